Background: an optimization exercise with open tools, aiming at small area and a short achievable clock period. Do not read the settings as production practice.
At most, simulation tests tie the RTL to the original design; equivalence was not proved.
The runs stand in the order in which they began. Some may have run side by side, so a run need not build on the results above it, and the first need not be the original design.
The series may have gaps, and a smaller design here may also do less where the tests do not look.
For runs 1 to 6, 18, 19, 27 to 29, 35 to 38 and 44, only the layout was checked, not whether the RTL still works.
No driver is modelled on the clock port, so clock power and skew are understated where the tree is cut down; a real chip needs a root buffer or a tree.
No activity file was given, so power comes from the tool's default toggle rates.

==> config.mk <==
export PLATFORM = sky130hd
export DESIGN_NAME = frameReadout
export DESIGN_NICKNAME = frameReadout
export VERILOG_FILES = /design/flow/design.v
export SDC_FILE = /design/flow/constraint.sdc
export NUM_CORES = 4
export LEC_CHECK = 0
export CAP_MARGIN = 20
export CORE_MARGIN = 2
export CORE_UTILIZATION = 40
export SLEW_MARGIN = 20
==> constraint.sdc <==
create_clock -name core_clock -period 5.0 [get_ports {clk}]
set_input_delay 1.0000 -clock core_clock [delete_from_list [all_inputs] [get_ports {clk}]]
set_output_delay 1.0000 -clock core_clock [all_outputs]
set_load 0.01 [all_outputs]
==> design.v <==
`default_nettype none
package frameReadoutPkg;
	localparam int NumChan = 5;
	localparam int FrameWords = 18;
	localparam int AdrWidth = 5;
	localparam int ChanWidth = 3;
	localparam int DataWidth = 8;
	localparam int RingA = 16;
	localparam int RingB = 2;
	localparam int SlotWidth = 8;
	localparam logic [SlotWidth-1:0] SlotFirst = 8'd199;  
	localparam logic [SlotWidth-1:0] SlotLast = 8'd166;   
	localparam logic [SlotWidth-1:0] WinFirst = 8'd192;   
	localparam logic [SlotWidth-1:0] CapLast = 8'd240;    
	localparam logic [SlotWidth-1:0] FwdLast = 8'd238;    
	localparam logic [AdrWidth-1:0] WordLast = AdrWidth'(FrameWords - 1);
endpackage
`default_nettype wire
`timescale 1ns/1ns
`default_nettype none
module strobeSync (
	input logic clk,
	input logic rst,
	input logic [frameReadoutPkg::NumChan-1:0] strobe,
	input logic [frameReadoutPkg::NumChan-1:0] grant,
	output logic [frameReadoutPkg::NumChan-1:0] pending
);
	logic [frameReadoutPkg::NumChan-1:0] syncA;
	logic [frameReadoutPkg::NumChan-1:0] syncB;
	logic [frameReadoutPkg::NumChan-1:0] strobePrev;
	logic [frameReadoutPkg::NumChan-1:0] rise;
	assign rise = syncB & ~strobePrev;
	always_ff @(posedge clk or negedge rst) begin
		if (!rst) begin
			syncA <= '0;
			syncB <= '0;
			strobePrev <= '0;
			pending <= '0;
		end else begin
			syncA <= strobe;
			syncB <= syncA;
			strobePrev <= syncB;  
			pending <= (pending & ~grant) | rise;
		end
	end
endmodule
`default_nettype wire
`timescale 1ns/1ns
`default_nettype none
module readSequencer (
	input logic clk,
	input logic rst,
	input logic [frameReadoutPkg::NumChan-1:0] pending,
	output logic [frameReadoutPkg::NumChan-1:0] grant,
	output logic busy,
	output logic [frameReadoutPkg::SlotWidth-1:0] slotCnt,
	output logic [frameReadoutPkg::AdrWidth-1:0] wordCnt,
	output logic [frameReadoutPkg::NumChan-1:0] chanSel
);
	logic reading;
	logic [frameReadoutPkg::NumChan-1:0] lowest;
	logic slotEnd;
	assign lowest = pending & (~pending + 1'b1);
	assign grant = reading ? '0 : lowest;  
	assign busy = reading;
	assign slotEnd = (slotCnt == frameReadoutPkg::SlotLast);
	always_ff @(posedge clk or negedge rst) begin
		if (!rst) begin
			reading <= 1'b0;
		end else if (!reading) begin
			reading <= |pending;
		end else if (slotEnd && (wordCnt == frameReadoutPkg::WordLast)) begin
			reading <= 1'b0;  
		end
	end
	always_ff @(posedge clk) begin
		if (!reading) begin
			slotCnt <= frameReadoutPkg::SlotFirst;
			wordCnt <= '0;
			chanSel <= lowest;
		end else if (slotEnd) begin
			slotCnt <= frameReadoutPkg::SlotFirst;
			wordCnt <= wordCnt + 1'b1;
		end else begin
			slotCnt <= slotCnt + 1'b1;
		end
	end
endmodule
`default_nettype wire
`timescale 1ns/1ns
`default_nettype none
module frameBuffer (
	input logic clk,
	input logic wrEn,
	input logic [frameReadoutPkg::ChanWidth-1:0] wrChan,
	input logic [frameReadoutPkg::AdrWidth-1:0] wrAdr,
	input logic [frameReadoutPkg::DataWidth-1:0] wrData,
	input logic [frameReadoutPkg::NumChan-1:0] rdChan,  
	input logic [frameReadoutPkg::AdrWidth-1:0] rdAdr,
	input logic [frameReadoutPkg::SlotWidth-1:0] slotCnt,
	output logic [frameReadoutPkg::DataWidth-1:0] byteOut
);
	localparam int NC = frameReadoutPkg::NumChan;
	localparam int DW = frameReadoutPkg::DataWidth;
	localparam int RA = frameReadoutPkg::RingA;
	localparam int RB = frameReadoutPkg::RingB;
	logic [DW-1:0] ringA [NC][RA];
	logic [DW-1:0] ringB [NC][RB];
	logic [3:0] phase;
	logic [NC-1:0] wrSel;
	logic [4:0] wrPos;  
	logic [DW-1:0] wrByte;
	logic fwdHit;
	logic [DW-1:0] dataReg;
	logic adrOk;
	logic [NC-1:0] chanDec;
	logic fwdWin;
	logic capWin;
	logic matchA;
	logic matchB;
	logic [DW-1:0] tapByte;
	assign adrOk = ~wrAdr[4] | (wrAdr[3:1] == 3'd0);
	always_comb begin
		for (int c = 0; c < NC; c++) begin
			chanDec[c] = (wrChan == frameReadoutPkg::ChanWidth'(c));
		end
	end
	assign fwdWin = (slotCnt >= frameReadoutPkg::WinFirst) && (slotCnt <= frameReadoutPkg::FwdLast);
	assign capWin = (slotCnt >= frameReadoutPkg::WinFirst) && (slotCnt <= frameReadoutPkg::CapLast);
	always_ff @(posedge clk) begin
		phase <= phase + 1'b1;
		wrSel <= chanDec & {NC{wrEn & adrOk}};
		wrPos <= wrAdr[4] ? {1'b1, 3'b000, wrAdr[0] ^ phase[0]} : {1'b0, phase - wrAdr[3:0]};
		wrByte <= wrData;
		fwdHit <= wrEn && fwdWin && ((chanDec & rdChan) != '0) && (wrAdr == rdAdr);
	end
	always_ff @(posedge clk) begin
		for (int c = 0; c < NC; c++) begin
			for (int p = 0; p < RA; p++) begin
				if (wrSel[c] && (wrPos == 5'(p))) begin
					ringA[c][p] <= wrByte ^ {DW{p[0]}};
				end else begin
					ringA[c][p] <= ~ringA[c][(p + RA - 1) % RA];
				end
			end
			for (int q = 0; q < RB; q++) begin
				if (wrSel[c] && (wrPos == 5'(16 + q))) begin
					ringB[c][q] <= wrByte ^ {DW{q[0]}};
				end else begin
					ringB[c][q] <= ~ringB[c][1 - q];
				end
			end
		end
	end
	assign matchA = ~rdAdr[4] && (rdAdr[3:0] == phase);
	assign matchB = rdAdr[4] && (rdAdr[0] == phase[0]);
	always_comb begin
		tapByte = '0;
		for (int c = 0; c < NC; c++) begin
			if (rdChan[c]) begin
				tapByte = tapByte | (rdAdr[4] ? ringB[c][0] : ringA[c][14]);
			end
		end
	end
	always_ff @(posedge clk) begin
		if (fwdHit) begin
			dataReg <= wrByte;
		end else if (capWin && (matchA || matchB)) begin
			dataReg <= tapByte;
		end
	end
	assign byteOut = dataReg;
endmodule
`default_nettype wire
`timescale 1ns/1ns
`default_nettype none
module uartTx (
	input logic clk,
	input logic rst,
	input logic reading,
	input logic [frameReadoutPkg::SlotWidth-1:0] slotCnt,
	input logic [frameReadoutPkg::DataWidth-1:0] byteIn,
	output logic txd
);
	logic [3:0] bitNo;
	assign bitNo = slotCnt[7:4];
	always_ff @(posedge clk or negedge rst) begin
		if (!rst) begin
			txd <= 1'b1;  
		end else if (!reading) begin
			txd <= 1'b1;
		end else if (bitNo[3]) begin
			txd <= (bitNo != 4'd15);
		end else begin
			txd <= byteIn[bitNo[2:0]];  
		end
	end
endmodule
`default_nettype wire
`timescale 1ns/1ns
`default_nettype none
module frameReadout (
	input logic clk,
	input logic rst,
	input logic [frameReadoutPkg::NumChan-1:0] strobe,
	input logic wrEn,
	input logic [frameReadoutPkg::ChanWidth-1:0] wrChan,
	input logic [frameReadoutPkg::AdrWidth-1:0] wrAdr,
	input logic [frameReadoutPkg::DataWidth-1:0] wrData,
	output logic txd,
	output logic busy
);
	logic [frameReadoutPkg::NumChan-1:0] pending;
	logic [frameReadoutPkg::NumChan-1:0] grant;
	logic [frameReadoutPkg::DataWidth-1:0] byteOut;
	logic [frameReadoutPkg::SlotWidth-1:0] slotCnt;
	logic [frameReadoutPkg::AdrWidth-1:0] wordCnt;
	logic [frameReadoutPkg::NumChan-1:0] chanSel;
	strobeSync i_strobeSync (
		.clk(clk),
		.rst(rst),
		.strobe(strobe),
		.grant(grant),
		.pending(pending)
	);
	readSequencer i_readSequencer (
		.clk(clk),
		.rst(rst),
		.pending(pending),
		.grant(grant),
		.busy(busy),
		.slotCnt(slotCnt),
		.wordCnt(wordCnt),
		.chanSel(chanSel)
	);
	frameBuffer i_frameBuffer (
		.clk(clk),
		.wrEn(wrEn),
		.wrChan(wrChan),
		.wrAdr(wrAdr),
		.wrData(wrData),
		.rdChan(chanSel),
		.rdAdr(wordCnt),
		.slotCnt(slotCnt),
		.byteOut(byteOut)
	);
	uartTx i_uartTx (
		.clk(clk),
		.rst(rst),
		.reading(busy),
		.slotCnt(slotCnt),
		.byteIn(byteOut),
		.txd(txd)
	);
endmodule
`default_nettype wire
==> run.sh <==
#!/bin/bash
# synth_recipe.tcl (not shown) runs the flow's synth.tcl, then flattens the netlist and writes it again
# the make line also repeats each setting of config.mk as NAME=value (left out here)
make -C /OpenROAD-flow-scripts/flow DESIGN_CONFIG=/design/flow/config.mk WORK_HOME=/design/flow/orfs CLKGATE_MAP_FILE= SYNTH_SCRIPT=/design/flow/synth_recipe.tcl finish
==> results of run 1 <==
## sequential cells by signal, summed over array words and instances (netlist names), 4 cells and up
name	count
i_frameBuffer.wrSel	5
i_strobeSync.syncB	5
i_frameBuffer.wrByte	8
i_frameBuffer.ringA	640
i_frameBuffer.ringB	80
i_frameBuffer.wrPos	5
i_readSequencer.chanSel	5
i_frameBuffer.phase	4
i_strobeSync.pending	5
i_strobeSync.syncA	5
i_readSequencer.slotCnt	8
i_frameBuffer.dataReg	8
i_strobeSync.strobePrev	5
i_readSequencer.wordCnt	5
## layout make-up
cell class                 instances  area [sq um]
clock inverter                    20           270
clock buffer                     124          2360
fill                            5850         34900
inverter                          18          67.6
sequential                       791         16100
timing repair buffer              43           385
multi-input combinational       1381          9060
tap                              855          1070
## worst max path at each step
stage / from / endpoint / slack [ns]
finish: i_frameBuffer.wrPos[1]$_SDFF_PP0_ / i_frameBuffer.ringA[23][4]$_DFF_P_ / 1.84
global route: i_frameBuffer.wrPos[1]$_SDFF_PP0_ / i_frameBuffer.ringA[23][2]$_DFF_P_ / 1.70
CTS: i_frameBuffer.wrPos[1]$_SDFF_PP0_ / i_frameBuffer.ringA[23][4]$_DFF_P_ / 1.84
detailed placement: i_frameBuffer.wrPos[1]$_SDFF_PP0_ / i_frameBuffer.ringA[23][4]$_DFF_P_ / 1.86
global placement: i_frameBuffer.wrPos[1]$_SDFF_PP0_ / i_frameBuffer.ringA[39][6]$_DFF_P_ / 2.03
floorplan: i_readSequencer.wordCnt[4]$_SDFFE_PN0N_ / i_frameBuffer.dataReg[0]$_DFFE_PP_ / 2.59
## metal layers
metal / share of wire, % / vias to the layer above
li1: - / 7914
met1: 49 / 7697
met2: 43 / 407
met3: 5.9 / 86
met4: 2.1 / 0
met5: 0 / -
## per-stage QoR
stage	worst slack (ns)	power, mW
after floorplan	2.59	7.36
after global placement	2.03	7.59
after detailed placement	1.86	7.62
after CTS	1.84	13.6
after global routing	1.70	13.9
final	1.84	13.4
## cell families after synthesis
kind of cell               count (synthesis)  synth area share (%)
buffers and inverters                    183                  2.93
DFF                                      791                  62.1
adders and majority gates                 10                 0.513
and+or+nand+nor                          538                  9.42
AOI/OAI and AO/OA                        406                  8.32
xor gates and xnor gates                  23                 0.778
muxes                                    404                  15.9
## cell usage in the layout, fill, tap and decap left out, types with 3 or more instances in the layout
master,count
a21oi_1,364
a221oi_1,8
a222oi_1,8
a2bb2oi_1,8
and3_1,3
buf_4,18
bufinv_16,6
clkbuf_1,28
clkbuf_16,83
clkbuf_8,13
clkdlybuf4s50_1,25
clkinv_1,3
clkinv_2,9
dfrtp_1,21
dfxtp_1,747
dfxtp_4,9
edfxtp_1,13
ha_1,9
inv_1,16
mux2_2,40
mux2i_1,362
nand2_1,26
nand2_2,7
nand3_1,42
nand3_2,17
nor2_1,377
nor2_2,20
nor2b_1,12
nor3_1,4
nor3b_1,8
o21ai_0,10
o31ai_1,4
xnor2_1,8
xor2_1,15
## power groups by stage
| stage | combinational, mW | clock (mW) | sequential [mW] |
|---|---|---|---|
| 3_5_place_dp | 0.558 | 0 | 7.06 |
| 6_report | 0.561 | 5.95 | 6.93 |
| 2_1_floorplan | 0.439 | 0 | 6.92 |
| 5_1_grt | 0.617 | 6.33 | 6.97 |
| 3_3_place_gp | 0.536 | 0 | 7.05 |
| 4_1_cts | 0.563 | 6.07 | 6.93 |
==> impl_metrics.toml, run 1 <==
[sta]
setup_viol = 0
tightest_slew_ns = 1.03
tns_ns = 0
slew_violations = 0
rsz0062_at_grt = "no"
period_minus_slack_ns = 3.16
max-slew-margin-rel_pct = 31.0
skew_ns = 0.0295
final.period_utilization_pct = 63.2
max_freq_mhz = 316
hold_viol_final = 0
timing.hold.ws_ns = 0.343

[global_route]
grtUsageTotal_pct = 17.4
grt_first_pass_wirelength_mm = 91.9
top_usage_layer = "met2"
grtUsageMet2_pct = 26.3
grt_max_degree = 60
first_global_vias = 15891
use_met3_pct = 3.67
antenna_found_initial = 0
use_met1_pct = 25.0
globalRouteOverflowTotal = 0

[power]
power.share.clock_pct = 44.2
pwr-share-seq_pct = 51.6
combPwrFrac_pct = 4.2
p_sw_mw = 2.94
vdd_ir_drop_max_v = 0.000274
p_per_area_mw_per_mm2 = 458
switching_share_pct = 21.9
p_leak_nw = 12.9
p_int_mw = 10.5

[critical_path]
critPathMaxStageDelay_ns = 0.95
cp_max_fo = 12
critPathTopFamily = "simple AND/OR/NAND/NOR gates"
crit_required_ns = 5.52
path_depth = 4
worstPathCellList = "and2b_1 > nand3_2 > nor2b_1 > mux2i_1"
critPathSlowestCell = "nor2b_1"
crit_path_end_kind = "flop"
rr_startpoint = "i_frameBuffer.wrPos[1]$_SDFF_PP0_"
r2r-end = "i_frameBuffer.ringA[23][4]$_DFF_P_"
r2r_slack_ns = 1.84
timing_worst_setup_path_type = "flop to flop"
path_buf_inv = 0
worstPathArrival_ns = 3.68
start_kind = "flop"
ff2ff_path_depth = 4

[place]
hpwl_mm = 34.3
place_inst = 3088
io_buffers = 25
placed_area_sq_mm = 0.0267
gp_congestion = 0.809

[final_layout]
finish.utilization_pct = 45.7
final_nets = 2349
area_delta_synth_final_pct = 13.3
n_antenna_cell = 0
drive_gt1_share_pct = 9.89
stdcell_area_sq_mm = 0.0293
stdcell_count = 3232

[synthesis]
ys_top_cells_by_count = "dfxtp_1, nor2_1, a21oi_1"
synth-async-reset-ratio_pct = 2.78
mappedNetlistArea_sq_mm = 0.0259
synth_edf_count = 13
syn-mean-instance-area_sq_um = 11.0
yosys-top-cells-area = "dfxtp_1, mux2i_1, a21oi_1"
ys_types = 52
synth_cells = 2355
synth_most_common_cell = "dfxtp_1"
ys_ff_latch = 791
yosys.area.top_type = "dfxtp_1"
ys.warnings.count = 6
yosysSeqAreaShare_pct = 62.1
synth_ff_type = "dfxtp_1"
synth_fp_nets = 2389
synth_top_area_share_pct = 58.5

[job]
max_cap_violations = 0

[floorplanning]
dieWidth_um = 258
std_cell_rows = 93
die-area_sq_mm = 0.0667
start_util_pct = 40.3
ioPinCount = 26
core_sq_mm = 0.0642
die_y_um = 258

[clock_network]
cts_setup_buffers = 0
clk_pin_slew_worst_paths_ns = 0.06
ctsHoldBuffers = 0
cts_root_buffer = "clkbuf_16"
numCtsBuffers = 80
post_cts_resized = 0
insertion_delay_ns = 0.62
cts.htree.levels = 3
clockBufferDepth = 3
cts.sinks = 791
cts_tree = "built"

[routing]
routed_wl_mm = 58.3
drc = 0
viasPerCell = 4.98
vias = 16104
first_pass_iters = 8
wire_per_inst_um = 18.0
antenna_left = 0
drt-initial-drc-count = 1213

[run_status]
status = "no timing/DRC/antenna violations"

[worst_hold_path]
hold_depth = 0
min_path_type = "flop to flop"
min_to = "i_strobeSync.syncB[2]$_DFF_PN0_"
min_from = "i_strobeSync.syncA[2]$_DFF_PN0_"
==> run 2: changes to the inputs <==
--- a/config.mk
+++ b/config.mk
@@ -9,3 +9,4 @@
 export CORE_MARGIN = 2
 export CORE_UTILIZATION = 40
+export SETUP_SLACK_MARGIN = 3.2
 export SLEW_MARGIN = 20
==> run 2 against run 1 <==
Compared with the run above:
- count of clock-buffer cells in the layout decreased by 9
- sequential power about the same
- global-route usage increased by 0.63 points
- still clean
- final cell count increased by 2.3%
- first-iteration DRC count increased by 13%
- synthesized area unchanged
- maximum frequency increased by 41%
- die area unchanged
- register-to-register slack improved by 1.3 ns
==> impl_metrics.toml, run 2 <==
[synthesis]
synth_most_common_cell = "dfxtp_1"
yosys.area_share.adder_pct = 0.512
ys.warnings.count = 6
synth_edf_count = 13
yosys-top-cells-area = "dfxtp_1, mux2i_1, a21oi_1"
synth-xor-area-share_pct = 0.778
ys_types = 52
muxShareOfSynthArea_pct = 15.9
ys_top_cells_by_count = "dfxtp_1, nor2_1, a21oi_1"
synth_ff_type = "dfxtp_1"
synth_compound_area_share_pct = 8.32
mappedNetlistArea_sq_mm = 0.0259
syn-mean-instance-area_sq_um = 11.0
synth_fp_nets = 2389
synth-async-reset-ratio_pct = 2.78
synth_comb_area_leader = "multiplexers"
ys_ff_latch = 791
yosys.area.top_type = "dfxtp_1"
yosysSeqAreaShare_pct = 62.1
yosys.area_share.simple_pct = 9.42
synth_top_area_share_pct = 58.5
synth_cells = 2355

[routing]
vias = 16412
drc = 0
wire_per_inst_um = 18.3
antenna_left = 0
first_pass_iters = 6
drt-initial-drc-count = 1370
viasPerCell = 4.97
routed_wl_mm = 60.6

[final_layout]
largest_register_ffs = 640
stdcell_count = 3305
multi_input_area_sq_mm = 0.00977
area_delta_synth_final_pct = 20.2
layout_common_cells = "dfxtp_1, nor2_1, a21oi_1, mux2i_1, clkbuf_16"
final-seq-area_sq_mm = 0.0161
final_nets = 2421
fill_cells = 5650
final_common_cell = "dfxtp_1"
drive_gt1_share_pct = 16.4
n_antenna_cell = 0
reg_top3 = "i_frameBuffer.ringA: 640 flops, i_frameBuffer.ringB: 80 flops"
regMostFlops = "i_frameBuffer.ringA"
stdcell_area_sq_mm = 0.0311

[floorplanning]
die-area_sq_mm = 0.0667
start_util_pct = 40.3
die_y_um = 258
dieWidth_um = 258
std_cell_rows = 93
ioPinCount = 26
core_sq_mm = 0.0642

[critical_path]
cp_max_fo = 1
crit_path_end_kind = "output port"
start_kind = "flop"
critPathSlowestCell = "dfstp_2"
timing_worst_setup_path_type = "flop to output port"
critPathMaxStageDelay_ns = 0.53
crit_required_ns = 4.00
worstPathArrival_ns = 1.25
critPathTopFamily = "flip-flops"
worstPathCellList = "buf_6"
path_buf_inv = 1

[sta]
setup_viol = 0
tns_ns = 0
tightest_slew_ns = 0.935
skew_ns = 0.0184
max-slew-margin-rel_pct = 37.4
rsz0062_at_grt = "yes"
hold_viol_final = 0
slew_violations = 0
period_minus_slack_ns = 2.25
max_freq_mhz = 445
final.period_utilization_pct = 44.9

[worst_hold_path]
min_path_type = "flop to flop"

[global_route]
antenna_found_initial = 0
first_global_vias = 16373
grt_first_pass_wirelength_mm = 94.5
grt_max_degree = 68
globalRouteOverflowTotal = 0
grtUsageTotal_pct = 18.0

[clock_network]
numCtsBuffers = 79
insertion_delay_ns = 0.63
cts.sinks = 791
cts.htree.levels = 3
clk_pin_slew_worst_paths_ns = 0.06
clockBufferDepth = 3
cts_tree = "built"
cts_root_buffer = "clkbuf_16"
cts_setup_buffers = 41
post_cts_resized = 121
ctsHoldBuffers = 0

[place]
place_inst = 3087
placed_area_sq_mm = 0.0267
gp_congestion = 0.783
io_buffers = 25
hpwl_mm = 33.9

[power]
power.total_mw = 13.4
p_leak_nw = 13.5
p_per_area_mw_per_mm2 = 431
vdd_ir_drop_max_v = 0.000293

[job]
max_cap_violations = 0

[run_status]
status = "no timing/DRC/antenna violations"
run 2: cell count changes in the layout (fill, tap and decap cells not counted), moves of 10 or more:
cell	delta
nand3_1	-35
nand3_4	+22
clkinv_2	+11
buf_6	+13
buf_4	+21
nor2b_4	+10
nor2_2	-19
nand2_1	-15
nand3_2	+13
nor2_4	+20
buf_12	+39
run 2: per-stage QoR:
step / utilization, % / setup WS, ns / hold WS, ns
floorplan: - / 3.17 / 0.331
CTS: 47.3 / 2.72 / 0.351
detailed placement: 41.6 / 1.97 / 0.337
finish: 48.4 / 2.75 / 0.350
global route: 48.4 / 2.72 / 0.355
global placement: 41.6 / 2.15 / 0.336
run 2: logic make-up after synthesis:
kind of cell,Yosys count
DFF,791
and+or+nand+nor,538
AOI/OAI and AO/OA,406
muxes,404
buffers and inverters,183
xor gates and xnor gates,23
adders and majority gates,10
run 2: worst paths after layout:
| check | startpoint | end | slack, ns | depth (start not counted) |
|---|---|---|---|---|
| max | i_uartTx.txd$_DFF_PN1_ | txd | 2.75 | 1 |
| min | i_strobeSync.syncA[4]$_DFF_PN0_ | i_strobeSync.syncB[4]$_DFF_PN0_ | 0.35 | 0 |
| max reg2reg | i_frameBuffer.wrSel[4]$_DFF_P_ | i_frameBuffer.ringA[65][7]$_DFF_P_ | 3.18 | 4 |
| min reg2reg | i_strobeSync.syncA[4]$_DFF_PN0_ | i_strobeSync.syncB[4]$_DFF_PN0_ | 0.35 | 0 |
| max in group asynchronous | rst | i_readSequencer.reading$_DFF_PN0_ | 3.47 | 1 |
| min in group asynchronous | rst | i_strobeSync.strobePrev[3]$_DFF_PN0_ | 0.90 | 1 |
run 2: cell type report:
type / count / area share (%)
clock inverters: 29 / 0.825
well taps: 855 / 3.44
flip-flops and latches: 791 / 51.9
inverters: 18 / 0.225
multi-input cells: 1381 / 31.4
repair buffers: 116 / 4.78
clock buffers: 115 / 7.45
run 2: layer usage:
layer	wire, um	vias up	track usage (%)
li1	-	8075	-
met1	28600	7833	24.9
met2	26900	402	28.2
met3	3420	102	3.27
met4	1680	0	6.79
met5	0	-	0
run 2: power breakdown:
group          total (mW)  switching [mW]  leakage [nW]  internal [mW]
logic               0.662           0.369          5.53          0.293
registers            6.93           0.238          6.73           6.69
clock network        5.81            2.46          1.28           3.34
==> run 3: changes to the inputs <==
--- a/config.mk
+++ b/config.mk
@@ -9,4 +9,4 @@
 export CORE_MARGIN = 2
 export CORE_UTILIZATION = 40
-export SETUP_SLACK_MARGIN = 3.2
+export SETUP_SLACK_MARGIN = 2.8
 export SLEW_MARGIN = 20
==> run 3 against run 2 <==
Compared with the run above:
- global-route usage down 0.53 points
- first-iteration DRC count down 7.4%
- sequential cell count unchanged
- power down 1.3%
- maximum frequency down 0.65%
- clock power down 2%
==> impl_metrics.toml, run 3 <==
[power]
p_per_area_mw_per_mm2 = 447
p_leak_nw = 12.9
vdd_ir_drop_max_v = 0.000299
power.total_mw = 13.2

[global_route]
antenna_found_initial = 0
grt_first_pass_wirelength_mm = 92.1
globalRouteOverflowTotal = 0
grt_max_degree = 64
first_global_vias = 15964
grtUsageTotal_pct = 17.5

[routing]
highest_layer = "met4"
routed_wl_mm = 58.5
wl_met1_mm = 28.6
drc = 0
met2_length_mm = 25.3
viasPerCell = 5.02
wire_per_inst_um = 18.1
antenna_left = 0
vias = 16265
first_pass_iters = 8
drt-initial-drc-count = 1269
wl_met3_mm = 2.93

[synthesis]
syn-mean-instance-area_sq_um = 11.0
synth_compound_area_share_pct = 8.32
synth_cells = 2355
synth_ff_type = "dfxtp_1"
synth-xor-area-share_pct = 0.778
yosys-top-cells-area = "dfxtp_1, mux2i_1, a21oi_1"
ys_ff_latch = 791
ys_types = 52
yosys.area_share.simple_pct = 9.42
synth-async-reset-ratio_pct = 2.78
ys.warnings.count = 6
synth_edf_count = 13
synth_comb_area_leader = "multiplexers"
synth_fp_nets = 2389
mappedNetlistArea_sq_mm = 0.0259
muxShareOfSynthArea_pct = 15.9
yosys.area.top_type = "dfxtp_1"
yosysSeqAreaShare_pct = 62.1
synth_top_area_share_pct = 58.5
synth_most_common_cell = "dfxtp_1"
yosys.area_share.adder_pct = 0.512
ys_top_cells_by_count = "dfxtp_1, nor2_1, a21oi_1"

[run_status]
status = "no timing/DRC/antenna violations"

[sta]
skew_ns = 0.0224
tightest_slew_ns = 0.971
hold_viol_final = 0
slew_violations = 0
max_freq_mhz = 442
period_minus_slack_ns = 2.26
setup_viol = 0
max-slew-margin-rel_pct = 35.2
rsz0062_at_grt = "yes"
tns_ns = 0
final.period_utilization_pct = 45.2

[worst_hold_path]
min_path_type = "flop to flop"
min_to = "i_strobeSync.syncB[3]$_DFF_PN0_"
min_from = "i_strobeSync.syncA[3]$_DFF_PN0_"
hold_depth = 0

[floorplanning]
dieWidth_um = 258
core_sq_mm = 0.0642
die-area_sq_mm = 0.0667
ioPinCount = 26
start_util_pct = 40.3
std_cell_rows = 93
die_y_um = 258

[critical_path]
crit_required_ns = 5.54
critPathSlowestCell = "nor2_2"
critPathTopFamily = "simple AND/OR/NAND/NOR gates"
worstPathArrival_ns = 2.80
ff2ff_path_depth = 5
critPathMaxStageDelay_ns = 0.57
worstPathCellList = "nor2_1 > buf_4 > nand3_2 > nor2_2 > mux2i_1"
rr_startpoint = "i_frameBuffer.wrPos[4]$_DFF_P_"
r2r-end = "i_frameBuffer.ringA[61][2]$_DFF_P_"
cp_max_fo = 13
timing_worst_setup_path_type = "flop to flop"
path_buf_inv = 1
crit_path_end_kind = "flop"
r2r_slack_ns = 2.74
start_kind = "flop"

[clock_network]
clockBufferDepth = 3
clk_pin_slew_worst_paths_ns = 0.06
insertion_delay_ns = 0.62
cts.htree.levels = 3
cts_tree = "built"
cts_root_buffer = "clkbuf_16"
ctsHoldBuffers = 0
numCtsBuffers = 79
cts.sinks = 791

[final_layout]
reg_top3 = "i_frameBuffer.ringA: 640 flops, i_frameBuffer.ringB: 80 flops"
regMostFlops = "i_frameBuffer.ringA"
layout_common_cells = "dfxtp_1, nor2_1, a21oi_1, mux2i_1, clkbuf_16"
stdcell_count = 3242
final_common_cell = "dfxtp_1"
n_antenna_cell = 0
finish.utilization_pct = 46.1
stdcell_area_sq_mm = 0.0296
largest_register_ffs = 640
fill_cells = 5823
final_nets = 2358
area_delta_synth_final_pct = 14.4
drive_gt1_share_pct = 11.7

[place]
gp_congestion = 0.810
io_buffers = 25
placed_area_sq_mm = 0.0267
hpwl_mm = 34.3
place_inst = 3086

[job]
max_cap_violations = 0
## run 3: cell counts after synthesis
No cell type changed its count.
## run 3: cell type report
class	count	area [sq um]	share of cell area [%]
Tap cell	855	1070	3.61
Clock buffer	120	2290	7.75
Multi-Input combinational cell	1381	9310	31.5
Inverter	18	67.6	0.228
Timing Repair Buffer	53	538	1.82
Clock inverter	24	204	0.689
Sequential cell	791	16100	54.4
## run 3: how the worst max path moves through the flow
stage                                                 start                                  to  slack (ns)  cells after the start
CTS                                  i_uartTx.txd$_DFF_PN1_                                 txd        2.72                      1
global placement          i_frameBuffer.wrPos[1]$_SDFF_PP0_  i_frameBuffer.ringA[39][2]$_DFF_P_        1.96                      4
floorplan           i_readSequencer.wordCnt[4]$_SDFFE_PN0N_  i_frameBuffer.dataReg[0]$_DFFE_PP_        2.94                      4
detailed placement        i_frameBuffer.wrPos[1]$_SDFF_PP0_  i_frameBuffer.ringA[39][5]$_DFF_P_        1.83                      4
finish                       i_frameBuffer.wrPos[4]$_DFF_P_  i_frameBuffer.ringA[61][2]$_DFF_P_        2.74                      5
global route                 i_frameBuffer.wrPos[4]$_DFF_P_  i_frameBuffer.ringA[61][2]$_DFF_P_        2.66                      5
## run 3: logic make-up after synthesis
logic type,Yosys count
AO/OA/AOI/OAI,406
XOR/XNOR,23
adder cells (fa/ha/maj),10
buffers and inverters,183
flip-flops,791
multiplexers,404
AND/OR/NAND/NOR,538
## run 3: metrics by stage
stage	setup slack, ns	hold WS, ns
after global placement	1.96	0.335
after CTS	2.72	0.350
after detailed placement	1.83	0.336
final	2.74	0.346
after global routing	2.66	0.354
after floorplan	2.94	0.331
## run 3: worst register-to-register path, stage by stage (launching register included)
cell and delay, ns:
dfxtp_1 0.44, nor2_1 0.15, buf_4 0.29, nand3_2 0.44, nor2_2 0.57, mux2i_1 0.29
## run 3: report_power, final
| part | switching, mW | internal (mW) |
|---|---|---|
| sequential | 0.241 | 6.69 |
| combinational | 0.328 | 0.252 |
| clock | 2.42 | 3.28 |
## run 3: repair_timing
action,4_1_cts,5_1_grt
setup buffers,8,4
pin swaps,1,5
gates resized for setup,54,13
setup endpoints to repair,677,102
gates cloned,0,0
## run 3: layer usage
metal | global-route usage (%) | vias up
met5 | 0 | -
met4 | 6.02 | 0
met3 | 3.20 | 120
met2 | 26.7 | 377
met1 | 25.0 | 7826
li1 | - | 7942
==> run 4: changes to the inputs <==
--- a/design.v
+++ b/design.v
@@ -109,10 +109,14 @@
 	logic [3:0] phase;
 	logic [NC-1:0] wrSel;
+	logic [NC-1:0] wrSelN;
 	logic [4:0] wrPos;  
+	logic [4:0] wrPosN;
 	logic [DW-1:0] wrByte;
+	logic [DW-1:0] wrByteN;
 	logic fwdHit;
 	logic [DW-1:0] dataReg;
 	logic adrOk;
 	logic [NC-1:0] chanDec;
+	logic [4:0] posNext;
 	logic fwdWin;
 	logic capWin;
@@ -120,4 +124,8 @@
 	logic matchB;
 	logic [DW-1:0] tapByte;
+	logic [RA+RB-1:0] posHit;   
+	logic [RA+RB-1:0] posMiss;  
+	logic [DW-1:0] ring0 [NC][RA+RB];  
+	logic [DW-1:0] ringD [NC][RA+RB];
 	assign adrOk = ~wrAdr[4] | (wrAdr[3:1] == 3'd0);
 	always_comb begin
@@ -126,4 +134,5 @@
 		end
 	end
+	assign posNext = wrAdr[4] ? {1'b1, 3'b000, wrAdr[0] ^ phase[0]} : {1'b0, phase - wrAdr[3:0]};
 	assign fwdWin = (slotCnt >= frameReadoutPkg::WinFirst) && (slotCnt <= frameReadoutPkg::FwdLast);
 	assign capWin = (slotCnt >= frameReadoutPkg::WinFirst) && (slotCnt <= frameReadoutPkg::CapLast);
@@ -131,34 +140,59 @@
 		phase <= phase + 1'b1;
 		wrSel <= chanDec & {NC{wrEn & adrOk}};
-		wrPos <= wrAdr[4] ? {1'b1, 3'b000, wrAdr[0] ^ phase[0]} : {1'b0, phase - wrAdr[3:0]};
+		wrSelN <= ~(chanDec & {NC{wrEn & adrOk}});
+		wrPos <= posNext;
+		wrPosN <= ~posNext;
 		wrByte <= wrData;
+		wrByteN <= ~wrData;
 		fwdHit <= wrEn && fwdWin && ((chanDec & rdChan) != '0) && (wrAdr == rdAdr);
 	end
-	always_ff @(posedge clk) begin
+	always_comb begin
+		for (int p = 0; p < RA + RB; p++) begin
+			posHit[p] = (wrPos == 5'(p));
+			posMiss[p] = (wrPosN != ~5'(p));
+		end
+	end
+	always_comb begin
 		for (int c = 0; c < NC; c++) begin
 			for (int p = 0; p < RA; p++) begin
-				if (wrSel[c] && (wrPos == 5'(p))) begin
-					ringA[c][p] <= wrByte ^ {DW{p[0]}};
-				end else begin
-					ringA[c][p] <= ~ringA[c][(p + RA - 1) % RA];
-				end
+				ring0[c][p] = ringA[c][p];
 			end
 			for (int q = 0; q < RB; q++) begin
-				if (wrSel[c] && (wrPos == 5'(16 + q))) begin
-					ringB[c][q] <= wrByte ^ {DW{q[0]}};
-				end else begin
-					ringB[c][q] <= ~ringB[c][1 - q];
-				end
-			end
-		end
-	end
-	assign matchA = ~rdAdr[4] && (rdAdr[3:0] == phase);
-	assign matchB = rdAdr[4] && (rdAdr[0] == phase[0]);
+				ring0[c][RA + q] = ringB[c][q];
+			end
+		end
+	end
+	always_comb begin
+		for (int c = 0; c < NC; c++) begin
+			for (int p = 0; p < RA + RB; p++) begin
+				logic hit;
+				logic miss;
+				logic [DW-1:0] prev;
+				logic [DW-1:0] wr;
+				hit = ~(wrSelN[c] | posMiss[p]);
+				miss = ~(wrSel[c] & posHit[p]);
+				prev = (p < RA) ? ring0[c][(p + RA - 1) % RA] : ring0[c][RA + ((p - RA) ^ 1)];
+				wr = p[0] ? wrByte : wrByteN;
+				ringD[c][p] = ~((prev | {DW{hit}}) & ({DW{miss}} | wr));
+			end
+		end
+	end
+	always_ff @(posedge clk) begin
+		for (int c = 0; c < NC; c++) begin
+			for (int p = 0; p < RA; p++) begin
+				ringA[c][p] <= ringD[c][p];
+			end
+			for (int q = 0; q < RB; q++) begin
+				ringB[c][q] <= ringD[c][RA + q];
+			end
+		end
+	end
+	assign matchA = capWin && ~rdAdr[4] && (rdAdr[3:0] == phase);
+	assign matchB = capWin && rdAdr[4] && (rdAdr[0] == phase[0]);
 	always_comb begin
 		tapByte = '0;
 		for (int c = 0; c < NC; c++) begin
-			if (rdChan[c]) begin
-				tapByte = tapByte | (rdAdr[4] ? ringB[c][0] : ringA[c][14]);
-			end
+			tapByte = tapByte | (ringA[c][14] & {DW{rdChan[c] & matchA}})
+				| (ringB[c][0] & {DW{rdChan[c] & matchB}});
 		end
 	end
@@ -166,5 +200,5 @@
 		if (fwdHit) begin
 			dataReg <= wrByte;
-		end else if (capWin && (matchA || matchB)) begin
+		end else if (matchA || matchB) begin
 			dataReg <= tapByte;
 		end
--- a/config.mk
+++ b/config.mk
@@ -9,4 +9,4 @@
 export CORE_MARGIN = 2
 export CORE_UTILIZATION = 40
-export SETUP_SLACK_MARGIN = 2.8
+export SETUP_SLACK_MARGIN = 3.2
 export SLEW_MARGIN = 20
==> run 4 against run 3 <==
Compared with the run above:
- still clean on timing, DRC and antenna
- sequential cell count increased by 18
- first-iteration DRC count grew 54%
- synthesized area fell by 7.7%
- global-route usage increased by 7.0 points
- register-to-register slack improved by 0.38 ns
- power grew 5.7%
- combinational power grew 21%
- via count is 12% higher
==> impl_metrics.toml, run 4 <==
[final_layout]
final_nets = 2196
final_common_cell = "dfxtp_1"
stdcell_count = 3003
layout_common_cells = "dfxtp_1, o22ai_1, nand2_1, nor2_4, clkbuf_16"
largest_register_ffs = 640
finish.utilization_pct = 49.6
drive_gt1_share_pct = 20.1
regMostFlops = "i_frameBuffer.ringA"
area_delta_synth_final_pct = 22.7
n_antenna_cell = 0
reg_top3 = "i_frameBuffer.ringA: 640 flops, i_frameBuffer.ringB: 80 flops"

[critical_path]
worstPathArrival_ns = 1.22
crit_path_end_kind = "output port"
critPathTopFamily = "flip-flops"
critPathMaxStageDelay_ns = 0.52
critPathSlowestCell = "dfstp_2"
cp_max_fo = 1
worstPathCellList = "buf_6"
path_buf_inv = 1
crit_required_ns = 4.00
timing_worst_setup_path_type = "flop to output port"
start_kind = "flop"

[routing]
first_pass_iters = 7
drt-initial-drc-count = 1959
drc = 0
highest_layer = "met5"
wl_met3_mm = 6.30
viasPerCell = 6.06
wl_met1_mm = 31.7
antenna_left = 0
wire_per_inst_um = 25.4
met2_length_mm = 34.6
routed_wl_mm = 76.2
vias = 18209

[floorplanning]
die_y_um = 248
start_util_pct = 40.5
dieWidth_um = 248
die-area_sq_mm = 0.0617
core_sq_mm = 0.0590
ioPinCount = 26
std_cell_rows = 89

[synthesis]
yosys-top-cells-area = "dfxtp_1, o22ai_1, dfrtp_1"
yosysSeqAreaShare_pct = 68.8
synth_ff_type = "dfxtp_1"
ys_top_cells_by_count = "dfxtp_1, o22ai_1, nand2_1"
syn-mean-instance-area_sq_um = 11.3
ys_types = 50
synth_top_area_share_pct = 64.9
synth_most_common_cell = "dfxtp_1"
ys.warnings.count = 8
mappedNetlistArea_sq_mm = 0.0239
synth_edf_count = 13
synth-async-reset-ratio_pct = 2.72
yosys.area.top_type = "dfxtp_1"
ys_ff_latch = 809
synth_cells = 2118
synth_fp_nets = 2151

[sta]
hold_viol_final = 0
skew_ns = 0.0241
max-slew-margin-rel_pct = 26.9
rsz0062_at_grt = "yes"
slew_violations = 0
period_minus_slack_ns = 2.22
tightest_slew_ns = 1.10
finalWorstSetupSlack_ns = 2.78
final.period_utilization_pct = 44.4
setup_viol = 0
max_freq_mhz = 451
tns_ns = 0

[job]
max_cap_violations = 0

[global_route]
grt_first_pass_wirelength_mm = 113
antenna_found_initial = 1
use_met3_pct = 4.56
grt_max_degree = 47
top_usage_layer = "met2"
use_met1_pct = 31.8
grtUsageTotal_pct = 24.5
first_global_vias = 18076
grtUsageMet2_pct = 38.6
globalRouteOverflowTotal = 0

[clock_network]
cts.htree.levels = 3
cts_tree = "built"
numCtsBuffers = 79
clockBufferDepth = 3
cts.sinks = 809
cts_root_buffer = "clkbuf_16"
clk_pin_slew_worst_paths_ns = 0.06
insertion_delay_ns = 0.63

[power]
vdd_ir_drop_max_v = 0.000437
p_leak_nw = 11.0
power.total_mw = 14.0
p_per_area_mw_per_mm2 = 477

[worst_hold_path]
min_path_type = "flop to flop"

[place]
io_buffers = 25
hpwl_mm = 42.3
gp_congestion = 0.877
place_inst = 2808
dp_slack_ns = 2.05

[run_status]
status = "no timing/DRC/antenna violations"
[run 4: changes by cell type after synthesis, sizes merged, moves of 36 or more]
cell / change
o22ai: +719
nand2: +101
nand3: -36
a21oi: -353
nor2: -279
mux2i: -361
mux2: -39
[run 4: repair_timing]
action / CTS / global route
pin swaps: 11 / 17
hold buffers: 0 / 0
setup buffers: 29 / 18
hold endpoints to repair: 0 / 0
resized for setup: 224 / 135
setup endpoints to repair: 727 / 711
[run 4: cell families (layout without fill, tap and decap cells)]
logic type / Yosys count / after routing / synth area share [%]
xor gates and xnor gates: 22 / 22 / 0.807
and+or+nand+nor: 333 / 333 / 6.16
buffers and inverters: 149 / 261 / 2.35
DFF: 809 / 809 / 68.8
adders and majority gates: 9 / 9 / 0.503
muxes: 4 / 4 / 0.278
AOI/OAI and AO/OA: 792 / 792 / 21.1
[run 4: final cells by class]
class / count / area (sq um)
clock buffer: 118 / 2300
sequential: 809 / 16500
multi-input combinational: 1160 / 8170
timing repair buffer: 86 / 833
inverter: 27 / 109
fill: 5141 / 29700
clock inverter: 30 / 402
tap: 773 / 967
[run 4: power by group]
group	switching, mW	internal, mW
Combinational	0.405	0.294
Sequential	0.328	6.86
Clock	2.51	3.58
Total	3.24	10.7
[run 4: metrics by stage]
stage,hold WS [ns],area (sq um)
after CTS,0.352,28500
after global placement,0.332,24800
final,0.349,29300
after global routing,0.355,29300
after floorplan,0.331,23900
after detailed placement,0.338,24800
[run 4: worst paths after layout]
path	startpoint	to	slack, ns	cells after the start
max	i_uartTx.txd$_DFF_PN1_	txd	2.78	1
min	i_strobeSync.syncA[4]$_DFF_PN0_	i_strobeSync.syncB[4]$_DFF_PN0_	0.35	0
max reg2reg	i_frameBuffer.wrPos[2]$_DFF_P_	i_frameBuffer.ringA[37][3]$_DFF_P_	3.12	6
min reg2reg	i_strobeSync.syncA[4]$_DFF_PN0_	i_strobeSync.syncB[4]$_DFF_PN0_	0.35	0
max in group asynchronous	rst	i_readSequencer.reading$_DFF_PN0_	4.27	1
min in group asynchronous	rst	i_strobeSync.pending[4]$_DFF_PN0_	0.36	1
==> run 5: changes to the inputs <==
--- a/config.mk
+++ b/config.mk
@@ -9,4 +9,7 @@
 export CORE_MARGIN = 2
 export CORE_UTILIZATION = 40
-export SETUP_SLACK_MARGIN = 3.2
+export CTS_BUF_LIST = sky130_fd_sc_hd__clkbuf_8 sky130_fd_sc_hd__clkbuf_16
+export CTS_CLUSTER_DIAMETER = 60
+export CTS_CLUSTER_SIZE = 20
+export SETUP_SLACK_MARGIN = 2.8
 export SLEW_MARGIN = 20
==> run 5 against run 4 <==
Compared with the run above:
- non-clock buffer count down 43
- still clean on timing, DRC and antenna
- largest power group unchanged
- critical path depth up 3
- critical path type is now flop to flop
- combinational power down 3%
- utilization down 4.6 points
==> impl_metrics.toml, run 5 <==
[sta]
hold_viol_final = 0
skew_ns = 0.0272
max-slew-margin-rel_pct = 18.2
tightest_slew_ns = 1.23
timing.hold.ws_ns = 0.348
tns_ns = 0
period_minus_slack_ns = 2.26
max_freq_mhz = 443
finalWorstSetupSlack_ns = 2.74
setup_viol = 0
slew_violations = 0
final.period_utilization_pct = 45.2
rsz0062_at_grt = "yes"

[routing]
antenna_left = 0
wire_per_inst_um = 25.8
drt-initial-drc-count = 1911
viasPerCell = 6.09
first_pass_iters = 7
vias = 17572
routed_wl_mm = 74.5
drc = 0

[floorplanning]
dieWidth_um = 248
core_sq_mm = 0.0590
std_cell_rows = 89
die_y_um = 248
start_util_pct = 40.5
die-area_sq_mm = 0.0617
ioPinCount = 26

[synthesis]
mappedNetlistArea_sq_mm = 0.0239
yosys-top-cells-area = "dfxtp_1, o22ai_1, dfrtp_1"
ys_ff_latch = 809
synth_top_area_share_pct = 64.9
yosysSeqAreaShare_pct = 68.8
synth_edf_count = 13
yosys.area.top_type = "dfxtp_1"
synth_cells = 2118
synth_most_common_cell = "dfxtp_1"
ys.warnings.count = 8
synth_fp_nets = 2151
syn-mean-instance-area_sq_um = 11.3
synth-async-reset-ratio_pct = 2.72
synth_ff_type = "dfxtp_1"
ys_top_cells_by_count = "dfxtp_1, o22ai_1, nand2_1"
ys_types = 50

[final_layout]
n_antenna_cell = 0
fill_cells = 5433
area_delta_synth_final_pct = 11.3
stdcell_area_sq_mm = 0.0266
multi_input_area_sq_mm = 0.00709
final_nets = 2124
drive_gt1_share_pct = 8.85
largest_register_ffs = 640
reg_top3 = "i_frameBuffer.ringA: 640 flops, i_frameBuffer.ringB: 80 flops"
layout_common_cells = "dfxtp_1, o22ai_1, nand2_1, nor2_1, clkbuf_16"
stdcell_count = 2886
finish.utilization_pct = 45.0
regMostFlops = "i_frameBuffer.ringA"
final_common_cell = "dfxtp_1"
final-seq-area_sq_mm = 0.0165

[critical_path]
timing_worst_setup_path_type = "flop to flop"
ff2ff_path_depth = 4
worstPathArrival_ns = 2.73
rr_startpoint = "i_frameBuffer.wrPosN[3]$_DFF_P_"
path_depth = 4
cp_max_fo = 8
path_buf_inv = 0
crit_required_ns = 5.47
start_kind = "flop"
crit_path_end_kind = "flop"
worstPathCellList = "nor3_1 > nand2_1 > nor2_1 > o22ai_1"
crit_start = "i_frameBuffer.wrPosN[3]$_DFF_P_"
r2r-end = "i_frameBuffer.ringA[66][4]$_DFF_P_"
critPathMaxStageDelay_ns = 0.58
critPathSlowestCell = "nor2_1"
crit_end = "i_frameBuffer.ringA[66][4]$_DFF_P_"
r2r_slack_ns = 2.74
critPathTopFamily = "simple AND/OR/NAND/NOR gates"

[power]
vdd_ir_drop_max_v = 0.000362
p_leak_nw = 9.87
p_per_area_mw_per_mm2 = 453
power.total_mw = 12.0

[clock_network]
cts_tree = "built"
cts.sinks = 809
clockBufferDepth = 3
insertion_delay_ns = 0.63
clk_pin_slew_worst_paths_ns = 0.08
ctsHoldBuffers = 0
numCtsBuffers = 50
cts.htree.levels = 2
cts_root_buffer = "clkbuf_16"

[place]
io_buffers = 25
place_inst = 2811
gp_congestion = 0.886
placed_area_sq_mm = 0.0248
dp_slack_ns = 2.12
hpwl_mm = 41.8

[global_route]
globalRouteOverflowTotal = 0
antenna_found_initial = 1
grt_max_degree = 47
grtUsageTotal_pct = 23.8
first_global_vias = 17326
grt_first_pass_wirelength_mm = 110

[worst_hold_path]
min_path_type = "input pin to async pin"

[job]
max_cap_violations = 0

[run_status]
status = "no timing/DRC/antenna violations"
run 5: cell counts after synthesis:
No cell type changed its count.
run 5: worst reg2reg max path: cells and delay by family, from the launching register on:
kind / cells / cell delay, ns
simple gates: 3 / 1.59
flops: 1 / 0.36
compound gates: 1 / 0.17
run 5: report_power, final:
part | total (mW) | switching [mW] | leakage, nW | internal [mW]
sequential | 7.12 | 0.271 | 6.87 | 6.85
combinational | 0.680 | 0.423 | 2.20 | 0.257
clock | 4.25 | 2.14 | 0.791 | 2.11
total | 12.0 | 2.84 | 9.87 | 9.21
run 5: repair_timing:
action / 4_1_cts / 5_1_grt
setup buffers: 1 / 0
resized for setup: 39 / 43
setup endpoints to repair: 346 / 489
pin swaps: 0 / 0
run 5: kinds of logic after synthesis:
group,count (synthesis),synth area share [%]
multiplexers,4,0.278
adder cells (fa/ha/maj),9,0.503
AND/OR/NAND/NOR,333,6.16
buffers and inverters,149,2.35
flip-flops,809,68.8
XOR/XNOR,22,0.807
AO/OA/AOI/OAI,792,21.1
run 5: worst min-delay path by stage:
stage | startpoint | endpoint | slack [ns] | depth (start not counted)
floorplan | i_strobeSync.syncA[0]$_DFF_PN0_ | i_strobeSync.syncB[0]$_DFF_PN0_ | 0.33 | 0
global placement | i_strobeSync.syncA[3]$_DFF_PN0_ | i_strobeSync.syncB[3]$_DFF_PN0_ | 0.33 | 0
detailed placement | i_strobeSync.syncA[2]$_DFF_PN0_ | i_strobeSync.syncB[2]$_DFF_PN0_ | 0.34 | 0
CTS | i_strobeSync.syncA[2]$_DFF_PN0_ | i_strobeSync.syncB[2]$_DFF_PN0_ | 0.35 | 0
global route | rst | i_strobeSync.strobePrev[3]$_DFF_PN0_ | 0.37 | 1
finish | rst | i_strobeSync.pending[3]$_DFF_PN0_ | 0.35 | 1
run 5: area by class of cell:
cell class / count / area share [%]
Sequential cell: 809 / 62.0
Multi-Input combinational cell: 1160 / 26.7
Clock buffer: 58 / 5.25
Tap cell: 773 / 3.64
Timing Repair Buffer: 43 / 1.44
Clock inverter: 16 / 0.640
Inverter: 27 / 0.381
run 5: per-layer routing:
metal / global-route usage [%] / routed length, um
met3: 4.77 / 5830
met5: 0 / 0
met1: 30.5 / 30700
met2: 38.4 / 34400
met4: 11.3 / 3510
==> run 6: changes to the inputs <==
--- a/config.mk
+++ b/config.mk
@@ -9,7 +9,7 @@
 export CORE_MARGIN = 2
 export CORE_UTILIZATION = 40
-export CTS_BUF_LIST = sky130_fd_sc_hd__clkbuf_8 sky130_fd_sc_hd__clkbuf_16
-export CTS_CLUSTER_DIAMETER = 60
-export CTS_CLUSTER_SIZE = 20
+export CTS_BUF_LIST = sky130_fd_sc_hd__clkbuf_16
+export CTS_CLUSTER_DIAMETER = 80
+export CTS_CLUSTER_SIZE = 30
 export SETUP_SLACK_MARGIN = 2.8
 export SLEW_MARGIN = 20
==> run 6 against run 5 <==
Compared with the run above:
- maximum frequency shrank 4.8%
- non-clock buffer count did not move
- die area unchanged
- sequential power hardly changed
- first-iteration DRC count shrank 4.0%
- critical path type unchanged
==> impl_metrics.toml, run 6 <==
[routing]
vias = 17538
antenna_left = 0
drc = 0
viasPerCell = 6.13
routed_wl_mm = 74.2
met2_length_mm = 34.4
first_pass_iters = 6
drt-initial-drc-count = 1835
wl_met3_mm = 5.66
wl_met1_mm = 30.9
highest_layer = "met4"
wire_per_inst_um = 26.0

[final_layout]
n_antenna_cell = 0
drive_gt1_share_pct = 7.81
regMostFlops = "i_frameBuffer.ringA"
finish.utilization_pct = 44.0
final_common_cell = "dfxtp_1"
area_delta_synth_final_pct = 8.80
largest_register_ffs = 640
layout_common_cells = "dfxtp_1, o22ai_1, nand2_1, nor2_1, nor2_2"
reg_top3 = "i_frameBuffer.ringA: 640 flops, i_frameBuffer.ringB: 80 flops"
fill_cells = 5486
final_nets = 2108

[clock_network]
cts.htree.levels = 2
numCtsBuffers = 34
cts_root_buffer = "clkbuf_16"
cts_tree = "built"
cts.sinks = 809
clk_pin_slew_worst_paths_ns = 0.11
clockBufferDepth = 3
ctsHoldBuffers = 0
insertion_delay_ns = 0.60

[critical_path]
r2r-end = "i_frameBuffer.ringA[58][7]$_DFF_P_"
worstPathArrival_ns = 2.90
critPathTopFamily = "simple AND/OR/NAND/NOR gates"
critPathSlowestCell = "nor2_2"
start_kind = "flop"
crit_required_ns = 5.52
ff2ff_path_depth = 4
r2r_slack_ns = 2.63
crit_path_end_kind = "flop"
critPathMaxStageDelay_ns = 0.71
cp_max_fo = 8
worstPathCellList = "or3b_2 > nor2_2 > nand2_1 > o22ai_1"
timing_worst_setup_path_type = "flop to flop"
rr_startpoint = "i_frameBuffer.wrPos[3]$_DFF_P_"
path_buf_inv = 0

[power]
vdd_ir_drop_max_v = 0.000290
switching_share_pct = 24.2
pwr-share-seq_pct = 64.1
combPwrFrac_pct = 6.1
p_int_mw = 8.42
p_sw_mw = 2.69
p_per_area_mw_per_mm2 = 428
power.share.clock_pct = 29.7
p_leak_nw = 9.57

[synthesis]
yosys.area.top_type = "dfxtp_1"
synth-xor-area-share_pct = 0.807
synth_cells = 2118
mappedNetlistArea_sq_mm = 0.0239
syn-mean-instance-area_sq_um = 11.3
muxShareOfSynthArea_pct = 0.278
synth_compound_area_share_pct = 21.1
ys_ff_latch = 809
synth_comb_area_leader = "compound AO/OA/AOI/OAI gates"
yosys-top-cells-area = "dfxtp_1, o22ai_1, dfrtp_1"
yosysSeqAreaShare_pct = 68.8
yosys.area_share.simple_pct = 6.16
synth_most_common_cell = "dfxtp_1"
yosys.area_share.adder_pct = 0.503
synth_edf_count = 13
synth-async-reset-ratio_pct = 2.72
ys_top_cells_by_count = "dfxtp_1, o22ai_1, nand2_1"
ys.warnings.count = 8
synth_fp_nets = 2151
ys_types = 50
synth_ff_type = "dfxtp_1"
synth_top_area_share_pct = 64.9

[worst_hold_path]
min_to = "i_strobeSync.syncB[3]$_DFF_PN0_"
hold_depth = 0
min_path_type = "flop to flop"
min_from = "i_strobeSync.syncA[3]$_DFF_PN0_"

[sta]
timing.hold.ws_ns = 0.361
max_freq_mhz = 421
final.period_utilization_pct = 47.5
max-slew-margin-rel_pct = 15.0
hold_viol_final = 0
tightest_slew_ns = 1.27
period_minus_slack_ns = 2.37
rsz0062_at_grt = "yes"
skew_ns = 0.0256
tns_ns = 0
slew_violations = 0
setup_viol = 0

[global_route]
grtUsageMet2_pct = 38.5
grt_max_degree = 47
top_usage_layer = "met2"
use_met3_pct = 4.46
globalRouteOverflowTotal = 0
grt_first_pass_wirelength_mm = 109
use_met1_pct = 30.4
antenna_found_initial = 0
first_global_vias = 17102
grtUsageTotal_pct = 23.6

[floorplanning]
die-area_sq_mm = 0.0617
ioPinCount = 26
core_sq_mm = 0.0590
std_cell_rows = 89
die_y_um = 248
start_util_pct = 40.5
dieWidth_um = 248

[run_status]
status = "no timing/DRC/antenna violations"

[place]
io_buffers = 25
hpwl_mm = 41.8
gp_congestion = 0.886

[job]
max_cap_violations = 0
[run 6: cell type report]
| cell class | count | area, sq um | share of cell area (%) |
|---|---|---|---|
| clock buffers | 35 | 876 | 3.37 |
| clock inverters | 13 | 103 | 0.395 |
| inverters | 27 | 101 | 0.390 |
| multi-input cells | 1160 | 7080 | 27.2 |
| flip-flops and latches | 809 | 16500 | 63.4 |
| well taps | 773 | 967 | 3.72 |
| repair buffers | 43 | 382 | 1.47 |
[run 6: worst max path at each step]
stage / from / to / slack (ns) / cells after the start
floorplan: wrAdr[1] / i_frameBuffer.wrPos[3]$_DFF_P_ / 2.81 / 6
global placement: wrAdr[1] / i_frameBuffer.wrPos[3]$_DFF_P_ / 2.08 / 7
CTS: i_frameBuffer.wrPosN[3]$_DFF_P_ / i_frameBuffer.ringA[72][4]$_DFF_P_ / 2.62 / 4
finish: i_frameBuffer.wrPos[3]$_DFF_P_ / i_frameBuffer.ringA[58][7]$_DFF_P_ / 2.63 / 4
global route: i_frameBuffer.wrPosN[0]$_DFF_P_ / i_frameBuffer.ringB[3][1]$_DFF_P_ / 2.66 / 4
detailed placement: wrAdr[1] / i_frameBuffer.wrPos[3]$_DFF_P_ / 2.12 / 7
[run 6: metrics by stage]
step / worst slack (ns) / cell area [sq um] / instances / total power, mW
2_1_floorplan: 2.81 / 23900 / 2118 / 7.61
3_3_place_gp: 2.08 / 24800 / 2811 / 7.91
3_5_place_dp: 2.12 / 24800 / 2811 / 7.92
4_1_cts: 2.62 / 25900 / 2860 / 11.1
5_1_grt: 2.66 / 26000 / 2860 / 11.5
6_report: 2.63 / 26000 / 2860 / 11.1
[run 6: power by group through the flow]
stage | clock network (mW) | logic (mW) | registers, mW
after floorplan | 0 | 0.517 | 7.09
after global placement | 0 | 0.647 | 7.26
after detailed placement | 0 | 0.661 | 7.26
after CTS | 3.33 | 0.670 | 7.12
after global routing | 3.57 | 0.738 | 7.15
final | 3.30 | 0.682 | 7.12
[run 6: repair_timing]
action,4_1_cts,5_1_grt
endpoints found under the setup margin,359,446
resized for setup,41,40
setup buffers,1,0
[run 6: worst register-to-register path: stages, from the launching register on]
cell and delay, ns:
dfxtp_1 0.39, or3b_2 0.54, nor2_2 0.71, nand2_1 0.40
o22ai_1 0.28
==> run 7: changes to the inputs <==
--- a/design.v
+++ b/design.v
@@ -110,6 +110,10 @@
 	logic [NC-1:0] wrSel;
 	logic [NC-1:0] wrSelN;
-	logic [4:0] wrPos;  
-	logic [4:0] wrPosN;
+	logic [3:0] posHi;
+	logic [3:0] posHiN;
+	logic [3:0] posLo;
+	logic [3:0] posLoN;
+	logic [RB-1:0] posB;
+	logic [RB-1:0] posBN;
 	logic [DW-1:0] wrByte;
 	logic [DW-1:0] wrByteN;
@@ -118,5 +122,8 @@
 	logic adrOk;
 	logic [NC-1:0] chanDec;
-	logic [4:0] posNext;
+	logic [3:0] placeA;
+	logic [3:0] hiNext;
+	logic [3:0] loNext;
+	logic [RB-1:0] bNext;
 	logic fwdWin;
 	logic capWin;
@@ -124,6 +131,4 @@
 	logic matchB;
 	logic [DW-1:0] tapByte;
-	logic [RA+RB-1:0] posHit;   
-	logic [RA+RB-1:0] posMiss;  
 	logic [DW-1:0] ring0 [NC][RA+RB];  
 	logic [DW-1:0] ringD [NC][RA+RB];
@@ -134,5 +139,14 @@
 		end
 	end
-	assign posNext = wrAdr[4] ? {1'b1, 3'b000, wrAdr[0] ^ phase[0]} : {1'b0, phase - wrAdr[3:0]};
+	assign placeA = phase - wrAdr[3:0];
+	always_comb begin
+		for (int i = 0; i < 4; i++) begin
+			hiNext[i] = ~wrAdr[4] && (placeA[3:2] == 2'(i));
+			loNext[i] = (placeA[1:0] == 2'(i));
+		end
+		for (int q = 0; q < RB; q++) begin
+			bNext[q] = wrAdr[4] && ((wrAdr[0] ^ phase[0]) == 1'(q));
+		end
+	end
 	assign fwdWin = (slotCnt >= frameReadoutPkg::WinFirst) && (slotCnt <= frameReadoutPkg::FwdLast);
 	assign capWin = (slotCnt >= frameReadoutPkg::WinFirst) && (slotCnt <= frameReadoutPkg::CapLast);
@@ -141,15 +155,13 @@
 		wrSel <= chanDec & {NC{wrEn & adrOk}};
 		wrSelN <= ~(chanDec & {NC{wrEn & adrOk}});
-		wrPos <= posNext;
-		wrPosN <= ~posNext;
+		posHi <= hiNext;
+		posHiN <= ~hiNext;
+		posLo <= loNext;
+		posLoN <= ~loNext;
+		posB <= bNext;
+		posBN <= ~bNext;
 		wrByte <= wrData;
 		wrByteN <= ~wrData;
 		fwdHit <= wrEn && fwdWin && ((chanDec & rdChan) != '0) && (wrAdr == rdAdr);
-	end
-	always_comb begin
-		for (int p = 0; p < RA + RB; p++) begin
-			posHit[p] = (wrPos == 5'(p));
-			posMiss[p] = (wrPosN != ~5'(p));
-		end
 	end
 	always_comb begin
@@ -163,17 +175,21 @@
 		end
 	end
-	always_comb begin
-		for (int c = 0; c < NC; c++) begin
-			for (int p = 0; p < RA + RB; p++) begin
-				logic hit;
-				logic miss;
-				logic [DW-1:0] prev;
-				logic [DW-1:0] wr;
-				hit = ~(wrSelN[c] | posMiss[p]);
-				miss = ~(wrSel[c] & posHit[p]);
-				prev = (p < RA) ? ring0[c][(p + RA - 1) % RA] : ring0[c][RA + ((p - RA) ^ 1)];
-				wr = p[0] ? wrByte : wrByteN;
-				ringD[c][p] = ~((prev | {DW{hit}}) & ({DW{miss}} | wr));
-			end
+	for (genvar c = 0; c < NC; c++) begin : g_chan
+		for (genvar p = 0; p < RA + RB; p++) begin : g_place
+			logic hit;
+			logic miss;
+			logic [DW-1:0] prev;
+			logic [DW-1:0] wr;
+			if (p < RA) begin : g_a
+				assign hit = ~(wrSelN[c] | posHiN[p / 4] | posLoN[p % 4]);
+				assign miss = ~(wrSel[c] & posHi[p / 4] & posLo[p % 4]);
+				assign prev = ring0[c][(p + RA - 1) % RA];
+			end else begin : g_b
+				assign hit = ~(wrSelN[c] | posBN[p - RA]);
+				assign miss = ~(wrSel[c] & posB[p - RA]);
+				assign prev = ring0[c][RA + ((p - RA) ^ 1)];
+			end
+			assign wr = (p % 2 == 1) ? wrByte : wrByteN;
+			assign ringD[c][p] = ~((prev | {DW{hit}}) & ({DW{miss}} | wr));
 		end
 	end
@@ -218,16 +234,18 @@
 );
 	logic [3:0] bitNo;
+	logic txdLow;  
 	assign bitNo = slotCnt[7:4];
 	always_ff @(posedge clk or negedge rst) begin
 		if (!rst) begin
-			txd <= 1'b1;  
+			txdLow <= 1'b0;  
 		end else if (!reading) begin
-			txd <= 1'b1;
+			txdLow <= 1'b0;
 		end else if (bitNo[3]) begin
-			txd <= (bitNo != 4'd15);
+			txdLow <= (bitNo == 4'd15);
 		end else begin
-			txd <= byteIn[bitNo[2:0]];  
-		end
-	end
+			txdLow <= ~byteIn[bitNo[2:0]];  
+		end
+	end
+	assign txd = ~txdLow;
 endmodule
 `default_nettype wire
--- a/config.mk
+++ b/config.mk
@@ -8,8 +8,8 @@
 export CAP_MARGIN = 20
 export CORE_MARGIN = 2
-export CORE_UTILIZATION = 40
-export CTS_BUF_LIST = sky130_fd_sc_hd__clkbuf_16
-export CTS_CLUSTER_DIAMETER = 80
-export CTS_CLUSTER_SIZE = 30
+export CORE_UTILIZATION = 60
+export CTS_BUF_LIST = sky130_fd_sc_hd__clkbuf_8 sky130_fd_sc_hd__clkbuf_16
+export CTS_CLUSTER_DIAMETER = 60
+export CTS_CLUSTER_SIZE = 20
 export SETUP_SLACK_MARGIN = 2.8
 export SLEW_MARGIN = 20
==> run 7 against run 6 <==
Compared with the run above:
- synthesized area increased by 1.6%
- non-clock buffer count decreased by 2
- via count increased by 0.83%
- critical endpoint is now busy
- highest routed layer unchanged
==> impl_metrics.toml, run 7 <==
[final_layout]
layout_common_cells = "dfxtp_1, o22ai_1, nand3_1, nor3_1, clkbuf_16"
final-seq-area_sq_mm = 0.0167
regMostFlops = "i_frameBuffer.ringA"
fill_cells = 3095
largest_register_ffs = 640
n_antenna_cell = 0
area_delta_synth_final_pct = 8.06
multi_input_area_sq_mm = 0.00696
final_common_cell = "dfxtp_1"
final_nets = 2100
stdcell_count = 2610
reg_top3 = "i_frameBuffer.ringA: 640 flops, i_frameBuffer.ringB: 80 flops"
drive_gt1_share_pct = 5.85

[sta]
tightest_slew_ns = 1.21
finalWorstSetupSlack_ns = 2.86
slew_violations = 0
final.period_utilization_pct = 42.7
tns_ns = 0
hold_viol_final = 0
rsz0062_at_grt = "yes"
skew_ns = 0.0317
period_minus_slack_ns = 2.14
max-slew-margin-rel_pct = 19.1
setup_viol = 0
max_freq_mhz = 468

[place]
hpwl_mm = 37.3
dp_slack_ns = 1.76
place_inst = 2537
gp_congestion = 0.866
io_buffers = 25

[routing]
antenna_left = 0
routed_wl_mm = 71.4
wl_met3_mm = 6.81
drc = 0
drt-initial-drc-count = 1943
viasPerCell = 6.78
highest_layer = "met4"
first_pass_iters = 8
vias = 17684
met2_length_mm = 32.1
wire_per_inst_um = 27.3
wl_met1_mm = 29.9

[power]
vdd_ir_drop_max_v = 0.000346
p_leak_nw = 9.88
p_per_area_mw_per_mm2 = 468

[synthesis]
synth-async-reset-ratio_pct = 2.69
synth_ff_type = "dfxtp_1"
synth_top_area_share_pct = 64.7
ys_types = 50
yosys.area.top_type = "dfxtp_1"
synth_edf_count = 13
synth_fp_nets = 2160
mappedNetlistArea_sq_mm = 0.0243
syn-mean-instance-area_sq_um = 11.4
yosysSeqAreaShare_pct = 68.6
yosys-top-cells-area = "dfxtp_1, o22ai_1, dfrtp_1"
synth_cells = 2126
synth_most_common_cell = "dfxtp_1"
ys_top_cells_by_count = "dfxtp_1, o22ai_1, clkbuf_1"
ys_ff_latch = 819
ys.warnings.count = 8

[critical_path]
crit_required_ns = 4.00
critPathTopFamily = "flip-flops"
critPathSlowestCell = "dfrtp_2"
timing_worst_setup_path_type = "flop to output port"
critPathMaxStageDelay_ns = 0.42
crit_path_end_kind = "output port"
worstPathCellList = "buf_6"
path_buf_inv = 1
start_kind = "flop"
worstPathArrival_ns = 1.14
cp_max_fo = 2
r2r_slack_ns = 2.90

[floorplanning]
core_sq_mm = 0.0398
die_y_um = 205
ioPinCount = 26
die-area_sq_mm = 0.0421
dieWidth_um = 205
start_util_pct = 60.9
std_cell_rows = 73

[global_route]
grtUsageMet2_pct = 52.4
grtUsageTotal_pct = 33.7
use_met1_pct = 46.9
grt_max_degree = 47
first_global_vias = 17149
antenna_found_initial = 0
grt_first_pass_wirelength_mm = 106
use_met3_pct = 6.24
top_usage_layer = "met2"
globalRouteOverflowTotal = 0

[clock_network]
numCtsBuffers = 49
cts_root_buffer = "clkbuf_16"
cts.htree.levels = 2
clockBufferDepth = 3
cts.sinks = 819
clk_pin_slew_worst_paths_ns = 0.08
insertion_delay_ns = 0.62
cts_tree = "built"
ctsHoldBuffers = 0

[job]
max_cap_violations = 0

[worst_hold_path]
min_path_type = "flop to flop"

[run_status]
status = "no timing/DRC/antenna violations"
run 7: cell count changes after synthesis, sizes merged, moves of 10 or more:
| cell | before | now |
|---|---|---|
| nand2 | 134 | 39 |
| nor2 | 118 | 29 |
| nand3 | 23 | 99 |
| nor3 | 8 | 81 |
| clkbuf | 101 | 129 |
| dfxtp | 774 | 784 |
run 7: layout make-up:
class | instances | area share (%)
Clock inverter | 19 | 0.639
Tap cell | 525 | 2.50
Multi-Input combinational cell | 1121 | 26.5
Inverter | 34 | 0.549
Sequential cell | 819 | 63.6
Timing Repair Buffer | 41 | 1.39
Clock buffer | 51 | 4.78
run 7: power breakdown:
| part | switching [mW] | total, mW | internal, mW | leakage (nW) |
|---|---|---|---|---|
| registers | 0.397 | 7.45 | 7.05 | 6.95 |
| clock network | 2.11 | 4.03 | 1.92 | 0.732 |
| logic | 0.448 | 0.782 | 0.334 | 2.19 |
run 7: worst paths after layout:
check | to | startpoint | cells past startpoint
worst max-delay path | busy | i_readSequencer.reading$_DFF_PN0_ | 1
worst min-delay path | i_strobeSync.syncB[4]$_DFF_PN0_ | i_strobeSync.syncA[4]$_DFF_PN0_ | 0
worst max register to register | i_frameBuffer.dataReg[1]$_DFFE_PP_ | i_readSequencer.slotCnt[0]$_SDFF_PP1_ | 5
worst min register to register | i_strobeSync.syncB[4]$_DFF_PN0_ | i_strobeSync.syncA[4]$_DFF_PN0_ | 0
max in group asynchronous | i_readSequencer.reading$_DFF_PN0_ | rst | 1
min in group asynchronous | i_strobeSync.syncA[1]$_DFF_PN0_ | rst | 1
run 7: cell families (layout without fill, tap and decap cells):
kind of cell,after synthesis,count (layout),synth area share [%]
compound gates,795,795,21.0
xor+xnor,24,24,0.866
fa+ha+maj,10,10,0.547
buf+inv,186,145,2.89
flops,819,819,68.6
mux,4,4,0.278
simple gates,288,288,5.90
run 7: metrics by stage:
stage	cell area, sq um	hold WS [ns]	power, mW	util (%)
finish	26200	0.352	12.3	65.9
global route	26200	0.360	12.6	65.9
CTS	26200	0.357	12.2	65.8
detailed placement	24800	0.339	8.31	62.2
global placement	24800	0.334	8.30	62.2
floorplan	24300	0.331	7.94	-
run 7: repair_timing:
action                                  in CTS  in global routing
pin swaps                                    1                  1
setup buffers                                1                  2
resized for setup                           15                  2
endpoints found under the setup margin      10                 11
hold endpoints to repair                     0                  0
==> run 8: changes to the inputs <==
--- a/config.mk
+++ b/config.mk
@@ -8,5 +8,5 @@
 export CAP_MARGIN = 20
 export CORE_MARGIN = 2
-export CORE_UTILIZATION = 60
+export CORE_UTILIZATION = 40
 export CTS_BUF_LIST = sky130_fd_sc_hd__clkbuf_8 sky130_fd_sc_hd__clkbuf_16
 export CTS_CLUSTER_DIAMETER = 60
==> run 8 against run 7 <==
Compared with the run above:
- final cell count rose by 10%
- critical path type unchanged
- setup slack got worse by 0.029 ns
- largest power group unchanged
- global-route usage fell by 11 points
- count of clock-buffer cells in the layout rose by 1
- highest routed layer unchanged
- synthesized area did not move
==> impl_metrics.toml, run 8 <==
[critical_path]
path_buf_inv = 1
worstPathCellList = "buf_2"
start_kind = "flop"
critPathMaxStageDelay_ns = 0.42
cp_max_fo = 2
ff2ff_path_depth = 5
crit_required_ns = 4.00
crit_path_end_kind = "output port"
critPathSlowestCell = "dfrtp_2"
path_depth = 1
critPathTopFamily = "flip-flops"
timing_worst_setup_path_type = "flop to output port"
worstPathArrival_ns = 1.16

[routing]
vias = 17951
antenna_left = 0
drc = 0
viasPerCell = 6.25
first_pass_iters = 6
wire_per_inst_um = 25.2
routed_wl_mm = 72.4
drt-initial-drc-count = 2076

[run_status]
status = "no timing/DRC/antenna violations"

[final_layout]
reg_top3 = "i_frameBuffer.ringA: 640 flops, i_frameBuffer.ringB: 80 flops"
final_nets = 2102
finish.utilization_pct = 44.2
fill_cells = 5552
regMostFlops = "i_frameBuffer.ringA"
area_delta_synth_final_pct = 9.53
n_antenna_cell = 0
drive_gt1_share_pct = 5.94
largest_register_ffs = 640
layout_common_cells = "dfxtp_1, o22ai_1, nand3_1, nor3_1, clkbuf_16"
final_common_cell = "dfxtp_1"

[sta]
max-slew-margin-rel_pct = 18.6
rsz0062_at_grt = "yes"
timing.hold.ws_ns = 0.352
final.period_utilization_pct = 43.3
hold_viol_final = 0
slew_violations = 0
setup_viol = 0
period_minus_slack_ns = 2.16
tns_ns = 0
max_freq_mhz = 462
tightest_slew_ns = 1.22
skew_ns = 0.0215

[synthesis]
synth_ff_type = "dfxtp_1"
yosys.area.top_type = "dfxtp_1"
mappedNetlistArea_sq_mm = 0.0243
synth_edf_count = 13
synth-async-reset-ratio_pct = 2.69
synth_cells = 2126
synth_most_common_cell = "dfxtp_1"
yosysSeqAreaShare_pct = 68.6
syn-mean-instance-area_sq_um = 11.4
ys_top_cells_by_count = "dfxtp_1, o22ai_1, clkbuf_1"
yosys-top-cells-area = "dfxtp_1, o22ai_1, dfrtp_1"
ys.warnings.count = 8
synth_top_area_share_pct = 64.7
synth_fp_nets = 2160
ys_ff_latch = 819
ys_types = 50

[global_route]
first_global_vias = 17643
grt_first_pass_wirelength_mm = 110
antenna_found_initial = 0
globalRouteOverflowTotal = 0
grt_max_degree = 47
grtUsageTotal_pct = 22.7

[clock_network]
insertion_delay_ns = 0.61
cts.htree.levels = 2
clockBufferDepth = 3
clk_pin_slew_worst_paths_ns = 0.07
numCtsBuffers = 49
cts.sinks = 819
cts_root_buffer = "clkbuf_16"
cts_tree = "built"

[floorplanning]
dieWidth_um = 250
start_util_pct = 40.4
ioPinCount = 26
std_cell_rows = 90
die-area_sq_mm = 0.0627
die_y_um = 250
core_sq_mm = 0.0601

[place]
gp_congestion = 0.816
io_buffers = 25
hpwl_mm = 39.8

[power]
power.total_mw = 12.3
vdd_ir_drop_max_v = 0.000269
p_per_area_mw_per_mm2 = 461
p_leak_nw = 9.88

[worst_hold_path]
min_path_type = "flop to flop"
hold_depth = 0

[job]
max_cap_violations = 0
## run 8: kinds of logic (layout without fill, tap and decap cells)
kind of cell	after synthesis	count (layout)	share of synthesized area, %
fa+ha+maj	10	10	0.547
compound gates	795	795	21.0
simple gates	288	288	5.90
flops	819	819	68.6
mux	4	4	0.278
buf+inv	186	148	2.89
xor+xnor	24	24	0.866
## run 8: per-layer routing
layer  wire length (um)  track usage [%]  share of wire [%]
met1              31200             31.3                 43
met2              32000             35.2                 44
met3               6430             4.45                8.9
met4               2670             8.79                3.7
met5                  0                0                  0
## run 8: final timing paths
check                                                       from                            endpoint  slack [ns]
max reg2reg                i_readSequencer.slotCnt[0]$_SDFF_PP1_  i_frameBuffer.dataReg[6]$_DFFE_PP_        2.92
min in group asynchronous                                    rst     i_strobeSync.syncA[2]$_DFF_PN0_        0.90
min                              i_strobeSync.syncA[0]$_DFF_PN0_     i_strobeSync.syncB[0]$_DFF_PN0_        0.35
min reg2reg                      i_strobeSync.syncA[0]$_DFF_PN0_     i_strobeSync.syncB[0]$_DFF_PN0_        0.35
max                            i_readSequencer.reading$_DFF_PN0_                                busy        2.84
max in group asynchronous                                    rst   i_readSequencer.reading$_DFF_PN0_        3.49
## run 8: repair_timing
action,4_1_cts,5_1_grt
pin swaps,0,4
resized for setup,13,8
setup buffers,1,1
endpoints found under the setup margin,10,12
hold buffers,0,0
## run 8: metrics by stage
step                cell area [sq um]  setup slack (ns)  instances
finish                          26600              2.84       2870
global route                    26600              2.80       2870
CTS                             26600              2.71       2869
detailed placement              25100              1.77       2797
global placement                25100              1.83       2797
floorplan                       24300              2.64       2126
## run 8: layout make-up
cell class / count / area, sq um / area share [%]
tap: 782 / 978 / 3.68
clock inverter: 19 / 165 / 0.621
timing repair buffer: 43 / 382 / 1.44
sequential: 819 / 16700 / 62.7
inverter: 34 / 144 / 0.541
multi-input combinational: 1121 / 6970 / 26.2
clock buffer: 52 / 1270 / 4.77
## run 8: power breakdown
group	internal (mW)	switching [mW]
Sequential	7.05	0.403
Clock	1.93	2.10
Combinational	0.332	0.445
==> run 9: changes to the inputs <==
--- a/config.mk
+++ b/config.mk
@@ -9,7 +9,7 @@
 export CORE_MARGIN = 2
 export CORE_UTILIZATION = 40
-export CTS_BUF_LIST = sky130_fd_sc_hd__clkbuf_8 sky130_fd_sc_hd__clkbuf_16
-export CTS_CLUSTER_DIAMETER = 60
-export CTS_CLUSTER_SIZE = 20
+export CTS_BUF_LIST = sky130_fd_sc_hd__clkbuf_8
+export CTS_CLUSTER_DIAMETER = 50
+export CTS_CLUSTER_SIZE = 15
 export SETUP_SLACK_MARGIN = 2.8
 export SLEW_MARGIN = 20
==> run 9 against run 8 <==
Compared with the run above:
- highest routed layer unchanged
- count of clock-buffer cells in the layout grew 23
- maximum frequency down 2.3%
- via count up 0.45%
- critical endpoint unchanged
- global-route usage increased by 0.14 points
- still clean on timing, DRC and antenna
- power is 4.6% lower
- die area is the same
- non-clock buffer count unchanged
- clock skew rose by 0.0044 ns
==> impl_metrics.toml, run 9 <==
[synthesis]
yosys-top-cells-area = "dfxtp_1, o22ai_1, dfrtp_1"
yosys.area.top_type = "dfxtp_1"
muxShareOfSynthArea_pct = 0.278
synth_top_area_share_pct = 64.7
ys_top_cells_by_count = "dfxtp_1, o22ai_1, clkbuf_1"
synth_ff_type = "dfxtp_1"
ys_ff_latch = 819
synth-xor-area-share_pct = 0.866
mappedNetlistArea_sq_mm = 0.0243
synth_fp_nets = 2160
yosysSeqAreaShare_pct = 68.6
synth_cells = 2126
ys_types = 50
ys.warnings.count = 8
synth_most_common_cell = "dfxtp_1"
yosys.area_share.adder_pct = 0.547
synth_edf_count = 13
synth-async-reset-ratio_pct = 2.69
synth_compound_area_share_pct = 21.0
synth_comb_area_leader = "compound AO/OA/AOI/OAI gates"
yosys.area_share.simple_pct = 5.90
syn-mean-instance-area_sq_um = 11.4

[final_layout]
regMostFlops = "i_frameBuffer.ringA"
multi_input_area_sq_mm = 0.00696
area_delta_synth_final_pct = 8.25
final_common_cell = "dfxtp_1"
layout_common_cells = "dfxtp_1, o22ai_1, nand3_1, nor3_1, clkbuf_8"
final-seq-area_sq_mm = 0.0167
drive_gt1_share_pct = 6.60
reg_top3 = "i_frameBuffer.ringA: 640 flops, i_frameBuffer.ringB: 80 flops"
stdcell_count = 2889
fill_cells = 5612
final_nets = 2119
largest_register_ffs = 640

[critical_path]
critPathMaxStageDelay_ns = 0.43
path_depth = 1
worstPathArrival_ns = 1.22
crit_path_end_kind = "output port"
path_buf_inv = 1
ff2ff_path_depth = 4
critPathTopFamily = "flip-flops"
crit_required_ns = 4.00
start_kind = "flop"
timing_worst_setup_path_type = "flop to output port"
cp_max_fo = 2
worstPathCellList = "buf_6"
crit_start = "i_readSequencer.reading$_DFF_PN0_"
critPathSlowestCell = "dfrtp_2"
rr_startpoint = "i_readSequencer.chanSel[0]$_DFFE_PN_"

[sta]
tns_ns = 0
timing.hold.ws_ns = 0.354
hold_viol_final = 0
period_minus_slack_ns = 2.22
setup_viol = 0
max_freq_mhz = 451
skew_ns = 0.0259
slew_violations = 0
tightest_slew_ns = 1.24
rsz0062_at_grt = "yes"
final.period_utilization_pct = 44.3
max-slew-margin-rel_pct = 17.4

[routing]
antenna_left = 0
routed_wl_mm = 72.8
viasPerCell = 6.24
wire_per_inst_um = 25.2
drc = 0
drt-initial-drc-count = 2054
first_pass_iters = 6
vias = 18031

[clock_network]
cts_root_buffer = "clkbuf_8"
cts.sinks = 819
cts_tree = "built"
clockBufferDepth = 3
numCtsBuffers = 66
cts.htree.levels = 3
clk_pin_slew_worst_paths_ns = 0.09
ctsHoldBuffers = 0
insertion_delay_ns = 0.67

[worst_hold_path]
hold_depth = 0
min_from = "i_strobeSync.syncA[2]$_DFF_PN0_"
min_path_type = "flop to flop"

[floorplanning]
ioPinCount = 26
core_sq_mm = 0.0601
start_util_pct = 40.4
dieWidth_um = 250
die_y_um = 250
die-area_sq_mm = 0.0627
std_cell_rows = 90

[job]
max_cap_violations = 0

[place]
place_inst = 2797
hpwl_mm = 39.8
io_buffers = 25
gp_congestion = 0.816

[power]
power.total_mw = 11.7
p_per_area_mw_per_mm2 = 445
vdd_ir_drop_max_v = 0.000211
p_leak_nw = 9.77

[global_route]
grtUsageTotal_pct = 22.8
first_global_vias = 17790
grt_max_degree = 47
globalRouteOverflowTotal = 0
antenna_found_initial = 1
grt_first_pass_wirelength_mm = 110

[run_status]
status = "no timing/DRC/antenna violations"
## run 9: cell types whose count changed in the layout (fill, tap and decap cells not counted), moves of 2 or more
| cell | delta |
|---|---|
| clkinv_4 | -4 |
| clkbuf_8 | +72 |
| inv_6 | -2 |
| clkbuf_16 | -49 |
## run 9: worst paths after layout
path | end | slack, ns
max reg2reg | i_frameBuffer.dataReg[6]$_DFFE_PP_ | 2.92
min | i_strobeSync.syncB[2]$_DFF_PN0_ | 0.35
min in group asynchronous | i_strobeSync.pending[2]$_DFF_PN0_ | 0.84
max | busy | 2.78
max in group asynchronous | i_readSequencer.reading$_DFF_PN0_ | 3.55
min reg2reg | i_strobeSync.syncB[2]$_DFF_PN0_ | 0.35
## run 9: cell type report
| cell class | count | share of cell area (%) |
|---|---|---|
| diodes | 1 | 0.00953 |
| inverters | 34 | 0.548 |
| multi-input cells | 1121 | 26.5 |
| clock inverters | 14 | 0.362 |
| clock buffers | 75 | 3.93 |
| repair buffers | 43 | 1.45 |
| well taps | 782 | 3.72 |
| flip-flops and latches | 819 | 63.5 |
## run 9: report_power, final
part           leakage [nW]  total [mW]  switching (mW)  internal [mW]
registers              6.95        7.45           0.404           7.05
logic                  2.20       0.776           0.445          0.331
clock network         0.613        3.46            2.05           1.41
## run 9: per-layer routing
metal	up-vias	part of all wire (%)	track usage (%)
met1	8783	43	31.3
met5	-	0	0
met2	957	44	35.4
met4	0	3.6	8.85
met3	225	8.8	4.77
li1	8066	-	-
## run 9: cells by family (layout without fill, tap and decap cells)
group,after synthesis,after routing
flops,819,819
compound gates,795,795
simple gates,288,288
buf+inv,186,166
xor+xnor,24,24
fa+ha+maj,10,10
mux,4,4
other cells,0,1
## run 9: repair_timing
action | CTS | global route
setup buffers | 1 | 1
pin swaps | 0 | 2
setup endpoints to repair | 10 | 13
gates cloned | 0 | 0
resized for setup | 13 | 5
## run 9: stage by stage
step           setup slack, ns  cell area, sq um  utilization (%)
3_3_place_gp              1.83             25100             41.8
5_1_grt                   2.72             26300             43.7
2_1_floorplan             2.64             24300                -
4_1_cts                   2.73             26200             43.6
6_report                  2.78             26300             43.7
3_5_place_dp              1.77             25100             41.8
==> run 10: changes to the inputs <==
--- a/config.mk
+++ b/config.mk
@@ -9,7 +9,7 @@
 export CORE_MARGIN = 2
 export CORE_UTILIZATION = 40
-export CTS_BUF_LIST = sky130_fd_sc_hd__clkbuf_8
-export CTS_CLUSTER_DIAMETER = 50
-export CTS_CLUSTER_SIZE = 15
-export SETUP_SLACK_MARGIN = 2.8
+export CTS_BUF_LIST = sky130_fd_sc_hd__clkbuf_8 sky130_fd_sc_hd__clkbuf_16
+export CTS_CLUSTER_DIAMETER = 60
+export CTS_CLUSTER_SIZE = 20
+export SETUP_SLACK_MARGIN = 3.0
 export SLEW_MARGIN = 20
==> run 10 against run 9 <==
Compared with the run above:
- combinational power up 2.7%
- still clean
- via count about the same
- first-iteration DRC count up 1.9%
- highest routed layer unchanged
- non-clock buffer count up 6
- critical path type unchanged
- maximum frequency up 3.4%
==> impl_metrics.toml, run 10 <==
[sta]
final.period_utilization_pct = 42.9
period_minus_slack_ns = 2.14
slew_violations = 0
tightest_slew_ns = 1.38
skew_ns = 0.0258
max-slew-margin-rel_pct = 7.63
max_freq_mhz = 466
tns_ns = 0
hold_viol_final = 0
rsz0062_at_grt = "yes"
setup_viol = 0

[critical_path]
worstPathArrival_ns = 1.14
crit_start = "i_readSequencer.reading$_DFF_PN0_"
start_kind = "flop"
timing_worst_setup_path_type = "flop to output port"
critPathMaxStageDelay_ns = 0.42
critPathTopFamily = "flip-flops"
crit_path_end_kind = "output port"
ff2ff_path_depth = 2
rr_startpoint = "i_frameBuffer.posHiN[1]$_DFF_P_"
path_buf_inv = 1
crit_required_ns = 4.00
r2r-end = "i_frameBuffer.ringA[52][1]$_DFF_P_"
r2r_slack_ns = 2.97
crit_end = "busy"
path_depth = 1
critPathSlowestCell = "dfrtp_2"
worstPathCellList = "buf_6"
cp_max_fo = 2

[routing]
viasPerCell = 6.27
drt-initial-drc-count = 2092
antenna_left = 0
vias = 18027
drc = 0
wire_per_inst_um = 25.2
routed_wl_mm = 72.5
first_pass_iters = 8

[synthesis]
synth_top_area_share_pct = 64.7
mappedNetlistArea_sq_mm = 0.0243
synth_ff_type = "dfxtp_1"
yosysSeqAreaShare_pct = 68.6
synth-async-reset-ratio_pct = 2.69
ys_types = 50
synth_most_common_cell = "dfxtp_1"
ys_ff_latch = 819
yosys.area.top_type = "dfxtp_1"
yosys-top-cells-area = "dfxtp_1, o22ai_1, dfrtp_1"
synth_fp_nets = 2160
syn-mean-instance-area_sq_um = 11.4
ys_top_cells_by_count = "dfxtp_1, o22ai_1, clkbuf_1"
synth_edf_count = 13
ys.warnings.count = 8
synth_cells = 2126

[final_layout]
multi_input_area_sq_mm = 0.00704
fill_cells = 5573
drive_gt1_share_pct = 7.16
layout_common_cells = "dfxtp_1, o22ai_1, nand3_1, nor3_1, clkbuf_16"
stdcell_area_sq_mm = 0.0267
reg_top3 = "i_frameBuffer.ringA: 640 flops, i_frameBuffer.ringB: 80 flops"
final-seq-area_sq_mm = 0.0167
largest_register_ffs = 640
final_nets = 2108
area_delta_synth_final_pct = 10.2
n_antenna_cell = 0
regMostFlops = "i_frameBuffer.ringA"
final_common_cell = "dfxtp_1"

[place]
gp_congestion = 0.819
io_buffers = 25
hpwl_mm = 39.1
placed_area_sq_mm = 0.0251

[power]
vdd_ir_drop_max_v = 0.000256
p_per_area_mw_per_mm2 = 460
power.total_mw = 12.3
p_leak_nw = 9.94

[global_route]
grt_first_pass_wirelength_mm = 109
first_global_vias = 17775
grtUsageTotal_pct = 22.6
antenna_found_initial = 0
grt_max_degree = 47
globalRouteOverflowTotal = 0

[worst_hold_path]
min_from = "i_strobeSync.syncA[2]$_DFF_PN0_"
min_to = "i_strobeSync.syncB[2]$_DFF_PN0_"
min_path_type = "flop to flop"
hold_depth = 0

[clock_network]
cts.sinks = 819
insertion_delay_ns = 0.62
clockBufferDepth = 3
cts_tree = "built"
cts_root_buffer = "clkbuf_16"
numCtsBuffers = 49
cts.htree.levels = 2
clk_pin_slew_worst_paths_ns = 0.07

[floorplanning]
std_cell_rows = 90
core_sq_mm = 0.0601
die-area_sq_mm = 0.0627
die_y_um = 250
ioPinCount = 26
start_util_pct = 40.4
dieWidth_um = 250

[job]
max_cap_violations = 0

[run_status]
status = "no timing/DRC/antenna violations"
## run 10: repair_timing
item	4_1_cts	5_1_grt
hold buffers	0	0
setup buffers	3	6
setup endpoints to repair	22	146
endpoints found under the hold margin	0	0
resized for setup	20	25
cloned	0	0
pin swaps	2	3
## run 10: kinds of logic (layout without fill, tap and decap cells)
group / after synthesis / in the layout / share of synthesized area (%)
AO/OA/AOI/OAI: 795 / 795 / 21.0
buffers and inverters: 186 / 154 / 2.89
AND/OR/NAND/NOR: 288 / 288 / 5.90
multiplexers: 4 / 4 / 0.278
XOR/XNOR: 24 / 24 / 0.866
flip-flops: 819 / 819 / 68.6
adder cells (fa/ha/maj): 10 / 10 / 0.547
## run 10: metrics by stage
step / worst slack [ns] / cells / util, % / hold slack [ns]
2_1_floorplan: 2.64 / 2126 / - / 0.331
3_3_place_gp: 1.83 / 2796 / 41.8 / 0.337
3_5_place_dp: 1.79 / 2796 / 41.8 / 0.338
4_1_cts: 2.82 / 2870 / 44.2 / 0.350
5_1_grt: 2.83 / 2876 / 44.5 / 0.359
6_report: 2.86 / 2876 / 44.5 / 0.349
## run 10: layer usage
layer / up-vias / GRT usage, % / routed length, um
li1: 8047 / - / -
met1: 8879 / 31.4 / 31500
met2: 908 / 35.4 / 32500
met3: 193 / 3.69 / 6210
met4: 0 / 8.54 / 2360
met5: - / 0 / 0
## run 10: area by class of cell
| class | count | area share (%) |
|---|---|---|
| Sequential cell | 819 | 62.4 |
| Multi-Input combinational cell | 1121 | 26.3 |
| Clock buffer | 53 | 4.88 |
| Tap cell | 782 | 3.66 |
| Timing Repair Buffer | 49 | 1.67 |
| Inverter | 34 | 0.538 |
| Clock inverter | 18 | 0.510 |
## run 10: power by group
part	switching, mW	internal [mW]	total [mW]
clock network	2.12	1.93	4.05
registers	0.398	7.05	7.45
logic	0.461	0.336	0.797
==> run 11: changes to the inputs <==
==> flow/run.sh (new file) <==
#!/bin/bash
# Standard layout, logged.
set -o pipefail
bash standard.sh > standard.log 2>&1
==> standard.sh (new file) <==
#!/bin/bash
# synth_recipe.tcl (not shown) runs the flow's synth.tcl, then flattens the netlist and writes it again
# the make line also repeats each setting of config.mk as NAME=value (left out here)
make -C /OpenROAD-flow-scripts/flow DESIGN_CONFIG=/design/flow/config.mk WORK_HOME=/design/flow/orfs CLKGATE_MAP_FILE= SYNTH_SCRIPT=/design/flow/synth_recipe.tcl "${@:-finish}"
--- a/config.mk
+++ b/config.mk
@@ -12,4 +12,4 @@
 export CTS_CLUSTER_DIAMETER = 60
 export CTS_CLUSTER_SIZE = 20
-export SETUP_SLACK_MARGIN = 3.0
+export SETUP_SLACK_MARGIN = 2.8
 export SLEW_MARGIN = 20
removed: run.sh
==> run 11 against run 10 <==
Compared with the run above:
- sequential power about the same
- final cell count decreased by 0.21%
- still clean
- first-iteration DRC count decreased by 0.76%
- routed wire length down 0.21%
- clock power about the same
- design area decreased by 0.59%
- critical path depth unchanged
- count of clock-buffer cells in the layout fell by 1
==> impl_metrics.toml, run 11 <==
[power]
vdd_ir_drop_max_v = 0.000269
p_per_area_mw_per_mm2 = 461
power.total_mw = 12.3
p_leak_nw = 9.88

[floorplanning]
core_sq_mm = 0.0601
die-area_sq_mm = 0.0627
ioPinCount = 26
start_util_pct = 40.4
std_cell_rows = 90
dieWidth_um = 250
die_y_um = 250

[synthesis]
yosys.area_share.simple_pct = 5.90
synth_comb_area_leader = "compound AO/OA/AOI/OAI gates"
synth-async-reset-ratio_pct = 2.69
synth_most_common_cell = "dfxtp_1"
synth_cells = 2126
synth_ff_type = "dfxtp_1"
muxShareOfSynthArea_pct = 0.278
synth_top_area_share_pct = 64.7
synth-xor-area-share_pct = 0.866
synth_fp_nets = 2160
ys.warnings.count = 8
syn-mean-instance-area_sq_um = 11.4
ys_top_cells_by_count = "dfxtp_1, o22ai_1, clkbuf_1"
ys_types = 50
yosysSeqAreaShare_pct = 68.6
synth_edf_count = 13
synth_compound_area_share_pct = 21.0
yosys.area_share.adder_pct = 0.547
yosys-top-cells-area = "dfxtp_1, o22ai_1, dfrtp_1"
yosys.area.top_type = "dfxtp_1"
mappedNetlistArea_sq_mm = 0.0243
ys_ff_latch = 819

[worst_hold_path]
min_from = "i_strobeSync.syncA[0]$_DFF_PN0_"
hold_depth = 0
min_path_type = "flop to flop"
min_to = "i_strobeSync.syncB[0]$_DFF_PN0_"

[sta]
period_minus_slack_ns = 2.16
tightest_slew_ns = 1.22
final.period_utilization_pct = 43.3
setup_viol = 0
hold_viol_final = 0
rsz0062_at_grt = "yes"
max-slew-margin-rel_pct = 18.6
skew_ns = 0.0215
slew_violations = 0
tns_ns = 0
max_freq_mhz = 462

[final_layout]
drive_gt1_share_pct = 5.94
n_antenna_cell = 0
layout_common_cells = "dfxtp_1, o22ai_1, nand3_1, nor3_1, clkbuf_16"
final_common_cell = "dfxtp_1"
regMostFlops = "i_frameBuffer.ringA"
largest_register_ffs = 640
final_nets = 2102
stdcell_count = 2870
area_delta_synth_final_pct = 9.53
reg_top3 = "i_frameBuffer.ringA: 640 flops, i_frameBuffer.ringB: 80 flops"
finish.utilization_pct = 44.2

[routing]
antenna_left = 0
first_pass_iters = 6
viasPerCell = 6.25
drc = 0
drt-initial-drc-count = 2076
vias = 17951
wire_per_inst_um = 25.2
routed_wl_mm = 72.4

[global_route]
antenna_found_initial = 0
grt_max_degree = 47
first_global_vias = 17643
globalRouteOverflowTotal = 0
grtUsageTotal_pct = 22.7
grt_first_pass_wirelength_mm = 110

[clock_network]
clk_pin_slew_worst_paths_ns = 0.07
numCtsBuffers = 49
cts_tree = "built"
cts_root_buffer = "clkbuf_16"
insertion_delay_ns = 0.61
clockBufferDepth = 3
cts.sinks = 819
cts.htree.levels = 2

[critical_path]
r2r-end = "i_frameBuffer.dataReg[6]$_DFFE_PP_"
crit_path_end_kind = "output port"
r2r_slack_ns = 2.92
cp_max_fo = 2
ff2ff_path_depth = 5
critPathMaxStageDelay_ns = 0.42
critPathTopFamily = "flip-flops"
start_kind = "flop"
worstPathArrival_ns = 1.16
rr_startpoint = "i_readSequencer.slotCnt[0]$_SDFF_PP1_"
path_buf_inv = 1
worstPathCellList = "buf_2"
timing_worst_setup_path_type = "flop to output port"
critPathSlowestCell = "dfrtp_2"
crit_required_ns = 4.00

[place]
io_buffers = 25
place_inst = 2797
hpwl_mm = 39.8
gp_congestion = 0.816

[job]
max_cap_violations = 0

[run_status]
status = "no timing/DRC/antenna violations"
run 11: cell types whose count changed in the layout (fill, tap and decap cells not counted), moves of 6 or more:
cell     delta
dfxtp_2     -6
nor3_1     +14
dfxtp_1     +6
nor3_2     -14
run 11: what timing repair did:
item,in CTS,in global routing
pin swaps,0,4
hold buffers,0,0
setup endpoints to repair,10,12
setup buffers,1,1
gates resized for setup,13,8
run 11: cell type report:
type / count / area, sq um
clock buffers: 52 / 1270
clock inverters: 19 / 165
fillers: 5552 / 33600
inverters: 34 / 144
multi-input cells: 1121 / 6970
flip-flops and latches: 819 / 16700
well taps: 782 / 978
repair buffers: 43 / 382
run 11: logic make-up after synthesis:
logic type | after synthesis
adder cells (fa/ha/maj) | 10
multiplexers | 4
XOR/XNOR | 24
buffers and inverters | 186
AO/OA/AOI/OAI | 795
AND/OR/NAND/NOR | 288
flip-flops | 819
run 11: worst max-delay path by stage:
stage	slack, ns	start	endpoint	cells past startpoint
2_1_floorplan	2.64	wrAdr[1]	i_frameBuffer.posHiN[0]$_DFF_P_	7
3_3_place_gp	1.83	wrAdr[1]	i_frameBuffer.posHiN[0]$_DFF_P_	7
4_1_cts	2.71	i_readSequencer.reading$_DFF_PN0_	busy	1
5_1_grt	2.80	i_readSequencer.reading$_DFF_PN0_	busy	1
6_report	2.84	i_readSequencer.reading$_DFF_PN0_	busy	1
3_5_place_dp	1.77	wrAdr[1]	i_frameBuffer.posHiN[0]$_DFF_P_	7
run 11: power breakdown:
part	internal, mW	switching [mW]	total, mW
combinational	0.332	0.445	0.776
clock	1.93	2.10	4.03
sequential	7.05	0.403	7.45
run 11: metrics by stage:
step / worst slack (ns) / cell area, sq um / hold WS, ns
2_1_floorplan: 2.64 / 24300 / 0.331
3_3_place_gp: 1.83 / 25100 / 0.336
3_5_place_dp: 1.77 / 25100 / 0.338
4_1_cts: 2.71 / 26600 / 0.355
5_1_grt: 2.80 / 26600 / 0.362
6_report: 2.84 / 26600 / 0.352
run 11: routing by layer:
metal  wire length, um  share of wire, %  GRT usage, %
met1             31200                43          31.3
met2             32000                44          35.2
met3              6430               8.9          4.45
met4              2670               3.7          8.79
met5                 0                 0             0
==> run 12: changes to the inputs <==
==> run.sh (new file) <==
#!/bin/bash
# synth_recipe.tcl (not shown) runs the flow's synth.tcl, then flattens the netlist and writes it again
# the make line also repeats each setting of config.mk as NAME=value (left out here)
make -C /OpenROAD-flow-scripts/flow DESIGN_CONFIG=/design/flow/config.mk WORK_HOME=/design/flow/orfs CLKGATE_MAP_FILE= SYNTH_SCRIPT=/design/flow/synth_recipe.tcl finish
--- a/config.mk
+++ b/config.mk
@@ -9,7 +9,7 @@
 export CORE_MARGIN = 2
 export CORE_UTILIZATION = 40
-export CTS_BUF_LIST = sky130_fd_sc_hd__clkbuf_8 sky130_fd_sc_hd__clkbuf_16
-export CTS_CLUSTER_DIAMETER = 60
-export CTS_CLUSTER_SIZE = 20
-export SETUP_SLACK_MARGIN = 2.8
+export CTS_BUF_LIST = sky130_fd_sc_hd__clkbuf_16
+export CTS_CLUSTER_DIAMETER = 80
+export CTS_CLUSTER_SIZE = 30
+export SETUP_SLACK_MARGIN = 2.9
 export SLEW_MARGIN = 20
removed: flow/run.sh
removed: standard.sh
==> run 12 against run 11 <==
Compared with the run above:
- still clean on timing, DRC and antenna
- non-clock buffer count grew 1
- first-iteration DRC count shrank 8.4%
- sequential power is essentially flat
- setup slack gained 0.035 ns
- combinational power grew 3.0%
- synthesized cell count is the same
- largest power group unchanged
==> impl_metrics.toml, run 12 <==
[critical_path]
crit_required_ns = 4.00
crit_path_end_kind = "output port"
cp_max_fo = 2
critPathTopFamily = "flip-flops"
r2r-end = "i_frameBuffer.ringA[60][7]$_DFF_P_"
path_buf_inv = 1
r2r_slack_ns = 2.89
crit_start = "i_readSequencer.reading$_DFF_PN0_"
timing_worst_setup_path_type = "flop to output port"
rr_startpoint = "i_frameBuffer.posHi[3]$_DFF_P_"
ff2ff_path_depth = 2
critPathMaxStageDelay_ns = 0.43
worstPathCellList = "buf_6"
worstPathArrival_ns = 1.13
start_kind = "flop"
critPathSlowestCell = "dfrtp_2"

[clock_network]
cts_root_buffer = "clkbuf_16"
cts_tree = "built"
cts.sinks = 819
clockBufferDepth = 3
cts.htree.levels = 2
numCtsBuffers = 34
ctsHoldBuffers = 0
insertion_delay_ns = 0.59
clk_pin_slew_worst_paths_ns = 0.11

[sta]
final.period_utilization_pct = 42.6
slew_violations = 0
hold_viol_final = 0
tns_ns = 0
skew_ns = 0.0202
max_freq_mhz = 470
setup_viol = 0
rsz0062_at_grt = "yes"
tightest_slew_ns = 1.28
period_minus_slack_ns = 2.13
max-slew-margin-rel_pct = 14.8

[floorplanning]
std_cell_rows = 90
start_util_pct = 40.4
die-area_sq_mm = 0.0627
dieWidth_um = 250
die_y_um = 250
ioPinCount = 26
core_sq_mm = 0.0601

[synthesis]
ys.warnings.count = 8
synth_edf_count = 13
ys_types = 50
synth-xor-area-share_pct = 0.866
synth-async-reset-ratio_pct = 2.69
yosys.area.top_type = "dfxtp_1"
yosys.area_share.simple_pct = 5.90
synth_compound_area_share_pct = 21.0
synth_ff_type = "dfxtp_1"
mappedNetlistArea_sq_mm = 0.0243
synth_most_common_cell = "dfxtp_1"
synth_comb_area_leader = "compound AO/OA/AOI/OAI gates"
yosys-top-cells-area = "dfxtp_1, o22ai_1, dfrtp_1"
synth_fp_nets = 2160
yosys.area_share.adder_pct = 0.547
ys_ff_latch = 819
ys_top_cells_by_count = "dfxtp_1, o22ai_1, clkbuf_1"
muxShareOfSynthArea_pct = 0.278
synth_top_area_share_pct = 64.7
yosysSeqAreaShare_pct = 68.6
syn-mean-instance-area_sq_um = 11.4
synth_cells = 2126

[routing]
drc = 0
antenna_left = 0
vias = 17725
wire_per_inst_um = 25.5
routed_wl_mm = 72.7
viasPerCell = 6.22
drt-initial-drc-count = 1902
first_pass_iters = 7

[final_layout]
final_nets = 2088
regMostFlops = "i_frameBuffer.ringA"
n_antenna_cell = 0
stdcell_area_sq_mm = 0.0263
finish.utilization_pct = 43.7
layout_common_cells = "dfxtp_1, o22ai_1, nand3_1, nor3_1, nand2_1"
reg_top3 = "i_frameBuffer.ringA: 640 flops, i_frameBuffer.ringB: 80 flops"
largest_register_ffs = 640
final_common_cell = "dfxtp_1"
drive_gt1_share_pct = 5.22
area_delta_synth_final_pct = 8.29

[power]
combPwrFrac_pct = 6.8
switching_share_pct = 24.0
p_int_mw = 8.96
vdd_ir_drop_max_v = 0.000258
pwr-share-seq_pct = 63.2
power.share.clock_pct = 30.0
p_sw_mw = 2.84
p_per_area_mw_per_mm2 = 449
power.total_mw = 11.8
p_leak_nw = 9.72

[global_route]
antenna_found_initial = 0
first_global_vias = 17551
grt_first_pass_wirelength_mm = 109
grt_max_degree = 47
grtUsageTotal_pct = 22.5
globalRouteOverflowTotal = 0

[place]
gp_congestion = 0.821
hpwl_mm = 39.5
placed_area_sq_mm = 0.0251
io_buffers = 25

[run_status]
status = "no timing/DRC/antenna violations"

[worst_hold_path]
hold_depth = 0
min_path_type = "flop to flop"
min_from = "i_strobeSync.syncA[4]$_DFF_PN0_"
min_to = "i_strobeSync.syncB[4]$_DFF_PN0_"

[job]
max_cap_violations = 0
## run 12: per-stage QoR
stage,hold WS (ns),setup WS (ns),cells
final,0.357,2.87,2851
after global routing,0.368,2.80,2851
after CTS,0.360,2.83,2850
after detailed placement,0.335,1.81,2797
after global placement,0.336,1.83,2797
after floorplan,0.331,2.64,2126
## run 12: power groups by stage
stage	Sequential (mW)	Clock [mW]	Combinational, mW
6_report	7.46	3.54	0.799
5_1_grt	7.49	3.82	0.864
4_1_cts	7.44	3.60	0.771
3_3_place_gp	7.58	0	0.729
2_1_floorplan	7.33	0	0.616
3_5_place_dp	7.58	0	0.754
## run 12: cell type report
| cell class | instances | area, sq um |
|---|---|---|
| multi-input combinational | 1121 | 6980 |
| tap | 782 | 978 |
| fill | 5552 | 33900 |
| timing repair buffer | 44 | 382 |
| clock buffer | 37 | 926 |
| sequential | 819 | 16700 |
| clock inverter | 14 | 185 |
| inverter | 34 | 144 |
## run 12: layer usage
metal,up-vias,wire length (um),global-route usage (%)
li1,7986,-,-
met1,8671,31400,30.8
met2,894,32400,35.3
met3,174,6420,4.18
met4,0,2480,8.52
met5,-,0,0
## run 12: how the worst max path moves through the flow
stage                                      endpoint  slack (ns)  cells after the start
floorplan           i_frameBuffer.posHiN[0]$_DFF_P_        2.64                      7
global placement    i_frameBuffer.posHiN[0]$_DFF_P_        1.83                      7
detailed placement  i_frameBuffer.posHiN[1]$_DFF_P_        1.81                      7
CTS                                            busy        2.83                      1
global route                                    txd        2.80                      2
finish                                         busy        2.87                      1
## run 12: timing repair
item | 4_1_cts | 5_1_grt
gates cloned | 0 | 0
pin swaps | 3 | 1
gates resized for setup | 19 | 7
setup endpoints to repair | 19 | 28
setup buffers | 2 | 1
## run 12: cells by family (layout without fill, tap and decap cells)
group           after synthesis  in the layout
compound gates              795            795
xor+xnor                     24             24
fa+ha+maj                    10             10
buf+inv                     186            129
flops                       819            819
mux                           4              4
simple gates                288            288
==> run 13: changes to the inputs <==
--- a/config.mk
+++ b/config.mk
@@ -12,4 +12,4 @@
 export CTS_CLUSTER_DIAMETER = 80
 export CTS_CLUSTER_SIZE = 30
-export SETUP_SLACK_MARGIN = 2.9
+export SETUP_SLACK_MARGIN = 3.0
 export SLEW_MARGIN = 20
==> run 13 against run 12 <==
Compared with the run above:
- still clean on timing, DRC and antenna
- count of clock-buffer cells in the layout decreased by 6
- first-iteration DRC count is 18% higher
- final cell count about the same
- synthesized area unchanged
- clock skew increased by 0.0029 ns
- critical path depth unchanged
- sequential power barely moved
- synthesized cell count unchanged
- via count rose by 0.15%
- sequential cell count is the same
- non-clock buffer count grew 5
- largest cell class unchanged
- largest power group unchanged
==> impl_metrics.toml, run 13 <==
[worst_hold_path]
min_path_type = "flop to flop"
hold_depth = 0

[sta]
hold_viol_final = 0
skew_ns = 0.0230
period_minus_slack_ns = 2.18
timing.hold.ws_ns = 0.359
final.period_utilization_pct = 43.7
tns_ns = 0
rsz0062_at_grt = "yes"
setup_viol = 0
tightest_slew_ns = 1.45
max-slew-margin-rel_pct = 3.43
slew_violations = 0
max_freq_mhz = 458

[floorplanning]
ioPinCount = 26
std_cell_rows = 90
start_util_pct = 40.4
die_y_um = 250
die-area_sq_mm = 0.0627
dieWidth_um = 250
core_sq_mm = 0.0601

[clock_network]
cts_root_buffer = "clkbuf_16"
clockBufferDepth = 3
numCtsBuffers = 31
insertion_delay_ns = 0.64
cts_tree = "built"
cts.sinks = 819
clk_pin_slew_worst_paths_ns = 0.11
cts.htree.levels = 1

[place]
gp_congestion = 0.819
io_buffers = 25
hpwl_mm = 39.1

[power]
pg_clk_mw = 3.03
p_per_area_mw_per_mm2 = 432
maxPowerGroup = "registers"
p_leak_nw = 9.62
power.share.clock_pct = 26.8
power.total_mw = 11.3
p_sw_mw = 2.75
pg_seq_mw = 7.45
switching_share_pct = 24.4
vdd_ir_drop_max_v = 0.000292
combPwrFrac_pct = 7.1
pwr-share-seq_pct = 66.1
p_int_mw = 8.53
p_comb_mw = 0.801

[final_layout]
n_antenna_cell = 0
largest_register_ffs = 640
regMostFlops = "i_frameBuffer.ringA"
area_delta_synth_final_pct = 7.69
final_common_cell = "dfxtp_1"
drive_gt1_share_pct = 6.19
layout_common_cells = "dfxtp_1, o22ai_1, nand3_1, nor3_1, nand2_1"
final-seq-area_sq_mm = 0.0167
multi_input_area_sq_mm = 0.00705
final_nets = 2090
reg_top3 = "i_frameBuffer.ringA: 640 flops, i_frameBuffer.ringB: 80 flops"
fill_cells = 5651

[critical_path]
worstPathArrival_ns = 1.18
ff2ff_path_depth = 2
critPathMaxStageDelay_ns = 0.43
path_depth = 1
cp_max_fo = 2
path_buf_inv = 1
start_kind = "flop"
critPathTopFamily = "flip-flops"
timing_worst_setup_path_type = "flop to output port"
crit_required_ns = 4.00
critPathSlowestCell = "dfrtp_2"
crit_path_end_kind = "output port"
worstPathCellList = "buf_6"

[global_route]
antenna_found_initial = 0
grt_max_degree = 47
grtUsageTotal_pct = 22.2
first_global_vias = 17469
grt_first_pass_wirelength_mm = 108
globalRouteOverflowTotal = 0

[synthesis]
ys.warnings.count = 8
ys_top_cells_by_count = "dfxtp_1, o22ai_1, clkbuf_1"
synth_most_common_cell = "dfxtp_1"
synth-async-reset-ratio_pct = 2.69
synth_edf_count = 13
yosys-top-cells-area = "dfxtp_1, o22ai_1, dfrtp_1"
syn-mean-instance-area_sq_um = 11.4
synth_ff_type = "dfxtp_1"
yosysSeqAreaShare_pct = 68.6
synth_top_area_share_pct = 64.7
synth_fp_nets = 2160
mappedNetlistArea_sq_mm = 0.0243
yosys.area.top_type = "dfxtp_1"
synth_cells = 2126
ys_types = 50
ys_ff_latch = 819

[routing]
drt-initial-drc-count = 2236
wire_per_inst_um = 25.2
antenna_left = 0
viasPerCell = 6.23
wl_met3_mm = 6.51
wl_met1_mm = 31.1
drc = 0
met2_length_mm = 32.4
highest_layer = "met4"
first_pass_iters = 6
vias = 17751
routed_wl_mm = 71.8

[job]
max_cap_violations = 0

[run_status]
status = "no timing/DRC/antenna violations"
-- run 13: cell counts after synthesis --
No cell type changed its count.
-- run 13: cell families after synthesis --
logic type	Yosys count	synth area share, %
DFF	819	68.6
AOI/OAI and AO/OA	795	21.0
and+or+nand+nor	288	5.90
buffers and inverters	186	2.89
xor gates and xnor gates	24	0.866
adders and majority gates	10	0.547
muxes	4	0.278
-- run 13: metrics by stage --
| step | utilization, % | setup slack (ns) | cells | instance area, sq um |
|---|---|---|---|---|
| 3_5_place_dp | 41.8 | 1.79 | 2796 | 25100 |
| 6_report | 43.5 | 2.82 | 2849 | 26100 |
| 4_1_cts | 43.2 | 2.78 | 2843 | 26000 |
| 2_1_floorplan | - | 2.64 | 2126 | 24300 |
| 5_1_grt | 43.5 | 2.77 | 2849 | 26100 |
| 3_3_place_gp | 41.8 | 1.83 | 2796 | 25100 |
-- run 13: layout make-up --
type / instances / area share (%)
tap: 782 / 3.74
multi-input combinational: 1121 / 27.0
sequential: 819 / 63.9
clock buffer: 31 / 2.97
timing repair buffer: 49 / 1.64
clock inverter: 13 / 0.244
inverter: 34 / 0.551
-- run 13: per-layer routing --
layer  vias to the layer above  track usage (%)
li1                       8005                -
met1                      8705             31.5
met2                       899             35.3
met3                       142             3.00
met4                         0             6.67
met5                         -                0
-- run 13: path summary, 6_finish.rpt --
path                                              startpoint                           endpoint  slack [ns]
setup / recovery           i_readSequencer.reading$_DFF_PN0_                               busy        2.82
hold / removal               i_strobeSync.syncA[1]$_DFF_PN0_    i_strobeSync.syncB[1]$_DFF_PN0_        0.36
setup reg to reg             i_frameBuffer.posHiN[1]$_DFF_P_  i_frameBuffer.ringA[7][1]$_DFF_P_        2.90
hold reg to reg              i_strobeSync.syncA[1]$_DFF_PN0_    i_strobeSync.syncB[1]$_DFF_PN0_        0.36
max in group asynchronous                                rst  i_readSequencer.reading$_DFF_PN0_        3.51
min in group asynchronous                                rst    i_strobeSync.syncB[2]$_DFF_PN0_        0.87
-- run 13: repair_timing --
action                                  4_1_cts  5_1_grt
resized for setup                            20       29
setup buffers                                 3        6
pin swaps                                     3        4
endpoints found under the setup margin       25      154
hold buffers                                  0        0
==> run 14: changes to the inputs <==
==> flow/run.sh (new file) <==
#!/bin/bash
set -euo pipefail
here=$(pwd)
res=$here/orfs/results/sky130hd/frameReadout/base
bash standard.sh cts > standard_cts.log 2>&1
CTS_ODB=$res/4_cts.odb OUT_ODB=$res/4_cts.odb openroad -no_init -exit flow/unroot.tcl > unroot.log 2>&1
bash standard.sh finish > standard_finish.log 2>&1
==> flow/unroot.tcl (new file) <==
# Drop the clock tree's root buffer and let the clock port drive its loads, when they are few.
set db_file $::env(CTS_ODB)
read_db $db_file
set block [ord::get_db_block]
set port_net [[$block findBTerm clk] getNet]
set loads {}
foreach it [$port_net getITerms] { lappend loads $it }
puts "clock port loads: [llength $loads]"
if {[llength $loads] == 1} {
  set root [[lindex $loads 0] getInst]
  set out_net ""
  foreach it [$root getITerms] {
    if {[$it isOutputSignal]} { set out_net [$it getNet] }
  }
  set subs {}
  foreach it [$out_net getITerms] { if {[$it isInputSignal]} { lappend subs $it } }
  puts "root [$root getName] ([[$root getMaster] getName]) drives [llength $subs] pins"
  if {[llength $subs] <= 4} {
    foreach it $subs { $it disconnect; $it connect $port_net }
    odb::dbInst_destroy $root
    odb::dbNet_destroy $out_net
    puts "root buffer removed"
    write_db $::env(OUT_ODB)
  }
}
==> standard.sh (new file) <==
#!/bin/bash
# synth_recipe.tcl (not shown) runs the flow's synth.tcl, then flattens the netlist and writes it again
# the make line also repeats each setting of config.mk as NAME=value (left out here)
make -C /OpenROAD-flow-scripts/flow DESIGN_CONFIG=/design/flow/config.mk WORK_HOME=/design/flow/orfs CLKGATE_MAP_FILE= SYNTH_SCRIPT=/design/flow/synth_recipe.tcl "${@:-finish}"
--- a/config.mk
+++ b/config.mk
@@ -9,7 +9,7 @@
 export CORE_MARGIN = 2
 export CORE_UTILIZATION = 40
-export CTS_BUF_LIST = sky130_fd_sc_hd__clkbuf_16
-export CTS_CLUSTER_DIAMETER = 80
-export CTS_CLUSTER_SIZE = 30
+export CTS_BUF_LIST = sky130_fd_sc_hd__clkbuf_8 sky130_fd_sc_hd__clkbuf_16
+export CTS_CLUSTER_DIAMETER = 60
+export CTS_CLUSTER_SIZE = 20
 export SETUP_SLACK_MARGIN = 3.0
 export SLEW_MARGIN = 20
removed: run.sh
==> run 14 against run 13 <==
Compared with the run above:
- critical path depth is 6 higher
- setup slack improved by 0.14 ns
- count of clock-buffer cells in the layout rose by 21
- non-clock buffer count up 4
- sequential cell count is the same
- routed wire length up 1.1%
- via count up 0.75%
- critical endpoint is now i_frameBuffer.posHiN[1]$_DFF_P_
- largest cell class unchanged
==> impl_metrics.toml, run 14 <==
[critical_path]
crit_path_end_kind = "flop"
crit_start = "wrAdr[1]"
crit_required_ns = 5.30
rr_startpoint = "i_readSequencer.chanSel[4]$_DFFE_PN_"
timing_worst_setup_path_type = "input pin to flop"
worstPathCellList = "buf_12 > inv_16 > ha_4 > nor2b_4 > o21a_1 > or3_4 > a211o_1"
worstPathArrival_ns = 2.35
critPathSlowestCell = "or3_4"
start_kind = "input pin"
critPathMaxStageDelay_ns = 0.41
cp_max_fo = 8

[routing]
drt-initial-drc-count = 2088
antenna_left = 0
vias = 17884
wire_per_inst_um = 25.2
first_pass_iters = 6
viasPerCell = 6.21
drc = 0
routed_wl_mm = 72.6

[synthesis]
synth_most_common_cell = "dfxtp_1"
ys_ff_latch = 819
ys_types = 50
ys_top_cells_by_count = "dfxtp_1, o22ai_1, clkbuf_1"
synth_cells = 2126
synth_comb_area_leader = "compound AO/OA/AOI/OAI gates"
yosysSeqAreaShare_pct = 68.6
synth-xor-area-share_pct = 0.866
yosys.area_share.adder_pct = 0.547
yosys.area.top_type = "dfxtp_1"
ys.warnings.count = 8
synth_top_area_share_pct = 64.7
mappedNetlistArea_sq_mm = 0.0243
synth_compound_area_share_pct = 21.0
synth_fp_nets = 2160
synth-async-reset-ratio_pct = 2.69
yosys-top-cells-area = "dfxtp_1, o22ai_1, dfrtp_1"
synth_edf_count = 13
synth_ff_type = "dfxtp_1"
syn-mean-instance-area_sq_um = 11.4
muxShareOfSynthArea_pct = 0.278
yosys.area_share.simple_pct = 5.90

[floorplanning]
core_sq_mm = 0.0601
ioPinCount = 26
std_cell_rows = 90
start_util_pct = 40.4
die-area_sq_mm = 0.0627
die_y_um = 250
dieWidth_um = 250

[clock_network]
cts_tree = "built"
numCtsBuffers = 49
cts_root_buffer = "clkbuf_16"
clockBufferDepth = 3
insertion_delay_ns = 0.43
cts.htree.levels = 2
cts.sinks = 819
clk_pin_slew_worst_paths_ns = 0.08

[worst_hold_path]
min_from = "i_strobeSync.syncA[2]$_DFF_PN0_"
min_path_type = "flop to flop"

[sta]
hold_viol_final = 0
timing.hold.ws_ns = 0.348
finalWorstSetupSlack_ns = 2.95
tightest_slew_ns = 1.17
final.period_utilization_pct = 41.0
rsz0062_at_grt = "yes"
tns_ns = 0
max_freq_mhz = 488
setup_viol = 0
period_minus_slack_ns = 2.05
slew_violations = 0
max-slew-margin-rel_pct = 21.6
skew_ns = 0.0282

[final_layout]
n_antenna_cell = 0
area_delta_synth_final_pct = 10.1
stdcell_area_sq_mm = 0.0267
stdcell_count = 2879
drive_gt1_share_pct = 6.91
final_nets = 2111
layout_common_cells = "dfxtp_1, o22ai_1, nand3_1, nor3_1, clkbuf_16"
regMostFlops = "i_frameBuffer.ringA"
reg_top3 = "i_frameBuffer.ringA: 640 flops, i_frameBuffer.ringB: 80 flops"
finish.utilization_pct = 44.4
largest_register_ffs = 640
final_common_cell = "dfxtp_1"

[power]
power.total_mw = 12.2
p_leak_nw = 9.98
p_per_area_mw_per_mm2 = 457
vdd_ir_drop_max_v = 0.000259

[global_route]
antenna_found_initial = 0
grtUsageTotal_pct = 22.5
grt_first_pass_wirelength_mm = 109
grt_max_degree = 47
first_global_vias = 17765
globalRouteOverflowTotal = 0

[place]
placed_area_sq_mm = 0.0251
place_inst = 2796
gp_congestion = 0.819
dp_slack_ns = 1.79
hpwl_mm = 39.1
io_buffers = 25

[run_status]
status = "no timing/DRC/antenna violations"

[job]
max_cap_violations = 0
## run 14: cell counts after synthesis
Identical to the previous run, type by type.
## run 14: cell families (layout without fill, tap and decap cells)
kind of cell               Yosys count  in the layout
buffers and inverters              186            157
muxes                                4              4
AOI/OAI and AO/OA                  795            795
xor gates and xnor gates            24             24
adders and majority gates           10             10
and+or+nand+nor                    288            288
DFF                                819            819
## run 14: where the power goes
part	switching [mW]	internal, mW
Combinational	0.459	0.340
Clock	2.07	1.90
Sequential	0.396	7.05
Total	2.93	9.29
## run 14: final timing paths
check / to / slack (ns) / cells after the start
worst max-delay path: i_frameBuffer.posHiN[1]$_DFF_P_ / 2.95 / 7
max in group asynchronous: i_readSequencer.reading$_DFF_PN0_ / 3.28 / 1
worst max register to register: i_frameBuffer.dataReg[5]$_DFFE_PP_ / 3.01 / 4
min in group asynchronous: i_strobeSync.syncB[2]$_DFF_PN0_ / 1.10 / 1
worst min-delay path: i_strobeSync.syncB[2]$_DFF_PN0_ / 0.35 / 0
worst min register to register: i_strobeSync.syncB[2]$_DFF_PN0_ / 0.35 / 0
## run 14: cell type report
cell class,instances,area [sq um]
fill,5572,33400
sequential,819,16700
multi-input combinational,1121,7010
clock buffer,52,1280
tap,782,978
timing repair buffer,53,484
inverter,34,144
clock inverter,18,136
## run 14: worst max-delay path, delay by kind of cell
| kind | cells | cell delay, ns |
|---|---|---|
| buffers and inverters | 2 | 0.16 |
| AO/OA/AOI/OAI | 2 | 0.49 |
| AND/OR/NAND/NOR | 2 | 0.52 |
| adder cells (fa/ha/maj) | 1 | 0.18 |
## run 14: what timing repair did
action                     CTS  global route
setup buffers                3            10
setup endpoints to repair   22           156
pin swaps                    2             7
hold buffers                 0             0
gates resized for setup     20            25
## run 14: metal layers
metal / GRT usage, % / vias up / wire, um
met1: 31.4 / 8703 / 31200
met3: 3.35 / 199 / 6390
met2: 35.5 / 916 / 32500
met5: 0 / - / 0
li1: - / 8066 / -
met4: 8.20 / 0 / 2510
==> run 15: changes to the inputs <==
==> run.sh (new file) <==
#!/bin/bash
# synth_recipe.tcl (not shown) runs the flow's synth.tcl, then flattens the netlist and writes it again
# the make line also repeats each setting of config.mk as NAME=value (left out here)
make -C /OpenROAD-flow-scripts/flow DESIGN_CONFIG=/design/flow/config.mk WORK_HOME=/design/flow/orfs CLKGATE_MAP_FILE= SYNTH_SCRIPT=/design/flow/synth_recipe.tcl finish
--- a/config.mk
+++ b/config.mk
@@ -9,7 +9,7 @@
 export CORE_MARGIN = 2
 export CORE_UTILIZATION = 40
-export CTS_BUF_LIST = sky130_fd_sc_hd__clkbuf_8 sky130_fd_sc_hd__clkbuf_16
-export CTS_CLUSTER_DIAMETER = 60
-export CTS_CLUSTER_SIZE = 20
-export SETUP_SLACK_MARGIN = 3.0
+export CTS_BUF_LIST = sky130_fd_sc_hd__clkbuf_16
+export CTS_CLUSTER_DIAMETER = 80
+export CTS_CLUSTER_SIZE = 30
+export SETUP_SLACK_MARGIN = 2.8
 export SLEW_MARGIN = 20
removed: flow/run.sh
removed: flow/unroot.tcl
removed: standard.sh
==> run 15 against run 14 <==
Compared with the run above:
- via count is 0.75% lower
- setup slack worse by 0.096 ns
- critical path depth is 6 lower
- synthesized area stayed put
- first-iteration DRC count is 1.1% higher
- die area stayed put
- combinational power is 2.5% lower
- global-route usage hardly changed
- clock power is 14% lower
- still clean
- critical endpoint is now busy
- utilization is 0.88 points lower
==> impl_metrics.toml, run 15 <==
[synthesis]
synth_edf_count = 13
synth_top_area_share_pct = 64.7
synth-async-reset-ratio_pct = 2.69
synth_cells = 2126
mappedNetlistArea_sq_mm = 0.0243
muxShareOfSynthArea_pct = 0.278
synth_fp_nets = 2160
synth_compound_area_share_pct = 21.0
synth_ff_type = "dfxtp_1"
ys.warnings.count = 8
yosys.area_share.adder_pct = 0.547
yosys.area.top_type = "dfxtp_1"
syn-mean-instance-area_sq_um = 11.4
synth_most_common_cell = "dfxtp_1"
ys_top_cells_by_count = "dfxtp_1, o22ai_1, clkbuf_1"
ys_types = 50
ys_ff_latch = 819
yosys-top-cells-area = "dfxtp_1, o22ai_1, dfrtp_1"
yosysSeqAreaShare_pct = 68.6
synth-xor-area-share_pct = 0.866
yosys.area_share.simple_pct = 5.90
synth_comb_area_leader = "compound AO/OA/AOI/OAI gates"

[place]
placed_area_sq_mm = 0.0251
place_inst = 2797
io_buffers = 25
gp_congestion = 0.816
hpwl_mm = 39.8

[sta]
tns_ns = 0
hold_viol_final = 0
tightest_slew_ns = 1.18
rsz0062_at_grt = "no"
setup_viol = 0
slew_violations = 0
final.period_utilization_pct = 42.9
period_minus_slack_ns = 2.14
max-slew-margin-rel_pct = 21.0
max_freq_mhz = 466
skew_ns = 0.0219

[final_layout]
stdcell_count = 2851
reg_top3 = "i_frameBuffer.ringA: 640 flops, i_frameBuffer.ringB: 80 flops"
stdcell_area_sq_mm = 0.0262
layout_common_cells = "dfxtp_1, o22ai_1, nand3_1, nor3_1, nand2_1"
final_nets = 2087
drive_gt1_share_pct = 5.07
largest_register_ffs = 640
regMostFlops = "i_frameBuffer.ringA"
final_common_cell = "dfxtp_1"
n_antenna_cell = 0
area_delta_synth_final_pct = 7.94

[worst_hold_path]
min_to = "i_strobeSync.syncB[4]$_DFF_PN0_"
hold_depth = 0
min_from = "i_strobeSync.syncA[4]$_DFF_PN0_"
min_path_type = "flop to flop"

[critical_path]
cp_max_fo = 2
critPathSlowestCell = "dfrtp_2"
crit_required_ns = 4.00
crit_path_end_kind = "output port"
path_buf_inv = 1
start_kind = "flop"
path_depth = 1
critPathMaxStageDelay_ns = 0.43
r2r_slack_ns = 2.91
rr_startpoint = "i_readSequencer.slotCnt[0]$_SDFF_PP1_"
worstPathArrival_ns = 1.14
ff2ff_path_depth = 5
worstPathCellList = "clkbuf_2"
timing_worst_setup_path_type = "flop to output port"
critPathTopFamily = "flip-flops"
r2r-end = "i_frameBuffer.dataReg[5]$_DFFE_PP_"

[global_route]
grt_max_degree = 47
grt_first_pass_wirelength_mm = 109
antenna_found_initial = 0
globalRouteOverflowTotal = 0
first_global_vias = 17442
grtUsageTotal_pct = 22.5

[routing]
vias = 17749
routed_wl_mm = 72.3
drc = 0
wire_per_inst_um = 25.4
drt-initial-drc-count = 2112
antenna_left = 0
first_pass_iters = 10
viasPerCell = 6.23

[floorplanning]
std_cell_rows = 90
ioPinCount = 26
die_y_um = 250
dieWidth_um = 250
die-area_sq_mm = 0.0627
start_util_pct = 40.4
core_sq_mm = 0.0601

[clock_network]
cts.htree.levels = 2
clk_pin_slew_worst_paths_ns = 0.11
clockBufferDepth = 3
insertion_delay_ns = 0.60
cts_root_buffer = "clkbuf_16"
cts.sinks = 819
cts_tree = "built"
ctsHoldBuffers = 0
numCtsBuffers = 34

[power]
p_per_area_mw_per_mm2 = 445
p_leak_nw = 9.69
vdd_ir_drop_max_v = 0.000258
power.total_mw = 11.6

[job]
max_cap_violations = 0

[run_status]
status = "no timing/DRC/antenna violations"
-- run 15: cell counts after synthesis --
No cell type changed its count.
-- run 15: power by group --
part           leakage, nW  internal [mW]  switching (mW)  total (mW)
logic                 2.21          0.332           0.447       0.779
clock network        0.529           1.42            1.99        3.41
registers             6.95           7.05           0.404        7.46
-- run 15: through the flow --
step,setup WS [ns],util [%],hold slack [ns]
floorplan,2.64,-,0.331
global placement,1.83,41.8,0.336
detailed placement,1.77,41.8,0.338
CTS,2.72,43.5,0.360
global route,2.81,43.6,0.358
finish,2.86,43.6,0.358
-- run 15: final cells by class --
type                            instances  area (sq um)
Multi-Input combinational cell       1121          6970
Inverter                               34           144
Sequential cell                       819         16700
Clock inverter                         15           118
Fill cell                            5579         33900
Clock buffer                           37           926
Tap cell                              782           978
Timing Repair Buffer                   43           384
-- run 15: per-layer routing --
metal	up-vias	routed length [um]	GRT usage (%)
li1	8015	-	-
met1	8727	31600	31.3
met2	849	32300	35.2
met3	158	6150	3.80
met4	0	2210	8.50
met5	-	0	0
-- run 15: cell families after synthesis --
logic type               after synthesis
AO/OA/AOI/OAI                        795
XOR/XNOR                              24
adder cells (fa/ha/maj)               10
buffers and inverters                186
flip-flops                           819
multiplexers                           4
AND/OR/NAND/NOR                      288
-- run 15: repair_timing --
item,in CTS,in global routing
setup endpoints to repair,10,17
gates resized for setup,12,9
pin swaps,0,4
gates cloned,0,0
setup buffers,1,1
-- run 15: how the worst max path moves through the flow --
stage,from,endpoint,slack (ns)
3_5_place_dp,wrAdr[1],i_frameBuffer.posHiN[0]$_DFF_P_,1.77
3_3_place_gp,wrAdr[1],i_frameBuffer.posHiN[0]$_DFF_P_,1.83
6_report,i_readSequencer.reading$_DFF_PN0_,busy,2.86
5_1_grt,i_uartTx.txdLow$_DFF_PN0_,txd,2.81
2_1_floorplan,wrAdr[1],i_frameBuffer.posHiN[0]$_DFF_P_,2.64
4_1_cts,i_readSequencer.reading$_DFF_PN0_,busy,2.72
==> run 16: changes to the inputs <==
==> flow/run.sh (new file) <==
#!/bin/bash
set -euo pipefail
here=$(pwd)
res=$here/orfs/results/sky130hd/frameReadout/base
bash standard.sh cts > standard_cts.log 2>&1
CTS_ODB=$res/4_cts.odb OUT_ODB=$res/4_cts.odb openroad -no_init -exit flow/unroot.tcl > unroot.log 2>&1
bash standard.sh finish > standard_finish.log 2>&1
==> flow/unroot.tcl (new file) <==
# Drop the clock tree's root buffer and let the clock port drive its loads, when they are few.
set db_file $::env(CTS_ODB)
read_db $db_file
set block [ord::get_db_block]
set port_net [[$block findBTerm clk] getNet]
set loads {}
foreach it [$port_net getITerms] { lappend loads $it }
puts "clock port loads: [llength $loads]"
if {[llength $loads] == 1} {
  set root [[lindex $loads 0] getInst]
  set out_net ""
  foreach it [$root getITerms] {
    if {[$it isOutputSignal]} { set out_net [$it getNet] }
  }
  set subs {}
  foreach it [$out_net getITerms] { if {[$it isInputSignal]} { lappend subs $it } }
  puts "root [$root getName] ([[$root getMaster] getName]) drives [llength $subs] pins"
  if {[llength $subs] <= 4} {
    foreach it $subs { $it disconnect; $it connect $port_net }
    odb::dbInst_destroy $root
    odb::dbNet_destroy $out_net
    puts "root buffer removed"
    write_db $::env(OUT_ODB)
  }
}
==> standard.sh (new file) <==
#!/bin/bash
# synth_recipe.tcl (not shown) runs the flow's synth.tcl, then flattens the netlist and writes it again
# the make line also repeats each setting of config.mk as NAME=value (left out here)
make -C /OpenROAD-flow-scripts/flow DESIGN_CONFIG=/design/flow/config.mk WORK_HOME=/design/flow/orfs CLKGATE_MAP_FILE= SYNTH_SCRIPT=/design/flow/synth_recipe.tcl "${@:-finish}"
--- a/config.mk
+++ b/config.mk
@@ -9,7 +9,7 @@
 export CORE_MARGIN = 2
 export CORE_UTILIZATION = 40
-export CTS_BUF_LIST = sky130_fd_sc_hd__clkbuf_16
-export CTS_CLUSTER_DIAMETER = 80
-export CTS_CLUSTER_SIZE = 30
-export SETUP_SLACK_MARGIN = 2.8
+export CTS_BUF_LIST = sky130_fd_sc_hd__clkbuf_8 sky130_fd_sc_hd__clkbuf_16
+export CTS_CLUSTER_DIAMETER = 60
+export CTS_CLUSTER_SIZE = 20
+export SETUP_SLACK_MARGIN = 3.2
 export SLEW_MARGIN = 20
removed: run.sh
==> run 16 against run 15 <==
Compared with the run above:
- clock skew up 0.0021 ns
- routed wire length grew 1.5%
- utilization rose by 2.1 points
- sequential cell count did not move
- maximum frequency increased by 4.8%
- critical endpoint is now i_frameBuffer.posHi[2]$_DFF_P_
- still clean
- first-iteration DRC count fell by 8.5%
- critical path depth up 7
==> impl_metrics.toml, run 16 <==
[place]
hpwl_mm = 38.9
placed_area_sq_mm = 0.0251
gp_congestion = 0.832
place_inst = 2796
dp_slack_ns = 1.79
io_buffers = 25

[critical_path]
cp_max_fo = 6
r2r_slack_ns = 3.14
timing_worst_setup_path_type = "input pin to flop"
start_kind = "input pin"
rr_startpoint = "i_frameBuffer.posLo[2]$_DFF_P_"
crit_required_ns = 5.30
r2r-end = "i_frameBuffer.ringA[74][7]$_DFF_P_"
worstPathArrival_ns = 2.35
crit_start = "wrAdr[1]"
ff2ff_path_depth = 2
crit_path_end_kind = "flop"

[sta]
period_minus_slack_ns = 2.04
skew_ns = 0.0240
hold_viol_final = 0
tns_ns = 0
setup_viol = 0
max_freq_mhz = 489
finalWorstSetupSlack_ns = 2.96
timing.hold.ws_ns = 0.351
tightest_slew_ns = 1.21
max-slew-margin-rel_pct = 19.5
final.period_utilization_pct = 40.9
slew_violations = 0
rsz0062_at_grt = "yes"

[synthesis]
synth-async-reset-ratio_pct = 2.69
synth_cells = 2126
yosys.area.top_type = "dfxtp_1"
synth_ff_type = "dfxtp_1"
synth_top_area_share_pct = 64.7
ys.warnings.count = 8
yosys-top-cells-area = "dfxtp_1, o22ai_1, dfrtp_1"
ys_ff_latch = 819
syn-mean-instance-area_sq_um = 11.4
synth_most_common_cell = "dfxtp_1"
synth_fp_nets = 2160
ys_types = 50
ys_top_cells_by_count = "dfxtp_1, o22ai_1, clkbuf_1"
yosysSeqAreaShare_pct = 68.6
synth_edf_count = 13
mappedNetlistArea_sq_mm = 0.0243

[routing]
drt-initial-drc-count = 1933
routed_wl_mm = 73.4
viasPerCell = 6.20
drc = 0
first_pass_iters = 7
antenna_left = 0
vias = 17944
wire_per_inst_um = 25.4

[final_layout]
regMostFlops = "i_frameBuffer.ringA"
fill_cells = 5470
layout_common_cells = "dfxtp_1, o22ai_1, nand3_1, nor3_2, clkbuf_16"
n_antenna_cell = 0
final_common_cell = "dfxtp_1"
reg_top3 = "i_frameBuffer.ringA: 640 flops, i_frameBuffer.ringB: 80 flops"
largest_register_ffs = 640
drive_gt1_share_pct = 13.2
multi_input_area_sq_mm = 0.00755
stdcell_area_sq_mm = 0.0275
final-seq-area_sq_mm = 0.0167
area_delta_synth_final_pct = 13.2
final_nets = 2122
stdcell_count = 2893
finish.utilization_pct = 45.7

[clock_network]
clk_pin_slew_worst_paths_ns = 0.08
numCtsBuffers = 49
cts.sinks = 819
cts.htree.levels = 2
cts_tree = "built"
clockBufferDepth = 3
cts_root_buffer = "clkbuf_16"
insertion_delay_ns = 0.43

[global_route]
grtUsageTotal_pct = 22.6
grt_max_degree = 47
first_global_vias = 17572
grt_first_pass_wirelength_mm = 110
globalRouteOverflowTotal = 0
antenna_found_initial = 0

[power]
switching_share_pct = 24.1
p_sw_mw = 3.02
pwr-share-seq_pct = 59.9
vdd_ir_drop_max_v = 0.000260
power.share.clock_pct = 32.8
combPwrFrac_pct = 7.4
power.total_mw = 12.5
p_per_area_mw_per_mm2 = 455
p_int_mw = 9.47
p_leak_nw = 10.2

[floorplanning]
dieWidth_um = 250
std_cell_rows = 90
die_y_um = 250
core_sq_mm = 0.0601
die-area_sq_mm = 0.0627
start_util_pct = 40.4
ioPinCount = 26

[job]
max_cap_violations = 0

[run_status]
status = "no timing/DRC/antenna violations"

[worst_hold_path]
min_from = "i_strobeSync.syncA[4]$_DFF_PN0_"
min_path_type = "flop to flop"
hold_depth = 0
min_to = "i_strobeSync.syncB[4]$_DFF_PN0_"
run 16: cell counts after synthesis:
No cell type changed its count.
run 16: power groups by stage:
stage / sequential, mW / combinational (mW) / clock (mW)
after floorplan: 7.33 / 0.629 / 0
after global placement: 7.59 / 0.733 / 0
after detailed placement: 7.59 / 0.759 / 0
after CTS: 7.45 / 0.827 / 4.22
after global routing: 7.51 / 0.986 / 4.39
final: 7.47 / 0.922 / 4.09
run 16: timing repair:
| item | in CTS | in global routing |
|---|---|---|
| pin swaps | 11 | 27 |
| setup buffers | 14 | 10 |
| gates resized for setup | 89 | 90 |
| setup endpoints to repair | 535 | 531 |
| hold buffers | 0 | 0 |
run 16: critical path: stages:
cell and delay [ns]:
buf_12 0.12, inv_16 0.04, ha_4 0.18, nor2b_4 0.12, o21a_1 0.17, or3_4 0.42
buf_12 0.15, and3_1 0.15
run 16: layout make-up:
| class | count | area share (%) |
|---|---|---|
| repair buffers | 64 | 2.21 |
| flip-flops and latches | 819 | 60.9 |
| multi-input cells | 1121 | 27.5 |
| inverters | 34 | 0.524 |
| clock inverters | 21 | 0.697 |
| clock buffers | 52 | 4.66 |
| well taps | 782 | 3.56 |
run 16: worst max-delay path by stage:
| stage | endpoint | cells past startpoint | slack (ns) |
|---|---|---|---|
| floorplan | i_frameBuffer.posHiN[0]$_DFF_P_ | 7 | 2.64 |
| global placement | i_frameBuffer.posHiN[0]$_DFF_P_ | 7 | 1.83 |
| detailed placement | i_frameBuffer.posHiN[1]$_DFF_P_ | 7 | 1.79 |
| CTS | busy | 1 | 2.82 |
| global route | i_frameBuffer.posHi[3]$_DFF_P_ | 8 | 2.96 |
| finish | i_frameBuffer.posHi[2]$_DFF_P_ | 8 | 2.96 |
run 16: layer usage:
metal / global-route usage [%] / up-vias / part of all wire, %
met2: 35.4 / 867 / 45
met3: 3.83 / 164 / 8.1
met1: 31.2 / 8829 / 44
li1: - / 8084 / -
met4: 8.79 / 0 / 2.9
met5: 0 / - / 0
run 16: cells by family after synthesis:
family,count (synthesis),share of synthesized area [%]
DFF,819,68.6
muxes,4,0.278
AOI/OAI and AO/OA,795,21.0
buffers and inverters,186,2.89
xor gates and xnor gates,24,0.866
adders and majority gates,10,0.547
and+or+nand+nor,288,5.90
==> run 17: changes to the inputs <==
--- a/config.mk
+++ b/config.mk
@@ -6,4 +6,5 @@
 export NUM_CORES = 4
 export LEC_CHECK = 0
+export ABC_CLOCK_PERIOD_IN_PS = 2000
 export CAP_MARGIN = 20
 export CORE_MARGIN = 2
@@ -12,4 +13,4 @@
 export CTS_CLUSTER_DIAMETER = 60
 export CTS_CLUSTER_SIZE = 20
-export SETUP_SLACK_MARGIN = 3.2
+export SETUP_SLACK_MARGIN = 3.0
 export SLEW_MARGIN = 20
==> run 17 against run 16 <==
Compared with the run above:
- highest routed layer unchanged
- critical path depth fell by 1
- global-route usage fell by 0.091 points
- register-to-register slack got worse by 0.13 ns
- combinational power fell by 13%
- via count fell by 0.33%
- maximum frequency fell by 0.16%
- still clean
- count of clock-buffer cells in the layout did not move
- sequential cell count did not move
- critical endpoint is now i_frameBuffer.posHiN[1]$_DFF_P_
- die area did not move
- clock skew rose by 0.0041 ns
- sequential share of layout area rose by 1.6 points
- worst hold slack got worse by 0.0035 ns
==> impl_metrics.toml, run 17 <==
[global_route]
antenna_found_initial = 0
grtUsageTotal_pct = 22.5
first_global_vias = 17765
grt_max_degree = 47
globalRouteOverflowTotal = 0
grt_first_pass_wirelength_mm = 109

[place]
place_inst = 2796
gp_congestion = 0.819
io_buffers = 25
hpwl_mm = 39.1
dp_slack_ns = 1.79
placed_area_sq_mm = 0.0251

[critical_path]
critPathTopFamily = "simple AND/OR/NAND/NOR gates"
critPathSlowestCell = "or3_4"
cp_max_fo = 8
worstPathCellList = "buf_12 > inv_16 > ha_4 > nor2b_4 > o21a_1 > or3_4 > a211o_1"
crit_path_end_kind = "flop"
critPathMaxStageDelay_ns = 0.41
crit_required_ns = 5.30
timing_worst_setup_path_type = "input pin to flop"
worstPathArrival_ns = 2.35
path_buf_inv = 2
start_kind = "input pin"

[sta]
timing.hold.ws_ns = 0.348
tightest_slew_ns = 1.17
tns_ns = 0
setup_viol = 0
finalWorstSetupSlack_ns = 2.95
period_minus_slack_ns = 2.05
hold_viol_final = 0
max_freq_mhz = 488
slew_violations = 0
final.period_utilization_pct = 41.0
skew_ns = 0.0282
rsz0062_at_grt = "yes"
max-slew-margin-rel_pct = 21.6

[clock_network]
cts.sinks = 819
cts.htree.levels = 2
ctsHoldBuffers = 0
cts_root_buffer = "clkbuf_16"
insertion_delay_ns = 0.43
cts_tree = "built"
clockBufferDepth = 3
clk_pin_slew_worst_paths_ns = 0.08
numCtsBuffers = 49

[routing]
drc = 0
viasPerCell = 6.21
vias = 17884
drt-initial-drc-count = 2088
routed_wl_mm = 72.6
first_pass_iters = 6
wire_per_inst_um = 25.2
antenna_left = 0

[synthesis]
synth_ff_type = "dfxtp_1"
yosys.area.top_type = "dfxtp_1"
synth_most_common_cell = "dfxtp_1"
synth_fp_nets = 2160
yosysSeqAreaShare_pct = 68.6
synth_top_area_share_pct = 64.7
ys_types = 50
ys.warnings.count = 8
syn-mean-instance-area_sq_um = 11.4
ys_top_cells_by_count = "dfxtp_1, o22ai_1, clkbuf_1"
yosys-top-cells-area = "dfxtp_1, o22ai_1, dfrtp_1"
mappedNetlistArea_sq_mm = 0.0243
synth_edf_count = 13
ys_ff_latch = 819
synth_cells = 2126
synth-async-reset-ratio_pct = 2.69

[floorplanning]
ioPinCount = 26
die_y_um = 250
start_util_pct = 40.4
die-area_sq_mm = 0.0627
dieWidth_um = 250
core_sq_mm = 0.0601
std_cell_rows = 90

[final_layout]
largest_register_ffs = 640
area_delta_synth_final_pct = 10.1
reg_top3 = "i_frameBuffer.ringA: 640 flops, i_frameBuffer.ringB: 80 flops"
regMostFlops = "i_frameBuffer.ringA"
stdcell_count = 2879
stdcell_area_sq_mm = 0.0267
drive_gt1_share_pct = 6.91
final_nets = 2111
final_common_cell = "dfxtp_1"
finish.utilization_pct = 44.4
n_antenna_cell = 0
layout_common_cells = "dfxtp_1, o22ai_1, nand3_1, nor3_1, clkbuf_16"

[run_status]
status = "no timing/DRC/antenna violations"

[worst_hold_path]
min_path_type = "flop to flop"

[power]
p_per_area_mw_per_mm2 = 457
power.total_mw = 12.2
vdd_ir_drop_max_v = 0.000259
p_leak_nw = 9.98

[job]
max_cap_violations = 0
[run 17: kinds of logic (layout without fill, tap and decap cells)]
kind of cell,after synthesis,after routing,synth area share [%]
multiplexers,4,4,0.278
AND/OR/NAND/NOR,288,288,5.90
flip-flops,819,819,68.6
XOR/XNOR,24,24,0.866
AO/OA/AOI/OAI,795,795,21.0
adder cells (fa/ha/maj),10,10,0.547
buffers and inverters,186,157,2.89
[run 17: cell type report]
| type | instances | area, sq um |
|---|---|---|
| Sequential cell | 819 | 16700 |
| Clock inverter | 18 | 136 |
| Fill cell | 5572 | 33400 |
| Timing Repair Buffer | 53 | 484 |
| Multi-Input combinational cell | 1121 | 7010 |
| Tap cell | 782 | 978 |
| Clock buffer | 52 | 1280 |
| Inverter | 34 | 144 |
[run 17: path summary, 6_finish.rpt]
path                                                      start                                 end  slack [ns]  depth (start not counted)
max                                                    wrAdr[1]     i_frameBuffer.posHiN[1]$_DFF_P_        2.95                          7
min                             i_strobeSync.syncA[2]$_DFF_PN0_     i_strobeSync.syncB[2]$_DFF_PN0_        0.35                          0
max reg2reg                i_readSequencer.chanSel[4]$_DFFE_PN_  i_frameBuffer.dataReg[5]$_DFFE_PP_        3.01                          4
min reg2reg                     i_strobeSync.syncA[2]$_DFF_PN0_     i_strobeSync.syncB[2]$_DFF_PN0_        0.35                          0
max in group asynchronous                                   rst   i_readSequencer.reading$_DFF_PN0_        3.28                          1
min in group asynchronous                                   rst     i_strobeSync.syncB[2]$_DFF_PN0_        1.10                          1
[run 17: repair_timing]
item	in CTS	in global routing
pin swaps	2	7
endpoints found under the setup margin	22	156
resized for setup	20	25
setup buffers	3	10
[run 17: power by group]
part	leakage [nW]	switching [mW]	internal [mW]	total, mW
logic	2.29	0.459	0.340	0.799
registers	6.96	0.396	7.05	7.45
clock network	0.731	2.07	1.90	3.97
total	9.98	2.93	9.29	12.2
[run 17: per-layer routing]
metal | routed length [um] | share of wire [%] | up-vias | global-route usage (%)
met5 | 0 | 0 | - | 0
met4 | 2510 | 3.5 | 0 | 8.20
met3 | 6390 | 8.8 | 199 | 3.35
met2 | 32500 | 45 | 916 | 35.5
met1 | 31200 | 43 | 8703 | 31.4
li1 | - | - | 8066 | -
==> run 18: changes to the inputs <==
--- a/design.v
+++ b/design.v
@@ -11,5 +11,5 @@
 	localparam logic [SlotWidth-1:0] SlotFirst = 8'd199;  
 	localparam logic [SlotWidth-1:0] SlotLast = 8'd166;   
-	localparam logic [SlotWidth-1:0] WinFirst = 8'd192;   
+	localparam logic [SlotWidth-1:0] WinFirst = 8'd128;   
 	localparam logic [SlotWidth-1:0] CapLast = 8'd240;    
 	localparam logic [SlotWidth-1:0] FwdLast = 8'd238;    
@@ -56,5 +56,8 @@
 	output logic [frameReadoutPkg::SlotWidth-1:0] slotCnt,
 	output logic [frameReadoutPkg::AdrWidth-1:0] wordCnt,
-	output logic [frameReadoutPkg::NumChan-1:0] chanSel
+	output logic [frameReadoutPkg::NumChan-1:0] chanSel,
+	output logic [frameReadoutPkg::SlotWidth-1:0] slotNext,
+	output logic [frameReadoutPkg::AdrWidth-1:0] wordNext,
+	output logic [frameReadoutPkg::NumChan-1:0] chanNext
 );
 	logic reading;
@@ -74,16 +77,24 @@
 		end
 	end
-	always_ff @(posedge clk) begin
+	always_comb begin
 		if (!reading) begin
-			slotCnt <= frameReadoutPkg::SlotFirst;
-			wordCnt <= '0;
-			chanSel <= lowest;
+			slotNext = frameReadoutPkg::SlotFirst;
+			wordNext = '0;
+			chanNext = lowest;
 		end else if (slotEnd) begin
-			slotCnt <= frameReadoutPkg::SlotFirst;
-			wordCnt <= wordCnt + 1'b1;
+			slotNext = frameReadoutPkg::SlotFirst;
+			wordNext = wordCnt + 1'b1;
+			chanNext = chanSel;
 		end else begin
-			slotCnt <= slotCnt + 1'b1;
+			slotNext = slotCnt + 1'b1;
+			wordNext = wordCnt;
+			chanNext = chanSel;
 		end
 	end
+	always_ff @(posedge clk) begin
+		slotCnt <= slotNext;
+		wordCnt <= wordNext;
+		chanSel <= chanNext;
+	end
 endmodule
 `default_nettype wire
@@ -99,4 +110,7 @@
 	input logic [frameReadoutPkg::AdrWidth-1:0] rdAdr,
 	input logic [frameReadoutPkg::SlotWidth-1:0] slotCnt,
+	input logic [frameReadoutPkg::SlotWidth-1:0] slotNext,
+	input logic [frameReadoutPkg::AdrWidth-1:0] wordNext,
+	input logic [frameReadoutPkg::NumChan-1:0] chanNext,
 	output logic [frameReadoutPkg::DataWidth-1:0] byteOut
 );
@@ -122,12 +136,14 @@
 	logic adrOk;
 	logic [NC-1:0] chanDec;
-	logic [3:0] placeA;
+	logic borrow;
+	logic [3:0] hiSame;  
 	logic [3:0] hiNext;
 	logic [3:0] loNext;
 	logic [RB-1:0] bNext;
 	logic fwdWin;
-	logic capWin;
-	logic matchA;
-	logic matchB;
+	logic [NC-1:0] tapSelA;  
+	logic [NC-1:0] tapSelB;
+	logic capNext;
+	logic [3:0] phaseNext;
 	logic [DW-1:0] tapByte;
 	logic [DW-1:0] ring0 [NC][RA+RB];  
@@ -139,9 +155,12 @@
 		end
 	end
-	assign placeA = phase - wrAdr[3:0];
+	assign borrow = (wrAdr[1:0] > phase[1:0]);
 	always_comb begin
 		for (int i = 0; i < 4; i++) begin
-			hiNext[i] = ~wrAdr[4] && (placeA[3:2] == 2'(i));
-			loNext[i] = (placeA[1:0] == 2'(i));
+			hiSame[i] = (wrAdr[3:2] == 2'(phase[3:2] - 2'(i)));
+			loNext[i] = (wrAdr[1:0] == 2'(phase[1:0] - 2'(i)));
+		end
+		for (int i = 0; i < 4; i++) begin
+			hiNext[i] = ~wrAdr[4] && (borrow ? hiSame[(i + 1) % 4] : hiSame[i]);
 		end
 		for (int q = 0; q < RB; q++) begin
@@ -150,7 +169,6 @@
 	end
 	assign fwdWin = (slotCnt >= frameReadoutPkg::WinFirst) && (slotCnt <= frameReadoutPkg::FwdLast);
-	assign capWin = (slotCnt >= frameReadoutPkg::WinFirst) && (slotCnt <= frameReadoutPkg::CapLast);
 	always_ff @(posedge clk) begin
-		phase <= phase + 1'b1;
+		phase <= phaseNext;
 		wrSel <= chanDec & {NC{wrEn & adrOk}};
 		wrSelN <= ~(chanDec & {NC{wrEn & adrOk}});
@@ -204,11 +222,14 @@
 		end
 	end
-	assign matchA = capWin && ~rdAdr[4] && (rdAdr[3:0] == phase);
-	assign matchB = capWin && rdAdr[4] && (rdAdr[0] == phase[0]);
+	assign phaseNext = phase + 1'b1;
+	assign capNext = (slotNext >= frameReadoutPkg::WinFirst) && (slotNext <= frameReadoutPkg::CapLast);
+	always_ff @(posedge clk) begin
+		tapSelA <= chanNext & {NC{capNext && ~wordNext[4] && (wordNext[3:0] == phaseNext)}};
+		tapSelB <= chanNext & {NC{capNext && wordNext[4] && (wordNext[0] == phaseNext[0])}};
+	end
 	always_comb begin
 		tapByte = '0;
 		for (int c = 0; c < NC; c++) begin
-			tapByte = tapByte | (ringA[c][14] & {DW{rdChan[c] & matchA}})
-				| (ringB[c][0] & {DW{rdChan[c] & matchB}});
+			tapByte = tapByte | (ringA[c][14] & {DW{tapSelA[c]}}) | (ringB[c][0] & {DW{tapSelB[c]}});
 		end
 	end
@@ -216,5 +237,5 @@
 		if (fwdHit) begin
 			dataReg <= wrByte;
-		end else if (matchA || matchB) begin
+		end else if ((tapSelA | tapSelB) != '0) begin
 			dataReg <= tapByte;
 		end
@@ -269,4 +290,7 @@
 	logic [frameReadoutPkg::AdrWidth-1:0] wordCnt;
 	logic [frameReadoutPkg::NumChan-1:0] chanSel;
+	logic [frameReadoutPkg::SlotWidth-1:0] slotNext;
+	logic [frameReadoutPkg::AdrWidth-1:0] wordNext;
+	logic [frameReadoutPkg::NumChan-1:0] chanNext;
 	strobeSync i_strobeSync (
 		.clk(clk),
@@ -284,5 +308,8 @@
 		.slotCnt(slotCnt),
 		.wordCnt(wordCnt),
-		.chanSel(chanSel)
+		.chanSel(chanSel),
+		.slotNext(slotNext),
+		.wordNext(wordNext),
+		.chanNext(chanNext)
 	);
 	frameBuffer i_frameBuffer (
@@ -295,4 +322,7 @@
 		.rdAdr(wordCnt),
 		.slotCnt(slotCnt),
+		.slotNext(slotNext),
+		.wordNext(wordNext),
+		.chanNext(chanNext),
 		.byteOut(byteOut)
 	);
--- a/config.mk
+++ b/config.mk
@@ -6,5 +6,4 @@
 export NUM_CORES = 4
 export LEC_CHECK = 0
-export ABC_CLOCK_PERIOD_IN_PS = 2000
 export CAP_MARGIN = 20
 export CORE_MARGIN = 2
@@ -13,4 +12,4 @@
 export CTS_CLUSTER_DIAMETER = 60
 export CTS_CLUSTER_SIZE = 20
-export SETUP_SLACK_MARGIN = 3.0
+export SETUP_SLACK_MARGIN = 3.2
 export SLEW_MARGIN = 20
==> run 18 against run 17 <==
Compared with the run above:
- die area rose by 1.0%
- highest routed layer unchanged
- clock skew down 0.012 ns
- design area up 3.8%
- sequential cell count increased by 10
- synthesized cell count up 1.1%
- power grew 1.1%
- sequential share of layout area fell by 1.6 points
- setup slack worse by 0.14 ns
- sequential power is essentially flat
- synthesized area is 1.1% higher
==> impl_metrics.toml, run 18 <==
[routing]
wire_per_inst_um = 25.7
drt-initial-drc-count = 2072
drc = 0
routed_wl_mm = 74.8
viasPerCell = 6.24
antenna_left = 0
vias = 18180
first_pass_iters = 5

[clock_network]
insertion_delay_ns = 0.42
cts_tree = "built"
cts_root_buffer = "clkbuf_16"
post_cts_resized = 72
cts.htree.levels = 2
cts.sinks = 829
clk_pin_slew_worst_paths_ns = 0.08
ctsHoldBuffers = 0
cts_setup_buffers = 13
clockBufferDepth = 3
numCtsBuffers = 50

[sta]
timing.hold.ws_ns = 0.350
slew_violations = 0
tns_ns = 0
setup_viol = 0
max-slew-margin-rel_pct = 12.9
period_minus_slack_ns = 2.19
max_freq_mhz = 458
skew_ns = 0.0165
final.period_utilization_pct = 43.7
hold_viol_final = 0
finalWorstSetupSlack_ns = 2.81
tightest_slew_ns = 1.30
rsz0062_at_grt = "yes"

[final_layout]
stdcell_area_sq_mm = 0.0277
stdcell_count = 2914
largest_register_ffs = 640
regMostFlops = "i_frameBuffer.ringA"
final_nets = 2140
n_antenna_cell = 0
final_common_cell = "dfxtp_1"
finish.utilization_pct = 45.9
drive_gt1_share_pct = 13.7
area_delta_synth_final_pct = 13.1
reg_top3 = "i_frameBuffer.ringA: 640 flops, i_frameBuffer.ringB: 80 flops"
layout_common_cells = "dfxtp_1, o22ai_1, nand3_1, nor3_2, clkbuf_16"

[place]
dp_slack_ns = 1.87
io_buffers = 25
hpwl_mm = 40.1
gp_congestion = 0.871
place_inst = 2819
placed_area_sq_mm = 0.0254

[critical_path]
worstPathArrival_ns = 2.48
cp_max_fo = 8
timing_worst_setup_path_type = "flop to flop"
crit_path_end_kind = "flop"
start_kind = "flop"
crit_required_ns = 5.29

[global_route]
grt_first_pass_wirelength_mm = 112
grtUsageTotal_pct = 22.9
antenna_found_initial = 0
grt_max_degree = 47
globalRouteOverflowTotal = 0
first_global_vias = 18264

[synthesis]
ys_top_cells_by_count = "dfxtp_1, o22ai_1, clkbuf_1"
ys_types = 49
synth_comb_area_leader = "compound AO/OA/AOI/OAI gates"
synth_top_area_share_pct = 65.2
yosys.area.top_type = "dfxtp_1"
yosysSeqAreaShare_pct = 68.4
synth_most_common_cell = "dfxtp_1"
ys.warnings.count = 8
synth_edf_count = 8
mappedNetlistArea_sq_mm = 0.0245
yosys-top-cells-area = "dfxtp_1, o22ai_1, dfrtp_1"
synth_compound_area_share_pct = 20.6
syn-mean-instance-area_sq_um = 11.4
synth_fp_nets = 2181
ys_ff_latch = 829
synth_cells = 2150
yosys.area_share.simple_pct = 5.94
synth-async-reset-ratio_pct = 2.65
synth-xor-area-share_pct = 0.857
synth_ff_type = "dfxtp_1"
yosys.area_share.adder_pct = 0.357
muxShareOfSynthArea_pct = 0.796

[power]
p_int_mw = 9.40
switching_share_pct = 23.9
p_per_area_mw_per_mm2 = 445
power.total_mw = 12.3
pwr-share-seq_pct = 60.4
p_leak_nw = 10.2
p_sw_mw = 2.94
vdd_ir_drop_max_v = 0.000311
power.share.clock_pct = 33.2
combPwrFrac_pct = 6.4

[floorplanning]
core_sq_mm = 0.0605
dieWidth_um = 252
die-area_sq_mm = 0.0633
die_y_um = 252
start_util_pct = 40.6
ioPinCount = 26
std_cell_rows = 90

[worst_hold_path]
min_path_type = "flop to flop"

[run_status]
status = "no timing/DRC/antenna violations"

[job]
max_cap_violations = 0
run 18: worst max-delay path, cell delays in order, from the launching register on:
cell,delay (ns)
dfxtp_1,0.49
nand4b_1,0.15
buf_6,0.16
buf_4,0.15
nor3_1,0.25
xnor2_1,0.10
nor2_1,0.30
xor2_4,0.37
nor4b_2,0.09
run 18: path summary, 6_finish.rpt:
kind,slack [ns],end,cells past startpoint,from
max in group asynchronous,3.66,i_readSequencer.reading$_DFF_PN0_,1,rst
worst max register to register,2.81,i_frameBuffer.tapSelA[0]$_DFF_P_,8,i_readSequencer.slotCnt[2]$_DFF_P_
worst max-delay path,2.81,i_frameBuffer.tapSelA[0]$_DFF_P_,8,i_readSequencer.slotCnt[2]$_DFF_P_
worst min-delay path,0.35,i_strobeSync.syncB[0]$_DFF_PN0_,0,i_strobeSync.syncA[0]$_DFF_PN0_
worst min register to register,0.35,i_strobeSync.syncB[0]$_DFF_PN0_,0,i_strobeSync.syncA[0]$_DFF_PN0_
min in group asynchronous,0.71,i_strobeSync.pending[0]$_DFF_PN0_,1,rst
run 18: cells by family after synthesis:
| logic type | after synthesis |
|---|---|
| flip-flops | 829 |
| multiplexers | 15 |
| adder cells (fa/ha/maj) | 7 |
| AND/OR/NAND/NOR | 287 |
| XOR/XNOR | 24 |
| buffers and inverters | 191 |
| AO/OA/AOI/OAI | 797 |
run 18: power by group through the flow:
stage	clock (mW)	sequential [mW]	combinational [mW]
floorplan	0	7.33	0.575
global placement	0	7.59	0.631
detailed placement	0	7.60	0.650
CTS	4.23	7.43	0.746
global route	4.39	7.49	0.854
finish	4.09	7.46	0.792
run 18: final cells by class:
| cell class | instances | area (sq um) |
|---|---|---|
| Clock buffer | 55 | 1340 |
| Clock inverter | 19 | 135 |
| Fill cell | 5413 | 32700 |
| Inverter | 38 | 143 |
| Multi-Input combinational cell | 1130 | 7740 |
| Sequential cell | 829 | 16900 |
| Tap cell | 782 | 978 |
| Timing Repair Buffer | 61 | 523 |
run 18: metal layers:
| metal | wire length, um | vias up | track usage (%) |
|---|---|---|---|
| met2 | 33600 | 874 | 36.0 |
| li1 | - | 8168 | - |
| met5 | 0 | - | 0 |
| met4 | 2910 | 0 | 9.35 |
| met1 | 32400 | 8928 | 31.4 |
| met3 | 5930 | 210 | 3.65 |
==> run 19: changes to the inputs <==
--- a/config.mk
+++ b/config.mk
@@ -12,4 +12,4 @@
 export CTS_CLUSTER_DIAMETER = 60
 export CTS_CLUSTER_SIZE = 20
-export SETUP_SLACK_MARGIN = 3.2
+export SETUP_SLACK_MARGIN = 3.0
 export SLEW_MARGIN = 20
==> run 19 against run 18 <==
Compared with the run above:
- largest cell class unchanged
- design area shrank 1.5%
- synthesized area is the same
- maximum frequency grew 0.14%
- sequential power shrank 0.5%
- final cell count is the same
- critical path type unchanged
- highest routed layer unchanged
==> impl_metrics.toml, run 19 <==
[worst_hold_path]
min_path_type = "flop to flop"

[critical_path]
critPathTopFamily = "simple AND/OR/NAND/NOR gates"
timing_worst_setup_path_type = "flop to flop"
start_kind = "flop"
crit_required_ns = 5.33
cp_max_fo = 5
worstPathArrival_ns = 2.51
path_buf_inv = 1
crit_path_end_kind = "flop"
critPathSlowestCell = "or4_4"
worstPathCellList = "or3b_4 > or4_4 > a21oi_4 > xor2_2 > nor4_2 > buf_4 > nor4b_4"
critPathMaxStageDelay_ns = 0.54

[routing]
wire_per_inst_um = 25.4
first_pass_iters = 5
routed_wl_mm = 74.2
viasPerCell = 6.20
drt-initial-drc-count = 1973
antenna_left = 0
vias = 18054
drc = 0

[final_layout]
largest_register_ffs = 640
area_delta_synth_final_pct = 11.4
reg_top3 = "i_frameBuffer.ringA: 640 flops, i_frameBuffer.ringB: 80 flops"
final_nets = 2143
stdcell_area_sq_mm = 0.0273
n_antenna_cell = 0
layout_common_cells = "dfxtp_1, o22ai_1, nand3_1, nor3_1, clkbuf_16"
finish.utilization_pct = 45.2
stdcell_count = 2914
final_common_cell = "dfxtp_1"
drive_gt1_share_pct = 9.33
regMostFlops = "i_frameBuffer.ringA"

[power]
p_sw_mw = 2.89
vdd_ir_drop_max_v = 0.000294
power.share.clock_pct = 32.8
p_leak_nw = 10.1
combPwrFrac_pct = 6.5
pwr-share-seq_pct = 60.7
switching_share_pct = 23.7
p_per_area_mw_per_mm2 = 448
p_int_mw = 9.34

[synthesis]
synth_top_area_share_pct = 65.2
ys_top_cells_by_count = "dfxtp_1, o22ai_1, clkbuf_1"
synth_edf_count = 8
yosys.area.top_type = "dfxtp_1"
ys.warnings.count = 8
yosysSeqAreaShare_pct = 68.4
syn-mean-instance-area_sq_um = 11.4
synth_ff_type = "dfxtp_1"
ys_ff_latch = 829
synth-async-reset-ratio_pct = 2.65
synth_fp_nets = 2181
synth_most_common_cell = "dfxtp_1"
ys_types = 49
yosys-top-cells-area = "dfxtp_1, o22ai_1, dfrtp_1"
synth_cells = 2150
mappedNetlistArea_sq_mm = 0.0245

[sta]
setup_viol = 0
finalWorstSetupSlack_ns = 2.82
max_freq_mhz = 458
skew_ns = 0.0250
final.period_utilization_pct = 43.6
period_minus_slack_ns = 2.18
tns_ns = 0
slew_violations = 0
tightest_slew_ns = 1.24
max-slew-margin-rel_pct = 17.3
rsz0062_at_grt = "yes"
hold_viol_final = 0

[clock_network]
cts.sinks = 829
numCtsBuffers = 50
insertion_delay_ns = 0.42
cts.htree.levels = 2
clk_pin_slew_worst_paths_ns = 0.08
cts_root_buffer = "clkbuf_16"
cts_tree = "built"
ctsHoldBuffers = 0
clockBufferDepth = 3

[place]
hpwl_mm = 39.8
placed_area_sq_mm = 0.0254
gp_congestion = 0.876
dp_slack_ns = 1.90
io_buffers = 25
place_inst = 2821

[global_route]
globalRouteOverflowTotal = 0
grt_max_degree = 47
grt_first_pass_wirelength_mm = 110
grtUsageTotal_pct = 22.7
first_global_vias = 17992
antenna_found_initial = 1

[floorplanning]
dieWidth_um = 252
core_sq_mm = 0.0605
die_y_um = 252
die-area_sq_mm = 0.0633
start_util_pct = 40.6
ioPinCount = 26
std_cell_rows = 90

[job]
max_cap_violations = 0

[run_status]
status = "no timing/DRC/antenna violations"
## run 19: cell counts after synthesis
Identical to the previous run, type by type.
## run 19: through the flow
step / hold slack (ns) / power, mW
CTS: 0.348 / 12.3
floorplan: 0.331 / 7.90
global route: 0.345 / 12.6
global placement: 0.333 / 8.22
detailed placement: 0.339 / 8.25
finish: 0.345 / 12.2
## run 19: repair_timing
item | CTS | global route
pin swaps | 5 | 15
setup endpoints to repair | 31 | 55
gates resized for setup | 45 | 46
setup buffers | 13 | 9
## run 19: logic make-up after synthesis
group / share of synthesized area [%]
XOR/XNOR: 0.857
AND/OR/NAND/NOR: 5.94
AO/OA/AOI/OAI: 20.6
buffers and inverters: 2.98
flip-flops: 68.4
multiplexers: 0.796
adder cells (fa/ha/maj): 0.357
## run 19: per-layer routing
| metal | track usage, % | part of all wire (%) | vias to the layer above |
|---|---|---|---|
| li1 | - | - | 8165 |
| met1 | 30.8 | 42 | 8804 |
| met2 | 36.1 | 45 | 868 |
| met3 | 3.76 | 8.6 | 217 |
| met4 | 9.44 | 4.0 | 0 |
| met5 | 0 | 0 | - |
## run 19: worst paths after layout
path,start,end,slack (ns),cells after the start
max,i_readSequencer.slotCnt[6]$_DFF_P_,i_frameBuffer.tapSelA[2]$_DFF_P_,2.82,7
min,i_strobeSync.syncA[3]$_DFF_PN0_,i_strobeSync.syncB[3]$_DFF_PN0_,0.35,0
max reg2reg,i_readSequencer.slotCnt[6]$_DFF_P_,i_frameBuffer.tapSelA[2]$_DFF_P_,2.82,7
min reg2reg,i_strobeSync.syncA[3]$_DFF_PN0_,i_strobeSync.syncB[3]$_DFF_PN0_,0.35,0
max in group asynchronous,rst,i_readSequencer.reading$_DFF_PN0_,3.28,1
min in group asynchronous,rst,i_strobeSync.pending[0]$_DFF_PN0_,1.10,1
## run 19: power groups by stage
stage | Combinational (mW) | Sequential, mW | Clock, mW
5_1_grt | 0.863 | 7.46 | 4.31
3_5_place_dp | 0.675 | 7.57 | 0
4_1_cts | 0.768 | 7.41 | 4.16
3_3_place_gp | 0.653 | 7.57 | 0
6_report | 0.800 | 7.42 | 4.01
2_1_floorplan | 0.575 | 7.33 | 0
## run 19: final cells by class
type	instances	area (sq um)
fillers	5435	33200
inverters	38	145
clock buffers	50	1250
repair buffers	64	553
multi-input cells	1130	7350
clock inverters	21	181
flip-flops and latches	829	16900
well taps	782	978
==> run 20: changes to the inputs <==
--- a/design.v
+++ b/design.v
@@ -11,7 +11,4 @@
 	localparam logic [SlotWidth-1:0] SlotFirst = 8'd199;  
 	localparam logic [SlotWidth-1:0] SlotLast = 8'd166;   
-	localparam logic [SlotWidth-1:0] WinFirst = 8'd128;   
-	localparam logic [SlotWidth-1:0] CapLast = 8'd240;    
-	localparam logic [SlotWidth-1:0] FwdLast = 8'd238;    
 	localparam logic [AdrWidth-1:0] WordLast = AdrWidth'(FrameWords - 1);
 endpackage
@@ -56,8 +53,5 @@
 	output logic [frameReadoutPkg::SlotWidth-1:0] slotCnt,
 	output logic [frameReadoutPkg::AdrWidth-1:0] wordCnt,
-	output logic [frameReadoutPkg::NumChan-1:0] chanSel,
-	output logic [frameReadoutPkg::SlotWidth-1:0] slotNext,
-	output logic [frameReadoutPkg::AdrWidth-1:0] wordNext,
-	output logic [frameReadoutPkg::NumChan-1:0] chanNext
+	output logic [frameReadoutPkg::NumChan-1:0] chanSel
 );
 	logic reading;
@@ -77,24 +71,16 @@
 		end
 	end
-	always_comb begin
+	always_ff @(posedge clk) begin
 		if (!reading) begin
-			slotNext = frameReadoutPkg::SlotFirst;
-			wordNext = '0;
-			chanNext = lowest;
+			slotCnt <= frameReadoutPkg::SlotFirst;
+			wordCnt <= '0;
+			chanSel <= lowest;
 		end else if (slotEnd) begin
-			slotNext = frameReadoutPkg::SlotFirst;
-			wordNext = wordCnt + 1'b1;
-			chanNext = chanSel;
+			slotCnt <= frameReadoutPkg::SlotFirst;
+			wordCnt <= wordCnt + 1'b1;
 		end else begin
-			slotNext = slotCnt + 1'b1;
-			wordNext = wordCnt;
-			chanNext = chanSel;
+			slotCnt <= slotCnt + 1'b1;
 		end
 	end
-	always_ff @(posedge clk) begin
-		slotCnt <= slotNext;
-		wordCnt <= wordNext;
-		chanSel <= chanNext;
-	end
 endmodule
 `default_nettype wire
@@ -110,8 +96,5 @@
 	input logic [frameReadoutPkg::AdrWidth-1:0] rdAdr,
 	input logic [frameReadoutPkg::SlotWidth-1:0] slotCnt,
-	input logic [frameReadoutPkg::SlotWidth-1:0] slotNext,
-	input logic [frameReadoutPkg::AdrWidth-1:0] wordNext,
-	input logic [frameReadoutPkg::NumChan-1:0] chanNext,
-	output logic [frameReadoutPkg::DataWidth-1:0] byteOut
+	output logic [frameReadoutPkg::DataWidth-1:0] byteOutN  
 );
 	localparam int NC = frameReadoutPkg::NumChan;
@@ -133,18 +116,21 @@
 	logic [DW-1:0] wrByteN;
 	logic fwdHit;
-	logic [DW-1:0] dataReg;
+	logic [DW-1:0] dataRegN;
 	logic adrOk;
 	logic [NC-1:0] chanDec;
+	logic [3:0] adrLo;    
+	logic [3:0] adrHi;    
+	logic [3:0] phaseLo;  
+	logic [3:0] phaseHi;  
 	logic borrow;
-	logic [3:0] hiSame;  
+	logic [3:0] hiSame;   
 	logic [3:0] hiNext;
 	logic [3:0] loNext;
 	logic [RB-1:0] bNext;
+	logic capPre;
 	logic fwdWin;
-	logic [NC-1:0] tapSelA;  
+	logic [NC-1:0] tapSelA;
 	logic [NC-1:0] tapSelB;
-	logic capNext;
-	logic [3:0] phaseNext;
-	logic [DW-1:0] tapByte;
+	logic [DW-1:0] tapRawN;
 	logic [DW-1:0] ring0 [NC][RA+RB];  
 	logic [DW-1:0] ringD [NC][RA+RB];
@@ -154,21 +140,37 @@
 			chanDec[c] = (wrChan == frameReadoutPkg::ChanWidth'(c));
 		end
+		for (int i = 0; i < 4; i++) begin
+			adrLo[i] = (wrAdr[1:0] == 2'(i));
+			adrHi[i] = (wrAdr[3:2] == 2'(i));
+			phaseLo[i] = (phase[1:0] == 2'(i));
+			phaseHi[i] = (phase[3:2] == 2'(i));
+		end
 	end
-	assign borrow = (wrAdr[1:0] > phase[1:0]);
 	always_comb begin
+		borrow = 1'b0;
+		for (int j = 0; j < 4; j++) begin
+			for (int k = 0; k < j; k++) begin
+				borrow = borrow | (adrLo[j] & phaseLo[k]);
+			end
+		end
 		for (int i = 0; i < 4; i++) begin
-			hiSame[i] = (wrAdr[3:2] == 2'(phase[3:2] - 2'(i)));
-			loNext[i] = (wrAdr[1:0] == 2'(phase[1:0] - 2'(i)));
+			loNext[i] = 1'b0;
+			hiSame[i] = 1'b0;
+			for (int j = 0; j < 4; j++) begin
+				loNext[i] = loNext[i] | (adrLo[j] & phaseLo[(j + i) % 4]);
+				hiSame[i] = hiSame[i] | (adrHi[j] & phaseHi[(j + i) % 4]);
+			end
 		end
 		for (int i = 0; i < 4; i++) begin
-			hiNext[i] = ~wrAdr[4] && (borrow ? hiSame[(i + 1) % 4] : hiSame[i]);
+			hiNext[i] = ~wrAdr[4] & (borrow ? hiSame[(i + 1) % 4] : hiSame[i]);
 		end
 		for (int q = 0; q < RB; q++) begin
-			bNext[q] = wrAdr[4] && ((wrAdr[0] ^ phase[0]) == 1'(q));
+			bNext[q] = wrAdr[4] & ((wrAdr[0] ^ phase[0]) == 1'(q));
 		end
 	end
-	assign fwdWin = (slotCnt >= frameReadoutPkg::WinFirst) && (slotCnt <= frameReadoutPkg::FwdLast);
+	assign capPre = slotCnt[7] & slotCnt[6] & (slotCnt[5] ^ slotCnt[4]);  
+	assign fwdWin = capPre & ~(slotCnt == 8'd239);
 	always_ff @(posedge clk) begin
-		phase <= phaseNext;
+		phase <= phase + 1'b1;
 		wrSel <= chanDec & {NC{wrEn & adrOk}};
 		wrSelN <= ~(chanDec & {NC{wrEn & adrOk}});
@@ -181,5 +183,5 @@
 		wrByte <= wrData;
 		wrByteN <= ~wrData;
-		fwdHit <= wrEn && fwdWin && ((chanDec & rdChan) != '0) && (wrAdr == rdAdr);
+		fwdHit <= wrEn & fwdWin & ((chanDec & rdChan) != '0) & (wrAdr == rdAdr);
 	end
 	always_comb begin
@@ -222,24 +224,22 @@
 		end
 	end
-	assign phaseNext = phase + 1'b1;
-	assign capNext = (slotNext >= frameReadoutPkg::WinFirst) && (slotNext <= frameReadoutPkg::CapLast);
 	always_ff @(posedge clk) begin
-		tapSelA <= chanNext & {NC{capNext && ~wordNext[4] && (wordNext[3:0] == phaseNext)}};
-		tapSelB <= chanNext & {NC{capNext && wordNext[4] && (wordNext[0] == phaseNext[0])}};
+		tapSelA <= rdChan & {NC{capPre & ~rdAdr[4] & (rdAdr[3:0] == phase)}};
+		tapSelB <= rdChan & {NC{capPre & rdAdr[4] & (rdAdr[0] == phase[0])}};
 	end
 	always_comb begin
-		tapByte = '0;
+		tapRawN = '0;
 		for (int c = 0; c < NC; c++) begin
-			tapByte = tapByte | (ringA[c][14] & {DW{tapSelA[c]}}) | (ringB[c][0] & {DW{tapSelB[c]}});
+			tapRawN = tapRawN | (ringA[c][15] & {DW{tapSelA[c]}}) | (ringB[c][1] & {DW{tapSelB[c]}});
 		end
 	end
 	always_ff @(posedge clk) begin
 		if (fwdHit) begin
-			dataReg <= wrByte;
+			dataRegN <= wrByteN;
 		end else if ((tapSelA | tapSelB) != '0) begin
-			dataReg <= tapByte;
+			dataRegN <= tapRawN;
 		end
 	end
-	assign byteOut = dataReg;
+	assign byteOutN = dataRegN;
 endmodule
 `default_nettype wire
@@ -251,5 +251,5 @@
 	input logic reading,
 	input logic [frameReadoutPkg::SlotWidth-1:0] slotCnt,
-	input logic [frameReadoutPkg::DataWidth-1:0] byteIn,
+	input logic [frameReadoutPkg::DataWidth-1:0] byteInN,  
 	output logic txd
 );
@@ -265,5 +265,5 @@
 			txdLow <= (bitNo == 4'd15);
 		end else begin
-			txdLow <= ~byteIn[bitNo[2:0]];  
+			txdLow <= byteInN[bitNo[2:0]];  
 		end
 	end
@@ -286,11 +286,8 @@
 	logic [frameReadoutPkg::NumChan-1:0] pending;
 	logic [frameReadoutPkg::NumChan-1:0] grant;
-	logic [frameReadoutPkg::DataWidth-1:0] byteOut;
+	logic [frameReadoutPkg::DataWidth-1:0] byteOutN;
 	logic [frameReadoutPkg::SlotWidth-1:0] slotCnt;
 	logic [frameReadoutPkg::AdrWidth-1:0] wordCnt;
 	logic [frameReadoutPkg::NumChan-1:0] chanSel;
-	logic [frameReadoutPkg::SlotWidth-1:0] slotNext;
-	logic [frameReadoutPkg::AdrWidth-1:0] wordNext;
-	logic [frameReadoutPkg::NumChan-1:0] chanNext;
 	strobeSync i_strobeSync (
 		.clk(clk),
@@ -308,8 +305,5 @@
 		.slotCnt(slotCnt),
 		.wordCnt(wordCnt),
-		.chanSel(chanSel),
-		.slotNext(slotNext),
-		.wordNext(wordNext),
-		.chanNext(chanNext)
+		.chanSel(chanSel)
 	);
 	frameBuffer i_frameBuffer (
@@ -322,8 +316,5 @@
 		.rdAdr(wordCnt),
 		.slotCnt(slotCnt),
-		.slotNext(slotNext),
-		.wordNext(wordNext),
-		.chanNext(chanNext),
-		.byteOut(byteOut)
+		.byteOutN(byteOutN)
 	);
 	uartTx i_uartTx (
@@ -332,5 +323,5 @@
 		.reading(busy),
 		.slotCnt(slotCnt),
-		.byteIn(byteOut),
+		.byteInN(byteOutN),
 		.txd(txd)
 	);
--- a/config.mk
+++ b/config.mk
@@ -12,4 +12,4 @@
 export CTS_CLUSTER_DIAMETER = 60
 export CTS_CLUSTER_SIZE = 20
-export SETUP_SLACK_MARGIN = 3.0
+export SETUP_SLACK_MARGIN = 3.1
 export SLEW_MARGIN = 20
==> run 20 against run 19 <==
Compared with the run above:
- critical endpoint is now busy
- sequential cell count stayed put
- sequential share of layout area shrank 0.29 points
- worst hold slack improved by 0.014 ns
- utilization down 0.56 points
- power increased by 2.4%
- design area up 0.60%
- synthesized cell count barely moved
- synthesized area rose by 1.3%
- still clean
- setup slack improved by 0.22 ns
- clock power increased by 4%
- global-route usage up 0.30 points
==> impl_metrics.toml, run 20 <==
[critical_path]
crit_path_end_kind = "output port"
timing_worst_setup_path_type = "flop to output port"
critPathSlowestCell = "dfrtp_2"
worstPathArrival_ns = 0.96
cp_max_fo = 2
crit_required_ns = 4.00
path_buf_inv = 1
worstPathCellList = "buf_6"
critPathMaxStageDelay_ns = 0.43
start_kind = "flop"
critPathTopFamily = "flip-flops"

[floorplanning]
die_y_um = 253
die-area_sq_mm = 0.0641
std_cell_rows = 91
start_util_pct = 40.3
dieWidth_um = 253
core_sq_mm = 0.0616
ioPinCount = 26

[final_layout]
area_delta_synth_final_pct = 10.6
multi_input_area_sq_mm = 0.00742
stdcell_area_sq_mm = 0.0275
final-seq-area_sq_mm = 0.0169
final_nets = 2139
reg_top3 = "i_frameBuffer.ringA: 640 flops, i_frameBuffer.ringB: 80 flops"
drive_gt1_share_pct = 10.8
final_common_cell = "dfxtp_1"
fill_cells = 5626
regMostFlops = "i_frameBuffer.ringA"
layout_common_cells = "dfxtp_1, o22ai_1, nand3_1, nor3_2, clkbuf_16"
largest_register_ffs = 640
n_antenna_cell = 0

[power]
p_leak_nw = 10.1
pwr-share-seq_pct = 59.3
switching_share_pct = 24.0
pg_seq_mw = 7.43
pg_clk_mw = 4.18
p_comb_mw = 0.908
p_sw_mw = 3.00
p_per_area_mw_per_mm2 = 456
power.share.clock_pct = 33.4
combPwrFrac_pct = 7.3
p_int_mw = 9.52
maxPowerGroup = "registers"
vdd_ir_drop_max_v = 0.000262
power.total_mw = 12.5

[sta]
final.period_utilization_pct = 39.2
tns_ns = 0
skew_ns = 0.0326
setup_viol = 0
finalWorstSetupSlack_ns = 3.04
period_minus_slack_ns = 1.96
max_freq_mhz = 510
slew_violations = 0
tightest_slew_ns = 1.15
max-slew-margin-rel_pct = 23.3
rsz0062_at_grt = "yes"
hold_viol_final = 0

[routing]
vias = 18016
viasPerCell = 6.08
routed_wl_mm = 74.9
wire_per_inst_um = 25.3
antenna_left = 0
first_pass_iters = 5
drc = 0
drt-initial-drc-count = 1656

[synthesis]
synth_edf_count = 13
ys_types = 52
ys_top_cells_by_count = "dfxtp_1, o22ai_1, clkbuf_1"
synth_top_area_share_pct = 64.0
synth_most_common_cell = "dfxtp_1"
syn-mean-instance-area_sq_um = 11.6
yosysSeqAreaShare_pct = 67.8
synth_cells = 2148
synth_ff_type = "dfxtp_1"
yosys.area.top_type = "dfxtp_1"
synth-async-reset-ratio_pct = 2.65
ys_ff_latch = 829
ys.warnings.count = 8
yosys-top-cells-area = "dfxtp_1, o22ai_1, dfrtp_1"
mappedNetlistArea_sq_mm = 0.0249
synth_fp_nets = 2182

[worst_hold_path]
min_path_type = "flop to flop"

[place]
io_buffers = 25
hpwl_mm = 41.3
dp_slack_ns = 2.33
gp_congestion = 0.878
placed_area_sq_mm = 0.0258

[global_route]
globalRouteOverflowTotal = 0
grtUsageTotal_pct = 23.0
first_global_vias = 18064
grt_first_pass_wirelength_mm = 113
antenna_found_initial = 0
grt_max_degree = 47

[run_status]
status = "no timing/DRC/antenna violations"

[clock_network]
cts_root_buffer = "clkbuf_16"
clk_pin_slew_worst_paths_ns = 0.08
cts.sinks = 829
clockBufferDepth = 3
insertion_delay_ns = 0.43
numCtsBuffers = 51
cts.htree.levels = 2
cts_tree = "built"

[job]
max_cap_violations = 0
run 20: cell types whose count changed after synthesis, moves of 5 or more:
cell,before,now
nor2_1,35,30
buf_2,3,34
and2_1,0,12
nand2_1,27,38
nor3_2,0,47
nor3_1,88,37
dfxtp_1,799,794
clkbuf_1,129,99
edfxtp_1,8,13
nand3_1,91,84
nor4b_1,6,0
run 20: cells by family after synthesis:
| family | Yosys count | share of synthesized area (%) |
|---|---|---|
| simple gates | 284 | 6.64 |
| flops | 829 | 67.8 |
| mux | 16 | 0.801 |
| fa+ha+maj | 10 | 0.503 |
| buf+inv | 187 | 3.04 |
| compound gates | 796 | 20.4 |
| xor+xnor | 26 | 0.916 |
run 20: routing by layer:
layer  part of all wire [%]  vias to the layer above  track usage, %
met5                      0                        -               0
met4                    3.7                        0            9.20
met3                    9.2                      186            4.59
met2                     45                      915            36.7
met1                     42                     8780            30.7
li1                       -                     8135               -
run 20: repair_timing:
action | in CTS | in global routing
hold buffers | 0 | 0
cloned | 0 | 0
setup buffers | 1 | 0
pin swaps | 0 | 1
resized for setup | 30 | 31
setup endpoints to repair | 139 | 140
run 20: final timing paths:
path,from,endpoint,slack [ns],cells past startpoint
setup / recovery,i_readSequencer.reading$_DFF_PN0_,busy,3.04,1
hold reg to reg,i_strobeSync.syncA[3]$_DFF_PN0_,i_strobeSync.syncB[3]$_DFF_PN0_,0.36,0
hold / removal,i_strobeSync.syncA[3]$_DFF_PN0_,i_strobeSync.syncB[3]$_DFF_PN0_,0.36,0
min in group asynchronous,rst,i_strobeSync.strobePrev[2]$_DFF_PN0_,1.10,1
setup reg to reg,i_frameBuffer.posLoN[2]$_DFF_P_,i_frameBuffer.ringA[70][3]$_DFF_P_,3.07,3
max in group asynchronous,rst,i_readSequencer.reading$_DFF_PN0_,3.28,1
run 20: area by class of cell:
| cell class | count | share of cell area (%) |
|---|---|---|
| Tap cell | 837 | 3.81 |
| Sequential cell | 829 | 61.4 |
| Clock inverter | 16 | 0.637 |
| Multi-Input combinational cell | 1132 | 27.0 |
| Timing Repair Buffer | 56 | 1.73 |
| Inverter | 36 | 0.492 |
| Clock buffer | 55 | 4.93 |
run 20: stage by stage:
step                utilization, %  hold slack (ns)  std cells
floorplan                        -            0.331       2148
detailed placement            41.9            0.338       2889
finish                        44.6            0.359       2961
global placement              41.9            0.341       2889
global route                  44.6            0.364       2961
CTS                           44.5            0.361       2962
==> run 21: changes to the inputs <==
--- a/config.mk
+++ b/config.mk
@@ -12,4 +12,4 @@
 export CTS_CLUSTER_DIAMETER = 60
 export CTS_CLUSTER_SIZE = 20
-export SETUP_SLACK_MARGIN = 3.1
+export SETUP_SLACK_MARGIN = 3.0
 export SLEW_MARGIN = 20
==> run 21 against run 20 <==
Compared with the run above:
- critical endpoint is now i_frameBuffer.ringA[30][6]$_DFF_P_
- setup slack lost 0.080 ns
- still clean on timing, DRC and antenna
- count of clock-buffer cells in the layout shrank 1
- largest power group unchanged
- critical path depth grew 2
- register-to-register slack lost 0.11 ns
- final cell count is essentially flat
- non-clock buffer count shrank 3
- sequential cell count is the same
- combinational power shrank 2.3%
- power grew 0.44%
- clock power grew 1%
==> impl_metrics.toml, run 21 <==
[run_status]
status = "no timing/DRC/antenna violations"

[final_layout]
multi_input_area_sq_mm = 0.00734
drive_gt1_share_pct = 9.84
fill_cells = 5604
final-seq-area_sq_mm = 0.0169
area_delta_synth_final_pct = 10.3
final_nets = 2137
stdcell_area_sq_mm = 0.0274
largest_register_ffs = 640
regMostFlops = "i_frameBuffer.ringA"
reg_top3 = "i_frameBuffer.ringA: 640 flops, i_frameBuffer.ringB: 80 flops"
n_antenna_cell = 0
layout_common_cells = "dfxtp_1, o22ai_1, nand3_1, nor3_2, clkbuf_16"
final_common_cell = "dfxtp_1"

[sta]
setup_viol = 0
period_minus_slack_ns = 2.04
tns_ns = 0
rsz0062_at_grt = "yes"
slew_violations = 0
max-slew-margin-rel_pct = 28.8
timing.hold.ws_ns = 0.348
skew_ns = 0.0318
hold_viol_final = 0
max_freq_mhz = 490
final.period_utilization_pct = 40.8
tightest_slew_ns = 1.07
finalWorstSetupSlack_ns = 2.96

[clock_network]
cts.sinks = 829
clockBufferDepth = 3
clk_pin_slew_worst_paths_ns = 0.08
cts.htree.levels = 2
cts_tree = "built"
cts_root_buffer = "clkbuf_16"
numCtsBuffers = 52
ctsHoldBuffers = 0
insertion_delay_ns = 0.43

[synthesis]
mappedNetlistArea_sq_mm = 0.0249
synth_most_common_cell = "dfxtp_1"
ys_top_cells_by_count = "dfxtp_1, o22ai_1, clkbuf_1"
synth_ff_type = "dfxtp_1"
ys_types = 52
synth_top_area_share_pct = 64.0
syn-mean-instance-area_sq_um = 11.6
synth_cells = 2148
synth-async-reset-ratio_pct = 2.65
ys_ff_latch = 829
synth_edf_count = 13
yosys.area.top_type = "dfxtp_1"
ys.warnings.count = 8
yosys-top-cells-area = "dfxtp_1, o22ai_1, dfrtp_1"
yosysSeqAreaShare_pct = 67.8
synth_fp_nets = 2182

[floorplanning]
core_sq_mm = 0.0616
die-area_sq_mm = 0.0641
start_util_pct = 40.3
dieWidth_um = 253
ioPinCount = 26
die_y_um = 253
std_cell_rows = 91

[routing]
drt-initial-drc-count = 1945
wl_met3_mm = 6.99
routed_wl_mm = 74.3
wire_per_inst_um = 25.1
first_pass_iters = 5
antenna_left = 0
drc = 0
viasPerCell = 6.07
met2_length_mm = 33.6
vias = 17968
wl_met1_mm = 31.3
highest_layer = "met4"

[critical_path]
timing_worst_setup_path_type = "flop to flop"
cp_max_fo = 12
crit_start = "i_frameBuffer.posLoN[2]$_DFF_P_"
crit_path_end_kind = "flop"
rr_startpoint = "i_frameBuffer.posLoN[2]$_DFF_P_"
crit_required_ns = 5.27
start_kind = "flop"
worstPathArrival_ns = 2.31

[global_route]
grt_max_degree = 47
grt_first_pass_wirelength_mm = 111
globalRouteOverflowTotal = 0
antenna_found_initial = 0
first_global_vias = 17605
grtUsageTotal_pct = 22.8

[power]
power.total_mw = 12.6
p_per_area_mw_per_mm2 = 459
vdd_ir_drop_max_v = 0.000311
p_leak_nw = 10.1

[place]
placed_area_sq_mm = 0.0258
dp_slack_ns = 2.27
io_buffers = 25
gp_congestion = 0.854
hpwl_mm = 41.2

[worst_hold_path]
min_from = "i_strobeSync.syncA[1]$_DFF_PN0_"
min_path_type = "flop to flop"

[job]
max_cap_violations = 0
-- run 21: kinds of logic after synthesis --
group                      after synthesis  share of synthesized area (%)
xor gates and xnor gates                26                          0.916
AOI/OAI and AO/OA                      796                           20.4
DFF                                    829                           67.8
buffers and inverters                  187                           3.04
adders and majority gates               10                          0.503
and+or+nand+nor                        284                           6.64
muxes                                   16                          0.801
-- run 21: stage by stage --
step / utilization [%] / cells
finish: 44.5 / 2962
global route: 44.5 / 2962
global placement: 41.8 / 2885
CTS: 44.5 / 2962
detailed placement: 41.8 / 2885
floorplan: - / 2148
-- run 21: path summary, 6_finish.rpt --
kind	to	slack [ns]	cells past startpoint
max	i_frameBuffer.ringA[30][6]$_DFF_P_	2.96	3
min	i_strobeSync.syncB[1]$_DFF_PN0_	0.35	0
max in group asynchronous	i_readSequencer.reading$_DFF_PN0_	3.30	1
min reg2reg	i_strobeSync.syncB[1]$_DFF_PN0_	0.35	0
max reg2reg	i_frameBuffer.ringA[30][6]$_DFF_P_	2.96	3
min in group asynchronous	i_strobeSync.syncB[1]$_DFF_PN0_	1.09	1
-- run 21: power by group --
group | switching (mW) | total, mW | internal [mW]
Sequential | 0.349 | 7.45 | 7.10
Combinational | 0.531 | 0.887 | 0.357
Clock | 2.17 | 4.24 | 2.06
-- run 21: worst max-delay path: stages (launching register included) --
cell	delay, ns
dfxtp_1	0.62
buf_4	0.39
nor3_1	0.64
o22ai_1	0.23
-- run 21: timing repair --
action                                 4_1_cts  5_1_grt
gates cloned                                 0        0
endpoints found under the hold margin        0        0
gates resized for setup                     19       17
setup endpoints to repair                   50       87
pin swaps                                    0        1
setup buffers                                1        0
-- run 21: final cells by class --
class | instances | area share, %
clock buffer | 54 | 4.89
inverter | 36 | 0.493
clock inverter | 21 | 0.826
multi-input combinational | 1132 | 26.8
sequential | 829 | 61.5
timing repair buffer | 53 | 1.70
tap | 837 | 3.82
-- run 21: layer usage --
metal | GRT usage, % | vias up
met3 | 4.99 | 172
met5 | 0 | -
li1 | - | 8129
met1 | 30.6 | 8799
met2 | 36.3 | 868
met4 | 7.76 | 0
==> run 22: changes to the inputs <==
--- a/config.mk
+++ b/config.mk
@@ -12,4 +12,4 @@
 export CTS_CLUSTER_DIAMETER = 60
 export CTS_CLUSTER_SIZE = 20
-export SETUP_SLACK_MARGIN = 3.0
+export SETUP_SLACK_MARGIN = 3.3
 export SLEW_MARGIN = 20
==> run 22 against run 21 <==
Compared with the run above:
- worst hold slack improved by 0.0048 ns
- still clean on timing, DRC and antenna
- via count about the same
- setup slack improved by 0.095 ns
- first-iteration DRC count rose by 12%
- highest routed layer is now met5
- die area is the same
- routed wire length rose by 0.42%
- critical path depth down 1
- clock skew fell by 0.0015 ns
- utilization is 0.28 points higher
- sequential cell count did not move
- count of clock-buffer cells in the layout up 1
==> impl_metrics.toml, run 22 <==
[routing]
antenna_left = 0
routed_wl_mm = 74.6
drt-initial-drc-count = 2169
first_pass_iters = 6
viasPerCell = 6.07
drc = 0
wire_per_inst_um = 25.2
vias = 17971

[synthesis]
ys_types = 52
yosys.area.top_type = "dfxtp_1"
synth_fp_nets = 2182
mappedNetlistArea_sq_mm = 0.0249
synth_edf_count = 13
yosysSeqAreaShare_pct = 67.8
synth-async-reset-ratio_pct = 2.65
synth_cells = 2148
syn-mean-instance-area_sq_um = 11.6
ys_ff_latch = 829
yosys-top-cells-area = "dfxtp_1, o22ai_1, dfrtp_1"
ys.warnings.count = 8
ys_top_cells_by_count = "dfxtp_1, o22ai_1, clkbuf_1"
synth_ff_type = "dfxtp_1"
synth_most_common_cell = "dfxtp_1"
synth_top_area_share_pct = 64.0

[clock_network]
cts.htree.levels = 2
clockBufferDepth = 3
cts.sinks = 829
clk_pin_slew_worst_paths_ns = 0.07
cts_tree = "built"
insertion_delay_ns = 0.43
cts_root_buffer = "clkbuf_16"
numCtsBuffers = 51

[sta]
max-slew-margin-rel_pct = 37.4
setup_viol = 0
finalWorstSetupSlack_ns = 3.06
tightest_slew_ns = 0.939
hold_viol_final = 0
rsz0062_at_grt = "yes"
timing.hold.ws_ns = 0.352
skew_ns = 0.0303
tns_ns = 0
period_minus_slack_ns = 1.94
final.period_utilization_pct = 38.9
slew_violations = 0
max_freq_mhz = 514

[final_layout]
multi_input_area_sq_mm = 0.00751
stdcell_area_sq_mm = 0.0276
area_delta_synth_final_pct = 11.1
fill_cells = 5644
finish.utilization_pct = 44.8
stdcell_count = 2962
final_nets = 2138
n_antenna_cell = 0
largest_register_ffs = 640
layout_common_cells = "dfxtp_1, o22ai_1, nand3_1, nor3_2, clkbuf_16"
reg_top3 = "i_frameBuffer.ringA: 640 flops, i_frameBuffer.ringB: 80 flops"
final-seq-area_sq_mm = 0.0169
drive_gt1_share_pct = 12.2
final_common_cell = "dfxtp_1"
regMostFlops = "i_frameBuffer.ringA"

[critical_path]
crit_required_ns = 4.00
r2r-end = "i_frameBuffer.dataRegN[1]$_DFFE_PP_"
worstPathCellList = "inv_1 > buf_2"
start_kind = "flop"
path_depth = 2
timing_worst_setup_path_type = "flop to output port"
crit_path_end_kind = "output port"
cp_max_fo = 1
rr_startpoint = "i_frameBuffer.wrByteN[1]$_DFF_P_"
path_buf_inv = 2
critPathSlowestCell = "dfrtp_1"
ff2ff_path_depth = 2
critPathTopFamily = "flip-flops"
r2r_slack_ns = 3.35
worstPathArrival_ns = 0.94
critPathMaxStageDelay_ns = 0.37

[floorplanning]
die_y_um = 253
std_cell_rows = 91
core_sq_mm = 0.0616
die-area_sq_mm = 0.0641
dieWidth_um = 253
ioPinCount = 26
start_util_pct = 40.3

[place]
dp_slack_ns = 2.35
gp_congestion = 0.863
place_inst = 2888
hpwl_mm = 40.2
placed_area_sq_mm = 0.0258
io_buffers = 25

[global_route]
use_met1_pct = 30.1
grtUsageMet2_pct = 36.7
globalRouteOverflowTotal = 0
grtUsageTotal_pct = 22.9
use_met3_pct = 4.87
grt_max_degree = 47
first_global_vias = 17980
antenna_found_initial = 2
grt_first_pass_wirelength_mm = 111
top_usage_layer = "met2"

[power]
p_per_area_mw_per_mm2 = 454
p_leak_nw = 10.1
vdd_ir_drop_max_v = 0.000326
power.total_mw = 12.5

[run_status]
status = "no timing/DRC/antenna violations"

[worst_hold_path]
hold_depth = 0
min_to = "i_strobeSync.syncB[0]$_DFF_PN0_"
min_from = "i_strobeSync.syncA[0]$_DFF_PN0_"
min_path_type = "flop to flop"

[job]
max_cap_violations = 0
## run 22: how the worst max path moves through the flow
stage / start / to
floorplan: wrAdr[1] / i_frameBuffer.wrSelN[4]$_DFF_P_
global placement: wrAdr[0] / i_frameBuffer.posHiN[0]$_DFF_P_
detailed placement: wrAdr[0] / i_frameBuffer.posHiN[2]$_DFF_P_
CTS: i_readSequencer.reading$_DFF_PN0_ / busy
global route: i_uartTx.txdLow$_DFF_PN0_ / txd
finish: i_uartTx.txdLow$_DFF_PN0_ / txd
## run 22: layout make-up
class | instances | area share [%]
multi-input combinational | 1132 | 27.2
clock inverter | 18 | 0.703
sequential | 829 | 61.2
inverter | 36 | 0.490
tap | 837 | 3.79
timing repair buffer | 55 | 1.67
clock buffer | 55 | 4.86
## run 22: kinds of logic after synthesis
kind of cell	Yosys count	share of synthesized area [%]
adders and majority gates	10	0.503
DFF	829	67.8
xor gates and xnor gates	26	0.916
muxes	16	0.801
AOI/OAI and AO/OA	796	20.4
and+or+nand+nor	284	6.64
buffers and inverters	187	3.04
## run 22: repair_timing
| item | 4_1_cts | 5_1_grt |
|---|---|---|
| hold buffers | 0 | 0 |
| hold endpoints to repair | 0 | 0 |
| setup buffers | 1 | 0 |
| pin swaps | 1 | 4 |
| endpoints found under the setup margin | 433 | 294 |
| gates resized for setup | 53 | 53 |
## run 22: layer usage
layer / share of wire [%] / up-vias
met5: 0.036 / -
met4: 3.9 / 4
met3: 8.9 / 200
met2: 45 / 874
met1: 42 / 8750
li1: - / 8143
## run 22: worst register-to-register path, cell delays in order (launching register included)
cell and delay [ns]:
dfxtp_2 0.82, buf_6 0.45, mux2_2 0.25
## run 22: power breakdown
part           internal (mW)  total [mW]  switching, mW
clock network           2.05        4.20           2.15
logic                  0.362       0.924          0.562
registers               7.11        7.41          0.309
total                   9.52        12.5           3.02
==> run 23: changes to the inputs <==
--- a/config.mk
+++ b/config.mk
@@ -12,4 +12,4 @@
 export CTS_CLUSTER_DIAMETER = 60
 export CTS_CLUSTER_SIZE = 20
-export SETUP_SLACK_MARGIN = 3.3
+export SETUP_SLACK_MARGIN = 3.2
 export SLEW_MARGIN = 20
==> run 23 against run 22 <==
Compared with the run above:
- global-route usage is 0.24 points lower
- synthesized area stayed put
- sequential cell count is the same
- highest routed layer unchanged
==> impl_metrics.toml, run 23 <==
[final_layout]
reg_top3 = "i_frameBuffer.ringA: 640 flops, i_frameBuffer.ringB: 80 flops"
n_antenna_cell = 0
area_delta_synth_final_pct = 10.7
final_nets = 2135
layout_common_cells = "dfxtp_1, o22ai_1, nand3_1, nor3_2, clkbuf_16"
largest_register_ffs = 640
regMostFlops = "i_frameBuffer.ringA"
drive_gt1_share_pct = 11.2
final_common_cell = "dfxtp_1"

[synthesis]
ys.warnings.count = 8
synth_cells = 2148
ys_types = 52
synth_fp_nets = 2182
yosys-top-cells-area = "dfxtp_1, o22ai_1, dfrtp_1"
ys_top_cells_by_count = "dfxtp_1, o22ai_1, clkbuf_1"
synth_ff_type = "dfxtp_1"
yosys.area.top_type = "dfxtp_1"
synth_most_common_cell = "dfxtp_1"
ys_ff_latch = 829
synth-async-reset-ratio_pct = 2.65
syn-mean-instance-area_sq_um = 11.6
synth_top_area_share_pct = 64.0
yosysSeqAreaShare_pct = 67.8
synth_edf_count = 13
mappedNetlistArea_sq_mm = 0.0249

[clock_network]
ctsHoldBuffers = 0
cts.htree.levels = 2
clk_pin_slew_worst_paths_ns = 0.08
numCtsBuffers = 51
cts_tree = "built"
cts_root_buffer = "clkbuf_16"
insertion_delay_ns = 0.42
cts.sinks = 829
clockBufferDepth = 3

[global_route]
globalRouteOverflowTotal = 0
first_global_vias = 17793
grt_max_degree = 47
antenna_found_initial = 1
grtUsageTotal_pct = 22.7
grt_first_pass_wirelength_mm = 111

[routing]
highest_layer = "met5"
vias = 17933
wl_met1_mm = 31.8
drt-initial-drc-count = 2072
drc = 0
routed_wl_mm = 74.1
antenna_left = 0
wl_met3_mm = 5.86
viasPerCell = 6.06
met2_length_mm = 33.7
first_pass_iters = 5
wire_per_inst_um = 25.0

[floorplanning]
ioPinCount = 26
die_y_um = 253
core_sq_mm = 0.0616
std_cell_rows = 91
start_util_pct = 40.3
die-area_sq_mm = 0.0641
dieWidth_um = 253

[power]
vdd_ir_drop_max_v = 0.000380
p_per_area_mw_per_mm2 = 456
p_leak_nw = 10.1

[critical_path]
worstPathCellList = "inv_1 > buf_2"
critPathMaxStageDelay_ns = 0.38
critPathTopFamily = "flip-flops"
crit_required_ns = 4.00
timing_worst_setup_path_type = "flop to output port"
path_buf_inv = 2
start_kind = "flop"
cp_max_fo = 1
crit_start = "i_uartTx.txdLow$_DFF_PN0_"
worstPathArrival_ns = 0.95
rr_startpoint = "i_frameBuffer.wrByteN[0]$_DFF_P_"
critPathSlowestCell = "dfrtp_1"
crit_path_end_kind = "output port"

[sta]
setup_viol = 0
skew_ns = 0.0197
slew_violations = 0
period_minus_slack_ns = 1.95
final.period_utilization_pct = 39.0
rsz0062_at_grt = "yes"
max-slew-margin-rel_pct = 26.8
max_freq_mhz = 513
tightest_slew_ns = 1.10
timing.hold.ws_ns = 0.357
tns_ns = 0
hold_viol_final = 0

[worst_hold_path]
min_from = "i_strobeSync.syncA[4]$_DFF_PN0_"
min_path_type = "flop to flop"

[place]
gp_congestion = 0.864
hpwl_mm = 39.6
io_buffers = 25

[job]
max_cap_violations = 0

[run_status]
status = "no timing/DRC/antenna violations"
## run 23: cells by family (layout without fill, tap and decap cells)
kind of cell | after synthesis | in the layout | share of synthesized area [%]
AO/OA/AOI/OAI | 796 | 796 | 20.4
adder cells (fa/ha/maj) | 10 | 10 | 0.503
AND/OR/NAND/NOR | 284 | 284 | 6.64
buffers and inverters | 187 | 160 | 3.04
XOR/XNOR | 26 | 26 | 0.916
multiplexers | 16 | 16 | 0.801
flip-flops | 829 | 829 | 67.8
## run 23: path summary, 6_finish.rpt
path                       slack, ns  depth (start not counted)                                  end
max reg2reg                     3.21                          2  i_frameBuffer.dataRegN[0]$_DFFE_PP_
max in group asynchronous       3.69                          1    i_readSequencer.reading$_DFF_PN0_
min                             0.36                          0      i_strobeSync.syncB[4]$_DFF_PN0_
min in group asynchronous       0.70                          1      i_strobeSync.syncA[4]$_DFF_PN0_
min reg2reg                     0.36                          0      i_strobeSync.syncB[4]$_DFF_PN0_
max                             3.05                          2                                  txd
## run 23: power breakdown
group          internal, mW  leakage [nW]  switching, mW
Sequential             7.10          7.04          0.327
Clock                  2.08         0.770           2.14
Combinational         0.357          2.32          0.533
## run 23: timing repair
action                     CTS  global route
pin swaps                    0             2
resized for setup           23            56
setup endpoints to repair   38           439
setup buffers                1             0
## run 23: metrics by stage
step | power (mW) | std cells | util [%] | cell area, sq um | setup WS (ns)
after floorplan | 8.02 | 2148 | - | 24900 | 3.10
after global placement | 8.41 | 2885 | 41.9 | 25800 | 2.41
after detailed placement | 8.43 | 2885 | 41.9 | 25800 | 2.34
after CTS | 12.6 | 2959 | 44.4 | 27400 | 2.82
after global routing | 13.0 | 2958 | 44.7 | 27500 | 3.01
final | 12.5 | 2958 | 44.7 | 27500 | 3.05
## run 23: layout make-up
type / count / area, sq um
Clock buffer: 52 / 1290
Clock inverter: 20 / 240
Fill cell: 5629 / 34100
Inverter: 36 / 135
Multi-Input combinational cell: 1132 / 7470
Sequential cell: 829 / 16900
Tap cell: 837 / 1050
Timing Repair Buffer: 52 / 434
## run 23: per-layer routing
| layer | vias up | GRT usage [%] |
|---|---|---|
| met3 | 182 | 4.21 |
| met4 | 2 | 9.54 |
| met5 | - | 0 |
| met1 | 8811 | 30.4 |
| li1 | 8122 | - |
| met2 | 816 | 35.9 |
==> run 24: changes to the inputs <==
--- a/config.mk
+++ b/config.mk
@@ -9,7 +9,7 @@
 export CORE_MARGIN = 2
 export CORE_UTILIZATION = 40
-export CTS_BUF_LIST = sky130_fd_sc_hd__clkbuf_8 sky130_fd_sc_hd__clkbuf_16
-export CTS_CLUSTER_DIAMETER = 60
-export CTS_CLUSTER_SIZE = 20
+export CTS_BUF_LIST = sky130_fd_sc_hd__clkbuf_16
+export CTS_CLUSTER_DIAMETER = 80
+export CTS_CLUSTER_SIZE = 35
 export SETUP_SLACK_MARGIN = 3.2
 export SLEW_MARGIN = 20
==> run 24 against run 23 <==
Compared with the run above:
- global-route usage shrank 0.39 points
- die area is the same
- via count shrank 1.5%
- count of clock-buffer cells in the layout shrank 24
- worst hold slack gained 0.0099 ns
- maximum frequency shrank 4.2%
- design area shrank 2.6%
- critical endpoint is now busy
- largest power group unchanged
==> impl_metrics.toml, run 24 <==
[run_status]
status = "no timing/DRC/antenna violations"

[power]
power.total_mw = 11.3
vdd_ir_drop_max_v = 0.000289
p_per_area_mw_per_mm2 = 423
p_leak_nw = 9.77

[clock_network]
cts_tree = "built"
cts.sinks = 829
cts_root_buffer = "clkbuf_16"
clk_pin_slew_worst_paths_ns = 0.12
cts.htree.levels = 1
insertion_delay_ns = 0.49
numCtsBuffers = 29
clockBufferDepth = 3

[sta]
finalWorstSetupSlack_ns = 2.96
skew_ns = 0.0184
tns_ns = 0
final.period_utilization_pct = 40.7
period_minus_slack_ns = 2.04
timing.hold.ws_ns = 0.367
max_freq_mhz = 491
setup_viol = 0
tightest_slew_ns = 1.07
slew_violations = 0
max-slew-margin-rel_pct = 28.8
hold_viol_final = 0
rsz0062_at_grt = "yes"

[global_route]
antenna_found_initial = 0
grtUsageTotal_pct = 22.3
grt_max_degree = 47
first_global_vias = 17461
grt_first_pass_wirelength_mm = 109
globalRouteOverflowTotal = 0

[synthesis]
synth_fp_nets = 2182
yosys.area_share.adder_pct = 0.503
yosysSeqAreaShare_pct = 67.8
ys.warnings.count = 8
synth-async-reset-ratio_pct = 2.65
ys_ff_latch = 829
syn-mean-instance-area_sq_um = 11.6
yosys.area.top_type = "dfxtp_1"
ys_types = 52
synth_cells = 2148
synth_comb_area_leader = "compound AO/OA/AOI/OAI gates"
ys_top_cells_by_count = "dfxtp_1, o22ai_1, clkbuf_1"
yosys-top-cells-area = "dfxtp_1, o22ai_1, dfrtp_1"
synth_most_common_cell = "dfxtp_1"
muxShareOfSynthArea_pct = 0.801
mappedNetlistArea_sq_mm = 0.0249
synth_top_area_share_pct = 64.0
synth-xor-area-share_pct = 0.916
synth_edf_count = 13
synth_compound_area_share_pct = 20.4
synth_ff_type = "dfxtp_1"
yosys.area_share.simple_pct = 6.64

[floorplanning]
die-area_sq_mm = 0.0641
core_sq_mm = 0.0616
std_cell_rows = 91
ioPinCount = 26
start_util_pct = 40.3
die_y_um = 253
dieWidth_um = 253

[final_layout]
regMostFlops = "i_frameBuffer.ringA"
largest_register_ffs = 640
reg_top3 = "i_frameBuffer.ringA: 640 flops, i_frameBuffer.ringB: 80 flops"
fill_cells = 5688
final_common_cell = "dfxtp_1"
stdcell_count = 2927
drive_gt1_share_pct = 9.90
layout_common_cells = "dfxtp_1, o22ai_1, nand3_1, nor3_2, nand2_1"
n_antenna_cell = 0
final_nets = 2113
area_delta_synth_final_pct = 7.85

[critical_path]
cp_max_fo = 2
critPathSlowestCell = "dfrtp_2"
crit_path_end_kind = "output port"
start_kind = "flop"
worstPathCellList = "buf_6"
timing_worst_setup_path_type = "flop to output port"
critPathMaxStageDelay_ns = 0.44
worstPathArrival_ns = 1.04
critPathTopFamily = "flip-flops"
crit_required_ns = 4.00
path_buf_inv = 1
r2r_slack_ns = 3.22

[job]
max_cap_violations = 0

[routing]
antenna_left = 0
viasPerCell = 6.03
vias = 17658
routed_wl_mm = 73.0
drt-initial-drc-count = 1860
wire_per_inst_um = 24.9
first_pass_iters = 8
drc = 0

[place]
dp_slack_ns = 2.34
gp_congestion = 0.864
place_inst = 2885
io_buffers = 25
hpwl_mm = 39.6

[worst_hold_path]
min_path_type = "flop to flop"
[run 24: cell counts after synthesis]
Identical to the previous run, type by type.
[run 24: kinds of logic (layout without fill, tap and decap cells)]
family,Yosys count,after routing
flops,829,829
compound gates,796,796
buf+inv,187,129
xor+xnor,26,26
fa+ha+maj,10,10
simple gates,284,284
mux,16,16
[run 24: what timing repair did]
action                                  in CTS  in global routing
hold buffers                                 0                  0
endpoints found under the setup margin      46                404
pin swaps                                    0                  3
gates resized for setup                     25                 52
setup buffers                                1                  0
[run 24: routing by layer]
layer | track usage [%] | vias up | routed length (um)
li1 | - | 8060 | -
met1 | 30.2 | 8595 | 31300
met2 | 35.8 | 840 | 33600
met3 | 3.75 | 163 | 5820
met4 | 8.06 | 0 | 2310
met5 | 0 | - | 0
[run 24: path summary, 6_finish.rpt]
| check | cells after the start | start | endpoint |
|---|---|---|---|
| max in group asynchronous | 1 | rst | i_readSequencer.reading$_DFF_PN0_ |
| worst min register to register | 0 | i_strobeSync.syncA[2]$_DFF_PN0_ | i_strobeSync.syncB[2]$_DFF_PN0_ |
| worst min-delay path | 0 | i_strobeSync.syncA[2]$_DFF_PN0_ | i_strobeSync.syncB[2]$_DFF_PN0_ |
| worst max register to register | 2 | i_frameBuffer.wrByteN[0]$_DFF_P_ | i_frameBuffer.dataRegN[0]$_DFFE_PP_ |
| worst max-delay path | 1 | i_readSequencer.reading$_DFF_PN0_ | busy |
| min in group asynchronous | 1 | rst | i_strobeSync.syncA[2]$_DFF_PN0_ |
[run 24: area by class of cell]
cell class | count | area [sq um] | area share [%]
clock inverter | 13 | 114 | 0.425
inverter | 36 | 135 | 0.504
timing repair buffer | 52 | 442 | 1.65
clock buffer | 28 | 701 | 2.61
tap | 837 | 1050 | 3.91
sequential | 829 | 16900 | 63.0
multi-input combinational | 1132 | 7470 | 27.9
[run 24: through the flow]
step | area, sq um | utilization [%]
6_report | 26800 | 43.5
5_1_grt | 26800 | 43.5
4_1_cts | 26700 | 43.3
3_5_place_dp | 25800 | 41.9
3_3_place_gp | 25800 | 41.9
2_1_floorplan | 24900 | -
[run 24: where the power goes]
part / total, mW / switching (mW) / internal [mW] / leakage [nW]
sequential: 7.43 / 0.328 / 7.11 / 7.04
clock: 3.02 / 1.95 / 1.07 / 0.411
combinational: 0.889 / 0.530 / 0.359 / 2.32
==> run 25: changes to the inputs <==
--- a/config.mk
+++ b/config.mk
@@ -11,5 +11,5 @@
 export CTS_BUF_LIST = sky130_fd_sc_hd__clkbuf_16
 export CTS_CLUSTER_DIAMETER = 80
-export CTS_CLUSTER_SIZE = 35
+export CTS_CLUSTER_SIZE = 30
 export SETUP_SLACK_MARGIN = 3.2
 export SLEW_MARGIN = 20
==> run 25 against run 24 <==
Compared with the run above:
- highest routed layer is now met5
- utilization grew 0.17 points
- clock power rose by 6%
- synthesized area is the same
- clock skew increased by 0.012 ns
- count of clock-buffer cells in the layout up 6
- sequential share of layout area down 0.25 points
- design area up 0.39%
- largest cell class unchanged
==> impl_metrics.toml, run 25 <==
[final_layout]
drive_gt1_share_pct = 10.1
regMostFlops = "i_frameBuffer.ringA"
stdcell_count = 2931
n_antenna_cell = 0
final_nets = 2118
final_common_cell = "dfxtp_1"
layout_common_cells = "dfxtp_1, o22ai_1, nand3_1, nor3_2"
area_delta_synth_final_pct = 8.28
stdcell_area_sq_mm = 0.0269
reg_top3 = "i_frameBuffer.ringA: 640 flops, i_frameBuffer.ringB: 80 flops"
fill_cells = 5675
largest_register_ffs = 640

[critical_path]
critPathMaxStageDelay_ns = 0.43
crit_path_end_kind = "output port"
worstPathCellList = "buf_6"
worstPathArrival_ns = 0.94
r2r_slack_ns = 3.19
critPathSlowestCell = "dfrtp_2"
critPathTopFamily = "flip-flops"
path_buf_inv = 1
timing_worst_setup_path_type = "flop to output port"
start_kind = "flop"
cp_max_fo = 2
crit_required_ns = 4.00

[floorplanning]
die-area_sq_mm = 0.0641
ioPinCount = 26
core_sq_mm = 0.0616
start_util_pct = 40.3
std_cell_rows = 91
die_y_um = 253
dieWidth_um = 253

[synthesis]
ys.warnings.count = 8
synth_edf_count = 13
synth_ff_type = "dfxtp_1"
ys_top_cells_by_count = "dfxtp_1, o22ai_1, clkbuf_1"
mappedNetlistArea_sq_mm = 0.0249
synth_most_common_cell = "dfxtp_1"
yosys-top-cells-area = "dfxtp_1, o22ai_1, dfrtp_1"
ys_ff_latch = 829
synth_top_area_share_pct = 64.0
synth_cells = 2148
yosysSeqAreaShare_pct = 67.8
synth_fp_nets = 2182
ys_types = 52
syn-mean-instance-area_sq_um = 11.6
synth-async-reset-ratio_pct = 2.65
yosys.area.top_type = "dfxtp_1"

[place]
placed_area_sq_mm = 0.0258
hpwl_mm = 39.6
gp_congestion = 0.864
io_buffers = 25
place_inst = 2885

[clock_network]
clk_pin_slew_worst_paths_ns = 0.10
cts.sinks = 829
numCtsBuffers = 34
clockBufferDepth = 3
cts_tree = "built"
insertion_delay_ns = 0.41
cts_root_buffer = "clkbuf_16"
cts.htree.levels = 2

[global_route]
grt_max_degree = 47
antenna_found_initial = 1
use_met1_pct = 30.1
globalRouteOverflowTotal = 0
grt_first_pass_wirelength_mm = 109
top_usage_layer = "met2"
grtUsageMet2_pct = 35.6
first_global_vias = 17507
use_met3_pct = 4.62
grtUsageTotal_pct = 22.5

[power]
vdd_ir_drop_max_v = 0.000272
p_leak_nw = 9.82
p_per_area_mw_per_mm2 = 429

[sta]
rsz0062_at_grt = "yes"
slew_violations = 0
skew_ns = 0.0306
hold_viol_final = 0
final.period_utilization_pct = 38.7
max-slew-margin-rel_pct = 30.4
period_minus_slack_ns = 1.94
tns_ns = 0
setup_viol = 0
max_freq_mhz = 516
tightest_slew_ns = 1.04

[routing]
met2_length_mm = 33.5
vias = 17696
highest_layer = "met5"
antenna_left = 0
wl_met1_mm = 31.3
viasPerCell = 6.04
wire_per_inst_um = 25.0
drc = 0
routed_wl_mm = 73.3
first_pass_iters = 8
drt-initial-drc-count = 1683
wl_met3_mm = 5.92

[run_status]
status = "no timing/DRC/antenna violations"

[job]
max_cap_violations = 0

[worst_hold_path]
min_path_type = "flop to flop"
==> run 25: cell counts after synthesis <==
No cell type changed its count.
==> run 25: cell type report <==
type / instances / area [sq um] / share of cell area (%)
Clock buffer: 34 / 851 / 3.16
Clock inverter: 11 / 76.3 / 0.284
Inverter: 36 / 135 / 0.502
Multi-Input combinational cell: 1132 / 7470 / 27.8
Sequential cell: 829 / 16900 / 62.8
Tap cell: 837 / 1050 / 3.89
Timing Repair Buffer: 52 / 434 / 1.61
==> run 25: per-stage QoR <==
| step | setup slack (ns) | util, % | total power, mW | hold slack, ns |
|---|---|---|---|---|
| after global routing | 3.03 | 43.7 | 11.9 | 0.379 |
| after global placement | 2.41 | 41.9 | 8.41 | 0.336 |
| after CTS | 2.84 | 43.5 | 11.6 | 0.367 |
| after detailed placement | 2.34 | 41.9 | 8.43 | 0.338 |
| final | 3.06 | 43.7 | 11.5 | 0.364 |
| after floorplan | 3.10 | - | 8.02 | 0.331 |
==> run 25: cell families (layout without fill, tap and decap cells) <==
family          after synthesis  count (layout)  share of synthesized area [%]
fa+ha+maj                    10              10                          0.503
xor+xnor                     26              26                          0.916
buf+inv                     187             133                           3.04
mux                          16              16                          0.801
compound gates              796             796                           20.4
flops                       829             829                           67.8
simple gates                284             284                           6.64
==> run 25: repair_timing <==
action	in CTS	in global routing
hold buffers	0	0
setup buffers	1	0
gates resized for setup	24	56
gates cloned	0	0
setup endpoints to repair	46	509
pin swaps	0	2
==> run 25: power by group <==
part	total (mW)	switching (mW)	internal, mW
Clock	3.21	1.94	1.27
Sequential	7.43	0.328	7.10
Combinational	0.892	0.533	0.359
Total	11.5	2.80	8.73
==> run 25: final timing paths <==
kind / startpoint / to / cells past startpoint
max in group asynchronous: rst / i_readSequencer.reading$_DFF_PN0_ / 1
worst max-delay path: i_readSequencer.reading$_DFF_PN0_ / busy / 1
worst max register to register: i_frameBuffer.wrByteN[0]$_DFF_P_ / i_frameBuffer.dataRegN[0]$_DFFE_PP_ / 2
min in group asynchronous: rst / i_strobeSync.syncA[2]$_DFF_PN0_ / 1
worst min register to register: i_strobeSync.syncA[4]$_DFF_PN0_ / i_strobeSync.syncB[4]$_DFF_PN0_ / 0
worst min-delay path: i_strobeSync.syncA[4]$_DFF_PN0_ / i_strobeSync.syncB[4]$_DFF_PN0_ / 0
==> run 26: changes to the inputs <==
--- a/config.mk
+++ b/config.mk
@@ -12,4 +12,4 @@
 export CTS_CLUSTER_DIAMETER = 80
 export CTS_CLUSTER_SIZE = 30
-export SETUP_SLACK_MARGIN = 3.2
+export SETUP_SLACK_MARGIN = 3.3
 export SLEW_MARGIN = 20
==> run 26 against run 25 <==
Compared with the run above:
- still clean
- die area stayed put
- sequential power hardly changed
- non-clock buffer count is 3 higher
- via count is 0.81% higher
- routed wire length is 1.1% higher
- maximum frequency is 0.54% lower
- design area is 0.94% higher
- sequential share of layout area is 0.55 points lower
- combinational power is 3.6% higher
- count of clock-buffer cells in the layout is 2 higher
- final cell count is 0.34% higher
- utilization is 0.41 points higher
- critical endpoint is now txd
==> impl_metrics.toml, run 26 <==
[power]
p_leak_nw = 9.91
pwr-share-seq_pct = 62.6
power.share.clock_pct = 29.6
vdd_ir_drop_max_v = 0.000334
switching_share_pct = 24.5
p_int_mw = 8.94
combPwrFrac_pct = 7.8
p_per_area_mw_per_mm2 = 436
p_sw_mw = 2.91

[clock_network]
clk_pin_slew_worst_paths_ns = 0.10
ctsHoldBuffers = 0
cts_tree = "built"
cts.sinks = 829
post_cts_resized = 60
cts.htree.levels = 2
cts_root_buffer = "clkbuf_16"
cts_setup_buffers = 1
numCtsBuffers = 36
clockBufferDepth = 3
insertion_delay_ns = 0.41

[synthesis]
synth_top_area_share_pct = 64.0
synth_cells = 2148
synth-async-reset-ratio_pct = 2.65
ys_types = 52
synth_most_common_cell = "dfxtp_1"
synth_edf_count = 13
ys_top_cells_by_count = "dfxtp_1, o22ai_1, clkbuf_1"
yosysSeqAreaShare_pct = 67.8
yosys-top-cells-area = "dfxtp_1, o22ai_1, dfrtp_1"
syn-mean-instance-area_sq_um = 11.6
yosys.area.top_type = "dfxtp_1"
synth_fp_nets = 2182
ys.warnings.count = 8
ys_ff_latch = 829
mappedNetlistArea_sq_mm = 0.0249
synth_ff_type = "dfxtp_1"

[routing]
wl_met3_mm = 5.92
wl_met1_mm = 31.9
highest_layer = "met5"
antenna_left = 0
first_pass_iters = 5
wire_per_inst_um = 25.2
met2_length_mm = 33.5
routed_wl_mm = 74.2
drc = 0
drt-initial-drc-count = 1853
viasPerCell = 6.07
vias = 17840

[global_route]
top_usage_layer = "met2"
grt_max_degree = 47
use_met3_pct = 3.66
grtUsageMet2_pct = 36.8
globalRouteOverflowTotal = 0
first_global_vias = 17727
grt_first_pass_wirelength_mm = 111
antenna_found_initial = 2
grtUsageTotal_pct = 22.7
use_met1_pct = 30.5

[sta]
max_freq_mhz = 513
tightest_slew_ns = 0.927
max-slew-margin-rel_pct = 38.2
rsz0062_at_grt = "yes"
setup_viol = 0
final.period_utilization_pct = 39.0
timing.hold.ws_ns = 0.363
slew_violations = 0
period_minus_slack_ns = 1.95
skew_ns = 0.0260
finalWorstSetupSlack_ns = 3.05
hold_viol_final = 0
tns_ns = 0

[floorplanning]
std_cell_rows = 91
ioPinCount = 26
die-area_sq_mm = 0.0641
die_y_um = 253
dieWidth_um = 253
core_sq_mm = 0.0616
start_util_pct = 40.3

[critical_path]
start_kind = "flop"
r2r_slack_ns = 3.32
worstPathArrival_ns = 0.95
timing_worst_setup_path_type = "flop to output port"
crit_path_end_kind = "output port"
cp_max_fo = 1
crit_required_ns = 4.00

[final_layout]
area_delta_synth_final_pct = 9.30
final_nets = 2123
final_common_cell = "dfxtp_1"
largest_register_ffs = 640
regMostFlops = "i_frameBuffer.ringA"
final-seq-area_sq_mm = 0.0169
layout_common_cells = "dfxtp_1, o22ai_1, nand3_1, nor3_2, nand2_1"
multi_input_area_sq_mm = 0.00751
fill_cells = 5702
reg_top3 = "i_frameBuffer.ringA: 640 flops, i_frameBuffer.ringB: 80 flops"
drive_gt1_share_pct = 11.3

[worst_hold_path]
min_path_type = "flop to flop"

[run_status]
status = "no timing/DRC/antenna violations"

[place]
hpwl_mm = 40.2
dp_slack_ns = 2.35
gp_congestion = 0.863
io_buffers = 25

[job]
max_cap_violations = 0
==> run 26: cell counts after synthesis <==
Identical to the previous run, type by type.
==> run 26: worst paths after layout <==
| path | from | to | cells after the start |
|---|---|---|---|
| max in group asynchronous | rst | i_readSequencer.reading$_DFF_PN0_ | 1 |
| setup / recovery | i_uartTx.txdLow$_DFF_PN0_ | txd | 2 |
| setup reg to reg | i_frameBuffer.tapSelA[1]$_DFF_P_ | i_frameBuffer.dataRegN[4]$_DFFE_PP_ | 4 |
| min in group asynchronous | rst | i_readSequencer.reading$_DFF_PN0_ | 1 |
| hold / removal | i_strobeSync.syncA[2]$_DFF_PN0_ | i_strobeSync.syncB[2]$_DFF_PN0_ | 0 |
| hold reg to reg | i_strobeSync.syncA[2]$_DFF_PN0_ | i_strobeSync.syncB[2]$_DFF_PN0_ | 0 |
==> run 26: worst max-delay path: stages, from the launching register on <==
cell     delay (ns)
dfrtp_1        0.38
inv_1          0.05
buf_2          0.12
==> run 26: area by class of cell <==
class | instances | area share, %
Antenna cell | 1 | 0.00921
Clock buffer | 36 | 3.32
Clock inverter | 15 | 0.746
Inverter | 36 | 0.498
Multi-Input combinational cell | 1132 | 27.6
Sequential cell | 829 | 62.2
Tap cell | 837 | 3.86
Timing Repair Buffer | 55 | 1.70
==> run 26: kinds of logic (layout without fill, tap and decap cells) <==
family	Yosys count	count (layout)	synth area share, %
AO/OA/AOI/OAI	796	796	20.4
adder cells (fa/ha/maj)	10	10	0.503
multiplexers	16	16	0.801
buffers and inverters	187	142	3.04
other	0	1	0
XOR/XNOR	26	26	0.916
flip-flops	829	829	67.8
AND/OR/NAND/NOR	284	284	6.64
==> run 26: power groups by stage <==
stage	Sequential [mW]	Combinational, mW	Clock [mW]
CTS	7.41	0.901	3.64
floorplan	7.39	0.629	0
global route	7.46	0.986	3.78
global placement	7.55	0.870	0
detailed placement	7.55	0.888	0
finish	7.42	0.924	3.51
==> run 26: metrics by stage <==
stage                     instance area, sq um  utilization (%)  total power [mW]  std cells
after floorplan                          24900                -              8.02       2148
after global placement                   25800             41.9              8.42       2888
after detailed placement                 25800             41.9              8.44       2888
after CTS                                27100             44.0              11.9       2941
after global routing                     27200             44.1              12.2       2940
final                                    27200             44.1              11.9       2941
==> run 27: changes to the inputs <==
--- a/design.v
+++ b/design.v
@@ -202,10 +202,10 @@
 			logic [DW-1:0] wr;
 			if (p < RA) begin : g_a
-				assign hit = ~(wrSelN[c] | posHiN[p / 4] | posLoN[p % 4]);
-				assign miss = ~(wrSel[c] & posHi[p / 4] & posLo[p % 4]);
+				assign hit = wrSel[c] & posHi[p / 4] & posLo[p % 4];
+				assign miss = wrSelN[c] | posHiN[p / 4] | posLoN[p % 4];
 				assign prev = ring0[c][(p + RA - 1) % RA];
 			end else begin : g_b
-				assign hit = ~(wrSelN[c] | posBN[p - RA]);
-				assign miss = ~(wrSel[c] & posB[p - RA]);
+				assign hit = wrSel[c] & posB[p - RA];
+				assign miss = wrSelN[c] | posBN[p - RA];
 				assign prev = ring0[c][RA + ((p - RA) ^ 1)];
 			end
--- a/config.mk
+++ b/config.mk
@@ -12,4 +12,4 @@
 export CTS_CLUSTER_DIAMETER = 80
 export CTS_CLUSTER_SIZE = 30
-export SETUP_SLACK_MARGIN = 3.3
+export SETUP_SLACK_MARGIN = 3.2
 export SLEW_MARGIN = 20
==> run 27 against run 26 <==
Compared with the run above:
- setup slack got worse by 0.00067 ns
- largest power group unchanged
- global-route usage decreased by 0.83 points
- clock skew is 0.0063 ns lower
- sequential power is 1% higher
- design area decreased by 1.4%
- count of clock-buffer cells in the layout unchanged
- die area increased by 2.6%
- maximum frequency hardly changed
- via count is 0.27% higher
- power fell by 2.3%
- worst hold slack lost 0.0015 ns
==> impl_metrics.toml, run 27 <==
[floorplanning]
ioPinCount = 26
core_sq_mm = 0.0631
die_y_um = 257
die-area_sq_mm = 0.0658
start_util_pct = 40.4
std_cell_rows = 92
dieWidth_um = 257

[routing]
drc = 0
drt-initial-drc-count = 1775
wire_per_inst_um = 25.5
viasPerCell = 6.10
vias = 17889
routed_wl_mm = 74.7
first_pass_iters = 5
antenna_left = 0

[final_layout]
area_delta_synth_final_pct = 4.92
fill_cells = 5966
stdcell_area_sq_mm = 0.0268
final_nets = 2107
finish.utilization_pct = 42.4
largest_register_ffs = 640
stdcell_count = 2931
reg_top3 = "i_frameBuffer.ringA: 640 flops, i_frameBuffer.ringB: 80 flops"
regMostFlops = "i_frameBuffer.ringA"
final_common_cell = "dfxtp_1"
layout_common_cells = "dfxtp_1, o22ai_1, and3_1, or3_1, inv_1"
drive_gt1_share_pct = 6.24

[power]
p_sw_mw = 2.79
power.share.clock_pct = 28.3
combPwrFrac_pct = 6.9
vdd_ir_drop_max_v = 0.000354
pwr-share-seq_pct = 64.8
p_per_area_mw_per_mm2 = 433
p_int_mw = 8.79
switching_share_pct = 24.1
p_leak_nw = 10.3

[critical_path]
timing_worst_setup_path_type = "flop to output port"
critPathMaxStageDelay_ns = 0.44
path_buf_inv = 1
critPathSlowestCell = "dfrtp_2"
crit_path_end_kind = "output port"
worstPathCellList = "buf_6"
cp_max_fo = 2
critPathTopFamily = "flip-flops"
start_kind = "flop"
worstPathArrival_ns = 0.95
crit_required_ns = 4.00

[sta]
skew_ns = 0.0197
tns_ns = 0
max_freq_mhz = 513
final.period_utilization_pct = 39.0
tightest_slew_ns = 1.11
period_minus_slack_ns = 1.95
setup_viol = 0
rsz0062_at_grt = "yes"
max-slew-margin-rel_pct = 25.7
hold_viol_final = 0
slew_violations = 0

[synthesis]
ys_types = 51
synth_top_area_share_pct = 62.3
synth_edf_count = 13
synth-async-reset-ratio_pct = 2.65
synth_most_common_cell = "dfxtp_1"
synth_fp_nets = 2352
ys_ff_latch = 829
synth_ff_type = "dfxtp_1"
mappedNetlistArea_sq_mm = 0.0255
yosys.area.top_type = "dfxtp_1"
syn-mean-instance-area_sq_um = 11.0
ys.warnings.count = 8
yosysSeqAreaShare_pct = 66.0
synth_cells = 2318
ys_top_cells_by_count = "dfxtp_1, o22ai_1, clkbuf_1"
yosys-top-cells-area = "dfxtp_1, o22ai_1, clkbuf_1"

[global_route]
globalRouteOverflowTotal = 0
antenna_found_initial = 1
grt_max_degree = 47
grtUsageTotal_pct = 21.9
grt_first_pass_wirelength_mm = 112
first_global_vias = 17607

[worst_hold_path]
min_path_type = "flop to flop"

[run_status]
status = "no timing/DRC/antenna violations"

[place]
placed_area_sq_mm = 0.0257
place_inst = 2882
io_buffers = 25
hpwl_mm = 40.2
gp_congestion = 0.869

[clock_network]
cts_root_buffer = "clkbuf_16"
clockBufferDepth = 3
numCtsBuffers = 34
cts_tree = "built"
cts.htree.levels = 2
insertion_delay_ns = 0.40
cts.sinks = 829
clk_pin_slew_worst_paths_ns = 0.10
ctsHoldBuffers = 0

[job]
max_cap_violations = 0
-- run 27: final timing paths --
| check | startpoint | end | slack [ns] | depth (start not counted) |
|---|---|---|---|---|
| worst min-delay path | i_strobeSync.syncA[1]$_DFF_PN0_ | i_strobeSync.syncB[1]$_DFF_PN0_ | 0.36 | 0 |
| worst max register to register | i_frameBuffer.posHiN[0]$_DFF_P_ | i_frameBuffer.ringA[51][4]$_DFF_P_ | 3.20 | 2 |
| max in group asynchronous | rst | i_readSequencer.reading$_DFF_PN0_ | 3.68 | 1 |
| min in group asynchronous | rst | i_uartTx.txdLow$_DFF_PN0_ | 0.72 | 1 |
| worst min register to register | i_strobeSync.syncA[1]$_DFF_PN0_ | i_strobeSync.syncB[1]$_DFF_PN0_ | 0.36 | 0 |
| worst max-delay path | i_readSequencer.reading$_DFF_PN0_ | busy | 3.05 | 1 |
-- run 27: routing by layer --
layer	wire length [um]	vias up	GRT usage, %	share of wire (%)
li1	-	8051	-	-
met1	32500	8795	30.6	44
met2	33500	854	34.5	45
met3	5990	189	3.19	8.0
met4	2630	0	8.11	3.5
met5	0	-	0	0
-- run 27: through the flow --
stage                     worst slack [ns]  hold WS [ns]  total power [mW]
after floorplan                       3.10         0.331              8.00
after global placement                2.43         0.333              8.37
after detailed placement              2.34         0.342              8.40
after CTS                             2.83         0.367              11.7
after global routing                  3.01         0.381              12.0
final                                 3.05         0.362              11.6
-- run 27: logic make-up after synthesis --
kind of cell	synth area share, %
compound gates	19.8
xor+xnor	0.893
fa+ha+maj	0.490
buf+inv	5.50
flops	66.0
mux	0.780
simple gates	6.52
-- run 27: layout make-up --
type	instances	area (sq um)	share of cell area [%]
Clock inverter	10	78.8	0.294
Multi-Input combinational cell	1132	7340	27.4
Tap cell	846	1060	3.95
Clock buffer	36	901	3.37
Antenna cell	1	2.50	0.00935
Sequential cell	829	16900	63.1
Timing Repair Buffer	41	360	1.35
Inverter	36	135	0.505
-- run 27: power by group through the flow --
stage	logic, mW	clock network, mW	registers (mW)
2_1_floorplan	0.609	0	7.39
3_5_place_dp	0.768	0	7.63
6_report	0.799	3.27	7.51
3_3_place_gp	0.748	0	7.63
4_1_cts	0.769	3.41	7.49
5_1_grt	0.867	3.56	7.54
-- run 27: repair_timing --
action                                  4_1_cts  5_1_grt
cloned                                        0        0
endpoints found under the setup margin      306      120
setup buffers                                 1        1
resized for setup                            18       29
pin swaps                                     0        1
==> run 28: changes to the inputs <==
--- a/config.mk
+++ b/config.mk
@@ -8,5 +8,5 @@
 export CAP_MARGIN = 20
 export CORE_MARGIN = 2
-export CORE_UTILIZATION = 40
+export CORE_UTILIZATION = 55
 export CTS_BUF_LIST = sky130_fd_sc_hd__clkbuf_16
 export CTS_CLUSTER_DIAMETER = 80
==> run 28 against run 27 <==
Compared with the run above:
- critical endpoint unchanged
- sequential cell count stayed put
- utilization is 16 points higher
- via count is 2.1% lower
- synthesized area stayed put
- synthesized cell count stayed put
- combinational power is 9.6% higher
- final cell count is 7.9% lower
- critical path depth stayed put
- worst hold slack worse by 0.0018 ns
- clock skew is 0.0050 ns lower
- maximum frequency hardly changed
- count of clock-buffer cells in the layout stayed put
==> impl_metrics.toml, run 28 <==
[final_layout]
n_antenna_cell = 0
finish.utilization_pct = 58.3
stdcell_area_sq_mm = 0.0266
reg_top3 = "i_frameBuffer.ringA: 640 flops, i_frameBuffer.ringB: 80 flops"
final_common_cell = "dfxtp_1"
area_delta_synth_final_pct = 4.21
layout_common_cells = "dfxtp_1, o22ai_1, and3_1, or3_1, inv_1"
final_nets = 2116
stdcell_count = 2698
regMostFlops = "i_frameBuffer.ringA"
drive_gt1_share_pct = 6.86
largest_register_ffs = 640
fill_cells = 3766

[critical_path]
worstPathCellList = "buf_6"
crit_required_ns = 4.00
path_depth = 1
path_buf_inv = 1
crit_end = "busy"
crit_start = "i_readSequencer.reading$_DFF_PN0_"
rr_startpoint = "i_frameBuffer.wrByteN[4]$_DFF_P_"
ff2ff_path_depth = 2
r2r_slack_ns = 3.26
timing_worst_setup_path_type = "flop to output port"
start_kind = "flop"
critPathMaxStageDelay_ns = 0.43
worstPathArrival_ns = 0.95
r2r-end = "i_frameBuffer.dataRegN[4]$_DFFE_PP_"
crit_path_end_kind = "output port"
cp_max_fo = 2
critPathTopFamily = "flip-flops"
critPathSlowestCell = "dfrtp_2"

[clock_network]
cts.sinks = 829
cts.htree.levels = 2
numCtsBuffers = 35
cts_root_buffer = "clkbuf_16"
clk_pin_slew_worst_paths_ns = 0.11
ctsHoldBuffers = 0
insertion_delay_ns = 0.40
clockBufferDepth = 3
cts_tree = "built"

[global_route]
grt_first_pass_wirelength_mm = 107
antenna_found_initial = 1
globalRouteOverflowTotal = 0
first_global_vias = 16890
grt_max_degree = 47
grtUsageTotal_pct = 29.7

[floorplanning]
start_util_pct = 56.0
dieWidth_um = 219
core_sq_mm = 0.0456
die-area_sq_mm = 0.0481
die_y_um = 219
std_cell_rows = 78
ioPinCount = 26

[synthesis]
mappedNetlistArea_sq_mm = 0.0255
synth_edf_count = 13
ys_ff_latch = 829
synth-async-reset-ratio_pct = 2.65
synth_top_area_share_pct = 62.3
yosys-top-cells-area = "dfxtp_1, o22ai_1, clkbuf_1"
syn-mean-instance-area_sq_um = 11.0
yosys.area_share.adder_pct = 0.490
synth_cells = 2318
ys_types = 51
synth_ff_type = "dfxtp_1"
muxShareOfSynthArea_pct = 0.780
synth_compound_area_share_pct = 19.8
synth_comb_area_leader = "compound AO/OA/AOI/OAI gates"
yosysSeqAreaShare_pct = 66.0
yosys.area_share.simple_pct = 6.52
yosys.area.top_type = "dfxtp_1"
synth-xor-area-share_pct = 0.893
synth_most_common_cell = "dfxtp_1"
synth_fp_nets = 2352
ys.warnings.count = 8
ys_top_cells_by_count = "dfxtp_1, o22ai_1, clkbuf_1"

[sta]
finalWorstSetupSlack_ns = 3.05
rsz0062_at_grt = "yes"
timing.hold.ws_ns = 0.360
final.period_utilization_pct = 38.9
skew_ns = 0.0147
tightest_slew_ns = 0.933
slew_violations = 0
period_minus_slack_ns = 1.95
hold_viol_final = 0
max_freq_mhz = 514
setup_viol = 0
max-slew-margin-rel_pct = 37.8
tns_ns = 0

[power]
power.total_mw = 11.8
p_int_mw = 8.96
combPwrFrac_pct = 7.4
pwr-share-seq_pct = 62.9
p_per_area_mw_per_mm2 = 443
power.share.clock_pct = 29.7
vdd_ir_drop_max_v = 0.000291
switching_share_pct = 23.9
p_sw_mw = 2.82
p_leak_nw = 10.4

[routing]
highest_layer = "met4"
viasPerCell = 6.49
wl_met1_mm = 33.1
vias = 17520
met2_length_mm = 31.5
wl_met3_mm = 5.42
routed_wl_mm = 72.3
first_pass_iters = 8
antenna_left = 0
drt-initial-drc-count = 1851
wire_per_inst_um = 26.8
drc = 0

[place]
hpwl_mm = 38.1
gp_congestion = 0.847
io_buffers = 25
placed_area_sq_mm = 0.0255
dp_slack_ns = 2.41
place_inst = 2645

[worst_hold_path]
min_path_type = "flop to flop"

[run_status]
status = "no timing/DRC/antenna violations"

[job]
max_cap_violations = 0
-- run 28: power groups by stage --
stage	Sequential [mW]	Combinational [mW]	Clock, mW
after CTS	7.40	0.859	3.62
after floorplan	7.39	0.609	0
after global routing	7.45	0.938	3.75
final	7.41	0.876	3.49
after detailed placement	7.54	0.852	0
after global placement	7.54	0.838	0
-- run 28: final cells by class --
| class | count | area, sq um | share of cell area (%) |
|---|---|---|---|
| Inverter | 36 | 135 | 0.508 |
| Multi-Input combinational cell | 1132 | 7340 | 27.6 |
| Clock buffer | 36 | 901 | 3.39 |
| Sequential cell | 829 | 16900 | 63.5 |
| Timing Repair Buffer | 49 | 412 | 1.55 |
| Clock inverter | 16 | 175 | 0.659 |
| Tap cell | 600 | 751 | 2.82 |
-- run 28: worst min path at each step --
stage                               startpoint                               to  slack [ns]  depth (start not counted)
2_1_floorplan  i_strobeSync.syncA[0]$_DFF_PN0_  i_strobeSync.syncB[0]$_DFF_PN0_        0.33                          0
3_3_place_gp   i_strobeSync.syncA[2]$_DFF_PN0_  i_strobeSync.syncB[2]$_DFF_PN0_        0.34                          0
3_5_place_dp   i_strobeSync.syncA[1]$_DFF_PN0_  i_strobeSync.syncB[1]$_DFF_PN0_        0.34                          0
4_1_cts        i_strobeSync.syncA[2]$_DFF_PN0_  i_strobeSync.syncB[2]$_DFF_PN0_        0.36                          0
5_1_grt        i_strobeSync.syncA[0]$_DFF_PN0_  i_strobeSync.syncB[0]$_DFF_PN0_        0.37                          0
6_report       i_strobeSync.syncA[2]$_DFF_PN0_  i_strobeSync.syncB[2]$_DFF_PN0_        0.36                          0
-- run 28: what timing repair did --
item / in CTS / in global routing
gates cloned: 0 / 0
endpoints found under the setup margin: 363 / 138
pin swaps: 0 / 1
setup buffers: 1 / 0
gates resized for setup: 22 / 22
-- run 28: metal layers --
layer / vias up / global-route usage, %
met4: 0 / 8.90
met3: 143 / 5.17
li1: 8060 / -
met2: 741 / 45.2
met5: - / 0
met1: 8576 / 43.4
-- run 28: kinds of logic after synthesis --
logic type                 count (synthesis)
and+or+nand+nor                          284
adders and majority gates                 10
muxes                                     16
DFF                                      829
buffers and inverters                    357
AOI/OAI and AO/OA                        796
xor gates and xnor gates                  26
==> run 29: changes to the inputs <==
--- a/config.mk
+++ b/config.mk
@@ -8,8 +8,9 @@
 export CAP_MARGIN = 20
 export CORE_MARGIN = 2
-export CORE_UTILIZATION = 55
+export CORE_UTILIZATION = 40
 export CTS_BUF_LIST = sky130_fd_sc_hd__clkbuf_16
 export CTS_CLUSTER_DIAMETER = 80
 export CTS_CLUSTER_SIZE = 30
+export GPL_TIMING_DRIVEN = 1
 export SETUP_SLACK_MARGIN = 3.2
 export SLEW_MARGIN = 20
==> run 29 against run 28 <==
Compared with the run above:
- critical endpoint unchanged
- highest routed layer unchanged
- still clean
- synthesized area unchanged
- setup slack worse by 0.0019 ns
- first-iteration DRC count is 4.1% lower
- final cell count grew 8.6%
- worst hold slack improved by 0.0018 ns
- sequential power grew 1%
- sequential cell count stayed put
==> impl_metrics.toml, run 29 <==
[synthesis]
ys_top_cells_by_count = "dfxtp_1, o22ai_1, clkbuf_1"
ys.warnings.count = 8
synth_ff_type = "dfxtp_1"
synth_fp_nets = 2352
synth_top_area_share_pct = 62.3
yosys-top-cells-area = "dfxtp_1, o22ai_1, clkbuf_1"
ys_ff_latch = 829
yosys.area.top_type = "dfxtp_1"
synth_most_common_cell = "dfxtp_1"
ys_types = 51
synth-async-reset-ratio_pct = 2.65
synth_edf_count = 13
synth_cells = 2318
yosysSeqAreaShare_pct = 66.0
syn-mean-instance-area_sq_um = 11.0
mappedNetlistArea_sq_mm = 0.0255

[worst_hold_path]
min_to = "i_strobeSync.syncB[1]$_DFF_PN0_"
min_path_type = "flop to flop"
hold_depth = 0
min_from = "i_strobeSync.syncA[1]$_DFF_PN0_"

[floorplanning]
ioPinCount = 26
dieWidth_um = 257
core_sq_mm = 0.0631
die_y_um = 257
die-area_sq_mm = 0.0658
start_util_pct = 40.4
std_cell_rows = 92

[routing]
routed_wl_mm = 74.7
antenna_left = 0
drc = 0
first_pass_iters = 5
viasPerCell = 6.10
wire_per_inst_um = 25.5
vias = 17889
drt-initial-drc-count = 1775

[sta]
final.period_utilization_pct = 39.0
setup_viol = 0
tns_ns = 0
period_minus_slack_ns = 1.95
skew_ns = 0.0197
max-slew-margin-rel_pct = 25.7
tightest_slew_ns = 1.11
hold_viol_final = 0
slew_violations = 0
max_freq_mhz = 513
rsz0062_at_grt = "yes"

[final_layout]
final_nets = 2107
largest_register_ffs = 640
drive_gt1_share_pct = 6.24
layout_common_cells = "dfxtp_1, o22ai_1, and3_1, or3_1, inv_1"
multi_input_area_sq_mm = 0.00734
stdcell_area_sq_mm = 0.0268
final-seq-area_sq_mm = 0.0169
regMostFlops = "i_frameBuffer.ringA"
area_delta_synth_final_pct = 4.92
final_common_cell = "dfxtp_1"
reg_top3 = "i_frameBuffer.ringA: 640 flops, i_frameBuffer.ringB: 80 flops"
fill_cells = 5966

[place]
hpwl_mm = 40.2
io_buffers = 25
placed_area_sq_mm = 0.0257
gp_congestion = 0.869

[critical_path]
r2r_slack_ns = 3.20
r2r-end = "i_frameBuffer.ringA[51][4]$_DFF_P_"
rr_startpoint = "i_frameBuffer.posHiN[0]$_DFF_P_"
critPathSlowestCell = "dfrtp_2"
worstPathArrival_ns = 0.95
cp_max_fo = 2
crit_start = "i_readSequencer.reading$_DFF_PN0_"
critPathTopFamily = "flip-flops"
worstPathCellList = "buf_6"
ff2ff_path_depth = 2
crit_required_ns = 4.00
critPathMaxStageDelay_ns = 0.44
path_depth = 1
start_kind = "flop"
path_buf_inv = 1
crit_end = "busy"
timing_worst_setup_path_type = "flop to output port"
crit_path_end_kind = "output port"

[clock_network]
ctsHoldBuffers = 0
insertion_delay_ns = 0.40
numCtsBuffers = 34
cts.sinks = 829
cts.htree.levels = 2
clockBufferDepth = 3
cts_root_buffer = "clkbuf_16"
cts_tree = "built"
clk_pin_slew_worst_paths_ns = 0.10

[power]
power.total_mw = 11.6
vdd_ir_drop_max_v = 0.000354
p_per_area_mw_per_mm2 = 433
p_leak_nw = 10.3

[job]
max_cap_violations = 0

[global_route]
grt_first_pass_wirelength_mm = 112
first_global_vias = 17607
antenna_found_initial = 1
globalRouteOverflowTotal = 0
grt_max_degree = 47
grtUsageTotal_pct = 21.9

[run_status]
status = "no timing/DRC/antenna violations"
run 29: cell counts after synthesis:
No cell type changed its count.
run 29: logic make-up (layout without fill, tap and decap cells):
family	count (synthesis)	after routing	synth area share [%]
AND/OR/NAND/NOR	284	284	6.52
other	0	1	0
adder cells (fa/ha/maj)	10	10	0.490
buffers and inverters	357	123	5.50
multiplexers	16	16	0.780
AO/OA/AOI/OAI	796	796	19.8
flip-flops	829	829	66.0
XOR/XNOR	26	26	0.893
run 29: worst register-to-register path: cells and delay by family (launching register included):
family	cells	cell delay [ns]
AOI/OAI and AO/OA	1	0.18
and+or+nand+nor	1	0.39
DFF	1	1.07
run 29: metal layers:
layer,wire length (um),track usage [%]
met1,32500,30.6
met2,33500,34.5
met3,5990,3.19
met4,2630,8.11
met5,0,0
run 29: repair_timing:
item	4_1_cts	5_1_grt
gates resized for setup	18	29
endpoints found under the setup margin	306	120
pin swaps	0	1
setup buffers	1	1
run 29: power breakdown:
part           switching [mW]  leakage [nW]  internal (mW)
Clock                    1.94         0.496           1.33
Sequential              0.404          7.04           7.10
Combinational           0.441          2.78          0.358
run 29: final cells by class:
| type | count | share of cell area [%] |
|---|---|---|
| inverters | 36 | 0.505 |
| multi-input cells | 1132 | 27.4 |
| diodes | 1 | 0.00935 |
| well taps | 846 | 3.95 |
| clock buffers | 36 | 3.37 |
| clock inverters | 10 | 0.294 |
| repair buffers | 41 | 1.35 |
| flip-flops and latches | 829 | 63.1 |
run 29: through the flow:
| step | util [%] | worst slack, ns | hold slack (ns) | std cells |
|---|---|---|---|---|
| 2_1_floorplan | - | 3.10 | 0.331 | 2318 |
| 3_3_place_gp | 40.8 | 2.43 | 0.333 | 2882 |
| 3_5_place_dp | 40.8 | 2.34 | 0.342 | 2882 |
| 4_1_cts | 42.4 | 2.83 | 0.367 | 2930 |
| 5_1_grt | 42.4 | 3.01 | 0.381 | 2930 |
| 6_report | 42.4 | 3.05 | 0.362 | 2931 |
==> run 30: changes to the inputs <==
--- a/design.v
+++ b/design.v
@@ -56,9 +56,11 @@
 );
 	logic reading;
+	logic busyOut;  
+	logic frameEnd;
 	logic [frameReadoutPkg::NumChan-1:0] lowest;
 	logic slotEnd;
 	assign lowest = pending & (~pending + 1'b1);
 	assign grant = reading ? '0 : lowest;  
-	assign busy = reading;
+	assign busy = busyOut;
 	assign slotEnd = (slotCnt == frameReadoutPkg::SlotLast);
 	always_ff @(posedge clk or negedge rst) begin
@@ -71,4 +73,14 @@
 		end
 	end
+	assign frameEnd = slotEnd && (wordCnt == frameReadoutPkg::WordLast);
+	always_ff @(posedge clk or negedge rst) begin
+		if (!rst) begin
+			busyOut <= 1'b0;
+		end else if (!busyOut) begin
+			busyOut <= |pending;
+		end else if (frameEnd) begin
+			busyOut <= 1'b0;
+		end
+	end
 	always_ff @(posedge clk) begin
 		if (!reading) begin
--- a/config.mk
+++ b/config.mk
@@ -12,5 +12,4 @@
 export CTS_CLUSTER_DIAMETER = 80
 export CTS_CLUSTER_SIZE = 30
-export GPL_TIMING_DRIVEN = 1
-export SETUP_SLACK_MARGIN = 3.2
+export SETUP_SLACK_MARGIN = 3.3
 export SLEW_MARGIN = 20
==> run 30 against run 29 <==
Compared with the run above:
- sequential share of layout area is 0.32 points lower
- design area is 0.76% higher
- maximum frequency rose by 2.0%
- routed wire length is essentially flat
- register-to-register slack better by 0.09 ns
- critical path depth up 1
- synthesized area grew 0.20%
- power increased by 1.7%
- via count is 0.46% lower
- clock skew grew 0.017 ns
- die area grew 0.19%
- utilization up 0.32 points
- critical path type unchanged
- critical endpoint is now txd
- largest power group unchanged
==> impl_metrics.toml, run 30 <==
[routing]
routed_wl_mm = 74.7
drc = 0
first_pass_iters = 5
vias = 17807
viasPerCell = 6.05
drt-initial-drc-count = 2097
wire_per_inst_um = 25.4
antenna_left = 0

[power]
power.share.clock_pct = 29.3
power.total_mw = 11.8
switching_share_pct = 24.5
p_sw_mw = 2.89
p_per_area_mw_per_mm2 = 437
p_int_mw = 8.88
p_leak_nw = 10.4
vdd_ir_drop_max_v = 0.000231
combPwrFrac_pct = 6.7
pwr-share-seq_pct = 64.0

[sta]
hold_viol_final = 0
tightest_slew_ns = 0.945
period_minus_slack_ns = 1.91
tns_ns = 0
timing.hold.ws_ns = 0.357
slew_violations = 0
setup_viol = 0
final.period_utilization_pct = 38.2
rsz0062_at_grt = "yes"
skew_ns = 0.0372
max_freq_mhz = 523
max-slew-margin-rel_pct = 37.0

[job]
max_cap_violations = 0

[global_route]
first_global_vias = 17696
grt_first_pass_wirelength_mm = 111
globalRouteOverflowTotal = 0
grtUsageTotal_pct = 21.9
grt_max_degree = 47
antenna_found_initial = 3

[critical_path]
path_depth = 2
r2r-end = "i_frameBuffer.dataRegN[6]$_DFFE_PP_"
critPathSlowestCell = "dfrtp_1"
timing_worst_setup_path_type = "flop to output port"
crit_end = "txd"
cp_max_fo = 1
crit_start = "i_uartTx.txdLow$_DFF_PN0_"
crit_path_end_kind = "output port"
path_buf_inv = 2
rr_startpoint = "i_frameBuffer.ringA[47][6]$_DFF_P_"
start_kind = "flop"
worstPathArrival_ns = 0.91
crit_required_ns = 4.00
r2r_slack_ns = 3.29
ff2ff_path_depth = 4
critPathTopFamily = "flip-flops"
critPathMaxStageDelay_ns = 0.37
worstPathCellList = "inv_1 > buf_6"

[clock_network]
clockBufferDepth = 3
insertion_delay_ns = 0.41
cts_root_buffer = "clkbuf_16"
cts_tree = "built"
clk_pin_slew_worst_paths_ns = 0.10
numCtsBuffers = 36
cts.htree.levels = 2
cts.sinks = 830

[synthesis]
ys_top_cells_by_count = "dfxtp_1, o22ai_1, clkbuf_1"
synth_top_area_share_pct = 62.2
ys_types = 56
synth-async-reset-ratio_pct = 2.77
synth_fp_nets = 2353
synth_cells = 2319
synth_most_common_cell = "dfxtp_1"
synth_edf_count = 13
yosys-top-cells-area = "dfxtp_1, o22ai_1, clkbuf_1"
syn-mean-instance-area_sq_um = 11.0
synth_ff_type = "dfxtp_1"
ys.warnings.count = 8
yosys.area.top_type = "dfxtp_1"
yosysSeqAreaShare_pct = 66.0
ys_ff_latch = 830
mappedNetlistArea_sq_mm = 0.0256

[place]
hpwl_mm = 40.5
io_buffers = 25
placed_area_sq_mm = 0.0258
gp_congestion = 0.874

[worst_hold_path]
min_path_type = "flop to flop"
min_from = "i_strobeSync.syncA[4]$_DFF_PN0_"

[final_layout]
finish.utilization_pct = 42.8
final_nets = 2111
layout_common_cells = "dfxtp_1, o22ai_1, and3_1, or3_1, inv_1"
drive_gt1_share_pct = 6.88
largest_register_ffs = 640
stdcell_area_sq_mm = 0.0270
reg_top3 = "i_frameBuffer.ringA: 640 flops, i_frameBuffer.ringB: 80 flops"
regMostFlops = "i_frameBuffer.ringA"
final_common_cell = "dfxtp_1"
area_delta_synth_final_pct = 5.51

[floorplanning]
core_sq_mm = 0.0631
start_util_pct = 40.5
die-area_sq_mm = 0.0659
std_cell_rows = 92
dieWidth_um = 257
die_y_um = 257
ioPinCount = 26

[run_status]
status = "no timing/DRC/antenna violations"
## run 30: changes by cell type in the layout (fill, tap and decap cells not counted), sizes merged, moves of 2 or more
| cell | change |
|---|---|
| nor4 | -2 |
| buf | +4 |
| nand2 | -4 |
| clkinv | +2 |
| dlymetal6s2s | -2 |
| nor3 | +2 |
| a21oi | +2 |
| clkinvlp | +2 |
## run 30: power groups by stage
stage	logic, mW	clock network, mW	registers, mW
floorplan	0.615	0	7.40
global placement	0.755	0	7.66
detailed placement	0.765	0	7.66
CTS	0.769	3.60	7.52
global route	0.847	3.75	7.57
finish	0.788	3.46	7.53
## run 30: logic make-up after synthesis
logic type,share of synthesized area (%)
adders and majority gates,0.489
buffers and inverters,5.47
muxes,0.817
xor gates and xnor gates,0.891
and+or+nand+nor,6.59
AOI/OAI and AO/OA,19.8
DFF,66.0
## run 30: worst min path at each step
stage,endpoint,slack (ns),depth (start not counted)
final,i_strobeSync.syncB[4]$_DFF_PN0_,0.36,0
after global routing,i_strobeSync.syncB[4]$_DFF_PN0_,0.37,0
after CTS,i_strobeSync.syncB[0]$_DFF_PN0_,0.36,0
after detailed placement,i_strobeSync.syncB[0]$_DFF_PN0_,0.34,0
after global placement,i_strobeSync.syncB[1]$_DFF_PN0_,0.34,0
after floorplan,i_strobeSync.syncB[0]$_DFF_PN0_,0.33,0
## run 30: repair_timing
action / in CTS / in global routing
pin swaps: 0 / 6
hold buffers: 0 / 0
setup buffers: 1 / 1
endpoints found under the hold margin: 0 / 0
gates resized for setup: 32 / 35
setup endpoints to repair: 518 / 36
## run 30: routing by layer
layer	vias to the layer above	wire (um)	track usage (%)	share of wire, %
met4	2	2610	7.51	3.5
met3	180	6790	4.50	9.1
met5	-	13	0	0.017
met2	888	32900	33.8	44
li1	8074	-	-	-
met1	8663	32300	30.6	43
## run 30: stage by stage
step	worst slack, ns	std cells
2_1_floorplan	3.10	2319
3_3_place_gp	2.41	2884
3_5_place_dp	2.37	2884
4_1_cts	2.85	2940
5_1_grt	3.03	2940
6_report	3.09	2941
## run 30: area by class of cell
cell class	count	area, sq um
inverters	34	128
clock inverters	17	163
flip-flops and latches	830	16900
multi-input cells	1134	7390
well taps	846	1060
repair buffers	42	377
fillers	5909	36100
clock buffers	37	926
diodes	1	2.50
==> run 31: changes to the inputs <==
--- a/config.mk
+++ b/config.mk
@@ -12,4 +12,4 @@
 export CTS_CLUSTER_DIAMETER = 80
 export CTS_CLUSTER_SIZE = 30
-export SETUP_SLACK_MARGIN = 3.3
+export SETUP_SLACK_MARGIN = 3.2
 export SLEW_MARGIN = 20
==> run 31 against run 30 <==
Compared with the run above:
- sequential cell count is the same
- combinational power is 2.7% lower
- die area did not move
- clock skew shrank 0.017 ns
- critical path type unchanged
- critical endpoint is now busy
==> impl_metrics.toml, run 31 <==
[clock_network]
cts_tree = "built"
cts_root_buffer = "clkbuf_16"
numCtsBuffers = 35
cts.sinks = 830
clk_pin_slew_worst_paths_ns = 0.11
ctsHoldBuffers = 0
cts.htree.levels = 2
insertion_delay_ns = 0.40
clockBufferDepth = 3

[synthesis]
synth_edf_count = 13
synth-xor-area-share_pct = 0.891
yosysSeqAreaShare_pct = 66.0
ys_top_cells_by_count = "dfxtp_1, o22ai_1, clkbuf_1"
synth-async-reset-ratio_pct = 2.77
ys.warnings.count = 8
mappedNetlistArea_sq_mm = 0.0256
yosys.area_share.adder_pct = 0.489
yosys.area_share.simple_pct = 6.59
syn-mean-instance-area_sq_um = 11.0
muxShareOfSynthArea_pct = 0.817
ys_types = 56
synth_compound_area_share_pct = 19.8
yosys-top-cells-area = "dfxtp_1, o22ai_1, clkbuf_1"
synth_most_common_cell = "dfxtp_1"
synth_comb_area_leader = "compound AO/OA/AOI/OAI gates"
ys_ff_latch = 830
synth_ff_type = "dfxtp_1"
yosys.area.top_type = "dfxtp_1"
synth_top_area_share_pct = 62.2
synth_fp_nets = 2353
synth_cells = 2319

[job]
max_cap_violations = 0

[place]
gp_congestion = 0.867
io_buffers = 25
hpwl_mm = 40.6
place_inst = 2883
dp_slack_ns = 2.39

[critical_path]
crit_path_end_kind = "output port"
rr_startpoint = "i_frameBuffer.tapSelA[2]$_DFF_P_"
critPathSlowestCell = "dfrtp_1"
timing_worst_setup_path_type = "flop to output port"
crit_required_ns = 4.00
worstPathCellList = "buf_6"
r2r-end = "i_frameBuffer.dataRegN[1]$_DFFE_PP_"
ff2ff_path_depth = 4
cp_max_fo = 2
path_buf_inv = 1
worstPathArrival_ns = 0.91
critPathTopFamily = "flip-flops"
start_kind = "flop"
r2r_slack_ns = 3.27
critPathMaxStageDelay_ns = 0.40

[sta]
tns_ns = 0
hold_viol_final = 0
max_freq_mhz = 522
setup_viol = 0
finalWorstSetupSlack_ns = 3.09
skew_ns = 0.0206
tightest_slew_ns = 0.933
final.period_utilization_pct = 38.3
period_minus_slack_ns = 1.91
slew_violations = 0
rsz0062_at_grt = "yes"
max-slew-margin-rel_pct = 37.8

[global_route]
globalRouteOverflowTotal = 0
grt_max_degree = 47
grtUsageTotal_pct = 21.8
first_global_vias = 17651
antenna_found_initial = 3
grt_first_pass_wirelength_mm = 111

[routing]
viasPerCell = 6.10
routed_wl_mm = 74.6
vias = 17908
wire_per_inst_um = 25.4
first_pass_iters = 7
antenna_left = 0
drc = 0
drt-initial-drc-count = 1952

[worst_hold_path]
min_path_type = "flop to flop"
hold_depth = 0
min_to = "i_strobeSync.syncB[2]$_DFF_PN0_"
min_from = "i_strobeSync.syncA[2]$_DFF_PN0_"

[power]
p_leak_nw = 10.3
power.total_mw = 11.7
vdd_ir_drop_max_v = 0.000229
p_per_area_mw_per_mm2 = 436

[final_layout]
area_delta_synth_final_pct = 5.01
drive_gt1_share_pct = 6.08
reg_top3 = "i_frameBuffer.ringA: 640 flops, i_frameBuffer.ringB: 80 flops"
final_common_cell = "dfxtp_1"
multi_input_area_sq_mm = 0.00734
n_antenna_cell = 0
largest_register_ffs = 640
layout_common_cells = "dfxtp_1, o22ai_1, and3_1, or3_1, inv_1"
stdcell_count = 2936
fill_cells = 5969
final-seq-area_sq_mm = 0.0169
regMostFlops = "i_frameBuffer.ringA"
final_nets = 2108

[run_status]
status = "no timing/DRC/antenna violations"

[floorplanning]
std_cell_rows = 92
ioPinCount = 26
start_util_pct = 40.5
die-area_sq_mm = 0.0659
die_y_um = 257
core_sq_mm = 0.0631
dieWidth_um = 257
## run 31: cell counts after synthesis
Identical to the previous run, type by type.
## run 31: timing repair
item | in CTS | in global routing
hold endpoints to repair | 0 | 0
pin swaps | 0 | 2
gates resized for setup | 21 | 24
gates cloned | 0 | 0
setup buffers | 1 | 0
setup endpoints to repair | 221 | 41
## run 31: how the worst max path moves through the flow
stage	depth (start not counted)	to	from
floorplan	4	i_frameBuffer.wrSelN[4]$_DFF_P_	wrAdr[1]
global placement	5	i_frameBuffer.posHiN[2]$_DFF_P_	wrAdr[0]
detailed placement	5	i_frameBuffer.posHiN[0]$_DFF_P_	wrAdr[0]
CTS	1	busy	i_readSequencer.busyOut$_DFF_PN0_
global route	2	txd	i_uartTx.txdLow$_DFF_PN0_
finish	1	busy	i_readSequencer.busyOut$_DFF_PN0_
## run 31: layer usage
| layer | global-route usage [%] | vias up | wire length [um] |
|---|---|---|---|
| met5 | 0 | - | 0 |
| li1 | - | 8052 | - |
| met3 | 3.65 | 175 | 6090 |
| met1 | 30.9 | 8852 | 33000 |
| met4 | 6.83 | 0 | 2440 |
| met2 | 34.2 | 829 | 33100 |
## run 31: where the power goes
group          internal (mW)  switching, mW  total [mW]
Combinational          0.362          0.405       0.767
Clock                   1.40           2.00        3.40
Sequential              7.11          0.426        7.53
Total                   8.87           2.83        11.7
## run 31: cells by family after synthesis
kind of cell	Yosys count
AO/OA/AOI/OAI	797
XOR/XNOR	26
adder cells (fa/ha/maj)	10
buffers and inverters	355
flip-flops	830
multiplexers	17
AND/OR/NAND/NOR	284
## run 31: area by class of cell
type,instances,share of cell area (%)
sequential,830,63.1
multi-input combinational,1134,27.3
tap,846,3.94
clock buffer,36,3.36
timing repair buffer,40,1.28
clock inverter,16,0.536
inverter,34,0.475
## run 31: metrics by stage
| stage | area, sq um | hold slack [ns] | utilization (%) |
|---|---|---|---|
| finish | 26800 | 0.357 | 42.6 |
| global route | 26800 | 0.372 | 42.6 |
| CTS | 26900 | 0.364 | 42.6 |
| detailed placement | 25800 | 0.340 | 40.9 |
| global placement | 25800 | 0.333 | 40.9 |
| floorplan | 25600 | 0.331 | - |
==> run 32: changes to the inputs <==
--- a/config.mk
+++ b/config.mk
@@ -9,7 +9,7 @@
 export CORE_MARGIN = 2
 export CORE_UTILIZATION = 40
-export CTS_BUF_LIST = sky130_fd_sc_hd__clkbuf_16
-export CTS_CLUSTER_DIAMETER = 80
-export CTS_CLUSTER_SIZE = 30
+export CTS_BUF_LIST = sky130_fd_sc_hd__clkbuf_8
+export CTS_CLUSTER_DIAMETER = 50
+export CTS_CLUSTER_SIZE = 15
 export SETUP_SLACK_MARGIN = 3.2
 export SLEW_MARGIN = 20
==> run 32 against run 31 <==
Compared with the run above:
- still clean on timing, DRC and antenna
- power rose by 6.9%
- synthesized area is the same
- critical path depth unchanged
- synthesized cell count did not move
- sequential power about the same
- sequential share of layout area decreased by 1.2 points
- die area did not move
==> impl_metrics.toml, run 32 <==
[sta]
max-slew-margin-rel_pct = 27.5
rsz0062_at_grt = "yes"
skew_ns = 0.0325
slew_violations = 0
tns_ns = 0
final.period_utilization_pct = 43.9
hold_viol_final = 0
setup_viol = 0
max_freq_mhz = 456
period_minus_slack_ns = 2.19
tightest_slew_ns = 1.09

[clock_network]
clk_pin_slew_worst_paths_ns = 0.08
ctsHoldBuffers = 0
cts.htree.levels = 3
numCtsBuffers = 74
clockBufferDepth = 3
cts.sinks = 830
cts_root_buffer = "clkbuf_8"
insertion_delay_ns = 0.67
cts_tree = "built"

[critical_path]
critPathSlowestCell = "dfrtp_1"
path_buf_inv = 1
cp_max_fo = 2
start_kind = "flop"
r2r_slack_ns = 3.23
timing_worst_setup_path_type = "flop to output port"
crit_path_end_kind = "output port"
critPathTopFamily = "flip-flops"
crit_required_ns = 4.00
critPathMaxStageDelay_ns = 0.40
worstPathArrival_ns = 1.19
worstPathCellList = "buf_6"

[floorplanning]
dieWidth_um = 257
start_util_pct = 40.5
std_cell_rows = 92
die-area_sq_mm = 0.0659
die_y_um = 257
ioPinCount = 26
core_sq_mm = 0.0631

[global_route]
grt_max_degree = 47
antenna_found_initial = 2
grt_first_pass_wirelength_mm = 112
grtUsageTotal_pct = 22.2
first_global_vias = 18035
globalRouteOverflowTotal = 0

[synthesis]
syn-mean-instance-area_sq_um = 11.0
muxShareOfSynthArea_pct = 0.817
synth_top_area_share_pct = 62.2
synth-async-reset-ratio_pct = 2.77
yosys.area_share.adder_pct = 0.489
ys_ff_latch = 830
synth_most_common_cell = "dfxtp_1"
yosysSeqAreaShare_pct = 66.0
mappedNetlistArea_sq_mm = 0.0256
yosys.area.top_type = "dfxtp_1"
yosys-top-cells-area = "dfxtp_1, o22ai_1, clkbuf_1"
synth_edf_count = 13
yosys.area_share.simple_pct = 6.59
ys_top_cells_by_count = "dfxtp_1, o22ai_1, clkbuf_1"
ys_types = 56
synth_ff_type = "dfxtp_1"
synth_cells = 2319
synth_comb_area_leader = "compound AO/OA/AOI/OAI gates"
ys.warnings.count = 8
synth-xor-area-share_pct = 0.891
synth_fp_nets = 2353
synth_compound_area_share_pct = 19.8

[routing]
viasPerCell = 6.01
drt-initial-drc-count = 1934
routed_wl_mm = 75.2
drc = 0
first_pass_iters = 5
wire_per_inst_um = 25.1
antenna_left = 0
vias = 18022

[final_layout]
largest_register_ffs = 640
drive_gt1_share_pct = 8.83
final_nets = 2148
fill_cells = 5939
area_delta_synth_final_pct = 7.08
reg_top3 = "i_frameBuffer.ringA: 640 flops, i_frameBuffer.ringB: 80 flops"
layout_common_cells = "dfxtp_1, o22ai_1, and3_1, clkbuf_8, or3_1"
final_common_cell = "dfxtp_1"
regMostFlops = "i_frameBuffer.ringA"

[power]
power.total_mw = 12.5
p_leak_nw = 10.6
vdd_ir_drop_max_v = 0.000201
p_per_area_mw_per_mm2 = 457

[job]
max_cap_violations = 0

[place]
io_buffers = 25
hpwl_mm = 40.6
gp_congestion = 0.867

[run_status]
status = "no timing/DRC/antenna violations"

[worst_hold_path]
min_path_type = "input pin to async pin"
## run 32: cell families (layout without fill, tap and decap cells)
family          Yosys count  in the layout
xor+xnor                 26             26
mux                      17             17
simple gates            284            284
flops                   830            830
buf+inv                 355            188
compound gates          797            797
other cells               0              1
fa+ha+maj                10             10
## run 32: timing repair
item                       CTS  global route
setup endpoints to repair  153            24
gates cloned                 0             0
setup buffers                1             0
hold endpoints to repair     0             0
gates resized for setup     19            12
## run 32: worst paths after layout
check | end | from | cells after the start
setup / recovery | busy | i_readSequencer.busyOut$_DFF_PN0_ | 1
hold / removal | i_readSequencer.busyOut$_DFF_PN0_ | rst | 1
setup reg to reg | i_frameBuffer.ringA[48][6]$_DFF_P_ | i_frameBuffer.posHiN[0]$_DFF_P_ | 2
hold reg to reg | i_strobeSync.syncB[1]$_DFF_PN0_ | i_strobeSync.syncA[1]$_DFF_PN0_ | 0
max in group asynchronous | i_strobeSync.strobePrev[2]$_DFF_PN0_ | rst | 1
min in group core_clock | i_strobeSync.syncB[1]$_DFF_PN0_ | i_strobeSync.syncA[1]$_DFF_PN0_ | 0
## run 32: final cells by class
type	instances	area [sq um]	area share [%]
multi-input cells	1134	7350	26.8
flip-flops and latches	830	16900	61.8
well taps	846	1060	3.87
inverters	34	128	0.466
repair buffers	40	365	1.33
clock inverters	29	373	1.36
clock buffers	85	1170	4.27
diodes	1	2.50	0.00914
## run 32: per-stage QoR
stage	hold slack [ns]	worst slack (ns)	util [%]	cells	cell area (sq um)
detailed placement	0.340	2.39	40.9	2883	25800
CTS	0.361	2.76	43.3	2998	27300
global placement	0.333	2.40	40.9	2883	25800
finish	0.293	2.81	43.4	2999	27400
global route	0.294	2.74	43.4	2998	27400
floorplan	0.331	3.10	-	2319	25600
## run 32: power by group
group | internal [mW] | switching [mW] | total (mW)
Sequential | 7.11 | 0.425 | 7.53
Clock | 1.95 | 2.26 | 4.21
Combinational | 0.364 | 0.403 | 0.767
## run 32: routing by layer
layer  up-vias  wire length [um]  track usage (%)
li1       8143                 -                -
met1      8861             33000             30.7
met2       824             33400             34.3
met3       194              6350             4.77
met4         0              2480             7.86
met5         -                 0                0
==> run 33: changes to the inputs <==
--- a/config.mk
+++ b/config.mk
@@ -9,7 +9,7 @@
 export CORE_MARGIN = 2
 export CORE_UTILIZATION = 40
-export CTS_BUF_LIST = sky130_fd_sc_hd__clkbuf_8
-export CTS_CLUSTER_DIAMETER = 50
-export CTS_CLUSTER_SIZE = 15
-export SETUP_SLACK_MARGIN = 3.2
+export CTS_BUF_LIST = sky130_fd_sc_hd__clkbuf_16
+export CTS_CLUSTER_DIAMETER = 80
+export CTS_CLUSTER_SIZE = 30
+export SETUP_SLACK_MARGIN = 3.1
 export SLEW_MARGIN = 20
==> run 33 against run 32 <==
Compared with the run above:
- combinational power increased by 3.0%
- routed wire length decreased by 1.7%
- maximum frequency increased by 14%
- design area decreased by 2.3%
- sequential power about the same
- clock power decreased by 24%
- synthesized cell count unchanged
- critical path type unchanged
- critical endpoint is now txd
- largest cell class unchanged
- largest power group unchanged
==> impl_metrics.toml, run 33 <==
[sta]
tns_ns = 0
slew_violations = 0
rsz0062_at_grt = "yes"
max_freq_mhz = 522
setup_viol = 0
max-slew-margin-rel_pct = 15.7
tightest_slew_ns = 1.26
skew_ns = 0.0405
period_minus_slack_ns = 1.92
finalWorstSetupSlack_ns = 3.08
hold_viol_final = 0
timing.hold.ws_ns = 0.349
final.period_utilization_pct = 38.3

[critical_path]
r2r-end = "i_frameBuffer.dataRegN[1]$_DFFE_PP_"
cp_max_fo = 1
worstPathCellList = "inv_1 > buf_2"
rr_startpoint = "i_frameBuffer.wrByteN[1]$_DFF_P_"
crit_required_ns = 4.00
r2r_slack_ns = 3.13
ff2ff_path_depth = 2
start_kind = "flop"
crit_start = "i_uartTx.txdLow$_DFF_PN0_"
critPathMaxStageDelay_ns = 0.38
critPathSlowestCell = "dfrtp_1"
crit_path_end_kind = "output port"
worstPathArrival_ns = 0.92
crit_end = "txd"
timing_worst_setup_path_type = "flop to output port"

[final_layout]
reg_top3 = "i_frameBuffer.ringA: 640 flops, i_frameBuffer.ringB: 80 flops"
drive_gt1_share_pct = 5.79
final_common_cell = "dfxtp_1"
layout_common_cells = "dfxtp_1, o22ai_1, and3_1, or3_1, inv_1"
finish.utilization_pct = 42.4
stdcell_count = 2935
stdcell_area_sq_mm = 0.0267
regMostFlops = "i_frameBuffer.ringA"
area_delta_synth_final_pct = 4.57
n_antenna_cell = 0
largest_register_ffs = 640
final_nets = 2110

[synthesis]
ys_ff_latch = 830
synth_edf_count = 13
yosys-top-cells-area = "dfxtp_1, o22ai_1, clkbuf_1"
ys.warnings.count = 8
synth_top_area_share_pct = 62.2
synth-async-reset-ratio_pct = 2.77
yosysSeqAreaShare_pct = 66.0
synth_cells = 2319
synth_most_common_cell = "dfxtp_1"
synth_ff_type = "dfxtp_1"
syn-mean-instance-area_sq_um = 11.0
yosys.area.top_type = "dfxtp_1"
mappedNetlistArea_sq_mm = 0.0256
ys_top_cells_by_count = "dfxtp_1, o22ai_1, clkbuf_1"
synth_fp_nets = 2353
ys_types = 56

[place]
io_buffers = 25
dp_slack_ns = 2.38
gp_congestion = 0.862
placed_area_sq_mm = 0.0258
place_inst = 2886
hpwl_mm = 40.3

[routing]
vias = 17939
drc = 0
wire_per_inst_um = 25.2
drt-initial-drc-count = 1896
antenna_left = 0
viasPerCell = 6.11
first_pass_iters = 6
routed_wl_mm = 73.9

[job]
max_cap_violations = 0

[floorplanning]
start_util_pct = 40.5
die-area_sq_mm = 0.0659
core_sq_mm = 0.0631
die_y_um = 257
std_cell_rows = 92
ioPinCount = 26
dieWidth_um = 257

[clock_network]
clockBufferDepth = 3
cts.htree.levels = 2
cts.sinks = 830
insertion_delay_ns = 0.41
clk_pin_slew_worst_paths_ns = 0.11
numCtsBuffers = 34
cts_tree = "built"
cts_root_buffer = "clkbuf_16"

[global_route]
antenna_found_initial = 5
grtUsageTotal_pct = 21.6
globalRouteOverflowTotal = 0
first_global_vias = 17399
grt_max_degree = 47
grt_first_pass_wirelength_mm = 109

[run_status]
status = "no timing/DRC/antenna violations"

[power]
vdd_ir_drop_max_v = 0.000248
power.total_mw = 11.5
p_per_area_mw_per_mm2 = 430
p_leak_nw = 10.3

[worst_hold_path]
hold_depth = 0
min_path_type = "flop to flop"
## run 33: cell counts after synthesis
No cell type changed its count.
## run 33: logic make-up after synthesis
| kind of cell | Yosys count | share of synthesized area [%] |
|---|---|---|
| flip-flops | 830 | 66.0 |
| AO/OA/AOI/OAI | 797 | 19.8 |
| buffers and inverters | 355 | 5.47 |
| AND/OR/NAND/NOR | 284 | 6.59 |
| XOR/XNOR | 26 | 0.891 |
| multiplexers | 17 | 0.817 |
| adder cells (fa/ha/maj) | 10 | 0.489 |
## run 33: final cells by class
class	instances	area, sq um
multi-input combinational	1134	7340
fill	5994	36300
clock buffer	34	851
sequential	830	16900
clock inverter	14	83.8
tap	846	1060
inverter	34	128
timing repair buffer	43	368
## run 33: per-layer routing
layer / track usage, % / up-vias / part of all wire (%)
met5: 0 / - / 0
met3: 4.17 / 188 / 9.3
met4: 7.27 / 0 / 3.4
met2: 33.1 / 917 / 44
li1: - / 8056 / -
met1: 30.4 / 8778 / 44
## run 33: where the power goes
group	switching (mW)	internal (mW)	leakage, nW	total [mW]
logic	0.432	0.358	2.77	0.790
clock network	1.94	1.27	0.481	3.21
registers	0.394	7.11	7.05	7.50
total	2.77	8.74	10.3	11.5
## run 33: critical path, delay by kind of cell, from the launching register on
family	cells	cell delay [ns]
DFF	1	0.38
buffers and inverters	2	0.16
## run 33: repair_timing
action | CTS | global route
hold buffers | 0 | 0
gates resized for setup | 13 | 16
endpoints found under the setup margin | 13 | 95
setup buffers | 1 | 0
## run 33: worst min path at each step
stage / slack [ns] / startpoint / to
after floorplan: 0.33 / i_strobeSync.syncA[0]$_DFF_PN0_ / i_strobeSync.syncB[0]$_DFF_PN0_
after global placement: 0.33 / i_strobeSync.syncA[2]$_DFF_PN0_ / i_strobeSync.syncB[2]$_DFF_PN0_
after detailed placement: 0.33 / i_strobeSync.syncA[3]$_DFF_PN0_ / i_strobeSync.syncB[3]$_DFF_PN0_
after CTS: 0.35 / i_strobeSync.syncA[3]$_DFF_PN0_ / i_strobeSync.syncB[3]$_DFF_PN0_
after global routing: 0.37 / i_strobeSync.syncA[0]$_DFF_PN0_ / i_strobeSync.syncB[0]$_DFF_PN0_
final: 0.35 / i_strobeSync.syncA[3]$_DFF_PN0_ / i_strobeSync.syncB[3]$_DFF_PN0_
==> run 34: changes to the inputs <==
==> flow/run.sh (replaced) <==
#!/bin/bash
set -euo pipefail
here=$(pwd)
res=$here/orfs/results/sky130hd/frameReadout/base
bash standard.sh 'BUFFER_PORTS_ARGS=-buffer_cell sky130_fd_sc_hd__buf_2' cts > standard_cts.log 2>&1
CTS_ODB=$res/4_cts.odb OUT_ODB=$res/4_cts.odb openroad -no_init -exit flow/unroot.tcl > unroot.log 2>&1
bash standard.sh finish > standard_finish.log 2>&1
--- a/config.mk
+++ b/config.mk
@@ -12,4 +12,4 @@
 export CTS_CLUSTER_DIAMETER = 80
 export CTS_CLUSTER_SIZE = 30
-export SETUP_SLACK_MARGIN = 3.1
+export SETUP_SLACK_MARGIN = 3.2
 export SLEW_MARGIN = 20
==> run 34 against run 33 <==
Compared with the run above:
- via count fell by 0.32%
- first-iteration DRC count fell by 19%
- largest power group unchanged
- power rose by 1.1%
- clock skew fell by 0.0045 ns
- global-route usage barely moved
- count of clock-buffer cells in the layout rose by 2
- setup slack got worse by 0.018 ns
- worst hold slack improved by 0.011 ns
- synthesized area did not move
==> impl_metrics.toml, run 34 <==
[global_route]
first_global_vias = 17499
use_met1_pct = 29.2
grtUsageTotal_pct = 21.6
grt_max_degree = 47
grt_first_pass_wirelength_mm = 110
use_met3_pct = 4.83
grtUsageMet2_pct = 34.2
top_usage_layer = "met2"
antenna_found_initial = 2
globalRouteOverflowTotal = 0

[clock_network]
insertion_delay_ns = 0.40
numCtsBuffers = 35
ctsHoldBuffers = 0
clk_pin_slew_worst_paths_ns = 0.11
cts_root_buffer = "clkbuf_16"
cts_tree = "built"
clockBufferDepth = 3
cts.htree.levels = 2
cts.sinks = 830

[floorplanning]
die-area_sq_mm = 0.0659
dieWidth_um = 257
die_y_um = 257
std_cell_rows = 92
ioPinCount = 26
core_sq_mm = 0.0631
start_util_pct = 40.5

[final_layout]
drive_gt1_share_pct = 7.04
final-seq-area_sq_mm = 0.0169
layout_common_cells = "dfxtp_1, o22ai_1, and3_1, or3_1"
final_common_cell = "dfxtp_1"
multi_input_area_sq_mm = 0.00736
stdcell_count = 2934
reg_top3 = "i_frameBuffer.ringA: 640 flops, i_frameBuffer.ringB: 80 flops"
fill_cells = 5951
n_antenna_cell = 0
area_delta_synth_final_pct = 4.59
regMostFlops = "i_frameBuffer.ringA"
final_nets = 2112
largest_register_ffs = 640

[sta]
tightest_slew_ns = 1.05
max-slew-margin-rel_pct = 29.6
tns_ns = 0
hold_viol_final = 0
slew_violations = 0
rsz0062_at_grt = "yes"
setup_viol = 0
max_freq_mhz = 517
final.period_utilization_pct = 38.7
finalWorstSetupSlack_ns = 3.07
period_minus_slack_ns = 1.93
skew_ns = 0.0359

[routing]
first_pass_iters = 5
viasPerCell = 6.09
drt-initial-drc-count = 1529
routed_wl_mm = 73.6
vias = 17881
wire_per_inst_um = 25.1
antenna_left = 0
drc = 0

[run_status]
status = "no timing/DRC/antenna violations"

[synthesis]
yosysSeqAreaShare_pct = 66.0
ys_types = 56
synth_cells = 2319
synth_most_common_cell = "dfxtp_1"
synth_ff_type = "dfxtp_1"
syn-mean-instance-area_sq_um = 11.0
yosys-top-cells-area = "dfxtp_1, o22ai_1, clkbuf_1"
synth_fp_nets = 2353
mappedNetlistArea_sq_mm = 0.0256
yosys.area.top_type = "dfxtp_1"
ys_top_cells_by_count = "dfxtp_1, o22ai_1, clkbuf_1"
ys.warnings.count = 8
synth-async-reset-ratio_pct = 2.77
ys_ff_latch = 830
synth_edf_count = 13
synth_top_area_share_pct = 62.2

[critical_path]
critPathMaxStageDelay_ns = 0.37
worstPathCellList = "inv_1 > buf_2"
critPathSlowestCell = "dfrtp_1"
cp_max_fo = 1
start_kind = "flop"
worstPathArrival_ns = 0.93
timing_worst_setup_path_type = "flop to output port"
critPathTopFamily = "flip-flops"
crit_required_ns = 4.00
path_buf_inv = 2
crit_path_end_kind = "output port"

[place]
dp_slack_ns = 2.89
hpwl_mm = 40.1
place_inst = 2886
gp_congestion = 0.855
io_buffers = 25

[job]
max_cap_violations = 0

[power]
switching_share_pct = 24.2
p_per_area_mw_per_mm2 = 435
combPwrFrac_pct = 6.8
vdd_ir_drop_max_v = 0.000288
p_sw_mw = 2.82
p_int_mw = 8.81
p_leak_nw = 10.3
pwr-share-seq_pct = 64.5
power.share.clock_pct = 28.7

[worst_hold_path]
min_path_type = "flop to flop"
run 34: kinds of logic after synthesis:
kind of cell             synth area share, %
AND/OR/NAND/NOR                         6.59
AO/OA/AOI/OAI                           19.8
adder cells (fa/ha/maj)                0.489
XOR/XNOR                               0.891
multiplexers                           0.817
buffers and inverters                   5.47
flip-flops                              66.0
run 34: power by group through the flow:
stage	registers (mW)	logic, mW	clock network, mW
detailed placement	7.64	0.765	0
global placement	7.63	0.747	0
global route	7.55	0.856	3.62
CTS	7.49	0.773	3.47
finish	7.51	0.789	3.34
floorplan	7.40	0.615	0
run 34: cell type report:
class | count | share of cell area (%)
timing repair buffer | 44 | 1.02
tap | 846 | 3.96
clock inverter | 10 | 0.374
sequential | 830 | 63.3
clock buffer | 36 | 3.37
multi-input combinational | 1134 | 27.5
inverter | 34 | 0.477
run 34: path summary, 6_finish.rpt:
path / start / slack (ns) / end / depth (start not counted)
worst max-delay path: i_uartTx.txdLow$_DFF_PN0_ / 3.07 / txd / 2
worst min-delay path: i_strobeSync.syncA[2]$_DFF_PN0_ / 0.36 / i_strobeSync.syncB[2]$_DFF_PN0_ / 0
worst max register to register: i_frameBuffer.wrByteN[3]$_DFF_P_ / 3.25 / i_frameBuffer.dataRegN[3]$_DFFE_PP_ / 2
worst min register to register: i_strobeSync.syncA[2]$_DFF_PN0_ / 0.36 / i_strobeSync.syncB[2]$_DFF_PN0_ / 0
max in group asynchronous: rst / 4.13 / i_strobeSync.pending[3]$_DFF_PN0_ / 1
min in group asynchronous: rst / 0.54 / i_strobeSync.pending[4]$_DFF_PN0_ / 1
run 34: repair_timing:
action	CTS	global route
setup endpoints to repair	276	13
resized for setup	7	8
setup buffers	1	1
pin swaps	0	1
run 34: metal layers:
layer	vias up	wire [um]	share of wire (%)
met5	-	11	0.015
met2	879	33000	45
met3	176	6630	9.0
met4	2	2340	3.2
li1	8063	-	-
met1	8761	31600	43
run 34: stage by stage:
step                      area (sq um)  hold WS (ns)  power (mW)  utilization (%)
after global routing             26700         0.367        12.0             42.4
after global placement           25700         0.335        8.38             40.7
after detailed placement         25700         0.338        8.40             40.7
after CTS                        26700         0.344        11.7             42.4
after floorplan                  25600         0.331        8.01                -
final                            26700         0.360        11.6             42.4
==> run 35: changes to the inputs <==
--- a/design.v
+++ b/design.v
@@ -142,4 +142,6 @@
 	logic capPre;
 	logic fwdWin;
+	logic tapHitA;  
+	logic tapHitB;
 	logic [NC-1:0] tapSelA;
 	logic [NC-1:0] tapSelB;
@@ -237,7 +239,9 @@
 	end
 	always_ff @(posedge clk) begin
-		tapSelA <= rdChan & {NC{capPre & ~rdAdr[4] & (rdAdr[3:0] == phase)}};
-		tapSelB <= rdChan & {NC{capPre & rdAdr[4] & (rdAdr[0] == phase[0])}};
+		tapHitA <= capPre & ~rdAdr[4] & (rdAdr[3:0] == phase);
+		tapHitB <= capPre & rdAdr[4] & (rdAdr[0] == phase[0]);
 	end
+	assign tapSelA = rdChan & {NC{tapHitA}};
+	assign tapSelB = rdChan & {NC{tapHitB}};
 	always_comb begin
 		tapRawN = '0;
@@ -249,5 +253,5 @@
 		if (fwdHit) begin
 			dataRegN <= wrByteN;
-		end else if ((tapSelA | tapSelB) != '0) begin
+		end else if (tapHitA | tapHitB) begin
 			dataRegN <= tapRawN;
 		end
==> flow/run.sh (replaced) <==
#!/bin/bash
set -euo pipefail
here=$(pwd)
res=$here/orfs/results/sky130hd/frameReadout/base
bash standard.sh cts > standard_cts.log 2>&1
CTS_ODB=$res/4_cts.odb OUT_ODB=$res/4_cts.odb openroad -no_init -exit flow/unroot.tcl > unroot.log 2>&1
bash standard.sh finish > standard_finish.log 2>&1
--- a/config.mk
+++ b/config.mk
@@ -10,5 +10,5 @@
 export CORE_UTILIZATION = 40
 export CTS_BUF_LIST = sky130_fd_sc_hd__clkbuf_16
-export CTS_CLUSTER_DIAMETER = 80
+export CTS_CLUSTER_DIAMETER = 60
 export CTS_CLUSTER_SIZE = 30
 export SETUP_SLACK_MARGIN = 3.2
==> run 35 against run 34 <==
Compared with the run above:
- maximum frequency down 0.27%
- power up 4.9%
- highest routed layer unchanged
- design area up 1.9%
==> impl_metrics.toml, run 35 <==
[run_status]
status = "no timing/DRC/antenna violations"

[synthesis]
ys.warnings.count = 8
ys_types = 57
synth-async-reset-ratio_pct = 2.80
yosys.area.top_type = "dfxtp_1"
synth_cells = 2317
synth_fp_nets = 2351
yosysSeqAreaShare_pct = 65.9
synth_edf_count = 13
ys_top_cells_by_count = "dfxtp_1, o22ai_1, clkbuf_1"
synth_ff_type = "dfxtp_1"
ys_ff_latch = 822
synth_most_common_cell = "dfxtp_1"
synth_top_area_share_pct = 62.1
mappedNetlistArea_sq_mm = 0.0254
syn-mean-instance-area_sq_um = 10.9
yosys-top-cells-area = "dfxtp_1, o22ai_1, clkbuf_1"

[global_route]
grtUsageTotal_pct = 22.1
first_global_vias = 17895
globalRouteOverflowTotal = 0
grt_first_pass_wirelength_mm = 112
antenna_found_initial = 6
grt_max_degree = 47

[clock_network]
clk_pin_slew_worst_paths_ns = 0.09
cts_tree = "built"
ctsHoldBuffers = 0
clockBufferDepth = 3
cts.htree.levels = 2
numCtsBuffers = 44
insertion_delay_ns = 0.43
cts_root_buffer = "clkbuf_16"
cts.sinks = 822

[final_layout]
finish.utilization_pct = 43.4
regMostFlops = "i_frameBuffer.ringA"
drive_gt1_share_pct = 7.87
reg_top3 = "i_frameBuffer.ringA: 640 flops, i_frameBuffer.ringB: 80 flops"
layout_common_cells = "dfxtp_1, o22ai_1, and3_1, or3_1, nand2_1"
final_common_cell = "dfxtp_1"
final_nets = 2124
area_delta_synth_final_pct = 7.49
largest_register_ffs = 640

[sta]
tns_ns = 0
slew_violations = 0
setup_viol = 0
period_minus_slack_ns = 1.94
tightest_slew_ns = 1.11
hold_viol_final = 0
timing.hold.ws_ns = 0.357
skew_ns = 0.0309
rsz0062_at_grt = "yes"
final.period_utilization_pct = 38.8
max_freq_mhz = 516
finalWorstSetupSlack_ns = 3.06
max-slew-margin-rel_pct = 26.0

[routing]
viasPerCell = 6.13
antenna_left = 0
routed_wl_mm = 75.1
drc = 0
wire_per_inst_um = 25.3
vias = 18195
drt-initial-drc-count = 2084
first_pass_iters = 7

[floorplanning]
dieWidth_um = 256
std_cell_rows = 92
start_util_pct = 40.3
die_y_um = 256
die-area_sq_mm = 0.0654
ioPinCount = 26
core_sq_mm = 0.0629

[place]
io_buffers = 25
dp_slack_ns = 2.30
hpwl_mm = 40.1
gp_congestion = 0.848

[job]
max_cap_violations = 0

[power]
power.total_mw = 12.2
p_per_area_mw_per_mm2 = 448
p_leak_nw = 10.5
vdd_ir_drop_max_v = 0.000422

[critical_path]
r2r_slack_ns = 3.18
crit_path_end_kind = "output port"
cp_max_fo = 1
timing_worst_setup_path_type = "flop to output port"
crit_required_ns = 4.00
worstPathArrival_ns = 0.94
start_kind = "flop"

[worst_hold_path]
min_path_type = "flop to flop"
run 35: routing by layer:
| layer | wire, um | global-route usage (%) | vias up |
|---|---|---|---|
| met5 | 28 | 0 | - |
| li1 | - | - | 8135 |
| met2 | 32800 | 33.6 | 1024 |
| met4 | 2550 | 8.22 | 2 |
| met1 | 32200 | 30.9 | 8850 |
| met3 | 7520 | 4.68 | 184 |
run 35: power by group:
part / switching [mW] / internal, mW
Combinational: 0.356 / 0.270
Clock: 2.39 / 1.79
Sequential: 0.390 / 7.01
run 35: area by class of cell:
type,count,area (sq um)
fillers,5861,35600
flip-flops and latches,822,16800
multi-input cells,1138,7310
clock buffers,44,1100
well taps,846,1060
repair buffers,50,448
clock inverters,32,438
inverters,35,131
diodes,1,2.50
run 35: metrics by stage:
| stage | cell area (sq um) | cells |
|---|---|---|
| after floorplan | 25400 | 2317 |
| after global placement | 25600 | 2878 |
| after detailed placement | 25600 | 2878 |
| after CTS | 27200 | 2966 |
| after global routing | 27300 | 2968 |
| final | 27300 | 2968 |
run 35: what timing repair did:
| action | 4_1_cts | 5_1_grt |
|---|---|---|
| resized for setup | 20 | 27 |
| pin swaps | 0 | 7 |
| setup buffers | 11 | 2 |
| endpoints found under the setup margin | 55 | 197 |
run 35: worst max-delay path, cell delays in order (launching register included):
cell     delay, ns
dfrtp_1       0.37
inv_1         0.04
buf_2         0.12
run 35: kinds of logic after synthesis:
logic type	share of synthesized area [%]
flip-flops	65.9
adder cells (fa/ha/maj)	0.493
AND/OR/NAND/NOR	6.49
AO/OA/AOI/OAI	20.2
XOR/XNOR	0.898
buffers and inverters	5.56
multiplexers	0.469
run 35: path summary, 6_finish.rpt:
| kind | start | endpoint | cells past startpoint |
|---|---|---|---|
| setup reg to reg | i_frameBuffer.posHiN[0]$_DFF_P_ | i_frameBuffer.ringA[67][6]$_DFF_P_ | 2 |
| setup / recovery | i_uartTx.txdLow$_DFF_PN0_ | txd | 2 |
| min in group asynchronous | rst | i_readSequencer.busyOut$_DFF_PN0_ | 1 |
| max in group asynchronous | rst | i_strobeSync.syncA[4]$_DFF_PN0_ | 1 |
| hold reg to reg | i_strobeSync.syncA[3]$_DFF_PN0_ | i_strobeSync.syncB[3]$_DFF_PN0_ | 0 |
| hold / removal | i_strobeSync.syncA[3]$_DFF_PN0_ | i_strobeSync.syncB[3]$_DFF_PN0_ | 0 |
==> run 36: changes to the inputs <==
--- a/config.mk
+++ b/config.mk
@@ -12,4 +12,4 @@
 export CTS_CLUSTER_DIAMETER = 60
 export CTS_CLUSTER_SIZE = 30
-export SETUP_SLACK_MARGIN = 3.2
+export SETUP_SLACK_MARGIN = 3.1
 export SLEW_MARGIN = 20
==> run 36 against run 35 <==
Compared with the run above:
- highest routed layer is now met4
- worst hold slack improved by 0.0054 ns
- routed wire length fell by 0.39%
- global-route usage fell by 0.13 points
- die area did not move
- maximum frequency barely moved
- synthesized area did not move
- via count fell by 0.38%
- still clean on timing, DRC and antenna
- count of clock-buffer cells in the layout rose by 2
- sequential power barely moved
==> impl_metrics.toml, run 36 <==
[critical_path]
r2r-end = "i_frameBuffer.ringA[30][4]$_DFF_P_"
critPathSlowestCell = "dfrtp_1"
cp_max_fo = 2
worstPathArrival_ns = 0.94
ff2ff_path_depth = 2
crit_path_end_kind = "output port"
r2r_slack_ns = 3.11
start_kind = "flop"
critPathMaxStageDelay_ns = 0.39
crit_required_ns = 4.00
timing_worst_setup_path_type = "flop to output port"
worstPathCellList = "buf_2"
critPathTopFamily = "flip-flops"
path_buf_inv = 1
rr_startpoint = "i_frameBuffer.posHi[3]$_DFF_P_"

[sta]
setup_viol = 0
final.period_utilization_pct = 38.8
period_minus_slack_ns = 1.94
slew_violations = 0
timing.hold.ws_ns = 0.362
max-slew-margin-rel_pct = 18.2
tns_ns = 0
tightest_slew_ns = 1.23
max_freq_mhz = 516
skew_ns = 0.0298
rsz0062_at_grt = "yes"
hold_viol_final = 0

[global_route]
antenna_found_initial = 6
grtUsageTotal_pct = 22.0
globalRouteOverflowTotal = 0
grt_first_pass_wirelength_mm = 111
first_global_vias = 17721
grt_max_degree = 47

[synthesis]
mappedNetlistArea_sq_mm = 0.0254
ys_ff_latch = 822
synth_most_common_cell = "dfxtp_1"
synth_cells = 2317
synth-async-reset-ratio_pct = 2.80
ys_types = 57
ys.warnings.count = 8
yosysSeqAreaShare_pct = 65.9
synth_fp_nets = 2351
yosys.area.top_type = "dfxtp_1"
syn-mean-instance-area_sq_um = 10.9
synth_ff_type = "dfxtp_1"
yosys-top-cells-area = "dfxtp_1, o22ai_1, clkbuf_1"
synth_edf_count = 13
synth_top_area_share_pct = 62.1
ys_top_cells_by_count = "dfxtp_1, o22ai_1, clkbuf_1"

[final_layout]
reg_top3 = "i_frameBuffer.ringA: 640 flops, i_frameBuffer.ringB: 80 flops"
final_nets = 2129
area_delta_synth_final_pct = 7.65
layout_common_cells = "dfxtp_1, o22ai_1, and3_1, or3_1, nand2_1"
final_common_cell = "dfxtp_1"
stdcell_count = 2974
regMostFlops = "i_frameBuffer.ringA"
largest_register_ffs = 640
drive_gt1_share_pct = 7.62

[clock_network]
cts.htree.levels = 2
ctsHoldBuffers = 0
clk_pin_slew_worst_paths_ns = 0.10
cts_root_buffer = "clkbuf_16"
numCtsBuffers = 44
cts_tree = "built"
insertion_delay_ns = 0.43
clockBufferDepth = 3
cts.sinks = 822

[routing]
first_pass_iters = 8
viasPerCell = 6.09
routed_wl_mm = 74.8
vias = 18126
drt-initial-drc-count = 2087
wire_per_inst_um = 25.1
drc = 0
antenna_left = 0

[floorplanning]
std_cell_rows = 92
die_y_um = 256
die-area_sq_mm = 0.0654
dieWidth_um = 256
start_util_pct = 40.3
core_sq_mm = 0.0629
ioPinCount = 26

[run_status]
status = "no timing/DRC/antenna violations"

[place]
gp_congestion = 0.842
io_buffers = 25
place_inst = 2880
hpwl_mm = 40.1

[power]
p_leak_nw = 10.5
p_per_area_mw_per_mm2 = 450
vdd_ir_drop_max_v = 0.000343

[worst_hold_path]
min_to = "i_strobeSync.syncB[3]$_DFF_PN0_"
min_from = "i_strobeSync.syncA[3]$_DFF_PN0_"
hold_depth = 0
min_path_type = "flop to flop"

[job]
max_cap_violations = 0
-- run 36: worst max-delay path by stage --
stage / start / endpoint / slack (ns) / cells past startpoint
finish: i_readSequencer.busyOut$_DFF_PN0_ / busy / 3.06 / 1
global route: i_uartTx.txdLow$_DFF_PN0_ / txd / 3.02 / 2
CTS: i_readSequencer.busyOut$_DFF_PN0_ / busy / 2.86 / 1
detailed placement: wrAdr[0] / i_frameBuffer.posLo[1]$_DFF_P_ / 2.33 / 4
global placement: wrAdr[0] / i_frameBuffer.posLo[3]$_DFF_P_ / 2.35 / 4
floorplan: wrAdr[0] / i_frameBuffer.posLo[3]$_DFF_P_ / 3.07 / 4
-- run 36: layer usage --
metal	track usage (%)	part of all wire, %	vias up
met4	7.36	2.9	0
met5	0	0	-
met2	34.2	45	976
li1	-	-	8136
met1	30.8	43	8854
met3	3.92	9.8	160
-- run 36: timing repair --
action / CTS / global route
gates resized for setup: 12 / 17
setup buffers: 13 / 3
endpoints found under the setup margin: 28 / 29
-- run 36: logic make-up after synthesis --
kind of cell	synth area share (%)
buffers and inverters	5.56
AND/OR/NAND/NOR	6.49
adder cells (fa/ha/maj)	0.493
AO/OA/AOI/OAI	20.2
multiplexers	0.469
flip-flops	65.9
XOR/XNOR	0.898
-- run 36: stage by stage --
step                      total power [mW]  utilization (%)  setup slack [ns]  area [sq um]
final                                 12.3             43.4              3.06         27300
after global routing                  12.7             43.4              3.02         27300
after CTS                             12.4             43.4              2.86         27200
after detailed placement              8.13             40.6              2.33         25500
after global placement                8.11             40.6              2.35         25500
after floorplan                       7.77                -              3.07         25400
-- run 36: report_power, final --
group | leakage [nW] | internal [mW] | switching (mW)
combinational | 2.80 | 0.267 | 0.367
clock | 0.769 | 1.93 | 2.32
sequential | 6.98 | 7.01 | 0.374
total | 10.5 | 9.21 | 3.06
-- run 36: final cells by class --
class                           instances  area [sq um]
Antenna cell                            1          2.50
Timing Repair Buffer                   55           484
Tap cell                              846          1060
Clock inverter                         31           442
Inverter                               35           131
Clock buffer                           46          1150
Fill cell                            5863         35600
Multi-Input combinational cell       1138          7280
Sequential cell                       822         16700
==> run 37: changes to the inputs <==
==> flow/run.sh (replaced) <==
#!/bin/bash
# Standard layout, except for the clock tree: after CTS its root buffer is dropped, so the clock
# port drives the tree's first level (4 pins), and both remaining levels become inverters.
set -euo pipefail
here=$(pwd)
res=$here/orfs/results/sky130hd/frameReadout/base
bash standard.sh cts > standard_cts.log 2>&1
CTS_ODB=$res/4_cts.odb OUT_ODB=$res/4_cts.odb openroad -no_init -exit flow/invtree.tcl > invtree.log 2>&1
bash standard.sh finish > standard_finish.log 2>&1
==> flow/invtree.tcl (new file) <==
read_db $::env(CTS_ODB)
set block [ord::get_db_block]

proc out_net {inst} {
  foreach it [$inst getITerms] { if {[$it isOutputSignal]} { return [$it getNet] } }
  return "NULL"
}
proc in_loads {net} {
  set r {}
  foreach it [$net getITerms] { if {[$it isInputSignal]} { lappend r $it } }
  return $r
}
proc is_clkbuf {inst} { return [string match "sky130_fd_sc_hd__clkbuf_*" [[$inst getMaster] getName]] }

set port_net [[$block findBTerm clk] getNet]
set loads [$port_net getITerms]
if {[llength $loads] != 1} { puts "clock port drives [llength $loads] pins: left as is"; exit 0 }
set root [[lindex $loads 0] getInst]
set root_net [out_net $root]
set mids [in_loads $root_net]
if {![is_clkbuf $root] || [llength $mids] > 4} { puts "root drives [llength $mids] pins: left as is"; exit 0 }
# every load of a first-level buffer must be a buffer, so both levels can be inverted
set leaves {}
foreach it $mids {
  set mid [$it getInst]
  if {![is_clkbuf $mid]} { puts "first level [$mid getName] is not a buffer: left as is"; exit 0 }
  set n [out_net $mid]
  if {$n eq "NULL"} { puts "first level [$mid getName] drives nothing: left as is"; exit 0 }
  foreach l [in_loads $n] {
    if {![is_clkbuf [$l getInst]]} { puts "[[$l getInst] getName] under [$mid getName] is not a buffer: left as is"; exit 0 }
    lappend leaves [$l getInst]
  }
}

proc to_inv {inst master_name} {
  set block [ord::get_db_block]
  set m [[ord::get_db] findMaster $master_name]
  set a [[$inst findITerm A] getNet]
  set x [[$inst findITerm X] getNet]
  set loc [$inst getLocation]
  set name [$inst getName]
  odb::dbInst_destroy $inst
  set n [odb::dbInst_create $block $m "${name}_inv"]
  $n setLocation [lindex $loc 0] [lindex $loc 1]
  $n setPlacementStatus PLACED
  [$n findITerm A] connect $a
  [$n findITerm Y] connect $x
  foreach it [$n getITerms] {
    set sig [[$it getMTerm] getSigType]
    if {$sig eq "POWER"} { $it connect [$block findNet VDD] }
    if {$sig eq "GROUND"} { $it connect [$block findNet VSS] }
  }
}

foreach it $mids { $it disconnect; $it connect $port_net }
odb::dbInst_destroy $root
odb::dbNet_destroy $root_net
puts "root buffer removed; clock port drives [llength $mids] pins"
set nleaf 0
foreach l $leaves {
  # dummy loads that CTS added drive nothing; they stay buffers
  if {[out_net $l] eq "NULL"} { continue }
  to_inv $l sky130_fd_sc_hd__clkinv_8
  incr nleaf
}
foreach it $mids { to_inv [$it getInst] sky130_fd_sc_hd__clkinv_16 }
puts "inverted [llength $mids] first-level and $nleaf second-level buffers"
detailed_placement
check_placement
write_db $::env(OUT_ODB)
--- a/config.mk
+++ b/config.mk
@@ -12,4 +12,4 @@
 export CTS_CLUSTER_DIAMETER = 60
 export CTS_CLUSTER_SIZE = 30
-export SETUP_SLACK_MARGIN = 3.1
+export SETUP_SLACK_MARGIN = 3.2
 export SLEW_MARGIN = 20
removed: flow/unroot.tcl
==> run 37 against run 36 <==
Compared with the run above:
- still clean on timing, DRC and antenna
- setup slack worse by 0.20 ns
- sequential share of layout area hardly changed
- power is 0.27% higher
- critical path type unchanged
- clock power hardly changed
- worst hold slack worse by 0.018 ns
- die area stayed put
- maximum frequency is 9.4% lower
- count of clock-buffer cells in the layout is 1 lower
- sequential cell count stayed put
- synthesized cell count stayed put
- register-to-register slack better by 0.09 ns
==> impl_metrics.toml, run 37 <==
[run_status]
status = "no timing/DRC/antenna violations"

[synthesis]
synth_fp_nets = 2351
ys_types = 57
ys_top_cells_by_count = "dfxtp_1, o22ai_1, clkbuf_1"
yosys.area.top_type = "dfxtp_1"
synth_ff_type = "dfxtp_1"
syn-mean-instance-area_sq_um = 10.9
ys_ff_latch = 822
synth_edf_count = 13
synth_cells = 2317
synth_top_area_share_pct = 62.1
synth-async-reset-ratio_pct = 2.80
ys.warnings.count = 8
yosysSeqAreaShare_pct = 65.9
yosys-top-cells-area = "dfxtp_1, o22ai_1, clkbuf_1"
synth_most_common_cell = "dfxtp_1"
mappedNetlistArea_sq_mm = 0.0254

[final_layout]
finish.utilization_pct = 43.4
reg_top3 = "i_frameBuffer.ringA: 640 flops, i_frameBuffer.ringB: 80 flops"
drive_gt1_share_pct = 7.78
stdcell_count = 2970
layout_common_cells = "dfxtp_1, o22ai_1, and3_1, or3_1, nand2_1"
largest_register_ffs = 640
area_delta_synth_final_pct = 7.64
stdcell_area_sq_mm = 0.0273
regMostFlops = "i_frameBuffer.ringA"
final_common_cell = "dfxtp_1"
final_nets = 2125

[power]
p_leak_nw = 10.5
vdd_ir_drop_max_v = 0.000422
p_per_area_mw_per_mm2 = 451

[floorplanning]
dieWidth_um = 256
die_y_um = 256
core_sq_mm = 0.0629
die-area_sq_mm = 0.0654
std_cell_rows = 92
ioPinCount = 26
start_util_pct = 40.3

[global_route]
grtUsageTotal_pct = 22.2
globalRouteOverflowTotal = 0
grt_max_degree = 47
antenna_found_initial = 8
grt_first_pass_wirelength_mm = 112
first_global_vias = 17902

[clock_network]
clk_pin_slew_worst_paths_ns = 0.09
cts_tree = "built"
ctsHoldBuffers = 0
cts.sinks = 822
cts.htree.levels = 2
cts_root_buffer = "clkbuf_16"
numCtsBuffers = 44
insertion_delay_ns = 0.62
clockBufferDepth = 3

[sta]
skew_ns = 0.0272
tns_ns = 0
tightest_slew_ns = 1.10
rsz0062_at_grt = "yes"
slew_violations = 0
max-slew-margin-rel_pct = 26.2
max_freq_mhz = 467
final.period_utilization_pct = 42.8
period_minus_slack_ns = 2.14
hold_viol_final = 0
timing.hold.ws_ns = 0.345
setup_viol = 0

[critical_path]
worstPathArrival_ns = 1.14
cp_max_fo = 1
crit_path_end_kind = "output port"
start_kind = "flop"
timing_worst_setup_path_type = "flop to output port"
ff2ff_path_depth = 2
crit_required_ns = 4.00

[routing]
viasPerCell = 6.14
drc = 0
routed_wl_mm = 75.2
antenna_left = 0
wire_per_inst_um = 25.3
first_pass_iters = 6
vias = 18221
drt-initial-drc-count = 2255

[place]
io_buffers = 25
gp_congestion = 0.848
placed_area_sq_mm = 0.0256
hpwl_mm = 40.1
place_inst = 2878

[job]
max_cap_violations = 0

[worst_hold_path]
min_path_type = "input pin to async pin"
[run 37: cell counts after synthesis]
Identical to the previous run, type by type.
[run 37: cell type report]
| type | instances | area [sq um] |
|---|---|---|
| Fill cell | 5861 | 35600 |
| Sequential cell | 822 | 16800 |
| Multi-Input combinational cell | 1138 | 7310 |
| Clock buffer | 45 | 1130 |
| Tap cell | 846 | 1060 |
| Timing Repair Buffer | 50 | 459 |
| Clock inverter | 32 | 438 |
| Inverter | 35 | 131 |
| Antenna cell | 2 | 5.00 |
[run 37: power by group]
part	internal, mW	switching [mW]
clock network	1.83	2.44
logic	0.272	0.361
registers	7.01	0.390
total	9.11	3.19
[run 37: final timing paths]
check	end	slack (ns)	start
worst min-delay path	i_readSequencer.busyOut$_DFF_PN0_	0.34	rst
max in group asynchronous	i_strobeSync.strobePrev[4]$_DFF_PN0_	4.32	rst
worst min register to register	i_strobeSync.syncB[3]$_DFF_PN0_	0.36	i_strobeSync.syncA[3]$_DFF_PN0_
min in group core_clock	i_strobeSync.syncB[3]$_DFF_PN0_	0.36	i_strobeSync.syncA[3]$_DFF_PN0_
worst max register to register	i_frameBuffer.ringA[67][6]$_DFF_P_	3.20	i_frameBuffer.posHiN[0]$_DFF_P_
worst max-delay path	txd	2.86	i_uartTx.txdLow$_DFF_PN0_
[run 37: metrics by stage]
step	total power, mW	worst slack [ns]
floorplan	7.77	3.10
global placement	8.11	2.35
detailed placement	8.14	2.30
CTS	12.3	2.84
global route	12.7	2.82
finish	12.3	2.86
[run 37: worst max-delay path, stage by stage (launching register included)]
cell	delay [ns]
dfrtp_1	0.37
inv_1	0.05
buf_2	0.12
[run 37: cells by family after synthesis]
logic type / after synthesis / share of synthesized area (%)
flops: 822 / 65.9
xor+xnor: 26 / 0.898
buf+inv: 357 / 5.56
fa+ha+maj: 10 / 0.493
simple gates: 287 / 6.49
compound gates: 806 / 20.2
mux: 9 / 0.469
[run 37: repair_timing]
action                     in CTS  in global routing
pin swaps                       0                  6
resized for setup              20                 21
setup buffers                  11                  2
setup endpoints to repair      55                182
[run 37: metal layers]
layer,vias up,global-route usage (%),routed length [um]
met5,-,0,13
li1,8135,-,-
met1,8881,31.1,32100
met3,187,4.69,7640
met2,1016,33.6,32800
met4,2,8.56,2670
==> run 38: changes to the inputs <==
--- a/design.v
+++ b/design.v
@@ -101,8 +101,8 @@
 module frameBuffer (
 	input logic clk,
-	input logic wrEn,
-	input logic [frameReadoutPkg::ChanWidth-1:0] wrChan,
-	input logic [frameReadoutPkg::AdrWidth-1:0] wrAdr,
-	input logic [frameReadoutPkg::DataWidth-1:0] wrData,
+	input logic wrEnIn,
+	input logic [frameReadoutPkg::ChanWidth-1:0] wrChanIn,
+	input logic [frameReadoutPkg::AdrWidth-1:0] wrAdrIn,
+	input logic [frameReadoutPkg::DataWidth-1:0] wrDataIn,
 	input logic [frameReadoutPkg::NumChan-1:0] rdChan,  
 	input logic [frameReadoutPkg::AdrWidth-1:0] rdAdr,
@@ -117,4 +117,14 @@
 	logic [DW-1:0] ringB [NC][RB];
 	logic [3:0] phase;
+	logic wrEn;
+	logic [frameReadoutPkg::ChanWidth-1:0] wrChan;
+	logic [frameReadoutPkg::AdrWidth-1:0] wrAdr;
+	logic [frameReadoutPkg::DataWidth-1:0] wrData;
+	always_ff @(posedge clk) begin
+		wrEn <= wrEnIn;
+		wrChan <= wrChanIn;
+		wrAdr <= wrAdrIn;
+		wrData <= wrDataIn;
+	end
 	logic [NC-1:0] wrSel;
 	logic [NC-1:0] wrSelN;
@@ -183,6 +193,6 @@
 		end
 	end
-	assign capPre = slotCnt[7] & slotCnt[6] & (slotCnt[5] ^ slotCnt[4]);  
-	assign fwdWin = capPre & ~(slotCnt == 8'd239);
+	assign capPre = (slotCnt[7:4] == 4'hE);  
+	assign fwdWin = capPre;
 	always_ff @(posedge clk) begin
 		phase <= phase + 1'b1;
@@ -325,8 +335,8 @@
 	frameBuffer i_frameBuffer (
 		.clk(clk),
-		.wrEn(wrEn),
-		.wrChan(wrChan),
-		.wrAdr(wrAdr),
-		.wrData(wrData),
+		.wrEnIn(wrEn),
+		.wrChanIn(wrChan),
+		.wrAdrIn(wrAdr),
+		.wrDataIn(wrData),
 		.rdChan(chanSel),
 		.rdAdr(wordCnt),
--- a/flow/invtree.tcl
+++ b/flow/invtree.tcl
@@ -28,6 +28,9 @@
   if {$n eq "NULL"} { puts "first level [$mid getName] drives nothing: left as is"; exit 0 }
   foreach l [in_loads $n] {
-    if {![is_clkbuf [$l getInst]]} { puts "[[$l getInst] getName] under [$mid getName] is not a buffer: left as is"; exit 0 }
-    lappend leaves [$l getInst]
+    set li [$l getInst]
+    # dummy loads that CTS added drive nothing; they stay as they are
+    if {[out_net $li] eq "NULL"} { continue }
+    if {![is_clkbuf $li]} { puts "[$li getName] under [$mid getName] is not a buffer: left as is"; exit 0 }
+    lappend leaves $li
   }
 }
@@ -59,6 +62,4 @@
 set nleaf 0
 foreach l $leaves {
-  # dummy loads that CTS added drive nothing; they stay buffers
-  if {[out_net $l] eq "NULL"} { continue }
   to_inv $l sky130_fd_sc_hd__clkinv_8
   incr nleaf
--- a/config.mk
+++ b/config.mk
@@ -12,4 +12,4 @@
 export CTS_CLUSTER_DIAMETER = 60
 export CTS_CLUSTER_SIZE = 30
-export SETUP_SLACK_MARGIN = 3.2
+export SETUP_SLACK_MARGIN = 3.3
 export SLEW_MARGIN = 20
==> run 38 against run 37 <==
Compared with the run above:
- still clean on timing, DRC and antenna
- sequential power up 2%
- maximum frequency up 17%
- sequential share of layout area up 0.96 points
- utilization down 0.10 points
- routed wire length down 1.5%
- synthesized cell count up 0.91%
- via count down 1.8%
- design area up 0.50%
- combinational power down 9.0%
- die area up 1.4%
- clock power down 19%
- count of clock-buffer cells in the layout down 42
- critical path type unchanged
- largest cell class unchanged
- largest power group unchanged
==> impl_metrics.toml, run 38 <==
[routing]
drt-initial-drc-count = 2026
wire_per_inst_um = 24.7
antenna_left = 0
viasPerCell = 5.98
routed_wl_mm = 74.1
first_pass_iters = 7
drc = 0
vias = 17893

[floorplanning]
core_sq_mm = 0.0633
start_util_pct = 40.6
dieWidth_um = 258
std_cell_rows = 92
ioPinCount = 26
die_y_um = 258
die-area_sq_mm = 0.0663

[sta]
finalWorstSetupSlack_ns = 3.17
timing.hold.ws_ns = 0.335
max_freq_mhz = 545
tightest_slew_ns = 0.960
skew_ns = 0.0459
period_minus_slack_ns = 1.83
hold_viol_final = 0
rsz0062_at_grt = "yes"
setup_viol = 0
max-slew-margin-rel_pct = 36.0
tns_ns = 0
final.period_utilization_pct = 36.7
slew_violations = 0

[global_route]
grt_first_pass_wirelength_mm = 110
antenna_found_initial = 5
grt_max_degree = 47
globalRouteOverflowTotal = 0
first_global_vias = 17808
grtUsageTotal_pct = 21.6

[critical_path]
r2r_slack_ns = 3.19
worstPathArrival_ns = 0.83
crit_start = "i_readSequencer.busyOut$_DFF_PN0_"
worstPathCellList = "buf_2"
cp_max_fo = 2
critPathSlowestCell = "dfrtp_1"
crit_path_end_kind = "output port"
critPathTopFamily = "flip-flops"
crit_end = "busy"
start_kind = "flop"
crit_required_ns = 4.00
ff2ff_path_depth = 5
r2r-end = "i_frameBuffer.dataRegN[7]$_DFFE_PP_"
timing_worst_setup_path_type = "flop to output port"
path_depth = 1
critPathMaxStageDelay_ns = 0.39
rr_startpoint = "i_readSequencer.chanSel[2]$_DFFE_PN_"
path_buf_inv = 1

[clock_network]
clk_pin_slew_worst_paths_ns = 0.11
ctsHoldBuffers = 0
insertion_delay_ns = 0.31
cts.sinks = 839

[synthesis]
mappedNetlistArea_sq_mm = 0.0257
synth_edf_count = 13
synth_ff_type = "dfxtp_1"
yosys-top-cells-area = "dfxtp_1, o22ai_1, clkbuf_1"
syn-mean-instance-area_sq_um = 11.0
ys_top_cells_by_count = "dfxtp_1, o22ai_1, clkbuf_1"
ys_ff_latch = 839
ys_types = 51
synth_top_area_share_pct = 62.5
synth-async-reset-ratio_pct = 2.74
ys.warnings.count = 8
synth_fp_nets = 2370
yosysSeqAreaShare_pct = 66.3
synth_most_common_cell = "dfxtp_1"
yosys.area.top_type = "dfxtp_1"
synth_cells = 2338

[power]
p_per_area_mw_per_mm2 = 423
p_int_mw = 8.14
p_sw_mw = 3.46
switching_share_pct = 29.8
power.share.clock_pct = 29.9
vdd_ir_drop_max_v = 0.000369
combPwrFrac_pct = 5.0
pwr-share-seq_pct = 65.1
p_leak_nw = 10.4

[worst_hold_path]
min_path_type = "flop to flop"
hold_depth = 0
min_from = "i_strobeSync.syncA[1]$_DFF_PN0_"
min_to = "i_strobeSync.syncB[1]$_DFF_PN0_"

[place]
dp_slack_ns = 2.76
hpwl_mm = 39.3
io_buffers = 25
gp_congestion = 0.875
place_inst = 2896

[final_layout]
drive_gt1_share_pct = 8.57
reg_top3 = "i_frameBuffer.ringA: 640 flops, i_frameBuffer.ringB: 80 flops"
final_common_cell = "dfxtp_1"
final_nets = 2145
regMostFlops = "i_frameBuffer.ringA"
stdcell_count = 2994
largest_register_ffs = 640
area_delta_synth_final_pct = 6.66
layout_common_cells = "dfxtp_1, o22ai_1, and3_1, or3_1, nand2_1"

[job]
max_cap_violations = 0

[run_status]
status = "no timing/DRC/antenna violations"
==> run 38: cell types whose count changed after synthesis, sizes merged, moves of 3 or more <==
cell    before  now
buf         26   22
clkbuf     296  303
dfxtp      786  803
nand3        4    7
o21ai       22   17
xnor2       19   14
xor2         7   11
==> run 38: power by group through the flow <==
stage               Combinational (mW)  Clock, mW  Sequential [mW]
detailed placement               0.555          0             7.68
finish                           0.576       3.47             7.55
global route                     0.628       3.81             7.59
CTS                              0.558       4.48             7.53
floorplan                        0.481          0             7.42
global placement                 0.539          0             7.67
==> run 38: layer usage <==
layer  vias to the layer above  GRT usage, %  wire length [um]
met3                       181          4.04              7200
met1                      8649          30.2             31300
li1                       8181             -                 -
met5                         -             0                 0
met4                         0          8.88              2950
met2                       882          32.9             32600
==> run 38: cell type report <==
type / count / area [sq um]
Multi-Input combinational cell: 1139 / 7350
Fill cell: 5921 / 35900
Timing Repair Buffer: 54 / 483
Sequential cell: 839 / 17100
Clock buffer: 3 / 75.1
Antenna cell: 1 / 2.50
Tap cell: 846 / 1060
Inverter: 79 / 902
Clock inverter: 33 / 447
==> run 38: stage by stage <==
stage | power, mW | cell area, sq um | utilization, %
finish | 11.6 | 27400 | 43.3
CTS | 12.6 | 27600 | 43.6
global placement | 8.21 | 25800 | 40.8
floorplan | 7.90 | 25700 | -
global route | 12.0 | 27400 | 43.3
detailed placement | 8.23 | 25800 | 40.8
==> run 38: repair_timing <==
item,4_1_cts,5_1_grt
setup buffers,14,2
hold endpoints to repair,0,0
pin swaps,9,18
setup endpoints to repair,565,23
cloned,0,1
gates resized for setup,25,35
==> run 38: worst register-to-register path: stages, from the launching register on <==
cell and delay, ns:
edfxtp_1 0.39, buf_6 0.17, a222oi_1 0.61, nand2_1 0.13
a22oi_2 0.18, o21ai_1 0.08
==> run 38: cell families (layout without fill, tap and decap cells) <==
logic type               Yosys count  count (layout)  synth area share (%)
XOR/XNOR                          25              25                 0.852
other                              0               1                     0
flip-flops                       839             839                  66.3
buffers and inverters            360             169                  5.61
AND/OR/NAND/NOR                  295             295                  6.53
AO/OA/AOI/OAI                    803             803                  19.9
adder cells (fa/ha/maj)            8               8                 0.389
multiplexers                       8               8                 0.472
==> run 39: changes to the inputs <==
--- a/design.v
+++ b/design.v
@@ -101,8 +101,8 @@
 module frameBuffer (
 	input logic clk,
-	input logic wrEnIn,
-	input logic [frameReadoutPkg::ChanWidth-1:0] wrChanIn,
-	input logic [frameReadoutPkg::AdrWidth-1:0] wrAdrIn,
-	input logic [frameReadoutPkg::DataWidth-1:0] wrDataIn,
+	input logic wrEn,
+	input logic [frameReadoutPkg::ChanWidth-1:0] wrChan,
+	input logic [frameReadoutPkg::AdrWidth-1:0] wrAdr,
+	input logic [frameReadoutPkg::DataWidth-1:0] wrData,
 	input logic [frameReadoutPkg::NumChan-1:0] rdChan,  
 	input logic [frameReadoutPkg::AdrWidth-1:0] rdAdr,
@@ -117,14 +117,4 @@
 	logic [DW-1:0] ringB [NC][RB];
 	logic [3:0] phase;
-	logic wrEn;
-	logic [frameReadoutPkg::ChanWidth-1:0] wrChan;
-	logic [frameReadoutPkg::AdrWidth-1:0] wrAdr;
-	logic [frameReadoutPkg::DataWidth-1:0] wrData;
-	always_ff @(posedge clk) begin
-		wrEn <= wrEnIn;
-		wrChan <= wrChanIn;
-		wrAdr <= wrAdrIn;
-		wrData <= wrDataIn;
-	end
 	logic [NC-1:0] wrSel;
 	logic [NC-1:0] wrSelN;
@@ -152,6 +142,4 @@
 	logic capPre;
 	logic fwdWin;
-	logic tapHitA;  
-	logic tapHitB;
 	logic [NC-1:0] tapSelA;
 	logic [NC-1:0] tapSelB;
@@ -193,6 +181,6 @@
 		end
 	end
-	assign capPre = (slotCnt[7:4] == 4'hE);  
-	assign fwdWin = capPre;
+	assign capPre = slotCnt[7] & slotCnt[6] & (slotCnt[5] ^ slotCnt[4]);  
+	assign fwdWin = capPre & ~(slotCnt == 8'd239);
 	always_ff @(posedge clk) begin
 		phase <= phase + 1'b1;
@@ -249,9 +237,7 @@
 	end
 	always_ff @(posedge clk) begin
-		tapHitA <= capPre & ~rdAdr[4] & (rdAdr[3:0] == phase);
-		tapHitB <= capPre & rdAdr[4] & (rdAdr[0] == phase[0]);
+		tapSelA <= rdChan & {NC{capPre & ~rdAdr[4] & (rdAdr[3:0] == phase)}};
+		tapSelB <= rdChan & {NC{capPre & rdAdr[4] & (rdAdr[0] == phase[0])}};
 	end
-	assign tapSelA = rdChan & {NC{tapHitA}};
-	assign tapSelB = rdChan & {NC{tapHitB}};
 	always_comb begin
 		tapRawN = '0;
@@ -263,5 +249,5 @@
 		if (fwdHit) begin
 			dataRegN <= wrByteN;
-		end else if (tapHitA | tapHitB) begin
+		end else if ((tapSelA | tapSelB) != '0) begin
 			dataRegN <= tapRawN;
 		end
@@ -335,8 +321,8 @@
 	frameBuffer i_frameBuffer (
 		.clk(clk),
-		.wrEnIn(wrEn),
-		.wrChanIn(wrChan),
-		.wrAdrIn(wrAdr),
-		.wrDataIn(wrData),
+		.wrEn(wrEn),
+		.wrChan(wrChan),
+		.wrAdr(wrAdr),
+		.wrData(wrData),
 		.rdChan(chanSel),
 		.rdAdr(wordCnt),
==> run 39 against run 38 <==
Compared with the run above:
- maximum frequency increased by 1.7%
- critical path type unchanged
- global-route usage grew 0.41 points
- via count grew 0.13%
- utilization down 0.43 points
- sequential power about the same
- design area decreased by 1.4%
- first-iteration DRC count increased by 15%
- critical endpoint is now txd
- combinational power rose by 37%
- still clean on timing, DRC and antenna
- final cell count shrank 1.1%
- die area fell by 0.57%
- clock skew shrank 0.012 ns
- synthesized cell count decreased by 0.81%
==> impl_metrics.toml, run 39 <==
[critical_path]
rr_startpoint = "i_frameBuffer.wrByteN[7]$_DFF_P_"
ff2ff_path_depth = 2
r2r-end = "i_frameBuffer.dataRegN[7]$_DFFE_PP_"
crit_required_ns = 4.00
worstPathArrival_ns = 0.80
r2r_slack_ns = 3.32
crit_path_end_kind = "output port"
critPathMaxStageDelay_ns = 0.37
timing_worst_setup_path_type = "flop to output port"
worstPathCellList = "inv_1 > buf_6"
cp_max_fo = 1
start_kind = "flop"
critPathSlowestCell = "dfrtp_1"

[synthesis]
synth_compound_area_share_pct = 19.8
synth_comb_area_leader = "compound AO/OA/AOI/OAI gates"
synth_cells = 2319
ys.warnings.count = 8
ys_types = 56
yosys.area_share.simple_pct = 6.59
synth-async-reset-ratio_pct = 2.77
syn-mean-instance-area_sq_um = 11.0
yosys.area_share.adder_pct = 0.489
yosysSeqAreaShare_pct = 66.0
mappedNetlistArea_sq_mm = 0.0256
synth_most_common_cell = "dfxtp_1"
muxShareOfSynthArea_pct = 0.817
synth-xor-area-share_pct = 0.891
synth_fp_nets = 2353
synth_ff_type = "dfxtp_1"
ys_top_cells_by_count = "dfxtp_1, o22ai_1, clkbuf_1"
yosys.area.top_type = "dfxtp_1"
yosys-top-cells-area = "dfxtp_1, o22ai_1, clkbuf_1"
synth_top_area_share_pct = 62.2
ys_ff_latch = 830
synth_edf_count = 13

[floorplanning]
die-area_sq_mm = 0.0659
ioPinCount = 26
std_cell_rows = 92
dieWidth_um = 257
die_y_um = 257
core_sq_mm = 0.0631
start_util_pct = 40.5

[final_layout]
fill_cells = 5928
drive_gt1_share_pct = 8.36
n_antenna_cell = 0
area_delta_synth_final_pct = 5.82
final_nets = 2120
regMostFlops = "i_frameBuffer.ringA"
layout_common_cells = "dfxtp_1, o22ai_1, and3_1, or3_1, clkinv_8"
stdcell_area_sq_mm = 0.0271
largest_register_ffs = 640
reg_top3 = "i_frameBuffer.ringA: 640 flops, i_frameBuffer.ringB: 80 flops"
final_common_cell = "dfxtp_1"

[routing]
drc = 0
viasPerCell = 6.05
wire_per_inst_um = 25.2
antenna_left = 0
vias = 17917
routed_wl_mm = 74.8
first_pass_iters = 6
drt-initial-drc-count = 2336

[clock_network]
cts.sinks = 830
clk_pin_slew_worst_paths_ns = 0.09
insertion_delay_ns = 0.30

[global_route]
globalRouteOverflowTotal = 0
grtUsageTotal_pct = 22.0
first_global_vias = 17722
grt_max_degree = 47
grt_first_pass_wirelength_mm = 111
antenna_found_initial = 3

[place]
placed_area_sq_mm = 0.0258
gp_congestion = 0.874
hpwl_mm = 40.5
io_buffers = 25
dp_slack_ns = 2.37

[worst_hold_path]
hold_depth = 0
min_to = "i_strobeSync.syncB[4]$_DFF_PN0_"
min_path_type = "flop to flop"
min_from = "i_strobeSync.syncA[4]$_DFF_PN0_"

[sta]
finalWorstSetupSlack_ns = 3.20
hold_viol_final = 0
skew_ns = 0.0341
final.period_utilization_pct = 36.1
tns_ns = 0
period_minus_slack_ns = 1.80
rsz0062_at_grt = "yes"
setup_viol = 0
max_freq_mhz = 555
max-slew-margin-rel_pct = 36.2
tightest_slew_ns = 0.958
slew_violations = 0

[power]
power.total_mw = 11.5
p_leak_nw = 10.3
p_per_area_mw_per_mm2 = 426
vdd_ir_drop_max_v = 0.000350

[job]
max_cap_violations = 0

[run_status]
status = "no timing/DRC/antenna violations"
==> run 39: repair_timing <==
| item | CTS | global route |
|---|---|---|
| endpoints found under the setup margin | 492 | 35 |
| pin swaps | 0 | 13 |
| endpoints found under the hold margin | 0 | 0 |
| resized for setup | 30 | 51 |
| hold buffers | 0 | 0 |
| setup buffers | 1 | 2 |
==> run 39: how the worst max path moves through the flow <==
stage                                          from                               to  slack (ns)
final                     i_uartTx.txdLow$_DFF_PN0_                              txd        3.20
after global routing      i_uartTx.txdLow$_DFF_PN0_                              txd        3.15
after CTS                 i_uartTx.txdLow$_DFF_PN0_                              txd        2.84
after detailed placement                   wrAdr[0]  i_frameBuffer.posHiN[2]$_DFF_P_        2.37
after global placement                     wrAdr[0]  i_frameBuffer.posHiN[2]$_DFF_P_        2.41
after floorplan                            wrAdr[1]  i_frameBuffer.wrSelN[4]$_DFF_P_        3.10
==> run 39: cells by family after synthesis <==
logic type,after synthesis
AOI/OAI and AO/OA,797
xor gates and xnor gates,26
adders and majority gates,10
buffers and inverters,355
DFF,830
muxes,17
and+or+nand+nor,284
==> run 39: layout make-up <==
type,instances,area [sq um],area share [%]
Inverter,77,882,3.26
Clock inverter,31,359,1.33
Tap cell,846,1060,3.91
Sequential cell,830,16900,62.6
Timing Repair Buffer,43,395,1.46
Clock buffer,1,25.0,0.0925
Multi-Input combinational cell,1134,7400,27.4
==> run 39: critical path, delay by kind of cell (launching register included) <==
family                 cells  cell delay (ns)
buffers and inverters      2             0.15
DFF                        1             0.37
==> run 39: per-layer routing <==
| metal | track usage, % | vias to the layer above | routed length [um] |
|---|---|---|---|
| met4 | 8.01 | 0 | 2670 |
| li1 | - | 8130 | - |
| met3 | 3.99 | 194 | 6540 |
| met2 | 34.0 | 887 | 33100 |
| met1 | 30.8 | 8706 | 32500 |
| met5 | 0 | - | 0 |
==> run 39: power breakdown <==
part	total [mW]	switching [mW]	internal, mW	leakage [nW]
Sequential	7.53	0.419	7.12	7.05
Combinational	0.792	0.424	0.368	2.79
Clock	3.19	2.62	0.570	0.485
Total	11.5	3.46	8.05	10.3
==> run 39: through the flow <==
step	instances	utilization [%]	hold slack (ns)
after global routing	2962	42.9	0.366
after global placement	2884	40.9	0.335
after floorplan	2319	-	0.331
final	2962	42.9	0.354
after detailed placement	2884	40.9	0.336
after CTS	2961	43.3	0.356
==> run 40: changes to the inputs <==
--- a/config.mk
+++ b/config.mk
@@ -12,4 +12,4 @@
 export CTS_CLUSTER_DIAMETER = 60
 export CTS_CLUSTER_SIZE = 30
-export SETUP_SLACK_MARGIN = 3.3
+export SETUP_SLACK_MARGIN = 3.4
 export SLEW_MARGIN = 20
==> run 40 against run 39 <==
Compared with the run above:
- clock power grew 3%
- sequential share of layout area shrank 0.79 points
- worst hold slack gained 0.0023 ns
- utilization grew 0.68 points
- power grew 1.8%
- routed wire length grew 1.6%
- global-route usage grew 0.10 points
==> impl_metrics.toml, run 40 <==
[synthesis]
mappedNetlistArea_sq_mm = 0.0256
synth_most_common_cell = "dfxtp_1"
yosysSeqAreaShare_pct = 66.0
synth_edf_count = 13
synth_ff_type = "dfxtp_1"
synth-async-reset-ratio_pct = 2.77
yosys-top-cells-area = "dfxtp_1, o22ai_1, clkbuf_1"
synth_top_area_share_pct = 62.2
ys.warnings.count = 8
ys_ff_latch = 830
ys_top_cells_by_count = "dfxtp_1, o22ai_1, clkbuf_1"
synth_cells = 2319
synth_fp_nets = 2353
syn-mean-instance-area_sq_um = 11.0
ys_types = 56
yosys.area.top_type = "dfxtp_1"

[routing]
wire_per_inst_um = 25.6
routed_wl_mm = 76.0
viasPerCell = 6.06
first_pass_iters = 5
drt-initial-drc-count = 1925
antenna_left = 0
drc = 0
vias = 18006

[critical_path]
crit_start = "i_uartTx.txdLow$_DFF_PN0_"
cp_max_fo = 1
start_kind = "flop"
r2r_slack_ns = 3.34
rr_startpoint = "i_frameBuffer.phase[3]$_DFF_P_"
timing_worst_setup_path_type = "flop to output port"
crit_required_ns = 4.00
crit_end = "txd"
r2r-end = "i_frameBuffer.tapSelA[1]$_DFF_P_"
crit_path_end_kind = "output port"
ff2ff_path_depth = 4
worstPathArrival_ns = 0.79

[final_layout]
area_delta_synth_final_pct = 7.49
stdcell_count = 2969
layout_common_cells = "dfxtp_1, o22ai_1, and3_1, or3_1, clkinv_8"
drive_gt1_share_pct = 10.8
reg_top3 = "i_frameBuffer.ringA: 640 flops, i_frameBuffer.ringB: 80 flops"
final_common_cell = "dfxtp_1"
regMostFlops = "i_frameBuffer.ringA"
finish.utilization_pct = 43.6
stdcell_area_sq_mm = 0.0275
final_nets = 2124
largest_register_ffs = 640

[worst_hold_path]
min_from = "i_strobeSync.syncA[4]$_DFF_PN0_"
min_path_type = "flop to flop"

[floorplanning]
die_y_um = 257
ioPinCount = 26
start_util_pct = 40.5
die-area_sq_mm = 0.0659
std_cell_rows = 92
dieWidth_um = 257
core_sq_mm = 0.0631

[sta]
setup_viol = 0
finalWorstSetupSlack_ns = 3.21
tns_ns = 0
max_freq_mhz = 558
slew_violations = 0
skew_ns = 0.0535
hold_viol_final = 0
final.period_utilization_pct = 35.8
max-slew-margin-rel_pct = 36.0
period_minus_slack_ns = 1.79
tightest_slew_ns = 0.961
rsz0062_at_grt = "yes"

[place]
place_inst = 2878
placed_area_sq_mm = 0.0258
hpwl_mm = 40.9
gp_congestion = 0.886
io_buffers = 25
dp_slack_ns = 2.32

[job]
max_cap_violations = 0

[power]
switching_share_pct = 30.1
p_sw_mw = 3.53
combPwrFrac_pct = 7.2
power.share.clock_pct = 28.2
p_per_area_mw_per_mm2 = 427
vdd_ir_drop_max_v = 0.000360
pwr-share-seq_pct = 64.6
p_int_mw = 8.20
p_leak_nw = 10.5

[global_route]
globalRouteOverflowTotal = 0
grt_max_degree = 47
first_global_vias = 17793
antenna_found_initial = 5
grt_first_pass_wirelength_mm = 112
grtUsageTotal_pct = 22.1

[clock_network]
clk_pin_slew_worst_paths_ns = 0.09
insertion_delay_ns = 0.32
cts.sinks = 830

[run_status]
status = "no timing/DRC/antenna violations"
[run 40: cell counts after synthesis]
Identical to the previous run, type by type.
[run 40: critical path, cell delays in order (launching register included)]
cell	delay (ns)
dfrtp_1	0.37
inv_1	0.04
buf_2	0.11
[run 40: what timing repair did]
action                                 in CTS  in global routing
setup buffers                               1                 12
hold buffers                                0                  0
pin swaps                                   1                 28
cloned                                      0                  0
gates resized for setup                    55                115
endpoints found under the hold margin       0                  0
setup endpoints to repair                 615                291
[run 40: metrics by stage]
step | power [mW] | hold WS, ns
after floorplan | 8.01 | 0.331
after global placement | 8.41 | 0.334
after detailed placement | 8.43 | 0.338
after CTS | 12.6 | 0.358
after global routing | 12.2 | 0.366
final | 11.7 | 0.357
[run 40: metal layers]
layer	vias up	part of all wire, %	global-route usage, %	routed length (um)
li1	8138	-	-	-
met1	8838	43	30.7	33000
met2	851	44	34.1	33400
met3	179	9.1	4.48	6930
met4	0	3.4	7.83	2590
met5	-	0	0	0
[run 40: final cells by class]
cell class / instances / area [sq um]
multi-input cells: 1134 / 7620
fillers: 5924 / 35600
clock inverters: 34 / 454
well taps: 846 / 1060
repair buffers: 47 / 474
flip-flops and latches: 830 / 17000
inverters: 77 / 882
diodes: 1 / 2.50
[run 40: worst min path at each step]
stage / end / cells past startpoint
6_report: i_strobeSync.syncB[4]$_DFF_PN0_ / 0
5_1_grt: i_strobeSync.syncB[3]$_DFF_PN0_ / 0
4_1_cts: i_strobeSync.syncB[4]$_DFF_PN0_ / 0
3_5_place_dp: i_strobeSync.syncB[4]$_DFF_PN0_ / 0
3_3_place_gp: i_strobeSync.syncB[2]$_DFF_PN0_ / 0
2_1_floorplan: i_strobeSync.syncB[0]$_DFF_PN0_ / 0
[run 40: power by group through the flow]
stage / logic, mW / clock network (mW) / registers [mW]
floorplan: 0.615 / 0 / 7.40
global placement: 0.717 / 0 / 7.69
detailed placement: 0.737 / 0 / 7.69
CTS: 0.757 / 4.30 / 7.56
global route: 0.914 / 3.63 / 7.62
finish: 0.847 / 3.30 / 7.58
[run 40: kinds of logic after synthesis]
kind of cell / count (synthesis) / synth area share, %
adders and majority gates: 10 / 0.489
buffers and inverters: 355 / 5.47
xor gates and xnor gates: 26 / 0.891
muxes: 17 / 0.817
AOI/OAI and AO/OA: 797 / 19.8
DFF: 830 / 66.0
and+or+nand+nor: 284 / 6.59
==> run 41: changes to the inputs <==
--- a/config.mk
+++ b/config.mk
@@ -12,4 +12,4 @@
 export CTS_CLUSTER_DIAMETER = 60
 export CTS_CLUSTER_SIZE = 30
-export SETUP_SLACK_MARGIN = 3.4
+export SETUP_SLACK_MARGIN = 3.2
 export SLEW_MARGIN = 20
==> run 41 against run 40 <==
Compared with the run above:
- still clean
- clock skew is 0.0074 ns lower
- synthesized area stayed put
- via count is 0.22% lower
- setup slack worse by 0.020 ns
- critical path depth is 1 lower
- final cell count hardly changed
- critical path type unchanged
==> impl_metrics.toml, run 41 <==
[run_status]
status = "no timing/DRC/antenna violations"

[synthesis]
yosysSeqAreaShare_pct = 66.0
ys.warnings.count = 8
mappedNetlistArea_sq_mm = 0.0256
synth_edf_count = 13
syn-mean-instance-area_sq_um = 11.0
synth-async-reset-ratio_pct = 2.77
synth_cells = 2319
ys_ff_latch = 830
ys_types = 56
yosys-top-cells-area = "dfxtp_1, o22ai_1, clkbuf_1"
synth_top_area_share_pct = 62.2
ys_top_cells_by_count = "dfxtp_1, o22ai_1, clkbuf_1"
synth_most_common_cell = "dfxtp_1"
synth_fp_nets = 2353
yosys.area.top_type = "dfxtp_1"
synth_ff_type = "dfxtp_1"

[clock_network]
ctsHoldBuffers = 0
cts.sinks = 830
clk_pin_slew_worst_paths_ns = 0.09
insertion_delay_ns = 0.32

[power]
p_leak_nw = 10.4
p_sw_mw = 3.53
power.share.clock_pct = 28.8
p_int_mw = 8.13
pwr-share-seq_pct = 64.6
switching_share_pct = 30.3
p_per_area_mw_per_mm2 = 430
combPwrFrac_pct = 6.6
power.total_mw = 11.7
vdd_ir_drop_max_v = 0.000353

[global_route]
globalRouteOverflowTotal = 0
grt_first_pass_wirelength_mm = 111
antenna_found_initial = 3
first_global_vias = 17783
grtUsageTotal_pct = 21.9
grt_max_degree = 47

[critical_path]
worstPathArrival_ns = 0.81
crit_path_end_kind = "output port"
start_kind = "flop"
cp_max_fo = 2
worstPathCellList = "buf_6"
r2r_slack_ns = 3.26
crit_required_ns = 4.00
rr_startpoint = "i_frameBuffer.tapSelA[2]$_DFF_P_"
path_depth = 1
critPathMaxStageDelay_ns = 0.40
critPathSlowestCell = "dfrtp_1"
path_buf_inv = 1
ff2ff_path_depth = 4
critPathTopFamily = "flip-flops"
r2r-end = "i_frameBuffer.dataRegN[1]$_DFFE_PP_"
timing_worst_setup_path_type = "flop to output port"

[floorplanning]
dieWidth_um = 257
std_cell_rows = 92
die-area_sq_mm = 0.0659
die_y_um = 257
start_util_pct = 40.5
ioPinCount = 26
core_sq_mm = 0.0631

[final_layout]
area_delta_synth_final_pct = 6.05
fill_cells = 5954
final_nets = 2121
final_common_cell = "dfxtp_1"
drive_gt1_share_pct = 7.83
regMostFlops = "i_frameBuffer.ringA"
largest_register_ffs = 640
reg_top3 = "i_frameBuffer.ringA: 640 flops, i_frameBuffer.ringB: 80 flops"
layout_common_cells = "dfxtp_1, o22ai_1, and3_1, or3_1, clkinv_8"
stdcell_count = 2968

[worst_hold_path]
hold_depth = 0
min_from = "i_strobeSync.syncA[4]$_DFF_PN0_"
min_to = "i_strobeSync.syncB[4]$_DFF_PN0_"
min_path_type = "flop to flop"

[routing]
wire_per_inst_um = 25.1
drc = 0
routed_wl_mm = 74.6
viasPerCell = 6.05
vias = 17966
antenna_left = 0
drt-initial-drc-count = 2029
first_pass_iters = 6

[sta]
skew_ns = 0.0461
tns_ns = 0
max_freq_mhz = 552
finalWorstSetupSlack_ns = 3.19
final.period_utilization_pct = 36.2
rsz0062_at_grt = "yes"
tightest_slew_ns = 0.922
slew_violations = 0
hold_viol_final = 0
period_minus_slack_ns = 1.81
max-slew-margin-rel_pct = 38.5
setup_viol = 0

[place]
gp_congestion = 0.867
place_inst = 2883
hpwl_mm = 40.6
dp_slack_ns = 2.39
io_buffers = 25

[job]
max_cap_violations = 0
run 41: area by class of cell:
cell class                      instances  area [sq um]  share of cell area, %
Clock inverter                         35           435                   1.61
Antenna cell                            1          2.50                0.00923
Clock buffer                            1          25.0                 0.0923
Inverter                               79           915                   3.37
Tap cell                              846          1060                   3.90
Multi-Input combinational cell       1134          7360                   27.2
Sequential cell                       830         16900                   62.4
Timing Repair Buffer                   42           385                   1.42
run 41: worst max-delay path by stage:
stage | start | end | slack (ns)
finish | i_readSequencer.busyOut$_DFF_PN0_ | busy | 3.19
global route | i_uartTx.txdLow$_DFF_PN0_ | txd | 3.14
CTS | i_readSequencer.busyOut$_DFF_PN0_ | busy | 2.83
detailed placement | wrAdr[0] | i_frameBuffer.posHiN[0]$_DFF_P_ | 2.39
global placement | wrAdr[0] | i_frameBuffer.posHiN[2]$_DFF_P_ | 2.40
floorplan | wrAdr[1] | i_frameBuffer.wrSelN[4]$_DFF_P_ | 3.10
run 41: logic make-up (layout without fill, tap and decap cells):
kind of cell / Yosys count / count (layout) / share of synthesized area (%)
xor gates and xnor gates: 26 / 26 / 0.891
DFF: 830 / 830 / 66.0
adders and majority gates: 10 / 10 / 0.489
buffers and inverters: 355 / 157 / 5.47
AOI/OAI and AO/OA: 797 / 797 / 19.8
and+or+nand+nor: 284 / 284 / 6.59
other: 0 / 1 / 0
muxes: 17 / 17 / 0.817
run 41: per-layer routing:
layer	track usage, %	wire length [um]	vias up
met2	34.0	33200	884
met1	30.8	32400	8773
li1	-	-	8105
met4	7.09	2370	0
met5	0	0	-
met3	4.08	6640	204
run 41: power groups by stage:
stage          Clock [mW]  Combinational, mW  Sequential, mW
2_1_floorplan           0              0.615            7.40
5_1_grt              3.68              0.836            7.58
3_5_place_dp            0              0.750            7.67
6_report             3.36              0.774            7.54
4_1_cts              4.38              0.754            7.52
3_3_place_gp            0              0.739            7.66
run 41: metrics by stage:
stage	hold WS, ns	cell area [sq um]	util (%)
after global routing	0.370	27100	43.0
after CTS	0.361	27400	43.5
after global placement	0.333	25800	40.9
after detailed placement	0.340	25800	40.9
final	0.360	27100	43.0
after floorplan	0.331	25600	-
run 41: repair_timing:
item / in CTS / in global routing
resized for setup: 24 / 36
setup buffers: 1 / 2
setup endpoints to repair: 170 / 34
pin swaps: 0 / 3
==> run 42: changes to the inputs <==
--- a/config.mk
+++ b/config.mk
@@ -8,8 +8,8 @@
 export CAP_MARGIN = 20
 export CORE_MARGIN = 2
-export CORE_UTILIZATION = 40
+export CORE_UTILIZATION = 70
 export CTS_BUF_LIST = sky130_fd_sc_hd__clkbuf_16
 export CTS_CLUSTER_DIAMETER = 60
 export CTS_CLUSTER_SIZE = 30
-export SETUP_SLACK_MARGIN = 3.2
+export SETUP_SLACK_MARGIN = 3.3
 export SLEW_MARGIN = 20
==> run 42 against run 41 <==
Compared with the run above:
- still clean
- sequential cell count unchanged
- via count increased by 0.77%
- synthesized cell count unchanged
- maximum frequency increased by 0.17%
- routed wire length decreased by 6.7%
- setup slack improved by 0.0031 ns
- count of clock-buffer cells in the layout increased by 1
- combinational power increased by 15%
- critical path depth increased by 3
==> impl_metrics.toml, run 42 <==
[run_status]
status = "no timing/DRC/antenna violations"

[power]
p_leak_nw = 10.3
p_per_area_mw_per_mm2 = 432
combPwrFrac_pct = 7.8
switching_share_pct = 28.6
pwr-share-seq_pct = 65.2
vdd_ir_drop_max_v = 0.000304
p_comb_mw = 0.889
pg_clk_mw = 3.10
power.share.clock_pct = 27.1
pg_seq_mw = 7.46
maxPowerGroup = "registers"
p_sw_mw = 3.27
p_int_mw = 8.18

[routing]
drt-initial-drc-count = 2099
wire_per_inst_um = 27.1
viasPerCell = 7.03
antenna_left = 0
first_pass_iters = 5
routed_wl_mm = 69.7
vias = 18104
drc = 0

[sta]
hold_viol_final = 0
setup_viol = 0
max_freq_mhz = 553
skew_ns = 0.0462
max-slew-margin-rel_pct = 33.0
tns_ns = 0
period_minus_slack_ns = 1.81
final.period_utilization_pct = 36.2
tightest_slew_ns = 1.00
finalWorstSetupSlack_ns = 3.19
timing.hold.ws_ns = 0.357
rsz0062_at_grt = "yes"
slew_violations = 0

[final_layout]
area_delta_synth_final_pct = 3.71
reg_top3 = "i_frameBuffer.ringA: 640 flops, i_frameBuffer.ringB: 80 flops"
drive_gt1_share_pct = 8.20
layout_common_cells = "dfxtp_1, o22ai_1, and3_1, or3_1, clkinv_8"
regMostFlops = "i_frameBuffer.ringA"
stdcell_count = 2575
fill_cells = 2511
multi_input_area_sq_mm = 0.00744
largest_register_ffs = 640
final_nets = 2120
final-seq-area_sq_mm = 0.0169
final_common_cell = "dfxtp_1"

[clock_network]
insertion_delay_ns = 0.28
cts.sinks = 830
clk_pin_slew_worst_paths_ns = 0.10

[worst_hold_path]
min_from = "i_strobeSync.syncA[0]$_DFF_PN0_"
hold_depth = 0
min_path_type = "flop to flop"
min_to = "i_strobeSync.syncB[0]$_DFF_PN0_"

[critical_path]
path_buf_inv = 1
ff2ff_path_depth = 2
critPathSlowestCell = "or3b_4"
worstPathArrival_ns = 1.94
crit_required_ns = 5.13
start_kind = "input pin"
rr_startpoint = "i_frameBuffer.posHiN[3]$_DFF_P_"
cp_max_fo = 7
crit_path_end_kind = "flop"
timing_worst_setup_path_type = "input pin to flop"
r2r_slack_ns = 3.32
r2r-end = "i_frameBuffer.ringA[45][3]$_DFF_P_"
worstPathCellList = "buf_12 > o31ai_4 > nand3b_1 > or3b_4"
critPathTopFamily = "simple AND/OR/NAND/NOR gates"
critPathMaxStageDelay_ns = 0.43

[synthesis]
synth_edf_count = 13
synth-async-reset-ratio_pct = 2.77
ys.warnings.count = 8
synth_fp_nets = 2353
synth_top_area_share_pct = 62.2
ys_ff_latch = 830
yosysSeqAreaShare_pct = 66.0
synth_most_common_cell = "dfxtp_1"
syn-mean-instance-area_sq_um = 11.0
yosys.area.top_type = "dfxtp_1"
ys_top_cells_by_count = "dfxtp_1, o22ai_1, clkbuf_1"
ys_types = 56
mappedNetlistArea_sq_mm = 0.0256
synth_cells = 2319
yosys-top-cells-area = "dfxtp_1, o22ai_1, clkbuf_1"
synth_ff_type = "dfxtp_1"

[floorplanning]
core_sq_mm = 0.0357
start_util_pct = 71.5
die_y_um = 195
ioPinCount = 26
die-area_sq_mm = 0.0381
dieWidth_um = 195
std_cell_rows = 69

[global_route]
grt_max_degree = 47
antenna_found_initial = 1
first_global_vias = 17419
globalRouteOverflowTotal = 0
grtUsageTotal_pct = 35.8
grt_first_pass_wirelength_mm = 105

[job]
max_cap_violations = 0

[place]
place_inst = 2504
gp_congestion = 0.927
hpwl_mm = 37.3
dp_slack_ns = 2.38
io_buffers = 25
[run 42: cell counts after synthesis]
No cell type changed its count.
[run 42: cells by family (layout without fill, tap and decap cells)]
logic type	Yosys count	count (layout)	synth area share, %
xor gates and xnor gates	26	26	0.891
other	0	4	0
and+or+nand+nor	284	284	6.59
buffers and inverters	355	146	5.47
adders and majority gates	10	10	0.489
DFF	830	830	66.0
muxes	17	17	0.817
AOI/OAI and AO/OA	797	797	19.8
[run 42: cell type report]
class                   instances  area share, %
diodes                          4         0.0378
clock buffers                   2          0.189
clock inverters                24           1.18
inverters                      72           3.02
multi-input cells            1134           28.1
flip-flops and latches        830           63.8
well taps                     461           2.18
repair buffers                 48           1.54
[run 42: timing repair]
| action | in CTS | in global routing |
|---|---|---|
| pin swaps | 1 | 8 |
| setup buffers | 1 | 2 |
| gates resized for setup | 32 | 53 |
| endpoints found under the setup margin | 199 | 163 |
| hold buffers | 0 | 0 |
[run 42: worst reg2reg max path, cell delays in order, from the launching register on]
cell	delay, ns
dfxtp_1	0.99
or3_1	0.43
o22ai_1	0.15
[run 42: per-layer routing]
metal | track usage [%] | up-vias | share of wire (%)
met5 | 0 | - | 0
met3 | 6.03 | 218 | 10
li1 | - | 8102 | -
met4 | 14.1 | 0 | 3.8
met1 | 50.3 | 8726 | 41
met2 | 55.8 | 1058 | 45
[run 42: through the flow]
stage,cell area (sq um),total power [mW],utilization (%)
final,26500,11.4,74.2
after global routing,26500,11.8,74.2
after CTS,26700,12.2,74.7
after detailed placement,25300,8.40,70.9
after global placement,25300,8.37,70.9
after floorplan,25600,8.01,-
[run 42: worst max-delay path by stage]
stage | start | to | slack [ns] | cells past startpoint
6_report | wrAdr[1] | i_frameBuffer.wrSelN[4]$_DFF_P_ | 3.19 | 4
5_1_grt | wrAdr[1] | i_frameBuffer.wrSelN[4]$_DFF_P_ | 3.15 | 4
4_1_cts | i_readSequencer.busyOut$_DFF_PN0_ | busy | 2.86 | 1
3_5_place_dp | wrAdr[0] | i_frameBuffer.posHiN[0]$_DFF_P_ | 2.38 | 5
3_3_place_gp | wrAdr[0] | i_frameBuffer.posHiN[0]$_DFF_P_ | 2.42 | 5
2_1_floorplan | wrAdr[1] | i_frameBuffer.wrSelN[4]$_DFF_P_ | 3.10 | 4
==> run 43: changes to the inputs <==
--- a/config.mk
+++ b/config.mk
@@ -8,5 +8,5 @@
 export CAP_MARGIN = 20
 export CORE_MARGIN = 2
-export CORE_UTILIZATION = 70
+export CORE_UTILIZATION = 55
 export CTS_BUF_LIST = sky130_fd_sc_hd__clkbuf_16
 export CTS_CLUSTER_DIAMETER = 60
==> run 43 against run 42 <==
Compared with the run above:
- still clean on timing, DRC and antenna
- routed wire length rose by 5.5%
- first-iteration DRC count is 19% lower
- setup slack got worse by 0.029 ns
- highest routed layer is now met5
==> impl_metrics.toml, run 43 <==
[final_layout]
drive_gt1_share_pct = 8.65
final_nets = 2126
final-seq-area_sq_mm = 0.0169
layout_common_cells = "dfxtp_1, o22ai_1, and3_1, or3_1, clkinv_8"
reg_top3 = "i_frameBuffer.ringA: 640 flops, i_frameBuffer.ringB: 80 flops"
n_antenna_cell = 0
regMostFlops = "i_frameBuffer.ringA"
area_delta_synth_final_pct = 5.30
stdcell_count = 2728
multi_input_area_sq_mm = 0.00740
fill_cells = 3855
largest_register_ffs = 640
final_common_cell = "dfxtp_1"

[sta]
timing.hold.ws_ns = 0.360
slew_violations = 0
max-slew-margin-rel_pct = 34.5
tns_ns = 0
setup_viol = 0
hold_viol_final = 0
rsz0062_at_grt = "yes"
finalWorstSetupSlack_ns = 3.16
max_freq_mhz = 544
period_minus_slack_ns = 1.84
skew_ns = 0.0309
tightest_slew_ns = 0.983
final.period_utilization_pct = 36.7

[critical_path]
critPathMaxStageDelay_ns = 0.40
worstPathArrival_ns = 0.84
path_depth = 1
critPathTopFamily = "flip-flops"
ff2ff_path_depth = 2
cp_max_fo = 2
path_buf_inv = 1
crit_required_ns = 4.00
timing_worst_setup_path_type = "flop to output port"
crit_path_end_kind = "output port"
critPathSlowestCell = "dfrtp_1"
start_kind = "flop"
worstPathCellList = "buf_2"

[synthesis]
synth_edf_count = 13
synth_cells = 2319
ys_top_cells_by_count = "dfxtp_1, o22ai_1, clkbuf_1"
yosysSeqAreaShare_pct = 66.0
synth_ff_type = "dfxtp_1"
yosys.area.top_type = "dfxtp_1"
syn-mean-instance-area_sq_um = 11.0
synth-async-reset-ratio_pct = 2.77
synth_most_common_cell = "dfxtp_1"
synth_fp_nets = 2353
synth_top_area_share_pct = 62.2
mappedNetlistArea_sq_mm = 0.0256
ys_ff_latch = 830
ys_types = 56
ys.warnings.count = 8
yosys-top-cells-area = "dfxtp_1, o22ai_1, clkbuf_1"

[clock_network]
ctsHoldBuffers = 0
insertion_delay_ns = 0.31
clk_pin_slew_worst_paths_ns = 0.10
cts.sinks = 830

[floorplanning]
std_cell_rows = 78
die-area_sq_mm = 0.0482
start_util_pct = 56.0
ioPinCount = 26
die_y_um = 220
core_sq_mm = 0.0457
dieWidth_um = 220

[place]
dp_slack_ns = 2.34
hpwl_mm = 39.8
place_inst = 2641
gp_congestion = 0.870
io_buffers = 25

[routing]
drt-initial-drc-count = 1701
vias = 17777
wire_per_inst_um = 26.9
first_pass_iters = 5
antenna_left = 0
routed_wl_mm = 73.5
viasPerCell = 6.52
drc = 0

[run_status]
status = "no timing/DRC/antenna violations"

[global_route]
grtUsageTotal_pct = 30.3
first_global_vias = 17368
globalRouteOverflowTotal = 0
grt_first_pass_wirelength_mm = 109
antenna_found_initial = 3
grt_max_degree = 47

[job]
max_cap_violations = 0

[power]
power.total_mw = 11.8
p_leak_nw = 10.4
vdd_ir_drop_max_v = 0.000340
p_per_area_mw_per_mm2 = 439

[worst_hold_path]
min_path_type = "flop to flop"
hold_depth = 0
-- run 43: logic make-up (layout without fill, tap and decap cells) --
| family | after synthesis | after routing | synth area share (%) |
|---|---|---|---|
| flops | 830 | 830 | 66.0 |
| compound gates | 797 | 797 | 19.8 |
| buf+inv | 355 | 164 | 5.47 |
| simple gates | 284 | 284 | 6.59 |
| xor+xnor | 26 | 26 | 0.891 |
| mux | 17 | 17 | 0.817 |
| fa+ha+maj | 10 | 10 | 0.489 |
-- run 43: cell type report --
class | instances | share of cell area, %
clock inverters | 35 | 1.72
repair buffers | 48 | 1.56
inverters | 78 | 3.34
multi-input cells | 1134 | 27.5
flip-flops and latches | 830 | 62.8
well taps | 600 | 2.79
clock buffers | 3 | 0.279
-- run 43: per-stage QoR --
| step | utilization, % | cell area [sq um] |
|---|---|---|
| 5_1_grt | 58.9 | 26900 |
| 2_1_floorplan | - | 25600 |
| 6_report | 58.9 | 26900 |
| 3_3_place_gp | 55.8 | 25500 |
| 3_5_place_dp | 55.8 | 25500 |
| 4_1_cts | 59.5 | 27200 |
-- run 43: power by group --
group	switching, mW	internal, mW
registers	0.360	7.12
clock network	2.69	0.811
logic	0.474	0.376
-- run 43: routing by layer --
| layer | vias to the layer above | GRT usage [%] | wire [um] |
|---|---|---|---|
| li1 | 8134 | - | - |
| met1 | 8652 | 43.0 | 32200 |
| met2 | 825 | 45.8 | 32000 |
| met3 | 164 | 6.47 | 6970 |
| met4 | 2 | 10.8 | 2280 |
| met5 | - | 0 | 42 |
-- run 43: what timing repair did --
item,CTS,global route
setup buffers,1,4
pin swaps,0,4
cloned,0,0
endpoints found under the setup margin,273,344
gates resized for setup,26,44
-- run 43: final timing paths --
path | start | to | slack [ns]
max reg2reg | i_frameBuffer.wrSel[2]$_DFF_P_ | i_frameBuffer.ringA[45][4]$_DFF_P_ | 3.33
min | i_strobeSync.syncA[1]$_DFF_PN0_ | i_strobeSync.syncB[1]$_DFF_PN0_ | 0.36
max in group asynchronous | rst | i_strobeSync.pending[0]$_DFF_PN0_ | 4.03
max | i_readSequencer.busyOut$_DFF_PN0_ | busy | 3.16
min reg2reg | i_strobeSync.syncA[1]$_DFF_PN0_ | i_strobeSync.syncB[1]$_DFF_PN0_ | 0.36
min in group asynchronous | rst | i_uartTx.txdLow$_DFF_PN0_ | 0.65
==> run 44: changes to the inputs <==
--- a/design.v
+++ b/design.v
@@ -142,4 +142,6 @@
 	logic capPre;
 	logic fwdWin;
+	logic tapHitA;  
+	logic tapHitB;
 	logic [NC-1:0] tapSelA;
 	logic [NC-1:0] tapSelB;
@@ -237,7 +239,9 @@
 	end
 	always_ff @(posedge clk) begin
-		tapSelA <= rdChan & {NC{capPre & ~rdAdr[4] & (rdAdr[3:0] == phase)}};
-		tapSelB <= rdChan & {NC{capPre & rdAdr[4] & (rdAdr[0] == phase[0])}};
+		tapHitA <= capPre & ~rdAdr[4] & (rdAdr[3:0] == phase);
+		tapHitB <= capPre & rdAdr[4] & (rdAdr[0] == phase[0]);
 	end
+	assign tapSelA = rdChan & {NC{tapHitA}};
+	assign tapSelB = rdChan & {NC{tapHitB}};
 	always_comb begin
 		tapRawN = '0;
@@ -249,5 +253,5 @@
 		if (fwdHit) begin
 			dataRegN <= wrByteN;
-		end else if ((tapSelA | tapSelB) != '0) begin
+		end else if (tapHitA | tapHitB) begin
 			dataRegN <= tapRawN;
 		end
--- a/config.mk
+++ b/config.mk
@@ -8,5 +8,5 @@
 export CAP_MARGIN = 20
 export CORE_MARGIN = 2
-export CORE_UTILIZATION = 55
+export CORE_UTILIZATION = 40
 export CTS_BUF_LIST = sky130_fd_sc_hd__clkbuf_16
 export CTS_CLUSTER_DIAMETER = 60
==> run 44 against run 43 <==
Compared with the run above:
- first-iteration DRC count is 26% higher
- non-clock buffer count is 7 higher
- clock skew is 0.0048 ns higher
- via count is 1.9% higher
- global-route usage is 8.2 points lower
- sequential power is 1% lower
- critical endpoint is now txd
- final cell count is 9.2% higher
- combinational power is 23% lower
- count of clock-buffer cells in the layout is 1 lower
- power is 3.4% lower
- sequential cell count is 8 lower
- utilization is 16 points lower
==> impl_metrics.toml, run 44 <==
[synthesis]
yosysSeqAreaShare_pct = 65.9
synth_ff_type = "dfxtp_1"
muxShareOfSynthArea_pct = 0.469
synth-async-reset-ratio_pct = 2.80
synth_comb_area_leader = "compound AO/OA/AOI/OAI gates"
synth_most_common_cell = "dfxtp_1"
ys_top_cells_by_count = "dfxtp_1, o22ai_1, clkbuf_1"
synth_fp_nets = 2351
synth_edf_count = 13
ys_ff_latch = 822
synth_compound_area_share_pct = 20.2
yosys.area_share.adder_pct = 0.493
ys.warnings.count = 8
synth_top_area_share_pct = 62.1
ys_types = 57
yosys-top-cells-area = "dfxtp_1, o22ai_1, clkbuf_1"
synth-xor-area-share_pct = 0.898
yosys.area_share.simple_pct = 6.49
syn-mean-instance-area_sq_um = 10.9
synth_cells = 2317
yosys.area.top_type = "dfxtp_1"
mappedNetlistArea_sq_mm = 0.0254

[critical_path]
cp_max_fo = 1
worstPathArrival_ns = 0.81
crit_path_end_kind = "output port"
crit_required_ns = 4.00
timing_worst_setup_path_type = "flop to output port"
ff2ff_path_depth = 5
start_kind = "flop"

[clock_network]
ctsHoldBuffers = 0
insertion_delay_ns = 0.31
cts.sinks = 822
clk_pin_slew_worst_paths_ns = 0.10

[global_route]
grtUsageTotal_pct = 22.1
globalRouteOverflowTotal = 0
first_global_vias = 17934
antenna_found_initial = 7
grt_max_degree = 47
grt_first_pass_wirelength_mm = 111

[floorplanning]
start_util_pct = 40.3
std_cell_rows = 92
dieWidth_um = 256
core_sq_mm = 0.0629
ioPinCount = 26
die_y_um = 256
die-area_sq_mm = 0.0654

[final_layout]
final_nets = 2130
reg_top3 = "i_frameBuffer.ringA: 640 flops, i_frameBuffer.ringB: 80 flops"
stdcell_count = 2978
final_common_cell = "dfxtp_1"
regMostFlops = "i_frameBuffer.ringA"
area_delta_synth_final_pct = 6.86
drive_gt1_share_pct = 8.96
largest_register_ffs = 640
layout_common_cells = "dfxtp_1, o22ai_1, and3_1, or3_1, clkinv_8"

[sta]
max-slew-margin-rel_pct = 34.0
setup_viol = 0
skew_ns = 0.0357
tns_ns = 0
slew_violations = 0
max_freq_mhz = 552
tightest_slew_ns = 0.990
rsz0062_at_grt = "yes"
period_minus_slack_ns = 1.81
finalWorstSetupSlack_ns = 3.19
final.period_utilization_pct = 36.2
hold_viol_final = 0

[routing]
vias = 18120
first_pass_iters = 6
wire_per_inst_um = 25.1
drc = 0
drt-initial-drc-count = 2147
antenna_left = 0
routed_wl_mm = 74.8
viasPerCell = 6.08

[run_status]
status = "no timing/DRC/antenna violations"

[job]
max_cap_violations = 0

[power]
p_per_area_mw_per_mm2 = 422
vdd_ir_drop_max_v = 0.000345
p_leak_nw = 10.4

[place]
hpwl_mm = 39.9
dp_slack_ns = 2.33
place_inst = 2879
gp_congestion = 0.848
io_buffers = 25

[worst_hold_path]
hold_depth = 0
min_path_type = "flop to flop"
-- run 44: routing by layer --
metal	share of wire, %	up-vias	global-route usage (%)
li1	-	8130	-
met1	43	8807	30.8
met2	43	978	33.5
met3	10	205	4.78
met4	3.9	0	8.58
met5	0	-	0
-- run 44: power breakdown --
group / internal (mW) / switching [mW] / total, mW
Sequential: 7.01 / 0.379 / 7.39
Clock: 0.690 / 2.69 / 3.38
Combinational: 0.282 / 0.370 / 0.652
Total: 7.99 / 3.44 / 11.4
-- run 44: cell families (layout without fill, tap and decap cells) --
kind of cell,after synthesis,count (layout)
AO/OA/AOI/OAI,806,806
XOR/XNOR,26,26
buffers and inverters,357,171
flip-flops,822,822
multiplexers,9,9
other,0,1
adder cells (fa/ha/maj),10,10
AND/OR/NAND/NOR,287,287
-- run 44: final cells by class --
cell class / instances / area [sq um]
flip-flops and latches: 822 / 16800
clock inverters: 35 / 429
diodes: 1 / 2.50
clock buffers: 2 / 50.0
fillers: 5858 / 35800
inverters: 79 / 902
multi-input cells: 1138 / 7370
well taps: 846 / 1060
repair buffers: 55 / 510
-- run 44: repair_timing --
action | 4_1_cts | 5_1_grt
setup buffers | 14 | 3
gates cloned | 0 | 0
endpoints found under the setup margin | 626 | 44
pin swaps | 5 | 27
resized for setup | 34 | 57
-- run 44: final timing paths --
check                                                     start                             endpoint  slack (ns)
setup / recovery                      i_uartTx.txdLow$_DFF_PN0_                                  txd        3.19
hold / removal                  i_strobeSync.syncA[1]$_DFF_PN0_      i_strobeSync.syncB[1]$_DFF_PN0_        0.36
setup reg to reg           i_readSequencer.chanSel[1]$_DFFE_PN_  i_frameBuffer.dataRegN[1]$_DFFE_PP_        3.23
hold reg to reg                 i_strobeSync.syncA[1]$_DFF_PN0_      i_strobeSync.syncB[1]$_DFF_PN0_        0.36
max in group asynchronous                                   rst      i_strobeSync.syncB[4]$_DFF_PN0_        4.00
min in group asynchronous                                   rst            i_uartTx.txdLow$_DFF_PN0_        0.66
-- run 44: per-stage QoR --
stage	power (mW)	hold slack [ns]	cell area [sq um]	util [%]
floorplan	7.77	0.331	25400	-
global placement	8.11	0.332	25600	40.7
detailed placement	8.13	0.335	25600	40.7
CTS	12.4	0.358	27300	43.5
global route	11.8	0.366	27100	43.1
finish	11.4	0.356	27100	43.1
-- run 44: critical path: stages (launching register included) --
cell	delay, ns
dfrtp_1	0.37
inv_1	0.04
buf_2	0.12
==> run 45: changes to the inputs <==
--- a/design.v
+++ b/design.v
@@ -142,6 +142,4 @@
 	logic capPre;
 	logic fwdWin;
-	logic tapHitA;  
-	logic tapHitB;
 	logic [NC-1:0] tapSelA;
 	logic [NC-1:0] tapSelB;
@@ -239,9 +237,7 @@
 	end
 	always_ff @(posedge clk) begin
-		tapHitA <= capPre & ~rdAdr[4] & (rdAdr[3:0] == phase);
-		tapHitB <= capPre & rdAdr[4] & (rdAdr[0] == phase[0]);
+		tapSelA <= rdChan & {NC{capPre & ~rdAdr[4] & (rdAdr[3:0] == phase)}};
+		tapSelB <= rdChan & {NC{capPre & rdAdr[4] & (rdAdr[0] == phase[0])}};
 	end
-	assign tapSelA = rdChan & {NC{tapHitA}};
-	assign tapSelB = rdChan & {NC{tapHitB}};
 	always_comb begin
 		tapRawN = '0;
@@ -253,5 +249,5 @@
 		if (fwdHit) begin
 			dataRegN <= wrByteN;
-		end else if (tapHitA | tapHitB) begin
+		end else if ((tapSelA | tapSelB) != '0) begin
 			dataRegN <= tapRawN;
 		end
--- a/config.mk
+++ b/config.mk
@@ -14,2 +14,3 @@
 export SETUP_SLACK_MARGIN = 3.3
 export SLEW_MARGIN = 20
+export TNS_END_PERCENT = 5
==> run 45 against run 44 <==
Compared with the run above:
- still clean
- first-iteration DRC count decreased by 14%
- utilization hardly changed
- routed wire length increased by 0.18%
- combinational power grew 24%
- register-to-register slack got worse by 0.08 ns
- die area rose by 0.81%
- power up 3.1%
- non-clock buffer count is 8 lower
- critical endpoint is now i_frameBuffer.dataRegN[2]$_DFFE_PP_
==> impl_metrics.toml, run 45 <==
[power]
p_sw_mw = 3.60
p_per_area_mw_per_mm2 = 433
pwr-share-seq_pct = 63.8
pg_clk_mw = 3.45
pg_seq_mw = 7.52
power.share.clock_pct = 29.3
combPwrFrac_pct = 6.9
switching_share_pct = 30.5
p_comb_mw = 0.807
maxPowerGroup = "registers"
vdd_ir_drop_max_v = 0.000336
p_int_mw = 8.18
p_leak_nw = 10.4

[synthesis]
synth_comb_area_leader = "compound AO/OA/AOI/OAI gates"
yosys.area_share.adder_pct = 0.489
synth_fp_nets = 2353
syn-mean-instance-area_sq_um = 11.0
synth_cells = 2319
synth_top_area_share_pct = 62.2
synth-xor-area-share_pct = 0.891
mappedNetlistArea_sq_mm = 0.0256
synth_ff_type = "dfxtp_1"
ys_top_cells_by_count = "dfxtp_1, o22ai_1, clkbuf_1"
yosys.area.top_type = "dfxtp_1"
synth_compound_area_share_pct = 19.8
synth_most_common_cell = "dfxtp_1"
synth_edf_count = 13
muxShareOfSynthArea_pct = 0.817
yosys-top-cells-area = "dfxtp_1, o22ai_1, clkbuf_1"
ys_ff_latch = 830
yosysSeqAreaShare_pct = 66.0
yosys.area_share.simple_pct = 6.59
ys_types = 56
ys.warnings.count = 8
synth-async-reset-ratio_pct = 2.77

[global_route]
antenna_found_initial = 6
first_global_vias = 17816
grt_first_pass_wirelength_mm = 112
grt_max_degree = 47
grtUsageTotal_pct = 21.9
globalRouteOverflowTotal = 0

[final_layout]
drive_gt1_share_pct = 8.33
largest_register_ffs = 640
finish.utilization_pct = 43.1
reg_top3 = "i_frameBuffer.ringA: 640 flops, i_frameBuffer.ringB: 80 flops"
area_delta_synth_final_pct = 6.41
final_nets = 2125
fill_cells = 5955
final_common_cell = "dfxtp_1"
multi_input_area_sq_mm = 0.00738
final-seq-area_sq_mm = 0.0169
regMostFlops = "i_frameBuffer.ringA"
layout_common_cells = "dfxtp_1, o22ai_1, and3_1, or3_1, clkinv_8"

[place]
io_buffers = 25
dp_slack_ns = 2.39
gp_congestion = 0.861
hpwl_mm = 40.9

[clock_network]
post_cts_resized = 17
clk_pin_slew_worst_paths_ns = 0.12
cts.sinks = 830
cts_setup_buffers = 1
insertion_delay_ns = 0.32
ctsHoldBuffers = 0

[floorplanning]
die_y_um = 257
start_util_pct = 40.5
ioPinCount = 26
die-area_sq_mm = 0.0659
dieWidth_um = 257
core_sq_mm = 0.0631
std_cell_rows = 92

[sta]
finalWorstSetupSlack_ns = 3.15
max_freq_mhz = 541
hold_viol_final = 0
period_minus_slack_ns = 1.85
timing.hold.ws_ns = 0.360
skew_ns = 0.0401
slew_violations = 0
tightest_slew_ns = 1.11
max-slew-margin-rel_pct = 26.2
setup_viol = 0
rsz0062_at_grt = "yes"
tns_ns = 0
final.period_utilization_pct = 37.0

[routing]
vias = 18075
viasPerCell = 6.08
drc = 0
antenna_left = 0
routed_wl_mm = 74.9
drt-initial-drc-count = 1849
wire_per_inst_um = 25.2
first_pass_iters = 6

[critical_path]
critPathMaxStageDelay_ns = 0.91
critPathSlowestCell = "dfxtp_2"
timing_worst_setup_path_type = "flop to flop"
start_kind = "flop"
worstPathArrival_ns = 2.03
cp_max_fo = 24
crit_path_end_kind = "flop"
worstPathCellList = "buf_4 > mux2_2"
crit_required_ns = 5.19

[job]
max_cap_violations = 0

[worst_hold_path]
min_path_type = "flop to flop"

[run_status]
status = "no timing/DRC/antenna violations"
-- run 45: cell count changes after synthesis, moves of 8 or more --
cell / change
dfxtp_1: +8
and2_1: +10
nand2_1: -23
clkbuf_1: +10
a221oi_1: +8
mux2_2: +8
a222oi_1: -16
-- run 45: stage by stage --
step	total power, mW	instance area [sq um]	cells
floorplan	8.01	25600	2319
global placement	8.41	25800	2886
detailed placement	8.43	25800	2886
CTS	12.8	27400	2969
global route	12.2	27200	2974
finish	11.8	27200	2974
-- run 45: kinds of logic (layout without fill, tap and decap cells) --
| logic type | count (synthesis) | after routing |
|---|---|---|
| DFF | 830 | 830 |
| AOI/OAI and AO/OA | 797 | 797 |
| buffers and inverters | 355 | 162 |
| and+or+nand+nor | 284 | 284 |
| xor gates and xnor gates | 26 | 26 |
| muxes | 17 | 17 |
| adders and majority gates | 10 | 10 |
| other | 0 | 2 |
-- run 45: worst max-delay path: cells and delay by family, from the launching register on --
family / cells / cell delay (ns)
flops: 1 / 0.91
mux: 1 / 0.24
buf+inv: 1 / 0.54
-- run 45: layer usage --
layer  global-route usage [%]  wire, um  up-vias
met5                        0         0        -
met4                     7.17      2430        0
met3                     4.32      6820      183
met2                     33.6     33200      903
met1                     31.0     32500     8864
li1                         -         -     8125
-- run 45: path summary, 6_finish.rpt --
path,slack [ns],to,depth (start not counted),start
setup / recovery,3.15,i_frameBuffer.dataRegN[2]$_DFFE_PP_,2,i_frameBuffer.wrByteN[2]$_DFF_P_
hold / removal,0.36,i_strobeSync.syncB[0]$_DFF_PN0_,0,i_strobeSync.syncA[0]$_DFF_PN0_
setup reg to reg,3.15,i_frameBuffer.dataRegN[2]$_DFFE_PP_,2,i_frameBuffer.wrByteN[2]$_DFF_P_
hold reg to reg,0.36,i_strobeSync.syncB[0]$_DFF_PN0_,0,i_strobeSync.syncA[0]$_DFF_PN0_
max in group asynchronous,4.01,i_strobeSync.syncB[3]$_DFF_PN0_,1,rst
min in group asynchronous,0.66,i_uartTx.txdLow$_DFF_PN0_,1,rst
-- run 45: layout make-up --
type                    instances  area share, %
inverters                      78           3.30
clock buffers                   3          0.276
diodes                          2         0.0184
multi-input cells            1134           27.1
flip-flops and latches        830           62.2
well taps                     846           3.89
repair buffers                 47           1.54
clock inverters                34           1.65
==> run 46: changes to the inputs <==
--- a/config.mk
+++ b/config.mk
@@ -14,3 +14,3 @@
 export SETUP_SLACK_MARGIN = 3.3
 export SLEW_MARGIN = 20
-export TNS_END_PERCENT = 5
+export TNS_END_PERCENT = 20
==> run 46 against run 45 <==
Compared with the run above:
- still clean
- maximum frequency increased by 2.1%
- critical path depth unchanged
- clock power decreased by 1%
- global-route usage decreased by 0.15 points
- die area unchanged
- final cell count about the same
- synthesized area unchanged
- sequential share of layout area about the same
- synthesized cell count unchanged
- register-to-register slack improved by 0.04 ns
- critical path type unchanged
==> impl_metrics.toml, run 46 <==
[run_status]
status = "no timing/DRC/antenna violations"

[final_layout]
drive_gt1_share_pct = 8.38
fill_cells = 5953
reg_top3 = "i_frameBuffer.ringA: 640 flops, i_frameBuffer.ringB: 80 flops"
final_common_cell = "dfxtp_1"
area_delta_synth_final_pct = 6.44
largest_register_ffs = 640
multi_input_area_sq_mm = 0.00740
layout_common_cells = "dfxtp_1, o22ai_1, and3_1, or3_1, clkinv_8"
final_nets = 2126
regMostFlops = "i_frameBuffer.ringA"
stdcell_area_sq_mm = 0.0272
final-seq-area_sq_mm = 0.0169

[critical_path]
worstPathArrival_ns = 1.97
start_kind = "flop"
rr_startpoint = "i_frameBuffer.wrByteN[4]$_DFF_P_"
cp_max_fo = 29
timing_worst_setup_path_type = "flop to flop"
ff2ff_path_depth = 2
crit_required_ns = 5.16
r2r_slack_ns = 3.19
crit_path_end_kind = "flop"
r2r-end = "i_frameBuffer.dataRegN[4]$_DFFE_PP_"

[routing]
antenna_left = 0
wl_met3_mm = 7.47
viasPerCell = 6.07
routed_wl_mm = 74.3
met2_length_mm = 32.6
wire_per_inst_um = 25.0
highest_layer = "met4"
vias = 18036
drt-initial-drc-count = 1631
first_pass_iters = 5
wl_met1_mm = 32.0
drc = 0

[synthesis]
synth_edf_count = 13
synth-xor-area-share_pct = 0.891
synth-async-reset-ratio_pct = 2.77
synth_fp_nets = 2353
yosys.area.top_type = "dfxtp_1"
ys_top_cells_by_count = "dfxtp_1, o22ai_1, clkbuf_1"
synth_ff_type = "dfxtp_1"
yosys.area_share.adder_pct = 0.489
synth_compound_area_share_pct = 19.8
synth_cells = 2319
mappedNetlistArea_sq_mm = 0.0256
yosys-top-cells-area = "dfxtp_1, o22ai_1, clkbuf_1"
syn-mean-instance-area_sq_um = 11.0
ys_ff_latch = 830
synth_top_area_share_pct = 62.2
yosysSeqAreaShare_pct = 66.0
yosys.area_share.simple_pct = 6.59
ys_types = 56
muxShareOfSynthArea_pct = 0.817
ys.warnings.count = 8
synth_comb_area_leader = "compound AO/OA/AOI/OAI gates"
synth_most_common_cell = "dfxtp_1"

[power]
power.share.clock_pct = 29.0
switching_share_pct = 30.2
combPwrFrac_pct = 7.2
p_leak_nw = 10.4
p_int_mw = 8.20
p_sw_mw = 3.55
vdd_ir_drop_max_v = 0.000377
p_per_area_mw_per_mm2 = 432
pwr-share-seq_pct = 63.8

[worst_hold_path]
min_path_type = "flop to flop"
min_from = "i_strobeSync.syncA[0]$_DFF_PN0_"
min_to = "i_strobeSync.syncB[0]$_DFF_PN0_"
hold_depth = 0

[floorplanning]
std_cell_rows = 92
core_sq_mm = 0.0631
die_y_um = 257
die-area_sq_mm = 0.0659
start_util_pct = 40.5
dieWidth_um = 257
ioPinCount = 26

[place]
hpwl_mm = 40.3
gp_congestion = 0.848
placed_area_sq_mm = 0.0258
io_buffers = 25

[job]
max_cap_violations = 0

[clock_network]
clk_pin_slew_worst_paths_ns = 0.11
ctsHoldBuffers = 0
cts.sinks = 830
insertion_delay_ns = 0.32

[sta]
tns_ns = 0
period_minus_slack_ns = 1.81
final.period_utilization_pct = 36.2
skew_ns = 0.0465
max_freq_mhz = 552
rsz0062_at_grt = "yes"
timing.hold.ws_ns = 0.356
tightest_slew_ns = 0.974
setup_viol = 0
slew_violations = 0
max-slew-margin-rel_pct = 35.1
hold_viol_final = 0

[global_route]
grt_max_degree = 47
use_met1_pct = 31.3
use_met3_pct = 3.99
grt_first_pass_wirelength_mm = 111
first_global_vias = 17723
antenna_found_initial = 5
grtUsageMet2_pct = 32.9
globalRouteOverflowTotal = 0
grtUsageTotal_pct = 21.8
top_usage_layer = "met2"
==> run 46: changes by cell type in the layout (fill, tap and decap cells not counted), sizes merged <==
cell	previous run	this run
clkinvlp	3	1
clkinv	55	58
inv	54	49
diode	2	3
bufinv	0	2
buf	29	31
clkbuf	4	2
==> run 46: layout make-up <==
| type | count | area share, % |
|---|---|---|
| repair buffers | 49 | 1.60 |
| inverters | 77 | 3.24 |
| clock buffers | 1 | 0.0920 |
| well taps | 846 | 3.89 |
| multi-input cells | 1134 | 27.2 |
| flip-flops and latches | 830 | 62.2 |
| diodes | 3 | 0.0276 |
| clock inverters | 33 | 1.79 |
==> run 46: power groups by stage <==
stage	logic (mW)	clock network (mW)	registers, mW
2_1_floorplan	0.615	0	7.40
3_3_place_gp	0.803	0	7.61
3_5_place_dp	0.820	0	7.61
4_1_cts	0.820	4.41	7.47
5_1_grt	0.904	3.72	7.53
6_report	0.845	3.41	7.49
==> run 46: critical path, stage by stage (launching register included) <==
cell and delay [ns]:
dfxtp_2 0.76, buf_4 0.60, mux2_2 0.27
==> run 46: timing repair <==
item | 4_1_cts | 5_1_grt
hold endpoints to repair | 0 | 0
setup endpoints to repair | 531 | 254
setup buffers | 1 | 2
pin swaps | 0 | 8
resized for setup | 24 | 52
==> run 46: through the flow <==
step           utilization, %  worst slack, ns  instances  power [mW]
2_1_floorplan               -             3.10       2319        8.01
3_3_place_gp             40.9             2.42       2890        8.41
3_5_place_dp             40.9             2.41       2890        8.43
4_1_cts                  43.5             2.83       2969        12.7
5_1_grt                  43.1             3.11       2971        12.2
6_report                 43.1             3.19       2973        11.7
==> run 46: worst max-delay path by stage <==
stage,startpoint,to,slack [ns],cells after the start
6_report,i_frameBuffer.wrByteN[4]$_DFF_P_,i_frameBuffer.dataRegN[4]$_DFFE_PP_,3.19,2
5_1_grt,i_uartTx.txdLow$_DFF_PN0_,txd,3.11,2
4_1_cts,i_uartTx.txdLow$_DFF_PN0_,txd,2.83,2
3_5_place_dp,wrAdr[0],i_frameBuffer.posHiN[2]$_DFF_P_,2.41,5
3_3_place_gp,wrAdr[0],i_frameBuffer.posLo[0]$_DFF_P_,2.42,4
2_1_floorplan,wrAdr[1],i_frameBuffer.wrSelN[4]$_DFF_P_,3.10,4
==> run 47: changes to the inputs <==
--- a/config.mk
+++ b/config.mk
@@ -12,5 +12,5 @@
 export CTS_CLUSTER_DIAMETER = 60
 export CTS_CLUSTER_SIZE = 30
+export PLACE_DENSITY = 0.75
 export SETUP_SLACK_MARGIN = 3.3
 export SLEW_MARGIN = 20
-export TNS_END_PERCENT = 20
==> run 47 against run 46 <==
Compared with the run above:
- largest cell class unchanged
- synthesized cell count is the same
- non-clock buffer count shrank 3
- clock power shrank 5%
- sequential cell count stayed put
- worst hold slack better by 0.0016 ns
- synthesized area unchanged
- still clean on timing, DRC and antenna
==> impl_metrics.toml, run 47 <==
[run_status]
status = "no timing/DRC/antenna violations"

[floorplanning]
core_sq_mm = 0.0631
die-area_sq_mm = 0.0659
start_util_pct = 40.5
ioPinCount = 26
dieWidth_um = 257
die_y_um = 257
std_cell_rows = 92

[final_layout]
finish.utilization_pct = 42.9
stdcell_area_sq_mm = 0.0271
fill_cells = 5785
regMostFlops = "i_frameBuffer.ringA"
largest_register_ffs = 640
drive_gt1_share_pct = 8.32
area_delta_synth_final_pct = 5.97
layout_common_cells = "dfxtp_1, o22ai_1, and3_1, or3_1, clkinv_8"
stdcell_count = 2963
reg_top3 = "i_frameBuffer.ringA: 640 flops, i_frameBuffer.ringB: 80 flops"
final_nets = 2121
final_common_cell = "dfxtp_1"

[global_route]
globalRouteOverflowTotal = 0
first_global_vias = 18029
antenna_found_initial = 1
grtUsageTotal_pct = 21.0
grt_first_pass_wirelength_mm = 108
grt_max_degree = 47

[sta]
setup_viol = 0
max_freq_mhz = 551
finalWorstSetupSlack_ns = 3.19
final.period_utilization_pct = 36.3
max-slew-margin-rel_pct = 40.1
hold_viol_final = 0
skew_ns = 0.0652
tightest_slew_ns = 0.899
timing.hold.ws_ns = 0.358
rsz0062_at_grt = "yes"
period_minus_slack_ns = 1.81
slew_violations = 0
tns_ns = 0

[synthesis]
synth_ff_type = "dfxtp_1"
synth_most_common_cell = "dfxtp_1"
syn-mean-instance-area_sq_um = 11.0
ys_ff_latch = 830
synth_top_area_share_pct = 62.2
mappedNetlistArea_sq_mm = 0.0256
synth_fp_nets = 2353
yosysSeqAreaShare_pct = 66.0
synth_edf_count = 13
yosys-top-cells-area = "dfxtp_1, o22ai_1, clkbuf_1"
ys_types = 56
synth-async-reset-ratio_pct = 2.77
ys.warnings.count = 8
ys_top_cells_by_count = "dfxtp_1, o22ai_1, clkbuf_1"
yosys.area.top_type = "dfxtp_1"
synth_cells = 2319

[routing]
antenna_left = 0
viasPerCell = 6.20
wire_per_inst_um = 24.4
vias = 18371
first_pass_iters = 5
drt-initial-drc-count = 2214
drc = 0
routed_wl_mm = 72.2

[power]
p_sw_mw = 3.47
p_leak_nw = 10.4
combPwrFrac_pct = 7.4
power.share.clock_pct = 28.0
p_int_mw = 8.12
p_per_area_mw_per_mm2 = 428
switching_share_pct = 30.0
vdd_ir_drop_max_v = 0.000331
power.total_mw = 11.6
pwr-share-seq_pct = 64.6

[critical_path]
worstPathArrival_ns = 0.81
r2r_slack_ns = 3.31
crit_path_end_kind = "output port"
timing_worst_setup_path_type = "flop to output port"
start_kind = "flop"
cp_max_fo = 1
crit_required_ns = 4.00

[job]
max_cap_violations = 0

[place]
dp_slack_ns = 2.32
io_buffers = 25
placed_area_sq_mm = 0.0258
hpwl_mm = 39.4
gp_congestion = 0.929
place_inst = 2887

[clock_network]
insertion_delay_ns = 0.31
clk_pin_slew_worst_paths_ns = 0.10
cts.sinks = 830
ctsHoldBuffers = 0

[worst_hold_path]
min_path_type = "flop to flop"
==> run 47: cell counts after synthesis <==
No cell type changed its count.
==> run 47: cell type report <==
cell class	count	area [sq um]	area share, %
flip-flops and latches	830	16900	62.5
multi-input cells	1134	7430	27.4
well taps	846	1060	3.91
inverters	75	850	3.14
clock inverters	30	405	1.50
repair buffers	46	400	1.48
clock buffers	1	25.0	0.0924
diodes	1	2.50	0.00924
==> run 47: worst max-delay path: stages (launching register included) <==
cell,delay [ns]
dfrtp_1,0.37
inv_1,0.04
buf_2,0.12
==> run 47: cell families (layout without fill, tap and decap cells) <==
kind of cell,after synthesis,after routing,synth area share [%]
buffers and inverters,355,152,5.47
AND/OR/NAND/NOR,284,284,6.59
flip-flops,830,830,66.0
XOR/XNOR,26,26,0.891
other,0,1,0
AO/OA/AOI/OAI,797,797,19.8
adder cells (fa/ha/maj),10,10,0.489
multiplexers,17,17,0.817
==> run 47: repair_timing <==
item	CTS	global route
setup buffers	1	2
setup endpoints to repair	501	108
gates resized for setup	35	54
hold endpoints to repair	0	0
pin swaps	1	6
==> run 47: final timing paths <==
kind                                                      start  cells after the start                                    to
worst max-delay path                  i_uartTx.txdLow$_DFF_PN0_                      2                                   txd
worst min-delay path            i_strobeSync.syncA[0]$_DFF_PN0_                      0       i_strobeSync.syncB[0]$_DFF_PN0_
worst max register to register   i_frameBuffer.phase[0]$_DFF_P_                      6       i_frameBuffer.posHiN[2]$_DFF_P_
worst min register to register  i_strobeSync.syncA[0]$_DFF_PN0_                      0       i_strobeSync.syncB[0]$_DFF_PN0_
max in group asynchronous                                   rst                      1  i_strobeSync.strobePrev[1]$_DFF_PN0_
min in group asynchronous                                   rst                      1       i_strobeSync.syncB[0]$_DFF_PN0_
==> run 47: power groups by stage <==
| stage | clock [mW] | combinational, mW | sequential [mW] |
|---|---|---|---|
| 2_1_floorplan | 0 | 0.615 | 7.40 |
| 3_3_place_gp | 0 | 0.783 | 7.59 |
| 3_5_place_dp | 0 | 0.812 | 7.60 |
| 4_1_cts | 4.16 | 0.819 | 7.46 |
| 5_1_grt | 3.51 | 0.913 | 7.52 |
| 6_report | 3.25 | 0.860 | 7.48 |
==> run 47: metal layers <==
layer  global-route usage, %  part of all wire, %
met3                    4.00                   11
met4                    10.2                  4.9
met2                    32.3                   44
met1                    28.3                   40
met5                       0                    0
==> run 48: changes to the inputs <==
--- a/config.mk
+++ b/config.mk
@@ -10,7 +10,6 @@
 export CORE_UTILIZATION = 40
 export CTS_BUF_LIST = sky130_fd_sc_hd__clkbuf_16
-export CTS_CLUSTER_DIAMETER = 60
+export CTS_CLUSTER_DIAMETER = 70
 export CTS_CLUSTER_SIZE = 30
-export PLACE_DENSITY = 0.75
 export SETUP_SLACK_MARGIN = 3.3
 export SLEW_MARGIN = 20
==> run 48 against run 47 <==
Compared with the run above:
- worst hold slack lost 0.0018 ns
- via count decreased by 2.6%
- setup slack improved by 0.015 ns
- combinational power shrank 7.8%
- global-route usage is 0.95 points higher
- sequential power up 0.8%
- power is 2.2% lower
- critical path type unchanged
- critical endpoint unchanged
- largest cell class unchanged
==> impl_metrics.toml, run 48 <==
[sta]
max-slew-margin-rel_pct = 37.5
period_minus_slack_ns = 1.80
setup_viol = 0
max_freq_mhz = 556
rsz0062_at_grt = "yes"
skew_ns = 0.0614
tns_ns = 0
timing.hold.ws_ns = 0.356
tightest_slew_ns = 0.937
slew_violations = 0
hold_viol_final = 0
final.period_utilization_pct = 36.0
finalWorstSetupSlack_ns = 3.20

[synthesis]
ys_top_cells_by_count = "dfxtp_1, o22ai_1, clkbuf_1"
synth_fp_nets = 2353
synth_most_common_cell = "dfxtp_1"
mappedNetlistArea_sq_mm = 0.0256
yosys.area.top_type = "dfxtp_1"
synth_edf_count = 13
syn-mean-instance-area_sq_um = 11.0
synth-async-reset-ratio_pct = 2.77
synth_ff_type = "dfxtp_1"
yosysSeqAreaShare_pct = 66.0
yosys-top-cells-area = "dfxtp_1, o22ai_1, clkbuf_1"
ys_ff_latch = 830
ys_types = 56
ys.warnings.count = 8
synth_cells = 2319
synth_top_area_share_pct = 62.2

[power]
vdd_ir_drop_max_v = 0.000308
p_per_area_mw_per_mm2 = 421
power.total_mw = 11.3
p_leak_nw = 10.3

[floorplanning]
die_y_um = 257
core_sq_mm = 0.0631
die-area_sq_mm = 0.0659
dieWidth_um = 257
start_util_pct = 40.5
ioPinCount = 26
std_cell_rows = 92

[routing]
routed_wl_mm = 74.8
drc = 0
viasPerCell = 6.07
drt-initial-drc-count = 2067
antenna_left = 0
wire_per_inst_um = 25.4
vias = 17894
first_pass_iters = 6

[run_status]
status = "no timing/DRC/antenna violations"

[final_layout]
layout_common_cells = "dfxtp_1, o22ai_1, and3_1, or3_1"
stdcell_count = 2950
final_nets = 2114
reg_top3 = "i_frameBuffer.ringA: 640 flops, i_frameBuffer.ringB: 80 flops"
regMostFlops = "i_frameBuffer.ringA"
finish.utilization_pct = 42.7
largest_register_ffs = 640
area_delta_synth_final_pct = 5.26
fill_cells = 5931
final_common_cell = "dfxtp_1"
stdcell_area_sq_mm = 0.0269
n_antenna_cell = 0
drive_gt1_share_pct = 7.56

[place]
placed_area_sq_mm = 0.0258
gp_congestion = 0.874
io_buffers = 25
hpwl_mm = 40.5
place_inst = 2884
dp_slack_ns = 2.37

[critical_path]
worstPathArrival_ns = 0.80
start_kind = "flop"
timing_worst_setup_path_type = "flop to output port"
crit_required_ns = 4.00
cp_max_fo = 1
crit_path_end_kind = "output port"

[global_route]
first_global_vias = 17611
antenna_found_initial = 1
globalRouteOverflowTotal = 0
grt_first_pass_wirelength_mm = 111
grtUsageTotal_pct = 21.9
grt_max_degree = 47

[clock_network]
clk_pin_slew_worst_paths_ns = 0.10
cts.sinks = 830
post_cts_resized = 28
ctsHoldBuffers = 0
cts_setup_buffers = 1
insertion_delay_ns = 0.31

[job]
max_cap_violations = 0

[worst_hold_path]
min_path_type = "flop to flop"
run 48: cell types whose count changed in the layout (fill, tap and decap cells not counted), sizes merged:
| cell | previous run | this run |
|---|---|---|
| dlymetal6s2s | 2 | 3 |
| clkinv | 52 | 48 |
| inv | 52 | 47 |
| clkinvlp | 0 | 1 |
| buf | 29 | 24 |
| diode | 1 | 0 |
run 48: per-layer routing:
layer / wire length (um) / vias to the layer above / part of all wire (%) / track usage [%]
met3: 7290 / 182 / 9.7 / 4.71
li1: - / 8073 / - / -
met1: 31800 / 8675 / 43 / 30.1
met5: 0 / - / 0 / 0
met2: 33300 / 964 / 44 / 34.2
met4: 2460 / 0 / 3.3 / 7.53
run 48: kinds of logic (layout without fill, tap and decap cells):
group	Yosys count	after routing	share of synthesized area (%)
fa+ha+maj	10	10	0.489
flops	830	830	66.0
simple gates	284	284	6.59
xor+xnor	26	26	0.891
mux	17	17	0.817
buf+inv	355	140	5.47
compound gates	797	797	19.8
run 48: worst paths after layout:
check,startpoint,to,slack (ns),cells after the start
max,i_uartTx.txdLow$_DFF_PN0_,txd,3.20,2
min,i_strobeSync.syncA[4]$_DFF_PN0_,i_strobeSync.syncB[4]$_DFF_PN0_,0.36,0
max reg2reg,i_frameBuffer.ringA[47][6]$_DFF_P_,i_frameBuffer.dataRegN[6]$_DFFE_PP_,3.31,4
min reg2reg,i_strobeSync.syncA[4]$_DFF_PN0_,i_strobeSync.syncB[4]$_DFF_PN0_,0.36,0
max in group asynchronous,rst,i_strobeSync.syncB[3]$_DFF_PN0_,3.99,1
min in group asynchronous,rst,i_uartTx.txdLow$_DFF_PN0_,0.67,1
run 48: critical path, stage by stage, from the launching register on:
cell	delay, ns
dfrtp_1	0.38
inv_1	0.06
buf_6	0.09
run 48: where the power goes:
group          internal, mW  switching (mW)  total [mW]
Sequential             7.12           0.422        7.54
Combinational         0.369           0.424       0.793
Clock                 0.546            2.46        3.00
run 48: layout make-up:
cell class | instances | area (sq um) | share of cell area (%)
sequential | 830 | 16900 | 62.9
multi-input combinational | 1134 | 7400 | 27.5
tap | 846 | 1060 | 3.93
inverter | 72 | 801 | 2.98
timing repair buffer | 42 | 384 | 1.43
clock inverter | 25 | 302 | 1.12
clock buffer | 1 | 25.0 | 0.0930
==> run 49: changes to the inputs <==
--- a/config.mk
+++ b/config.mk
@@ -6,4 +6,5 @@
 export NUM_CORES = 4
 export LEC_CHECK = 0
+export ABC_AREA = 1
 export CAP_MARGIN = 20
 export CORE_MARGIN = 2
==> run 49 against run 48 <==
Compared with the run above:
- die area down 3.2%
- synthesized cell count increased by 0.34%
- maximum frequency is 2.3% lower
- first-iteration DRC count is 13% lower
- count of clock-buffer cells in the layout rose by 1
- register-to-register slack got worse by 0.03 ns
- worst hold slack worse by 0.0074 ns
- power fell by 1.4%
- sequential cell count is the same
- synthesized area down 3.2%
- critical endpoint unchanged
- setup slack got worse by 0.043 ns
==> impl_metrics.toml, run 49 <==
[sta]
setup_viol = 0
slew_violations = 0
max-slew-margin-rel_pct = 37.5
period_minus_slack_ns = 1.84
timing.hold.ws_ns = 0.349
final.period_utilization_pct = 36.8
tns_ns = 0
tightest_slew_ns = 0.937
skew_ns = 0.0473
hold_viol_final = 0
rsz0062_at_grt = "yes"
max_freq_mhz = 543

[power]
p_int_mw = 7.99
combPwrFrac_pct = 6.3
vdd_ir_drop_max_v = 0.000316
power.share.clock_pct = 27.9
p_leak_nw = 10.8
p_sw_mw = 3.19
p_per_area_mw_per_mm2 = 415
pwr-share-seq_pct = 65.8
switching_share_pct = 28.5

[final_layout]
drive_gt1_share_pct = 7.98
n_antenna_cell = 0
area_delta_synth_final_pct = 8.87
final_nets = 2337
stdcell_count = 3121
layout_common_cells = "dfxtp_1, o22ai_1, nand2_1, nor2_1, inv_1"
final_common_cell = "dfxtp_1"
stdcell_area_sq_mm = 0.0269
largest_register_ffs = 640
regMostFlops = "i_frameBuffer.ringA"
reg_top3 = "i_frameBuffer.ringA: 640 flops, i_frameBuffer.ringB: 80 flops"

[critical_path]
crit_path_end_kind = "output port"
crit_required_ns = 4.00
worstPathArrival_ns = 0.84
start_kind = "flop"
critPathMaxStageDelay_ns = 0.39
path_buf_inv = 2
worstPathCellList = "inv_1 > buf_2"
critPathTopFamily = "flip-flops"
cp_max_fo = 1
critPathSlowestCell = "dfrtp_1"
timing_worst_setup_path_type = "flop to output port"

[synthesis]
mappedNetlistArea_sq_mm = 0.0247
synth_most_common_cell = "dfxtp_1"
ys_top_cells_by_count = "dfxtp_1, o22ai_1, nand2_1"
synth_fp_nets = 2361
yosys.area.top_type = "dfxtp_1"
syn-mean-instance-area_sq_um = 10.6
ys.warnings.count = 8
ys_ff_latch = 830
synth-async-reset-ratio_pct = 2.77
synth_ff_type = "dfxtp_1"
synth_edf_count = 13
ys_types = 34
synth_top_area_share_pct = 64.2
synth_cells = 2327
yosys-top-cells-area = "dfxtp_1, o22ai_1, nand2_1"
yosysSeqAreaShare_pct = 68.1

[place]
gp_congestion = 0.885
hpwl_mm = 40.0
placed_area_sq_mm = 0.0257
place_inst = 3048
io_buffers = 25

[routing]
vias = 18234
routed_wl_mm = 72.3
antenna_left = 0
viasPerCell = 5.84
drt-initial-drc-count = 1805
drc = 0
wire_per_inst_um = 23.2
first_pass_iters = 5

[run_status]
status = "no timing/DRC/antenna violations"

[job]
max_cap_violations = 0

[global_route]
grt_max_degree = 47
grtUsageTotal_pct = 22.3
globalRouteOverflowTotal = 0
first_global_vias = 17921
grt_first_pass_wirelength_mm = 109
antenna_found_initial = 0

[clock_network]
cts.sinks = 830
cts_setup_buffers = 1
insertion_delay_ns = 0.30
post_cts_resized = 18
clk_pin_slew_worst_paths_ns = 0.11
ctsHoldBuffers = 0

[floorplanning]
die-area_sq_mm = 0.0639
dieWidth_um = 253
core_sq_mm = 0.0615
ioPinCount = 26
die_y_um = 253
start_util_pct = 40.2
std_cell_rows = 91

[worst_hold_path]
min_path_type = "flop to flop"
-- run 49: final timing paths --
path / startpoint / endpoint / slack (ns) / depth (start not counted)
min in group asynchronous: rst / i_strobeSync.pending[3]$_DFF_PN0_ / 0.82 / 1
worst min register to register: i_strobeSync.syncA[2]$_DFF_PN0_ / i_strobeSync.syncB[2]$_DFF_PN0_ / 0.35 / 0
max in group asynchronous: rst / i_strobeSync.syncA[3]$_DFF_PN0_ / 3.60 / 1
worst min-delay path: i_strobeSync.syncA[2]$_DFF_PN0_ / i_strobeSync.syncB[2]$_DFF_PN0_ / 0.35 / 0
worst max register to register: i_frameBuffer.wrByteN[4]$_DFF_P_ / i_frameBuffer.dataRegN[4]$_DFFE_PP_ / 3.28 / 3
worst max-delay path: i_uartTx.txdLow$_DFF_PN0_ / txd / 3.16 / 2
-- run 49: power by group through the flow --
stage	clock network (mW)	registers, mW	logic (mW)
floorplan	0	7.33	0.499
global placement	0	7.49	0.634
detailed placement	0	7.49	0.652
CTS	4.02	7.35	0.654
global route	3.42	7.40	0.760
finish	3.12	7.36	0.702
-- run 49: through the flow --
stage | util [%] | worst slack, ns | total power, mW
6_report | 43.8 | 3.16 | 11.2
5_1_grt | 43.8 | 3.09 | 11.6
4_1_cts | 44.1 | 2.81 | 12.0
3_5_place_dp | 41.9 | 2.44 | 8.14
3_3_place_gp | 41.9 | 2.48 | 8.12
2_1_floorplan | - | 3.21 | 7.83
-- run 49: cell families (layout without fill, tap and decap cells) --
family | after synthesis | count (layout) | synth area share (%)
AO/OA/AOI/OAI | 777 | 777 | 19.5
adder cells (fa/ha/maj) | 10 | 10 | 0.506
flip-flops | 830 | 830 | 68.1
AND/OR/NAND/NOR | 473 | 473 | 8.03
XOR/XNOR | 11 | 11 | 0.389
buffers and inverters | 226 | 230 | 3.47
-- run 49: metal layers --
layer | track usage [%] | vias to the layer above | routed length, um
li1 | - | 8443 | -
met1 | 30.8 | 8929 | 31800
met2 | 36.2 | 707 | 33000
met3 | 3.56 | 155 | 5270
met4 | 6.39 | 0 | 2210
met5 | 0 | - | 0
-- run 49: final cells by class --
cell class / instances / area (sq um)
multi-input combinational: 1271 / 7160
tap: 790 / 988
timing repair buffer: 47 / 394
clock inverter: 28 / 315
fill: 5798 / 34500
sequential: 830 / 16900
inverter: 153 / 1130
clock buffer: 2 / 50.0
==> run 50: changes to the inputs <==
--- a/config.mk
+++ b/config.mk
@@ -6,5 +6,4 @@
 export NUM_CORES = 4
 export LEC_CHECK = 0
-export ABC_AREA = 1
 export CAP_MARGIN = 20
 export CORE_MARGIN = 2
@@ -13,4 +12,4 @@
 export CTS_CLUSTER_DIAMETER = 70
 export CTS_CLUSTER_SIZE = 30
-export SETUP_SLACK_MARGIN = 3.3
+export SETUP_SLACK_MARGIN = 3.2
 export SLEW_MARGIN = 20
==> run 50 against run 49 <==
Compared with the run above:
- combinational power grew 9.8%
- utilization shrank 1.2 points
- sequential cell count did not move
- synthesized area grew 3.3%
- clock power is 1% lower
- critical path depth decreased by 1
- first-iteration DRC count grew 10%
- die area up 3.3%
- final cell count shrank 5.4%
- via count shrank 1.5%
- sequential power grew 2%
- design area down 0.15%
- highest routed layer unchanged
==> impl_metrics.toml, run 50 <==
[floorplanning]
core_sq_mm = 0.0631
ioPinCount = 26
std_cell_rows = 92
start_util_pct = 40.5
die_y_um = 257
dieWidth_um = 257
die-area_sq_mm = 0.0659

[sta]
hold_viol_final = 0
rsz0062_at_grt = "yes"
final.period_utilization_pct = 35.8
setup_viol = 0
tns_ns = 0
tightest_slew_ns = 1.09
max-slew-margin-rel_pct = 26.9
slew_violations = 0
period_minus_slack_ns = 1.79
max_freq_mhz = 559
skew_ns = 0.0420

[routing]
met2_length_mm = 33.5
vias = 17960
first_pass_iters = 5
wire_per_inst_um = 25.2
drt-initial-drc-count = 1989
drc = 0
wl_met1_mm = 32.7
viasPerCell = 6.08
routed_wl_mm = 74.4
antenna_left = 0
highest_layer = "met4"
wl_met3_mm = 6.06

[critical_path]
critPathTopFamily = "flip-flops"
path_depth = 1
worstPathArrival_ns = 0.79
cp_max_fo = 2
start_kind = "flop"
critPathSlowestCell = "dfrtp_1"
crit_path_end_kind = "output port"
timing_worst_setup_path_type = "flop to output port"
ff2ff_path_depth = 2
path_buf_inv = 1
worstPathCellList = "buf_6"
critPathMaxStageDelay_ns = 0.40
crit_required_ns = 4.00

[synthesis]
syn-mean-instance-area_sq_um = 11.0
synth_top_area_share_pct = 62.2
mappedNetlistArea_sq_mm = 0.0256
synth_ff_type = "dfxtp_1"
ys.warnings.count = 8
synth_cells = 2319
ys_types = 56
synth_edf_count = 13
synth-async-reset-ratio_pct = 2.77
ys_top_cells_by_count = "dfxtp_1, o22ai_1, clkbuf_1"
synth_fp_nets = 2353
ys_ff_latch = 830
yosys.area.top_type = "dfxtp_1"
synth_most_common_cell = "dfxtp_1"
yosys-top-cells-area = "dfxtp_1, o22ai_1, clkbuf_1"
yosysSeqAreaShare_pct = 66.0

[global_route]
globalRouteOverflowTotal = 0
top_usage_layer = "met2"
use_met1_pct = 30.8
first_global_vias = 17658
grt_first_pass_wirelength_mm = 111
grt_max_degree = 47
antenna_found_initial = 3
use_met3_pct = 3.51
grtUsageMet2_pct = 34.2
grtUsageTotal_pct = 21.8

[final_layout]
final_common_cell = "dfxtp_1"
area_delta_synth_final_pct = 5.22
stdcell_area_sq_mm = 0.0269
regMostFlops = "i_frameBuffer.ringA"
final_nets = 2115
largest_register_ffs = 640
finish.utilization_pct = 42.6
drive_gt1_share_pct = 7.03
reg_top3 = "i_frameBuffer.ringA: 640 flops, i_frameBuffer.ringB: 80 flops"
layout_common_cells = "dfxtp_1, o22ai_1, and3_1, or3_1, clkinv_8"

[place]
hpwl_mm = 40.6
gp_congestion = 0.867
io_buffers = 25
placed_area_sq_mm = 0.0258

[power]
vdd_ir_drop_max_v = 0.000343
p_per_area_mw_per_mm2 = 424
p_leak_nw = 10.3
power.total_mw = 11.4

[clock_network]
cts.sinks = 830
ctsHoldBuffers = 0
cts_setup_buffers = 1
post_cts_resized = 22
clk_pin_slew_worst_paths_ns = 0.10
insertion_delay_ns = 0.29

[worst_hold_path]
hold_depth = 0
min_path_type = "flop to flop"

[run_status]
status = "no timing/DRC/antenna violations"

[job]
max_cap_violations = 0
## run 50: cell count changes after synthesis, moves of 36 or more
| cell | before | now |
|---|---|---|
| clkbuf_2 | 0 | 36 |
| or3_1 | 0 | 81 |
| inv_1 | 105 | 33 |
| clkbuf_1 | 98 | 270 |
| nor2_1 | 124 | 19 |
| and3_1 | 0 | 85 |
| nand2_1 | 268 | 24 |
## run 50: path summary, 6_finish.rpt
path / start / to / slack [ns]
worst max-delay path: i_readSequencer.busyOut$_DFF_PN0_ / busy / 3.21
max in group asynchronous: rst / i_strobeSync.strobePrev[2]$_DFF_PN0_ / 3.98
min in group asynchronous: rst / i_uartTx.txdLow$_DFF_PN0_ / 0.69
worst max register to register: i_frameBuffer.posHiN[0]$_DFF_P_ / i_frameBuffer.ringA[48][6]$_DFF_P_ / 3.24
worst min register to register: i_strobeSync.syncA[0]$_DFF_PN0_ / i_strobeSync.syncB[0]$_DFF_PN0_ / 0.36
worst min-delay path: i_strobeSync.syncA[0]$_DFF_PN0_ / i_strobeSync.syncB[0]$_DFF_PN0_ / 0.36
## run 50: kinds of logic (layout without fill, tap and decap cells)
family                   count (synthesis)  count (layout)  synth area share (%)
buffers and inverters                  355             141                  5.47
AND/OR/NAND/NOR                        284             284                  6.59
multiplexers                            17              17                 0.817
flip-flops                             830             830                  66.0
XOR/XNOR                                26              26                 0.891
other                                    0               2                     0
adder cells (fa/ha/maj)                 10              10                 0.489
AO/OA/AOI/OAI                          797             797                  19.8
## run 50: layout make-up
| cell class | instances | area, sq um |
|---|---|---|
| sequential | 830 | 16900 |
| fill | 5966 | 36200 |
| multi-input combinational | 1134 | 7360 |
| timing repair buffer | 43 | 389 |
| clock inverter | 23 | 282 |
| antenna | 2 | 5.00 |
| inverter | 72 | 801 |
| tap | 846 | 1060 |
| clock buffer | 3 | 75.1 |
## run 50: stage by stage
stage          std cells  setup slack (ns)  hold WS (ns)
6_report            2953              3.21         0.360
5_1_grt             2951              3.15         0.374
4_1_cts             2949              2.84         0.364
3_5_place_dp        2883              2.39         0.340
3_3_place_gp        2883              2.40         0.333
2_1_floorplan       2319              3.10         0.331
## run 50: where the power goes
group	internal (mW)	leakage (nW)	total, mW	switching, mW
logic	0.365	2.79	0.771	0.406
registers	7.11	7.05	7.54	0.425
clock network	0.647	0.451	3.08	2.43
==> run 51: changes to the inputs <==
--- a/config.mk
+++ b/config.mk
@@ -11,5 +11,5 @@
 export CTS_BUF_LIST = sky130_fd_sc_hd__clkbuf_16
 export CTS_CLUSTER_DIAMETER = 70
-export CTS_CLUSTER_SIZE = 30
-export SETUP_SLACK_MARGIN = 3.2
+export CTS_CLUSTER_SIZE = 33
+export SETUP_SLACK_MARGIN = 3.3
 export SLEW_MARGIN = 20
==> run 51 against run 50 <==
Compared with the run above:
- still clean
- die area stayed put
- power down 0.73%
- global-route usage rose by 0.10 points
- setup slack got worse by 0.0031 ns
- clock power is 3% lower
- sequential cell count unchanged
- register-to-register slack gained 0.06 ns
- design area hardly changed
- clock skew up 0.011 ns
- worst hold slack worse by 0.0042 ns
- critical path type unchanged
- highest routed layer unchanged
==> impl_metrics.toml, run 51 <==
[critical_path]
path_depth = 2
worstPathArrival_ns = 0.79
critPathTopFamily = "flip-flops"
crit_required_ns = 4.00
r2r-end = "i_frameBuffer.dataRegN[6]$_DFFE_PP_"
ff2ff_path_depth = 4
r2r_slack_ns = 3.30
critPathSlowestCell = "dfrtp_1"
crit_end = "txd"
critPathMaxStageDelay_ns = 0.37
path_buf_inv = 2
crit_path_end_kind = "output port"
cp_max_fo = 1
worstPathCellList = "inv_1 > buf_6"
start_kind = "flop"
timing_worst_setup_path_type = "flop to output port"
rr_startpoint = "i_frameBuffer.ringA[47][6]$_DFF_P_"
crit_start = "i_uartTx.txdLow$_DFF_PN0_"

[synthesis]
synth_top_area_share_pct = 62.2
mappedNetlistArea_sq_mm = 0.0256
yosys-top-cells-area = "dfxtp_1, o22ai_1, clkbuf_1"
synth-async-reset-ratio_pct = 2.77
ys.warnings.count = 8
synth_most_common_cell = "dfxtp_1"
synth_fp_nets = 2353
ys_types = 56
syn-mean-instance-area_sq_um = 11.0
yosys.area.top_type = "dfxtp_1"
ys_top_cells_by_count = "dfxtp_1, o22ai_1, clkbuf_1"
synth_ff_type = "dfxtp_1"
synth_edf_count = 13
synth_cells = 2319
yosysSeqAreaShare_pct = 66.0
ys_ff_latch = 830

[sta]
rsz0062_at_grt = "yes"
max-slew-margin-rel_pct = 37.6
tightest_slew_ns = 0.936
max_freq_mhz = 558
tns_ns = 0
final.period_utilization_pct = 35.9
timing.hold.ws_ns = 0.356
slew_violations = 0
hold_viol_final = 0
finalWorstSetupSlack_ns = 3.21
setup_viol = 0
period_minus_slack_ns = 1.79
skew_ns = 0.0531

[routing]
drc = 0
first_pass_iters = 6
routed_wl_mm = 74.3
antenna_left = 0
drt-initial-drc-count = 2065
vias = 17842
viasPerCell = 6.04
wire_per_inst_um = 25.2

[final_layout]
finish.utilization_pct = 42.7
area_delta_synth_final_pct = 5.25
stdcell_area_sq_mm = 0.0269
largest_register_ffs = 640
stdcell_count = 2954
layout_common_cells = "dfxtp_1, o22ai_1, and3_1, or3_1, inv_1"
final_common_cell = "dfxtp_1"
regMostFlops = "i_frameBuffer.ringA"
drive_gt1_share_pct = 7.56
final_nets = 2112
reg_top3 = "i_frameBuffer.ringA: 640 flops, i_frameBuffer.ringB: 80 flops"
fill_cells = 5935

[global_route]
grt_max_degree = 47
globalRouteOverflowTotal = 0
grt_first_pass_wirelength_mm = 111
first_global_vias = 17647
grtUsageTotal_pct = 21.9
antenna_found_initial = 1

[floorplanning]
dieWidth_um = 257
die_y_um = 257
std_cell_rows = 92
core_sq_mm = 0.0631
die-area_sq_mm = 0.0659
ioPinCount = 26
start_util_pct = 40.5

[power]
vdd_ir_drop_max_v = 0.000318
p_per_area_mw_per_mm2 = 420
p_leak_nw = 10.3
power.total_mw = 11.3

[clock_network]
insertion_delay_ns = 0.29
cts.sinks = 830
clk_pin_slew_worst_paths_ns = 0.10
ctsHoldBuffers = 0

[place]
placed_area_sq_mm = 0.0258
place_inst = 2884
io_buffers = 25
hpwl_mm = 40.5
gp_congestion = 0.874
dp_slack_ns = 2.37

[worst_hold_path]
min_path_type = "flop to flop"

[run_status]
status = "no timing/DRC/antenna violations"

[job]
max_cap_violations = 0
## run 51: cell families after synthesis
logic type	share of synthesized area, %
XOR/XNOR	0.891
adder cells (fa/ha/maj)	0.489
multiplexers	0.817
AND/OR/NAND/NOR	6.59
buffers and inverters	5.47
AO/OA/AOI/OAI	19.8
flip-flops	66.0
## run 51: worst min path at each step
| stage | startpoint | endpoint | slack, ns | cells past startpoint |
|---|---|---|---|---|
| 5_1_grt | i_strobeSync.syncA[4]$_DFF_PN0_ | i_strobeSync.syncB[4]$_DFF_PN0_ | 0.37 | 0 |
| 2_1_floorplan | i_strobeSync.syncA[0]$_DFF_PN0_ | i_strobeSync.syncB[0]$_DFF_PN0_ | 0.33 | 0 |
| 6_report | i_strobeSync.syncA[4]$_DFF_PN0_ | i_strobeSync.syncB[4]$_DFF_PN0_ | 0.36 | 0 |
| 3_3_place_gp | i_strobeSync.syncA[1]$_DFF_PN0_ | i_strobeSync.syncB[1]$_DFF_PN0_ | 0.34 | 0 |
| 4_1_cts | i_strobeSync.syncA[0]$_DFF_PN0_ | i_strobeSync.syncB[0]$_DFF_PN0_ | 0.36 | 0 |
| 3_5_place_dp | i_strobeSync.syncA[0]$_DFF_PN0_ | i_strobeSync.syncB[0]$_DFF_PN0_ | 0.34 | 0 |
## run 51: what timing repair did
action / CTS / global route
pin swaps: 0 / 6
endpoints found under the setup margin: 530 / 54
gates resized for setup: 29 / 53
endpoints found under the hold margin: 0 / 0
setup buffers: 1 / 1
## run 51: report_power, final
| group | internal, mW | switching [mW] | leakage, nW |
|---|---|---|---|
| Clock | 0.565 | 2.41 | 0.434 |
| Combinational | 0.370 | 0.423 | 2.79 |
| Sequential | 7.12 | 0.421 | 7.05 |
## run 51: final cells by class
type / instances / area, sq um / area share (%)
clock buffer: 2 / 50.0 / 0.186
sequential: 830 / 16900 / 62.9
multi-input combinational: 1134 / 7400 / 27.5
tap: 846 / 1060 / 3.93
inverter: 70 / 768 / 2.86
antenna: 4 / 10.0 / 0.0372
timing repair buffer: 42 / 377 / 1.40
clock inverter: 26 / 303 / 1.13
## run 51: metal layers
metal	wire, um	track usage, %	share of wire (%)
met1	32200	30.1	43
met2	32900	34.2	44
met3	6630	4.80	8.9
met4	2550	7.33	3.4
met5	0	0	0
==> run 52: changes to the inputs <==
--- a/config.mk
+++ b/config.mk
@@ -11,5 +11,5 @@
 export CTS_BUF_LIST = sky130_fd_sc_hd__clkbuf_16
 export CTS_CLUSTER_DIAMETER = 70
-export CTS_CLUSTER_SIZE = 33
+export CTS_CLUSTER_SIZE = 27
 export SETUP_SLACK_MARGIN = 3.3
 export SLEW_MARGIN = 20
==> run 52 against run 51 <==
Compared with the run above:
- still clean on timing, DRC and antenna
- combinational power rose by 0.8%
- critical path depth did not move
- count of clock-buffer cells in the layout unchanged
- routed wire length grew 0.77%
- largest cell class unchanged
==> impl_metrics.toml, run 52 <==
[floorplanning]
ioPinCount = 26
die-area_sq_mm = 0.0659
core_sq_mm = 0.0631
die_y_um = 257
dieWidth_um = 257
std_cell_rows = 92
start_util_pct = 40.5

[synthesis]
synth-async-reset-ratio_pct = 2.77
synth_fp_nets = 2353
yosys.area.top_type = "dfxtp_1"
synth_edf_count = 13
synth_top_area_share_pct = 62.2
synth_cells = 2319
mappedNetlistArea_sq_mm = 0.0256
ys.warnings.count = 8
yosys-top-cells-area = "dfxtp_1, o22ai_1, clkbuf_1"
ys_top_cells_by_count = "dfxtp_1, o22ai_1, clkbuf_1"
syn-mean-instance-area_sq_um = 11.0
ys_types = 56
ys_ff_latch = 830
yosysSeqAreaShare_pct = 66.0
synth_most_common_cell = "dfxtp_1"
synth_ff_type = "dfxtp_1"

[clock_network]
cts.sinks = 830
clk_pin_slew_worst_paths_ns = 0.10
insertion_delay_ns = 0.30
ctsHoldBuffers = 0

[place]
hpwl_mm = 40.5
io_buffers = 25
gp_congestion = 0.874
placed_area_sq_mm = 0.0258

[sta]
period_minus_slack_ns = 1.79
tns_ns = 0
tightest_slew_ns = 0.952
slew_violations = 0
final.period_utilization_pct = 35.9
max_freq_mhz = 558
setup_viol = 0
skew_ns = 0.0556
max-slew-margin-rel_pct = 36.5
hold_viol_final = 0
rsz0062_at_grt = "yes"

[final_layout]
reg_top3 = "i_frameBuffer.ringA: 640 flops, i_frameBuffer.ringB: 80 flops"
multi_input_area_sq_mm = 0.00741
area_delta_synth_final_pct = 5.14
regMostFlops = "i_frameBuffer.ringA"
layout_common_cells = "dfxtp_1, o22ai_1, and3_1, or3_1, inv_1"
largest_register_ffs = 640
finish.utilization_pct = 42.6
final-seq-area_sq_mm = 0.0169
fill_cells = 5962
drive_gt1_share_pct = 7.60
final_nets = 2116
final_common_cell = "dfxtp_1"
stdcell_area_sq_mm = 0.0269

[critical_path]
cp_max_fo = 1
rr_startpoint = "i_frameBuffer.wrByteN[7]$_DFF_P_"
worstPathCellList = "inv_1 > buf_6"
worstPathArrival_ns = 0.79
timing_worst_setup_path_type = "flop to output port"
critPathMaxStageDelay_ns = 0.37
crit_end = "txd"
critPathSlowestCell = "dfrtp_1"
crit_required_ns = 4.00
path_depth = 2
r2r_slack_ns = 3.31
ff2ff_path_depth = 2
path_buf_inv = 2
start_kind = "flop"
critPathTopFamily = "flip-flops"
r2r-end = "i_frameBuffer.dataRegN[7]$_DFFE_PP_"
crit_start = "i_uartTx.txdLow$_DFF_PN0_"
crit_path_end_kind = "output port"

[job]
max_cap_violations = 0

[routing]
vias = 17845
routed_wl_mm = 74.9
drt-initial-drc-count = 2122
first_pass_iters = 5
viasPerCell = 6.04
antenna_left = 0
drc = 0
wire_per_inst_um = 25.4

[global_route]
antenna_found_initial = 2
first_global_vias = 17713
use_met3_pct = 4.17
use_met1_pct = 30.5
globalRouteOverflowTotal = 0
top_usage_layer = "met2"
grt_first_pass_wirelength_mm = 112
grt_max_degree = 47
grtUsageTotal_pct = 22.0
grtUsageMet2_pct = 34.3

[power]
p_leak_nw = 10.3
vdd_ir_drop_max_v = 0.000323
p_per_area_mw_per_mm2 = 420

[worst_hold_path]
min_path_type = "flop to flop"
min_from = "i_strobeSync.syncA[4]$_DFF_PN0_"

[run_status]
status = "no timing/DRC/antenna violations"
-- run 52: per-layer routing --
| layer | up-vias | part of all wire (%) |
|---|---|---|
| met5 | - | 0 |
| met4 | 0 | 3.3 |
| met3 | 191 | 8.5 |
| met2 | 869 | 45 |
| met1 | 8684 | 43 |
| li1 | 8101 | - |
-- run 52: kinds of logic after synthesis --
kind of cell / count (synthesis) / share of synthesized area, %
flip-flops: 830 / 66.0
buffers and inverters: 355 / 5.47
multiplexers: 17 / 0.817
adder cells (fa/ha/maj): 10 / 0.489
XOR/XNOR: 26 / 0.891
AO/OA/AOI/OAI: 797 / 19.8
AND/OR/NAND/NOR: 284 / 6.59
-- run 52: repair_timing --
item,in CTS,in global routing
setup buffers,1,1
pin swaps,0,8
resized for setup,31,52
setup endpoints to repair,529,38
-- run 52: area by class of cell --
cell class | count | area share [%]
inverter | 74 | 3.10
antenna | 1 | 0.00931
multi-input combinational | 1134 | 27.6
sequential | 830 | 63.0
clock buffer | 2 | 0.186
clock inverter | 24 | 0.768
timing repair buffer | 42 | 1.43
tap | 846 | 3.94
-- run 52: where the power goes --
part	internal (mW)	switching (mW)	leakage, nW
Combinational	0.372	0.427	2.80
Clock	0.511	2.43	0.438
Sequential	7.12	0.423	7.05
Total	8.00	3.28	10.3
-- run 52: worst min path at each step --
| stage | endpoint | slack [ns] | cells after the start |
|---|---|---|---|
| final | i_strobeSync.syncB[4]$_DFF_PN0_ | 0.35 | 0 |
| after global routing | i_strobeSync.syncB[4]$_DFF_PN0_ | 0.37 | 0 |
| after CTS | i_strobeSync.syncB[0]$_DFF_PN0_ | 0.36 | 0 |
| after detailed placement | i_strobeSync.syncB[0]$_DFF_PN0_ | 0.34 | 0 |
| after global placement | i_strobeSync.syncB[1]$_DFF_PN0_ | 0.34 | 0 |
| after floorplan | i_strobeSync.syncB[0]$_DFF_PN0_ | 0.33 | 0 |
-- run 52: per-stage QoR --
| step | total power [mW] | setup slack (ns) | hold slack, ns | cells |
|---|---|---|---|---|
| 2_1_floorplan | 8.01 | 3.10 | 0.331 | 2319 |
| 3_3_place_gp | 8.41 | 2.41 | 0.335 | 2884 |
| 3_5_place_dp | 8.42 | 2.37 | 0.336 | 2884 |
| 4_1_cts | 12.2 | 2.84 | 0.357 | 2952 |
| 5_1_grt | 11.7 | 3.15 | 0.368 | 2952 |
| 6_report | 11.3 | 3.21 | 0.355 | 2953 |
==> run 53: changes to the inputs <==
--- a/config.mk
+++ b/config.mk
@@ -6,5 +6,5 @@
 export NUM_CORES = 4
 export LEC_CHECK = 0
-export CAP_MARGIN = 20
+export CAP_MARGIN = 0
 export CORE_MARGIN = 2
 export CORE_UTILIZATION = 40
@@ -13,3 +13,3 @@
 export CTS_CLUSTER_SIZE = 27
 export SETUP_SLACK_MARGIN = 3.3
-export SLEW_MARGIN = 20
+export SLEW_MARGIN = 0
==> run 53 against run 52 <==
Compared with the run above:
- highest routed layer unchanged
- critical path type unchanged
- design area unchanged
- clock power barely moved
- worst hold slack about the same
- setup slack is essentially flat
- routed wire length is essentially flat
- clock skew about the same
- non-clock buffer count unchanged
- power barely moved
==> impl_metrics.toml, run 53 <==
[global_route]
globalRouteOverflowTotal = 0
grtUsageTotal_pct = 22.0
antenna_found_initial = 2
grt_max_degree = 47
grt_first_pass_wirelength_mm = 112
first_global_vias = 17713

[routing]
antenna_left = 0
routed_wl_mm = 74.9
viasPerCell = 6.03
drc = 0
wire_per_inst_um = 25.4
first_pass_iters = 5
drt-initial-drc-count = 2122
vias = 17811

[synthesis]
synth_ff_type = "dfxtp_1"
synth_edf_count = 13
synth-xor-area-share_pct = 0.891
ys_top_cells_by_count = "dfxtp_1, o22ai_1, clkbuf_1"
muxShareOfSynthArea_pct = 0.817
ys.warnings.count = 8
ys_ff_latch = 830
yosys.area_share.adder_pct = 0.489
yosys-top-cells-area = "dfxtp_1, o22ai_1, clkbuf_1"
mappedNetlistArea_sq_mm = 0.0256
synth-async-reset-ratio_pct = 2.77
synth_top_area_share_pct = 62.2
yosys.area_share.simple_pct = 6.59
ys_types = 56
synth_comb_area_leader = "compound AO/OA/AOI/OAI gates"
yosysSeqAreaShare_pct = 66.0
yosys.area.top_type = "dfxtp_1"
synth_most_common_cell = "dfxtp_1"
synth_compound_area_share_pct = 19.8
synth_cells = 2319
synth_fp_nets = 2353
syn-mean-instance-area_sq_um = 11.0

[critical_path]
r2r-end = "i_frameBuffer.dataRegN[7]$_DFFE_PP_"
crit_end = "txd"
cp_max_fo = 1
crit_required_ns = 4.00
r2r_slack_ns = 3.32
worstPathArrival_ns = 0.79
start_kind = "flop"
ff2ff_path_depth = 2
rr_startpoint = "i_frameBuffer.wrByteN[7]$_DFF_P_"
crit_start = "i_uartTx.txdLow$_DFF_PN0_"
timing_worst_setup_path_type = "flop to output port"
crit_path_end_kind = "output port"

[sta]
max-slew-margin-rel_pct = 36.7
skew_ns = 0.0557
period_minus_slack_ns = 1.79
rsz0062_at_grt = "yes"
final.period_utilization_pct = 35.9
tns_ns = 0
max_freq_mhz = 558
hold_viol_final = 0
slew_violations = 0
setup_viol = 0
tightest_slew_ns = 0.950
finalWorstSetupSlack_ns = 3.21
timing.hold.ws_ns = 0.355

[floorplanning]
std_cell_rows = 92
start_util_pct = 40.5
core_sq_mm = 0.0631
die_y_um = 257
die-area_sq_mm = 0.0659
dieWidth_um = 257
ioPinCount = 26

[final_layout]
final_nets = 2116
finish.utilization_pct = 42.6
stdcell_area_sq_mm = 0.0269
area_delta_synth_final_pct = 5.14
stdcell_count = 2953
reg_top3 = "i_frameBuffer.ringA: 640 flops, i_frameBuffer.ringB: 80 flops"
fill_cells = 5962
largest_register_ffs = 640
final_common_cell = "dfxtp_1"
drive_gt1_share_pct = 7.60
layout_common_cells = "dfxtp_1, o22ai_1, and3_1, or3_1, inv_1"
regMostFlops = "i_frameBuffer.ringA"

[place]
io_buffers = 25
placed_area_sq_mm = 0.0258
gp_congestion = 0.874
hpwl_mm = 40.5
dp_slack_ns = 2.37
place_inst = 2884

[power]
power.total_mw = 11.3
p_per_area_mw_per_mm2 = 420
vdd_ir_drop_max_v = 0.000323
p_leak_nw = 10.3

[clock_network]
clk_pin_slew_worst_paths_ns = 0.10
cts.sinks = 830
insertion_delay_ns = 0.30
ctsHoldBuffers = 0

[worst_hold_path]
min_path_type = "flop to flop"

[run_status]
status = "no timing/DRC/antenna violations"

[job]
max_cap_violations = 0
## run 53: cell count changes in the layout (fill, tap and decap cells not counted)
cell,delta
buf_2,-1
clkbuf_2,+1
## run 53: critical path: stages (launching register included)
cell	delay, ns
dfrtp_1	0.37
inv_1	0.06
buf_6	0.09
## run 53: worst min-delay path by stage
stage / from / endpoint / slack [ns] / depth (start not counted)
2_1_floorplan: i_strobeSync.syncA[0]$_DFF_PN0_ / i_strobeSync.syncB[0]$_DFF_PN0_ / 0.33 / 0
3_3_place_gp: i_strobeSync.syncA[1]$_DFF_PN0_ / i_strobeSync.syncB[1]$_DFF_PN0_ / 0.34 / 0
3_5_place_dp: i_strobeSync.syncA[0]$_DFF_PN0_ / i_strobeSync.syncB[0]$_DFF_PN0_ / 0.34 / 0
4_1_cts: i_strobeSync.syncA[0]$_DFF_PN0_ / i_strobeSync.syncB[0]$_DFF_PN0_ / 0.36 / 0
5_1_grt: i_strobeSync.syncA[4]$_DFF_PN0_ / i_strobeSync.syncB[4]$_DFF_PN0_ / 0.37 / 0
6_report: i_strobeSync.syncA[4]$_DFF_PN0_ / i_strobeSync.syncB[4]$_DFF_PN0_ / 0.35 / 0
## run 53: repair_timing
item	CTS	global route
setup endpoints to repair	529	61
resized for setup	31	54
pin swaps	0	8
setup buffers	1	1
## run 53: power by group
group          total, mW  switching [mW]  internal (mW)  leakage [nW]
sequential          7.54           0.423           7.12          7.05
combinational      0.799           0.426          0.372          2.80
clock               2.94            2.43          0.511         0.438
total               11.3            3.28           8.00          10.3
## run 53: cell families (layout without fill, tap and decap cells)
kind of cell               Yosys count  count (layout)
DFF                                830             830
AOI/OAI and AO/OA                  797             797
buffers and inverters              355             142
and+or+nand+nor                    284             284
xor gates and xnor gates            26              26
muxes                               17              17
adders and majority gates           10              10
other                                0               1
## run 53: per-layer routing
metal	part of all wire, %	global-route usage [%]
met1	43	30.5
met2	45	34.3
met3	8.7	4.17
met4	3.3	7.62
met5	0	0
## run 53: layout make-up
cell class,instances,area (sq um),share of cell area [%]
flip-flops and latches,830,16900,63.0
multi-input cells,1134,7410,27.6
well taps,846,1060,3.94
inverters,74,833,3.10
repair buffers,42,384,1.43
clock inverters,24,206,0.768
clock buffers,2,50.0,0.186
diodes,1,2.50,0.00931
==> run 54: changes to the inputs <==
--- a/config.mk
+++ b/config.mk
@@ -6,5 +6,5 @@
 export NUM_CORES = 4
 export LEC_CHECK = 0
-export CAP_MARGIN = 0
+export CAP_MARGIN = 20
 export CORE_MARGIN = 2
 export CORE_UTILIZATION = 40
@@ -12,4 +12,4 @@
 export CTS_CLUSTER_DIAMETER = 70
 export CTS_CLUSTER_SIZE = 27
-export SETUP_SLACK_MARGIN = 3.3
-export SLEW_MARGIN = 0
+export SETUP_SLACK_MARGIN = 3.35
+export SLEW_MARGIN = 20
==> run 54 against run 53 <==
Compared with the run above:
- clock power is 4% lower
- count of clock-buffer cells in the layout decreased by 1
- still clean
- power is 1.1% lower
- synthesized area stayed put
- sequential cell count unchanged
- die area unchanged
- combinational power about the same
- synthesized cell count unchanged
- utilization is essentially flat
==> impl_metrics.toml, run 54 <==
[synthesis]
yosys.area_share.simple_pct = 6.59
yosysSeqAreaShare_pct = 66.0
syn-mean-instance-area_sq_um = 11.0
synth-xor-area-share_pct = 0.891
ys_top_cells_by_count = "dfxtp_1, o22ai_1, clkbuf_1"
yosys.area.top_type = "dfxtp_1"
synth_fp_nets = 2353
synth_most_common_cell = "dfxtp_1"
synth_cells = 2319
ys_types = 56
synth_top_area_share_pct = 62.2
synth_compound_area_share_pct = 19.8
synth_comb_area_leader = "compound AO/OA/AOI/OAI gates"
ys_ff_latch = 830
synth-async-reset-ratio_pct = 2.77
yosys-top-cells-area = "dfxtp_1, o22ai_1, clkbuf_1"
yosys.area_share.adder_pct = 0.489
muxShareOfSynthArea_pct = 0.817
mappedNetlistArea_sq_mm = 0.0256
ys.warnings.count = 8
synth_ff_type = "dfxtp_1"
synth_edf_count = 13

[floorplanning]
dieWidth_um = 257
ioPinCount = 26
core_sq_mm = 0.0631
std_cell_rows = 92
die-area_sq_mm = 0.0659
start_util_pct = 40.5
die_y_um = 257

[sta]
period_minus_slack_ns = 1.79
tightest_slew_ns = 0.940
hold_viol_final = 0
finalWorstSetupSlack_ns = 3.21
max-slew-margin-rel_pct = 37.4
max_freq_mhz = 560
tns_ns = 0
slew_violations = 0
skew_ns = 0.0344
final.period_utilization_pct = 35.7
rsz0062_at_grt = "yes"
setup_viol = 0

[global_route]
globalRouteOverflowTotal = 0
first_global_vias = 17518
grt_first_pass_wirelength_mm = 111
antenna_found_initial = 3
grtUsageTotal_pct = 21.9
grt_max_degree = 47

[place]
hpwl_mm = 40.2
dp_slack_ns = 2.37
gp_congestion = 0.847
io_buffers = 25

[routing]
first_pass_iters = 6
routed_wl_mm = 74.5
vias = 17769
viasPerCell = 6.02
wire_per_inst_um = 25.2
drc = 0
drt-initial-drc-count = 1878
antenna_left = 0

[critical_path]
crit_required_ns = 5.15
timing_worst_setup_path_type = "input pin to flop"
start_kind = "input pin"
worstPathArrival_ns = 1.93
crit_path_end_kind = "flop"
cp_max_fo = 5

[job]
max_cap_violations = 0

[final_layout]
final-seq-area_sq_mm = 0.0169
regMostFlops = "i_frameBuffer.ringA"
finish.utilization_pct = 42.6
final_nets = 2119
fill_cells = 5937
multi_input_area_sq_mm = 0.00748
reg_top3 = "i_frameBuffer.ringA: 640 flops, i_frameBuffer.ringB: 80 flops"
final_common_cell = "dfxtp_1"
largest_register_ffs = 640
layout_common_cells = "dfxtp_1, o22ai_1, and3_1, or3_1, inv_1"
area_delta_synth_final_pct = 5.18
drive_gt1_share_pct = 8.36
n_antenna_cell = 0

[clock_network]
insertion_delay_ns = 0.29
ctsHoldBuffers = 0
cts.sinks = 830
clk_pin_slew_worst_paths_ns = 0.09

[power]
vdd_ir_drop_max_v = 0.000343
p_leak_nw = 10.3
p_per_area_mw_per_mm2 = 415

[run_status]
status = "no timing/DRC/antenna violations"

[worst_hold_path]
min_path_type = "flop to flop"
-- run 54: cell counts after synthesis --
Identical to the previous run, type by type.
-- run 54: worst paths after layout --
path | end | from | depth (start not counted) | slack, ns
max | i_frameBuffer.wrSelN[4]$_DFF_P_ | wrAdr[1] | 4 | 3.21
min | i_strobeSync.syncB[2]$_DFF_PN0_ | i_strobeSync.syncA[2]$_DFF_PN0_ | 0 | 0.35
max reg2reg | i_frameBuffer.dataRegN[3]$_DFFE_PP_ | i_frameBuffer.tapSelB[2]$_DFF_P_ | 4 | 3.38
min reg2reg | i_strobeSync.syncB[2]$_DFF_PN0_ | i_strobeSync.syncA[2]$_DFF_PN0_ | 0 | 0.35
max in group asynchronous | i_strobeSync.pending[3]$_DFF_PN0_ | rst | 1 | 3.98
min in group asynchronous | i_strobeSync.syncA[3]$_DFF_PN0_ | rst | 1 | 0.68
-- run 54: metrics by stage --
stage | hold WS (ns) | total power [mW] | area, sq um | instances
after CTS | 0.355 | 12.0 | 27000 | 2947
after global placement | 0.332 | 8.40 | 25800 | 2884
after floorplan | 0.331 | 8.01 | 25600 | 2319
final | 0.353 | 11.2 | 26900 | 2951
after global routing | 0.366 | 11.6 | 26900 | 2951
after detailed placement | 0.335 | 8.42 | 25800 | 2884
-- run 54: timing repair --
action,in CTS,in global routing
resized for setup,41,69
setup buffers,1,5
pin swaps,0,13
setup endpoints to repair,545,68
endpoints found under the hold margin,0,0
-- run 54: worst max-delay path, stage by stage --
cell and delay [ns]:
buf_12 0.11, o31ai_4 0.24, nand3b_1 0.15, or3b_4 0.43
-- run 54: where the power goes --
group	internal (mW)	switching [mW]	total, mW
logic	0.373	0.424	0.797
registers	7.11	0.420	7.54
clock network	0.449	2.37	2.82
-- run 54: final cells by class --
cell class | instances | area share (%)
tap | 846 | 3.94
clock inverter | 21 | 0.605
timing repair buffer | 46 | 1.51
sequential | 830 | 63.0
inverter | 73 | 3.04
multi-input combinational | 1134 | 27.8
clock buffer | 1 | 0.0931
-- run 54: layer usage --
layer,vias up,routed length (um),track usage (%)
li1,8078,-,-
met1,8724,32800,30.6
met2,810,33200,33.9
met3,155,6590,5.17
met4,2,1900,6.01
met5,-,10,0

-- what the ideal ports hide --
The results above use ideal ports. As a check the final layouts listed here were re-extracted and re-timed, cells and wires unchanged.
Step 1: set_driving_cell puts a clkbuf_16 on clk and a buf_2 on each other input, an assumption about the parent block.
Step 2 also shifts input and output timing later by t, the mid clock arrival at the registers, as if the neighbouring blocks saw the same clock.
Slacks: ideal ports / drivers / drivers and shift; pairs: ideal ports / drivers.
run	shift t [ns]	setup WS [ns]	latest minus earliest clock arrival (ns)
run 1	0.662	1.838 / 1.838 / 1.838	0.032 / 0.032
run 2	0.679	2.753 / 2.693 / 2.618	0.020 / 0.020
run 3	0.673	2.738 / 2.700 / 2.248	0.023 / 0.023
run 4	0.675	2.780 / 2.722 / 2.605	0.026 / 0.027
run 5	0.676	2.741 / 2.714 / 2.297	0.027 / 0.028
run 6	0.645	2.626 / 2.626 / 2.303	0.030 / 0.031
run 7	0.665	2.864 / 2.805 / 2.259	0.033 / 0.033
run 8	0.661	2.835 / 2.776 / 2.245	0.023 / 0.023
run 9	0.719	2.784 / 2.726 / 2.169	0.030 / 0.030
run 10	0.667	2.856 / 2.793 / 2.421	0.026 / 0.027
run 11	0.661	2.835 / 2.776 / 2.245	0.023 / 0.023
run 12	0.633	2.870 / 2.815 / 2.346	0.020 / 0.020
run 13	0.687	2.816 / 2.755 / 2.378	0.026 / 0.026
run 14	0.536	2.952 / 2.920 / 2.488	0.028 / 0.027
run 15	0.645	2.856 / 2.798 / 2.277	0.022 / 0.023
run 16	0.539	2.955 / 2.921 / 2.492	0.024 / 0.024
run 17	0.536	2.952 / 2.920 / 2.488	0.028 / 0.027
run 18	0.542	2.815 / 2.815 / 2.472	0.018 / 0.018
run 19	0.536	2.818 / 2.818 / 2.444	0.027 / 0.027
run 20	0.533	3.041 / 2.921 / 2.746	0.033 / 0.034
run 21	0.538	2.961 / 2.894 / 2.596	0.033 / 0.032
run 22	0.540	3.056 / 2.932 / 2.870	0.036 / 0.035
run 23	0.534	3.050 / 2.926 / 2.814	0.020 / 0.021
run 24	0.557	2.965 / 2.887 / 2.744	0.022 / 0.022
run 25	0.514	3.063 / 2.939 / 2.817	0.030 / 0.031
run 26	0.519	3.052 / 2.931 / 2.886	0.027 / 0.026
run 27	0.518	3.052 / 2.923 / 2.903	0.025 / 0.025
run 28	0.514	3.053 / 2.928 / 2.834	0.017 / 0.017
run 29	0.518	3.052 / 2.923 / 2.903	0.025 / 0.025
run 30	0.520	3.090 / 2.964 / 2.829	0.037 / 0.037
run 31	0.514	3.086 / 2.959 / 2.881	0.022 / 0.023
run 32	0.712	2.807 / 2.752 / 2.633	0.043 / 0.043
run 33	0.510	3.084 / 2.961 / 2.712	0.042 / 0.041
run 34	0.510	3.066 / 2.939 / 2.912	0.037 / 0.037
run 35	0.546	3.061 / 2.930 / 2.640	0.033 / 0.033
run 36	0.532	3.062 / 2.940 / 2.714	0.046 / 0.046
run 37	0.673	2.860 / 2.796 / 2.626	0.032 / 0.031
run 38	0.547	3.166 / 2.911 / 3.188	0.047 / 0.048
run 39	0.538	3.198 / 2.942 / 2.917	0.036 / 0.037
run 40	0.536	3.208 / 2.959 / 2.895	0.054 / 0.055
run 41	0.551	3.188 / 2.930 / 2.919	0.048 / 0.048
run 42	0.502	3.191 / 2.964 / 2.884	0.055 / 0.055
run 43	0.546	3.163 / 2.907 / 2.903	0.033 / 0.033
run 44	0.550	3.189 / 2.926 / 2.884	0.040 / 0.042
run 45	0.547	3.152 / 2.934 / 2.900	0.040 / 0.041
run 46	0.543	3.190 / 2.947 / 2.911	0.049 / 0.050
run 47	0.532	3.185 / 2.934 / 2.925	0.073 / 0.075
run 48	0.528	3.201 / 2.949 / 2.917	0.061 / 0.063
run 49	0.532	3.158 / 2.900 / 3.042	0.049 / 0.049
run 50	0.522	3.209 / 2.959 / 2.909	0.043 / 0.043
run 51	0.520	3.206 / 2.952 / 2.923	0.058 / 0.059
run 52	0.520	3.207 / 2.956 / 2.921	0.056 / 0.057
run 53	0.520	3.207 / 2.956 / 2.921	0.056 / 0.057
run 54	0.522	3.215 / 2.968 / 2.898	0.039 / 0.039
After both steps setup and hold are still met in every run listed. The setup slack of run 9, which loses most, moves by -0.058 ns with the drivers and by -0.615 ns with both steps.
